Context: an optimization exercise on an open-source flow, tuned for small area, a short achievable clock period and few clock cycles per item. The choices shown serve that exercise and are no tape-out recipe.
Where RTL was checked, it was by simulation tests only, not by an equivalence proof against the original.
The runs stand in the order in which they began. Some may have run side by side, so a run need not build on the results above it, and the first need not be the original design.
Some runs may be left out. An edit can pass the tests and still lose a function that they never use.
Only the layout flow was run in runs 2, 3, 10, 12, 14, 16 to 20 and 24 to 29; the RTL was not checked for function there.
Power and IR drop assume default switching activity.

--- flow/config.mk ---
export PLATFORM = sky130hd
export DESIGN_NAME = alu_arbiter
export DESIGN_NICKNAME = alu_arbiter
export VERILOG_FILES = /design/flow/design.v
export SDC_FILE = /design/flow/constraint.sdc
export NUM_CORES = 4
export LEC_CHECK = 0
export CAP_MARGIN = 20
export CORE_MARGIN = 2
export CORE_UTILIZATION = 40
export SLEW_MARGIN = 20
--- flow/constraint.sdc ---
create_clock -name core_clock -period 12.5 [get_ports {clk}]
set_input_delay 2.5000 -clock core_clock [delete_from_list [all_inputs] [get_ports {clk}]]
set_output_delay 2.5000 -clock core_clock [all_outputs]
set_load 0.01 [all_outputs]
--- flow/design.v ---
package alu_pkg;
  localparam logic [2:0] ALU_SUB = 3'b000;
  localparam logic [2:0] ALU_MUL = 3'b001;
  localparam logic [2:0] ALU_OR  = 3'b010;
  localparam logic [2:0] ALU_SHL = 3'b011;
  localparam logic [2:0] ALU_CMM = 3'b100;
  localparam logic [2:0] ALU_CME = 3'b101;
  localparam logic [2:0] ALU_CMP = 3'b110;
  localparam logic [2:0] ALU_ADD = 3'b111;
  typedef enum logic [1:0] {IDLE, MUL, RESP} state_t;
endpackage
module alu_core
#(
  parameter int WIDTH = 32
) (
  input  logic [2:0]       op,
  input  logic [WIDTH-1:0] a,
  input  logic [WIDTH-1:0] b,
  output logic [WIDTH-1:0] y
);
  localparam int SW = $clog2(WIDTH);
  logic lt, eq;
  assign lt = $signed(a) < $signed(b);
  assign eq = a == b;
  always_comb begin
    y = a + b;
    case (op)
      alu_pkg::ALU_SUB, alu_pkg::ALU_CMP: y = a - b;
      alu_pkg::ALU_MUL:          y = a * b;
      alu_pkg::ALU_OR:           y = a | b;
      alu_pkg::ALU_SHL:          y = a << b[SW-1:0];
      alu_pkg::ALU_CMM:          y = {{(WIDTH-1){1'b0}}, lt};
      alu_pkg::ALU_CME:          y = {{(WIDTH-1){1'b0}}, lt | eq};
      default:          y = a + b;
    endcase
  end
endmodule
module alu_arbiter
#(
  parameter int WIDTH   = 32,
  parameter int MUL_LAT = 3
) (
  input  logic             clk,
  input  logic             rst_n,
  input  logic             req0_valid,
  output logic             req0_ready,
  input  logic [2:0]       req0_op,
  input  logic [WIDTH-1:0] req0_a,
  input  logic [WIDTH-1:0] req0_b,
  input  logic             req1_valid,
  output logic             req1_ready,
  input  logic [2:0]       req1_op,
  input  logic [WIDTH-1:0] req1_a,
  input  logic [WIDTH-1:0] req1_b,
  output logic             resp_valid,
  input  logic             resp_ready,
  output logic             resp_id,
  output logic [WIDTH-1:0] resp_data,
  output logic             resp_zero,
  output logic             resp_neg
);
  localparam int CW = $clog2(MUL_LAT) + 1;
  alu_pkg::state_t state, state_n;
  logic last_grant, g, acc, id_q, load;
  logic [CW-1:0] cnt;
  logic [2:0] op_q, op_g, op_c;
  logic [WIDTH-1:0] a_q, b_q, a_g, b_g, a_c, b_c, y;
  assign g          = (req0_valid & req1_valid) ? ~last_grant : req1_valid;
  assign req0_ready = rst_n & (state == alu_pkg::IDLE) & req0_valid & ~g;
  assign req1_ready = rst_n & (state == alu_pkg::IDLE) & req1_valid & g;
  assign acc        = req0_ready | req1_ready;
  assign op_g = g ? req1_op : req0_op;
  assign a_g  = g ? req1_a : req0_a;
  assign b_g  = g ? req1_b : req0_b;
  assign op_c = (state == alu_pkg::IDLE) ? op_g : op_q;
  assign a_c  = (state == alu_pkg::IDLE) ? a_g : a_q;
  assign b_c  = (state == alu_pkg::IDLE) ? b_g : b_q;
  alu_core #(.WIDTH(WIDTH)) u_core (.op(op_c), .a(a_c), .b(b_c), .y(y));
  assign load       = (acc & (op_g != alu_pkg::ALU_MUL)) | ((state == alu_pkg::MUL) & (cnt == '0));
  assign resp_valid = state == alu_pkg::RESP;
  always_comb begin
    state_n = state;
    case (state)
      alu_pkg::IDLE:    state_n = acc ? ((op_g == alu_pkg::ALU_MUL) ? alu_pkg::MUL : alu_pkg::RESP) : alu_pkg::IDLE;
      alu_pkg::MUL:     state_n = (cnt == '0) ? alu_pkg::RESP : alu_pkg::MUL;
      default: state_n = resp_ready ? alu_pkg::IDLE : alu_pkg::RESP;
    endcase
  end
  always_ff @(posedge clk or negedge rst_n) begin
    if (!rst_n) begin
      state      <= alu_pkg::IDLE;
      last_grant <= 1'b1;
      cnt        <= '0;
    end else begin
      state <= state_n;
      if (acc) last_grant <= g;
      cnt <= acc ? CW'(MUL_LAT - 2) : ((state == alu_pkg::MUL) && (cnt != '0)) ? cnt - 1'b1 : cnt;
    end
  end
  always_ff @(posedge clk or negedge rst_n) begin
    if (!rst_n) begin
      op_q <= '0;
      a_q  <= '0;
      b_q  <= '0;
      id_q <= 1'b0;
    end else if (acc) begin
      op_q <= op_g;
      a_q  <= a_g;
      b_q  <= b_g;
      id_q <= g;
    end
  end
  always_ff @(posedge clk or negedge rst_n) begin
    if (!rst_n) begin
      resp_data <= '0;
      resp_id   <= 1'b0;
      resp_zero <= 1'b0;
      resp_neg  <= 1'b0;
    end else if (load) begin
      resp_data <= y;
      resp_id   <= (state == alu_pkg::IDLE) ? g : id_q;
      resp_zero <= y == '0;
      resp_neg  <= y[WIDTH-1];
    end
  end
endmodule
--- flow/run.sh ---
#!/bin/bash
# synth_recipe.tcl (not shown) runs the flow's synth.tcl, then flattens the netlist and writes it again
# the make line also repeats each setting of config.mk as NAME=value (left out here)
make -C /OpenROAD-flow-scripts/flow DESIGN_CONFIG=/design/flow/config.mk WORK_HOME=/design/flow/orfs CLKGATE_MAP_FILE= SYNTH_SCRIPT=/design/flow/synth_recipe.tcl finish
==> results of run 1 <==
==> state kept, by name, indices dropped and copies added, names as in the netlist, 2 cells and up <==
signal / cells
a_q: 32
b_q: 32
resp_data: 32
cnt: 3
op_q: 3
state: 2
==> Yosys cell counts (all sizes together) (6+ instances only) <==
cell type  count
clkinv         8
mux2i        126
a21o          54
a21oi        170
a31oi         14
o32ai          6
inv          459
nand3         33
o221ai        11
nand4          9
buf           71
o21a          12
mux2           8
nor3          42
xor2          20
nand2b        15
o21bai         8
o31ai          8
a22oi         14
o21ai        158
nor2b         21
nor2         559
a221oi         9
xnor2         85
nor4          16
nand2        382
o22ai         22
clkbuf       115
ha           221
or3           11
a211oi        25
o211ai        22
and3          13
dfrtp        107
fa           410
==> kinds of logic after synthesis <==
kind of cell	after synthesis	share of synthesized area
simple gates	1139	0.175
xor+xnor	109	0.0374
mux	134	0.0497
compound gates	585	0.139
buf+inv	653	0.0961
fa+ha+maj	631	0.404
flops	108	0.0995
==> cell type report <==
cell class                      count  share of cell area
Clock inverter                      7             0.00289
Antenna cell                        1           0.0000814
Clock buffer                        9             0.00733
Inverter                          467              0.0570
Timing Repair Buffer              321              0.0965
Sequential cell                   108              0.0880
Tap cell                          873              0.0355
Multi-Input combinational cell   2598               0.713
==> through the flow <==
step,setup slack (ps),util,cell area [um^2],hold WS [ps]
after floorplan,1240,-,27200,445
after global placement,424,0.453,30400,451
after detailed placement,354,0.453,30400,456
after CTS,701,0.457,30700,475
after global routing,362,0.458,30700,502
final,740,0.458,30700,470
==> worst max-delay path, delay by kind of cell <==
family                     cells  cell delay [ps]
AOI/OAI and AO/OA              4             1020
buffers and inverters          5             1630
muxes                          1              290
xor gates and xnor gates       9             2050
adders and majority gates      8             3970
and+or+nand+nor                3              590
==> per-layer routing <==
metal,vias to the layer above,wire [um]
met5,-,13
met4,2,6670
met3,309,11900
met2,1361,49800
met1,12597,46100
li1,11121,-
==> layout by cell type, fill, tap and decap left out, drive strengths merged, types with 6 or more instances in the layout <==
cell	n
dfrtp	107
a22oi	14
nand2	382
o221ai	11
xor2	20
o21ai	158
a221oi	9
a31oi	14
clkinv	11
fa	410
nor3	42
clkdlybuf4s50	175
nand4	9
nor2b	21
mux2i	126
o21a	12
clkbuf	9
nor2	559
nor4	16
a21oi	170
and3	13
o21bai	8
ha	221
or3	11
inv	463
nand3	33
buf	146
xnor2	85
a21o	54
o211ai	22
o31ai	8
nand2b	15
o22ai	22
a211oi	25
o32ai	6
mux2	8
==> worst paths after layout <==
check / depth (start not counted) / startpoint / slack [ps] / end
worst max-delay path: 30 / req1_valid / 740 / resp_zero
worst min-delay path: 2 / resp_data[16] / 470 / resp_data[16]
worst max register to register: 30 / state[1] / 2630 / resp_zero
worst min register to register: 2 / resp_data[16] / 470 / resp_data[16]
max in group asynchronous: 2 / rst_n / 9020 / resp_data[2]
min in group asynchronous: 1 / rst_n / 2130 / b_q[24]
==> results.txt, run 1 <==
post-CTS sizing = 0
Finish-stage setup viols = 0
post-synth top area share = 0.302
RSZ-0062 raised after global routing = no
Most Frequent Cell on Critical Path = fa_1
max cap viols = 0
Vias = 25390
Die Height = 265 um
Final period util = 0.941
post-route ant nets = 0
sequential area share after synthesis = 0.0995
Placed Cells = 4367
first-pass GRT wire length = 170000 um
Worst-Skew Late Latency = 390 ps
clk_skew = 14.0 ps
max incr delay on CP = 580 ps
vias in the first global route = 25749
Yosys warnings = 2
initial core utilization = 0.405
gr busiest metal = met2
setup bufs post-CTS = 0
met1 Use GR = 0.442
#FFs+latches synth = 108
DRC = 0
hold buffer count at cts = 0
pin count of the biggest net entering global routing = 129
IO Port Bufs = 176
Fillers = 6761
max_slew headroom = 0.146
share of layout cells above drive strength 1 = 0.0652
critical path peak fanout = 15
FMAX = 85.0 MHz
Reg clk slew, reported paths = 80 ps
Clock Path Buffers = 2
CTS Root Cell = clkbuf_16
Mapped Nets = 4129
clk sink count = 108
EDFF count, synth = 0
synth unique cells = 88
Rows = 95
cts bufs inserted = 9
Tot GR Track Use = 0.331
number of I/O pins = 177
critical path startpoint category = input pin
area of the multi-input gates = 21900 um^2
asr flop ratio synth = 1.00
Via density = 5.79
final hold viol count = 0
H-tree levels = 3
P&R area growth vs syn = 13.1%
die area = 70000 um^2
Avg Synthesized Cell Area = 8.09 um^2
TNS Setup = 0 ps
met2 usage = 0.502
status = finished clean
CTS tree = done
dpl hpwl = 91400 um
CP Capture Type = flip-flop
Reg area = 2700 um^2
Final Instance Count excl. Fillers = 4384
initial antenna violation count = 2
CP max-delay cell = fa_1
RePlAce Congestion = 1.03
CP arrival = 12080 ps
Main synth FF type = dfrtp_1
minimum clock period = 11760 ps
actual slew at the worst max-slew pin = 1280 ps
Post-Synthesis Cells = 3359
mapped cell area = 27200 um^2
Worst Setup Path Type = input pin to flip-flop
dominant cells by area after synthesis = fa_1, ha_1, dfrtp_1
Hold WC Path Type = flip-flop to flip-flop
Yosys top cell by area = fa_1
final wirelength = 114000 um
met3 usage = 0.0776
Iteration-0 DRC Markers = 2632
Layout Nets = 4275
core area = 67200 um^2
gr ovfl total = 0
die width = 265 um
Worst EP required = 12820 ps
Slew Viols, Final = 0
TritonRoute pass-1 iters = 6
Avg WL per Cell = 26.1 um
Testbench counts, summed over its fixed seeds: cycles 9,004, items 4,000.
Power of run 1 is left out: the tool's default activity adds up to more than one toggle a clock period on the data nets, which glitch-free logic cannot reach.
==> run 2, diff against run 1 <==
==> flow/design.v (replaced) <==
package alu_pkg;
  localparam logic [2:0] ALU_SUB = 3'b000;
  localparam logic [2:0] ALU_MUL = 3'b001;
  localparam logic [2:0] ALU_OR  = 3'b010;
  localparam logic [2:0] ALU_SHL = 3'b011;
  localparam logic [2:0] ALU_CMM = 3'b100;
  localparam logic [2:0] ALU_CME = 3'b101;
  localparam logic [2:0] ALU_CMP = 3'b110;
  localparam logic [2:0] ALU_ADD = 3'b111;
  typedef enum logic [1:0] {IDLE, MUL, RESP} state_t;
endpackage
module alu_core (
  input  logic [31:0] a,
  input  logic [15:0] one,
  input  logic [15:0] two,
  input  logic [15:0] neg,
  input  logic [31:0] by,
  input  logic        m,
  input  logic        cin,
  input  logic        f,
  output logic [31:0] y
);
  wire pp_0_0 = (one[0] & a[0]) ^ neg[0];
  wire pp_0_1 = ((one[0] & a[1]) | (two[0] & a[0])) ^ neg[0];
  wire pp_0_2 = ((one[0] & a[2]) | (two[0] & a[1])) ^ neg[0];
  wire pp_0_3 = ((one[0] & a[3]) | (two[0] & a[2])) ^ neg[0];
  wire pp_0_4 = ((one[0] & a[4]) | (two[0] & a[3])) ^ neg[0];
  wire pp_0_5 = ((one[0] & a[5]) | (two[0] & a[4])) ^ neg[0];
  wire pp_0_6 = ((one[0] & a[6]) | (two[0] & a[5])) ^ neg[0];
  wire pp_0_7 = ((one[0] & a[7]) | (two[0] & a[6])) ^ neg[0];
  wire pp_0_8 = ((one[0] & a[8]) | (two[0] & a[7])) ^ neg[0];
  wire pp_0_9 = ((one[0] & a[9]) | (two[0] & a[8])) ^ neg[0];
  wire pp_0_10 = ((one[0] & a[10]) | (two[0] & a[9])) ^ neg[0];
  wire pp_0_11 = ((one[0] & a[11]) | (two[0] & a[10])) ^ neg[0];
  wire pp_0_12 = ((one[0] & a[12]) | (two[0] & a[11])) ^ neg[0];
  wire pp_0_13 = ((one[0] & a[13]) | (two[0] & a[12])) ^ neg[0];
  wire pp_0_14 = ((one[0] & a[14]) | (two[0] & a[13])) ^ neg[0];
  wire pp_0_15 = ((one[0] & a[15]) | (two[0] & a[14])) ^ neg[0];
  wire pp_0_16 = ((one[0] & a[16]) | (two[0] & a[15])) ^ neg[0];
  wire pp_0_17 = ((one[0] & a[17]) | (two[0] & a[16])) ^ neg[0];
  wire pp_0_18 = ((one[0] & a[18]) | (two[0] & a[17])) ^ neg[0];
  wire pp_0_19 = ((one[0] & a[19]) | (two[0] & a[18])) ^ neg[0];
  wire pp_0_20 = ((one[0] & a[20]) | (two[0] & a[19])) ^ neg[0];
  wire pp_0_21 = ((one[0] & a[21]) | (two[0] & a[20])) ^ neg[0];
  wire pp_0_22 = ((one[0] & a[22]) | (two[0] & a[21])) ^ neg[0];
  wire pp_0_23 = ((one[0] & a[23]) | (two[0] & a[22])) ^ neg[0];
  wire pp_0_24 = ((one[0] & a[24]) | (two[0] & a[23])) ^ neg[0];
  wire pp_0_25 = ((one[0] & a[25]) | (two[0] & a[24])) ^ neg[0];
  wire pp_0_26 = ((one[0] & a[26]) | (two[0] & a[25])) ^ neg[0];
  wire pp_0_27 = ((one[0] & a[27]) | (two[0] & a[26])) ^ neg[0];
  wire pp_0_28 = ((one[0] & a[28]) | (two[0] & a[27])) ^ neg[0];
  wire pp_0_29 = ((one[0] & a[29]) | (two[0] & a[28])) ^ neg[0];
  wire pp_0_30 = ((one[0] & a[30]) | (two[0] & a[29])) ^ neg[0];
  wire pp_0_31 = ((one[0] & a[31]) | (two[0] & a[30])) ^ neg[0];
  wire pp_1_0 = (one[1] & a[0]) ^ neg[1];
  wire pp_1_1 = ((one[1] & a[1]) | (two[1] & a[0])) ^ neg[1];
  wire pp_1_2 = ((one[1] & a[2]) | (two[1] & a[1])) ^ neg[1];
  wire pp_1_3 = ((one[1] & a[3]) | (two[1] & a[2])) ^ neg[1];
  wire pp_1_4 = ((one[1] & a[4]) | (two[1] & a[3])) ^ neg[1];
  wire pp_1_5 = ((one[1] & a[5]) | (two[1] & a[4])) ^ neg[1];
  wire pp_1_6 = ((one[1] & a[6]) | (two[1] & a[5])) ^ neg[1];
  wire pp_1_7 = ((one[1] & a[7]) | (two[1] & a[6])) ^ neg[1];
  wire pp_1_8 = ((one[1] & a[8]) | (two[1] & a[7])) ^ neg[1];
  wire pp_1_9 = ((one[1] & a[9]) | (two[1] & a[8])) ^ neg[1];
  wire pp_1_10 = ((one[1] & a[10]) | (two[1] & a[9])) ^ neg[1];
  wire pp_1_11 = ((one[1] & a[11]) | (two[1] & a[10])) ^ neg[1];
  wire pp_1_12 = ((one[1] & a[12]) | (two[1] & a[11])) ^ neg[1];
  wire pp_1_13 = ((one[1] & a[13]) | (two[1] & a[12])) ^ neg[1];
  wire pp_1_14 = ((one[1] & a[14]) | (two[1] & a[13])) ^ neg[1];
  wire pp_1_15 = ((one[1] & a[15]) | (two[1] & a[14])) ^ neg[1];
  wire pp_1_16 = ((one[1] & a[16]) | (two[1] & a[15])) ^ neg[1];
  wire pp_1_17 = ((one[1] & a[17]) | (two[1] & a[16])) ^ neg[1];
  wire pp_1_18 = ((one[1] & a[18]) | (two[1] & a[17])) ^ neg[1];
  wire pp_1_19 = ((one[1] & a[19]) | (two[1] & a[18])) ^ neg[1];
  wire pp_1_20 = ((one[1] & a[20]) | (two[1] & a[19])) ^ neg[1];
  wire pp_1_21 = ((one[1] & a[21]) | (two[1] & a[20])) ^ neg[1];
  wire pp_1_22 = ((one[1] & a[22]) | (two[1] & a[21])) ^ neg[1];
  wire pp_1_23 = ((one[1] & a[23]) | (two[1] & a[22])) ^ neg[1];
  wire pp_1_24 = ((one[1] & a[24]) | (two[1] & a[23])) ^ neg[1];
  wire pp_1_25 = ((one[1] & a[25]) | (two[1] & a[24])) ^ neg[1];
  wire pp_1_26 = ((one[1] & a[26]) | (two[1] & a[25])) ^ neg[1];
  wire pp_1_27 = ((one[1] & a[27]) | (two[1] & a[26])) ^ neg[1];
  wire pp_1_28 = ((one[1] & a[28]) | (two[1] & a[27])) ^ neg[1];
  wire pp_1_29 = ((one[1] & a[29]) | (two[1] & a[28])) ^ neg[1];
  wire pp_2_0 = (one[2] & a[0]) ^ neg[2];
  wire pp_2_1 = ((one[2] & a[1]) | (two[2] & a[0])) ^ neg[2];
  wire pp_2_2 = ((one[2] & a[2]) | (two[2] & a[1])) ^ neg[2];
  wire pp_2_3 = ((one[2] & a[3]) | (two[2] & a[2])) ^ neg[2];
  wire pp_2_4 = ((one[2] & a[4]) | (two[2] & a[3])) ^ neg[2];
  wire pp_2_5 = ((one[2] & a[5]) | (two[2] & a[4])) ^ neg[2];
  wire pp_2_6 = ((one[2] & a[6]) | (two[2] & a[5])) ^ neg[2];
  wire pp_2_7 = ((one[2] & a[7]) | (two[2] & a[6])) ^ neg[2];
  wire pp_2_8 = ((one[2] & a[8]) | (two[2] & a[7])) ^ neg[2];
  wire pp_2_9 = ((one[2] & a[9]) | (two[2] & a[8])) ^ neg[2];
  wire pp_2_10 = ((one[2] & a[10]) | (two[2] & a[9])) ^ neg[2];
  wire pp_2_11 = ((one[2] & a[11]) | (two[2] & a[10])) ^ neg[2];
  wire pp_2_12 = ((one[2] & a[12]) | (two[2] & a[11])) ^ neg[2];
  wire pp_2_13 = ((one[2] & a[13]) | (two[2] & a[12])) ^ neg[2];
  wire pp_2_14 = ((one[2] & a[14]) | (two[2] & a[13])) ^ neg[2];
  wire pp_2_15 = ((one[2] & a[15]) | (two[2] & a[14])) ^ neg[2];
  wire pp_2_16 = ((one[2] & a[16]) | (two[2] & a[15])) ^ neg[2];
  wire pp_2_17 = ((one[2] & a[17]) | (two[2] & a[16])) ^ neg[2];
  wire pp_2_18 = ((one[2] & a[18]) | (two[2] & a[17])) ^ neg[2];
  wire pp_2_19 = ((one[2] & a[19]) | (two[2] & a[18])) ^ neg[2];
  wire pp_2_20 = ((one[2] & a[20]) | (two[2] & a[19])) ^ neg[2];
  wire pp_2_21 = ((one[2] & a[21]) | (two[2] & a[20])) ^ neg[2];
  wire pp_2_22 = ((one[2] & a[22]) | (two[2] & a[21])) ^ neg[2];
  wire pp_2_23 = ((one[2] & a[23]) | (two[2] & a[22])) ^ neg[2];
  wire pp_2_24 = ((one[2] & a[24]) | (two[2] & a[23])) ^ neg[2];
  wire pp_2_25 = ((one[2] & a[25]) | (two[2] & a[24])) ^ neg[2];
  wire pp_2_26 = ((one[2] & a[26]) | (two[2] & a[25])) ^ neg[2];
  wire pp_2_27 = ((one[2] & a[27]) | (two[2] & a[26])) ^ neg[2];
  wire pp_3_0 = (one[3] & a[0]) ^ neg[3];
  wire pp_3_1 = ((one[3] & a[1]) | (two[3] & a[0])) ^ neg[3];
  wire pp_3_2 = ((one[3] & a[2]) | (two[3] & a[1])) ^ neg[3];
  wire pp_3_3 = ((one[3] & a[3]) | (two[3] & a[2])) ^ neg[3];
  wire pp_3_4 = ((one[3] & a[4]) | (two[3] & a[3])) ^ neg[3];
  wire pp_3_5 = ((one[3] & a[5]) | (two[3] & a[4])) ^ neg[3];
  wire pp_3_6 = ((one[3] & a[6]) | (two[3] & a[5])) ^ neg[3];
  wire pp_3_7 = ((one[3] & a[7]) | (two[3] & a[6])) ^ neg[3];
  wire pp_3_8 = ((one[3] & a[8]) | (two[3] & a[7])) ^ neg[3];
  wire pp_3_9 = ((one[3] & a[9]) | (two[3] & a[8])) ^ neg[3];
  wire pp_3_10 = ((one[3] & a[10]) | (two[3] & a[9])) ^ neg[3];
  wire pp_3_11 = ((one[3] & a[11]) | (two[3] & a[10])) ^ neg[3];
  wire pp_3_12 = ((one[3] & a[12]) | (two[3] & a[11])) ^ neg[3];
  wire pp_3_13 = ((one[3] & a[13]) | (two[3] & a[12])) ^ neg[3];
  wire pp_3_14 = ((one[3] & a[14]) | (two[3] & a[13])) ^ neg[3];
  wire pp_3_15 = ((one[3] & a[15]) | (two[3] & a[14])) ^ neg[3];
  wire pp_3_16 = ((one[3] & a[16]) | (two[3] & a[15])) ^ neg[3];
  wire pp_3_17 = ((one[3] & a[17]) | (two[3] & a[16])) ^ neg[3];
  wire pp_3_18 = ((one[3] & a[18]) | (two[3] & a[17])) ^ neg[3];
  wire pp_3_19 = ((one[3] & a[19]) | (two[3] & a[18])) ^ neg[3];
  wire pp_3_20 = ((one[3] & a[20]) | (two[3] & a[19])) ^ neg[3];
  wire pp_3_21 = ((one[3] & a[21]) | (two[3] & a[20])) ^ neg[3];
  wire pp_3_22 = ((one[3] & a[22]) | (two[3] & a[21])) ^ neg[3];
  wire pp_3_23 = ((one[3] & a[23]) | (two[3] & a[22])) ^ neg[3];
  wire pp_3_24 = ((one[3] & a[24]) | (two[3] & a[23])) ^ neg[3];
  wire pp_3_25 = ((one[3] & a[25]) | (two[3] & a[24])) ^ neg[3];
  wire pp_4_0 = (one[4] & a[0]) ^ neg[4];
  wire pp_4_1 = ((one[4] & a[1]) | (two[4] & a[0])) ^ neg[4];
  wire pp_4_2 = ((one[4] & a[2]) | (two[4] & a[1])) ^ neg[4];
  wire pp_4_3 = ((one[4] & a[3]) | (two[4] & a[2])) ^ neg[4];
  wire pp_4_4 = ((one[4] & a[4]) | (two[4] & a[3])) ^ neg[4];
  wire pp_4_5 = ((one[4] & a[5]) | (two[4] & a[4])) ^ neg[4];
  wire pp_4_6 = ((one[4] & a[6]) | (two[4] & a[5])) ^ neg[4];
  wire pp_4_7 = ((one[4] & a[7]) | (two[4] & a[6])) ^ neg[4];
  wire pp_4_8 = ((one[4] & a[8]) | (two[4] & a[7])) ^ neg[4];
  wire pp_4_9 = ((one[4] & a[9]) | (two[4] & a[8])) ^ neg[4];
  wire pp_4_10 = ((one[4] & a[10]) | (two[4] & a[9])) ^ neg[4];
  wire pp_4_11 = ((one[4] & a[11]) | (two[4] & a[10])) ^ neg[4];
  wire pp_4_12 = ((one[4] & a[12]) | (two[4] & a[11])) ^ neg[4];
  wire pp_4_13 = ((one[4] & a[13]) | (two[4] & a[12])) ^ neg[4];
  wire pp_4_14 = ((one[4] & a[14]) | (two[4] & a[13])) ^ neg[4];
  wire pp_4_15 = ((one[4] & a[15]) | (two[4] & a[14])) ^ neg[4];
  wire pp_4_16 = ((one[4] & a[16]) | (two[4] & a[15])) ^ neg[4];
  wire pp_4_17 = ((one[4] & a[17]) | (two[4] & a[16])) ^ neg[4];
  wire pp_4_18 = ((one[4] & a[18]) | (two[4] & a[17])) ^ neg[4];
  wire pp_4_19 = ((one[4] & a[19]) | (two[4] & a[18])) ^ neg[4];
  wire pp_4_20 = ((one[4] & a[20]) | (two[4] & a[19])) ^ neg[4];
  wire pp_4_21 = ((one[4] & a[21]) | (two[4] & a[20])) ^ neg[4];
  wire pp_4_22 = ((one[4] & a[22]) | (two[4] & a[21])) ^ neg[4];
  wire pp_4_23 = ((one[4] & a[23]) | (two[4] & a[22])) ^ neg[4];
  wire pp_5_0 = (one[5] & a[0]) ^ neg[5];
  wire pp_5_1 = ((one[5] & a[1]) | (two[5] & a[0])) ^ neg[5];
  wire pp_5_2 = ((one[5] & a[2]) | (two[5] & a[1])) ^ neg[5];
  wire pp_5_3 = ((one[5] & a[3]) | (two[5] & a[2])) ^ neg[5];
  wire pp_5_4 = ((one[5] & a[4]) | (two[5] & a[3])) ^ neg[5];
  wire pp_5_5 = ((one[5] & a[5]) | (two[5] & a[4])) ^ neg[5];
  wire pp_5_6 = ((one[5] & a[6]) | (two[5] & a[5])) ^ neg[5];
  wire pp_5_7 = ((one[5] & a[7]) | (two[5] & a[6])) ^ neg[5];
  wire pp_5_8 = ((one[5] & a[8]) | (two[5] & a[7])) ^ neg[5];
  wire pp_5_9 = ((one[5] & a[9]) | (two[5] & a[8])) ^ neg[5];
  wire pp_5_10 = ((one[5] & a[10]) | (two[5] & a[9])) ^ neg[5];
  wire pp_5_11 = ((one[5] & a[11]) | (two[5] & a[10])) ^ neg[5];
  wire pp_5_12 = ((one[5] & a[12]) | (two[5] & a[11])) ^ neg[5];
  wire pp_5_13 = ((one[5] & a[13]) | (two[5] & a[12])) ^ neg[5];
  wire pp_5_14 = ((one[5] & a[14]) | (two[5] & a[13])) ^ neg[5];
  wire pp_5_15 = ((one[5] & a[15]) | (two[5] & a[14])) ^ neg[5];
  wire pp_5_16 = ((one[5] & a[16]) | (two[5] & a[15])) ^ neg[5];
  wire pp_5_17 = ((one[5] & a[17]) | (two[5] & a[16])) ^ neg[5];
  wire pp_5_18 = ((one[5] & a[18]) | (two[5] & a[17])) ^ neg[5];
  wire pp_5_19 = ((one[5] & a[19]) | (two[5] & a[18])) ^ neg[5];
  wire pp_5_20 = ((one[5] & a[20]) | (two[5] & a[19])) ^ neg[5];
  wire pp_5_21 = ((one[5] & a[21]) | (two[5] & a[20])) ^ neg[5];
  wire pp_6_0 = (one[6] & a[0]) ^ neg[6];
  wire pp_6_1 = ((one[6] & a[1]) | (two[6] & a[0])) ^ neg[6];
  wire pp_6_2 = ((one[6] & a[2]) | (two[6] & a[1])) ^ neg[6];
  wire pp_6_3 = ((one[6] & a[3]) | (two[6] & a[2])) ^ neg[6];
  wire pp_6_4 = ((one[6] & a[4]) | (two[6] & a[3])) ^ neg[6];
  wire pp_6_5 = ((one[6] & a[5]) | (two[6] & a[4])) ^ neg[6];
  wire pp_6_6 = ((one[6] & a[6]) | (two[6] & a[5])) ^ neg[6];
  wire pp_6_7 = ((one[6] & a[7]) | (two[6] & a[6])) ^ neg[6];
  wire pp_6_8 = ((one[6] & a[8]) | (two[6] & a[7])) ^ neg[6];
  wire pp_6_9 = ((one[6] & a[9]) | (two[6] & a[8])) ^ neg[6];
  wire pp_6_10 = ((one[6] & a[10]) | (two[6] & a[9])) ^ neg[6];
  wire pp_6_11 = ((one[6] & a[11]) | (two[6] & a[10])) ^ neg[6];
  wire pp_6_12 = ((one[6] & a[12]) | (two[6] & a[11])) ^ neg[6];
  wire pp_6_13 = ((one[6] & a[13]) | (two[6] & a[12])) ^ neg[6];
  wire pp_6_14 = ((one[6] & a[14]) | (two[6] & a[13])) ^ neg[6];
  wire pp_6_15 = ((one[6] & a[15]) | (two[6] & a[14])) ^ neg[6];
  wire pp_6_16 = ((one[6] & a[16]) | (two[6] & a[15])) ^ neg[6];
  wire pp_6_17 = ((one[6] & a[17]) | (two[6] & a[16])) ^ neg[6];
  wire pp_6_18 = ((one[6] & a[18]) | (two[6] & a[17])) ^ neg[6];
  wire pp_6_19 = ((one[6] & a[19]) | (two[6] & a[18])) ^ neg[6];
  wire pp_7_0 = (one[7] & a[0]) ^ neg[7];
  wire pp_7_1 = ((one[7] & a[1]) | (two[7] & a[0])) ^ neg[7];
  wire pp_7_2 = ((one[7] & a[2]) | (two[7] & a[1])) ^ neg[7];
  wire pp_7_3 = ((one[7] & a[3]) | (two[7] & a[2])) ^ neg[7];
  wire pp_7_4 = ((one[7] & a[4]) | (two[7] & a[3])) ^ neg[7];
  wire pp_7_5 = ((one[7] & a[5]) | (two[7] & a[4])) ^ neg[7];
  wire pp_7_6 = ((one[7] & a[6]) | (two[7] & a[5])) ^ neg[7];
  wire pp_7_7 = ((one[7] & a[7]) | (two[7] & a[6])) ^ neg[7];
  wire pp_7_8 = ((one[7] & a[8]) | (two[7] & a[7])) ^ neg[7];
  wire pp_7_9 = ((one[7] & a[9]) | (two[7] & a[8])) ^ neg[7];
  wire pp_7_10 = ((one[7] & a[10]) | (two[7] & a[9])) ^ neg[7];
  wire pp_7_11 = ((one[7] & a[11]) | (two[7] & a[10])) ^ neg[7];
  wire pp_7_12 = ((one[7] & a[12]) | (two[7] & a[11])) ^ neg[7];
  wire pp_7_13 = ((one[7] & a[13]) | (two[7] & a[12])) ^ neg[7];
  wire pp_7_14 = ((one[7] & a[14]) | (two[7] & a[13])) ^ neg[7];
  wire pp_7_15 = ((one[7] & a[15]) | (two[7] & a[14])) ^ neg[7];
  wire pp_7_16 = ((one[7] & a[16]) | (two[7] & a[15])) ^ neg[7];
  wire pp_7_17 = ((one[7] & a[17]) | (two[7] & a[16])) ^ neg[7];
  wire pp_8_0 = (one[8] & a[0]) ^ neg[8];
  wire pp_8_1 = ((one[8] & a[1]) | (two[8] & a[0])) ^ neg[8];
  wire pp_8_2 = ((one[8] & a[2]) | (two[8] & a[1])) ^ neg[8];
  wire pp_8_3 = ((one[8] & a[3]) | (two[8] & a[2])) ^ neg[8];
  wire pp_8_4 = ((one[8] & a[4]) | (two[8] & a[3])) ^ neg[8];
  wire pp_8_5 = ((one[8] & a[5]) | (two[8] & a[4])) ^ neg[8];
  wire pp_8_6 = ((one[8] & a[6]) | (two[8] & a[5])) ^ neg[8];
  wire pp_8_7 = ((one[8] & a[7]) | (two[8] & a[6])) ^ neg[8];
  wire pp_8_8 = ((one[8] & a[8]) | (two[8] & a[7])) ^ neg[8];
  wire pp_8_9 = ((one[8] & a[9]) | (two[8] & a[8])) ^ neg[8];
  wire pp_8_10 = ((one[8] & a[10]) | (two[8] & a[9])) ^ neg[8];
  wire pp_8_11 = ((one[8] & a[11]) | (two[8] & a[10])) ^ neg[8];
  wire pp_8_12 = ((one[8] & a[12]) | (two[8] & a[11])) ^ neg[8];
  wire pp_8_13 = ((one[8] & a[13]) | (two[8] & a[12])) ^ neg[8];
  wire pp_8_14 = ((one[8] & a[14]) | (two[8] & a[13])) ^ neg[8];
  wire pp_8_15 = ((one[8] & a[15]) | (two[8] & a[14])) ^ neg[8];
  wire pp_9_0 = (one[9] & a[0]) ^ neg[9];
  wire pp_9_1 = ((one[9] & a[1]) | (two[9] & a[0])) ^ neg[9];
  wire pp_9_2 = ((one[9] & a[2]) | (two[9] & a[1])) ^ neg[9];
  wire pp_9_3 = ((one[9] & a[3]) | (two[9] & a[2])) ^ neg[9];
  wire pp_9_4 = ((one[9] & a[4]) | (two[9] & a[3])) ^ neg[9];
  wire pp_9_5 = ((one[9] & a[5]) | (two[9] & a[4])) ^ neg[9];
  wire pp_9_6 = ((one[9] & a[6]) | (two[9] & a[5])) ^ neg[9];
  wire pp_9_7 = ((one[9] & a[7]) | (two[9] & a[6])) ^ neg[9];
  wire pp_9_8 = ((one[9] & a[8]) | (two[9] & a[7])) ^ neg[9];
  wire pp_9_9 = ((one[9] & a[9]) | (two[9] & a[8])) ^ neg[9];
  wire pp_9_10 = ((one[9] & a[10]) | (two[9] & a[9])) ^ neg[9];
  wire pp_9_11 = ((one[9] & a[11]) | (two[9] & a[10])) ^ neg[9];
  wire pp_9_12 = ((one[9] & a[12]) | (two[9] & a[11])) ^ neg[9];
  wire pp_9_13 = ((one[9] & a[13]) | (two[9] & a[12])) ^ neg[9];
  wire pp_10_0 = (one[10] & a[0]) ^ neg[10];
  wire pp_10_1 = ((one[10] & a[1]) | (two[10] & a[0])) ^ neg[10];
  wire pp_10_2 = ((one[10] & a[2]) | (two[10] & a[1])) ^ neg[10];
  wire pp_10_3 = ((one[10] & a[3]) | (two[10] & a[2])) ^ neg[10];
  wire pp_10_4 = ((one[10] & a[4]) | (two[10] & a[3])) ^ neg[10];
  wire pp_10_5 = ((one[10] & a[5]) | (two[10] & a[4])) ^ neg[10];
  wire pp_10_6 = ((one[10] & a[6]) | (two[10] & a[5])) ^ neg[10];
  wire pp_10_7 = ((one[10] & a[7]) | (two[10] & a[6])) ^ neg[10];
  wire pp_10_8 = ((one[10] & a[8]) | (two[10] & a[7])) ^ neg[10];
  wire pp_10_9 = ((one[10] & a[9]) | (two[10] & a[8])) ^ neg[10];
  wire pp_10_10 = ((one[10] & a[10]) | (two[10] & a[9])) ^ neg[10];
  wire pp_10_11 = ((one[10] & a[11]) | (two[10] & a[10])) ^ neg[10];
  wire pp_11_0 = (one[11] & a[0]) ^ neg[11];
  wire pp_11_1 = ((one[11] & a[1]) | (two[11] & a[0])) ^ neg[11];
  wire pp_11_2 = ((one[11] & a[2]) | (two[11] & a[1])) ^ neg[11];
  wire pp_11_3 = ((one[11] & a[3]) | (two[11] & a[2])) ^ neg[11];
  wire pp_11_4 = ((one[11] & a[4]) | (two[11] & a[3])) ^ neg[11];
  wire pp_11_5 = ((one[11] & a[5]) | (two[11] & a[4])) ^ neg[11];
  wire pp_11_6 = ((one[11] & a[6]) | (two[11] & a[5])) ^ neg[11];
  wire pp_11_7 = ((one[11] & a[7]) | (two[11] & a[6])) ^ neg[11];
  wire pp_11_8 = ((one[11] & a[8]) | (two[11] & a[7])) ^ neg[11];
  wire pp_11_9 = ((one[11] & a[9]) | (two[11] & a[8])) ^ neg[11];
  wire pp_12_0 = (one[12] & a[0]) ^ neg[12];
  wire pp_12_1 = ((one[12] & a[1]) | (two[12] & a[0])) ^ neg[12];
  wire pp_12_2 = ((one[12] & a[2]) | (two[12] & a[1])) ^ neg[12];
  wire pp_12_3 = ((one[12] & a[3]) | (two[12] & a[2])) ^ neg[12];
  wire pp_12_4 = ((one[12] & a[4]) | (two[12] & a[3])) ^ neg[12];
  wire pp_12_5 = ((one[12] & a[5]) | (two[12] & a[4])) ^ neg[12];
  wire pp_12_6 = ((one[12] & a[6]) | (two[12] & a[5])) ^ neg[12];
  wire pp_12_7 = ((one[12] & a[7]) | (two[12] & a[6])) ^ neg[12];
  wire pp_13_0 = (one[13] & a[0]) ^ neg[13];
  wire pp_13_1 = ((one[13] & a[1]) | (two[13] & a[0])) ^ neg[13];
  wire pp_13_2 = ((one[13] & a[2]) | (two[13] & a[1])) ^ neg[13];
  wire pp_13_3 = ((one[13] & a[3]) | (two[13] & a[2])) ^ neg[13];
  wire pp_13_4 = ((one[13] & a[4]) | (two[13] & a[3])) ^ neg[13];
  wire pp_13_5 = ((one[13] & a[5]) | (two[13] & a[4])) ^ neg[13];
  wire pp_14_0 = (one[14] & a[0]) ^ neg[14];
  wire pp_14_1 = ((one[14] & a[1]) | (two[14] & a[0])) ^ neg[14];
  wire pp_14_2 = ((one[14] & a[2]) | (two[14] & a[1])) ^ neg[14];
  wire pp_14_3 = ((one[14] & a[3]) | (two[14] & a[2])) ^ neg[14];
  wire pp_15_0 = (one[15] & a[0]) ^ neg[15];
  wire pp_15_1 = ((one[15] & a[1]) | (two[15] & a[0])) ^ neg[15];
  wire s1, c2;
  alu_ha u_s1 (.a(pp_0_24), .b(pp_1_22), .s(s1), .co(c2));
  wire s3, c4;
  alu_ha u_s3 (.a(pp_0_25), .b(pp_1_23), .s(s3), .co(c4));
  wire s5, c6;
  alu_fa u_s5 (.a(pp_0_26), .b(pp_1_24), .c(pp_2_22), .s(s5), .co(c6));
  wire s7, c8;
  alu_ha u_s7 (.a(pp_3_20), .b(pp_4_18), .s(s7), .co(c8));
  wire s9, c10;
  alu_fa u_s9 (.a(pp_0_27), .b(pp_1_25), .c(pp_2_23), .s(s9), .co(c10));
  wire s11, c12;
  alu_ha u_s11 (.a(pp_3_21), .b(pp_4_19), .s(s11), .co(c12));
  wire s13, c14;
  alu_fa u_s13 (.a(pp_0_28), .b(pp_1_26), .c(pp_2_24), .s(s13), .co(c14));
  wire s15, c16;
  alu_fa u_s15 (.a(pp_3_22), .b(pp_4_20), .c(pp_5_18), .s(s15), .co(c16));
  wire s17, c18;
  alu_ha u_s17 (.a(pp_6_16), .b(pp_7_14), .s(s17), .co(c18));
  wire s19, c20;
  alu_fa u_s19 (.a(pp_0_29), .b(pp_1_27), .c(pp_2_25), .s(s19), .co(c20));
  wire s21, c22;
  alu_fa u_s21 (.a(pp_3_23), .b(pp_4_21), .c(pp_5_19), .s(s21), .co(c22));
  wire s23, c24;
  alu_ha u_s23 (.a(pp_6_17), .b(pp_7_15), .s(s23), .co(c24));
  wire s25, c26;
  alu_fa u_s25 (.a(pp_0_30), .b(pp_1_28), .c(pp_2_26), .s(s25), .co(c26));
  wire s27, c28;
  alu_fa u_s27 (.a(pp_3_24), .b(pp_4_22), .c(pp_5_20), .s(s27), .co(c28));
  wire s29, c30;
  alu_fa u_s29 (.a(pp_6_18), .b(pp_7_16), .c(pp_8_14), .s(s29), .co(c30));
  wire s31, c32;
  alu_ha u_s31 (.a(pp_9_12), .b(pp_10_10), .s(s31), .co(c32));
  wire s33;
  alu_fa u_s33 (.a(pp_0_31), .b(pp_1_29), .c(pp_2_27), .s(s33), .co());
  wire s34;
  alu_fa u_s34 (.a(pp_3_25), .b(pp_4_23), .c(pp_5_21), .s(s34), .co());
  wire s35;
  alu_fa u_s35 (.a(pp_6_19), .b(pp_7_17), .c(pp_8_15), .s(s35), .co());
  wire s36;
  alu_ha u_s36 (.a(pp_9_13), .b(pp_10_11), .s(s36), .co());
  wire s37, c38;
  alu_ha u_s37 (.a(pp_0_16), .b(pp_1_14), .s(s37), .co(c38));
  wire s39, c40;
  alu_ha u_s39 (.a(pp_0_17), .b(pp_1_15), .s(s39), .co(c40));
  wire s41, c42;
  alu_fa u_s41 (.a(pp_0_18), .b(pp_1_16), .c(pp_2_14), .s(s41), .co(c42));
  wire s43, c44;
  alu_ha u_s43 (.a(pp_3_12), .b(pp_4_10), .s(s43), .co(c44));
  wire s45, c46;
  alu_fa u_s45 (.a(pp_0_19), .b(pp_1_17), .c(pp_2_15), .s(s45), .co(c46));
  wire s47, c48;
  alu_ha u_s47 (.a(pp_3_13), .b(pp_4_11), .s(s47), .co(c48));
  wire s49, c50;
  alu_fa u_s49 (.a(pp_0_20), .b(pp_1_18), .c(pp_2_16), .s(s49), .co(c50));
  wire s51, c52;
  alu_fa u_s51 (.a(pp_3_14), .b(pp_4_12), .c(pp_5_10), .s(s51), .co(c52));
  wire s53, c54;
  alu_ha u_s53 (.a(pp_6_8), .b(pp_7_6), .s(s53), .co(c54));
  wire s55, c56;
  alu_fa u_s55 (.a(pp_0_21), .b(pp_1_19), .c(pp_2_17), .s(s55), .co(c56));
  wire s57, c58;
  alu_fa u_s57 (.a(pp_3_15), .b(pp_4_13), .c(pp_5_11), .s(s57), .co(c58));
  wire s59, c60;
  alu_ha u_s59 (.a(pp_6_9), .b(pp_7_7), .s(s59), .co(c60));
  wire s61, c62;
  alu_fa u_s61 (.a(pp_0_22), .b(pp_1_20), .c(pp_2_18), .s(s61), .co(c62));
  wire s63, c64;
  alu_fa u_s63 (.a(pp_3_16), .b(pp_4_14), .c(pp_5_12), .s(s63), .co(c64));
  wire s65, c66;
  alu_fa u_s65 (.a(pp_6_10), .b(pp_7_8), .c(pp_8_6), .s(s65), .co(c66));
  wire s67, c68;
  alu_ha u_s67 (.a(pp_9_4), .b(pp_10_2), .s(s67), .co(c68));
  wire s69, c70;
  alu_fa u_s69 (.a(pp_0_23), .b(pp_1_21), .c(pp_2_19), .s(s69), .co(c70));
  wire s71, c72;
  alu_fa u_s71 (.a(pp_3_17), .b(pp_4_15), .c(pp_5_13), .s(s71), .co(c72));
  wire s73, c74;
  alu_fa u_s73 (.a(pp_6_11), .b(pp_7_9), .c(pp_8_7), .s(s73), .co(c74));
  wire s75, c76;
  alu_ha u_s75 (.a(pp_9_5), .b(pp_10_3), .s(s75), .co(c76));
  wire s77, c78;
  alu_fa u_s77 (.a(s1), .b(pp_2_20), .c(pp_3_18), .s(s77), .co(c78));
  wire s79, c80;
  alu_fa u_s79 (.a(pp_4_16), .b(pp_5_14), .c(pp_6_12), .s(s79), .co(c80));
  wire s81, c82;
  alu_fa u_s81 (.a(pp_7_10), .b(pp_8_8), .c(pp_9_6), .s(s81), .co(c82));
  wire s83, c84;
  alu_fa u_s83 (.a(pp_10_4), .b(pp_11_2), .c(pp_12_0), .s(s83), .co(c84));
  wire s85, c86;
  alu_fa u_s85 (.a(c2), .b(s3), .c(pp_2_21), .s(s85), .co(c86));
  wire s87, c88;
  alu_fa u_s87 (.a(pp_3_19), .b(pp_4_17), .c(pp_5_15), .s(s87), .co(c88));
  wire s89, c90;
  alu_fa u_s89 (.a(pp_6_13), .b(pp_7_11), .c(pp_8_9), .s(s89), .co(c90));
  wire s91, c92;
  alu_fa u_s91 (.a(pp_9_7), .b(pp_10_5), .c(pp_11_3), .s(s91), .co(c92));
  wire s93, c94;
  alu_fa u_s93 (.a(c4), .b(s5), .c(s7), .s(s93), .co(c94));
  wire s95, c96;
  alu_fa u_s95 (.a(pp_5_16), .b(pp_6_14), .c(pp_7_12), .s(s95), .co(c96));
  wire s97, c98;
  alu_fa u_s97 (.a(pp_8_10), .b(pp_9_8), .c(pp_10_6), .s(s97), .co(c98));
  wire s99, c100;
  alu_fa u_s99 (.a(pp_11_4), .b(pp_12_2), .c(pp_13_0), .s(s99), .co(c100));
  wire s101, c102;
  alu_fa u_s101 (.a(c6), .b(c8), .c(s9), .s(s101), .co(c102));
  wire s103, c104;
  alu_fa u_s103 (.a(s11), .b(pp_5_17), .c(pp_6_15), .s(s103), .co(c104));
  wire s105, c106;
  alu_fa u_s105 (.a(pp_7_13), .b(pp_8_11), .c(pp_9_9), .s(s105), .co(c106));
  wire s107, c108;
  alu_fa u_s107 (.a(pp_10_7), .b(pp_11_5), .c(pp_12_3), .s(s107), .co(c108));
  wire s109, c110;
  alu_fa u_s109 (.a(c10), .b(c12), .c(s13), .s(s109), .co(c110));
  wire s111, c112;
  alu_fa u_s111 (.a(s15), .b(s17), .c(pp_8_12), .s(s111), .co(c112));
  wire s113, c114;
  alu_fa u_s113 (.a(pp_9_10), .b(pp_10_8), .c(pp_11_6), .s(s113), .co(c114));
  wire s115, c116;
  alu_fa u_s115 (.a(pp_12_4), .b(pp_13_2), .c(pp_14_0), .s(s115), .co(c116));
  wire s117, c118;
  alu_fa u_s117 (.a(c14), .b(c16), .c(c18), .s(s117), .co(c118));
  wire s119, c120;
  alu_fa u_s119 (.a(s19), .b(s21), .c(s23), .s(s119), .co(c120));
  wire s121, c122;
  alu_fa u_s121 (.a(pp_8_13), .b(pp_9_11), .c(pp_10_9), .s(s121), .co(c122));
  wire s123, c124;
  alu_fa u_s123 (.a(pp_11_7), .b(pp_12_5), .c(pp_13_3), .s(s123), .co(c124));
  wire s125, c126;
  alu_fa u_s125 (.a(c20), .b(c22), .c(c24), .s(s125), .co(c126));
  wire s127, c128;
  alu_fa u_s127 (.a(s25), .b(s27), .c(s29), .s(s127), .co(c128));
  wire s129, c130;
  alu_fa u_s129 (.a(s31), .b(pp_11_8), .c(pp_12_6), .s(s129), .co(c130));
  wire s131, c132;
  alu_fa u_s131 (.a(pp_13_4), .b(pp_14_2), .c(pp_15_0), .s(s131), .co(c132));
  wire s133;
  alu_fa u_s133 (.a(c26), .b(c28), .c(c30), .s(s133), .co());
  wire s134;
  alu_fa u_s134 (.a(c32), .b(s33), .c(s34), .s(s134), .co());
  wire s135;
  alu_fa u_s135 (.a(s35), .b(s36), .c(pp_11_9), .s(s135), .co());
  wire s136;
  alu_fa u_s136 (.a(pp_12_7), .b(pp_13_5), .c(pp_14_3), .s(s136), .co());
  wire s137, c138;
  alu_ha u_s137 (.a(pp_0_10), .b(pp_1_8), .s(s137), .co(c138));
  wire s139, c140;
  alu_ha u_s139 (.a(pp_0_11), .b(pp_1_9), .s(s139), .co(c140));
  wire s141, c142;
  alu_fa u_s141 (.a(pp_0_12), .b(pp_1_10), .c(pp_2_8), .s(s141), .co(c142));
  wire s143, c144;
  alu_ha u_s143 (.a(pp_3_6), .b(pp_4_4), .s(s143), .co(c144));
  wire s145, c146;
  alu_fa u_s145 (.a(pp_0_13), .b(pp_1_11), .c(pp_2_9), .s(s145), .co(c146));
  wire s147, c148;
  alu_ha u_s147 (.a(pp_3_7), .b(pp_4_5), .s(s147), .co(c148));
  wire s149, c150;
  alu_fa u_s149 (.a(pp_0_14), .b(pp_1_12), .c(pp_2_10), .s(s149), .co(c150));
  wire s151, c152;
  alu_fa u_s151 (.a(pp_3_8), .b(pp_4_6), .c(pp_5_4), .s(s151), .co(c152));
  wire s153, c154;
  alu_ha u_s153 (.a(pp_6_2), .b(pp_7_0), .s(s153), .co(c154));
  wire s155, c156;
  alu_fa u_s155 (.a(pp_0_15), .b(pp_1_13), .c(pp_2_11), .s(s155), .co(c156));
  wire s157, c158;
  alu_fa u_s157 (.a(pp_3_9), .b(pp_4_7), .c(pp_5_5), .s(s157), .co(c158));
  wire s159, c160;
  alu_ha u_s159 (.a(pp_6_3), .b(pp_7_1), .s(s159), .co(c160));
  wire s161, c162;
  alu_fa u_s161 (.a(s37), .b(pp_2_12), .c(pp_3_10), .s(s161), .co(c162));
  wire s163, c164;
  alu_fa u_s163 (.a(pp_4_8), .b(pp_5_6), .c(pp_6_4), .s(s163), .co(c164));
  wire s165, c166;
  alu_fa u_s165 (.a(pp_7_2), .b(pp_8_0), .c(neg[8]), .s(s165), .co(c166));
  wire s167, c168;
  alu_fa u_s167 (.a(c38), .b(s39), .c(pp_2_13), .s(s167), .co(c168));
  wire s169, c170;
  alu_fa u_s169 (.a(pp_3_11), .b(pp_4_9), .c(pp_5_7), .s(s169), .co(c170));
  wire s171, c172;
  alu_fa u_s171 (.a(pp_6_5), .b(pp_7_3), .c(pp_8_1), .s(s171), .co(c172));
  wire s173, c174;
  alu_fa u_s173 (.a(c40), .b(s41), .c(s43), .s(s173), .co(c174));
  wire s175, c176;
  alu_fa u_s175 (.a(pp_5_8), .b(pp_6_6), .c(pp_7_4), .s(s175), .co(c176));
  wire s177, c178;
  alu_fa u_s177 (.a(pp_8_2), .b(pp_9_0), .c(neg[9]), .s(s177), .co(c178));
  wire s179, c180;
  alu_fa u_s179 (.a(c42), .b(c44), .c(s45), .s(s179), .co(c180));
  wire s181, c182;
  alu_fa u_s181 (.a(s47), .b(pp_5_9), .c(pp_6_7), .s(s181), .co(c182));
  wire s183, c184;
  alu_fa u_s183 (.a(pp_7_5), .b(pp_8_3), .c(pp_9_1), .s(s183), .co(c184));
  wire s185, c186;
  alu_fa u_s185 (.a(c46), .b(c48), .c(s49), .s(s185), .co(c186));
  wire s187, c188;
  alu_fa u_s187 (.a(s51), .b(s53), .c(pp_8_4), .s(s187), .co(c188));
  wire s189, c190;
  alu_fa u_s189 (.a(pp_9_2), .b(pp_10_0), .c(neg[10]), .s(s189), .co(c190));
  wire s191, c192;
  alu_fa u_s191 (.a(c50), .b(c52), .c(c54), .s(s191), .co(c192));
  wire s193, c194;
  alu_fa u_s193 (.a(s55), .b(s57), .c(s59), .s(s193), .co(c194));
  wire s195, c196;
  alu_fa u_s195 (.a(pp_8_5), .b(pp_9_3), .c(pp_10_1), .s(s195), .co(c196));
  wire s197, c198;
  alu_fa u_s197 (.a(c56), .b(c58), .c(c60), .s(s197), .co(c198));
  wire s199, c200;
  alu_fa u_s199 (.a(s61), .b(s63), .c(s65), .s(s199), .co(c200));
  wire s201, c202;
  alu_fa u_s201 (.a(s67), .b(pp_11_0), .c(neg[11]), .s(s201), .co(c202));
  wire s203, c204;
  alu_fa u_s203 (.a(c62), .b(c64), .c(c66), .s(s203), .co(c204));
  wire s205, c206;
  alu_fa u_s205 (.a(c68), .b(s69), .c(s71), .s(s205), .co(c206));
  wire s207, c208;
  alu_fa u_s207 (.a(s73), .b(s75), .c(pp_11_1), .s(s207), .co(c208));
  wire s209, c210;
  alu_fa u_s209 (.a(c70), .b(c72), .c(c74), .s(s209), .co(c210));
  wire s211, c212;
  alu_fa u_s211 (.a(c76), .b(s77), .c(s79), .s(s211), .co(c212));
  wire s213, c214;
  alu_fa u_s213 (.a(s81), .b(s83), .c(neg[12]), .s(s213), .co(c214));
  wire s215, c216;
  alu_fa u_s215 (.a(c78), .b(c80), .c(c82), .s(s215), .co(c216));
  wire s217, c218;
  alu_fa u_s217 (.a(c84), .b(s85), .c(s87), .s(s217), .co(c218));
  wire s219, c220;
  alu_fa u_s219 (.a(s89), .b(s91), .c(pp_12_1), .s(s219), .co(c220));
  wire s221, c222;
  alu_fa u_s221 (.a(c86), .b(c88), .c(c90), .s(s221), .co(c222));
  wire s223, c224;
  alu_fa u_s223 (.a(c92), .b(s93), .c(s95), .s(s223), .co(c224));
  wire s225, c226;
  alu_fa u_s225 (.a(s97), .b(s99), .c(neg[13]), .s(s225), .co(c226));
  wire s227, c228;
  alu_fa u_s227 (.a(c94), .b(c96), .c(c98), .s(s227), .co(c228));
  wire s229, c230;
  alu_fa u_s229 (.a(c100), .b(s101), .c(s103), .s(s229), .co(c230));
  wire s231, c232;
  alu_fa u_s231 (.a(s105), .b(s107), .c(pp_13_1), .s(s231), .co(c232));
  wire s233, c234;
  alu_fa u_s233 (.a(c102), .b(c104), .c(c106), .s(s233), .co(c234));
  wire s235, c236;
  alu_fa u_s235 (.a(c108), .b(s109), .c(s111), .s(s235), .co(c236));
  wire s237, c238;
  alu_fa u_s237 (.a(s113), .b(s115), .c(neg[14]), .s(s237), .co(c238));
  wire s239, c240;
  alu_fa u_s239 (.a(c110), .b(c112), .c(c114), .s(s239), .co(c240));
  wire s241, c242;
  alu_fa u_s241 (.a(c116), .b(s117), .c(s119), .s(s241), .co(c242));
  wire s243, c244;
  alu_fa u_s243 (.a(s121), .b(s123), .c(pp_14_1), .s(s243), .co(c244));
  wire s245, c246;
  alu_fa u_s245 (.a(c118), .b(c120), .c(c122), .s(s245), .co(c246));
  wire s247, c248;
  alu_fa u_s247 (.a(c124), .b(s125), .c(s127), .s(s247), .co(c248));
  wire s249, c250;
  alu_fa u_s249 (.a(s129), .b(s131), .c(neg[15]), .s(s249), .co(c250));
  wire s251;
  alu_fa u_s251 (.a(c126), .b(c128), .c(c130), .s(s251), .co());
  wire s252;
  alu_fa u_s252 (.a(c132), .b(s133), .c(s134), .s(s252), .co());
  wire s253;
  alu_fa u_s253 (.a(s135), .b(s136), .c(pp_15_1), .s(s253), .co());
  wire s254, c255;
  alu_ha u_s254 (.a(pp_0_6), .b(pp_1_4), .s(s254), .co(c255));
  wire s256, c257;
  alu_ha u_s256 (.a(pp_0_7), .b(pp_1_5), .s(s256), .co(c257));
  wire s258, c259;
  alu_fa u_s258 (.a(pp_0_8), .b(pp_1_6), .c(pp_2_4), .s(s258), .co(c259));
  wire s260, c261;
  alu_ha u_s260 (.a(pp_3_2), .b(pp_4_0), .s(s260), .co(c261));
  wire s262, c263;
  alu_fa u_s262 (.a(pp_0_9), .b(pp_1_7), .c(pp_2_5), .s(s262), .co(c263));
  wire s264, c265;
  alu_ha u_s264 (.a(pp_3_3), .b(pp_4_1), .s(s264), .co(c265));
  wire s266, c267;
  alu_fa u_s266 (.a(s137), .b(pp_2_6), .c(pp_3_4), .s(s266), .co(c267));
  wire s268, c269;
  alu_fa u_s268 (.a(pp_4_2), .b(pp_5_0), .c(neg[5]), .s(s268), .co(c269));
  wire s270, c271;
  alu_fa u_s270 (.a(c138), .b(s139), .c(pp_2_7), .s(s270), .co(c271));
  wire s272, c273;
  alu_fa u_s272 (.a(pp_3_5), .b(pp_4_3), .c(pp_5_1), .s(s272), .co(c273));
  wire s274, c275;
  alu_fa u_s274 (.a(c140), .b(s141), .c(s143), .s(s274), .co(c275));
  wire s276, c277;
  alu_fa u_s276 (.a(pp_5_2), .b(pp_6_0), .c(neg[6]), .s(s276), .co(c277));
  wire s278, c279;
  alu_fa u_s278 (.a(c142), .b(c144), .c(s145), .s(s278), .co(c279));
  wire s280, c281;
  alu_fa u_s280 (.a(s147), .b(pp_5_3), .c(pp_6_1), .s(s280), .co(c281));
  wire s282, c283;
  alu_fa u_s282 (.a(c146), .b(c148), .c(s149), .s(s282), .co(c283));
  wire s284, c285;
  alu_fa u_s284 (.a(s151), .b(s153), .c(neg[7]), .s(s284), .co(c285));
  wire s286, c287;
  alu_fa u_s286 (.a(c150), .b(c152), .c(c154), .s(s286), .co(c287));
  wire s288, c289;
  alu_fa u_s288 (.a(s155), .b(s157), .c(s159), .s(s288), .co(c289));
  wire s290, c291;
  alu_fa u_s290 (.a(c156), .b(c158), .c(c160), .s(s290), .co(c291));
  wire s292, c293;
  alu_fa u_s292 (.a(s161), .b(s163), .c(s165), .s(s292), .co(c293));
  wire s294, c295;
  alu_fa u_s294 (.a(c162), .b(c164), .c(c166), .s(s294), .co(c295));
  wire s296, c297;
  alu_fa u_s296 (.a(s167), .b(s169), .c(s171), .s(s296), .co(c297));
  wire s298, c299;
  alu_fa u_s298 (.a(c168), .b(c170), .c(c172), .s(s298), .co(c299));
  wire s300, c301;
  alu_fa u_s300 (.a(s173), .b(s175), .c(s177), .s(s300), .co(c301));
  wire s302, c303;
  alu_fa u_s302 (.a(c174), .b(c176), .c(c178), .s(s302), .co(c303));
  wire s304, c305;
  alu_fa u_s304 (.a(s179), .b(s181), .c(s183), .s(s304), .co(c305));
  wire s306, c307;
  alu_fa u_s306 (.a(c180), .b(c182), .c(c184), .s(s306), .co(c307));
  wire s308, c309;
  alu_fa u_s308 (.a(s185), .b(s187), .c(s189), .s(s308), .co(c309));
  wire s310, c311;
  alu_fa u_s310 (.a(c186), .b(c188), .c(c190), .s(s310), .co(c311));
  wire s312, c313;
  alu_fa u_s312 (.a(s191), .b(s193), .c(s195), .s(s312), .co(c313));
  wire s314, c315;
  alu_fa u_s314 (.a(c192), .b(c194), .c(c196), .s(s314), .co(c315));
  wire s316, c317;
  alu_fa u_s316 (.a(s197), .b(s199), .c(s201), .s(s316), .co(c317));
  wire s318, c319;
  alu_fa u_s318 (.a(c198), .b(c200), .c(c202), .s(s318), .co(c319));
  wire s320, c321;
  alu_fa u_s320 (.a(s203), .b(s205), .c(s207), .s(s320), .co(c321));
  wire s322, c323;
  alu_fa u_s322 (.a(c204), .b(c206), .c(c208), .s(s322), .co(c323));
  wire s324, c325;
  alu_fa u_s324 (.a(s209), .b(s211), .c(s213), .s(s324), .co(c325));
  wire s326, c327;
  alu_fa u_s326 (.a(c210), .b(c212), .c(c214), .s(s326), .co(c327));
  wire s328, c329;
  alu_fa u_s328 (.a(s215), .b(s217), .c(s219), .s(s328), .co(c329));
  wire s330, c331;
  alu_fa u_s330 (.a(c216), .b(c218), .c(c220), .s(s330), .co(c331));
  wire s332, c333;
  alu_fa u_s332 (.a(s221), .b(s223), .c(s225), .s(s332), .co(c333));
  wire s334, c335;
  alu_fa u_s334 (.a(c222), .b(c224), .c(c226), .s(s334), .co(c335));
  wire s336, c337;
  alu_fa u_s336 (.a(s227), .b(s229), .c(s231), .s(s336), .co(c337));
  wire s338, c339;
  alu_fa u_s338 (.a(c228), .b(c230), .c(c232), .s(s338), .co(c339));
  wire s340, c341;
  alu_fa u_s340 (.a(s233), .b(s235), .c(s237), .s(s340), .co(c341));
  wire s342, c343;
  alu_fa u_s342 (.a(c234), .b(c236), .c(c238), .s(s342), .co(c343));
  wire s344, c345;
  alu_fa u_s344 (.a(s239), .b(s241), .c(s243), .s(s344), .co(c345));
  wire s346, c347;
  alu_fa u_s346 (.a(c240), .b(c242), .c(c244), .s(s346), .co(c347));
  wire s348, c349;
  alu_fa u_s348 (.a(s245), .b(s247), .c(s249), .s(s348), .co(c349));
  wire s350;
  alu_fa u_s350 (.a(c246), .b(c248), .c(c250), .s(s350), .co());
  wire s351;
  alu_fa u_s351 (.a(s251), .b(s252), .c(s253), .s(s351), .co());
  wire s352, c353;
  alu_ha u_s352 (.a(pp_0_4), .b(pp_1_2), .s(s352), .co(c353));
  wire s354, c355;
  alu_ha u_s354 (.a(pp_0_5), .b(pp_1_3), .s(s354), .co(c355));
  wire s356, c357;
  alu_fa u_s356 (.a(s254), .b(pp_2_2), .c(pp_3_0), .s(s356), .co(c357));
  wire s358, c359;
  alu_fa u_s358 (.a(c255), .b(s256), .c(pp_2_3), .s(s358), .co(c359));
  wire s360, c361;
  alu_fa u_s360 (.a(c257), .b(s258), .c(s260), .s(s360), .co(c361));
  wire s362, c363;
  alu_fa u_s362 (.a(c259), .b(c261), .c(s262), .s(s362), .co(c363));
  wire s364, c365;
  alu_fa u_s364 (.a(c263), .b(c265), .c(s266), .s(s364), .co(c365));
  wire s366, c367;
  alu_fa u_s366 (.a(c267), .b(c269), .c(s270), .s(s366), .co(c367));
  wire s368, c369;
  alu_fa u_s368 (.a(c271), .b(c273), .c(s274), .s(s368), .co(c369));
  wire s370, c371;
  alu_fa u_s370 (.a(c275), .b(c277), .c(s278), .s(s370), .co(c371));
  wire s372, c373;
  alu_fa u_s372 (.a(c279), .b(c281), .c(s282), .s(s372), .co(c373));
  wire s374, c375;
  alu_fa u_s374 (.a(c283), .b(c285), .c(s286), .s(s374), .co(c375));
  wire s376, c377;
  alu_fa u_s376 (.a(c287), .b(c289), .c(s290), .s(s376), .co(c377));
  wire s378, c379;
  alu_fa u_s378 (.a(c291), .b(c293), .c(s294), .s(s378), .co(c379));
  wire s380, c381;
  alu_fa u_s380 (.a(c295), .b(c297), .c(s298), .s(s380), .co(c381));
  wire s382, c383;
  alu_fa u_s382 (.a(c299), .b(c301), .c(s302), .s(s382), .co(c383));
  wire s384, c385;
  alu_fa u_s384 (.a(c303), .b(c305), .c(s306), .s(s384), .co(c385));
  wire s386, c387;
  alu_fa u_s386 (.a(c307), .b(c309), .c(s310), .s(s386), .co(c387));
  wire s388, c389;
  alu_fa u_s388 (.a(c311), .b(c313), .c(s314), .s(s388), .co(c389));
  wire s390, c391;
  alu_fa u_s390 (.a(c315), .b(c317), .c(s318), .s(s390), .co(c391));
  wire s392, c393;
  alu_fa u_s392 (.a(c319), .b(c321), .c(s322), .s(s392), .co(c393));
  wire s394, c395;
  alu_fa u_s394 (.a(c323), .b(c325), .c(s326), .s(s394), .co(c395));
  wire s396, c397;
  alu_fa u_s396 (.a(c327), .b(c329), .c(s330), .s(s396), .co(c397));
  wire s398, c399;
  alu_fa u_s398 (.a(c331), .b(c333), .c(s334), .s(s398), .co(c399));
  wire s400, c401;
  alu_fa u_s400 (.a(c335), .b(c337), .c(s338), .s(s400), .co(c401));
  wire s402, c403;
  alu_fa u_s402 (.a(c339), .b(c341), .c(s342), .s(s402), .co(c403));
  wire s404, c405;
  alu_fa u_s404 (.a(c343), .b(c345), .c(s346), .s(s404), .co(c405));
  wire s406;
  alu_fa u_s406 (.a(c347), .b(c349), .c(s350), .s(s406), .co());
  wire s407, c408;
  alu_ha u_s407 (.a(pp_0_2), .b(pp_1_0), .s(s407), .co(c408));
  wire s409, c410;
  alu_ha u_s409 (.a(pp_0_3), .b(pp_1_1), .s(s409), .co(c410));
  wire s411, c412;
  alu_fa u_s411 (.a(s352), .b(pp_2_0), .c(neg[2]), .s(s411), .co(c412));
  wire s413, c414;
  alu_fa u_s413 (.a(c353), .b(s354), .c(pp_2_1), .s(s413), .co(c414));
  wire s415, c416;
  alu_fa u_s415 (.a(c355), .b(s356), .c(neg[3]), .s(s415), .co(c416));
  wire s417, c418;
  alu_fa u_s417 (.a(c357), .b(s358), .c(pp_3_1), .s(s417), .co(c418));
  wire s419, c420;
  alu_fa u_s419 (.a(c359), .b(s360), .c(neg[4]), .s(s419), .co(c420));
  wire s421, c422;
  alu_fa u_s421 (.a(c361), .b(s362), .c(s264), .s(s421), .co(c422));
  wire s423, c424;
  alu_fa u_s423 (.a(c363), .b(s364), .c(s268), .s(s423), .co(c424));
  wire s425, c426;
  alu_fa u_s425 (.a(c365), .b(s366), .c(s272), .s(s425), .co(c426));
  wire s427, c428;
  alu_fa u_s427 (.a(c367), .b(s368), .c(s276), .s(s427), .co(c428));
  wire s429, c430;
  alu_fa u_s429 (.a(c369), .b(s370), .c(s280), .s(s429), .co(c430));
  wire s431, c432;
  alu_fa u_s431 (.a(c371), .b(s372), .c(s284), .s(s431), .co(c432));
  wire s433, c434;
  alu_fa u_s433 (.a(c373), .b(s374), .c(s288), .s(s433), .co(c434));
  wire s435, c436;
  alu_fa u_s435 (.a(c375), .b(s376), .c(s292), .s(s435), .co(c436));
  wire s437, c438;
  alu_fa u_s437 (.a(c377), .b(s378), .c(s296), .s(s437), .co(c438));
  wire s439, c440;
  alu_fa u_s439 (.a(c379), .b(s380), .c(s300), .s(s439), .co(c440));
  wire s441, c442;
  alu_fa u_s441 (.a(c381), .b(s382), .c(s304), .s(s441), .co(c442));
  wire s443, c444;
  alu_fa u_s443 (.a(c383), .b(s384), .c(s308), .s(s443), .co(c444));
  wire s445, c446;
  alu_fa u_s445 (.a(c385), .b(s386), .c(s312), .s(s445), .co(c446));
  wire s447, c448;
  alu_fa u_s447 (.a(c387), .b(s388), .c(s316), .s(s447), .co(c448));
  wire s449, c450;
  alu_fa u_s449 (.a(c389), .b(s390), .c(s320), .s(s449), .co(c450));
  wire s451, c452;
  alu_fa u_s451 (.a(c391), .b(s392), .c(s324), .s(s451), .co(c452));
  wire s453, c454;
  alu_fa u_s453 (.a(c393), .b(s394), .c(s328), .s(s453), .co(c454));
  wire s455, c456;
  alu_fa u_s455 (.a(c395), .b(s396), .c(s332), .s(s455), .co(c456));
  wire s457, c458;
  alu_fa u_s457 (.a(c397), .b(s398), .c(s336), .s(s457), .co(c458));
  wire s459, c460;
  alu_fa u_s459 (.a(c399), .b(s400), .c(s340), .s(s459), .co(c460));
  wire s461, c462;
  alu_fa u_s461 (.a(c401), .b(s402), .c(s344), .s(s461), .co(c462));
  wire s463, c464;
  alu_fa u_s463 (.a(c403), .b(s404), .c(s348), .s(s463), .co(c464));
  wire s465;
  alu_fa u_s465 (.a(c405), .b(s406), .c(s351), .s(s465), .co());
  logic [31:0] ms, mc, x, yy;
  logic [30:0] lo;
  logic c31, flag;
  assign ms[0] = pp_0_0;
  assign mc[0] = neg[0];
  assign ms[1] = pp_0_1;
  assign mc[1] = 1'b0;
  assign ms[2] = s407;
  assign mc[2] = neg[1];
  assign ms[3] = c408;
  assign mc[3] = s409;
  assign ms[4] = c410;
  assign mc[4] = s411;
  assign ms[5] = c412;
  assign mc[5] = s413;
  assign ms[6] = c414;
  assign mc[6] = s415;
  assign ms[7] = c416;
  assign mc[7] = s417;
  assign ms[8] = c418;
  assign mc[8] = s419;
  assign ms[9] = c420;
  assign mc[9] = s421;
  assign ms[10] = c422;
  assign mc[10] = s423;
  assign ms[11] = c424;
  assign mc[11] = s425;
  assign ms[12] = c426;
  assign mc[12] = s427;
  assign ms[13] = c428;
  assign mc[13] = s429;
  assign ms[14] = c430;
  assign mc[14] = s431;
  assign ms[15] = c432;
  assign mc[15] = s433;
  assign ms[16] = c434;
  assign mc[16] = s435;
  assign ms[17] = c436;
  assign mc[17] = s437;
  assign ms[18] = c438;
  assign mc[18] = s439;
  assign ms[19] = c440;
  assign mc[19] = s441;
  assign ms[20] = c442;
  assign mc[20] = s443;
  assign ms[21] = c444;
  assign mc[21] = s445;
  assign ms[22] = c446;
  assign mc[22] = s447;
  assign ms[23] = c448;
  assign mc[23] = s449;
  assign ms[24] = c450;
  assign mc[24] = s451;
  assign ms[25] = c452;
  assign mc[25] = s453;
  assign ms[26] = c454;
  assign mc[26] = s455;
  assign ms[27] = c456;
  assign mc[27] = s457;
  assign ms[28] = c458;
  assign mc[28] = s459;
  assign ms[29] = c460;
  assign mc[29] = s461;
  assign ms[30] = c462;
  assign mc[30] = s463;
  assign ms[31] = c464;
  assign mc[31] = s465;
  assign x = ms | (a & {32{~m}});
  assign yy = mc | by;
  assign {c31, lo} = {1'b0, x[30:0]} + {1'b0, yy[30:0]} + {31'b0, cin};
  assign flag = (a[31] ~^ by[31]) ? a[31] : ~c31;
  assign y = f ? {31'b0, flag} : {x[31] ^ yy[31] ^ c31, lo};
endmodule
module alu_fa (input logic a, b, c, output logic s, co);
  assign s  = a ^ b ^ c;
  assign co = (a & b) | (a & c) | (b & c);
endmodule
module alu_ha (input logic a, b, output logic s, co);
  assign s  = a ^ b;
  assign co = a & b;
endmodule
module alu_booth (
  input  logic [31:0] b,
  output logic [15:0] one,
  output logic [15:0] two,
  output logic [15:0] neg
);
  logic [32:0] e;
  assign e = {b, 1'b0};
  always_comb begin
    for (int i = 0; i < 16; i++) begin
      one[i] = e[2*i+1] ^ e[2*i];
      two[i] = (e[2*i+2] & ~e[2*i+1] & ~e[2*i]) | (~e[2*i+2] & e[2*i+1] & e[2*i]);
      neg[i] = e[2*i+2];
    end
  end
endmodule
module alu_arbiter
#(
  parameter int WIDTH   = 32,
  parameter int MUL_LAT = 3
) (
  input  logic             clk,
  input  logic             rst_n,
  input  logic             req0_valid,
  output logic             req0_ready,
  input  logic [2:0]       req0_op,
  input  logic [WIDTH-1:0] req0_a,
  input  logic [WIDTH-1:0] req0_b,
  input  logic             req1_valid,
  output logic             req1_ready,
  input  logic [2:0]       req1_op,
  input  logic [WIDTH-1:0] req1_a,
  input  logic [WIDTH-1:0] req1_b,
  output logic             resp_valid,
  input  logic             resp_ready,
  output logic             resp_id,
  output logic [WIDTH-1:0] resp_data,
  output logic             resp_zero,
  output logic             resp_neg
);
  logic last_grant, cv, cid, en, acc0, acc1, acc;
  logic [2:0] op_g;
  logic [31:0] a_g, b_g, bm_g, by_g, y;
  logic m_q, cin_q, f_q;
  logic [31:0] a_q, by_q;
  logic [15:0] one_g, two_g, neg_g, one_q, two_q, neg_q;
  logic m_g, cin_g, f_g;
  assign en         = ~resp_valid | resp_ready;
  assign req0_ready = cv & ~cid & en & (last_grant | ~req1_valid);
  assign req1_ready = cv &  cid & en & (~last_grant | ~req0_valid);
  assign acc0       = req0_valid & req0_ready;
  assign acc1       = req1_valid & req1_ready;
  assign acc        = acc0 | acc1;
  assign op_g = cid ? req0_op : req1_op;
  assign a_g  = cid ? req0_a  : req1_a;
  assign b_g  = cid ? req0_b  : req1_b;
  always_comb begin
    m_g   = 1'b0;
    cin_g = 1'b0;
    f_g   = 1'b0;
    bm_g  = '0;
    by_g  = '0;
    case (op_g)
      alu_pkg::ALU_MUL: begin m_g = 1'b1; bm_g = b_g; end
      alu_pkg::ALU_SHL: begin m_g = 1'b1; bm_g = 32'd1 << b_g[4:0]; end
      alu_pkg::ALU_OR:  by_g = b_g & ~a_g;
      alu_pkg::ALU_SUB, alu_pkg::ALU_CMP: begin cin_g = 1'b1; by_g = ~b_g; end
      alu_pkg::ALU_CMM: begin cin_g = 1'b1; f_g = 1'b1; by_g = ~b_g; end
      alu_pkg::ALU_CME: begin f_g = 1'b1; by_g = ~b_g; end
      default: by_g = b_g;
    endcase
  end
  always_ff @(posedge clk or negedge rst_n) begin
    if (!rst_n) begin
      last_grant <= 1'b1;
      cid        <= 1'b0;
      cv         <= 1'b0;
      resp_valid <= 1'b0;
    end else begin
      if (acc) last_grant <= acc1;
      cid <= ~cid;
      cv  <= cid ? req0_valid : req1_valid;
      if (en) resp_valid <= acc;
    end
  end
  always_ff @(posedge clk) begin
    a_q   <= a_g;
    one_q <= one_g;
    two_q <= two_g;
    neg_q <= neg_g;
    by_q  <= by_g;
    m_q   <= m_g;
    cin_q <= cin_g;
    f_q   <= f_g;
    if (en) begin
      resp_data <= y;
      resp_id   <= cid;
    end
  end
  alu_booth u_booth (.b(bm_g), .one(one_g), .two(two_g), .neg(neg_g));
  alu_core u_core (.a(a_q), .one(one_q), .two(two_q), .neg(neg_q), .by(by_q), .m(m_q), .cin(cin_q), .f(f_q), .y(y));
  assign resp_zero = resp_data == '0;
  assign resp_neg  = resp_data[WIDTH-1];
endmodule
==> flow/flow/run.sh (new file) <==
#!/bin/bash
# Layout: the standard ORFS flow (standard.sh), unchanged except for
# make-variable settings: a larger setup repair target (the SDC, clock period
# and I/O delays are untouched) and plain buffers on the ports.
set -euo pipefail
MARGIN=6.5
bash standard.sh \
  SETUP_SLACK_MARGIN=$MARGIN \
  "BUFFER_PORTS_ARGS=-buffer_cell sky130_fd_sc_hd__buf_1" \
  finish > standard_flow.log 2>&1
==> flow/standard.sh (new file) <==
#!/bin/bash
# synth_recipe.tcl (not shown) runs the flow's synth.tcl, then flattens the netlist and writes it again
# the make line also repeats each setting of config.mk as NAME=value (left out here)
make -C /OpenROAD-flow-scripts/flow DESIGN_CONFIG=/design/flow/config.mk WORK_HOME=/design/flow/orfs CLKGATE_MAP_FILE= SYNTH_SCRIPT=/design/flow/synth_recipe.tcl "${@:-finish}"
--- a/flow/config.mk
+++ b/flow/config.mk
@@ -10,2 +10,4 @@
 export CORE_UTILIZATION = 40
 export SLEW_MARGIN = 20
+export SYNTH_HIERARCHICAL = 1
+export SYNTH_MINIMUM_KEEP_SIZE = 0
removed: flow/run.sh
==> results.txt, run 2 <==
critical path peak fanout = 19 (was 15)
max incr delay on CP = 580 ps (about the same)
Largest regs = a_q (32), by_q (32), resp_data (32) (was a_q (32), b_q (32), resp_data (32))
Avg Synthesized Cell Area = 9.80 um^2 (was 8.09 um^2)
#FFs+latches synth = 152 (was 108)
Worst Setup Path Type = flip-flop to flip-flop (was input pin to flip-flop)
first-pass GRT wire length = 99400 um (was 170000 um)
CP Capture Type = flip-flop (unchanged)
core area = 45300 um^2 (was 67200 um^2)
initial antenna violation count = 3 (was 2)
actual slew at the worst max-slew pin = 944 ps (was 1280 ps)
RePlAce Congestion = 0.944 (was 1.03)
Most Frequent Cell on Critical Path = fa_1 (unchanged)
RSZ-0062 raised after global routing = no (unchanged)
Tot GR Track Use = 0.279 (was 0.331)
critical path startpoint category = flip-flop (was input pin)
clk sink count = 152 (was 108)
die width = 218 um (was 265 um)
count leader, synth = xnor2_1 (was nor2_1)
Layout Nets = 2322 (was 4275)
Reg clk slew, reported paths = 70 ps (was 80 ps)
Reg area = 3470 um^2 (was 2700 um^2)
status = finished clean (unchanged)
CTS tree = done (unchanged)
Clock Path Buffers = 2 (unchanged)
Via density = 6.27 (was 5.79)
P&R area growth vs syn = 10.6% (was 13.1%)
Worst EP required = 12730 ps (was 12820 ps)
share of layout cells above drive strength 1 = 0.115 (was 0.0652)
post-synth top area share = 0.232 (was 0.302)
worst hold slack = 588 ps (was 470 ps)
Main synth FF type = dfxtp_1 (was dfrtp_1)
sequential area share after synthesis = 0.185 (was 0.0995)
Placed Cells = 2480 (was 4367)
number of I/O pins = 177 (unchanged)
TritonRoute pass-1 iters = 9 (was 6)
initial core utilization = 0.404 (was 0.405)
max_slew headroom = 0.371 (was 0.146)
final hold viol count = 0 (unchanged)
Leak Pwr = 7.81 nW
Post-synth top cells = xnor2_1, a22oi_1, fa_1, clkbuf_1, dfxtp_1 (was nor2_1, inv_1, fa_1, nand2_1, ha_1)
cts bufs inserted = 17 (was 9)
FMAX = 171 MHz (was 85.0 MHz)
dpl hpwl = 47800 um (was 91400 um)
Mapped Nets = 2278 (was 4129)
max cap viols = 0 (unchanged)
asr flop ratio synth = 0.0263 (was 1.00)
Power Dens Cells = 199 nW/um^2
gr ovfl total = 0 (unchanged)
most frequent cells in the layout = xnor2_1, a22oi_1, fa_1 (was nor2_1, inv_1, fa_1)
minimum clock period = 5860 ps (was 11760 ps)
pre-CTS setup slack = 6010 ps (was 354 ps)
Final Worst Setup Slack = 6640 ps (was 740 ps)
Rows = 78 (was 95)
synth unique cells = 69 (was 88)
critical-path cell list = buf_6 -> a22oi_1 -> xnor2_1 -> ha_1 -> fa_1 -> fa_1 -> fa_1 -> fa_1 -> or2_2 -> ha_1 -> a21o_1 -> o21bai_1 -> a21oi_1 -> o21ai_0 -> a311o_1 -> a21oi_1 -> mux2_2
VDD IR-drop max = 139 uV
vias in the first global route = 15808 (was 25749)
post-route ant nets = 0 (unchanged)
Hold Crit Depth = 1 (was 2)
Final Instance Count excl. Fillers = 2524 (was 4384)
final wirelength = 67100 um (was 114000 um)
CTS Root Cell = clkbuf_16 (unchanged)
TNS Setup = 0 ps (unchanged)
dominant cells by area after synthesis = fa_1, xnor2_1, dfxtp_1 (was fa_1, ha_1, dfrtp_1)
Yosys warnings = 8 (was 2)
CP max-delay cell = fa_1 (unchanged)
area of the multi-input gates = 14000 um^2 (was 21900 um^2)
Die Height = 218 um (was 265 um)
die area = 47500 um^2 (was 70000 um^2)
Finish-stage setup viols = 0 (unchanged)
Slew Viols, Final = 0 (unchanged)
EDFF count, synth = 33 (was 0)
Final period util = 0.469 (was 0.941)
Avg WL per Cell = 26.6 um (was 26.1 um)
H-tree levels = 4 (was 3)
mapped cell area = 18300 um^2 (was 27200 um^2)
antenna cells = 0 (was 1)
clk_skew = 13.6 ps (was 14.0 ps)
IO Port Bufs = 176 (unchanged)
pin count of the biggest net entering global routing = 74 (was 129)
CP arrival = 6090 ps (was 12080 ps)
Post-Synthesis Cells = 1867 (was 3359)
DRC = 0 (unchanged)
Fillers = 4426 (was 6761)
Final Cell Area = 20200 um^2 (was 30700 um^2)
Yosys top cell by area = fa_1 (unchanged)
Worst-Skew Late Latency = 470 ps (was 390 ps)
Worst R2R Path Depth = 17 (was 30)
Cell Area, Placed = 19100 um^2 (was 30400 um^2)
Vias = 15837 (was 25390)
most common cell after layout, fill and taps aside = xnor2_1 (was nor2_1)
Iteration-0 DRC Markers = 1869 (was 2632)
Hold WC Path Type = flip-flop to flip-flop (unchanged)
-- run 2: cell count changes after synthesis, moves of 118 or more --
cell,previous run,this run
o21ai_0,158,40
fa_1,410,212
nand2_1,382,48
xnor2_1,84,282
inv_1,449,22
ha_1,221,60
nor2_1,558,73
a22oi_1,14,258
-- run 2: cell families (layout without fill, tap and decap cells) --
| logic type | after synthesis | count (layout) | synth area share |
|---|---|---|---|
| compound gates | 568 | 568 | 0.220 |
| xor+xnor | 299 | 299 | 0.143 |
| fa+ha+maj | 272 | 272 | 0.273 |
| buf+inv | 229 | 285 | 0.0572 |
| flops | 152 | 152 | 0.185 |
| mux | 71 | 71 | 0.0417 |
| simple gates | 276 | 277 | 0.0797 |
-- run 2: layer usage --
layer	routed length (um)	vias up	global-route usage	share of wire
li1	-	6782	-	-
met1	27200	7949	0.372	0.41
met2	30700	968	0.443	0.46
met3	6950	136	0.0672	0.10
met4	2170	2	0.0925	0.032
met5	13	-	0	0.00019
-- run 2: layout make-up --
class                      instances  share of cell area
inverter                          22             0.00408
tap                              600              0.0371
multi-input combinational       1487               0.691
sequential                       152               0.171
clock inverter                    15             0.00890
timing repair buffer             231              0.0663
clock buffer                      17              0.0210
-- run 2: what timing repair did --
item,in CTS,in global routing
setup endpoints to repair,11,6
setup buffers,2,5
pin swaps,0,9
resized for setup,34,68
hold buffers,0,0
cloned,1,4
-- run 2: worst max-delay path, delay by kind of cell (launching register included) --
family / cells / cell delay, ps
AOI/OAI and AO/OA: 7 / 1480
DFF: 1 / 330
and+or+nand+nor: 1 / 310
xor gates and xnor gates: 1 / 150
muxes: 1 / 340
adders and majority gates: 6 / 2720
buffers and inverters: 1 / 250
-- run 2: final timing paths --
| path | startpoint | end | slack (ps) |
|---|---|---|---|
| max in group asynchronous | rst_n | last_grant | 10420 |
| max reg2reg | a_q[14] | resp_data[30] | 6640 |
| min in group asynchronous | rst_n | cv | 1840 |
| max | a_q[14] | resp_data[30] | 6640 |
| min | last_grant | last_grant | 590 |
| min reg2reg | last_grant | last_grant | 590 |
-- run 2: power by group --
group	total (mW)	internal (mW)	switching (mW)
registers	0.722	0.641	0.0807
logic	2.76	1.20	1.56
clock network	0.543	0.302	0.240
-- run 2: through the flow --
step,power (mW),util
2_1_floorplan,2.59,-
3_3_place_gp,3.30,0.422
3_5_place_dp,3.32,0.422
4_1_cts,3.88,0.438
5_1_grt,4.30,0.447
6_report,4.02,0.447
-- run 2: modules after synthesis, one instance, submodules excluded --
module,cells inside,cell area (um^2),flops+latches,copies in the design
alu_arbiter,490,5740,152,1
alu_ha,1,12.5,0,30
alu_core,1059,7440,0,1
alu_booth,78,544,0,1
alu_fa,1,20.0,0,210
==> run 3, diff against run 2 <==
--- a/flow/flow/run.sh
+++ b/flow/flow/run.sh
@@ -4,5 +4,5 @@
 # and I/O delays are untouched) and plain buffers on the ports.
 set -euo pipefail
-MARGIN=6.5
+MARGIN=7
 bash standard.sh \
   SETUP_SLACK_MARGIN=$MARGIN \
==> results.txt, run 3 <==
Tot GR Track Use = 0.284 (was 0.279)
most common cell after layout, fill and taps aside = xnor2_1 (unchanged)
Largest regs = a_q (32), by_q (32), resp_data (32) (unchanged)
Crit path max-delay family = adder cells (unchanged)
synth unique cells = 69 (unchanged)
first-pass GRT wire length = 101000 um (was 99400 um)
Leak Pwr = 8.30 nW (was 7.81 nW)
IO Port Bufs = 176 (unchanged)
asr flop ratio synth = 0.0263 (unchanged)
post-route ant nets = 0 (unchanged)
status = finished clean (unchanged)
final wirelength = 71000 um (was 67100 um)
Worst-Skew Late Latency = 460 ps (was 470 ps)
Post-synth top cells = xnor2_1, a22oi_1, fa_1, clkbuf_1, dfxtp_1 (unchanged)
Yosys warnings = 8 (unchanged)
TNS Setup = 0 ps (unchanged)
Finish-stage setup viols = 0 (unchanged)
mapped cell area = 18300 um^2 (unchanged)
Yosys top cell by area = fa_1 (unchanged)
max_slew headroom = 0.341 (was 0.371)
most frequent cells in the layout = xnor2_1, a22oi_1, fa_1 (unchanged)
Final period util = 0.452 (was 0.469)
Rows = 78 (unchanged)
clk sink count = 152 (unchanged)
#FFs+latches synth = 152 (unchanged)
Comb power frac = 0.745 (was 0.686)
max cap viols = 0 (unchanged)
number of I/O pins = 177 (unchanged)
Int Pwr = 2.53 mW (was 2.14 mW)
Avg WL per Cell = 27.5 um (was 26.6 um)
H-tree levels = 4 (unchanged)
Hold WC Path Type = flip-flop to flip-flop (unchanged)
initial antenna violation count = 5 (was 3)
Post-Synthesis Cells = 1867 (unchanged)
Switching Fraction = 0.470 (was 0.467)
critical-path cell list = buf_12 -> a22oi_1 -> xnor2_1 -> fa_1 -> fa_2 -> fa_2 -> fa_2 -> fa_1 -> fa_1 -> or2_4 -> ha_4 -> a21o_1 -> a211o_1 -> o22a_1 -> o21ai_4 -> nand3_2 -> nor3b_4 (was buf_6 -> a22oi_1 -> xnor2_1 -> ha_1 -> fa_1 -> fa_1 -> fa_1 -> fa_1 -> or2_2 -> ha_1 -> a21o_1 -> o21bai_1 -> a21oi_1 -> o21ai_0 -> a311o_1 -> a21oi_1 -> mux2_2)
critical path peak fanout = 11 (was 19)
max incr delay on CP = 580 ps (about the same)
switching power total = 2.24 mW (was 1.88 mW)
P&R area growth vs syn = 18.7% (was 10.6%)
Tot Pwr = 4.77 mW (was 4.02 mW)
Buffers & Inverters on Critical Path = 1 (unchanged)
initial core utilization = 0.404 (unchanged)
Worst Setup Path Type = flip-flop to flip-flop (unchanged)
Avg Synthesized Cell Area = 9.80 um^2 (unchanged)
die area = 47500 um^2 (unchanged)
Seq pwr share = 0.152 (was 0.179)
Worst EP required = 12680 ps (was 12730 ps)
clk_skew = 14.8 ps (was 13.6 ps)
hold buffer count at cts = 0 (unchanged)
post-synth top area share = 0.232 (unchanged)
VDD IR-drop max = 166 uV (was 139 uV)
gr ovfl total = 0 (unchanged)
cts bufs inserted = 17 (unchanged)
Slew Viols, Final = 0 (unchanged)
minimum clock period = 5660 ps (was 5860 ps)
sequential area share after synthesis = 0.185 (unchanged)
critical path startpoint category = flip-flop (unchanged)
die width = 218 um (unchanged)
Die Height = 218 um (unchanged)
Final Cell Area = 21700 um^2 (was 20200 um^2)
Power Dens Cells = 220 nW/um^2 (was 199 nW/um^2)
final hold viol count = 0 (unchanged)
actual slew at the worst max-slew pin = 989 ps (was 944 ps)
CP Capture Type = flip-flop (unchanged)
Iteration-0 DRC Markers = 1883 (was 1869)
Layout Nets = 2382 (was 2322)
Clock Path Buffers = 2 (unchanged)
Main synth FF type = dfxtp_1 (unchanged)
Mapped Nets = 2278 (unchanged)
CP max-delay cell = fa_2 (was fa_1)
proportion of power drawn by the clock network = 0.104 (was 0.135)
FMAX = 177 MHz (was 171 MHz)
vias in the first global route = 16310 (was 15808)
CTS Root Cell = clkbuf_16 (unchanged)
share of layout cells above drive strength 1 = 0.204 (was 0.115)
DRC = 0 (unchanged)
CP arrival = 5830 ps (was 6090 ps)
RSZ-0062 raised after global routing = yes (was no)
CTS tree = done (unchanged)
count leader, synth = xnor2_1 (unchanged)
dpl hpwl = 48100 um (was 47800 um)
TritonRoute pass-1 iters = 6 (was 9)
dominant cells by area after synthesis = fa_1, xnor2_1, dfxtp_1 (unchanged)
Via density = 6.39 (was 6.27)
Cell Area, Placed = 19300 um^2 (was 19100 um^2)
RePlAce Congestion = 0.927 (was 0.944)
Reg clk slew, reported paths = 70 ps (about the same)
final core occ = 0.480 (was 0.447)
EDFF count, synth = 33 (unchanged)
Vias = 16514 (was 15837)
core area = 45300 um^2 (unchanged)
pin count of the biggest net entering global routing = 77 (was 74)
[run 3: worst paths after layout]
check | from | end | slack, ps | cells after the start
hold reg to reg | last_grant | last_grant | 580 | 1
setup / recovery | two_q[1] | resp_data[31] | 6840 | 17
setup reg to reg | two_q[1] | resp_data[31] | 6840 | 17
min in group asynchronous | rst_n | cid | 1860 | 1
hold / removal | last_grant | last_grant | 580 | 1
max in group asynchronous | rst_n | last_grant | 10380 | 1
[run 3: routing by layer]
metal | global-route usage | wire, um
met2 | 0.443 | 31600
met5 | 0 | 29
met3 | 0.0791 | 7840
met1 | 0.373 | 28000
met4 | 0.111 | 3590
[run 3: cells by family (layout without fill, tap and decap cells)]
logic type | Yosys count | count (layout) | share of synthesized area
buf+inv | 229 | 345 | 0.0572
simple gates | 276 | 277 | 0.0797
fa+ha+maj | 272 | 272 | 0.273
flops | 152 | 152 | 0.185
xor+xnor | 299 | 299 | 0.143
mux | 71 | 71 | 0.0417
compound gates | 568 | 568 | 0.220
other cells | 0 | 1 | 0
[run 3: repair_timing]
| action | in CTS | in global routing |
|---|---|---|
| setup endpoints to repair | 19 | 16 |
| pin swaps | 60 | 95 |
| resized for setup | 194 | 95 |
| cloned | 8 | 7 |
| setup buffers | 27 | 23 |
[run 3: metrics by stage]
stage	hold WS [ps]	setup WS [ps]	cells
final	582	6840	2585
after global routing	595	6750	2584
after CTS	583	6850	2554
after detailed placement	572	5690	2487
after global placement	556	5730	2487
after floorplan	532	6860	1867
[run 3: Yosys stat by module, one instance, submodules excluded]
module       times used  flops+latches  cell area [um^2]  cells
alu_booth             1              0               544     78
alu_arbiter           1            152              5740    490
alu_fa              210              0              20.0      1
alu_core              1              0              7440   1059
alu_ha               30              0              12.5      1
[run 3: power by group through the flow]
stage                     logic [mW]  registers (mW)  clock network (mW)
after global placement          2.71           0.728                   0
after detailed placement        2.73           0.730                   0
after CTS                       3.20           0.721               0.499
after floorplan                 1.95           0.711                   0
after global routing            3.76           0.731               0.522
final                           3.55           0.725               0.494
[run 3: cell type report]
cell class	instances	area (um^2)
flip-flops and latches	152	3510
fillers	4217	23600
clock buffers	17	425
inverters	22	82.6
multi-input cells	1487	14600
diodes	1	2.50
repair buffers	291	2220
well taps	600	751
clock inverters	15	130
[run 3: worst reg2reg max path, cell delays in order, from the launching register on]
cell and delay [ps]:
dfxtp_2 350, buf_12 150, a22oi_1 190, xnor2_1 180, fa_1 480, fa_2 580
fa_2 460, fa_2 370, fa_1 510, fa_1 420, or2_4 280, ha_4 260
a21o_1 200, a211o_1 350, o22a_1 210, o21ai_4 130, nand3_2 90, nor3b_4 180
--- run 4: outline of the changes from run 3 ---
flow/design.v: 959 -> 1019 lines; modules unchanged: 3
  alu_core: edited, 836 -> 898 lines, shown in part
  alu_arbiter: edited, 88 -> 86 lines
==> module alu_core, changes in run 4, first 39 of 1101 lines <==
@@ -5,5 +5,4 @@
   input  logic [15:0] neg,
   input  logic [31:0] by,
-  input  logic        m,
   input  logic        cin,
   input  logic        f,
@@ -283,554 +282,617 @@
   wire pp_15_1 = ((one[15] & a[1]) | (two[15] & a[0])) ^ neg[15];
   wire s1, c2;
-  alu_ha u_s1 (.a(pp_0_24), .b(pp_1_22), .s(s1), .co(c2));
+  alu_ha u_s1 (.a(by[22]), .b(neg[11]), .s(s1), .co(c2));
   wire s3, c4;
-  alu_ha u_s3 (.a(pp_0_25), .b(pp_1_23), .s(s3), .co(c4));
+  alu_ha u_s3 (.a(by[23]), .b(pp_0_23), .s(s3), .co(c4));
   wire s5, c6;
-  alu_fa u_s5 (.a(pp_0_26), .b(pp_1_24), .c(pp_2_22), .s(s5), .co(c6));
+  alu_fa u_s5 (.a(by[24]), .b(neg[12]), .c(pp_0_24), .s(s5), .co(c6));
   wire s7, c8;
-  alu_ha u_s7 (.a(pp_3_20), .b(pp_4_18), .s(s7), .co(c8));
+  alu_ha u_s7 (.a(pp_1_22), .b(pp_2_20), .s(s7), .co(c8));
   wire s9, c10;
-  alu_fa u_s9 (.a(pp_0_27), .b(pp_1_25), .c(pp_2_23), .s(s9), .co(c10));
+  alu_fa u_s9 (.a(by[25]), .b(pp_0_25), .c(pp_1_23), .s(s9), .co(c10));
   wire s11, c12;
-  alu_ha u_s11 (.a(pp_3_21), .b(pp_4_19), .s(s11), .co(c12));
+  alu_ha u_s11 (.a(pp_2_21), .b(pp_3_19), .s(s11), .co(c12));
   wire s13, c14;
-  alu_fa u_s13 (.a(pp_0_28), .b(pp_1_26), .c(pp_2_24), .s(s13), .co(c14));
+  alu_fa u_s13 (.a(by[26]), .b(neg[13]), .c(pp_0_26), .s(s13), .co(c14));
   wire s15, c16;
-  alu_fa u_s15 (.a(pp_3_22), .b(pp_4_20), .c(pp_5_18), .s(s15), .co(c16));
+  alu_fa u_s15 (.a(pp_1_24), .b(pp_2_22), .c(pp_3_20), .s(s15), .co(c16));
   wire s17, c18;
-  alu_ha u_s17 (.a(pp_6_16), .b(pp_7_14), .s(s17), .co(c18));
+  alu_ha u_s17 (.a(pp_4_18), .b(pp_5_16), .s(s17), .co(c18));
   wire s19, c20;
-  alu_fa u_s19 (.a(pp_0_29), .b(pp_1_27), .c(pp_2_25), .s(s19), .co(c20));
+  alu_fa u_s19 (.a(by[27]), .b(pp_0_27), .c(pp_1_25), .s(s19), .co(c20));
   wire s21, c22;
==> module alu_arbiter, changes in run 4 <==
@@ -26,8 +26,8 @@
   logic [2:0] op_g;
   logic [31:0] a_g, b_g, bm_g, by_g, y;
-  logic m_q, cin_q, f_q;
+  logic cin_q, f_q;
   logic [31:0] a_q, by_q;
   logic [15:0] one_g, two_g, neg_g, one_q, two_q, neg_q;
-  logic m_g, cin_g, f_g;
+  logic cin_g, f_g;
   assign en         = ~resp_valid | resp_ready;
   assign req0_ready = cv & ~cid & en & (last_grant | ~req1_valid);
@@ -40,12 +40,11 @@
   assign b_g  = cid ? req0_b  : req1_b;
   always_comb begin
-    m_g   = 1'b0;
     cin_g = 1'b0;
     f_g   = 1'b0;
-    bm_g  = '0;
+    bm_g  = 32'd1;
     by_g  = '0;
     case (op_g)
-      alu_pkg::ALU_MUL: begin m_g = 1'b1; bm_g = b_g; end
-      alu_pkg::ALU_SHL: begin m_g = 1'b1; bm_g = 32'd1 << b_g[4:0]; end
+      alu_pkg::ALU_MUL: bm_g = b_g;
+      alu_pkg::ALU_SHL: bm_g = 32'd1 << b_g[4:0];
       alu_pkg::ALU_OR:  by_g = b_g & ~a_g;
       alu_pkg::ALU_SUB, alu_pkg::ALU_CMP: begin cin_g = 1'b1; by_g = ~b_g; end
@@ -74,5 +73,4 @@
     neg_q <= neg_g;
     by_q  <= by_g;
-    m_q   <= m_g;
     cin_q <= cin_g;
     f_q   <= f_g;
@@ -83,5 +81,5 @@
   end
   alu_booth u_booth (.b(bm_g), .one(one_g), .two(two_g), .neg(neg_g));
-  alu_core u_core (.a(a_q), .one(one_q), .two(two_q), .neg(neg_q), .by(by_q), .m(m_q), .cin(cin_q), .f(f_q), .y(y));
+  alu_core u_core (.a(a_q), .one(one_q), .two(two_q), .neg(neg_q), .by(by_q), .cin(cin_q), .f(f_q), .y(y));
   assign resp_zero = resp_data == '0;
   assign resp_neg  = resp_data[WIDTH-1];
==> results.txt, run 4 <==
asr flop ratio synth = 0.0265 (was 0.0263)
minimum clock period = 5550 ps (was 5660 ps)
TNS Setup = 0 ps (unchanged)
clk sink count = 151 (was 152)
Largest regs = a_q (32), by_q (32), resp_data (32) (unchanged)
status = finished clean (unchanged)
IO Port Bufs = 176 (unchanged)
antenna cells = 0 (was 1)
clk_skew = 29.9 ps (was 14.8 ps)
Power Dens Cells = 282 nW/um^2 (was 220 nW/um^2)
cell depth of the worst setup path = 16 (was 17)
Buffers & Inverters on Critical Path = 1 (unchanged)
Mapped Nets = 2209 (was 2278)
initial antenna violation count = 0 (was 5)
Hold Crit Depth = 1 (unchanged)
Worst-Skew Late Latency = 470 ps (was 460 ps)
max cap viols = 0 (unchanged)
Rows = 78 (unchanged)
final wirelength = 63800 um (was 71000 um)
die width = 217 um (was 218 um)
CP max-delay cell = fa_1 (was fa_2)
Reg clk slew, reported paths = 80 ps (was 70 ps)
Die Height = 217 um (was 218 um)
Final Worst Setup Slack = 6950 ps (was 6840 ps)
Leak Pwr = 8.11 nW (was 8.30 nW)
synth unique cells = 75 (was 69)
Tot Pwr = 5.94 mW (was 4.77 mW)
Avg WL per Cell = 25.8 um (was 27.5 um)
dpl hpwl = 43000 um (was 48100 um)
CTS Root Cell = clkbuf_16 (unchanged)
count leader, synth = xnor2_1 (unchanged)
pin count of the biggest net entering global routing = 76 (was 77)
vias in the first global route = 15244 (was 16310)
Avg Synthesized Cell Area = 10.3 um^2 (was 9.80 um^2)
post-synth top area share = 0.266 (was 0.232)
number of I/O pins = 177 (unchanged)
Crit path max-delay family = adder cells (unchanged)
Worst R2R Path Depth = 16 (was 17)
Post-synth top cells = xnor2_1, a22oi_1, fa_1, clkbuf_1, dfxtp_1 (unchanged)
RR Startpoint = one_q[3] (was two_q[1])
Slew Viols, Final = 0 (unchanged)
Final period util = 0.444 (was 0.452)
Yosys warnings = 8 (unchanged)
DRC = 0 (unchanged)
cts bufs inserted = 17 (unchanged)
CP Capture Type = flip-flop (unchanged)
post-route ant nets = 0 (unchanged)
sequential area share after synthesis = 0.185 (about the same)
critical path startpoint category = flip-flop (unchanged)
dominant cells by area after synthesis = fa_1, xnor2_1, dfxtp_1 (unchanged)
Clock Path Buffers = 2 (unchanged)
Yosys top cell by area = fa_1 (unchanged)
share of layout cells above drive strength 1 = 0.165 (was 0.204)
Via density = 6.05 (was 6.39)
final hold viol count = 0 (unchanged)
Crit. Startpoint = one_q[3] (was two_q[1])
Worst Setup Path Type = flip-flop to flip-flop (unchanged)
r2r setup slk = 6950 ps (was 6840 ps)
max incr delay on CP = 610 ps (was 580 ps)
VDD IR-drop max = 286 uV (was 166 uV)
Iteration-0 DRC Markers = 1517 (was 1883)
hold buffer count at cts = 0 (unchanged)
EDFF count, synth = 33 (unchanged)
Worst Setup EP = resp_data[29] (was resp_data[31])
#FFs+latches synth = 151 (was 152)
mapped cell area = 18200 um^2 (was 18300 um^2)
TritonRoute pass-1 iters = 9 (was 6)
critical-path cell list = buf_12 -> a22oi_2 -> xnor2_2 -> fa_1 -> fa_1 -> fa_1 -> fa_1 -> fa_1 -> ha_4 -> a21o_1 -> a21o_1 -> a21o_1 -> a2111oi_4 -> o21bai_1 -> or4b_4 -> o211ai_2 (was buf_12 -> a22oi_1 -> xnor2_1 -> fa_1 -> fa_2 -> fa_2 -> fa_2 -> fa_1 -> fa_1 -> or2_4 -> ha_4 -> a21o_1 -> a211o_1 -> o22a_1 -> o21ai_4 -> nand3_2 -> nor3b_4)
Most Frequent Cell on Critical Path = fa_1
CP arrival = 5860 ps (was 5830 ps)
CTS tree = done (unchanged)
Layout Nets = 2303 (was 2382)
Worst EP required = 12800 ps (was 12680 ps)
pre-CTS setup slack = 6130 ps (was 5690 ps)
Hold WC Path Type = flip-flop to flip-flop (unchanged)
most common cell after layout, fill and taps aside = xnor2_1 (unchanged)
Finish-stage setup viols = 0 (unchanged)
most frequent cells in the layout = xnor2_1, a22oi_1, fa_1 (unchanged)
initial core utilization = 0.403 (was 0.404)
P&R area growth vs syn = 15.6% (was 18.7%)
critical path peak fanout = 13 (was 11)
H-tree levels = 4 (unchanged)
first-pass GRT wire length = 93800 um (was 101000 um)
Tot GR Track Use = 0.264 (was 0.284)
worst r2r dst = resp_data[29] (was resp_data[31])
die area = 47200 um^2 (was 47500 um^2)
max_slew headroom = 0.293 (was 0.341)
RePlAce Congestion = 0.872 (was 0.927)
gr ovfl total = 0 (unchanged)
Vias = 14967 (was 16514)
RSZ-0062 raised after global routing = yes (unchanged)
Post-Synthesis Cells = 1765 (was 1867)
actual slew at the worst max-slew pin = 1060 ps (was 989 ps)
core area = 45200 um^2 (was 45300 um^2)
FMAX = 180 MHz (was 177 MHz)
Main synth FF type = dfxtp_1 (unchanged)
==> run 4: cell count changes after synthesis, sizes merged, moves of 25 or more <==
cell / delta
fa: +30
nand2: +39
nor2: -25
o21ai: -34
o21ba: +31
o221ai: -32
o22ai: -35
o31ai: +32
or2: -30
==> run 4: layer usage <==
metal	up-vias	global-route usage	part of all wire
met5	-	0	0
met4	0	0.0893	0.036
met3	173	0.0581	0.11
met2	989	0.416	0.45
met1	7369	0.359	0.41
li1	6436	-	-
==> run 4: worst register-to-register path, delay by kind of cell, from the launching register on <==
family	cells	cell delay (ps)
compound gates	7	1400
xor+xnor	1	170
flops	1	370
buf+inv	1	150
fa+ha+maj	6	2780
simple gates	1	520
==> run 4: logic make-up after synthesis <==
group / after synthesis / synth area share
fa+ha+maj: 306 / 0.310
buf+inv: 199 / 0.0467
xor+xnor: 306 / 0.147
flops: 151 / 0.185
compound gates: 490 / 0.202
simple gates: 240 / 0.0647
mux: 73 / 0.0438
==> run 4: area by class of cell <==
cell class	count	area, um^2
Fill cell	4154	24100
Multi-Input combinational cell	1416	14300
Timing Repair Buffer	261	1830
Clock buffer	17	425
Tap cell	600	751
Clock inverter	15	180
Inverter	12	45.0
Sequential cell	151	3480
==> run 4: power breakdown <==
part / leakage [nW] / internal (mW) / switching (mW)
registers: 1.36 / 0.690 / 0.0765
logic: 6.45 / 2.13 / 2.50
clock network: 0.291 / 0.271 / 0.275
total: 8.11 / 3.09 / 2.85
==> run 4: timing repair <==
item                       4_1_cts  5_1_grt
setup endpoints to repair       18       10
gates cloned                     6        2
pin swaps                       16       52
resized for setup              114       84
setup buffers                   10       28
==> run 4: worst min-delay path by stage <==
stage	from	end	slack, ps
3_5_place_dp	last_grant	last_grant	570
4_1_cts	last_grant	last_grant	580
3_3_place_gp	last_grant	last_grant	560
5_1_grt	last_grant	last_grant	600
6_report	last_grant	last_grant	580
2_1_floorplan	cid	resp_id	450
==> run 4: modules after synthesis (local to each module, per instance) <==
module       times used  cell area, um^2  cells inside
alu_fa              241             20.0             1
alu_booth             1              544            78
alu_arbiter           1             5520           437
alu_ha               32             12.5             1
alu_core              1             6910           977
==> run 4: stage by stage <==
stage / area [um^2] / hold WS [ps] / util / cells
floorplan: 18300 / 447 / - / 1765
global placement: 19100 / 558 / 0.423 / 2393
detailed placement: 19100 / 566 / 0.423 / 2393
CTS: 20400 / 578 / 0.451 / 2441
global route: 21000 / 598 / 0.466 / 2472
finish: 21000 / 578 / 0.466 / 2472
Testbench counts for the RTL of run 4, summed over its fixed seeds: cycles 4,016, items 4,000.
==> run 5, diff against run 4 <==
--- a/flow/flow/run.sh
+++ b/flow/flow/run.sh
@@ -4,5 +4,5 @@
 # and I/O delays are untouched) and plain buffers on the ports.
 set -euo pipefail
-MARGIN=7
+MARGIN=6.5
 bash standard.sh \
   SETUP_SLACK_MARGIN=$MARGIN \
==> results.txt, run 5 <==
most frequent cells in the layout = xnor2_1, a22oi_1, fa_1 (unchanged)
Final period util = 0.466 (was 0.444)
Hold WC Path Type = flip-flop to flip-flop (unchanged)
CTS Root Cell = clkbuf_16 (unchanged)
cts bufs inserted = 17 (unchanged)
Rows = 78 (unchanged)
Hold Crit Depth = 1 (unchanged)
Avg WL per Cell = 24.2 um (was 25.8 um)
final hold viol count = 0 (unchanged)
final core occ = 0.440 (was 0.466)
IO Port Bufs = 176 (unchanged)
share of layout cells above drive strength 1 = 0.104 (was 0.165)
worst r2r dst = resp_data[29] (unchanged)
post-synth top area share = 0.266 (unchanged)
Clock Path Buffers = 2 (unchanged)
status = finished clean (unchanged)
antenna cells = 0 (unchanged)
hold endpoint = last_grant (unchanged)
HP Start = last_grant (unchanged)
initial core utilization = 0.403 (unchanged)
RSZ-0062 raised after global routing = yes (unchanged)
critical path startpoint category = flip-flop (unchanged)
core area = 45200 um^2 (unchanged)
first-pass GRT wire length = 89700 um (was 93800 um)
count leader, synth = xnor2_1 (unchanged)
die area = 47200 um^2 (unchanged)
Largest regs = a_q (32), by_q (32), resp_data (32) (unchanged)
CP Capture Type = flip-flop (unchanged)
Finish-stage setup viols = 0 (unchanged)
Yosys top cell by area = fa_1 (unchanged)
Tot Pwr = 5.16 mW (was 5.94 mW)
max cap viols = 0 (unchanged)
mapped cell area = 18200 um^2 (unchanged)
pin count of the biggest net entering global routing = 77 (was 76)
RePlAce Congestion = 0.893 (was 0.872)
Worst EP required = 12800 ps (about the same)
Die Height = 217 um (unchanged)
asr flop ratio synth = 0.0265 (unchanged)
actual slew at the worst max-slew pin = 1060 ps (about the same)
most common cell after layout, fill and taps aside = xnor2_1 (unchanged)
initial antenna violation count = 0 (unchanged)
Tot GR Track Use = 0.249 (was 0.264)
TritonRoute pass-1 iters = 6 (was 9)
clk sink count = 151 (unchanged)
r2r setup slk = 6680 ps (was 6950 ps)
Slew Viols, Final = 0 (unchanged)
Worst-Skew Late Latency = 460 ps (was 470 ps)
Post-synth top cells = xnor2_1, a22oi_1, fa_1, clkbuf_1, dfxtp_1 (unchanged)
sequential area share after synthesis = 0.185 (unchanged)
Via density = 5.93 (was 6.05)
H-tree levels = 4 (unchanged)
Iteration-0 DRC Markers = 1215 (was 1517)
worst hold slack = 585 ps (was 578 ps)
CP arrival = 6120 ps (was 5860 ps)
Mapped Nets = 2209 (unchanged)
minimum clock period = 5820 ps (was 5550 ps)
Power Dens Cells = 259 nW/um^2 (was 282 nW/um^2)
post-route ant nets = 0 (unchanged)
P&R area growth vs syn = 9.19% (was 15.6%)
max_slew headroom = 0.292 (was 0.293)
synth unique cells = 75 (unchanged)
Layout Nets = 2261 (was 2303)
gr ovfl total = 0 (unchanged)
VDD IR-drop max = 258 uV (was 286 uV)
Fillers = 4310 (was 4154)
Yosys warnings = 8 (unchanged)
EDFF count, synth = 33 (unchanged)
critical path peak fanout = 13 (unchanged)
Leak Pwr = 7.67 nW (was 8.11 nW)
#FFs+latches synth = 151 (unchanged)
die width = 217 um (unchanged)
Post-Synthesis Cells = 1765 (unchanged)
TNS Setup = 0 ps (unchanged)
final wirelength = 58700 um (was 63800 um)
Main synth FF type = dfxtp_1 (unchanged)
Avg Synthesized Cell Area = 10.3 um^2 (unchanged)
DRC = 0 (unchanged)
RR Startpoint = two_q[9] (was one_q[3])
dominant cells by area after synthesis = fa_1, xnor2_1, dfxtp_1 (unchanged)
vias in the first global route = 14863 (was 15244)
CTS tree = done (unchanged)
FMAX = 172 MHz (was 180 MHz)
Worst Setup Path Type = flip-flop to flip-flop (unchanged)
clk_skew = 21.0 ps (was 29.9 ps)
Vias = 14413 (was 14967)
Reg clk slew, reported paths = 70 ps (was 80 ps)
Worst R2R Path Depth = 14 (was 16)
number of I/O pins = 177 (unchanged)
dpl hpwl = 42000 um (was 43000 um)
[run 5: timing repair]
action / in CTS / in global routing
resized for setup: 7 / 35
pin swaps: 0 / 1
gates cloned: 0 / 1
endpoints found under the setup margin: 4 / 8
hold buffers: 0 / 0
setup buffers: 0 / 2
[run 5: how the worst max path moves through the flow]
stage	cells past startpoint	slack, ps	startpoint	to
3_5_place_dp	4	6140	resp_ready	req1_ready
4_1_cts	4	6470	resp_ready	req1_ready
2_1_floorplan	16	6540	neg_q[2]	resp_data[30]
5_1_grt	15	6490	two_q[7]	resp_data[29]
3_3_place_gp	4	6150	resp_ready	req1_ready
6_report	14	6680	two_q[9]	resp_data[29]
[run 5: layout make-up]
| class | instances | area (um^2) | share of cell area |
|---|---|---|---|
| inverters | 12 | 45.0 | 0.00227 |
| clock inverters | 12 | 104 | 0.00523 |
| clock buffers | 20 | 468 | 0.0235 |
| multi-input cells | 1416 | 14000 | 0.705 |
| repair buffers | 219 | 1080 | 0.0545 |
| well taps | 600 | 751 | 0.0378 |
| flip-flops and latches | 151 | 3410 | 0.172 |
[run 5: critical path: stages, from the launching register on]
cell       delay, ps
dfxtp_1          910
a22oi_1          180
xnor2_1          250
fa_1             490
fa_1             510
fa_1             400
fa_1             540
fa_1             420
ha_1             370
a21o_1           190
a21o_1           220
a2111oi_2        420
o21bai_1         150
or4b_1           530
o211ai_2          90
[run 5: power breakdown]
part           leakage [nW]  switching (mW)  internal [mW]
logic                  6.04            2.21           1.66
registers              1.35          0.0770          0.692
clock network         0.278           0.243          0.278
[run 5: routing by layer]
metal | part of all wire | wire [um] | GRT usage
met4 | 0.027 | 1560 | 0.0888
met2 | 0.45 | 26200 | 0.384
met3 | 0.096 | 5650 | 0.0519
met1 | 0.43 | 25300 | 0.345
met5 | 0 | 0 | 0
[run 5: cell families after synthesis]
kind of cell	share of synthesized area
adders and majority gates	0.310
AOI/OAI and AO/OA	0.202
muxes	0.0438
xor gates and xnor gates	0.147
buffers and inverters	0.0467
and+or+nand+nor	0.0647
DFF	0.185
[run 5: through the flow]
stage,worst slack (ps),area [um^2],instances
after detailed placement,6140,19100,2395
final,6680,19900,2430
after global placement,6150,19100,2395
after CTS,6470,19700,2427
after floorplan,6540,18200,1765
after global routing,6490,19900,2430
[run 5: per-module statistics from Yosys (local to each module, per instance)]
| module | cell area, um^2 | flip-flops and latches | cells inside |
|---|---|---|---|
| alu_ha | 12.5 | 0 | 1 |
| alu_core | 6910 | 0 | 977 |
| alu_fa | 20.0 | 0 | 1 |
| alu_arbiter | 5520 | 151 | 437 |
| alu_booth | 544 | 0 | 78 |
==> run 6, diff against run 5 <==
--- a/flow/flow/run.sh
+++ b/flow/flow/run.sh
@@ -4,5 +4,5 @@
 # and I/O delays are untouched) and plain buffers on the ports.
 set -euo pipefail
-MARGIN=6.5
+MARGIN=6.75
 bash standard.sh \
   SETUP_SLACK_MARGIN=$MARGIN \
--- a/flow/config.mk
+++ b/flow/config.mk
@@ -8,5 +8,6 @@
 export CAP_MARGIN = 20
 export CORE_MARGIN = 2
-export CORE_UTILIZATION = 40
+export CORE_UTILIZATION = 65
+export PLACE_DENSITY = 0.75
 export SLEW_MARGIN = 20
 export SYNTH_HIERARCHICAL = 1
==> results.txt, run 6 <==
Power Dens Cells = 261 nW/um^2 (was 259 nW/um^2)
post-synth top area share = 0.266 (unchanged)
RSZ-0062 raised after global routing = yes (unchanged)
critical path peak fanout = 3 (was 13)
CP arrival = 3210 ps (was 6120 ps)
IO Port Bufs = 176 (unchanged)
Comb power frac = 0.748 (was 0.750)
gr busiest metal = met2 (unchanged)
P&R area growth vs syn = 10.4% (was 9.19%)
mapped cell area = 18200 um^2 (unchanged)
met2 usage = 0.586 (was 0.384)
Yosys warnings = 8 (unchanged)
Post-synth top cells = xnor2_1, a22oi_1, fa_1, clkbuf_1, dfxtp_1 (unchanged)
Clock Path Buffers = 2 (unchanged)
FMAX = 175 MHz (was 172 MHz)
Tot GR Track Use = 0.379 (was 0.249)
gr ovfl total = 0 (unchanged)
max incr delay on CP = 240 ps (was 910 ps)
Buffers & Inverters on Critical Path = 2 (was 0)
antenna cells = 0 (unchanged)
dpl hpwl = 38700 um (was 42000 um)
post-route ant nets = 0 (unchanged)
Mapped Nets = 2209 (unchanged)
Largest regs = a_q (32), by_q (32), resp_data (32) (unchanged)
die area = 29400 um^2 (was 47200 um^2)
dominant cells by area after synthesis = fa_1, xnor2_1, dfxtp_1 (unchanged)
max cap viols = 0 (unchanged)
Worst-Skew Late Latency = 440 ps (was 460 ps)
Main synth FF type = dfxtp_1 (unchanged)
Worst Setup EP = req1_ready (was resp_data[29])
proportion of power drawn by the clock network = 0.108 (was 0.101)
met1 Use GR = 0.520 (was 0.345)
worst r2r dst = resp_data[30] (was resp_data[29])
Reg clk slew, reported paths = 90 ps (was 70 ps)
Seq pwr share = 0.144 (was 0.149)
DRC = 0 (unchanged)
EDFF count, synth = 33 (unchanged)
Worst R2R Path Depth = 16 (was 14)
RR Startpoint = one_q[1] (was two_q[9])
minimum clock period = 5710 ps (was 5820 ps)
Avg Synthesized Cell Area = 10.3 um^2 (unchanged)
pin count of the biggest net entering global routing = 47 (was 77)
CP max-delay cell = and4_1 (was dfxtp_1)
Finish-stage setup viols = 0 (unchanged)
CTS tree = done (unchanged)
CP Capture Type = primary output (was flip-flop)
initial core utilization = 0.657 (was 0.403)
number of I/O pins = 177 (unchanged)
Worst Setup Path Type = input pin to primary output (was flip-flop to flip-flop)
Via density = 6.78 (was 5.93)
max_slew headroom = 0.272 (was 0.292)
Post-Synthesis Cells = 1765 (unchanged)
TNS Setup = 0 ps (unchanged)
VDD IR-drop max = 245 uV (was 258 uV)
count leader, synth = xnor2_1 (unchanged)
Avg WL per Cell = 25.7 um (was 24.2 um)
Final period util = 0.457 (was 0.466)
clk sink count = 151 (unchanged)
Rows = 61 (was 78)
asr flop ratio synth = 0.0265 (unchanged)
vias in the first global route = 14756 (was 14863)
#FFs+latches synth = 151 (unchanged)
Switching Fraction = 0.488 (was 0.490)
final core occ = 0.725 (was 0.440)
Crit. Startpoint = resp_ready (was two_q[9])
first-pass GRT wire length = 83700 um (was 89700 um)
Layout Nets = 2271 (was 2261)
synth unique cells = 75 (unchanged)
share of layout cells above drive strength 1 = 0.127 (was 0.104)
clk_skew = 20.6 ps (was 21.0 ps)
critical path startpoint category = input pin (was flip-flop)
Iteration-0 DRC Markers = 2122 (was 1215)
Slew Viols, Final = 0 (unchanged)
critical-path cell list = buf_2 -> nand2b_4 -> and4_1 -> buf_1 (was a22oi_1 -> xnor2_1 -> fa_1 -> fa_1 -> fa_1 -> fa_1 -> fa_1 -> ha_1 -> a21o_1 -> a21o_1 -> a2111oi_2 -> o21bai_1 -> or4b_1 -> o211ai_2)
met3 usage = 0.0950 (was 0.0519)
Int Pwr = 2.69 mW (was 2.63 mW)
RePlAce Congestion = 0.977 (was 0.893)
cell depth of the worst setup path = 4 (was 14)
switching power total = 2.56 mW (was 2.53 mW)
status = finished clean (unchanged)
Crit path max-delay family = simple AND/OR/NAND/NOR gates (was adder cells)
most common cell after layout, fill and taps aside = xnor2_1 (unchanged)
final wirelength = 57000 um (was 58700 um)
H-tree levels = 4 (unchanged)
Vias = 15030 (was 14413)
Leak Pwr = 7.85 nW (was 7.67 nW)
Worst EP required = 10000 ps (was 12800 ps)
core area = 27700 um^2 (was 45200 um^2)
CTS Root Cell = clkbuf_16 (unchanged)
final hold viol count = 0 (unchanged)
Yosys top cell by area = fa_1 (unchanged)
most frequent cells in the layout = xnor2_1, a22oi_1, fa_1 (unchanged)
hold buffer count at cts = 0 (unchanged)
initial antenna violation count = 0 (unchanged)
r2r setup slk = 6870 ps (was 6680 ps)
TritonRoute pass-1 iters = 9 (was 6)
die width = 171 um (was 217 um)
Die Height = 171 um (was 217 um)
Hold WC Path Type = flip-flop to flip-flop (unchanged)
cts bufs inserted = 17 (unchanged)
sequential area share after synthesis = 0.185 (unchanged)
actual slew at the worst max-slew pin = 1090 ps (was 1060 ps)
run 6: cell types whose count changed in the layout (fill, tap and decap cells not counted), sizes merged:
cell,delta
bufinv,+1
buf,+2
clkinv,+6
clkbuf,+5
inv,-2
clkinvlp,-2
run 6: how the worst min path moves through the flow:
stage                     startpoint         end  depth (start not counted)  slack, ps
final                     last_grant  last_grant                          1        580
after global routing      last_grant  last_grant                          1        600
after CTS                 last_grant  last_grant                          1        580
after detailed placement  last_grant  last_grant                          1        560
after global placement    last_grant  last_grant                          1        560
after floorplan                  cid     resp_id                          0        450
run 6: final cells by class:
| type | instances | area, um^2 |
|---|---|---|
| inverters | 12 | 45.0 |
| flip-flops and latches | 151 | 3450 |
| clock buffers | 17 | 425 |
| multi-input cells | 1416 | 14100 |
| clock inverters | 15 | 205 |
| fillers | 2009 | 7610 |
| repair buffers | 229 | 1410 |
| well taps | 378 | 473 |
run 6: what timing repair did:
item	4_1_cts	5_1_grt
setup buffers	1	6
pin swaps	0	15
endpoints found under the hold margin	0	0
gates resized for setup	22	93
gates cloned	1	6
setup endpoints to repair	10	7
run 6: through the flow:
step | total power [mW] | instance area (um^2) | instances | setup slack (ps) | hold slack [ps]
floorplan | 3.62 | 18200 | 1765 | 6770 | 447
global placement | 4.42 | 18800 | 2172 | 6330 | 557
detailed placement | 4.50 | 18800 | 2172 | 6200 | 562
CTS | 5.07 | 19500 | 2206 | 6670 | 575
global route | 5.71 | 20100 | 2218 | 6670 | 597
finish | 5.25 | 20100 | 2218 | 6790 | 576
run 6: per-module statistics from Yosys, one instance, submodules excluded:
module,area [um^2],flops+latches,copies in the design,cells
alu_booth,544,0,1,78
alu_arbiter,5520,151,1,437
alu_ha,12.5,0,32,1
alu_fa,20.0,0,241,1
alu_core,6910,0,1,977
run 6: power by group through the flow:
stage	Combinational, mW	Sequential, mW	Clock [mW]
floorplan	2.85	0.765	0
global placement	3.66	0.764	0
detailed placement	3.73	0.767	0
CTS	3.75	0.756	0.563
global route	4.36	0.768	0.586
finish	3.93	0.758	0.567
run 6: worst register-to-register path: cells and delay by family, from the launching register on:
family | cells | cell delay (ps)
AO/OA/AOI/OAI | 5 | 1020
multiplexers | 1 | 340
AND/OR/NAND/NOR | 1 | 90
XOR/XNOR | 1 | 170
adder cells (fa/ha/maj) | 7 | 3240
buffers and inverters | 1 | 160
flip-flops | 1 | 360
run 6: cell families after synthesis:
| logic type | share of synthesized area |
|---|---|
| AOI/OAI and AO/OA | 0.202 |
| xor gates and xnor gates | 0.147 |
| adders and majority gates | 0.310 |
| and+or+nand+nor | 0.0647 |
| buffers and inverters | 0.0467 |
| DFF | 0.185 |
| muxes | 0.0438 |
run 6: layer usage:
metal / routed length, um / vias to the layer above
li1: - / 6370
met1: 21900 / 7243
met2: 25200 / 1227
met3: 7440 / 190
met4: 2490 / 0
met5: 0 / -
==> run 7, diff against run 6 <==
--- a/flow/config.mk
+++ b/flow/config.mk
@@ -9,4 +9,5 @@
 export CORE_MARGIN = 2
 export CORE_UTILIZATION = 65
+export CTS_BUF_LIST = sky130_fd_sc_hd__clkbuf_4 sky130_fd_sc_hd__clkbuf_8 sky130_fd_sc_hd__clkbuf_16
 export PLACE_DENSITY = 0.75
 export SLEW_MARGIN = 20
==> results.txt, run 7 <==
status = finished clean (unchanged)
Reg area = 3450 um^2 (unchanged)
Final period util = 0.457 (unchanged)
critical-path cell list = buf_2 -> nand2b_4 -> and4_1 -> buf_1 (unchanged)
mapped cell area = 18200 um^2 (unchanged)
Hold WC Path Type = flip-flop to flip-flop (unchanged)
CTS tree = done (unchanged)
max cap viols = 0 (unchanged)
final wirelength = 57000 um (unchanged)
max_slew headroom = 0.272 (unchanged)
max incr delay on CP = 240 ps (about the same)
Finish-stage setup viols = 0 (unchanged)
Main synth FF type = dfxtp_1 (unchanged)
EDFF count, synth = 33 (unchanged)
antenna cells = 0 (unchanged)
most frequent cells in the layout = xnor2_1, a22oi_1, fa_1 (unchanged)
Slew Viols, Final = 0 (unchanged)
Crit path max-delay family = simple AND/OR/NAND/NOR gates (unchanged)
dpl hpwl = 38700 um (unchanged)
CP Capture Type = primary output (unchanged)
gr ovfl total = 0 (unchanged)
die area = 29400 um^2 (unchanged)
Worst EP required = 10000 ps (about the same)
TNS Setup = 0 ps (unchanged)
Mapped Nets = 2209 (unchanged)
Tot Pwr = 5.25 mW (unchanged)
Yosys warnings = 8 (unchanged)
Yosys top cell by area = fa_1 (unchanged)
Leak Pwr = 7.85 nW (unchanged)
sequential area share after synthesis = 0.185 (unchanged)
Layout Nets = 2271 (unchanged)
H-tree levels = 4 (unchanged)
count leader, synth = xnor2_1 (unchanged)
Post-Synthesis Cells = 1765 (unchanged)
share of layout cells above drive strength 1 = 0.127 (unchanged)
synth unique cells = 75 (unchanged)
CP arrival = 3210 ps (about the same)
clk_skew = 20.6 ps (unchanged)
Rows = 61 (unchanged)
RePlAce Congestion = 0.977 (unchanged)
core area = 27700 um^2 (unchanged)
cts bufs inserted = 17 (unchanged)
final hold viol count = 0 (unchanged)
initial core utilization = 0.657 (unchanged)
actual slew at the worst max-slew pin = 1090 ps (unchanged)
pin count of the biggest net entering global routing = 47 (unchanged)
asr flop ratio synth = 0.0265 (unchanged)
Avg Synthesized Cell Area = 10.3 um^2 (unchanged)
critical path startpoint category = input pin (unchanged)
Post-synth top cells = xnor2_1, a22oi_1, fa_1, clkbuf_1, dfxtp_1 (unchanged)
CP max-delay cell = and4_1 (unchanged)
Clock Path Buffers = 2 (unchanged)
dominant cells by area after synthesis = fa_1, xnor2_1, dfxtp_1 (unchanged)
IO Port Bufs = 176 (unchanged)
P&R area growth vs syn = 10.4% (unchanged)
TritonRoute pass-1 iters = 9 (unchanged)
post-route ant nets = 0 (unchanged)
die width = 171 um (unchanged)
vias in the first global route = 14756 (unchanged)
minimum clock period = 5710 ps (unchanged)
most common cell after layout, fill and taps aside = xnor2_1 (unchanged)
Via density = 6.78 (unchanged)
Reg clk slew, reported paths = 90 ps (about the same)
initial antenna violation count = 0 (unchanged)
first-pass GRT wire length = 83700 um (unchanged)
#FFs+latches synth = 151 (unchanged)
Die Height = 171 um (unchanged)
Worst-Skew Late Latency = 440 ps (about the same)
FMAX = 175 MHz (unchanged)
clk sink count = 151 (unchanged)
Avg WL per Cell = 25.7 um (unchanged)
Iteration-0 DRC Markers = 2122 (unchanged)
Vias = 15030 (unchanged)
critical path peak fanout = 3 (unchanged)
Tot GR Track Use = 0.379 (unchanged)
RSZ-0062 raised after global routing = yes (unchanged)
area of the multi-input gates = 14100 um^2 (unchanged)
VDD IR-drop max = 245 uV (unchanged)
Buffers & Inverters on Critical Path = 2 (unchanged)
Fillers = 2009 (unchanged)
Largest regs = a_q (32), by_q (32), resp_data (32) (unchanged)
DRC = 0 (unchanged)
Power Dens Cells = 261 nW/um^2 (unchanged)
post-synth top area share = 0.266 (unchanged)
Worst Setup Path Type = input pin to primary output (unchanged)
hold buffer count at cts = 0 (unchanged)
number of I/O pins = 177 (unchanged)
CTS Root Cell = clkbuf_16 (unchanged)
-- run 7: cell counts after synthesis --
No cell type changed its count.
-- run 7: path summary, 6_finish.rpt --
check	from	end	slack [ps]	depth (start not counted)
max	resp_ready	req1_ready	6790	4
min	last_grant	last_grant	580	1
max reg2reg	one_q[1]	resp_data[30]	6870	16
min reg2reg	last_grant	last_grant	580	1
max in group asynchronous	rst_n	last_grant	10380	1
min in group asynchronous	rst_n	resp_valid	1870	1
-- run 7: per-stage QoR --
stage	util	setup slack (ps)	cell area (um^2)	hold slack, ps	std cells
after floorplan	-	6770	18200	447	1765
after global placement	0.680	6330	18800	557	2172
final	0.725	6790	20100	576	2218
after global routing	0.725	6670	20100	597	2218
after detailed placement	0.680	6200	18800	562	2172
after CTS	0.705	6670	19500	575	2206
-- run 7: cell families after synthesis --
| family | after synthesis | synth area share |
|---|---|---|
| AOI/OAI and AO/OA | 490 | 0.202 |
| xor gates and xnor gates | 306 | 0.147 |
| adders and majority gates | 306 | 0.310 |
| and+or+nand+nor | 240 | 0.0647 |
| buffers and inverters | 199 | 0.0467 |
| DFF | 151 | 0.185 |
| muxes | 73 | 0.0438 |
-- run 7: timing repair --
item	in CTS	in global routing
setup buffers	1	6
endpoints found under the hold margin	0	0
pin swaps	0	15
endpoints found under the setup margin	10	7
gates resized for setup	22	93
gates cloned	1	6
-- run 7: per-module statistics from Yosys (local to each module, per instance) --
module / cell area (um^2) / cells inside / times used
alu_arbiter: 5520 / 437 / 1
alu_booth: 544 / 78 / 1
alu_core: 6910 / 977 / 1
alu_fa: 20.0 / 1 / 241
alu_ha: 12.5 / 1 / 32
-- run 7: cell type report --
type,count,area share
clock buffers,17,0.0212
multi-input cells,1416,0.701
flip-flops and latches,151,0.172
well taps,378,0.0235
clock inverters,15,0.0102
repair buffers,229,0.0704
inverters,12,0.00224
-- run 7: layer usage --
| layer | part of all wire | wire [um] | vias up | GRT usage |
|---|---|---|---|---|
| met4 | 0.044 | 2490 | 0 | 0.139 |
| met5 | 0 | 0 | - | 0 |
| met2 | 0.44 | 25200 | 1227 | 0.586 |
| met1 | 0.38 | 21900 | 7243 | 0.520 |
| met3 | 0.13 | 7440 | 190 | 0.0950 |
| li1 | - | - | 6370 | - |
-- run 7: worst reg2reg max path, stage by stage, from the launching register on --
cell     delay [ps]
dfxtp_2         360
buf_12          160
a22oi_2         290
xnor2_2         170
fa_1            480
fa_1            580
fa_1            440
fa_1            420
fa_1            480
fa_1            530
ha_2            310
a21o_1          190
a21o_1          180
a21oi_2         160
nand2_1          90
o31ai_2         200
mux2_1          340
-- run 7: report_power, final --
part,switching [mW],internal (mW)
combinational,2.22,1.71
clock,0.275,0.292
sequential,0.0685,0.690
==> run 8, diff against run 7 <==
==> flow/flow/run.sh (replaced) <==
#!/bin/bash
# Layout: the standard ORFS flow (standard.sh), unchanged except for
# make-variable settings: a larger setup repair target (the SDC, clock period
# and I/O delays are untouched), plain buffers on the ports, and clock tree
# synthesis without dummy loads.
set -euo pipefail
bash standard.sh \
  SETUP_SLACK_MARGIN=6.75 \
  "BUFFER_PORTS_ARGS=-buffer_cell sky130_fd_sc_hd__buf_1" \
  "CTS_ARGS=-sink_clustering_enable -repair_clock_nets -dont_use_dummy_load -buf_list sky130_fd_sc_hd__clkbuf_8 -sink_clustering_size 10 -sink_clustering_max_diameter 50" \
  finish > standard_flow.log 2>&1
--- a/flow/config.mk
+++ b/flow/config.mk
@@ -9,5 +9,4 @@
 export CORE_MARGIN = 2
 export CORE_UTILIZATION = 65
-export CTS_BUF_LIST = sky130_fd_sc_hd__clkbuf_4 sky130_fd_sc_hd__clkbuf_8 sky130_fd_sc_hd__clkbuf_16
 export PLACE_DENSITY = 0.75
 export SLEW_MARGIN = 20
==> results.txt, run 8 <==
count leader, synth = xnor2_1 (unchanged)
Die Height = 171 um (unchanged)
Slew Viols, Final = 0 (unchanged)
minimum clock period = 5730 ps (was 5710 ps)
status = finished clean (unchanged)
critical-path cell list = buf_2 -> nand2b_4 -> and4_1 -> buf_1 (unchanged)
TritonRoute pass-1 iters = 13 (was 9)
Mapped Nets = 2209 (unchanged)
Main synth FF type = dfxtp_1 (unchanged)
Largest regs = a_q (32), by_q (32), resp_data (32) (unchanged)
mapped cell area = 18200 um^2 (unchanged)
initial core utilization = 0.657 (unchanged)
Crit path max-delay family = simple AND/OR/NAND/NOR gates (unchanged)
critical path startpoint category = input pin (unchanged)
Finish-stage setup viols = 0 (unchanged)
clk_skew = 53.3 ps (was 20.6 ps)
synth unique cells = 75 (unchanged)
DRC = 0 (unchanged)
gr busiest metal = met2 (unchanged)
VDD IR-drop max = 243 uV (was 245 uV)
die width = 171 um (unchanged)
Avg Synthesized Cell Area = 10.3 um^2 (unchanged)
post-route ant nets = 0 (unchanged)
Yosys top cell by area = fa_1 (unchanged)
max cap viols = 0 (unchanged)
Reg clk slew, reported paths = 120 ps (was 90 ps)
Avg WL per Cell = 25.5 um (was 25.7 um)
vias in the first global route = 14577 (was 14756)
Vias = 15013 (was 15030)
dominant cells by area after synthesis = fa_1, xnor2_1, dfxtp_1 (unchanged)
Hold WC Path Type = flip-flop to flip-flop (unchanged)
Reg area = 3450 um^2 (about the same)
most frequent cells in the layout = xnor2_1, a22oi_1, fa_1 (unchanged)
r2r setup slk = 6870 ps (about the same)
sequential area share after synthesis = 0.185 (unchanged)
CP max-delay cell = and4_1 (unchanged)
first-pass GRT wire length = 82500 um (was 83700 um)
number of I/O pins = 177 (unchanged)
Final period util = 0.458 (was 0.457)
Leak Pwr = 7.64 nW (was 7.85 nW)
dpl hpwl = 38700 um (unchanged)
Layout Nets = 2269 (was 2271)
H-tree levels = 4 (unchanged)
met3 usage = 0.0946 (was 0.0950)
P&R area growth vs syn = 7.84% (was 10.4%)
area of the multi-input gates = 14000 um^2 (was 14100 um^2)
TNS Setup = 0 ps (unchanged)
RePlAce Congestion = 0.977 (unchanged)
RSZ-0062 raised after global routing = yes (unchanged)
CTS tree = done (unchanged)
Tot GR Track Use = 0.375 (was 0.379)
met2 usage = 0.576 (was 0.586)
Iteration-0 DRC Markers = 2003 (was 2122)
#FFs+latches synth = 151 (unchanged)
switching power total = 2.46 mW (was 2.56 mW)
Power Dens Cells = 253 nW/um^2 (was 261 nW/um^2)
Post-synth top cells = xnor2_1, a22oi_1, fa_1, clkbuf_1, dfxtp_1 (unchanged)
Final Instance Count excl. Fillers = 2202 (was 2218)
Clock Path Buffers = 2 (unchanged)
pin count of the biggest net entering global routing = 47 (unchanged)
met1 Use GR = 0.514 (was 0.520)
final wirelength = 56000 um (was 57000 um)
critical path peak fanout = 3 (unchanged)
actual slew at the worst max-slew pin = 1100 ps (was 1090 ps)
max_slew headroom = 0.264 (was 0.272)
Worst-Skew Late Latency = 480 ps (was 440 ps)
Seq pwr share = 0.153 (was 0.144)
Fillers = 2113 (was 2009)
share of layout cells above drive strength 1 = 0.114 (was 0.127)
Worst Setup Path Type = input pin to primary output (unchanged)
cts bufs inserted = 17 (unchanged)
core area = 27700 um^2 (unchanged)
FMAX = 175 MHz (about the same)
clk sink count = 151 (unchanged)
Worst EP required = 10000 ps (about the same)
Buffers & Inverters on Critical Path = 2 (unchanged)
IO Port Bufs = 176 (unchanged)
CP Capture Type = primary output (unchanged)
EDFF count, synth = 33 (unchanged)
Int Pwr = 2.51 mW (was 2.69 mW)
Comb power frac = 0.786 (was 0.748)
post-synth top area share = 0.266 (unchanged)
asr flop ratio synth = 0.0265 (unchanged)
hold buffer count at cts = 0 (unchanged)
most common cell after layout, fill and taps aside = xnor2_1 (unchanged)
max incr delay on CP = 240 ps (about the same)
Via density = 6.82 (was 6.78)
CTS Root Cell = clkbuf_8 (was clkbuf_16)
proportion of power drawn by the clock network = 0.062 (was 0.108)
die area = 29400 um^2 (unchanged)
Rows = 61 (unchanged)
Yosys warnings = 8 (unchanged)
Placed Cells = 2172 (unchanged)
final hold viol count = 0 (unchanged)
CP arrival = 3230 ps (was 3210 ps)
initial antenna violation count = 1 (was 0)
Post-Synthesis Cells = 1765 (unchanged)
gr ovfl total = 0 (unchanged)
Switching Fraction = 0.494 (was 0.488)
==> run 8: cell counts after synthesis <==
No cell type changed its count.
==> run 8: worst reg2reg max path: stages (launching register included) <==
cell	delay [ps]
dfxtp_1	350
buf_12	170
a22oi_1	310
xnor2_1	200
fa_1	480
fa_1	410
fa_1	550
fa_1	440
fa_1	530
ha_2	330
a21o_1	210
a21o_1	180
a21o_1	230
a2111oi_2	300
o21bai_1	130
or4b_1	530
o211ai_2	90
==> run 8: repair_timing <==
item	4_1_cts	5_1_grt
setup buffers	1	5
endpoints found under the setup margin	11	7
resized for setup	25	80
hold endpoints to repair	0	0
pin swaps	0	16
gates cloned	1	5
==> run 8: worst paths after layout <==
path                            endpoint       start  cells past startpoint
max                           req1_ready  resp_ready                      4
max in group asynchronous     last_grant       rst_n                      1
max reg2reg                resp_data[29]    one_q[4]                     16
min                           last_grant  last_grant                      1
min in group asynchronous     resp_valid       rst_n                      1
min reg2reg                   last_grant  last_grant                      1
==> run 8: kinds of logic (layout without fill, tap and decap cells) <==
logic type / count (synthesis) / count (layout) / synth area share
AOI/OAI and AO/OA: 490 / 490 / 0.202
adders and majority gates: 306 / 306 / 0.310
xor gates and xnor gates: 306 / 306 / 0.147
and+or+nand+nor: 240 / 241 / 0.0647
buffers and inverters: 199 / 256 / 0.0467
DFF: 151 / 151 / 0.185
muxes: 73 / 73 / 0.0438
other: 0 / 1 / 0
==> run 8: metal layers <==
| layer | share of wire | routed length (um) | vias to the layer above |
|---|---|---|---|
| li1 | - | - | 6346 |
| met1 | 0.39 | 21700 | 7255 |
| met2 | 0.44 | 24800 | 1220 |
| met3 | 0.13 | 7110 | 189 |
| met4 | 0.043 | 2410 | 3 |
| met5 | 0.00093 | 52 | - |
==> run 8: final cells by class <==
type / instances / share of cell area
Tap cell: 378 / 0.0241
Antenna cell: 1 / 0.000127
Timing Repair Buffer: 227 / 0.0706
Sequential cell: 151 / 0.176
Inverter: 12 / 0.00229
Multi-Input combinational cell: 1416 / 0.715
Clock buffer: 17 / 0.0119
==> run 8: power by group through the flow <==
stage / Combinational [mW] / Sequential [mW] / Clock [mW]
after global routing: 4.34 / 0.768 / 0.322
after floorplan: 2.85 / 0.765 / 0
final: 3.90 / 0.758 / 0.306
after global placement: 3.66 / 0.764 / 0
after detailed placement: 3.73 / 0.767 / 0
after CTS: 3.75 / 0.757 / 0.303
==> run 8: through the flow <==
stage / cell area [um^2] / hold slack [ps] / util / total power, mW / setup slack (ps)
2_1_floorplan: 18200 / 447 / - / 3.62 / 6770
3_5_place_dp: 18800 / 562 / 0.680 / 4.50 / 6200
6_report: 19600 / 580 / 0.708 / 4.97 / 6770
4_1_cts: 19100 / 581 / 0.691 / 4.81 / 6680
3_3_place_gp: 18800 / 557 / 0.680 / 4.42 / 6330
5_1_grt: 19600 / 602 / 0.708 / 5.43 / 6700
==> run 8: Yosys stat by module, one instance, submodules excluded <==
module / flops+latches / cells / times used
alu_ha: 0 / 1 / 32
alu_fa: 0 / 1 / 241
alu_booth: 0 / 78 / 1
alu_arbiter: 151 / 437 / 1
alu_core: 0 / 977 / 1
==> run 9, diff against run 8 <==
--- a/flow/flow/run.sh
+++ b/flow/flow/run.sh
@@ -8,4 +8,4 @@
   SETUP_SLACK_MARGIN=6.75 \
   "BUFFER_PORTS_ARGS=-buffer_cell sky130_fd_sc_hd__buf_1" \
-  "CTS_ARGS=-sink_clustering_enable -repair_clock_nets -dont_use_dummy_load -buf_list sky130_fd_sc_hd__clkbuf_8 -sink_clustering_size 10 -sink_clustering_max_diameter 50" \
+  "CTS_ARGS=-sink_clustering_enable -repair_clock_nets -dont_use_dummy_load" \
   finish > standard_flow.log 2>&1
--- a/flow/config.mk
+++ b/flow/config.mk
@@ -8,6 +8,6 @@
 export CAP_MARGIN = 20
 export CORE_MARGIN = 2
-export CORE_UTILIZATION = 65
-export PLACE_DENSITY = 0.75
+export CORE_UTILIZATION = 75
+export PLACE_DENSITY = 0.85
 export SLEW_MARGIN = 20
 export SYNTH_HIERARCHICAL = 1
==> results.txt, run 9 <==
Finish-stage setup viols = 0 (unchanged)
switching power total = 2.53 mW (was 2.46 mW)
most frequent cells in the layout = xnor2_1, a22oi_1, fa_1 (unchanged)
count leader, synth = xnor2_1 (unchanged)
die area = 25500 um^2 (was 29400 um^2)
H-tree levels = 4 (unchanged)
Vias = 15577 (was 15013)
Main synth FF type = dfxtp_1 (unchanged)
Avg WL per Cell = 26.9 um (was 25.5 um)
Power Dens Cells = 262 nW/um^2 (was 253 nW/um^2)
Mapped Nets = 2209 (unchanged)
Worst-Skew Late Latency = 450 ps (was 480 ps)
Layout Nets = 2269 (unchanged)
gr ovfl total = 0 (unchanged)
P&R area growth vs syn = 8.36% (was 7.84%)
Slew Viols, Final = 0 (unchanged)
EDFF count, synth = 33 (unchanged)
CTS tree = done (unchanged)
minimum clock period = 5770 ps (was 5730 ps)
Avg Synthesized Cell Area = 10.3 um^2 (unchanged)
Final period util = 0.461 (was 0.458)
critical path startpoint category = input pin (unchanged)
dominant cells by area after synthesis = fa_1, xnor2_1, dfxtp_1 (unchanged)
TNS Setup = 0 ps (unchanged)
VDD IR-drop max = 326 uV (was 243 uV)
Post-synth top cells = xnor2_1, a22oi_1, fa_1, clkbuf_1, dfxtp_1 (unchanged)
CTS Root Cell = clkbuf_16 (was clkbuf_8)
initial core utilization = 0.755 (was 0.657)
proportion of power drawn by the clock network = 0.085 (was 0.062)
critical-path cell list = buf_2 -> nand2b_4 -> and4_1 -> buf_1 (unchanged)
Reg area = 3450 um^2 (about the same)
most common cell after layout, fill and taps aside = xnor2_1 (unchanged)
Leak Pwr = 7.71 nW (was 7.64 nW)
#FFs+latches synth = 151 (unchanged)
Largest regs = a_q (32), by_q (32), resp_data (32) (unchanged)
Worst EP required = 10000 ps (about the same)
mapped cell area = 18200 um^2 (unchanged)
critical path peak fanout = 3 (unchanged)
Reg clk slew, reported paths = 60 ps (was 120 ps)
Fillers = 1506 (was 2113)
IO Port Bufs = 176 (unchanged)
Clock Path Buffers = 2 (unchanged)
number of I/O pins = 177 (unchanged)
Tot GR Track Use = 0.432 (was 0.375)
Switching Fraction = 0.491 (was 0.494)
RePlAce Congestion = 0.987 (was 0.977)
max cap viols = 0 (unchanged)
simple-gate share of the synthesized area = 0.0647 (unchanged)
Rows = 57 (was 61)
Yosys top cell by area = fa_1 (unchanged)
Die Height = 160 um (was 171 um)
CP max-delay cell = and4_1 (unchanged)
dpl hpwl = 38900 um (was 38700 um)
vias in the first global route = 15446 (was 14577)
post-route ant nets = 0 (unchanged)
Yosys warnings = 8 (unchanged)
Final Cell Area = 19700 um^2 (was 19600 um^2)
final wirelength = 57800 um (was 56000 um)
TritonRoute pass-1 iters = 11 (was 13)
CP arrival = 3270 ps (was 3230 ps)
core area = 24100 um^2 (was 27700 um^2)
Via density = 7.25 (was 6.82)
multiplexer share of the synthesized area = 0.0438 (unchanged)
synth unique cells = 75 (unchanged)
XOR/XNOR share of the synthesized area = 0.147 (unchanged)
Int Pwr = 2.63 mW (was 2.51 mW)
pre-CTS setup slack = 6280 ps (was 6200 ps)
Iteration-0 DRC Markers = 2758 (was 2003)
Seq pwr share = 0.147 (was 0.153)
Comb power frac = 0.768 (was 0.786)
area of the multi-input gates = 14100 um^2 (was 14000 um^2)
max incr delay on CP = 260 ps (was 240 ps)
die width = 160 um (was 171 um)
initial antenna violation count = 0 (was 1)
share of layout cells above drive strength 1 = 0.116 (was 0.114)
Worst R2R Path Depth = 16 (unchanged)
Hold WC Path Type = flip-flop to flip-flop (unchanged)
first-pass GRT wire length = 84600 um (was 82500 um)
actual slew at the worst max-slew pin = 1130 ps (was 1100 ps)
clk sink count = 151 (unchanged)
DRC = 0 (unchanged)
final hold viol count = 0 (unchanged)
Post-Synthesis Cells = 1765 (unchanged)
clk_skew = 34.4 ps (was 53.3 ps)
CP Capture Type = primary output (unchanged)
RSZ-0062 raised after global routing = yes (unchanged)
Worst Setup Path Type = input pin to primary output (unchanged)
adder-cell area share of the yosys netlist = 0.310 (unchanged)
hold buffer count at cts = 0 (unchanged)
status = finished clean (unchanged)
Final Worst Setup Slack = 6730 ps (was 6770 ps)
Hold Crit Depth = 1 (unchanged)
Cell Area, Placed = 18800 um^2 (about the same)
cts bufs inserted = 17 (unchanged)
Compound-Gate Fraction of Synth Area = 0.202 (unchanged)
max_slew headroom = 0.250 (was 0.264)
Tot Pwr = 5.16 mW (was 4.97 mW)
sequential area share after synthesis = 0.185 (unchanged)
FMAX = 173 MHz (was 175 MHz)
main combinational cell family by area after synthesis = adder cells (unchanged)
asr flop ratio synth = 0.0265 (unchanged)
pin count of the biggest net entering global routing = 82 (was 47)
post-synth top area share = 0.266 (unchanged)
-- run 9: changes by cell type in the layout (fill, tap and decap cells not counted), moves of 2 or more --
cell | previous run | this run
clkbuf_8 | 18 | 2
buf_6 | 10 | 12
buf_8 | 1 | 5
dfxtp_1 | 85 | 82
dfxtp_2 | 16 | 20
buf_12 | 13 | 7
clkbuf_16 | 5 | 22
-- run 9: cells by family after synthesis --
kind of cell	after synthesis
AND/OR/NAND/NOR	240
adder cells (fa/ha/maj)	306
flip-flops	151
multiplexers	73
AO/OA/AOI/OAI	490
XOR/XNOR	306
buffers and inverters	199
-- run 9: per-layer routing --
layer	global-route usage	share of wire
met1	0.557	0.35
met2	0.675	0.44
met3	0.134	0.14
met4	0.196	0.059
met5	0	0.0023
-- run 9: critical path, delay by kind of cell --
family	cells	cell delay [ps]
simple gates	2	420
buf+inv	2	340
-- run 9: final cells by class --
cell class,count,share of cell area
sequential,151,0.175
tap,324,0.0206
inverter,12,0.00228
multi-input combinational,1416,0.713
antenna,1,0.000127
clock buffer,17,0.0216
timing repair buffer,227,0.0677
-- run 9: metrics by stage --
stage	std cells	hold WS, ps	util
floorplan	1765	447	-
global placement	2120	560	0.780
detailed placement	2120	579	0.780
CTS	2139	586	0.799
global route	2147	607	0.818
finish	2148	589	0.818
-- run 9: final timing paths --
kind                                 start  slack (ps)            end
worst min-delay path            last_grant         590     last_grant
min in group asynchronous            rst_n        1860             cv
worst max register to register    two_q[1]        6780  resp_data[30]
worst max-delay path            resp_ready        6730     req1_ready
worst min register to register  last_grant         590     last_grant
max in group asynchronous            rst_n       10370     last_grant
-- run 9: power by group through the flow --
| stage | combinational [mW] | sequential, mW | clock, mW |
|---|---|---|---|
| after floorplan | 2.85 | 0.765 | 0 |
| after global placement | 3.62 | 0.763 | 0 |
| after detailed placement | 3.75 | 0.766 | 0 |
| after CTS | 3.77 | 0.758 | 0.428 |
| after global routing | 4.31 | 0.767 | 0.452 |
| final | 3.96 | 0.760 | 0.437 |
-- run 9: Yosys stat by module (local to each module, per instance) --
| module | cells inside | area (um^2) |
|---|---|---|
| alu_ha | 1 | 12.5 |
| alu_arbiter | 437 | 5520 |
| alu_booth | 78 | 544 |
| alu_core | 977 | 6910 |
| alu_fa | 1 | 20.0 |
-- run 9: what timing repair did --
action | CTS | global route
gates resized for setup | 20 | 83
gates cloned | 1 | 5
endpoints found under the setup margin | 11 | 7
pin swaps | 0 | 7
setup buffers | 1 | 3
==> run 10, diff against run 9 <==
--- a/flow/design.v
+++ b/flow/design.v
@@ -839,5 +839,4 @@
   alu_fa u_s530 (.a(c466), .b(s467), .c(s406), .s(s530), .co());
   logic [31:0] ms, mc, s;
-  logic flag;
   assign ms[0] = s468;
   assign mc[0] = pp_0_0;
@@ -905,6 +904,6 @@
   assign mc[31] = s530;
   assign s = ms + mc;
-  assign flag = (a[31] ~^ by[31]) ? a[31] : s[31];
-  assign y = f ? {31'b0, flag} : s;
+  assign y[31:1] = f ? 31'b0 : s[31:1];
+  assign y[0] = (f & (a[31] ^ by[31])) ? s[31] : (f ? a[31] : s[0]);
 endmodule
 module alu_fa (input logic a, b, c, output logic s, co);
@@ -956,5 +955,5 @@
   output logic             resp_neg
 );
-  logic last_grant, cv, cid, en, acc0, acc1, acc;
+  logic last_grant, cap0, cap1, cid, en, acc0, acc1, acc;
   logic [2:0] op_g;
   logic [31:0] a_g, b_g, bm_g, by_g, y;
@@ -964,6 +963,6 @@
   logic cin_g, f_g;
   assign en         = ~resp_valid | resp_ready;
-  assign req0_ready = cv & ~cid & en & (last_grant | ~req1_valid);
-  assign req1_ready = cv &  cid & en & (~last_grant | ~req0_valid);
+  assign req0_ready = cap0 & en & (last_grant | ~req1_valid);
+  assign req1_ready = cap1 & en & (~last_grant | ~req0_valid);
   assign acc0       = req0_valid & req0_ready;
   assign acc1       = req1_valid & req1_ready;
@@ -991,10 +990,12 @@
       last_grant <= 1'b1;
       cid        <= 1'b0;
-      cv         <= 1'b0;
+      cap0       <= 1'b0;
+      cap1       <= 1'b0;
       resp_valid <= 1'b0;
     end else begin
       if (acc) last_grant <= acc1;
       cid <= ~cid;
-      cv  <= cid ? req0_valid : req1_valid;
+      cap0 <= cid & req0_valid;
+      cap1 <= ~cid & req1_valid;
       if (en) resp_valid <= acc;
     end
--- a/flow/config.mk
+++ b/flow/config.mk
@@ -8,6 +8,6 @@
 export CAP_MARGIN = 20
 export CORE_MARGIN = 2
-export CORE_UTILIZATION = 75
-export PLACE_DENSITY = 0.85
+export CORE_UTILIZATION = 65
+export PLACE_DENSITY = 0.75
 export SLEW_MARGIN = 20
 export SYNTH_HIERARCHICAL = 1
==> results.txt, run 10 <==
clk sink count = 152 (was 151)
Power Dens Cells = 256 nW/um^2 (was 262 nW/um^2)
Layout Nets = 2361 (was 2269)
gr busiest metal = met2 (unchanged)
Hold WC Path Type = flip-flop to flip-flop (unchanged)
post-synth top area share = 0.263 (was 0.266)
Worst EP required = 12660 ps (was 10000 ps)
initial core utilization = 0.660 (was 0.755)
die area = 29700 um^2 (was 25500 um^2)
Post-synth top cells = xnor2_1, a22oi_1, fa_1, clkbuf_1, dfxtp_1 (unchanged)
CP Capture Type = flip-flop (was primary output)
Finish-stage setup viols = 0 (unchanged)
max cap viols = 0 (unchanged)
Avg Synthesized Cell Area = 9.87 um^2 (was 10.3 um^2)
Iteration-0 DRC Markers = 2423 (was 2758)
P&R area growth vs syn = 9.04% (was 8.36%)
FMAX = 175 MHz (was 173 MHz)
post-route ant nets = 0 (unchanged)
CTS tree = done (unchanged)
number of I/O pins = 177 (unchanged)
sequential area share after synthesis = 0.185 (about the same)
Worst R2R Path Depth = 16 (unchanged)
final core occ = 0.720 (was 0.818)
Tot Pwr = 5.13 mW (was 5.16 mW)
clk_skew = 32.9 ps (was 34.4 ps)
TritonRoute pass-1 iters = 8 (was 11)
initial antenna violation count = 0 (unchanged)
Worst-Skew Late Latency = 440 ps (was 450 ps)
actual slew at the worst max-slew pin = 917 ps (was 1130 ps)
critical path peak fanout = 16 (was 3)
#FFs+latches synth = 152 (was 151)
dpl hpwl = 40100 um (was 38900 um)
pin count of the biggest net entering global routing = 71 (was 82)
CTS Root Cell = clkbuf_16 (unchanged)
core area = 27900 um^2 (was 24100 um^2)
most common cell after layout, fill and taps aside = xnor2_1 (unchanged)
Yosys top cell by area = fa_1 (unchanged)
met1 Use GR = 0.528 (was 0.557)
met3 usage = 0.0950 (was 0.134)
mapped cell area = 18400 um^2 (was 18200 um^2)
worst r2r dst = resp_data[29] (was resp_data[30])
CP arrival = 5870 ps (was 3270 ps)
pre-CTS setup slack = 6130 ps (was 6280 ps)
Slew Viols, Final = 0 (unchanged)
final hold viol count = 0 (unchanged)
Final period util = 0.457 (was 0.461)
hold buffer count at cts = 0 (unchanged)
Main synth FF type = dfxtp_1 (unchanged)
Fillers = 1975 (was 1506)
Reg clk slew, reported paths = 80 ps (was 60 ps)
Hold Crit Depth = 2 (was 1)
critical path startpoint category = flip-flop (was input pin)
hold endpoint = last_grant (unchanged)
Mapped Nets = 2307 (was 2209)
antenna cells = 0 (was 1)
Clock Path Buffers = 2 (unchanged)
r2r setup slk = 6790 ps (was 6780 ps)
Worst Setup Path Type = flip-flop to flip-flop (was input pin to primary output)
final wirelength = 58100 um (was 57800 um)
minimum clock period = 5710 ps (was 5770 ps)
RePlAce Congestion = 0.986 (was 0.987)
Tot GR Track Use = 0.387 (was 0.432)
Yosys warnings = 8 (unchanged)
Die Height = 172 um (was 160 um)
Reg area = 3490 um^2 (was 3450 um^2)
HP Start = last_grant (unchanged)
count leader, synth = xnor2_1 (unchanged)
EDFF count, synth = 33 (unchanged)
RSZ-0062 raised after global routing = yes (unchanged)
DRC = 0 (unchanged)
Largest regs = a_q (32), by_q (32), resp_data (32) (unchanged)
Avg WL per Cell = 25.3 um (was 26.9 um)
share of layout cells above drive strength 1 = 0.0971 (was 0.116)
Rows = 61 (was 57)
most frequent cells in the layout = xnor2_1, a22oi_1, fa_1 (unchanged)
VDD IR-drop max = 206 uV (was 326 uV)
H-tree levels = 4 (unchanged)
synth unique cells = 72 (was 75)
IO Port Bufs = 176 (unchanged)
cts bufs inserted = 17 (unchanged)
asr flop ratio synth = 0.0329 (was 0.0265)
die width = 172 um (was 160 um)
max_slew headroom = 0.383 (was 0.250)
gr ovfl total = 0 (unchanged)
RR Startpoint = one_q[0] (was two_q[1])
first-pass GRT wire length = 85700 um (was 84600 um)
area of the multi-input gates = 14100 um^2 (about the same)
vias in the first global route = 15262 (was 15446)
TNS Setup = 0 ps (unchanged)
Post-Synthesis Cells = 1863 (was 1765)
dominant cells by area after synthesis = fa_1, xnor2_1, dfxtp_1 (unchanged)
Leak Pwr = 7.89 nW (was 7.71 nW)
Final Worst Setup Slack = 6790 ps (was 6730 ps)
Via density = 6.88 (was 7.25)
met2 usage = 0.589 (was 0.675)
Vias = 15780 (was 15577)
status = finished clean (unchanged)
==> run 10: changes by cell type after synthesis, moves of 5 or more <==
cell	delta
inv_1	+44
a21oi_1	+35
nand3_1	+32
o21ba_2	-31
o31ai_1	-30
o21ai_0	+27
a21o_1	-14
nand2b_1	+13
a211oi_1	+8
mux2_2	-7
o21ai_1	+6
and3_1	+5
mux2i_1	+5
==> run 10: through the flow <==
step | cells | cell area (um^2) | hold WS [ps]
floorplan | 1863 | 18400 | 441
global placement | 2261 | 19000 | 455
detailed placement | 2261 | 19000 | 462
CTS | 2280 | 19600 | 473
global route | 2293 | 20100 | 500
finish | 2293 | 20100 | 474
==> run 10: cell families after synthesis <==
family,Yosys count,synth area share
AOI/OAI and AO/OA,494,0.187
xor gates and xnor gates,300,0.143
adders and majority gates,307,0.307
buffers and inverters,249,0.0580
DFF,152,0.185
muxes,73,0.0424
and+or+nand+nor,288,0.0779
==> run 10: worst max-delay path: stages, from the launching register on <==
cell and delay [ps]:
dfxtp_2 350, buf_12 160, a22oi_2 210, xnor2_1 170, ha_1 290, fa_1 550
fa_1 440, fa_1 430, fa_1 560, fa_1 430, ha_1 380, nand2_1 180
or3_1 420, nor2_1 110, a21oi_1 170, o221ai_1 230, mux2_2 360
==> run 10: area by class of cell <==
class                           instances  share of cell area
Tap cell                              378              0.0236
Clock buffer                           17              0.0212
Sequential cell                       152               0.174
Timing Repair Buffer                  226              0.0660
Multi-Input combinational cell       1463               0.704
Inverter                               57              0.0107
==> run 10: routing by layer <==
layer,routed length [um],share of wire
met1,21900,0.38
met2,25300,0.44
met3,7540,0.13
met4,3370,0.058
met5,0,0
==> run 10: timing repair <==
item                       4_1_cts  5_1_grt
pin swaps                        3       18
cloned                           1        4
setup buffers                    1        9
gates resized for setup         48       80
setup endpoints to repair       14        9
==> run 10: worst max path at each step <==
stage,from,end,slack [ps],cells after the start
finish,one_q[0],resp_data[29],6790,16
global route,one_q[0],resp_data[0],6690,17
CTS,two_q[2],resp_data[30],6710,14
global placement,two_q[1],resp_data[30],6220,13
detailed placement,two_q[1],resp_data[30],6130,13
floorplan,neg_q[2],resp_data[30],6780,15
==> run 10: modules after synthesis, one instance, submodules excluded <==
| module | cells inside | times used |
|---|---|---|
| alu_core | 991 | 1 |
| alu_arbiter | 521 | 1 |
| alu_booth | 78 | 1 |
| alu_ha | 1 | 32 |
| alu_fa | 1 | 241 |
==> run 10: where the power goes <==
part           switching [mW]  total, mW  internal [mW]
clock                   0.197      0.434          0.236
combinational            2.22       3.93           1.71
sequential             0.0788      0.768          0.689
total                    2.49       5.13           2.63
==> run 11, diff against run 10 <==
--- a/flow/design.v
+++ b/flow/design.v
@@ -839,4 +839,5 @@
   alu_fa u_s530 (.a(c466), .b(s467), .c(s406), .s(s530), .co());
   logic [31:0] ms, mc, s;
+  logic flag;
   assign ms[0] = s468;
   assign mc[0] = pp_0_0;
@@ -904,6 +905,6 @@
   assign mc[31] = s530;
   assign s = ms + mc;
-  assign y[31:1] = f ? 31'b0 : s[31:1];
-  assign y[0] = (f & (a[31] ^ by[31])) ? s[31] : (f ? a[31] : s[0]);
+  assign flag = (a[31] ~^ by[31]) ? a[31] : s[31];
+  assign y = f ? {31'b0, flag} : s;
 endmodule
 module alu_fa (input logic a, b, c, output logic s, co);
@@ -955,5 +956,5 @@
   output logic             resp_neg
 );
-  logic last_grant, cap0, cap1, cid, en, acc0, acc1, acc;
+  logic last_grant, cv, cid, en, acc0, acc1, acc;
   logic [2:0] op_g;
   logic [31:0] a_g, b_g, bm_g, by_g, y;
@@ -963,6 +964,6 @@
   logic cin_g, f_g;
   assign en         = ~resp_valid | resp_ready;
-  assign req0_ready = cap0 & en & (last_grant | ~req1_valid);
-  assign req1_ready = cap1 & en & (~last_grant | ~req0_valid);
+  assign req0_ready = cv & ~cid & en & (last_grant | ~req1_valid);
+  assign req1_ready = cv &  cid & en & (~last_grant | ~req0_valid);
   assign acc0       = req0_valid & req0_ready;
   assign acc1       = req1_valid & req1_ready;
@@ -990,12 +991,10 @@
       last_grant <= 1'b1;
       cid        <= 1'b0;
-      cap0       <= 1'b0;
-      cap1       <= 1'b0;
+      cv         <= 1'b0;
       resp_valid <= 1'b0;
     end else begin
       if (acc) last_grant <= acc1;
       cid <= ~cid;
-      cap0 <= cid & req0_valid;
-      cap1 <= ~cid & req1_valid;
+      cv  <= cid ? req0_valid : req1_valid;
       if (en) resp_valid <= acc;
     end
==> results.txt, run 11 <==
status = finished clean (unchanged)
vias in the first global route = 14746 (was 15262)
Leak Pwr = 7.75 nW (was 7.89 nW)
CP Capture Type = primary output (was flip-flop)
P&R area growth vs syn = 9.29% (was 9.04%)
Largest regs = a_q (32), by_q (32), resp_data (32) (unchanged)
Power Dens Cells = 258 nW/um^2 (was 256 nW/um^2)
antenna cells = 0 (unchanged)
Reg clk slew, reported paths = 80 ps (about the same)
dominant cells by area after synthesis = fa_1, xnor2_1, dfxtp_1 (unchanged)
Finish-stage setup viols = 0 (unchanged)
Layout Nets = 2271 (was 2361)
asr flop ratio synth = 0.0265 (was 0.0329)
Yosys warnings = 8 (unchanged)
Hold Crit Depth = 1 (was 2)
IO Port Bufs = 176 (unchanged)
max_slew headroom = 0.268 (was 0.383)
share of layout cells above drive strength 1 = 0.118 (was 0.0971)
hold buffer count at cts = 0 (unchanged)
Post-Synthesis Cells = 1765 (was 1863)
clk_skew = 34.4 ps (was 32.9 ps)
Placed Cells = 2172 (was 2261)
Mapped Nets = 2209 (was 2307)
VDD IR-drop max = 246 uV (was 206 uV)
count leader, synth = xnor2_1 (unchanged)
Worst Setup Path Type = input pin to primary output (was flip-flop to flip-flop)
HP Start = last_grant (unchanged)
initial core utilization = 0.657 (was 0.660)
Worst EP required = 10000 ps (was 12660 ps)
minimum clock period = 5730 ps (was 5710 ps)
actual slew at the worst max-slew pin = 1100 ps (was 917 ps)
FMAX = 174 MHz (was 175 MHz)
CTS Root Cell = clkbuf_16 (unchanged)
Slew Viols, Final = 0 (unchanged)
most common cell after layout, fill and taps aside = xnor2_1 (unchanged)
Rows = 61 (unchanged)
gr ovfl total = 0 (unchanged)
mapped cell area = 18200 um^2 (was 18400 um^2)
core area = 27700 um^2 (was 27900 um^2)
critical path peak fanout = 3 (was 16)
Via density = 6.85 (was 6.88)
Iteration-0 DRC Markers = 1931 (was 2423)
synth unique cells = 75 (was 72)
DRC = 0 (unchanged)
EDFF count, synth = 33 (unchanged)
post-route ant nets = 0 (unchanged)
H-tree levels = 4 (unchanged)
sequential area share after synthesis = 0.185 (about the same)
Final period util = 0.458 (was 0.457)
RePlAce Congestion = 0.977 (was 0.986)
clk sink count = 151 (was 152)
Post-synth top cells = xnor2_1, a22oi_1, fa_1, clkbuf_1, dfxtp_1 (unchanged)
Final Instance Count excl. Fillers = 2203 (was 2293)
first-pass GRT wire length = 83500 um (was 85700 um)
pin count of the biggest net entering global routing = 47 (was 71)
cts bufs inserted = 17 (unchanged)
final hold viol count = 0 (unchanged)
post-synth top area share = 0.266 (was 0.263)
TritonRoute pass-1 iters = 8 (unchanged)
number of I/O pins = 177 (unchanged)
Worst R2R Path Depth = 17 (was 16)
Clock Path Buffers = 2 (unchanged)
Hold WC Path Type = flip-flop to flip-flop (unchanged)
Avg WL per Cell = 25.8 um (was 25.3 um)
most frequent cells in the layout = xnor2_1, a22oi_1, fa_1 (unchanged)
Vias = 15097 (was 15780)
final wirelength = 56900 um (was 58100 um)
Avg Synthesized Cell Area = 10.3 um^2 (was 9.87 um^2)
#FFs+latches synth = 151 (was 152)
die width = 171 um (was 172 um)
RSZ-0062 raised after global routing = yes (unchanged)
CTS tree = done (unchanged)
TNS Setup = 0 ps (unchanged)
Yosys top cell by area = fa_1 (unchanged)
Main synth FF type = dfxtp_1 (unchanged)
CP arrival = 3230 ps (was 5870 ps)
Worst-Skew Late Latency = 440 ps (about the same)
dpl hpwl = 38700 um (was 40100 um)
initial antenna violation count = 1 (was 0)
max cap viols = 0 (unchanged)
RR Startpoint = one_q[4] (was one_q[0])
die area = 29400 um^2 (was 29700 um^2)
Die Height = 171 um (was 172 um)
Crit. Startpoint = resp_ready (was one_q[0])
Tot GR Track Use = 0.378 (was 0.387)
critical path startpoint category = input pin (was flip-flop)
==> run 11: kinds of logic after synthesis <==
logic type	after synthesis	synth area share
fa+ha+maj	306	0.310
xor+xnor	306	0.147
compound gates	490	0.202
simple gates	240	0.0647
mux	73	0.0438
flops	151	0.185
buf+inv	199	0.0467
==> run 11: modules after synthesis (local to each module, per instance) <==
| module | cell area [um^2] | flops+latches | cells |
|---|---|---|---|
| alu_booth | 544 | 0 | 78 |
| alu_core | 6910 | 0 | 977 |
| alu_ha | 12.5 | 0 | 1 |
| alu_fa | 20.0 | 0 | 1 |
| alu_arbiter | 5520 | 151 | 437 |
==> run 11: area by class of cell <==
type | count | area [um^2]
Clock buffer | 17 | 425
Fill cell | 2046 | 7810
Inverter | 12 | 45.0
Multi-Input combinational cell | 1416 | 14100
Sequential cell | 151 | 3450
Tap cell | 378 | 473
Timing Repair Buffer | 229 | 1440
==> run 11: metal layers <==
layer	up-vias	wire length [um]	track usage
met2	1240	24900	0.579
met3	232	7430	0.103
li1	6349	-	-
met1	7273	21700	0.513
met5	-	52	0
met4	3	2880	0.146
==> run 11: final timing paths <==
| path | slack [ps] | endpoint |
|---|---|---|
| setup / recovery | 6770 | req1_ready |
| hold / removal | 570 | last_grant |
| setup reg to reg | 6900 | resp_data[31] |
| hold reg to reg | 570 | last_grant |
| max in group asynchronous | 10380 | last_grant |
| min in group asynchronous | 1870 | resp_valid |
==> run 11: power breakdown <==
| group | switching (mW) | total [mW] | internal [mW] |
|---|---|---|---|
| Sequential | 0.0686 | 0.759 | 0.691 |
| Clock | 0.203 | 0.440 | 0.237 |
| Combinational | 2.22 | 3.93 | 1.71 |
| Total | 2.50 | 5.13 | 2.64 |
==> run 11: worst max-delay path, cell delays in order <==
cell      delay [ps]
buf_2            160
nand2b_4         160
and4_1           240
buf_1            170
==> run 11: what timing repair did <==
action,in CTS,in global routing
pin swaps,0,14
setup buffers,1,5
resized for setup,22,93
endpoints found under the hold margin,0,0
gates cloned,1,7
endpoints found under the setup margin,10,7
==> run 11: per-stage QoR <==
step | setup WS, ps | hold WS, ps | area (um^2) | util | power (mW)
final | 6770 | 574 | 19900 | 0.718 | 5.13
after global routing | 6710 | 597 | 19900 | 0.718 | 5.57
after CTS | 6640 | 575 | 19300 | 0.698 | 4.95
after detailed placement | 6200 | 562 | 18800 | 0.680 | 4.50
after global placement | 6330 | 557 | 18800 | 0.680 | 4.42
after floorplan | 6770 | 447 | 18200 | - | 3.62
Testbench counts for the RTL of run 11, summed over its fixed seeds: cycles 4,016, items 4,000.
==> run 12, diff against run 11 <==
--- a/flow/design.v
+++ b/flow/design.v
@@ -17,6 +17,6 @@
   input  logic [31:0] by,
   input  logic        cin,
-  input  logic        f,
-  output logic [31:0] y
+  output logic [31:0] ms,
+  output logic [31:0] mc
 );
   wire pp_0_0 = (one[0] & a[0]) ^ neg[0];
@@ -838,6 +838,4 @@
   wire s530;
   alu_fa u_s530 (.a(c466), .b(s467), .c(s406), .s(s530), .co());
-  logic [31:0] ms, mc, s;
-  logic flag;
   assign ms[0] = s468;
   assign mc[0] = pp_0_0;
@@ -904,7 +902,4 @@
   assign ms[31] = c529;
   assign mc[31] = s530;
-  assign s = ms + mc;
-  assign flag = (a[31] ~^ by[31]) ? a[31] : s[31];
-  assign y = f ? {31'b0, flag} : s;
 endmodule
 module alu_fa (input logic a, b, c, output logic s, co);
@@ -958,9 +953,11 @@
   logic last_grant, cv, cid, en, acc0, acc1, acc;
   logic [2:0] op_g;
-  logic [31:0] a_g, b_g, bm_g, by_g, y;
-  logic cin_q, f_q;
-  logic [31:0] a_q, by_q;
-  logic [15:0] one_g, two_g, neg_g, one_q, two_q, neg_q;
-  logic cin_g, f_g;
+  logic [31:0] a_g, b_g;
+  logic [31:0] a_q, b_q;
+  logic k_mul, k_shl, k_or, k_inv, k_add, k_cin, k_f;
+  logic [31:0] bm, by;
+  logic [15:0] one, two, neg;
+  logic [31:0] ms, mc, ms_q, mc_q, s;
+  logic f_q, eq_q, a31_q;
   assign en         = ~resp_valid | resp_ready;
   assign req0_ready = cv & ~cid & en & (last_grant | ~req1_valid);
@@ -972,19 +969,4 @@
   assign a_g  = cid ? req0_a  : req1_a;
   assign b_g  = cid ? req0_b  : req1_b;
-  always_comb begin
-    cin_g = 1'b0;
-    f_g   = 1'b0;
-    bm_g  = 32'd1;
-    by_g  = '0;
-    case (op_g)
-      alu_pkg::ALU_MUL: bm_g = b_g;
-      alu_pkg::ALU_SHL: bm_g = 32'd1 << b_g[4:0];
-      alu_pkg::ALU_OR:  by_g = b_g & ~a_g;
-      alu_pkg::ALU_SUB, alu_pkg::ALU_CMP: begin cin_g = 1'b1; by_g = ~b_g; end
-      alu_pkg::ALU_CMM: begin cin_g = 1'b1; f_g = 1'b1; by_g = ~b_g; end
-      alu_pkg::ALU_CME: begin f_g = 1'b1; by_g = ~b_g; end
-      default: by_g = b_g;
-    endcase
-  end
   always_ff @(posedge clk or negedge rst_n) begin
     if (!rst_n) begin
@@ -1002,17 +984,30 @@
   always_ff @(posedge clk) begin
     a_q   <= a_g;
-    one_q <= one_g;
-    two_q <= two_g;
-    neg_q <= neg_g;
-    by_q  <= by_g;
-    cin_q <= cin_g;
-    f_q   <= f_g;
+    b_q   <= b_g;
+    k_mul <= op_g == alu_pkg::ALU_MUL;
+    k_shl <= op_g == alu_pkg::ALU_SHL;
+    k_or  <= op_g == alu_pkg::ALU_OR;
+    k_add <= op_g == alu_pkg::ALU_ADD;
+    k_inv <= (op_g == alu_pkg::ALU_SUB) | (op_g == alu_pkg::ALU_CMP) |
+             (op_g == alu_pkg::ALU_CMM) | (op_g == alu_pkg::ALU_CME);
+    k_cin <= (op_g == alu_pkg::ALU_SUB) | (op_g == alu_pkg::ALU_CMP) | (op_g == alu_pkg::ALU_CMM);
+    k_f   <= (op_g == alu_pkg::ALU_CMM) | (op_g == alu_pkg::ALU_CME);
+  end
+  assign bm = k_mul ? b_q : k_shl ? 32'd1 << b_q[4:0] : 32'd1;
+  assign by = ({32{k_add}} & b_q) | ({32{k_inv}} & ~b_q) | ({32{k_or}} & b_q & ~a_q);
+  alu_booth u_booth (.b(bm), .one(one), .two(two), .neg(neg));
+  alu_core u_core (.a(a_q), .one(one), .two(two), .neg(neg), .by(by), .cin(k_cin), .ms(ms), .mc(mc));
+  always_ff @(posedge clk) begin
     if (en) begin
-      resp_data <= y;
-      resp_id   <= cid;
+      ms_q    <= ms;
+      mc_q    <= mc;
+      f_q     <= k_f;
+      eq_q    <= a_q[31] ~^ by[31];
+      a31_q   <= a_q[31];
+      resp_id <= cid;
     end
   end
-  alu_booth u_booth (.b(bm_g), .one(one_g), .two(two_g), .neg(neg_g));
-  alu_core u_core (.a(a_q), .one(one_q), .two(two_q), .neg(neg_q), .by(by_q), .cin(cin_q), .f(f_q), .y(y));
+  assign s         = ms_q + mc_q;
+  assign resp_data = f_q ? {31'b0, eq_q ? a31_q : s[31]} : s;
   assign resp_zero = resp_data == '0;
   assign resp_neg  = resp_data[WIDTH-1];
--- a/flow/flow/run.sh
+++ b/flow/flow/run.sh
@@ -6,5 +6,5 @@
 set -euo pipefail
 bash standard.sh \
-  SETUP_SLACK_MARGIN=6.75 \
+  SETUP_SLACK_MARGIN=7.0 \
   "BUFFER_PORTS_ARGS=-buffer_cell sky130_fd_sc_hd__buf_1" \
   "CTS_ARGS=-sink_clustering_enable -repair_clock_nets -dont_use_dummy_load" \
==> results.txt, run 12 <==
Crit path max-delay family = compound AO/OA/AOI/OAI gates (was simple AND/OR/NAND/NOR gates)
sequential area share after synthesis = 0.181 (was 0.185)
critical path startpoint category = flip-flop (was input pin)
number of I/O pins = 177 (unchanged)
vias in the first global route = 16163 (was 14746)
clk_skew = 30.5 ps (was 34.4 ps)
Clock Path Buffers = 2 (unchanged)
Final Worst Setup Slack = 5670 ps (was 6770 ps)
RePlAce Congestion = 1.01 (was 0.977)
max cap viols = 0 (unchanged)
CTS Root Cell = clkbuf_16 (unchanged)
count leader, synth = xnor2_1 (unchanged)
most frequent cells in the layout = xnor2_1, fa_1, buf_1 (was xnor2_1, a22oi_1, fa_1)
share of layout cells above drive strength 1 = 0.281 (was 0.118)
mapped cell area = 19700 um^2 (was 18200 um^2)
Via density = 7.05 (was 6.85)
asr flop ratio synth = 0.0280 (was 0.0265)
Layout Nets = 2403 (was 2271)
CTS tree = done (unchanged)
die area = 31700 um^2 (was 29400 um^2)
synth unique cells = 74 (was 75)
max_slew headroom = 0.323 (was 0.268)
Worst-Skew Late Latency = 450 ps (was 440 ps)
RSZ-0062 raised after global routing = yes (unchanged)
Slew Viols, Final = 0 (unchanged)
Iteration-0 DRC Markers = 2190 (was 1931)
minimum clock period = 6830 ps (was 5730 ps)
Tot GR Track Use = 0.399 (was 0.378)
Avg WL per Cell = 28.5 um (was 25.8 um)
actual slew at the worst max-slew pin = 1010 ps (was 1100 ps)
CP arrival = 4330 ps (was 3230 ps)
cell depth of the worst setup path = 14 (was 4)
final hold viol count = 0 (unchanged)
Die Height = 178 um (was 171 um)
Main synth FF type = dfxtp_1 (unchanged)
Rows = 63 (was 61)
post-synth top area share = 0.246 (was 0.266)
Leak Pwr = 8.54 nW (was 7.75 nW)
FMAX = 146 MHz (was 174 MHz)
DRC = 0 (unchanged)
die width = 178 um (was 171 um)
critical-path cell list = ha_2 -> inv_2 -> fa_2 -> nand2b_4 -> a211oi_4 -> o21ai_2 -> mux2_4 -> a2111o_1 -> a2111oi_4 -> o2111a_1 -> or4b_1 -> or4_1 -> a211oi_2 -> buf_2 (was buf_2 -> nand2b_4 -> and4_1 -> buf_1)
CP max-delay cell = or4b_1 (was and4_1)
r2r setup slk = 7000 ps (was 6900 ps)
status = finished clean (unchanged)
H-tree levels = 4 (unchanged)
#FFs+latches synth = 143 (was 151)
critical path peak fanout = 4 (was 3)
Worst EP required = 10000 ps (about the same)
Final period util = 0.546 (was 0.458)
TritonRoute pass-1 iters = 8 (unchanged)
Post-Synthesis Cells = 1843 (was 1765)
Mapped Nets = 2287 (was 2209)
pin count of the biggest net entering global routing = 74 (was 47)
Power Dens Cells = 162 nW/um^2 (was 258 nW/um^2)
EDFF count, synth = 68 (was 33)
Finish-stage setup viols = 0 (unchanged)
max incr delay on CP = 450 ps (was 240 ps)
dominant cells by area after synthesis = fa_1, xnor2_1, edfxtp_1 (was fa_1, xnor2_1, dfxtp_1)
Worst Setup Path Type = flip-flop to primary output (was input pin to primary output)
core area = 29700 um^2 (was 27700 um^2)
Worst R2R Path Depth = 18 (was 17)
P&R area growth vs syn = 14.9% (was 9.29%)
Buffers & Inverters on Critical Path = 2 (unchanged)
Hold Crit Depth = 2 (was 1)
Yosys top cell by area = fa_1 (unchanged)
pre-CTS setup slack = 6010 ps (was 6200 ps)
most common cell after layout, fill and taps aside = xnor2_1 (unchanged)
IO Port Bufs = 176 (unchanged)
Post-synth top cells = xnor2_1, fa_1, a22oi_1, buf_4, a22oi_2 (was xnor2_1, a22oi_1, fa_1, clkbuf_1, dfxtp_1)
hold buffer count at cts = 0 (unchanged)
clk sink count = 143 (was 151)
Avg Synthesized Cell Area = 10.7 um^2 (was 10.3 um^2)
cts bufs inserted = 17 (unchanged)
VDD IR-drop max = 102 uV (was 246 uV)
first-pass GRT wire length = 93400 um (was 83500 um)
Reg clk slew, reported paths = 50 ps (was 80 ps)
Hold WC Path Type = flip-flop to flip-flop (unchanged)
gr ovfl total = 0 (unchanged)
Vias = 16544 (was 15097)
final wirelength = 66900 um (was 56900 um)
TNS Setup = 0 ps (unchanged)
CP Capture Type = primary output (unchanged)
initial antenna violation count = 0 (was 1)
dpl hpwl = 39200 um (was 38700 um)
initial core utilization = 0.662 (was 0.657)
post-route ant nets = 0 (unchanged)
Yosys warnings = 8 (unchanged)
==> run 12: worst paths after layout <==
kind | from | to
min reg2reg | last_grant | last_grant
min in group asynchronous | rst_n | cv
max | mc_q[0] | resp_zero
max reg2reg | k_mul | mc_q[29]
max in group asynchronous | rst_n | last_grant
min | last_grant | last_grant
==> run 12: area by class of cell <==
class                           instances  area, um^2
Antenna cell                            1        2.50
Clock buffer                           17         425
Fill cell                            1816        7110
Inverter                               43         165
Multi-Input combinational cell       1408       15200
Sequential cell                       143        3580
Tap cell                              390         488
Timing Repair Buffer                  346        2710
==> run 12: worst reg2reg max path, delay by kind of cell, from the launching register on <==
family / cells / cell delay [ps]
buffers and inverters: 5 / 860
AOI/OAI and AO/OA: 3 / 610
adders and majority gates: 6 / 2770
xor gates and xnor gates: 1 / 160
DFF: 1 / 350
and+or+nand+nor: 3 / 520
==> run 12: kinds of logic (layout without fill, tap and decap cells) <==
| kind of cell | after synthesis | after routing | share of synthesized area |
|---|---|---|---|
| AOI/OAI and AO/OA | 478 | 478 | 0.196 |
| xor gates and xnor gates | 309 | 309 | 0.138 |
| adders and majority gates | 305 | 305 | 0.286 |
| buffers and inverters | 294 | 406 | 0.0978 |
| and+or+nand+nor | 243 | 245 | 0.0595 |
| DFF | 143 | 143 | 0.181 |
| muxes | 71 | 71 | 0.0410 |
| other | 0 | 1 | 0 |
==> run 12: per-module statistics from Yosys (local to each module, per instance) <==
| module | flip-flops and latches | cell area [um^2] | copies in the design | cells |
|---|---|---|---|---|
| alu_ha | 0 | 12.5 | 32 | 1 |
| alu_arbiter | 143 | 7520 | 1 | 751 |
| alu_core | 0 | 6370 | 1 | 741 |
| alu_booth | 0 | 544 | 1 | 78 |
| alu_fa | 0 | 20.0 | 241 | 1 |
==> run 12: stage by stage <==
stage / cell area [um^2] / utilization / power, mW / hold WS, ps / cells
2_1_floorplan: 19700 / - / 2.70 / 386 / 1843
3_3_place_gp: 19700 / 0.662 / 2.80 / 464 / 2213
3_5_place_dp: 19700 / 0.663 / 2.88 / 478 / 2214
4_1_cts: 21300 / 0.717 / 3.41 / 483 / 2289
5_1_grt: 22600 / 0.761 / 3.92 / 502 / 2347
6_report: 22600 / 0.761 / 3.67 / 491 / 2348
==> run 12: repair_timing <==
item	CTS	global route
pin swaps	43	75
cloned	12	11
setup endpoints to repair	49	43
gates resized for setup	130	153
setup buffers	46	47
==> run 12: where the power goes <==
part,leakage (nW),total (mW),internal [mW],switching (mW)
Combinational,6.95,2.47,1.09,1.38
Clock,0.209,0.427,0.235,0.192
Sequential,1.38,0.774,0.699,0.0748
Total,8.54,3.67,2.03,1.64
==> run 12: metal layers <==
metal | vias to the layer above | track usage | share of wire
met4 | 0 | 0.234 | 0.071
met2 | 1604 | 0.600 | 0.43
met3 | 425 | 0.136 | 0.15
met1 | 7942 | 0.497 | 0.35
li1 | 6573 | - | -
met5 | - | 0.0224 | 0
==> run 13, diff against run 12 <==
==> flow/design.v: back to that of run 4 <==
--- a/flow/flow/run.sh
+++ b/flow/flow/run.sh
@@ -6,5 +6,5 @@
 set -euo pipefail
 bash standard.sh \
-  SETUP_SLACK_MARGIN=7.0 \
+  SETUP_SLACK_MARGIN=6.9 \
   "BUFFER_PORTS_ARGS=-buffer_cell sky130_fd_sc_hd__buf_1" \
   "CTS_ARGS=-sink_clustering_enable -repair_clock_nets -dont_use_dummy_load" \
==> results.txt, run 13 <==
clk_skew = 21.2 ps (was 30.5 ps)
Via density = 6.83 (was 7.05)
actual slew at the worst max-slew pin = 1050 ps (was 1010 ps)
Clock Path Buffers = 2 (unchanged)
Final Instance Count excl. Fillers = 2213 (was 2348)
Final period util = 0.446 (was 0.546)
Worst Setup Path Type = input pin to primary output (was flip-flop to primary output)
CP max-delay cell = and4_4 (was or4b_1)
CP arrival = 3070 ps (was 4330 ps)
dpl hpwl = 38300 um (was 39200 um)
most frequent cells in the layout = xnor2_1, a22oi_1, fa_1 (was xnor2_1, fa_1, buf_1)
Worst EP required = 10000 ps (about the same)
Power Dens Cells = 269 nW/um^2 (was 162 nW/um^2)
die area = 29400 um^2 (was 31700 um^2)
most common cell after layout, fill and taps aside = xnor2_1 (unchanged)
core area = 27700 um^2 (was 29700 um^2)
Finish-stage setup viols = 0 (unchanged)
H-tree levels = 4 (unchanged)
Comb power frac = 0.784 (was 0.673)
initial antenna violation count = 0 (unchanged)
hold buffer count at cts = 0 (unchanged)
vias in the first global route = 14436 (was 16163)
RSZ-0062 raised after global routing = yes (unchanged)
clk sink count = 151 (was 143)
Reg clk slew, reported paths = 60 ps (was 50 ps)
synth unique cells = 75 (was 74)
r2r setup slk = 6930 ps (was 7000 ps)
initial core utilization = 0.657 (was 0.662)
CTS Root Cell = clkbuf_16 (unchanged)
TritonRoute pass-1 iters = 9 (was 8)
Tot GR Track Use = 0.381 (was 0.399)
RR Startpoint = two_q[2] (was k_mul)
Switching Fraction = 0.473 (was 0.447)
CTS tree = done (unchanged)
Slew Viols, Final = 0 (unchanged)
Yosys warnings = 8 (unchanged)
gr ovfl total = 0 (unchanged)
post-synth top area share = 0.266 (was 0.246)
mapped cell area = 18200 um^2 (was 19700 um^2)
status = finished clean (unchanged)
Post-Synthesis Cells = 1765 (was 1843)
Iteration-0 DRC Markers = 2070 (was 2190)
DRC = 0 (unchanged)
Cell Area, Placed = 18900 um^2 (was 19700 um^2)
FMAX = 180 MHz (was 146 MHz)
Int Pwr = 2.89 mW (was 2.03 mW)
Worst R2R Path Depth = 16 (was 18)
pre-CTS setup slack = 6410 ps (was 6010 ps)
final wirelength = 57800 um (was 66900 um)
EDFF count, synth = 33 (was 68)
Worst Setup EP = req1_ready (was resp_zero)
share of layout cells above drive strength 1 = 0.145 (was 0.281)
antenna cells = 0 (was 1)
Die Height = 171 um (was 178 um)
Leak Pwr = 7.89 nW (was 8.54 nW)
count leader, synth = xnor2_1 (unchanged)
Crit path max-delay family = simple AND/OR/NAND/NOR gates (was compound AO/OA/AOI/OAI gates)
Rows = 61 (was 63)
cts bufs inserted = 17 (unchanged)
Post-synth top cells = xnor2_1, a22oi_1, fa_1, clkbuf_1, dfxtp_1 (was xnor2_1, fa_1, a22oi_1, buf_4, a22oi_2)
#FFs+latches synth = 151 (was 143)
worst r2r dst = resp_data[30] (was mc_q[29])
critical path startpoint category = input pin (was flip-flop)
Worst-Skew Late Latency = 430 ps (was 450 ps)
VDD IR-drop max = 244 uV (was 102 uV)
asr flop ratio synth = 0.0265 (was 0.0280)
Mapped Nets = 2209 (was 2287)
dominant cells by area after synthesis = fa_1, xnor2_1, dfxtp_1 (was fa_1, xnor2_1, edfxtp_1)
Layout Nets = 2281 (was 2403)
Avg Synthesized Cell Area = 10.3 um^2 (was 10.7 um^2)
minimum clock period = 5570 ps (was 6830 ps)
pin count of the biggest net entering global routing = 80 (was 74)
Largest regs = a_q (32), by_q (32), resp_data (32)
Vias = 15116 (was 16544)
critical path peak fanout = 3 (was 4)
Yosys top cell by area = fa_1 (unchanged)
proportion of power drawn by the clock network = 0.077 (was 0.116)
TNS Setup = 0 ps (unchanged)
worst hold slack = 587 ps (was 491 ps)
cell depth of the worst setup path = 4 (was 14)
number of I/O pins = 177 (unchanged)
Hold WC Path Type = flip-flop to flip-flop (unchanged)
switching power total = 2.59 mW (was 1.64 mW)
post-route ant nets = 0 (unchanged)
die width = 171 um (was 178 um)
max_slew headroom = 0.300 (was 0.323)
CP Capture Type = primary output (unchanged)
sequential area share after synthesis = 0.185 (was 0.181)
Seq pwr share = 0.139 (was 0.211)
P&R area growth vs syn = 11.7% (was 14.9%)
Placed Cells = 2176 (was 2214)
first-pass GRT wire length = 83300 um (was 93400 um)
RePlAce Congestion = 0.960 (was 1.01)
Main synth FF type = dfxtp_1 (unchanged)
Crit. Startpoint = resp_ready (was mc_q[0])
max incr delay on CP = 240 ps (was 450 ps)
Avg WL per Cell = 26.1 um (was 28.5 um)
Final Cell Area = 20300 um^2 (was 22600 um^2)
max cap viols = 0 (unchanged)
final hold viol count = 0 (unchanged)
IO Port Bufs = 176 (unchanged)
critical-path cell list = buf_8 -> nand2b_4 -> and4_4 -> buf_6 (was ha_2 -> inv_2 -> fa_2 -> nand2b_4 -> a211oi_4 -> o21ai_2 -> mux2_4 -> a2111o_1 -> a2111oi_4 -> o2111a_1 -> or4b_1 -> or4_1 -> a211oi_2 -> buf_2)
Final Worst Setup Slack = 6930 ps (was 5670 ps)
Buffers & Inverters on Critical Path = 2 (unchanged)
run 13: kinds of logic after synthesis:
| group | Yosys count | share of synthesized area |
|---|---|---|
| AO/OA/AOI/OAI | 490 | 0.202 |
| XOR/XNOR | 306 | 0.147 |
| adder cells (fa/ha/maj) | 306 | 0.310 |
| AND/OR/NAND/NOR | 240 | 0.0647 |
| buffers and inverters | 199 | 0.0467 |
| flip-flops | 151 | 0.185 |
| multiplexers | 73 | 0.0438 |
run 13: repair_timing:
item	in CTS	in global routing
setup buffers	3	7
gates resized for setup	65	113
setup endpoints to repair	12	9
pin swaps	4	33
gates cloned	4	6
hold endpoints to repair	0	0
run 13: worst min path at each step:
stage	to	from	slack (ps)	depth (start not counted)
detailed placement	last_grant	last_grant	580	1
global placement	last_grant	last_grant	560	1
floorplan	resp_id	cid	450	0
finish	last_grant	last_grant	590	1
CTS	last_grant	last_grant	590	1
global route	last_grant	last_grant	600	1
run 13: modules after synthesis, one instance, submodules excluded:
module | cells | flip-flops and latches | area (um^2) | times used
alu_arbiter | 437 | 151 | 5520 | 1
alu_booth | 78 | 0 | 544 | 1
alu_core | 977 | 0 | 6910 | 1
alu_fa | 1 | 0 | 20.0 | 241
alu_ha | 1 | 0 | 12.5 | 32
run 13: stage by stage:
step,total power [mW],util
after CTS,5.00,0.710
after global routing,5.90,0.734
final,5.47,0.734
after floorplan,3.62,-
after detailed placement,4.50,0.681
after global placement,4.41,0.681
run 13: layout make-up:
| type | count | area [um^2] |
|---|---|---|
| clock buffers | 17 | 425 |
| repair buffers | 239 | 1650 |
| fillers | 1955 | 7380 |
| flip-flops and latches | 151 | 3450 |
| multi-input cells | 1416 | 14300 |
| inverters | 12 | 45.0 |
| well taps | 378 | 473 |
run 13: power by group through the flow:
stage	clock [mW]	sequential, mW	combinational (mW)
floorplan	0	0.765	2.86
global placement	0	0.760	3.65
detailed placement	0	0.763	3.73
CTS	0.421	0.754	3.82
global route	0.440	0.769	4.69
finish	0.423	0.759	4.29
run 13: metal layers:
| metal | part of all wire | GRT usage | up-vias | wire, um |
|---|---|---|---|---|
| met5 | 0 | 0 | - | 0 |
| met2 | 0.44 | 0.590 | 1299 | 25400 |
| met4 | 0.050 | 0.143 | 0 | 2880 |
| met3 | 0.14 | 0.112 | 241 | 8140 |
| li1 | - | - | 6378 | - |
| met1 | 0.37 | 0.508 | 7198 | 21400 |
Testbench counts for the RTL of run 13, summed over its fixed seeds: cycles 4,016, items 4,000.
==> run 14, diff against run 13 <==
--- a/flow/design.v
+++ b/flow/design.v
@@ -839,5 +839,4 @@
   alu_fa u_s530 (.a(c466), .b(s467), .c(s406), .s(s530), .co());
   logic [31:0] ms, mc, s;
-  logic flag;
   assign ms[0] = s468;
   assign mc[0] = pp_0_0;
@@ -905,6 +904,6 @@
   assign mc[31] = s530;
   assign s = ms + mc;
-  assign flag = (a[31] ~^ by[31]) ? a[31] : s[31];
-  assign y = f ? {31'b0, flag} : s;
+  assign y[31:1] = f ? 31'b0 : s[31:1];
+  assign y[0] = (f & (a[31] ^ by[31])) ? s[31] : (f ? a[31] : s[0]);
 endmodule
 module alu_fa (input logic a, b, c, output logic s, co);
@@ -956,5 +955,5 @@
   output logic             resp_neg
 );
-  logic last_grant, cv, cid, en, acc0, acc1, acc;
+  logic last_grant, cap0, cap1, cid, en, acc0, acc1, acc;
   logic [2:0] op_g;
   logic [31:0] a_g, b_g, bm_g, by_g, y;
@@ -964,6 +963,6 @@
   logic cin_g, f_g;
   assign en         = ~resp_valid | resp_ready;
-  assign req0_ready = cv & ~cid & en & (last_grant | ~req1_valid);
-  assign req1_ready = cv &  cid & en & (~last_grant | ~req0_valid);
+  assign req0_ready = cap0 & en & (last_grant | ~req1_valid);
+  assign req1_ready = cap1 & en & (~last_grant | ~req0_valid);
   assign acc0       = req0_valid & req0_ready;
   assign acc1       = req1_valid & req1_ready;
@@ -991,10 +990,12 @@
       last_grant <= 1'b1;
       cid        <= 1'b0;
-      cv         <= 1'b0;
+      cap0       <= 1'b0;
+      cap1       <= 1'b0;
       resp_valid <= 1'b0;
     end else begin
       if (acc) last_grant <= acc1;
       cid <= ~cid;
-      cv  <= cid ? req0_valid : req1_valid;
+      cap0 <= cid & req0_valid;
+      cap1 <= ~cid & req1_valid;
       if (en) resp_valid <= acc;
     end
==> results.txt, run 14 <==
minimum clock period = 5590 ps (was 5570 ps)
CP Capture Type = primary output (unchanged)
CP arrival = 3090 ps (was 3070 ps)
FMAX = 179 MHz (was 180 MHz)
Clock Path Buffers = 2 (unchanged)
Yosys top cell by area = fa_1 (unchanged)
Placed Cells = 2262 (was 2176)
clk sink count = 152 (was 151)
initial antenna violation count = 0 (unchanged)
max incr delay on CP = 180 ps (was 240 ps)
Worst Setup Path Type = input pin to primary output (unchanged)
DRC = 0 (unchanged)
main combinational cell family by area after synthesis = adder cells (unchanged)
TNS Setup = 0 ps (unchanged)
met3 routed WL = 8130 um (was 8140 um)
cts bufs inserted = 17 (unchanged)
area of the multi-input gates = 14400 um^2 (was 14300 um^2)
Die Height = 172 um (was 171 um)
initial core utilization = 0.660 (was 0.657)
Final Instance Count excl. Fillers = 2319 (was 2213)
r2r setup slk = 6980 ps (was 6930 ps)
worst r2r dst = resp_data[29] (was resp_data[30])
sequential area share after synthesis = 0.185 (about the same)
post-synth top area share = 0.263 (was 0.266)
Tot GR Track Use = 0.415 (was 0.381)
max_slew headroom = 0.432 (was 0.300)
hold endpoint = last_grant (unchanged)
most frequent cells in the layout = xnor2_1, a22oi_1, fa_1 (unchanged)
Reg clk slew, reported paths = 70 ps (was 60 ps)
met2 wire len = 27500 um (was 25400 um)
final hold viol count = 0 (unchanged)
count leader, synth = xnor2_1 (unchanged)
Post-synth top cells = xnor2_1, a22oi_1, fa_1, clkbuf_1, dfxtp_1 (unchanged)
Largest regs = a_q (32), by_q (32), resp_data (32) (unchanged)
Post-Synthesis Cells = 1863 (was 1765)
Leak Pwr = 8.11 nW (was 7.89 nW)
first-pass GRT wire length = 91000 um (was 83300 um)
Hold Crit Depth = 2 (was 1)
VDD IR-drop max = 345 uV (was 244 uV)
Final period util = 0.447 (was 0.446)
gr ovfl total = 0 (unchanged)
die area = 29700 um^2 (was 29400 um^2)
Avg Synthesized Cell Area = 9.87 um^2 (was 10.3 um^2)
EDFF count, synth = 33 (unchanged)
Power Dens Cells = 277 nW/um^2 (was 269 nW/um^2)
Finish-stage setup viols = 0 (unchanged)
Layout Nets = 2387 (was 2281)
RePlAce Congestion = 0.957 (was 0.960)
Yosys warnings = 8 (unchanged)
H-tree levels = 4 (unchanged)
max cap viols = 0 (unchanged)
share of layout cells above drive strength 1 = 0.139 (was 0.145)
highest routed layer = met4 (unchanged)
Compound-Gate Fraction of Synth Area = 0.187 (was 0.202)
CTS tree = done (unchanged)
adder-cell area share of the yosys netlist = 0.307 (was 0.310)
RSZ-0062 raised after global routing = yes (unchanged)
post-route ant nets = 0 (unchanged)
critical path startpoint category = input pin (unchanged)
Worst-Skew Late Latency = 440 ps (was 430 ps)
Iteration-0 DRC Markers = 2203 (was 2070)
dpl hpwl = 41200 um (was 38300 um)
Hold WC Path Type = flip-flop to flip-flop (unchanged)
mapped cell area = 18400 um^2 (was 18200 um^2)
final wirelength = 61400 um (was 57800 um)
asr flop ratio synth = 0.0329 (was 0.0265)
vias in the first global route = 15678 (was 14436)
Fillers = 1985 (was 1955)
IO Port Bufs = 176 (unchanged)
die width = 172 um (was 171 um)
Slew Viols, Final = 0 (unchanged)
met1 wire length = 22400 um (was 21400 um)
core area = 27900 um^2 (was 27700 um^2)
Avg WL per Cell = 26.5 um (was 26.1 um)
HP Start = last_grant (unchanged)
Vias = 15908 (was 15116)
actual slew at the worst max-slew pin = 843 ps (was 1050 ps)
multiplexer share of the synthesized area = 0.0424 (was 0.0438)
critical-path cell list = buf_4 -> nand2b_4 -> and3_4 -> buf_6 (was buf_8 -> nand2b_4 -> and4_4 -> buf_6)
CP max-delay cell = and3_4 (was and4_4)
XOR/XNOR share of the synthesized area = 0.143 (was 0.147)
antenna cells = 0 (unchanged)
Reg area = 3520 um^2 (was 3450 um^2)
number of I/O pins = 177 (unchanged)
RR Startpoint = one_q[0] (was two_q[2])
simple-gate share of the synthesized area = 0.0779 (was 0.0647)
Rows = 61 (unchanged)
critical path peak fanout = 4 (was 3)
Worst R2R Path Depth = 16 (unchanged)
TritonRoute pass-1 iters = 8 (was 9)
Mapped Nets = 2307 (was 2209)
Main synth FF type = dfxtp_1 (unchanged)
synth unique cells = 72 (was 75)
P&R area growth vs syn = 12.5% (was 11.7%)
most common cell after layout, fill and taps aside = xnor2_1 (unchanged)
Via density = 6.86 (was 6.83)
pin count of the biggest net entering global routing = 69 (was 80)
Worst EP required = 10000 ps (about the same)
#FFs+latches synth = 152 (was 151)
status = finished clean (unchanged)
dominant cells by area after synthesis = fa_1, xnor2_1, dfxtp_1 (unchanged)
CTS Root Cell = clkbuf_16 (unchanged)
clk_skew = 19.6 ps (was 21.2 ps)
==> run 14: cell count changes after synthesis, moves of 14 or more <==
| cell | before | now |
|---|---|---|
| nand3_1 | 8 | 40 |
| o21ba_2 | 31 | 0 |
| o21ai_0 | 15 | 42 |
| o31ai_1 | 30 | 0 |
| a21o_1 | 25 | 11 |
| a21oi_1 | 32 | 67 |
| inv_1 | 12 | 56 |
==> run 14: where the power goes <==
part	total (mW)	leakage, nW	switching (mW)	internal (mW)
registers	0.765	1.38	0.0766	0.688
logic	4.55	6.52	2.52	2.03
clock network	0.424	0.209	0.189	0.236
total	5.74	8.11	2.79	2.95
==> run 14: repair_timing <==
item	CTS	global route
hold buffers	0	0
endpoints found under the setup margin	15	11
cloned	6	2
setup buffers	12	20
resized for setup	111	99
pin swaps	14	49
==> run 14: worst max-delay path by stage <==
stage	from	endpoint	depth (start not counted)
after global routing	one_q[0]	resp_data[29]	16
after CTS	one_q[3]	resp_data[30]	14
after floorplan	resp_ready	req1_ready	2
after global placement	one_q[1]	resp_data[0]	16
final	resp_ready	req0_ready	4
after detailed placement	one_q[1]	resp_data[0]	16
==> run 14: layout make-up <==
cell class              instances  share of cell area
inverters                      57              0.0103
repair buffers                252              0.0797
flip-flops and latches        152               0.170
well taps                     378              0.0229
multi-input cells            1463               0.696
clock buffers                  17              0.0206
==> run 14: worst max-delay path, delay by kind of cell <==
family        cells  cell delay (ps)
simple gates      2              330
buf+inv           2              250
==> run 14: per-stage QoR <==
stage	cell area, um^2	utilization	worst slack [ps]	hold WS (ps)	total power, mW
2_1_floorplan	18400	-	6890	441	3.40
3_3_place_gp	19000	0.682	6110	454	4.36
3_5_place_dp	19000	0.682	6050	467	4.39
4_1_cts	20100	0.720	6900	474	5.09
5_1_grt	20700	0.743	6800	509	6.18
6_report	20700	0.743	6910	474	5.74
==> run 14: per-layer routing <==
layer | GRT usage | up-vias
li1 | - | 6665
met5 | 0 | -
met2 | 0.640 | 1321
met4 | 0.213 | 0
met3 | 0.124 | 278
met1 | 0.533 | 7644
==> run 14: kinds of logic after synthesis <==
group | count (synthesis)
buf+inv | 249
fa+ha+maj | 307
xor+xnor | 300
flops | 152
simple gates | 288
compound gates | 494
mux | 73
==> run 14: modules after synthesis, one instance, submodules excluded <==
module,copies in the design,flip-flops and latches,cells inside
alu_core,1,0,991
alu_arbiter,1,152,521
alu_fa,241,0,1
alu_ha,32,0,1
alu_booth,1,0,78
## Run 15: large edit since run 14, in outline
flow/design.v: 1020 -> 960 lines; modules unchanged: 3
  alu_core: edited, 897 -> 836 lines, shown in part
  alu_arbiter: edited, 88 -> 89 lines
==> module alu_core, changes in run 15, first 34 of 1090 lines <==
@@ -282,616 +282,555 @@
   wire pp_15_1 = ((one[15] & a[1]) | (two[15] & a[0])) ^ neg[15];
   wire s1, c2;
-  alu_ha u_s1 (.a(by[22]), .b(neg[11]), .s(s1), .co(c2));
+  alu_ha u_s1 (.a(by[24]), .b(pp_0_24), .s(s1), .co(c2));
   wire s3, c4;
-  alu_ha u_s3 (.a(by[23]), .b(pp_0_23), .s(s3), .co(c4));
+  alu_fa u_s3 (.a(by[25]), .b(pp_0_25), .c(pp_1_23), .s(s3), .co(c4));
   wire s5, c6;
-  alu_fa u_s5 (.a(by[24]), .b(neg[12]), .c(pp_0_24), .s(s5), .co(c6));
+  alu_fa u_s5 (.a(by[26]), .b(pp_0_26), .c(pp_1_24), .s(s5), .co(c6));
   wire s7, c8;
-  alu_ha u_s7 (.a(pp_1_22), .b(pp_2_20), .s(s7), .co(c8));
+  alu_ha u_s7 (.a(pp_2_22), .b(pp_3_20), .s(s7), .co(c8));
   wire s9, c10;
-  alu_fa u_s9 (.a(by[25]), .b(pp_0_25), .c(pp_1_23), .s(s9), .co(c10));
+  alu_fa u_s9 (.a(by[27]), .b(pp_0_27), .c(pp_1_25), .s(s9), .co(c10));
   wire s11, c12;
-  alu_ha u_s11 (.a(pp_2_21), .b(pp_3_19), .s(s11), .co(c12));
+  alu_fa u_s11 (.a(pp_2_23), .b(pp_3_21), .c(pp_4_19), .s(s11), .co(c12));
   wire s13, c14;
-  alu_fa u_s13 (.a(by[26]), .b(neg[13]), .c(pp_0_26), .s(s13), .co(c14));
+  alu_fa u_s13 (.a(by[28]), .b(pp_0_28), .c(pp_1_26), .s(s13), .co(c14));
   wire s15, c16;
-  alu_fa u_s15 (.a(pp_1_24), .b(pp_2_22), .c(pp_3_20), .s(s15), .co(c16));
+  alu_fa u_s15 (.a(pp_2_24), .b(pp_3_22), .c(pp_4_20), .s(s15), .co(c16));
   wire s17, c18;
-  alu_ha u_s17 (.a(pp_4_18), .b(pp_5_16), .s(s17), .co(c18));
+  alu_ha u_s17 (.a(pp_5_18), .b(pp_6_16), .s(s17), .co(c18));
   wire s19, c20;
-  alu_fa u_s19 (.a(by[27]), .b(pp_0_27), .c(pp_1_25), .s(s19), .co(c20));
+  alu_fa u_s19 (.a(by[29]), .b(pp_0_29), .c(pp_1_27), .s(s19), .co(c20));
   wire s21, c22;
-  alu_fa u_s21 (.a(pp_2_23), .b(pp_3_21), .c(pp_4_19), .s(s21), .co(c22));
==> module alu_arbiter, changes in run 15 <==
@@ -23,5 +23,5 @@
   output logic             resp_neg
 );
-  logic last_grant, cap0, cap1, cid, en, acc0, acc1, acc;
+  logic last_grant, cv, cid, en, acc0, acc1, acc;
   logic [2:0] op_g;
   logic [31:0] a_g, b_g, bm_g, by_g, y;
@@ -31,6 +31,6 @@
   logic cin_g, f_g;
   assign en         = ~resp_valid | resp_ready;
-  assign req0_ready = cap0 & en & (last_grant | ~req1_valid);
-  assign req1_ready = cap1 & en & (~last_grant | ~req0_valid);
+  assign req0_ready = cv & ~cid & en & (last_grant | ~req1_valid);
+  assign req1_ready = cv &  cid & en & (~last_grant | ~req0_valid);
   assign acc0       = req0_valid & req0_ready;
   assign acc1       = req1_valid & req1_ready;
@@ -58,12 +58,10 @@
       last_grant <= 1'b1;
       cid        <= 1'b0;
-      cap0       <= 1'b0;
-      cap1       <= 1'b0;
+      cv         <= 1'b0;
       resp_valid <= 1'b0;
     end else begin
       if (acc) last_grant <= acc1;
       cid <= ~cid;
-      cap0 <= cid & req0_valid;
-      cap1 <= ~cid & req1_valid;
+      cv  <= cid ? req0_valid : req1_valid;
       if (en) resp_valid <= acc;
     end
@@ -74,5 +72,8 @@
     two_q <= two_g;
     neg_q <= neg_g;
-    by_q  <= by_g;
+    for (int i = 0; i < 16; i++) begin
+      by_q[2*i]   <= by_g[2*i] | neg_g[i];
+      by_q[2*i+1] <= by_g[2*i+1];
+    end
     cin_q <= cin_g;
     f_q   <= f_g;
--- a/flow/flow/run.sh
+++ b/flow/flow/run.sh
@@ -6,5 +6,5 @@
 set -euo pipefail
 bash standard.sh \
-  SETUP_SLACK_MARGIN=6.9 \
+  SETUP_SLACK_MARGIN=6.75 \
   "BUFFER_PORTS_ARGS=-buffer_cell sky130_fd_sc_hd__buf_1" \
   "CTS_ARGS=-sink_clustering_enable -repair_clock_nets -dont_use_dummy_load" \
==> results.txt, run 15 <==
status = finished clean (unchanged)
asr flop ratio synth = 0.0265 (was 0.0329)
Avg Synthesized Cell Area = 10.1 um^2 (was 9.87 um^2)
mapped cell area = 17900 um^2 (was 18400 um^2)
final hold viol count = 0 (unchanged)
clk_skew = 25.6 ps (was 19.6 ps)
Power Dens Cells = 263 nW/um^2 (was 277 nW/um^2)
Mapped Nets = 2176 (was 2307)
most frequent cells in the layout = xnor2_1, a22oi_1, fa_1 (unchanged)
VDD IR-drop max = 270 uV (was 345 uV)
HP Start = last_grant (unchanged)
RePlAce Congestion = 0.956 (was 0.957)
number of I/O pins = 177 (unchanged)
Yosys warnings = 8 (unchanged)
max cap viols = 0 (unchanged)
EDFF count, synth = 33 (unchanged)
Tot GR Track Use = 0.377 (was 0.415)
Via density = 6.96 (was 6.86)
Reg area = 3420 um^2 (was 3520 um^2)
RR Startpoint = a_q[15] (was one_q[0])
Main synth FF type = dfxtp_1 (unchanged)
hold endpoint = last_grant (unchanged)
share of layout cells above drive strength 1 = 0.109 (was 0.139)
DRC = 0 (unchanged)
initial antenna violation count = 0 (unchanged)
Avg WL per Cell = 25.5 um (was 26.5 um)
Yosys top cell by area = fa_1 (unchanged)
gr busiest metal = met2 (unchanged)
final wirelength = 55100 um (was 61400 um)
Fillers = 1988 (was 1985)
dominant cells by area after synthesis = fa_1, xnor2_1, dfxtp_1 (unchanged)
critical path startpoint category = input pin (unchanged)
#FFs+latches synth = 151 (was 152)
Worst EP required = 10000 ps (about the same)
actual slew at the worst max-slew pin = 915 ps (was 843 ps)
TNS Setup = 0 ps (unchanged)
Die Height = 170 um (was 172 um)
CP Capture Type = primary output (unchanged)
cts bufs inserted = 17 (unchanged)
die width = 170 um (was 172 um)
Rows = 60 (was 61)
CTS tree = done (unchanged)
Final Instance Count excl. Fillers = 2162 (was 2319)
core area = 27000 um^2 (was 27900 um^2)
most common cell after layout, fill and taps aside = xnor2_1 (unchanged)
FMAX = 176 MHz (was 179 MHz)
initial core utilization = 0.662 (was 0.660)
Worst-Skew Late Latency = 430 ps (was 440 ps)
RSZ-0062 raised after global routing = yes (unchanged)
vias in the first global route = 14548 (was 15678)
Hold Crit Depth = 1 (was 2)
pin count of the biggest net entering global routing = 73 (was 69)
Post-synth top cells = xnor2_1, a22oi_1, fa_1, clkbuf_1, dfxtp_1 (unchanged)
sequential area share after synthesis = 0.189 (was 0.185)
max_slew headroom = 0.390 (was 0.432)
hold buffer count at cts = 0 (unchanged)
CP arrival = 3180 ps (was 3090 ps)
TritonRoute pass-1 iters = 11 (was 8)
H-tree levels = 4 (unchanged)
Post-Synthesis Cells = 1763 (was 1863)
post-synth top area share = 0.254 (was 0.263)
Finish-stage setup viols = 0 (unchanged)
Placed Cells = 2136 (was 2262)
Worst R2R Path Depth = 16 (unchanged)
met3 usage = 0.0912 (was 0.124)
met1 Use GR = 0.523 (was 0.533)
die area = 28900 um^2 (was 29700 um^2)
P&R area growth vs syn = 8.54% (was 12.5%)
Layout Nets = 2235 (was 2387)
CTS Root Cell = clkbuf_16 (unchanged)
Leak Pwr = 7.55 nW (was 8.11 nW)
r2r setup slk = 6880 ps (was 6980 ps)
Largest regs = a_q (32), by_q (32), resp_data (32) (unchanged)
dpl hpwl = 38500 um (was 41200 um)
area of the multi-input gates = 13800 um^2 (was 14400 um^2)
gr ovfl total = 0 (unchanged)
Reg clk slew, reported paths = 70 ps (about the same)
clk sink count = 151 (was 152)
count leader, synth = xnor2_1 (unchanged)
critical path peak fanout = 3 (was 4)
worst r2r dst = resp_data[29] (unchanged)
Slew Viols, Final = 0 (unchanged)
met2 usage = 0.583 (was 0.640)
Final period util = 0.454 (was 0.447)
minimum clock period = 5680 ps (was 5590 ps)
worst hold slack = 587 ps (was 474 ps)
Clock Path Buffers = 2 (unchanged)
post-route ant nets = 0 (unchanged)
Hold WC Path Type = flip-flop to flip-flop (unchanged)
synth unique cells = 81 (was 72)
Iteration-0 DRC Markers = 1898 (was 2203)
first-pass GRT wire length = 82900 um (was 91000 um)
Worst Setup Path Type = input pin to primary output (unchanged)
Vias = 15042 (was 15908)
IO Port Bufs = 176 (unchanged)
run 15: cell count changes after synthesis, sizes merged, moves of 16 or more:
cell | previous run | this run
a21oi | 68 | 34
nand2 | 87 | 61
a21o | 11 | 39
ha | 63 | 47
o21ai | 63 | 33
inv | 57 | 25
nand3 | 40 | 10
run 15: timing repair:
| item | in CTS | in global routing |
|---|---|---|
| cloned | 1 | 6 |
| setup buffers | 1 | 0 |
| pin swaps | 1 | 16 |
| setup endpoints to repair | 4 | 8 |
| gates resized for setup | 25 | 66 |
run 15: cell type report:
cell class                      instances  share of cell area
Sequential cell                       151               0.176
Multi-Input combinational cell       1400               0.708
Inverter                               25             0.00483
Timing Repair Buffer                  227              0.0670
Clock buffer                           17              0.0219
Antenna cell                            1            0.000129
Tap cell                              341              0.0220
run 15: worst max path at each step:
stage / end / depth (start not counted) / slack (ps) / startpoint
2_1_floorplan: resp_data[29] / 16 / 6780 / neg_q[3]
3_3_place_gp: req1_ready / 4 / 6540 / resp_ready
3_5_place_dp: req1_ready / 4 / 6510 / resp_ready
4_1_cts: resp_data[30] / 15 / 6760 / two_q[3]
5_1_grt: resp_data[29] / 15 / 6700 / a_q[16]
6_report: req1_ready / 4 / 6820 / resp_ready
run 15: metrics by stage:
stage                     power, mW  area [um^2]  setup WS [ps]  utilization
after floorplan                3.56        17900           6780            -
after global placement         4.35        18500           6540        0.685
after detailed placement       4.43        18500           6510        0.685
after CTS                      4.93        19000           6760        0.704
after global routing           5.55        19400           6700        0.718
final                          5.12        19400           6820        0.718
run 15: kinds of logic (layout without fill, tap and decap cells):
kind of cell / Yosys count / in the layout / share of synthesized area
xor gates and xnor gates: 306 / 306 / 0.150
muxes: 76 / 76 / 0.0455
buffers and inverters: 213 / 269 / 0.0509
adders and majority gates: 274 / 274 / 0.287
and+or+nand+nor: 235 / 236 / 0.0677
other: 0 / 1 / 0
AOI/OAI and AO/OA: 508 / 508 / 0.211
DFF: 151 / 151 / 0.189
run 15: worst max-delay path, stage by stage:
cell      delay [ps]
buf_2            130
nand2b_4         140
and4_1           240
buf_1            160
run 15: where the power goes:
part	total, mW	switching [mW]	internal (mW)
combinational	3.92	2.20	1.72
sequential	0.758	0.0673	0.691
clock	0.436	0.200	0.237
total	5.12	2.47	2.65
run 15: metal layers:
metal | wire, um | part of all wire
met5 | 0 | 0
met4 | 1600 | 0.029
met3 | 6460 | 0.12
met2 | 25000 | 0.45
met1 | 22100 | 0.40
run 15: modules after synthesis (local to each module, per instance):
module	cells inside	times used	area [um^2]
alu_ha	1	16	12.5
alu_fa	1	226	20.0
alu_core	977	1	6910
alu_booth	78	1	544
alu_arbiter	466	1	5710
Testbench counts for the RTL of run 15, summed over its fixed seeds: cycles 4,016, items 4,000.
==> run 16, diff against run 15 <==
--- a/flow/design.v
+++ b/flow/design.v
@@ -20,5 +20,5 @@
   output logic [31:0] y
 );
-  wire pp_0_0 = (one[0] & a[0]) ^ neg[0];
+  wire pp_0_0 = one[0] & a[0];
   wire pp_0_1 = ((one[0] & a[1]) | (two[0] & a[0])) ^ neg[0];
   wire pp_0_2 = ((one[0] & a[2]) | (two[0] & a[1])) ^ neg[0];
@@ -52,5 +52,5 @@
   wire pp_0_30 = ((one[0] & a[30]) | (two[0] & a[29])) ^ neg[0];
   wire pp_0_31 = ((one[0] & a[31]) | (two[0] & a[30])) ^ neg[0];
-  wire pp_1_0 = (one[1] & a[0]) ^ neg[1];
+  wire pp_1_0 = one[1] & a[0];
   wire pp_1_1 = ((one[1] & a[1]) | (two[1] & a[0])) ^ neg[1];
   wire pp_1_2 = ((one[1] & a[2]) | (two[1] & a[1])) ^ neg[1];
@@ -82,5 +82,5 @@
   wire pp_1_28 = ((one[1] & a[28]) | (two[1] & a[27])) ^ neg[1];
   wire pp_1_29 = ((one[1] & a[29]) | (two[1] & a[28])) ^ neg[1];
-  wire pp_2_0 = (one[2] & a[0]) ^ neg[2];
+  wire pp_2_0 = one[2] & a[0];
   wire pp_2_1 = ((one[2] & a[1]) | (two[2] & a[0])) ^ neg[2];
   wire pp_2_2 = ((one[2] & a[2]) | (two[2] & a[1])) ^ neg[2];
@@ -110,5 +110,5 @@
   wire pp_2_26 = ((one[2] & a[26]) | (two[2] & a[25])) ^ neg[2];
   wire pp_2_27 = ((one[2] & a[27]) | (two[2] & a[26])) ^ neg[2];
-  wire pp_3_0 = (one[3] & a[0]) ^ neg[3];
+  wire pp_3_0 = one[3] & a[0];
   wire pp_3_1 = ((one[3] & a[1]) | (two[3] & a[0])) ^ neg[3];
   wire pp_3_2 = ((one[3] & a[2]) | (two[3] & a[1])) ^ neg[3];
@@ -136,5 +136,5 @@
   wire pp_3_24 = ((one[3] & a[24]) | (two[3] & a[23])) ^ neg[3];
   wire pp_3_25 = ((one[3] & a[25]) | (two[3] & a[24])) ^ neg[3];
-  wire pp_4_0 = (one[4] & a[0]) ^ neg[4];
+  wire pp_4_0 = one[4] & a[0];
   wire pp_4_1 = ((one[4] & a[1]) | (two[4] & a[0])) ^ neg[4];
   wire pp_4_2 = ((one[4] & a[2]) | (two[4] & a[1])) ^ neg[4];
@@ -160,5 +160,5 @@
   wire pp_4_22 = ((one[4] & a[22]) | (two[4] & a[21])) ^ neg[4];
   wire pp_4_23 = ((one[4] & a[23]) | (two[4] & a[22])) ^ neg[4];
-  wire pp_5_0 = (one[5] & a[0]) ^ neg[5];
+  wire pp_5_0 = one[5] & a[0];
   wire pp_5_1 = ((one[5] & a[1]) | (two[5] & a[0])) ^ neg[5];
   wire pp_5_2 = ((one[5] & a[2]) | (two[5] & a[1])) ^ neg[5];
@@ -182,5 +182,5 @@
   wire pp_5_20 = ((one[5] & a[20]) | (two[5] & a[19])) ^ neg[5];
   wire pp_5_21 = ((one[5] & a[21]) | (two[5] & a[20])) ^ neg[5];
-  wire pp_6_0 = (one[6] & a[0]) ^ neg[6];
+  wire pp_6_0 = one[6] & a[0];
   wire pp_6_1 = ((one[6] & a[1]) | (two[6] & a[0])) ^ neg[6];
   wire pp_6_2 = ((one[6] & a[2]) | (two[6] & a[1])) ^ neg[6];
@@ -202,5 +202,5 @@
   wire pp_6_18 = ((one[6] & a[18]) | (two[6] & a[17])) ^ neg[6];
   wire pp_6_19 = ((one[6] & a[19]) | (two[6] & a[18])) ^ neg[6];
-  wire pp_7_0 = (one[7] & a[0]) ^ neg[7];
+  wire pp_7_0 = one[7] & a[0];
   wire pp_7_1 = ((one[7] & a[1]) | (two[7] & a[0])) ^ neg[7];
   wire pp_7_2 = ((one[7] & a[2]) | (two[7] & a[1])) ^ neg[7];
@@ -220,5 +220,5 @@
   wire pp_7_16 = ((one[7] & a[16]) | (two[7] & a[15])) ^ neg[7];
   wire pp_7_17 = ((one[7] & a[17]) | (two[7] & a[16])) ^ neg[7];
-  wire pp_8_0 = (one[8] & a[0]) ^ neg[8];
+  wire pp_8_0 = one[8] & a[0];
   wire pp_8_1 = ((one[8] & a[1]) | (two[8] & a[0])) ^ neg[8];
   wire pp_8_2 = ((one[8] & a[2]) | (two[8] & a[1])) ^ neg[8];
@@ -236,5 +236,5 @@
   wire pp_8_14 = ((one[8] & a[14]) | (two[8] & a[13])) ^ neg[8];
   wire pp_8_15 = ((one[8] & a[15]) | (two[8] & a[14])) ^ neg[8];
-  wire pp_9_0 = (one[9] & a[0]) ^ neg[9];
+  wire pp_9_0 = one[9] & a[0];
   wire pp_9_1 = ((one[9] & a[1]) | (two[9] & a[0])) ^ neg[9];
   wire pp_9_2 = ((one[9] & a[2]) | (two[9] & a[1])) ^ neg[9];
@@ -250,5 +250,5 @@
   wire pp_9_12 = ((one[9] & a[12]) | (two[9] & a[11])) ^ neg[9];
   wire pp_9_13 = ((one[9] & a[13]) | (two[9] & a[12])) ^ neg[9];
-  wire pp_10_0 = (one[10] & a[0]) ^ neg[10];
+  wire pp_10_0 = one[10] & a[0];
   wire pp_10_1 = ((one[10] & a[1]) | (two[10] & a[0])) ^ neg[10];
   wire pp_10_2 = ((one[10] & a[2]) | (two[10] & a[1])) ^ neg[10];
@@ -262,5 +262,5 @@
   wire pp_10_10 = ((one[10] & a[10]) | (two[10] & a[9])) ^ neg[10];
   wire pp_10_11 = ((one[10] & a[11]) | (two[10] & a[10])) ^ neg[10];
-  wire pp_11_0 = (one[11] & a[0]) ^ neg[11];
+  wire pp_11_0 = one[11] & a[0];
   wire pp_11_1 = ((one[11] & a[1]) | (two[11] & a[0])) ^ neg[11];
   wire pp_11_2 = ((one[11] & a[2]) | (two[11] & a[1])) ^ neg[11];
@@ -272,5 +272,5 @@
   wire pp_11_8 = ((one[11] & a[8]) | (two[11] & a[7])) ^ neg[11];
   wire pp_11_9 = ((one[11] & a[9]) | (two[11] & a[8])) ^ neg[11];
-  wire pp_12_0 = (one[12] & a[0]) ^ neg[12];
+  wire pp_12_0 = one[12] & a[0];
   wire pp_12_1 = ((one[12] & a[1]) | (two[12] & a[0])) ^ neg[12];
   wire pp_12_2 = ((one[12] & a[2]) | (two[12] & a[1])) ^ neg[12];
@@ -280,5 +280,5 @@
   wire pp_12_6 = ((one[12] & a[6]) | (two[12] & a[5])) ^ neg[12];
   wire pp_12_7 = ((one[12] & a[7]) | (two[12] & a[6])) ^ neg[12];
-  wire pp_13_0 = (one[13] & a[0]) ^ neg[13];
+  wire pp_13_0 = one[13] & a[0];
   wire pp_13_1 = ((one[13] & a[1]) | (two[13] & a[0])) ^ neg[13];
   wire pp_13_2 = ((one[13] & a[2]) | (two[13] & a[1])) ^ neg[13];
@@ -286,9 +286,9 @@
   wire pp_13_4 = ((one[13] & a[4]) | (two[13] & a[3])) ^ neg[13];
   wire pp_13_5 = ((one[13] & a[5]) | (two[13] & a[4])) ^ neg[13];
-  wire pp_14_0 = (one[14] & a[0]) ^ neg[14];
+  wire pp_14_0 = one[14] & a[0];
   wire pp_14_1 = ((one[14] & a[1]) | (two[14] & a[0])) ^ neg[14];
   wire pp_14_2 = ((one[14] & a[2]) | (two[14] & a[1])) ^ neg[14];
   wire pp_14_3 = ((one[14] & a[3]) | (two[14] & a[2])) ^ neg[14];
-  wire pp_15_0 = (one[15] & a[0]) ^ neg[15];
+  wire pp_15_0 = one[15] & a[0];
   wire pp_15_1 = ((one[15] & a[1]) | (two[15] & a[0])) ^ neg[15];
   wire s1, c2;
@@ -944,6 +944,6 @@
     neg_q <= neg_g;
     for (int i = 0; i < 16; i++) begin
-      by_q[2*i]   <= by_g[2*i] | neg_g[i];
-      by_q[2*i+1] <= by_g[2*i+1];
+      by_q[2*i]   <= by_g[2*i];
+      by_q[2*i+1] <= by_g[2*i+1] | (neg_g[i] & ~(one_g[i] & a_g[0]));
     end
     cin_q <= cin_g;
==> results.txt, run 16 <==
status = finished clean (unchanged)
Hold Crit Depth = 1 (unchanged)
CTS tree = done (unchanged)
initial core utilization = 0.661 (was 0.662)
first-pass GRT wire length = 83700 um (was 82900 um)
Post-Synthesis Cells = 1744 (was 1763)
Yosys top cell by area = fa_1 (unchanged)
IO Port Bufs = 176 (unchanged)
dominant cells by area after synthesis = fa_1, xnor2_1, dfxtp_1 (unchanged)
post-synth top area share = 0.255 (was 0.254)
share of layout cells above drive strength 1 = 0.112 (was 0.109)
Main synth FF type = dfxtp_1 (unchanged)
P&R area growth vs syn = 8.48% (was 8.54%)
antenna cells = 0 (was 1)
CP max-delay cell = and4_1 (unchanged)
VDD IR-drop max = 247 uV (was 270 uV)
pin count of the biggest net entering global routing = 76 (was 73)
final hold viol count = 0 (unchanged)
Post-synth top cells = xnor2_1, a22oi_1, fa_1, clkbuf_1, dfxtp_1 (unchanged)
CP arrival = 3220 ps (was 3180 ps)
critical path startpoint category = input pin (unchanged)
number of I/O pins = 177 (unchanged)
Mapped Nets = 2157 (was 2176)
worst r2r dst = resp_data[0] (was resp_data[29])
Largest regs = a_q (32), by_q (32), resp_data (32) (unchanged)
Slew Viols, Final = 0 (unchanged)
hold endpoint = last_grant (unchanged)
vias in the first global route = 14792 (was 14548)
Vias = 15117 (was 15042)
Worst EP required = 10000 ps (about the same)
Buffers & Inverters on Critical Path = 2 (unchanged)
r2r setup slk = 6870 ps (was 6880 ps)
final wirelength = 56200 um (was 55100 um)
Tot GR Track Use = 0.380 (was 0.377)
H-tree levels = 4 (unchanged)
FMAX = 175 MHz (was 176 MHz)
Worst R2R Path Depth = 17 (was 16)
minimum clock period = 5720 ps (was 5680 ps)
max_slew headroom = 0.305 (was 0.390)
cts bufs inserted = 17 (unchanged)
Avg Synthesized Cell Area = 10.2 um^2 (was 10.1 um^2)
core area = 27000 um^2 (about the same)
Yosys warnings = 8 (unchanged)
clk sink count = 151 (unchanged)
EDFF count, synth = 33 (unchanged)
HP Start = last_grant (unchanged)
dpl hpwl = 39400 um (was 38500 um)
post-route ant nets = 0 (unchanged)
most common cell after layout, fill and taps aside = xnor2_1 (unchanged)
die width = 170 um (about the same)
Die Height = 170 um (about the same)
critical path peak fanout = 3 (unchanged)
sequential area share after synthesis = 0.189 (about the same)
Clock Path Buffers = 2 (unchanged)
Iteration-0 DRC Markers = 2391 (was 1898)
clk_skew = 30.6 ps (was 25.6 ps)
critical-path cell list = buf_2 -> nand2b_4 -> and4_1 -> clkbuf_2 (was buf_2 -> nand2b_4 -> and4_1 -> buf_1)
asr flop ratio synth = 0.0265 (unchanged)
CP Capture Type = primary output (unchanged)
RePlAce Congestion = 0.934 (was 0.956)
actual slew at the worst max-slew pin = 1040 ps (was 915 ps)
DRC = 0 (unchanged)
Avg WL per Cell = 26.3 um (was 25.5 um)
max incr delay on CP = 250 ps (was 240 ps)
max cap viols = 0 (unchanged)
TNS Setup = 0 ps (unchanged)
Final period util = 0.458 (was 0.454)
RSZ-0062 raised after global routing = no (was yes)
Power Dens Cells = 261 nW/um^2 (was 263 nW/um^2)
Leak Pwr = 7.39 nW (was 7.55 nW)
mapped cell area = 17800 um^2 (was 17900 um^2)
Reg clk slew, reported paths = 70 ps (about the same)
Crit path max-delay family = simple AND/OR/NAND/NOR gates (unchanged)
most frequent cells in the layout = xnor2_1, a22oi_1, fa_1 (unchanged)
RR Startpoint = two_q[2] (was a_q[15])
#FFs+latches synth = 151 (unchanged)
Layout Nets = 2209 (was 2235)
synth unique cells = 81 (unchanged)
Hold WC Path Type = flip-flop to flip-flop (unchanged)
die area = 28700 um^2 (was 28900 um^2)
Worst-Skew Late Latency = 440 ps (was 430 ps)
count leader, synth = xnor2_1 (unchanged)
TritonRoute pass-1 iters = 8 (was 11)
Worst Setup Path Type = input pin to primary output (unchanged)
Via density = 7.08 (was 6.96)
gr ovfl total = 0 (unchanged)
Finish-stage setup viols = 0 (unchanged)
Rows = 60 (unchanged)
CTS Root Cell = clkbuf_16 (unchanged)
initial antenna violation count = 1 (was 0)
Tot Pwr = 5.05 mW (was 5.12 mW)
-- run 16: how the worst max path moves through the flow --
stage,from,endpoint,depth (start not counted)
floorplan,two_q[2],resp_data[30],17
global placement,neg_q[0],resp_data[0],15
detailed placement,one_q[4],resp_data[0],16
CTS,one_q[4],resp_data[0],16
global route,neg_q[1],resp_data[0],16
finish,resp_ready,req1_ready,4
-- run 16: per-module statistics from Yosys, one instance, submodules excluded --
module / area, um^2 / times used / cells inside / flops+latches
alu_booth: 544 / 1 / 78 / 0
alu_core: 6690 / 1 / 948 / 0
alu_ha: 12.5 / 16 / 1 / 0
alu_fa: 20.0 / 226 / 1 / 0
alu_arbiter: 5860 / 1 / 476 / 151
-- run 16: area by class of cell --
cell class,instances,area (um^2)
fillers,1950,7630
well taps,341,427
inverters,14,55.1
flip-flops and latches,151,3470
clock buffers,17,425
multi-input cells,1392,13700
repair buffers,220,1270
-- run 16: per-stage QoR --
stage                     worst slack, ps  area [um^2]  hold WS [ps]  std cells   util
after detailed placement             6370        18300           568       2106  0.678
final                                6780        19300           574       2135  0.717
after global placement               6500        18300           557       2106  0.678
after floorplan                      6830        17800           515       1744      -
after CTS                            6680        18800           575       2125  0.697
after global routing                 6730        19300           581       2135  0.717
-- run 16: cell families (layout without fill, tap and decap cells) --
logic type,count (synthesis),in the layout,synth area share
buffers and inverters,202,251,0.0528
multiplexers,83,83,0.0496
adder cells (fa/ha/maj),274,274,0.288
flip-flops,151,151,0.189
AND/OR/NAND/NOR,234,235,0.0705
AO/OA/AOI/OAI,509,509,0.207
XOR/XNOR,291,291,0.143
-- run 16: where the power goes --
| part | total, mW | internal, mW | leakage, nW | switching (mW) |
|---|---|---|---|---|
| clock network | 0.434 | 0.236 | 0.209 | 0.197 |
| logic | 3.84 | 1.66 | 5.81 | 2.18 |
| registers | 0.775 | 0.690 | 1.37 | 0.0850 |
-- run 16: timing repair --
item / CTS / global route
cloned: 1 / 6
setup buffers: 1 / 4
endpoints found under the setup margin: 11 / 11
pin swaps: 0 / 18
hold buffers: 0 / 0
endpoints found under the hold margin: 0 / 0
gates resized for setup: 26 / 107
-- run 16: metal layers --
| metal | wire length [um] | part of all wire | global-route usage |
|---|---|---|---|
| met2 | 25800 | 0.46 | 0.606 |
| met1 | 21500 | 0.38 | 0.517 |
| met4 | 2060 | 0.037 | 0.135 |
| met3 | 6850 | 0.12 | 0.0821 |
| met5 | 9 | 0.00016 | 0 |
==> run 17, diff against run 16 <==
--- a/flow/flow/run.sh
+++ b/flow/flow/run.sh
@@ -6,5 +6,5 @@
 set -euo pipefail
 bash standard.sh \
-  SETUP_SLACK_MARGIN=6.75 \
+  SETUP_SLACK_MARGIN=6.6 \
   "BUFFER_PORTS_ARGS=-buffer_cell sky130_fd_sc_hd__buf_1" \
   "CTS_ARGS=-sink_clustering_enable -repair_clock_nets -dont_use_dummy_load" \
==> results.txt, run 17 <==
FMAX = 171 MHz (was 175 MHz)
most common cell after layout, fill and taps aside = xnor2_1 (unchanged)
CTS tree = done (unchanged)
Vias = 14857 (was 15117)
Placed Cells = 2104 (was 2106)
critical path startpoint category = input pin (unchanged)
Worst Setup Path Type = input pin to primary output (unchanged)
Power Dens Cells = 256 nW/um^2 (was 261 nW/um^2)
post-synth top area share = 0.255 (unchanged)
core area = 27000 um^2 (unchanged)
main combinational cell family by area after synthesis = adder cells (unchanged)
Fillers = 2001 (was 1950)
Reg clk slew, reported paths = 90 ps (was 70 ps)
hold buffer count at cts = 0 (unchanged)
number of I/O pins = 177 (unchanged)
P&R area growth vs syn = 7.66% (was 8.48%)
XOR/XNOR share of the synthesized area = 0.143 (unchanged)
post-route ant nets = 0 (unchanged)
initial antenna violation count = 1 (unchanged)
adder-cell area share of the yosys netlist = 0.288 (unchanged)
Avg Synthesized Cell Area = 10.2 um^2 (unchanged)
Layout Nets = 2206 (was 2209)
die area = 28700 um^2 (unchanged)
Finish-stage setup viols = 0 (unchanged)
Reg area = 3440 um^2 (was 3470 um^2)
CP Capture Type = primary output (unchanged)
dpl hpwl = 38700 um (was 39400 um)
dominant cells by area after synthesis = fa_1, xnor2_1, dfxtp_1 (unchanged)
Die Height = 170 um (unchanged)
TNS Setup = 0 ps (unchanged)
Post-Synthesis Cells = 1744 (unchanged)
CP arrival = 3360 ps (was 3220 ps)
VDD IR-drop max = 268 uV (was 247 uV)
Main synth FF type = dfxtp_1 (unchanged)
clk_skew = 36.1 ps (was 30.6 ps)
simple-gate share of the synthesized area = 0.0705 (unchanged)
synth unique cells = 81 (unchanged)
actual slew at the worst max-slew pin = 1040 ps (about the same)
antenna cells = 0 (unchanged)
die width = 170 um (unchanged)
max cap viols = 0 (unchanged)
Slew Viols, Final = 0 (unchanged)
Iteration-0 DRC Markers = 2104 (was 2391)
final core occ = 0.712 (was 0.717)
pin count of the biggest net entering global routing = 72 (was 76)
status = finished clean (unchanged)
Post-synth top cells = xnor2_1, a22oi_1, fa_1, clkbuf_1, dfxtp_1 (unchanged)
Final period util = 0.469 (was 0.458)
Rows = 60 (unchanged)
Leak Pwr = 7.35 nW (was 7.39 nW)
Tot GR Track Use = 0.378 (was 0.380)
r2r setup slk = 6770 ps (was 6870 ps)
Compound-Gate Fraction of Synth Area = 0.207 (unchanged)
Worst EP required = 10000 ps (about the same)
Yosys warnings = 8 (unchanged)
initial core utilization = 0.661 (unchanged)
first-pass GRT wire length = 83000 um (was 83700 um)
Mapped Nets = 2157 (unchanged)
final hold viol count = 0 (unchanged)
area of the multi-input gates = 13600 um^2 (was 13700 um^2)
Clock Path Buffers = 2 (unchanged)
Via density = 6.97 (was 7.08)
Final Instance Count excl. Fillers = 2132 (was 2135)
gr ovfl total = 0 (unchanged)
#FFs+latches synth = 151 (unchanged)
Worst-Skew Late Latency = 440 ps (about the same)
Largest regs = a_q (32), by_q (32), resp_data (32) (unchanged)
asr flop ratio synth = 0.0265 (unchanged)
DRC = 0 (unchanged)
Final Worst Setup Slack = 6640 ps (was 6780 ps)
CTS Root Cell = clkbuf_16 (unchanged)
critical path peak fanout = 3 (unchanged)
mapped cell area = 17800 um^2 (unchanged)
max_slew headroom = 0.301 (was 0.305)
RSZ-0062 raised after global routing = no (unchanged)
vias in the first global route = 14804 (was 14792)
share of layout cells above drive strength 1 = 0.107 (was 0.112)
final wirelength = 55900 um (was 56200 um)
IO Port Bufs = 176 (unchanged)
Yosys top cell by area = fa_1 (unchanged)
count leader, synth = xnor2_1 (unchanged)
most frequent cells in the layout = xnor2_1, a22oi_1, fa_1 (unchanged)
cts bufs inserted = 17 (unchanged)
pre-CTS setup slack = 6160 ps (was 6370 ps)
Avg WL per Cell = 26.2 um (was 26.3 um)
minimum clock period = 5860 ps (was 5720 ps)
Tot Pwr = 4.92 mW (was 5.05 mW)
H-tree levels = 4 (unchanged)
EDFF count, synth = 33 (unchanged)
clk sink count = 151 (unchanged)
Hold WC Path Type = flip-flop to flip-flop (unchanged)
TritonRoute pass-1 iters = 9 (was 8)
sequential area share after synthesis = 0.189 (unchanged)
multiplexer share of the synthesized area = 0.0496 (unchanged)
RePlAce Congestion = 0.930 (was 0.934)
==> run 17: cell counts after synthesis <==
No cell type changed its count.
==> run 17: final timing paths <==
check	startpoint	endpoint	depth (start not counted)
min reg2reg	last_grant	last_grant	1
min in group asynchronous	rst_n	cv	1
min	last_grant	last_grant	1
max reg2reg	one_q[1]	resp_data[0]	17
max	resp_ready	req1_ready	4
max in group asynchronous	rst_n	last_grant	1
==> run 17: cells by family (layout without fill, tap and decap cells) <==
family | Yosys count | after routing
AOI/OAI and AO/OA | 509 | 509
xor gates and xnor gates | 291 | 291
adders and majority gates | 274 | 274
and+or+nand+nor | 234 | 235
buffers and inverters | 202 | 248
DFF | 151 | 151
muxes | 83 | 83
==> run 17: routing by layer <==
metal / GRT usage / vias up / routed length [um]
met3: 0.0779 / 189 / 6580
met5: 0 / - / 0
met4: 0.169 / 0 / 2500
met2: 0.585 / 1155 / 24900
li1: - / 6300 / -
met1: 0.517 / 7213 / 21900
==> run 17: report_power, final <==
part | leakage [nW] | total [mW] | switching (mW) | internal [mW]
registers | 1.36 | 0.773 | 0.0830 | 0.690
clock network | 0.209 | 0.434 | 0.198 | 0.237
logic | 5.78 | 3.71 | 2.15 | 1.56
==> run 17: worst max-delay path: stages <==
cell and delay, ps:
buf_1 250, nand2b_4 210, and4_1 230, buf_1 170
==> run 17: layout make-up <==
| cell class | instances | area share |
|---|---|---|
| multi-input cells | 1392 | 0.711 |
| inverters | 14 | 0.00287 |
| clock buffers | 17 | 0.0222 |
| flip-flops and latches | 151 | 0.179 |
| repair buffers | 217 | 0.0621 |
| well taps | 341 | 0.0222 |
==> run 17: metrics by stage <==
step	instance area (um^2)	hold WS (ps)
final	19200	587
after global routing	19200	604
after CTS	18700	589
after detailed placement	18300	574
after global placement	18300	558
after floorplan	17800	515
==> run 17: what timing repair did <==
action,CTS,global route
resized for setup,13,90
pin swaps,0,23
setup buffers,1,3
gates cloned,1,6
setup endpoints to repair,8,11
==> run 17: per-module statistics from Yosys, one instance, submodules excluded <==
module       flops+latches  times used  cells inside  cell area (um^2)
alu_fa                   0         226             1              20.0
alu_arbiter            151           1           476              5860
alu_booth                0           1            78               544
alu_core                 0           1           948              6690
alu_ha                   0          16             1              12.5
==> run 18, diff against run 17 <==
--- a/flow/flow/run.sh
+++ b/flow/flow/run.sh
@@ -6,5 +6,5 @@
 set -euo pipefail
 bash standard.sh \
-  SETUP_SLACK_MARGIN=6.6 \
+  SETUP_SLACK_MARGIN=7.0 \
   "BUFFER_PORTS_ARGS=-buffer_cell sky130_fd_sc_hd__buf_1" \
   "CTS_ARGS=-sink_clustering_enable -repair_clock_nets -dont_use_dummy_load" \
==> results.txt, run 18 <==
status = finished clean (unchanged)
die width = 170 um (unchanged)
Iteration-0 DRC Markers = 2026 (was 2104)
gr busiest metal = met2 (unchanged)
Main synth FF type = dfxtp_1 (unchanged)
met2 usage = 0.608 (was 0.585)
post-synth top area share = 0.255 (unchanged)
H-tree levels = 4 (unchanged)
Die Height = 170 um (unchanged)
Finish-stage setup viols = 0 (unchanged)
Fillers = 1845 (was 2001)
pin count of the biggest net entering global routing = 81 (was 72)
worst r2r dst = resp_data[31] (was resp_data[0])
mapped cell area = 17800 um^2 (unchanged)
CTS Root Cell = clkbuf_16 (unchanged)
TritonRoute pass-1 iters = 6 (was 9)
first-pass GRT wire length = 84600 um (was 83000 um)
max incr delay on CP = 600 ps (was 250 ps)
IO Port Bufs = 176 (unchanged)
final wirelength = 57900 um (was 55900 um)
RR Startpoint = one_q[1] (unchanged)
cts bufs inserted = 17 (unchanged)
VDD IR-drop max = 252 uV (was 268 uV)
HP Start = last_grant (unchanged)
Vias = 15217 (was 14857)
vias in the first global route = 14801 (was 14804)
initial antenna violation count = 0 (was 1)
most frequent cells in the layout = xnor2_1, a22oi_1, fa_1 (unchanged)
Cell Area, Placed = 18300 um^2 (unchanged)
Post-synth top cells = xnor2_1, a22oi_1, fa_1, clkbuf_1, dfxtp_1 (unchanged)
Worst Setup Path Type = flip-flop to flip-flop (was input pin to primary output)
max cap viols = 0 (unchanged)
Final Worst Setup Slack = 6900 ps (was 6640 ps)
EDFF count, synth = 33 (unchanged)
Hold WC Path Type = flip-flop to flip-flop (unchanged)
Post-Synthesis Cells = 1744 (unchanged)
final hold viol count = 0 (unchanged)
critical path peak fanout = 15 (was 3)
Layout Nets = 2229 (was 2206)
CP max-delay cell = fa_2 (was buf_1)
core area = 27000 um^2 (unchanged)
pre-CTS setup slack = 6260 ps (was 6160 ps)
share of layout cells above drive strength 1 = 0.139 (was 0.107)
TNS Setup = 0 ps (unchanged)
Final Cell Area = 19900 um^2 (was 19200 um^2)
CP arrival = 5770 ps (was 3360 ps)
clk_skew = 40.5 ps (was 36.1 ps)
Avg Synthesized Cell Area = 10.2 um^2 (unchanged)
Clock Path Buffers = 2 (unchanged)
initial core utilization = 0.661 (unchanged)
area of the multi-input gates = 13800 um^2 (was 13600 um^2)
Power Dens Cells = 272 nW/um^2 (was 256 nW/um^2)
Largest regs = a_q (32), by_q (32), resp_data (32) (unchanged)
die area = 28700 um^2 (unchanged)
Reg clk slew, reported paths = 80 ps (was 90 ps)
Hold Crit Depth = 1 (unchanged)
Slew Viols, Final = 0 (unchanged)
met1 Use GR = 0.517 (about the same)
antenna cells = 0 (unchanged)
synth unique cells = 81 (unchanged)
worst hold slack = 586 ps (was 587 ps)
Worst EP required = 12670 ps (was 10000 ps)
Worst-Skew Late Latency = 460 ps (was 440 ps)
minimum clock period = 5600 ps (was 5860 ps)
dpl hpwl = 38600 um (was 38700 um)
post-route ant nets = 0 (unchanged)
P&R area growth vs syn = 11.6% (was 7.66%)
CP Capture Type = flip-flop (was primary output)
Tot GR Track Use = 0.389 (was 0.378)
r2r setup slk = 6900 ps (was 6770 ps)
Yosys top cell by area = fa_1 (unchanged)
Leak Pwr = 7.62 nW (was 7.35 nW)
Avg WL per Cell = 26.9 um (was 26.2 um)
dominant cells by area after synthesis = fa_1, xnor2_1, dfxtp_1 (unchanged)
Yosys warnings = 8 (unchanged)
sequential area share after synthesis = 0.189 (unchanged)
critical path startpoint category = flip-flop (was input pin)
#FFs+latches synth = 151 (unchanged)
Worst R2R Path Depth = 18 (was 17)
actual slew at the worst max-slew pin = 1010 ps (was 1040 ps)
met3 usage = 0.101 (was 0.0779)
count leader, synth = xnor2_1 (unchanged)
FMAX = 179 MHz (was 171 MHz)
RSZ-0062 raised after global routing = yes (was no)
clk sink count = 151 (unchanged)
Via density = 7.06 (was 6.97)
most common cell after layout, fill and taps aside = xnor2_1 (unchanged)
asr flop ratio synth = 0.0265 (unchanged)
max_slew headroom = 0.326 (was 0.301)
DRC = 0 (unchanged)
critical-path cell list = buf_12 -> a22oi_2 -> xnor2_2 -> fa_1 -> fa_2 -> fa_2 -> fa_1 -> fa_1 -> fa_2 -> ha_4 -> a21o_1 -> a211o_1 -> a21oi_2 -> a31oi_1 -> a31oi_1 -> xnor2_1 -> buf_4 -> nor2_1 (was buf_1 -> nand2b_4 -> and4_1 -> buf_1)
Mapped Nets = 2157 (unchanged)
Rows = 60 (unchanged)
hold endpoint = last_grant (unchanged)
number of I/O pins = 177 (unchanged)
CTS tree = done (unchanged)
Reg area = 3500 um^2 (was 3440 um^2)
gr ovfl total = 0 (unchanged)
RePlAce Congestion = 0.939 (was 0.930)
Final period util = 0.448 (was 0.469)
[run 18: cell counts after synthesis]
No cell type changed its count.
[run 18: metrics by stage]
step / std cells / utilization / total power, mW
after CTS: 2137 / 0.718 / 4.96
after detailed placement: 2103 / 0.678 / 4.25
final: 2155 / 0.738 / 5.41
after global routing: 2155 / 0.738 / 5.79
after floorplan: 1744 / - / 3.42
after global placement: 2103 / 0.678 / 4.18
[run 18: worst max-delay path by stage]
| stage | start | end | slack [ps] | cells past startpoint |
|---|---|---|---|---|
| after floorplan | resp_ready | req1_ready | 6870 | 2 |
| after global placement | two_q[3] | resp_data[0] | 6400 | 16 |
| after detailed placement | two_q[3] | resp_data[30] | 6260 | 15 |
| after CTS | resp_ready | req1_ready | 6980 | 4 |
| after global routing | one_q[1] | resp_data[31] | 6800 | 18 |
| final | one_q[1] | resp_data[31] | 6900 | 18 |
[run 18: report_power, final]
part	internal (mW)	total, mW	switching, mW
clock	0.236	0.436	0.200
sequential	0.689	0.775	0.0868
combinational	1.88	4.20	2.32
total	2.80	5.41	2.61
[run 18: layer usage]
metal / up-vias / wire length (um) / part of all wire
met2: 1282 / 26400 / 0.46
met3: 225 / 7270 / 0.13
met4: 0 / 2730 / 0.047
met5: - / 0 / 0
met1: 7360 / 21500 / 0.37
li1: 6350 / - / -
[run 18: repair_timing]
item / 4_1_cts / 5_1_grt
setup endpoints to repair: 18 / 13
setup buffers: 9 / 14
hold buffers: 0 / 0
gates cloned: 8 / 4
gates resized for setup: 109 / 91
pin swaps: 26 / 29
[run 18: cells by family after synthesis]
| kind of cell | share of synthesized area |
|---|---|
| adder cells (fa/ha/maj) | 0.288 |
| XOR/XNOR | 0.143 |
| multiplexers | 0.0496 |
| AO/OA/AOI/OAI | 0.207 |
| buffers and inverters | 0.0528 |
| AND/OR/NAND/NOR | 0.0705 |
| flip-flops | 0.189 |
[run 18: cell type report]
cell class	instances	share of cell area
Inverter	14	0.00277
Multi-Input combinational cell	1392	0.695
Timing Repair Buffer	240	0.0828
Clock buffer	17	0.0214
Sequential cell	151	0.176
Tap cell	341	0.0215
[run 18: per-module statistics from Yosys (local to each module, per instance)]
module	cells	flip-flops and latches	cell area [um^2]	times used
alu_arbiter	476	151	5860	1
alu_booth	78	0	544	1
alu_core	948	0	6690	1
alu_fa	1	0	20.0	226
alu_ha	1	0	12.5	16
[run 18: critical path, delay by kind of cell (launching register included)]
family                   cells  cell delay [ps]
adder cells (fa/ha/maj)      7             3240
flip-flops                   1              370
AND/OR/NAND/NOR              1               30
buffers and inverters        2              300
XOR/XNOR                     2              270
AO/OA/AOI/OAI                6             1100
==> run 19, diff against run 18 <==
--- a/flow/design.v
+++ b/flow/design.v
@@ -865,5 +865,5 @@
     for (int i = 0; i < 16; i++) begin
       one[i] = e[2*i+1] ^ e[2*i];
-      two[i] = (e[2*i+2] & ~e[2*i+1] & ~e[2*i]) | (~e[2*i+2] & e[2*i+1] & e[2*i]);
+      two[i] = (e[2*i+2] ^ e[2*i+1]) & ~(e[2*i+1] ^ e[2*i]);
       neg[i] = e[2*i+2];
     end
@@ -894,5 +894,5 @@
   output logic             resp_neg
 );
-  logic last_grant, cv, cid, en, acc0, acc1, acc;
+  logic last_grant, cap0, cap1, cid, en, acc0, acc1, acc;
   logic [2:0] op_g;
   logic [31:0] a_g, b_g, bm_g, by_g, y;
@@ -902,6 +902,6 @@
   logic cin_g, f_g;
   assign en         = ~resp_valid | resp_ready;
-  assign req0_ready = cv & ~cid & en & (last_grant | ~req1_valid);
-  assign req1_ready = cv &  cid & en & (~last_grant | ~req0_valid);
+  assign req0_ready = cap0 & en & (last_grant | ~req1_valid);
+  assign req1_ready = cap1 & en & (~last_grant | ~req0_valid);
   assign acc0       = req0_valid & req0_ready;
   assign acc1       = req1_valid & req1_ready;
@@ -929,10 +929,12 @@
       last_grant <= 1'b1;
       cid        <= 1'b0;
-      cv         <= 1'b0;
+      cap0       <= 1'b0;
+      cap1       <= 1'b0;
       resp_valid <= 1'b0;
     end else begin
       if (acc) last_grant <= acc1;
       cid <= ~cid;
-      cv  <= cid ? req0_valid : req1_valid;
+      cap0 <= cid & req0_valid;
+      cap1 <= ~cid & req1_valid;
       if (en) resp_valid <= acc;
     end
--- a/flow/flow/run.sh
+++ b/flow/flow/run.sh
@@ -6,5 +6,5 @@
 set -euo pipefail
 bash standard.sh \
-  SETUP_SLACK_MARGIN=7.0 \
+  SETUP_SLACK_MARGIN=6.75 \
   "BUFFER_PORTS_ARGS=-buffer_cell sky130_fd_sc_hd__buf_1" \
   "CTS_ARGS=-sink_clustering_enable -repair_clock_nets -dont_use_dummy_load" \
==> results.txt, run 19 <==
hold endpoint = last_grant (unchanged)
number of I/O pins = 177 (unchanged)
Vias = 14824 (was 15217)
Finish-stage setup viols = 0 (unchanged)
sequential area share after synthesis = 0.191 (was 0.189)
Fillers = 1947 (was 1845)
first-pass GRT wire length = 82100 um (was 84600 um)
most frequent cells in the layout = xnor2_1, a22oi_1, fa_1 (unchanged)
antenna cells = 0 (unchanged)
Via density = 6.93 (was 7.06)
Hold WC Path Type = flip-flop to flip-flop (unchanged)
final wirelength = 55300 um (was 57900 um)
met2 wire len = 26000 um (was 26400 um)
max incr delay on CP = 180 ps (was 600 ps)
final core occ = 0.716 (was 0.738)
pin count of the biggest net entering global routing = 53 (was 81)
highest routed layer = met4 (unchanged)
VDD IR-drop max = 267 uV (was 252 uV)
met1 wire length = 21500 um (about the same)
core area = 27000 um^2 (unchanged)
asr flop ratio synth = 0.0329 (was 0.0265)
H-tree levels = 4 (unchanged)
most common cell after layout, fill and taps aside = xnor2_1 (unchanged)
dpl hpwl = 39300 um (was 38600 um)
count leader, synth = xnor2_1 (unchanged)
DRC = 0 (unchanged)
hold buffer count at cts = 0 (unchanged)
worst r2r dst = resp_data[26] (was resp_data[31])
TritonRoute pass-1 iters = 7 (was 6)
die area = 28700 um^2 (about the same)
CP arrival = 3160 ps (was 5770 ps)
Post-Synthesis Cells = 1746 (was 1744)
share of layout cells above drive strength 1 = 0.113 (was 0.139)
CP max-delay cell = and3_1 (was fa_2)
#FFs+latches synth = 152 (was 151)
critical-path cell list = buf_2 -> nand2b_4 -> and3_1 -> buf_1 (was buf_12 -> a22oi_2 -> xnor2_2 -> fa_1 -> fa_2 -> fa_2 -> fa_1 -> fa_1 -> fa_2 -> ha_4 -> a21o_1 -> a211o_1 -> a21oi_2 -> a31oi_1 -> a31oi_1 -> xnor2_1 -> buf_4 -> nor2_1)
Rows = 60 (unchanged)
post-route ant nets = 0 (unchanged)
critical path startpoint category = input pin (was flip-flop)
cts bufs inserted = 17 (unchanged)
Hold Crit Depth = 2 (was 1)
critical path peak fanout = 4 (was 15)
Reg clk slew, reported paths = 80 ps (about the same)
r2r setup slk = 6850 ps (was 6900 ps)
Worst Setup Path Type = input pin to primary output (was flip-flop to flip-flop)
Worst-Skew Late Latency = 430 ps (was 460 ps)
die width = 170 um (about the same)
CTS tree = done (unchanged)
initial antenna violation count = 0 (unchanged)
actual slew at the worst max-slew pin = 1050 ps (was 1010 ps)
post-synth top area share = 0.255 (about the same)
Slew Viols, Final = 0 (unchanged)
FMAX = 177 MHz (was 179 MHz)
HP Start = last_grant (unchanged)
dominant cells by area after synthesis = fa_1, xnor2_1, dfxtp_1 (unchanged)
P&R area growth vs syn = 8.39% (was 11.6%)
Leak Pwr = 7.39 nW (was 7.62 nW)
met3 routed WL = 6090 um (was 7270 um)
clk_skew = 33.7 ps (was 40.5 ps)
Main synth FF type = dfxtp_1 (unchanged)
CTS Root Cell = clkbuf_16 (unchanged)
Yosys top cell by area = fa_1 (unchanged)
mapped cell area = 17800 um^2 (about the same)
minimum clock period = 5660 ps (was 5600 ps)
vias in the first global route = 14320 (was 14801)
IO Port Bufs = 176 (unchanged)
Power Dens Cells = 270 nW/um^2 (was 272 nW/um^2)
CP Capture Type = primary output (was flip-flop)
Largest regs = a_q (32), by_q (32), resp_data (32) (unchanged)
Avg WL per Cell = 25.9 um (was 26.9 um)
Avg Synthesized Cell Area = 10.2 um^2 (about the same)
Mapped Nets = 2159 (was 2157)
TNS Setup = 0 ps (unchanged)
initial core utilization = 0.661 (about the same)
gr ovfl total = 0 (unchanged)
Iteration-0 DRC Markers = 2024 (was 2026)
synth unique cells = 78 (was 81)
Layout Nets = 2213 (was 2229)
RR Startpoint = a_q[11] (was one_q[1])
RePlAce Congestion = 0.953 (was 0.939)
status = finished clean (unchanged)
Worst EP required = 10000 ps (was 12670 ps)
EDFF count, synth = 33 (unchanged)
Worst R2R Path Depth = 14 (was 18)
Die Height = 170 um (about the same)
Yosys warnings = 8 (unchanged)
Tot GR Track Use = 0.374 (was 0.389)
max cap viols = 0 (unchanged)
max_slew headroom = 0.300 (was 0.326)
final hold viol count = 0 (unchanged)
Final period util = 0.453 (was 0.448)
RSZ-0062 raised after global routing = no (was yes)
Clock Path Buffers = 2 (unchanged)
clk sink count = 152 (was 151)
Post-synth top cells = xnor2_1, a22oi_1, fa_1, clkbuf_1, dfxtp_1 (unchanged)
## run 19: per-layer routing
layer / vias to the layer above / GRT usage
met1: 7267 / 0.515
met5: - / 0
li1: 6315 / -
met3: 140 / 0.0812
met2: 1102 / 0.603
met4: 0 / 0.103
## run 19: worst max path at each step
| stage | to | from |
|---|---|---|
| detailed placement | resp_data[0] | two_q[3] |
| global placement | resp_data[30] | neg_q[0] |
| CTS | resp_data[0] | two_q[1] |
| global route | resp_data[30] | two_q[0] |
| finish | req1_ready | resp_ready |
| floorplan | resp_data[30] | two_q[2] |
## run 19: area by class of cell
cell class | instances | area (um^2) | share of cell area
repair buffers | 222 | 1250 | 0.0646
flip-flops and latches | 152 | 3480 | 0.180
clock buffers | 17 | 425 | 0.0220
well taps | 341 | 427 | 0.0221
multi-input cells | 1394 | 13700 | 0.708
inverters | 13 | 51.3 | 0.00266
## run 19: timing repair
action,in CTS,in global routing
gates cloned,1,5
resized for setup,31,99
pin swaps,0,31
endpoints found under the hold margin,0,0
setup buffers,2,9
endpoints found under the setup margin,16,9
## run 19: Yosys stat by module (local to each module, per instance)
module	cells	flops+latches	cell area [um^2]
alu_ha	1	0	12.5
alu_arbiter	478	152	5890
alu_fa	1	0	20.0
alu_booth	78	0	512
alu_core	948	0	6690
## run 19: per-stage QoR
| step | instance area, um^2 | total power [mW] | hold slack [ps] | setup slack, ps | instances |
|---|---|---|---|---|---|
| CTS | 18800 | 4.75 | 479 | 6690 | 2125 |
| finish | 19300 | 5.21 | 477 | 6840 | 2139 |
| global placement | 18200 | 4.21 | 461 | 6390 | 2105 |
| floorplan | 17800 | 3.42 | 444 | 6830 | 1746 |
| detailed placement | 18200 | 4.31 | 466 | 6270 | 2105 |
| global route | 19300 | 5.59 | 512 | 6680 | 2139 |
## run 19: worst max-delay path: cells and delay by family
| family | cells | cell delay, ps |
|---|---|---|
| buffers and inverters | 2 | 320 |
| and+or+nand+nor | 2 | 330 |
## run 19: cells by family after synthesis
| logic type | count (synthesis) | synth area share |
|---|---|---|
| AO/OA/AOI/OAI | 506 | 0.205 |
| XOR/XNOR | 291 | 0.143 |
| adder cells (fa/ha/maj) | 274 | 0.288 |
| AND/OR/NAND/NOR | 239 | 0.0693 |
| buffers and inverters | 201 | 0.0535 |
| flip-flops | 152 | 0.191 |
| multiplexers | 83 | 0.0498 |
## run 19: power breakdown
group / switching (mW) / leakage [nW] / total, mW / internal (mW)
Sequential: 0.0858 / 1.38 / 0.779 / 0.693
Clock: 0.200 / 0.209 / 0.437 / 0.237
Combinational: 2.26 / 5.81 / 4.00 / 1.74
==> run 20, diff against run 19 <==
--- a/flow/flow/run.sh
+++ b/flow/flow/run.sh
@@ -6,5 +6,5 @@
 set -euo pipefail
 bash standard.sh \
-  SETUP_SLACK_MARGIN=6.75 \
+  SETUP_SLACK_MARGIN=6.9 \
   "BUFFER_PORTS_ARGS=-buffer_cell sky130_fd_sc_hd__buf_1" \
   "CTS_ARGS=-sink_clustering_enable -repair_clock_nets -dont_use_dummy_load" \
==> results.txt, run 20 <==
status = finished clean (unchanged)
die width = 170 um (unchanged)
Worst EP required = 12650 ps (was 10000 ps)
Int Pwr = 2.71 mW (was 2.67 mW)
count leader, synth = xnor2_1 (unchanged)
dominant cells by area after synthesis = fa_1, xnor2_1, dfxtp_1 (unchanged)
max incr delay on CP = 560 ps (was 180 ps)
critical path peak fanout = 29 (was 4)
Final period util = 0.452 (was 0.453)
area of the multi-input gates = 13800 um^2 (was 13700 um^2)
Reg clk slew, reported paths = 80 ps (about the same)
Mapped Nets = 2159 (unchanged)
Tot GR Track Use = 0.386 (was 0.374)
RSZ-0062 raised after global routing = yes (was no)
dpl hpwl = 39400 um (was 39300 um)
Finish-stage setup viols = 0 (unchanged)
P&R area growth vs syn = 9.94% (was 8.39%)
Leak Pwr = 7.48 nW (was 7.39 nW)
first-pass GRT wire length = 84300 um (was 82100 um)
CP arrival = 5800 ps (was 3160 ps)
antenna cells = 0 (unchanged)
synth unique cells = 78 (unchanged)
Layout Nets = 2216 (was 2213)
proportion of power drawn by the clock network = 0.083 (was 0.084)
cts bufs inserted = 17 (unchanged)
r2r setup slk = 6850 ps (about the same)
VDD IR-drop max = 308 uV (was 267 uV)
Post-Synthesis Cells = 1746 (unchanged)
share of layout cells above drive strength 1 = 0.123 (was 0.113)
Worst R2R Path Depth = 16 (was 14)
pin count of the biggest net entering global routing = 58 (was 53)
Iteration-0 DRC Markers = 1969 (was 2024)
Power Dens Cells = 271 nW/um^2 (was 270 nW/um^2)
Most Frequent Cell on Critical Path = fa_1
final core occ = 0.727 (was 0.716)
final hold viol count = 0 (unchanged)
Crit path max-delay family = adder cells (was simple AND/OR/NAND/NOR gates)
CP max-delay cell = fa_1 (was and3_1)
switching power total = 2.59 mW (was 2.54 mW)
max cap viols = 0 (unchanged)
clk sink count = 152 (unchanged)
Seq pwr share = 0.146 (was 0.149)
initial core utilization = 0.661 (unchanged)
clk_skew = 40.9 ps (was 33.7 ps)
most common cell after layout, fill and taps aside = xnor2_1 (unchanged)
CTS tree = done (unchanged)
Final Worst Setup Slack = 6850 ps (was 6840 ps)
Cell Area, Placed = 18300 um^2 (was 18200 um^2)
Reg area = 3500 um^2 (was 3480 um^2)
core area = 27000 um^2 (unchanged)
Buffers & Inverters on Critical Path = 1 (was 2)
Via density = 7.05 (was 6.93)
Vias = 15104 (was 14824)
critical path startpoint category = flip-flop (was input pin)
CTS Root Cell = clkbuf_16 (unchanged)
Switching Fraction = 0.488 (about the same)
Yosys top cell by area = fa_1 (unchanged)
cell depth of the worst setup path = 16 (was 4)
hold buffer count at cts = 0 (unchanged)
H-tree levels = 4 (unchanged)
Post-synth top cells = xnor2_1, a22oi_1, fa_1, clkbuf_1, dfxtp_1 (unchanged)
Worst-Skew Late Latency = 450 ps (was 430 ps)
sequential area share after synthesis = 0.191 (unchanged)
max_slew headroom = 0.284 (was 0.300)
final wirelength = 56700 um (was 55300 um)
die area = 28700 um^2 (unchanged)
initial antenna violation count = 1 (was 0)
minimum clock period = 5650 ps (was 5660 ps)
Slew Viols, Final = 0 (unchanged)
Crit. Startpoint = neg_q[1] (was resp_ready)
vias in the first global route = 14756 (was 14320)
Die Height = 170 um (unchanged)
Clock Path Buffers = 2 (unchanged)
mapped cell area = 17800 um^2 (unchanged)
number of I/O pins = 177 (unchanged)
TNS Setup = 0 ps (unchanged)
Largest regs = a_q (32), by_q (32), resp_data (32) (unchanged)
TritonRoute pass-1 iters = 6 (was 7)
EDFF count, synth = 33 (unchanged)
Yosys warnings = 8 (unchanged)
CP Capture Type = flip-flop (was primary output)
Avg WL per Cell = 26.5 um (was 25.9 um)
Worst Setup Path Type = flip-flop to flip-flop (was input pin to primary output)
Main synth FF type = dfxtp_1 (unchanged)
Hold WC Path Type = flip-flop to flip-flop (unchanged)
critical-path cell list = clkbuf_8 -> xnor2_1 -> fa_1 -> fa_2 -> fa_1 -> fa_1 -> fa_2 -> fa_1 -> ha_4 -> nand4_1 -> nor3_2 -> nand2_1 -> a31oi_1 -> a31oi_1 -> xnor2_1 -> a31oi_1 (was buf_2 -> nand2b_4 -> and3_1 -> buf_1)
post-synth top area share = 0.255 (unchanged)
gr ovfl total = 0 (unchanged)
Worst Setup EP = resp_data[0] (was req1_ready)
Fillers = 1905 (was 1947)
worst r2r dst = resp_data[0] (was resp_data[26])
IO Port Bufs = 176 (unchanged)
#FFs+latches synth = 152 (unchanged)
actual slew at the worst max-slew pin = 1070 ps (was 1050 ps)
DRC = 0 (unchanged)
most frequent cells in the layout = xnor2_1, a22oi_1, fa_1 (unchanged)
post-route ant nets = 0 (unchanged)
Avg Synthesized Cell Area = 10.2 um^2 (unchanged)
Rows = 60 (unchanged)
Final Cell Area = 19600 um^2 (was 19300 um^2)
RR Startpoint = neg_q[1] (was a_q[11])
FMAX = 177 MHz (about the same)
RePlAce Congestion = 0.944 (was 0.953)
pre-CTS setup slack = 6120 ps (was 6270 ps)
Comb power frac = 0.771 (was 0.767)
asr flop ratio synth = 0.0329 (unchanged)
run 20: cell counts after synthesis:
Identical to the previous run, type by type.
run 20: power by group through the flow:
stage                     Combinational (mW)  Clock (mW)  Sequential [mW]
after floorplan                         2.65           0            0.766
after detailed placement                3.56           0            0.779
after global routing                    4.46       0.454            0.781
after CTS                               3.73       0.432            0.770
after global placement                  3.49           0            0.776
final                                   4.09       0.439            0.774
run 20: worst reg2reg max path, cell delays in order (launching register included):
cell and delay (ps):
dfxtp_1 320, clkbuf_8 340, xnor2_1 190, fa_1 560
fa_2 460, fa_1 430, fa_1 530, fa_2 560
fa_1 450, ha_4 330, nand4_1 170, nor3_2 270
nand2_1 110, a31oi_1 190, a31oi_1 100, xnor2_1 260
a31oi_1 120
run 20: kinds of logic after synthesis:
group,share of synthesized area
mux,0.0498
flops,0.191
xor+xnor,0.143
fa+ha+maj,0.288
compound gates,0.205
buf+inv,0.0535
simple gates,0.0693
run 20: area by class of cell:
type                       instances  share of cell area
clock buffer                      17              0.0217
sequential                       152               0.179
timing repair buffer             225              0.0713
inverter                          13             0.00262
multi-input combinational       1394               0.704
tap                              341              0.0218
run 20: timing repair:
| item | CTS | global route |
|---|---|---|
| setup buffers | 4 | 3 |
| pin swaps | 7 | 40 |
| resized for setup | 68 | 101 |
| cloned | 3 | 6 |
| endpoints found under the setup margin | 17 | 16 |
run 20: routing by layer:
metal	up-vias	part of all wire	track usage	wire length, um
met2	1218	0.46	0.618	25900
met4	2	0.045	0.154	2540
met5	-	0.00023	0	13
li1	6319	-	-	-
met3	200	0.12	0.0968	7050
met1	7365	0.37	0.506	21200
run 20: metrics by stage:
stage               total power [mW]  cells  hold WS, ps
finish                          5.30   2142          488
global route                    5.70   2142          504
CTS                             4.93   2133          490
detailed placement              4.34   2109          477
global placement                4.27   2109          457
floorplan                       3.42   1746          444
run 20: worst min path at each step:
stage               depth (start not counted)    endpoint  startpoint  slack (ps)
floorplan                                   2  last_grant  last_grant         440
global placement                            2  last_grant  last_grant         460
detailed placement                          2  last_grant  last_grant         480
CTS                                         2  last_grant  last_grant         490
global route                                2  last_grant  last_grant         500
finish                                      2  last_grant  last_grant         490
run 20: modules after synthesis (local to each module, per instance):
| module | cells | area (um^2) | flip-flops and latches | copies in the design |
|---|---|---|---|---|
| alu_core | 948 | 6690 | 0 | 1 |
| alu_booth | 78 | 512 | 0 | 1 |
| alu_fa | 1 | 20.0 | 0 | 226 |
| alu_arbiter | 478 | 5890 | 152 | 1 |
| alu_ha | 1 | 12.5 | 0 | 16 |
==> run 21, diff against run 20 <==
--- a/flow/design.v
+++ b/flow/design.v
@@ -373,67 +373,67 @@
   alu_fa u_s75 (.a(pp_8_7), .b(pp_9_5), .c(pp_10_3), .s(s75), .co(c76));
   wire s77, c78;
-  alu_fa u_s77 (.a(s1), .b(pp_1_22), .c(pp_2_20), .s(s77), .co(c78));
+  alu_fa u_s77 (.a(pp_1_22), .b(pp_2_20), .c(pp_3_18), .s(s77), .co(c78));
   wire s79, c80;
-  alu_fa u_s79 (.a(pp_3_18), .b(pp_4_16), .c(pp_5_14), .s(s79), .co(c80));
+  alu_fa u_s79 (.a(pp_4_16), .b(pp_5_14), .c(pp_6_12), .s(s79), .co(c80));
   wire s81, c82;
-  alu_fa u_s81 (.a(pp_6_12), .b(pp_7_10), .c(pp_8_8), .s(s81), .co(c82));
+  alu_fa u_s81 (.a(pp_7_10), .b(pp_8_8), .c(pp_9_6), .s(s81), .co(c82));
   wire s83, c84;
-  alu_fa u_s83 (.a(pp_9_6), .b(pp_10_4), .c(pp_11_2), .s(s83), .co(c84));
+  alu_fa u_s83 (.a(pp_10_4), .b(pp_11_2), .c(pp_12_0), .s(s83), .co(c84));
   wire s85, c86;
-  alu_fa u_s85 (.a(c2), .b(s3), .c(pp_2_21), .s(s85), .co(c86));
+  alu_fa u_s85 (.a(pp_2_21), .b(pp_3_19), .c(pp_4_17), .s(s85), .co(c86));
   wire s87, c88;
-  alu_fa u_s87 (.a(pp_3_19), .b(pp_4_17), .c(pp_5_15), .s(s87), .co(c88));
+  alu_fa u_s87 (.a(pp_5_15), .b(pp_6_13), .c(pp_7_11), .s(s87), .co(c88));
   wire s89, c90;
-  alu_fa u_s89 (.a(pp_6_13), .b(pp_7_11), .c(pp_8_9), .s(s89), .co(c90));
+  alu_fa u_s89 (.a(pp_8_9), .b(pp_9_7), .c(pp_10_5), .s(s89), .co(c90));
   wire s91, c92;
-  alu_fa u_s91 (.a(pp_9_7), .b(pp_10_5), .c(pp_11_3), .s(s91), .co(c92));
+  alu_fa u_s91 (.a(pp_11_3), .b(pp_12_1), .c(c2), .s(s91), .co(c92));
   wire s93, c94;
-  alu_fa u_s93 (.a(c4), .b(s5), .c(s7), .s(s93), .co(c94));
+  alu_fa u_s93 (.a(pp_4_18), .b(pp_5_16), .c(pp_6_14), .s(s93), .co(c94));
   wire s95, c96;
-  alu_fa u_s95 (.a(pp_4_18), .b(pp_5_16), .c(pp_6_14), .s(s95), .co(c96));
+  alu_fa u_s95 (.a(pp_7_12), .b(pp_8_10), .c(pp_9_8), .s(s95), .co(c96));
   wire s97, c98;
-  alu_fa u_s97 (.a(pp_7_12), .b(pp_8_10), .c(pp_9_8), .s(s97), .co(c98));
+  alu_fa u_s97 (.a(pp_10_6), .b(pp_11_4), .c(pp_12_2), .s(s97), .co(c98));
   wire s99, c100;
-  alu_fa u_s99 (.a(pp_10_6), .b(pp_11_4), .c(pp_12_2), .s(s99), .co(c100));
+  alu_fa u_s99 (.a(pp_13_0), .b(s7), .c(c4), .s(s99), .co(c100));
   wire s101, c102;
-  alu_fa u_s101 (.a(c6), .b(c8), .c(s9), .s(s101), .co(c102));
+  alu_fa u_s101 (.a(pp_5_17), .b(pp_6_15), .c(pp_7_13), .s(s101), .co(c102));
   wire s103, c104;
-  alu_fa u_s103 (.a(s11), .b(pp_5_17), .c(pp_6_15), .s(s103), .co(c104));
+  alu_fa u_s103 (.a(pp_8_11), .b(pp_9_9), .c(pp_10_7), .s(s103), .co(c104));
   wire s105, c106;
-  alu_fa u_s105 (.a(pp_7_13), .b(pp_8_11), .c(pp_9_9), .s(s105), .co(c106));
+  alu_fa u_s105 (.a(pp_11_5), .b(pp_12_3), .c(pp_13_1), .s(s105), .co(c106));
   wire s107, c108;
-  alu_fa u_s107 (.a(pp_10_7), .b(pp_11_5), .c(pp_12_3), .s(s107), .co(c108));
+  alu_fa u_s107 (.a(c8), .b(c6), .c(s9), .s(s107), .co(c108));
   wire s109, c110;
-  alu_fa u_s109 (.a(c10), .b(c12), .c(s13), .s(s109), .co(c110));
+  alu_fa u_s109 (.a(pp_7_14), .b(pp_8_12), .c(pp_9_10), .s(s109), .co(c110));
   wire s111, c112;
-  alu_fa u_s111 (.a(s15), .b(s17), .c(pp_7_14), .s(s111), .co(c112));
+  alu_fa u_s111 (.a(pp_10_8), .b(pp_11_6), .c(pp_12_4), .s(s111), .co(c112));
   wire s113, c114;
-  alu_fa u_s113 (.a(pp_8_12), .b(pp_9_10), .c(pp_10_8), .s(s113), .co(c114));
+  alu_fa u_s113 (.a(pp_13_2), .b(pp_14_0), .c(s17), .s(s113), .co(c114));
   wire s115, c116;
-  alu_fa u_s115 (.a(pp_11_6), .b(pp_12_4), .c(pp_13_2), .s(s115), .co(c116));
+  alu_fa u_s115 (.a(c10), .b(c12), .c(s13), .s(s115), .co(c116));
   wire s117, c118;
-  alu_fa u_s117 (.a(c14), .b(c16), .c(c18), .s(s117), .co(c118));
+  alu_fa u_s117 (.a(pp_8_13), .b(pp_9_11), .c(pp_10_9), .s(s117), .co(c118));
   wire s119, c120;
-  alu_fa u_s119 (.a(s19), .b(s21), .c(s23), .s(s119), .co(c120));
+  alu_fa u_s119 (.a(pp_11_7), .b(pp_12_5), .c(pp_13_3), .s(s119), .co(c120));
   wire s121, c122;
-  alu_fa u_s121 (.a(pp_8_13), .b(pp_9_11), .c(pp_10_9), .s(s121), .co(c122));
+  alu_fa u_s121 (.a(pp_14_1), .b(c18), .c(c14), .s(s121), .co(c122));
   wire s123, c124;
-  alu_fa u_s123 (.a(pp_11_7), .b(pp_12_5), .c(pp_13_3), .s(s123), .co(c124));
+  alu_fa u_s123 (.a(c16), .b(s19), .c(s21), .s(s123), .co(c124));
   wire s125, c126;
-  alu_fa u_s125 (.a(c20), .b(c22), .c(c24), .s(s125), .co(c126));
+  alu_fa u_s125 (.a(pp_10_10), .b(pp_11_8), .c(pp_12_6), .s(s125), .co(c126));
   wire s127, c128;
-  alu_fa u_s127 (.a(s25), .b(s27), .c(s29), .s(s127), .co(c128));
+  alu_fa u_s127 (.a(pp_13_4), .b(pp_14_2), .c(pp_15_0), .s(s127), .co(c128));
   wire s129, c130;
-  alu_fa u_s129 (.a(s31), .b(pp_10_10), .c(pp_11_8), .s(s129), .co(c130));
+  alu_fa u_s129 (.a(s31), .b(c20), .c(c22), .s(s129), .co(c130));
   wire s131, c132;
-  alu_fa u_s131 (.a(pp_12_6), .b(pp_13_4), .c(pp_14_2), .s(s131), .co(c132));
+  alu_fa u_s131 (.a(c24), .b(s25), .c(s27), .s(s131), .co(c132));
   wire s133;
-  alu_fa u_s133 (.a(c26), .b(c28), .c(c30), .s(s133), .co());
+  alu_fa u_s133 (.a(pp_11_9), .b(pp_12_7), .c(pp_13_5), .s(s133), .co());
   wire s134;
-  alu_fa u_s134 (.a(c32), .b(s33), .c(s34), .s(s134), .co());
+  alu_fa u_s134 (.a(pp_14_3), .b(pp_15_1), .c(c32), .s(s134), .co());
   wire s135;
-  alu_fa u_s135 (.a(s35), .b(s36), .c(pp_11_9), .s(s135), .co());
+  alu_fa u_s135 (.a(c26), .b(c28), .c(c30), .s(s135), .co());
   wire s136;
-  alu_fa u_s136 (.a(pp_12_7), .b(pp_13_5), .c(pp_14_3), .s(s136), .co());
+  alu_fa u_s136 (.a(s33), .b(s34), .c(s35), .s(s136), .co());
   wire s137, c138;
   alu_ha u_s137 (.a(by[10]), .b(pp_0_10), .s(s137), .co(c138));
@@ -461,99 +461,99 @@
   alu_fa u_s159 (.a(pp_5_5), .b(pp_6_3), .c(pp_7_1), .s(s159), .co(c160));
   wire s161, c162;
-  alu_fa u_s161 (.a(s37), .b(pp_1_14), .c(pp_2_12), .s(s161), .co(c162));
+  alu_fa u_s161 (.a(pp_1_14), .b(pp_2_12), .c(pp_3_10), .s(s161), .co(c162));
   wire s163, c164;
-  alu_fa u_s163 (.a(pp_3_10), .b(pp_4_8), .c(pp_5_6), .s(s163), .co(c164));
+  alu_fa u_s163 (.a(pp_4_8), .b(pp_5_6), .c(pp_6_4), .s(s163), .co(c164));
   wire s165, c166;
-  alu_fa u_s165 (.a(pp_6_4), .b(pp_7_2), .c(pp_8_0), .s(s165), .co(c166));
+  alu_fa u_s165 (.a(pp_7_2), .b(pp_8_0), .c(s37), .s(s165), .co(c166));
   wire s167, c168;
-  alu_fa u_s167 (.a(c38), .b(s39), .c(pp_2_13), .s(s167), .co(c168));
+  alu_fa u_s167 (.a(pp_2_13), .b(pp_3_11), .c(pp_4_9), .s(s167), .co(c168));
   wire s169, c170;
-  alu_fa u_s169 (.a(pp_3_11), .b(pp_4_9), .c(pp_5_7), .s(s169), .co(c170));
+  alu_fa u_s169 (.a(pp_5_7), .b(pp_6_5), .c(pp_7_3), .s(s169), .co(c170));
   wire s171, c172;
-  alu_fa u_s171 (.a(pp_6_5), .b(pp_7_3), .c(pp_8_1), .s(s171), .co(c172));
+  alu_fa u_s171 (.a(pp_8_1), .b(c38), .c(s39), .s(s171), .co(c172));
   wire s173, c174;
-  alu_fa u_s173 (.a(c40), .b(s41), .c(s43), .s(s173), .co(c174));
+  alu_fa u_s173 (.a(pp_4_10), .b(pp_5_8), .c(pp_6_6), .s(s173), .co(c174));
   wire s175, c176;
-  alu_fa u_s175 (.a(pp_4_10), .b(pp_5_8), .c(pp_6_6), .s(s175), .co(c176));
+  alu_fa u_s175 (.a(pp_7_4), .b(pp_8_2), .c(pp_9_0), .s(s175), .co(c176));
   wire s177, c178;
-  alu_fa u_s177 (.a(pp_7_4), .b(pp_8_2), .c(pp_9_0), .s(s177), .co(c178));
+  alu_fa u_s177 (.a(s43), .b(c40), .c(s41), .s(s177), .co(c178));
   wire s179, c180;
-  alu_fa u_s179 (.a(c42), .b(c44), .c(s45), .s(s179), .co(c180));
+  alu_fa u_s179 (.a(pp_5_9), .b(pp_6_7), .c(pp_7_5), .s(s179), .co(c180));
   wire s181, c182;
-  alu_fa u_s181 (.a(s47), .b(pp_5_9), .c(pp_6_7), .s(s181), .co(c182));
+  alu_fa u_s181 (.a(pp_8_3), .b(pp_9_1), .c(c44), .s(s181), .co(c182));
   wire s183, c184;
-  alu_fa u_s183 (.a(pp_7_5), .b(pp_8_3), .c(pp_9_1), .s(s183), .co(c184));
+  alu_fa u_s183 (.a(c42), .b(s45), .c(s47), .s(s183), .co(c184));
   wire s185, c186;
-  alu_fa u_s185 (.a(c46), .b(c48), .c(s49), .s(s185), .co(c186));
+  alu_fa u_s185 (.a(pp_7_6), .b(pp_8_4), .c(pp_9_2), .s(s185), .co(c186));
   wire s187, c188;
-  alu_fa u_s187 (.a(s51), .b(s53), .c(pp_7_6), .s(s187), .co(c188));
+  alu_fa u_s187 (.a(pp_10_0), .b(s53), .c(c46), .s(s187), .co(c188));
   wire s189, c190;
-  alu_fa u_s189 (.a(pp_8_4), .b(pp_9_2), .c(pp_10_0), .s(s189), .co(c190));
+  alu_fa u_s189 (.a(c48), .b(s49), .c(s51), .s(s189), .co(c190));
   wire s191, c192;
-  alu_fa u_s191 (.a(c50), .b(c52), .c(c54), .s(s191), .co(c192));
+  alu_fa u_s191 (.a(pp_8_5), .b(pp_9_3), .c(pp_10_1), .s(s191), .co(c192));
   wire s193, c194;
-  alu_fa u_s193 (.a(s55), .b(s57), .c(s59), .s(s193), .co(c194));
+  alu_fa u_s193 (.a(c54), .b(c50), .c(c52), .s(s193), .co(c194));
   wire s195, c196;
-  alu_fa u_s195 (.a(pp_8_5), .b(pp_9_3), .c(pp_10_1), .s(s195), .co(c196));
+  alu_fa u_s195 (.a(s55), .b(s57), .c(s59), .s(s195), .co(c196));
   wire s197, c198;
-  alu_fa u_s197 (.a(c56), .b(c58), .c(c60), .s(s197), .co(c198));
+  alu_fa u_s197 (.a(pp_10_2), .b(pp_11_0), .c(s67), .s(s197), .co(c198));
   wire s199, c200;
-  alu_fa u_s199 (.a(s61), .b(s63), .c(s65), .s(s199), .co(c200));
+  alu_fa u_s199 (.a(c56), .b(c58), .c(c60), .s(s199), .co(c200));
   wire s201, c202;
-  alu_fa u_s201 (.a(s67), .b(pp_10_2), .c(pp_11_0), .s(s201), .co(c202));
+  alu_fa u_s201 (.a(s61), .b(s63), .c(s65), .s(s201), .co(c202));
   wire s203, c204;
-  alu_fa u_s203 (.a(c62), .b(c64), .c(c66), .s(s203), .co(c204));
+  alu_fa u_s203 (.a(pp_11_1), .b(c68), .c(c62), .s(s203), .co(c204));
   wire s205, c206;
-  alu_fa u_s205 (.a(c68), .b(s69), .c(s71), .s(s205), .co(c206));
+  alu_fa u_s205 (.a(c64), .b(c66), .c(s69), .s(s205), .co(c206));
   wire s207, c208;
-  alu_fa u_s207 (.a(s73), .b(s75), .c(pp_11_1), .s(s207), .co(c208));
+  alu_fa u_s207 (.a(s71), .b(s73), .c(s75), .s(s207), .co(c208));
   wire s209, c210;
-  alu_fa u_s209 (.a(c70), .b(c72), .c(c74), .s(s209), .co(c210));
+  alu_fa u_s209 (.a(s1), .b(c70), .c(c72), .s(s209), .co(c210));
   wire s211, c212;
-  alu_fa u_s211 (.a(c76), .b(s77), .c(s79), .s(s211), .co(c212));
+  alu_fa u_s211 (.a(c74), .b(c76), .c(s77), .s(s211), .co(c212));
   wire s213, c214;
-  alu_fa u_s213 (.a(s81), .b(s83), .c(pp_12_0), .s(s213), .co(c214));
+  alu_fa u_s213 (.a(s79), .b(s81), .c(s83), .s(s213), .co(c214));
   wire s215, c216;
   alu_fa u_s215 (.a(c78), .b(c80), .c(c82), .s(s215), .co(c216));
   wire s217, c218;
-  alu_fa u_s217 (.a(c84), .b(s85), .c(s87), .s(s217), .co(c218));
+  alu_fa u_s217 (.a(c84), .b(s3), .c(s85), .s(s217), .co(c218));
   wire s219, c220;
-  alu_fa u_s219 (.a(s89), .b(s91), .c(pp_12_1), .s(s219), .co(c220));
+  alu_fa u_s219 (.a(s87), .b(s89), .c(s91), .s(s219), .co(c220));
   wire s221, c222;
   alu_fa u_s221 (.a(c86), .b(c88), .c(c90), .s(s221), .co(c222));
   wire s223, c224;
-  alu_fa u_s223 (.a(c92), .b(s93), .c(s95), .s(s223), .co(c224));
+  alu_fa u_s223 (.a(s5), .b(s93), .c(s95), .s(s223), .co(c224));
   wire s225, c226;
-  alu_fa u_s225 (.a(s97), .b(s99), .c(pp_13_0), .s(s225), .co(c226));
+  alu_fa u_s225 (.a(s97), .b(c92), .c(s99), .s(s225), .co(c226));
   wire s227, c228;
   alu_fa u_s227 (.a(c94), .b(c96), .c(c98), .s(s227), .co(c228));
   wire s229, c230;
-  alu_fa u_s229 (.a(c100), .b(s101), .c(s103), .s(s229), .co(c230));
+  alu_fa u_s229 (.a(s101), .b(s103), .c(s105), .s(s229), .co(c230));
   wire s231, c232;
-  alu_fa u_s231 (.a(s105), .b(s107), .c(pp_13_1), .s(s231), .co(c232));
+  alu_fa u_s231 (.a(s11), .b(c100), .c(s107), .s(s231), .co(c232));
   wire s233, c234;
   alu_fa u_s233 (.a(c102), .b(c104), .c(c106), .s(s233), .co(c234));
   wire s235, c236;
-  alu_fa u_s235 (.a(c108), .b(s109), .c(s111), .s(s235), .co(c236));
+  alu_fa u_s235 (.a(s109), .b(s111), .c(s15), .s(s235), .co(c236));
   wire s237, c238;
-  alu_fa u_s237 (.a(s113), .b(s115), .c(pp_14_0), .s(s237), .co(c238));
+  alu_fa u_s237 (.a(s113), .b(c108), .c(s115), .s(s237), .co(c238));
   wire s239, c240;
-  alu_fa u_s239 (.a(c110), .b(c112), .c(c114), .s(s239), .co(c240));
+  alu_fa u_s239 (.a(c110), .b(c112), .c(s117), .s(s239), .co(c240));
   wire s241, c242;
-  alu_fa u_s241 (.a(c116), .b(s117), .c(s119), .s(s241), .co(c242));
+  alu_fa u_s241 (.a(s119), .b(s23), .c(c114), .s(s241), .co(c242));
   wire s243, c244;
-  alu_fa u_s243 (.a(s121), .b(s123), .c(pp_14_1), .s(s243), .co(c244));
+  alu_fa u_s243 (.a(s121), .b(c116), .c(s123), .s(s243), .co(c244));
   wire s245, c246;
-  alu_fa u_s245 (.a(c118), .b(c120), .c(c122), .s(s245), .co(c246));
+  alu_fa u_s245 (.a(c118), .b(c120), .c(s125), .s(s245), .co(c246));
   wire s247, c248;
-  alu_fa u_s247 (.a(c124), .b(s125), .c(s127), .s(s247), .co(c248));
+  alu_fa u_s247 (.a(s127), .b(s29), .c(c122), .s(s247), .co(c248));
   wire s249, c250;
-  alu_fa u_s249 (.a(s129), .b(s131), .c(pp_15_0), .s(s249), .co(c250));
+  alu_fa u_s249 (.a(c124), .b(s129), .c(s131), .s(s249), .co(c250));
   wire s251;
-  alu_fa u_s251 (.a(c126), .b(c128), .c(c130), .s(s251), .co());
+  alu_fa u_s251 (.a(c126), .b(c128), .c(s133), .s(s251), .co());
   wire s252;
-  alu_fa u_s252 (.a(c132), .b(s133), .c(s134), .s(s252), .co());
+  alu_fa u_s252 (.a(s36), .b(s134), .c(c130), .s(s252), .co());
   wire s253;
-  alu_fa u_s253 (.a(s135), .b(s136), .c(pp_15_1), .s(s253), .co());
+  alu_fa u_s253 (.a(c132), .b(s135), .c(s136), .s(s253), .co());
   wire s254, c255;
   alu_ha u_s254 (.a(by[6]), .b(pp_0_6), .s(s254), .co(c255));
@@ -569,25 +569,25 @@
   alu_fa u_s264 (.a(pp_2_5), .b(pp_3_3), .c(pp_4_1), .s(s264), .co(c265));
   wire s266, c267;
-  alu_fa u_s266 (.a(s137), .b(pp_1_8), .c(pp_2_6), .s(s266), .co(c267));
+  alu_fa u_s266 (.a(pp_1_8), .b(pp_2_6), .c(pp_3_4), .s(s266), .co(c267));
   wire s268, c269;
-  alu_fa u_s268 (.a(pp_3_4), .b(pp_4_2), .c(pp_5_0), .s(s268), .co(c269));
+  alu_fa u_s268 (.a(pp_4_2), .b(pp_5_0), .c(s137), .s(s268), .co(c269));
   wire s270, c271;
-  alu_fa u_s270 (.a(c138), .b(s139), .c(pp_2_7), .s(s270), .co(c271));
+  alu_fa u_s270 (.a(pp_2_7), .b(pp_3_5), .c(pp_4_3), .s(s270), .co(c271));
   wire s272, c273;
-  alu_fa u_s272 (.a(pp_3_5), .b(pp_4_3), .c(pp_5_1), .s(s272), .co(c273));
+  alu_fa u_s272 (.a(pp_5_1), .b(c138), .c(s139), .s(s272), .co(c273));
   wire s274, c275;
-  alu_fa u_s274 (.a(c140), .b(s141), .c(s143), .s(s274), .co(c275));
+  alu_fa u_s274 (.a(pp_4_4), .b(pp_5_2), .c(pp_6_0), .s(s274), .co(c275));
   wire s276, c277;
-  alu_fa u_s276 (.a(pp_4_4), .b(pp_5_2), .c(pp_6_0), .s(s276), .co(c277));
+  alu_fa u_s276 (.a(s143), .b(c140), .c(s141), .s(s276), .co(c277));
   wire s278, c279;
-  alu_fa u_s278 (.a(c142), .b(c144), .c(s145), .s(s278), .co(c279));
+  alu_fa u_s278 (.a(pp_5_3), .b(pp_6_1), .c(c144), .s(s278), .co(c279));
   wire s280, c281;
-  alu_fa u_s280 (.a(s147), .b(pp_5_3), .c(pp_6_1), .s(s280), .co(c281));
+  alu_fa u_s280 (.a(c142), .b(s145), .c(s147), .s(s280), .co(c281));
   wire s282, c283;
-  alu_fa u_s282 (.a(c146), .b(c148), .c(s149), .s(s282), .co(c283));
+  alu_fa u_s282 (.a(pp_7_0), .b(s153), .c(c146), .s(s282), .co(c283));
   wire s284, c285;
-  alu_fa u_s284 (.a(s151), .b(s153), .c(pp_7_0), .s(s284), .co(c285));
+  alu_fa u_s284 (.a(c148), .b(s149), .c(s151), .s(s284), .co(c285));
   wire s286, c287;
-  alu_fa u_s286 (.a(c150), .b(c152), .c(c154), .s(s286), .co(c287));
+  alu_fa u_s286 (.a(c154), .b(c150), .c(c152), .s(s286), .co(c287));
   wire s288, c289;
   alu_fa u_s288 (.a(s155), .b(s157), .c(s159), .s(s288), .co(c289));
@@ -597,63 +597,63 @@
   alu_fa u_s292 (.a(s161), .b(s163), .c(s165), .s(s292), .co(c293));
   wire s294, c295;
-  alu_fa u_s294 (.a(c162), .b(c164), .c(c166), .s(s294), .co(c295));
+  alu_fa u_s294 (.a(c162), .b(c164), .c(s167), .s(s294), .co(c295));
   wire s296, c297;
-  alu_fa u_s296 (.a(s167), .b(s169), .c(s171), .s(s296), .co(c297));
+  alu_fa u_s296 (.a(s169), .b(c166), .c(s171), .s(s296), .co(c297));
   wire s298, c299;
-  alu_fa u_s298 (.a(c168), .b(c170), .c(c172), .s(s298), .co(c299));
+  alu_fa u_s298 (.a(c168), .b(c170), .c(s173), .s(s298), .co(c299));
   wire s300, c301;
-  alu_fa u_s300 (.a(s173), .b(s175), .c(s177), .s(s300), .co(c301));
+  alu_fa u_s300 (.a(s175), .b(c172), .c(s177), .s(s300), .co(c301));
   wire s302, c303;
-  alu_fa u_s302 (.a(c174), .b(c176), .c(c178), .s(s302), .co(c303));
+  alu_fa u_s302 (.a(c174), .b(c176), .c(s179), .s(s302), .co(c303));
   wire s304, c305;
-  alu_fa u_s304 (.a(s179), .b(s181), .c(s183), .s(s304), .co(c305));
+  alu_fa u_s304 (.a(s181), .b(c178), .c(s183), .s(s304), .co(c305));
   wire s306, c307;
-  alu_fa u_s306 (.a(c180), .b(c182), .c(c184), .s(s306), .co(c307));
+  alu_fa u_s306 (.a(c180), .b(s185), .c(c182), .s(s306), .co(c307));
   wire s308, c309;
-  alu_fa u_s308 (.a(s185), .b(s187), .c(s189), .s(s308), .co(c309));
+  alu_fa u_s308 (.a(s187), .b(c184), .c(s189), .s(s308), .co(c309));
   wire s310, c311;
-  alu_fa u_s310 (.a(c186), .b(c188), .c(c190), .s(s310), .co(c311));
+  alu_fa u_s310 (.a(c186), .b(s191), .c(c188), .s(s310), .co(c311));
   wire s312, c313;
-  alu_fa u_s312 (.a(s191), .b(s193), .c(s195), .s(s312), .co(c313));
+  alu_fa u_s312 (.a(s193), .b(c190), .c(s195), .s(s312), .co(c313));
   wire s314, c315;
-  alu_fa u_s314 (.a(c192), .b(c194), .c(c196), .s(s314), .co(c315));
+  alu_fa u_s314 (.a(c192), .b(c194), .c(s197), .s(s314), .co(c315));
   wire s316, c317;
-  alu_fa u_s316 (.a(s197), .b(s199), .c(s201), .s(s316), .co(c317));
+  alu_fa u_s316 (.a(c196), .b(s199), .c(s201), .s(s316), .co(c317));
   wire s318, c319;
-  alu_fa u_s318 (.a(c198), .b(c200), .c(c202), .s(s318), .co(c319));
+  alu_fa u_s318 (.a(c198), .b(c200), .c(s203), .s(s318), .co(c319));
   wire s320, c321;
-  alu_fa u_s320 (.a(s203), .b(s205), .c(s207), .s(s320), .co(c321));
+  alu_fa u_s320 (.a(c202), .b(s205), .c(s207), .s(s320), .co(c321));
   wire s322, c323;
-  alu_fa u_s322 (.a(c204), .b(c206), .c(c208), .s(s322), .co(c323));
+  alu_fa u_s322 (.a(c204), .b(c206), .c(s209), .s(s322), .co(c323));
   wire s324, c325;
-  alu_fa u_s324 (.a(s209), .b(s211), .c(s213), .s(s324), .co(c325));
+  alu_fa u_s324 (.a(c208), .b(s211), .c(s213), .s(s324), .co(c325));
   wire s326, c327;
-  alu_fa u_s326 (.a(c210), .b(c212), .c(c214), .s(s326), .co(c327));
+  alu_fa u_s326 (.a(c210), .b(c212), .c(s215), .s(s326), .co(c327));
   wire s328, c329;
-  alu_fa u_s328 (.a(s215), .b(s217), .c(s219), .s(s328), .co(c329));
+  alu_fa u_s328 (.a(c214), .b(s217), .c(s219), .s(s328), .co(c329));
   wire s330, c331;
-  alu_fa u_s330 (.a(c216), .b(c218), .c(c220), .s(s330), .co(c331));
+  alu_fa u_s330 (.a(c216), .b(c218), .c(s221), .s(s330), .co(c331));
   wire s332, c333;
-  alu_fa u_s332 (.a(s221), .b(s223), .c(s225), .s(s332), .co(c333));
+  alu_fa u_s332 (.a(c220), .b(s223), .c(s225), .s(s332), .co(c333));
   wire s334, c335;
-  alu_fa u_s334 (.a(c222), .b(c224), .c(c226), .s(s334), .co(c335));
+  alu_fa u_s334 (.a(c222), .b(c224), .c(s227), .s(s334), .co(c335));
   wire s336, c337;
-  alu_fa u_s336 (.a(s227), .b(s229), .c(s231), .s(s336), .co(c337));
+  alu_fa u_s336 (.a(s229), .b(c226), .c(s231), .s(s336), .co(c337));
   wire s338, c339;
-  alu_fa u_s338 (.a(c228), .b(c230), .c(c232), .s(s338), .co(c339));
+  alu_fa u_s338 (.a(c228), .b(s233), .c(c230), .s(s338), .co(c339));
   wire s340, c341;
-  alu_fa u_s340 (.a(s233), .b(s235), .c(s237), .s(s340), .co(c341));
+  alu_fa u_s340 (.a(s235), .b(c232), .c(s237), .s(s340), .co(c341));
   wire s342, c343;
-  alu_fa u_s342 (.a(c234), .b(c236), .c(c238), .s(s342), .co(c343));
+  alu_fa u_s342 (.a(c234), .b(c236), .c(s239), .s(s342), .co(c343));
   wire s344, c345;
-  alu_fa u_s344 (.a(s239), .b(s241), .c(s243), .s(s344), .co(c345));
+  alu_fa u_s344 (.a(s241), .b(c238), .c(s243), .s(s344), .co(c345));
   wire s346, c347;
-  alu_fa u_s346 (.a(c240), .b(c242), .c(c244), .s(s346), .co(c347));
+  alu_fa u_s346 (.a(c240), .b(s245), .c(c242), .s(s346), .co(c347));
   wire s348, c349;
-  alu_fa u_s348 (.a(s245), .b(s247), .c(s249), .s(s348), .co(c349));
+  alu_fa u_s348 (.a(s247), .b(c244), .c(s249), .s(s348), .co(c349));
   wire s350;
-  alu_fa u_s350 (.a(c246), .b(c248), .c(c250), .s(s350), .co());
+  alu_fa u_s350 (.a(c246), .b(s251), .c(c248), .s(s350), .co());
   wire s351;
-  alu_fa u_s351 (.a(s251), .b(s252), .c(s253), .s(s351), .co());
+  alu_fa u_s351 (.a(s252), .b(c250), .c(s253), .s(s351), .co());
   wire s352, c353;
   alu_ha u_s352 (.a(by[4]), .b(pp_0_4), .s(s352), .co(c353));
@@ -661,55 +661,55 @@
   alu_fa u_s354 (.a(by[5]), .b(pp_0_5), .c(pp_1_3), .s(s354), .co(c355));
   wire s356, c357;
-  alu_fa u_s356 (.a(s254), .b(pp_1_4), .c(pp_2_2), .s(s356), .co(c357));
+  alu_fa u_s356 (.a(pp_1_4), .b(pp_2_2), .c(pp_3_0), .s(s356), .co(c357));
   wire s358, c359;
-  alu_fa u_s358 (.a(c255), .b(s256), .c(pp_2_3), .s(s358), .co(c359));
+  alu_fa u_s358 (.a(pp_2_3), .b(pp_3_1), .c(c255), .s(s358), .co(c359));
   wire s360, c361;
-  alu_fa u_s360 (.a(c257), .b(s258), .c(s260), .s(s360), .co(c361));
+  alu_fa u_s360 (.a(pp_4_0), .b(s260), .c(c257), .s(s360), .co(c361));
   wire s362, c363;
-  alu_fa u_s362 (.a(c259), .b(c261), .c(s262), .s(s362), .co(c363));
+  alu_fa u_s362 (.a(c261), .b(c259), .c(s262), .s(s362), .co(c363));
   wire s364, c365;
   alu_fa u_s364 (.a(c263), .b(c265), .c(s266), .s(s364), .co(c365));
   wire s366, c367;
-  alu_fa u_s366 (.a(c267), .b(c269), .c(s270), .s(s366), .co(c367));
+  alu_fa u_s366 (.a(c267), .b(s270), .c(c269), .s(s366), .co(c367));
   wire s368, c369;
-  alu_fa u_s368 (.a(c271), .b(c273), .c(s274), .s(s368), .co(c369));
+  alu_fa u_s368 (.a(c271), .b(s274), .c(c273), .s(s368), .co(c369));
   wire s370, c371;
-  alu_fa u_s370 (.a(c275), .b(c277), .c(s278), .s(s370), .co(c371));
+  alu_fa u_s370 (.a(c275), .b(s278), .c(c277), .s(s370), .co(c371));
   wire s372, c373;
-  alu_fa u_s372 (.a(c279), .b(c281), .c(s282), .s(s372), .co(c373));
+  alu_fa u_s372 (.a(c279), .b(s282), .c(c281), .s(s372), .co(c373));
   wire s374, c375;
-  alu_fa u_s374 (.a(c283), .b(c285), .c(s286), .s(s374), .co(c375));
+  alu_fa u_s374 (.a(c283), .b(s286), .c(c285), .s(s374), .co(c375));
   wire s376, c377;
   alu_fa u_s376 (.a(c287), .b(c289), .c(s290), .s(s376), .co(c377));
   wire s378, c379;
-  alu_fa u_s378 (.a(c291), .b(c293), .c(s294), .s(s378), .co(c379));
+  alu_fa u_s378 (.a(c291), .b(s294), .c(c293), .s(s378), .co(c379));
   wire s380, c381;
-  alu_fa u_s380 (.a(c295), .b(c297), .c(s298), .s(s380), .co(c381));
+  alu_fa u_s380 (.a(c295), .b(s298), .c(c297), .s(s380), .co(c381));
   wire s382, c383;
-  alu_fa u_s382 (.a(c299), .b(c301), .c(s302), .s(s382), .co(c383));
+  alu_fa u_s382 (.a(c299), .b(s302), .c(c301), .s(s382), .co(c383));
   wire s384, c385;
-  alu_fa u_s384 (.a(c303), .b(c305), .c(s306), .s(s384), .co(c385));
+  alu_fa u_s384 (.a(c303), .b(s306), .c(c305), .s(s384), .co(c385));
   wire s386, c387;
-  alu_fa u_s386 (.a(c307), .b(c309), .c(s310), .s(s386), .co(c387));
+  alu_fa u_s386 (.a(c307), .b(s310), .c(c309), .s(s386), .co(c387));
   wire s388, c389;
-  alu_fa u_s388 (.a(c311), .b(c313), .c(s314), .s(s388), .co(c389));
+  alu_fa u_s388 (.a(c311), .b(s314), .c(c313), .s(s388), .co(c389));
   wire s390, c391;
-  alu_fa u_s390 (.a(c315), .b(c317), .c(s318), .s(s390), .co(c391));
+  alu_fa u_s390 (.a(c315), .b(s318), .c(c317), .s(s390), .co(c391));
   wire s392, c393;
-  alu_fa u_s392 (.a(c319), .b(c321), .c(s322), .s(s392), .co(c393));
+  alu_fa u_s392 (.a(c319), .b(s322), .c(c321), .s(s392), .co(c393));
   wire s394, c395;
-  alu_fa u_s394 (.a(c323), .b(c325), .c(s326), .s(s394), .co(c395));
+  alu_fa u_s394 (.a(c323), .b(s326), .c(c325), .s(s394), .co(c395));
   wire s396, c397;
-  alu_fa u_s396 (.a(c327), .b(c329), .c(s330), .s(s396), .co(c397));
+  alu_fa u_s396 (.a(c327), .b(s330), .c(c329), .s(s396), .co(c397));
   wire s398, c399;
-  alu_fa u_s398 (.a(c331), .b(c333), .c(s334), .s(s398), .co(c399));
+  alu_fa u_s398 (.a(c331), .b(s334), .c(c333), .s(s398), .co(c399));
   wire s400, c401;
-  alu_fa u_s400 (.a(c335), .b(c337), .c(s338), .s(s400), .co(c401));
+  alu_fa u_s400 (.a(c335), .b(s338), .c(c337), .s(s400), .co(c401));
   wire s402, c403;
-  alu_fa u_s402 (.a(c339), .b(c341), .c(s342), .s(s402), .co(c403));
+  alu_fa u_s402 (.a(c339), .b(s342), .c(c341), .s(s402), .co(c403));
   wire s404, c405;
-  alu_fa u_s404 (.a(c343), .b(c345), .c(s346), .s(s404), .co(c405));
+  alu_fa u_s404 (.a(c343), .b(s346), .c(c345), .s(s404), .co(c405));
   wire s406;
-  alu_fa u_s406 (.a(c347), .b(c349), .c(s350), .s(s406), .co());
+  alu_fa u_s406 (.a(c347), .b(s350), .c(c349), .s(s406), .co());
   wire s407, c408;
   alu_ha u_s407 (.a(cin), .b(by[0]), .s(s407), .co(c408));
@@ -721,59 +721,59 @@
   alu_fa u_s413 (.a(by[3]), .b(pp_0_3), .c(pp_1_1), .s(s413), .co(c414));
   wire s415, c416;
-  alu_fa u_s415 (.a(s352), .b(pp_1_2), .c(pp_2_0), .s(s415), .co(c416));
+  alu_fa u_s415 (.a(pp_1_2), .b(pp_2_0), .c(s352), .s(s415), .co(c416));
   wire s417, c418;
-  alu_fa u_s417 (.a(c353), .b(s354), .c(pp_2_1), .s(s417), .co(c418));
+  alu_fa u_s417 (.a(pp_2_1), .b(c353), .c(s354), .s(s417), .co(c418));
   wire s419, c420;
-  alu_fa u_s419 (.a(c355), .b(s356), .c(pp_3_0), .s(s419), .co(c420));
+  alu_fa u_s419 (.a(s254), .b(c355), .c(s356), .s(s419), .co(c420));
   wire s421, c422;
-  alu_fa u_s421 (.a(c357), .b(s358), .c(pp_3_1), .s(s421), .co(c422));
+  alu_fa u_s421 (.a(c357), .b(s256), .c(s358), .s(s421), .co(c422));
   wire s423, c424;
-  alu_fa u_s423 (.a(c359), .b(s360), .c(pp_4_0), .s(s423), .co(c424));
+  alu_fa u_s423 (.a(s258), .b(c359), .c(s360), .s(s423), .co(c424));
   wire s425, c426;
-  alu_fa u_s425 (.a(c361), .b(s362), .c(s264), .s(s425), .co(c426));
+  alu_fa u_s425 (.a(s264), .b(c361), .c(s362), .s(s425), .co(c426));
   wire s427, c428;
-  alu_fa u_s427 (.a(c363), .b(s364), .c(s268), .s(s427), .co(c428));
+  alu_fa u_s427 (.a(s268), .b(c363), .c(s364), .s(s427), .co(c428));
   wire s429, c430;
-  alu_fa u_s429 (.a(c365), .b(s366), .c(s272), .s(s429), .co(c430));
+  alu_fa u_s429 (.a(s272), .b(c365), .c(s366), .s(s429), .co(c430));
   wire s431, c432;
-  alu_fa u_s431 (.a(c367), .b(s368), .c(s276), .s(s431), .co(c432));
+  alu_fa u_s431 (.a(s276), .b(c367), .c(s368), .s(s431), .co(c432));
   wire s433, c434;
-  alu_fa u_s433 (.a(c369), .b(s370), .c(s280), .s(s433), .co(c434));
+  alu_fa u_s433 (.a(s280), .b(c369), .c(s370), .s(s433), .co(c434));
   wire s435, c436;
-  alu_fa u_s435 (.a(c371), .b(s372), .c(s284), .s(s435), .co(c436));
+  alu_fa u_s435 (.a(s284), .b(c371), .c(s372), .s(s435), .co(c436));
   wire s437, c438;
-  alu_fa u_s437 (.a(c373), .b(s374), .c(s288), .s(s437), .co(c438));
+  alu_fa u_s437 (.a(s288), .b(c373), .c(s374), .s(s437), .co(c438));
   wire s439, c440;
-  alu_fa u_s439 (.a(c375), .b(s376), .c(s292), .s(s439), .co(c440));
+  alu_fa u_s439 (.a(s292), .b(c375), .c(s376), .s(s439), .co(c440));
   wire s441, c442;
-  alu_fa u_s441 (.a(c377), .b(s378), .c(s296), .s(s441), .co(c442));
+  alu_fa u_s441 (.a(s296), .b(c377), .c(s378), .s(s441), .co(c442));
   wire s443, c444;
-  alu_fa u_s443 (.a(c379), .b(s380), .c(s300), .s(s443), .co(c444));
+  alu_fa u_s443 (.a(s300), .b(c379), .c(s380), .s(s443), .co(c444));
   wire s445, c446;
-  alu_fa u_s445 (.a(c381), .b(s382), .c(s304), .s(s445), .co(c446));
+  alu_fa u_s445 (.a(s304), .b(c381), .c(s382), .s(s445), .co(c446));
   wire s447, c448;
-  alu_fa u_s447 (.a(c383), .b(s384), .c(s308), .s(s447), .co(c448));
+  alu_fa u_s447 (.a(s308), .b(c383), .c(s384), .s(s447), .co(c448));
   wire s449, c450;
-  alu_fa u_s449 (.a(c385), .b(s386), .c(s312), .s(s449), .co(c450));
+  alu_fa u_s449 (.a(s312), .b(c385), .c(s386), .s(s449), .co(c450));
   wire s451, c452;
-  alu_fa u_s451 (.a(c387), .b(s388), .c(s316), .s(s451), .co(c452));
+  alu_fa u_s451 (.a(s316), .b(c387), .c(s388), .s(s451), .co(c452));
   wire s453, c454;
-  alu_fa u_s453 (.a(c389), .b(s390), .c(s320), .s(s453), .co(c454));
+  alu_fa u_s453 (.a(s320), .b(c389), .c(s390), .s(s453), .co(c454));
   wire s455, c456;
-  alu_fa u_s455 (.a(c391), .b(s392), .c(s324), .s(s455), .co(c456));
+  alu_fa u_s455 (.a(s324), .b(c391), .c(s392), .s(s455), .co(c456));
   wire s457, c458;
-  alu_fa u_s457 (.a(c393), .b(s394), .c(s328), .s(s457), .co(c458));
+  alu_fa u_s457 (.a(s328), .b(c393), .c(s394), .s(s457), .co(c458));
   wire s459, c460;
-  alu_fa u_s459 (.a(c395), .b(s396), .c(s332), .s(s459), .co(c460));
+  alu_fa u_s459 (.a(s332), .b(c395), .c(s396), .s(s459), .co(c460));
   wire s461, c462;
-  alu_fa u_s461 (.a(c397), .b(s398), .c(s336), .s(s461), .co(c462));
+  alu_fa u_s461 (.a(s336), .b(c397), .c(s398), .s(s461), .co(c462));
   wire s463, c464;
-  alu_fa u_s463 (.a(c399), .b(s400), .c(s340), .s(s463), .co(c464));
+  alu_fa u_s463 (.a(s340), .b(c399), .c(s400), .s(s463), .co(c464));
   wire s465, c466;
-  alu_fa u_s465 (.a(c401), .b(s402), .c(s344), .s(s465), .co(c466));
+  alu_fa u_s465 (.a(s344), .b(c401), .c(s402), .s(s465), .co(c466));
   wire s467, c468;
-  alu_fa u_s467 (.a(c403), .b(s404), .c(s348), .s(s467), .co(c468));
+  alu_fa u_s467 (.a(s348), .b(c403), .c(s404), .s(s467), .co(c468));
   wire s469;
-  alu_fa u_s469 (.a(c405), .b(s406), .c(s351), .s(s469), .co());
+  alu_fa u_s469 (.a(s351), .b(c405), .c(s406), .s(s469), .co());
   logic [31:0] ms, mc, s;
   logic flag;
--- a/flow/flow/run.sh
+++ b/flow/flow/run.sh
@@ -6,5 +6,5 @@
 set -euo pipefail
 bash standard.sh \
-  SETUP_SLACK_MARGIN=6.9 \
+  SETUP_SLACK_MARGIN=6.75 \
   "BUFFER_PORTS_ARGS=-buffer_cell sky130_fd_sc_hd__buf_1" \
   "CTS_ARGS=-sink_clustering_enable -repair_clock_nets -dont_use_dummy_load" \
==> results.txt, run 21 <==
status = finished clean (unchanged)
Vias = 14906 (was 15104)
Crit path max-delay family = simple AND/OR/NAND/NOR gates (was adder cells)
clk_skew = 44.6 ps (was 40.9 ps)
Die Height = 170 um (unchanged)
post-synth top area share = 0.255 (unchanged)
critical-path cell list = buf_2 -> nand2b_4 -> and3_1 -> buf_1 (was clkbuf_8 -> xnor2_1 -> fa_1 -> fa_2 -> fa_1 -> fa_1 -> fa_2 -> fa_1 -> ha_4 -> nand4_1 -> nor3_2 -> nand2_1 -> a31oi_1 -> a31oi_1 -> xnor2_1 -> a31oi_1)
Worst-Skew Late Latency = 440 ps (was 450 ps)
Leak Pwr = 7.34 nW (was 7.48 nW)
Main synth FF type = dfxtp_1 (unchanged)
max_slew headroom = 0.290 (was 0.284)
dpl hpwl = 38600 um (was 39400 um)
antenna cells = 0 (unchanged)
number of I/O pins = 177 (unchanged)
Post-synth top cells = xnor2_1, a22oi_1, fa_1, clkbuf_1, dfxtp_1 (unchanged)
actual slew at the worst max-slew pin = 1060 ps (was 1070 ps)
CP arrival = 3140 ps (was 5800 ps)
initial core utilization = 0.661 (unchanged)
VDD IR-drop max = 233 uV (was 308 uV)
cts bufs inserted = 17 (unchanged)
clk sink count = 152 (unchanged)
CP max-delay cell = and3_1 (was fa_1)
initial antenna violation count = 1 (unchanged)
Layout Nets = 2205 (was 2216)
Hold WC Path Type = flip-flop to flip-flop (unchanged)
Power Dens Cells = 260 nW/um^2 (was 271 nW/um^2)
asr flop ratio synth = 0.0329 (unchanged)
post-route ant nets = 0 (unchanged)
gr ovfl total = 0 (unchanged)
H-tree levels = 4 (unchanged)
most frequent cells in the layout = xnor2_1, a22oi_1, fa_1 (unchanged)
DRC = 0 (unchanged)
Tot GR Track Use = 0.372 (was 0.386)
synth unique cells = 78 (unchanged)
share of layout cells above drive strength 1 = 0.0894 (was 0.123)
Slew Viols, Final = 0 (unchanged)
Fillers = 2044 (was 1905)
EDFF count, synth = 33 (unchanged)
Cell Area, Placed = 18300 um^2 (about the same)
Yosys warnings = 8 (unchanged)
Finish-stage setup viols = 0 (unchanged)
pin count of the biggest net entering global routing = 60 (was 58)
Buffers & Inverters on Critical Path = 2 (was 1)
Avg WL per Cell = 25.5 um (was 26.5 um)
max incr delay on CP = 180 ps (was 560 ps)
die width = 170 um (unchanged)
Final period util = 0.451 (was 0.452)
core area = 27000 um^2 (unchanged)
Clock Path Buffers = 2 (unchanged)
CP Capture Type = primary output (was flip-flop)
CTS tree = done (unchanged)
final wirelength = 54400 um (was 56700 um)
area of the multi-input gates = 13500 um^2 (was 13800 um^2)
r2r setup slk = 6870 ps (was 6850 ps)
mapped cell area = 17800 um^2 (unchanged)
die area = 28700 um^2 (unchanged)
IO Port Bufs = 176 (unchanged)
Largest regs = a_q (32), by_q (32), resp_data (32) (unchanged)
critical path peak fanout = 4 (was 29)
Via density = 6.99 (was 7.05)
Worst EP required = 10000 ps (was 12650 ps)
TritonRoute pass-1 iters = 10 (was 6)
Iteration-0 DRC Markers = 1907 (was 1969)
Rows = 60 (unchanged)
Worst Setup Path Type = input pin to primary output (was flip-flop to flip-flop)
#FFs+latches synth = 152 (unchanged)
max cap viols = 0 (unchanged)
sequential area share after synthesis = 0.191 (unchanged)
RePlAce Congestion = 0.933 (was 0.944)
Final Cell Area = 19000 um^2 (was 19600 um^2)
final hold viol count = 0 (unchanged)
FMAX = 177 MHz (about the same)
dominant cells by area after synthesis = fa_1, xnor2_1, dfxtp_1 (unchanged)
minimum clock period = 5640 ps (was 5650 ps)
TNS Setup = 0 ps (unchanged)
Mapped Nets = 2159 (unchanged)
P&R area growth vs syn = 6.75% (was 9.94%)
Yosys top cell by area = fa_1 (unchanged)
CTS Root Cell = clkbuf_16 (unchanged)
most common cell after layout, fill and taps aside = xnor2_1 (unchanged)
Post-Synthesis Cells = 1746 (unchanged)
RSZ-0062 raised after global routing = yes (unchanged)
Reg clk slew, reported paths = 80 ps (about the same)
Avg Synthesized Cell Area = 10.2 um^2 (unchanged)
critical path startpoint category = input pin (was flip-flop)
Reg area = 3460 um^2 (was 3500 um^2)
count leader, synth = xnor2_1 (unchanged)
vias in the first global route = 14281 (was 14756)
first-pass GRT wire length = 82100 um (was 84300 um)
[run 21: cell counts after synthesis]
No cell type changed its count.
[run 21: layout make-up]
| class | instances | area share |
|---|---|---|
| Inverter | 13 | 0.00270 |
| Sequential cell | 152 | 0.182 |
| Tap cell | 341 | 0.0224 |
| Multi-Input combinational cell | 1394 | 0.712 |
| Timing Repair Buffer | 214 | 0.0584 |
| Clock buffer | 17 | 0.0224 |
[run 21: Yosys stat by module, one instance, submodules excluded]
module / cells / copies in the design / area [um^2] / flops+latches
alu_core: 948 / 1 / 6690 / 0
alu_arbiter: 478 / 1 / 5890 / 152
alu_booth: 78 / 1 / 512 / 0
alu_fa: 1 / 226 / 20.0 / 0
alu_ha: 1 / 16 / 12.5 / 0
[run 21: worst paths after layout]
| kind | startpoint | end | cells past startpoint |
|---|---|---|---|
| setup / recovery | resp_ready | req1_ready | 4 |
| hold / removal | last_grant | last_grant | 2 |
| setup reg to reg | one_q[1] | resp_data[0] | 17 |
| hold reg to reg | last_grant | last_grant | 2 |
| max in group asynchronous | rst_n | last_grant | 1 |
| min in group asynchronous | rst_n | cap1 | 1 |
[run 21: timing repair]
item | CTS | global route
gates resized for setup | 18 | 54
endpoints found under the setup margin | 6 | 6
pin swaps | 0 | 8
gates cloned | 1 | 3
hold buffers | 0 | 0
setup buffers | 1 | 1
[run 21: where the power goes]
part           switching, mW  internal, mW
logic                   2.19          1.55
clock network          0.200         0.236
registers             0.0789         0.694
[run 21: cells by family after synthesis]
logic type      count (synthesis)  synth area share
fa+ha+maj                     274             0.288
simple gates                  239            0.0693
mux                            83            0.0498
xor+xnor                      291             0.143
compound gates                506             0.205
flops                         152             0.191
buf+inv                       201            0.0535
[run 21: worst min-delay path: cells and delay by family (launching register included)]
kind | cells | cell delay (ps)
flip-flops | 1 | 380
AND/OR/NAND/NOR | 2 | 100
[run 21: layer usage]
layer	share of wire	track usage	vias up
met1	0.40	0.523	7324
met2	0.46	0.592	1157
met5	0	0	-
li1	-	-	6293
met3	0.11	0.0781	132
met4	0.028	0.0970	0
[run 21: metrics by stage]
step	hold slack, ps	utilization	power (mW)	cells	worst slack, ps
2_1_floorplan	444	-	3.41	1746	6830
3_3_place_gp	453	0.678	4.24	2108	6590
3_5_place_dp	463	0.678	4.30	2108	6480
4_1_cts	474	0.695	4.75	2127	6780
5_1_grt	504	0.705	5.29	2131	6710
6_report	477	0.705	4.95	2131	6860
Testbench counts for the RTL of run 21, summed over its fixed seeds: cycles 4,016, items 4,000.
==> run 22, diff against run 21 <==
--- a/flow/flow/run.sh
+++ b/flow/flow/run.sh
@@ -6,5 +6,5 @@
 set -euo pipefail
 bash standard.sh \
-  SETUP_SLACK_MARGIN=6.75 \
+  SETUP_SLACK_MARGIN=7.1 \
   "BUFFER_PORTS_ARGS=-buffer_cell sky130_fd_sc_hd__buf_1" \
   "CTS_ARGS=-sink_clustering_enable -repair_clock_nets -dont_use_dummy_load" \
==> results.txt, run 22 <==
first-pass GRT wire length = 83600 um (was 82100 um)
initial antenna violation count = 0 (was 1)
Clock Path Buffers = 2 (unchanged)
max_slew headroom = 0.329 (was 0.290)
post-route ant nets = 0 (unchanged)
Slew Viols, Final = 0 (unchanged)
TNS Setup = 0 ps (unchanged)
number of I/O pins = 177 (unchanged)
Iteration-0 DRC Markers = 1982 (was 1907)
die width = 170 um (unchanged)
RR Startpoint = a_q[25] (was one_q[1])
critical path startpoint category = flip-flop (was input pin)
Power Dens Cells = 273 nW/um^2 (was 260 nW/um^2)
Via density = 6.94 (was 6.99)
Reg clk slew, reported paths = 80 ps (about the same)
synth unique cells = 78 (unchanged)
worst r2r dst = resp_data[0] (unchanged)
Yosys top cell by area = fa_1 (unchanged)
TritonRoute pass-1 iters = 6 (was 10)
Hold WC Path Type = flip-flop to flip-flop (unchanged)
Rows = 60 (unchanged)
mapped cell area = 17800 um^2 (unchanged)
CP arrival = 5660 ps (was 3140 ps)
#FFs+latches synth = 152 (unchanged)
IO Port Bufs = 176 (unchanged)
most common cell after layout, fill and taps aside = xnor2_1 (unchanged)
Cell Area, Placed = 18300 um^2 (about the same)
CTS tree = done (unchanged)
r2r setup slk = 6980 ps (was 6870 ps)
dominant cells by area after synthesis = fa_1, xnor2_1, dfxtp_1 (unchanged)
Finish-stage setup viols = 0 (unchanged)
DRC = 0 (unchanged)
Vias = 14920 (was 14906)
Crit. Startpoint = a_q[25] (was resp_ready)
dpl hpwl = 38700 um (was 38600 um)
max cap viols = 0 (unchanged)
final core occ = 0.718 (was 0.705)
Fillers = 1976 (was 2044)
CTS Root Cell = clkbuf_16 (unchanged)
Final period util = 0.442 (was 0.451)
minimum clock period = 5520 ps (was 5640 ps)
actual slew at the worst max-slew pin = 1000 ps (was 1060 ps)
final wirelength = 54600 um (was 54400 um)
Layout Nets = 2223 (was 2205)
Worst-Skew Late Latency = 430 ps (was 440 ps)
critical path peak fanout = 7 (was 4)
Leak Pwr = 7.46 nW (was 7.34 nW)
Tot GR Track Use = 0.381 (was 0.372)
Post-Synthesis Cells = 1746 (unchanged)
most frequent cells in the layout = xnor2_1, a22oi_1, fa_1 (unchanged)
initial core utilization = 0.661 (unchanged)
critical-path cell list = a22oi_1 -> xnor2_1 -> fa_1 -> fa_1 -> fa_1 -> fa_2 -> fa_1 -> fa_2 -> ha_4 -> a21o_1 -> a211o_1 -> a21oi_2 -> a31oi_1 -> a31oi_1 -> xnor2_2 -> a31oi_1 (was buf_2 -> nand2b_4 -> and3_1 -> buf_1)
Mapped Nets = 2159 (unchanged)
CP max-delay cell = fa_2 (was and3_1)
CP Capture Type = flip-flop (was primary output)
Tot Pwr = 5.28 mW (was 4.95 mW)
post-synth top area share = 0.255 (unchanged)
final hold viol count = 0 (unchanged)
Worst EP required = 12630 ps (was 10000 ps)
EDFF count, synth = 33 (unchanged)
status = finished clean (unchanged)
P&R area growth vs syn = 8.65% (was 6.75%)
sequential area share after synthesis = 0.191 (unchanged)
Largest regs = a_q (32), by_q (32), resp_data (32) (unchanged)
VDD IR-drop max = 257 uV (was 233 uV)
Most Frequent Cell on Critical Path = fa_1
asr flop ratio synth = 0.0329 (unchanged)
gr ovfl total = 0 (unchanged)
RSZ-0062 raised after global routing = yes (unchanged)
Yosys warnings = 8 (unchanged)
count leader, synth = xnor2_1 (unchanged)
clk sink count = 152 (unchanged)
Main synth FF type = dfxtp_1 (unchanged)
pin count of the biggest net entering global routing = 52 (was 60)
Post-synth top cells = xnor2_1, a22oi_1, fa_1, clkbuf_1, dfxtp_1 (unchanged)
Worst R2R Path Depth = 16 (was 17)
H-tree levels = 4 (unchanged)
Die Height = 170 um (unchanged)
FMAX = 181 MHz (was 177 MHz)
antenna cells = 0 (unchanged)
hold buffer count at cts = 0 (unchanged)
Final Cell Area = 19300 um^2 (was 19000 um^2)
die area = 28700 um^2 (unchanged)
clk_skew = 33.9 ps (was 44.6 ps)
Worst Setup Path Type = flip-flop to flip-flop (was input pin to primary output)
max incr delay on CP = 590 ps (was 180 ps)
Avg WL per Cell = 25.4 um (was 25.5 um)
core area = 27000 um^2 (unchanged)
RePlAce Congestion = 0.940 (was 0.933)
Worst Setup EP = resp_data[0] (was req1_ready)
share of layout cells above drive strength 1 = 0.115 (was 0.0894)
Avg Synthesized Cell Area = 10.2 um^2 (unchanged)
cts bufs inserted = 17 (unchanged)
vias in the first global route = 14379 (was 14281)
[run 22: cell counts after synthesis]
No cell type changed its count.
[run 22: worst min path at each step]
stage | to | cells after the start | startpoint
after global placement | last_grant | 2 | last_grant
after global routing | last_grant | 2 | last_grant
after detailed placement | last_grant | 2 | last_grant
after floorplan | last_grant | 2 | last_grant
after CTS | last_grant | 2 | last_grant
final | last_grant | 2 | last_grant
[run 22: per-module statistics from Yosys, one instance, submodules excluded]
module | cell area, um^2 | times used
alu_core | 6690 | 1
alu_fa | 20.0 | 226
alu_booth | 512 | 1
alu_ha | 12.5 | 16
alu_arbiter | 5890 | 1
[run 22: worst max-delay path: cells and delay by family (launching register included)]
family	cells	cell delay, ps
adders and majority gates	7	3110
AOI/OAI and AO/OA	7	1180
DFF	1	520
xor gates and xnor gates	2	420
[run 22: final cells by class]
type                       instances  area, um^2  area share
multi-input combinational       1394       13700       0.706
clock buffer                      17         425      0.0220
inverter                          13        51.3     0.00265
sequential                       152        3450       0.179
timing repair buffer             232        1330      0.0687
tap                              341         427      0.0220
[run 22: timing repair]
action / 4_1_cts / 5_1_grt
setup endpoints to repair: 13 / 14
pin swaps: 9 / 13
endpoints found under the hold margin: 0 / 0
setup buffers: 10 / 4
resized for setup: 70 / 51
gates cloned: 5 / 0
[run 22: through the flow]
| stage | hold WS [ps] | cells | worst slack, ps |
|---|---|---|---|
| 2_1_floorplan | 444 | 1746 | 6900 |
| 3_3_place_gp | 457 | 2113 | 6560 |
| 3_5_place_dp | 468 | 2113 | 6500 |
| 4_1_cts | 482 | 2145 | 6980 |
| 5_1_grt | 518 | 2149 | 6820 |
| 6_report | 480 | 2149 | 6980 |
[run 22: where the power goes]
part           total [mW]  internal [mW]  switching [mW]
clock network       0.431          0.236           0.195
registers           0.765          0.694          0.0714
logic                4.08           1.75            2.33
[run 22: routing by layer]
| layer | up-vias | global-route usage | share of wire |
|---|---|---|---|
| met5 | - | 0 | 0 |
| met3 | 173 | 0.0767 | 0.11 |
| met1 | 7344 | 0.528 | 0.40 |
| li1 | 6337 | - | - |
| met4 | 0 | 0.143 | 0.038 |
| met2 | 1066 | 0.596 | 0.46 |
[run 22: kinds of logic after synthesis]
group | synth area share
multiplexers | 0.0498
flip-flops | 0.191
adder cells (fa/ha/maj) | 0.288
buffers and inverters | 0.0535
AND/OR/NAND/NOR | 0.0693
XOR/XNOR | 0.143
AO/OA/AOI/OAI | 0.205
==> run 23, diff against run 22 <==
--- a/flow/flow/run.sh
+++ b/flow/flow/run.sh
@@ -6,5 +6,5 @@
 set -euo pipefail
 bash standard.sh \
-  SETUP_SLACK_MARGIN=7.1 \
+  SETUP_SLACK_MARGIN=6.9 \
   "BUFFER_PORTS_ARGS=-buffer_cell sky130_fd_sc_hd__buf_1" \
   "CTS_ARGS=-sink_clustering_enable -repair_clock_nets -dont_use_dummy_load" \
==> results.txt, run 23 <==
status = finished clean (unchanged)
switching power total = 2.49 mW (was 2.60 mW)
CTS tree = done (unchanged)
core area = 27000 um^2 (unchanged)
Worst EP required = 10000 ps (was 12630 ps)
met3 usage = 0.0907 (was 0.0767)
actual slew at the worst max-slew pin = 1080 ps (was 1000 ps)
VDD IR-drop max = 236 uV (was 257 uV)
Die Height = 170 um (unchanged)
hold buffer count at cts = 0 (unchanged)
Reg area = 3500 um^2 (was 3450 um^2)
CTS Root Cell = clkbuf_16 (unchanged)
Yosys top cell by area = fa_1 (unchanged)
post-route ant nets = 0 (unchanged)
Leak Pwr = 7.37 nW (was 7.46 nW)
Int Pwr = 2.59 mW (was 2.68 mW)
asr flop ratio synth = 0.0329 (unchanged)
CP max-delay cell = and3_4 (was fa_2)
Comb power frac = 0.760 (was 0.773)
Hold WC Path Type = flip-flop to flip-flop (unchanged)
Tot GR Track Use = 0.379 (was 0.381)
met1 Use GR = 0.520 (was 0.528)
dominant cells by area after synthesis = fa_1, xnor2_1, dfxtp_1 (unchanged)
Largest regs = a_q (32), by_q (32), resp_data (32) (unchanged)
Via density = 6.94 (about the same)
RSZ-0062 raised after global routing = yes (unchanged)
Final period util = 0.449 (was 0.442)
#FFs+latches synth = 152 (unchanged)
critical path peak fanout = 3 (was 7)
CP Capture Type = primary output (was flip-flop)
count leader, synth = xnor2_1 (unchanged)
number of I/O pins = 177 (unchanged)
Worst-Skew Late Latency = 440 ps (was 430 ps)
mapped cell area = 17800 um^2 (unchanged)
Vias = 14815 (was 14920)
initial core utilization = 0.661 (unchanged)
Seq pwr share = 0.153 (was 0.145)
first-pass GRT wire length = 82800 um (was 83600 um)
cts bufs inserted = 17 (unchanged)
Post-Synthesis Cells = 1746 (unchanged)
pin count of the biggest net entering global routing = 52 (unchanged)
Power Dens Cells = 265 nW/um^2 (was 273 nW/um^2)
TritonRoute pass-1 iters = 6 (unchanged)
EDFF count, synth = 33 (unchanged)
Finish-stage setup viols = 0 (unchanged)
Iteration-0 DRC Markers = 1724 (was 1982)
TNS Setup = 0 ps (unchanged)
minimum clock period = 5610 ps (was 5520 ps)
area of the multi-input gates = 13600 um^2 (was 13700 um^2)
RePlAce Congestion = 0.950 (was 0.940)
die area = 28700 um^2 (unchanged)
proportion of power drawn by the clock network = 0.086 (was 0.082)
Worst Setup Path Type = input pin to primary output (was flip-flop to flip-flop)
critical path startpoint category = input pin (was flip-flop)
share of layout cells above drive strength 1 = 0.103 (was 0.115)
final core occ = 0.711 (was 0.718)
Fillers = 1993 (was 1976)
die width = 170 um (unchanged)
Yosys warnings = 8 (unchanged)
met2 usage = 0.587 (was 0.596)
max_slew headroom = 0.279 (was 0.329)
final wirelength = 55200 um (was 54600 um)
most frequent cells in the layout = xnor2_1, a22oi_1, fa_1 (unchanged)
sequential area share after synthesis = 0.191 (unchanged)
critical-path cell list = buf_4 -> nand2b_4 -> and3_4 -> buf_2 (was a22oi_1 -> xnor2_1 -> fa_1 -> fa_1 -> fa_1 -> fa_2 -> fa_1 -> fa_2 -> ha_4 -> a21o_1 -> a211o_1 -> a21oi_2 -> a31oi_1 -> a31oi_1 -> xnor2_2 -> a31oi_1)
clk sink count = 152 (unchanged)
H-tree levels = 4 (unchanged)
post-synth top area share = 0.255 (unchanged)
P&R area growth vs syn = 7.66% (was 8.65%)
Main synth FF type = dfxtp_1 (unchanged)
Mapped Nets = 2159 (unchanged)
Slew Viols, Final = 0 (unchanged)
max incr delay on CP = 180 ps (was 590 ps)
synth unique cells = 78 (unchanged)
Rows = 60 (unchanged)
initial antenna violation count = 0 (unchanged)
IO Port Bufs = 176 (unchanged)
vias in the first global route = 14473 (was 14379)
Switching Fraction = 0.490 (was 0.492)
DRC = 0 (unchanged)
Clock Path Buffers = 2 (unchanged)
Avg Synthesized Cell Area = 10.2 um^2 (unchanged)
gr ovfl total = 0 (unchanged)
max cap viols = 0 (unchanged)
Avg WL per Cell = 25.9 um (was 25.4 um)
CP arrival = 3110 ps (was 5660 ps)
Reg clk slew, reported paths = 90 ps (was 80 ps)
Post-synth top cells = xnor2_1, a22oi_1, fa_1, clkbuf_1, dfxtp_1 (unchanged)
gr busiest metal = met2 (unchanged)
dpl hpwl = 38600 um (was 38700 um)
most common cell after layout, fill and taps aside = xnor2_1 (unchanged)
clk_skew = 36.6 ps (was 33.9 ps)
FMAX = 178 MHz (was 181 MHz)
final hold viol count = 0 (unchanged)
Layout Nets = 2208 (was 2223)
==> run 23: final cells by class <==
| cell class | count | share of cell area |
|---|---|---|
| inverters | 13 | 0.00268 |
| clock buffers | 17 | 0.0222 |
| flip-flops and latches | 152 | 0.182 |
| multi-input cells | 1394 | 0.710 |
| diodes | 1 | 0.000131 |
| repair buffers | 217 | 0.0600 |
| well taps | 341 | 0.0223 |
==> run 23: power groups by stage <==
stage	Sequential, mW	Clock [mW]	Combinational, mW
2_1_floorplan	0.766	0	2.64
3_3_place_gp	0.785	0	3.41
3_5_place_dp	0.787	0	3.49
4_1_cts	0.778	0.432	3.52
5_1_grt	0.787	0.456	4.23
6_report	0.779	0.438	3.86
==> run 23: metrics by stage <==
step / hold WS [ps] / area (um^2) / std cells / total power [mW] / setup WS (ps)
finish: 484 / 19200 / 2135 / 5.08 / 6890
global placement: 455 / 18200 / 2102 / 4.19 / 6430
global route: 517 / 19200 / 2134 / 5.47 / 6810
detailed placement: 473 / 18200 / 2102 / 4.28 / 6300
CTS: 484 / 18800 / 2123 / 4.73 / 6900
floorplan: 444 / 17800 / 1746 / 3.41 / 6890
==> run 23: cell families (layout without fill, tap and decap cells) <==
logic type,count (synthesis),after routing,synth area share
AOI/OAI and AO/OA,506,506,0.205
xor gates and xnor gates,291,291,0.143
adders and majority gates,274,274,0.288
and+or+nand+nor,239,240,0.0693
buffers and inverters,201,247,0.0535
DFF,152,152,0.191
muxes,83,83,0.0498
other,0,1,0
==> run 23: path summary, 6_finish.rpt <==
path | from | slack (ps) | endpoint | depth (start not counted)
setup / recovery | resp_ready | 6890 | req1_ready | 4
hold / removal | last_grant | 480 | last_grant | 2
setup reg to reg | one_q[0] | 6980 | resp_data[0] | 17
hold reg to reg | last_grant | 480 | last_grant | 2
max in group asynchronous | rst_n | 10320 | last_grant | 1
min in group asynchronous | rst_n | 1900 | cap0 | 1
==> run 23: timing repair <==
item / 4_1_cts / 5_1_grt
gates resized for setup: 46 / 75
setup buffers: 3 / 9
pin swaps: 0 / 21
endpoints found under the setup margin: 16 / 9
cloned: 1 / 2
==> run 23: worst max-delay path, delay by kind of cell <==
family	cells	cell delay, ps
simple gates	2	330
buf+inv	2	270
==> run 23: routing by layer <==
layer | vias up | share of wire
li1 | 6314 | -
met1 | 7224 | 0.39
met2 | 1095 | 0.45
met3 | 182 | 0.12
met4 | 0 | 0.038
met5 | - | 0
==> run 23: per-module statistics from Yosys (local to each module, per instance) <==
| module | area, um^2 | times used |
|---|---|---|
| alu_core | 6690 | 1 |
| alu_arbiter | 5890 | 1 |
| alu_booth | 512 | 1 |
| alu_fa | 20.0 | 226 |
| alu_ha | 12.5 | 16 |
==> run 24, diff against run 23 <==
--- a/flow/design.v
+++ b/flow/design.v
@@ -902,8 +902,10 @@
   logic cin_g, f_g;
   assign en         = ~resp_valid | resp_ready;
-  assign req0_ready = cap0 & en & (last_grant | ~req1_valid);
-  assign req1_ready = cap1 & en & (~last_grant | ~req0_valid);
-  assign acc0       = req0_valid & req0_ready;
-  assign acc1       = req1_valid & req1_ready;
+  alu_ready u_ready0 (.cap(cap0), .resp_valid(resp_valid), .resp_ready(resp_ready),
+                      .prio(last_grant), .other_valid(req1_valid), .ready(req0_ready));
+  alu_ready u_ready1 (.cap(cap1), .resp_valid(resp_valid), .resp_ready(resp_ready),
+                      .prio(~last_grant), .other_valid(req0_valid), .ready(req1_ready));
+  assign acc0       = req0_valid & cap0 & en & (last_grant | ~req1_valid);
+  assign acc1       = req1_valid & cap1 & en & (~last_grant | ~req0_valid);
   assign acc        = acc0 | acc1;
   assign op_g = cid ? req0_op : req1_op;
@@ -961,2 +963,12 @@
   assign resp_neg  = resp_data[WIDTH-1];
 endmodule
+module alu_ready (
+  input  logic cap,
+  input  logic resp_valid,
+  input  logic resp_ready,
+  input  logic prio,
+  input  logic other_valid,
+  output logic ready
+);
+  assign ready = cap & (~resp_valid | resp_ready) & (prio | ~other_valid);
+endmodule
==> results.txt, run 24 <==
Via density = 6.96 (was 6.94)
Vias = 14898 (was 14815)
critical path startpoint category = input pin (unchanged)
max cap viols = 0 (unchanged)
share of layout cells above drive strength 1 = 0.0951 (was 0.103)
actual slew at the worst max-slew pin = 1110 ps (was 1080 ps)
Hold WC Path Type = flip-flop to flip-flop (unchanged)
hold buffer count at cts = 0 (unchanged)
dominant cells by area after synthesis = fa_1, xnor2_1, dfxtp_1 (unchanged)
asr flop ratio synth = 0.0329 (unchanged)
Power Dens Cells = 262 nW/um^2 (was 265 nW/um^2)
FMAX = 180 MHz (was 178 MHz)
r2r setup slk = 6970 ps (was 6980 ps)
RSZ-0062 raised after global routing = yes (unchanged)
TNS Setup = 0 ps (unchanged)
Mapped Nets = 2164 (was 2159)
Rows = 60 (unchanged)
HP Start = cap0 (was last_grant)
CP Capture Type = primary output (unchanged)
#FFs+latches synth = 152 (unchanged)
CTS tree = done (unchanged)
core area = 27000 um^2 (unchanged)
Worst EP required = 10000 ps (about the same)
vias in the first global route = 14437 (was 14473)
VDD IR-drop max = 259 uV (was 236 uV)
number of I/O pins = 177 (unchanged)
RR Startpoint = one_q[1] (was one_q[0])
mapped cell area = 17800 um^2 (about the same)
Worst-Skew Late Latency = 440 ps (about the same)
TritonRoute pass-1 iters = 8 (was 6)
gr ovfl total = 0 (unchanged)
Worst Setup Path Type = input pin to primary output (unchanged)
post-route ant nets = 0 (unchanged)
Iteration-0 DRC Markers = 1930 (was 1724)
max_slew headroom = 0.255 (was 0.279)
Avg Synthesized Cell Area = 10.2 um^2 (about the same)
Final period util = 0.445 (was 0.449)
RePlAce Congestion = 0.954 (was 0.950)
CTS Root Cell = clkbuf_16 (unchanged)
CP arrival = 3060 ps (was 3110 ps)
Cell Area, Placed = 18300 um^2 (was 18200 um^2)
Yosys top cell by area = fa_1 (unchanged)
IO Port Bufs = 176 (unchanged)
worst hold slack = 512 ps (was 484 ps)
Reg area = 3480 um^2 (was 3500 um^2)
Layout Nets = 2213 (was 2208)
DRC = 0 (unchanged)
post-synth top area share = 0.255 (about the same)
first-pass GRT wire length = 82800 um (about the same)
Clock Path Buffers = 2 (unchanged)
synth unique cells = 80 (was 78)
Placed Cells = 2114 (was 2102)
dpl hpwl = 39200 um (was 38600 um)
minimum clock period = 5560 ps (was 5610 ps)
pre-CTS setup slack = 6190 ps (was 6300 ps)
initial antenna violation count = 0 (unchanged)
pin count of the biggest net entering global routing = 71 (was 52)
die width = 170 um (about the same)
Avg WL per Cell = 25.9 um (about the same)
die area = 28800 um^2 (was 28700 um^2)
initial core utilization = 0.662 (was 0.661)
H-tree levels = 4 (unchanged)
hold endpoint = last_grant (unchanged)
clk_skew = 47.1 ps (was 36.6 ps)
Finish-stage setup viols = 0 (unchanged)
final hold viol count = 0 (unchanged)
Final Instance Count excl. Fillers = 2139 (was 2135)
Die Height = 170 um (about the same)
antenna cells = 0 (was 1)
critical path peak fanout = 5 (was 3)
Reg clk slew, reported paths = 80 ps (was 90 ps)
most common cell after layout, fill and taps aside = xnor2_1 (unchanged)
Hold Crit Depth = 1 (was 2)
Post-Synthesis Cells = 1751 (was 1746)
Tot GR Track Use = 0.378 (was 0.379)
count leader, synth = xnor2_1 (unchanged)
Slew Viols, Final = 0 (unchanged)
sequential area share after synthesis = 0.190 (was 0.191)
EDFF count, synth = 33 (unchanged)
status = finished clean (unchanged)
Final Worst Setup Slack = 6940 ps (was 6890 ps)
clk sink count = 152 (unchanged)
worst r2r dst = resp_data[0] (unchanged)
Final Cell Area = 19200 um^2 (about the same)
Largest regs = a_q (32), by_q (32), resp_data (32) (unchanged)
Leak Pwr = 7.38 nW (was 7.37 nW)
Yosys warnings = 8 (unchanged)
most frequent cells in the layout = xnor2_1, a22oi_1, fa_1 (unchanged)
P&R area growth vs syn = 7.40% (was 7.66%)
final wirelength = 55300 um (was 55200 um)
cts bufs inserted = 17 (unchanged)
Worst R2R Path Depth = 18 (was 17)
Main synth FF type = dfxtp_1 (unchanged)
Fillers = 2030 (was 1993)
area of the multi-input gates = 13600 um^2 (about the same)
Post-synth top cells = xnor2_1, a22oi_1, fa_1, clkbuf_1, dfxtp_1 (unchanged)
==> run 24: layout make-up <==
type,count,area share
multi-input combinational,1393,0.708
tap,341,0.0223
timing repair buffer,218,0.0616
inverter,18,0.00366
clock buffer,17,0.0222
sequential,152,0.182
==> run 24: report_power, final <==
| part | internal, mW | total [mW] | switching (mW) |
|---|---|---|---|
| Sequential | 0.693 | 0.773 | 0.0794 |
| Clock | 0.237 | 0.439 | 0.203 |
| Combinational | 1.62 | 3.81 | 2.19 |
| Total | 2.55 | 5.02 | 2.47 |
==> run 24: repair_timing <==
action,4_1_cts,5_1_grt
setup buffers,4,1
gates cloned,0,3
pin swaps,1,5
endpoints found under the setup margin,15,10
resized for setup,47,59
==> run 24: kinds of logic (layout without fill, tap and decap cells) <==
family                     Yosys count  in the layout  synth area share
muxes                               83             83            0.0497
adders and majority gates          274            274             0.288
DFF                                152            152             0.190
xor gates and xnor gates           291            291             0.143
AOI/OAI and AO/OA                  511            511             0.207
and+or+nand+nor                    234            234            0.0677
buffers and inverters              206            253            0.0544
==> run 24: layer usage <==
layer	wire length, um	GRT usage	part of all wire	vias up
met4	2080	0.137	0.038	0
met2	25000	0.591	0.45	1154
met5	0	0	0	-
li1	-	-	-	6325
met3	6610	0.104	0.12	167
met1	21600	0.506	0.39	7252
==> run 24: metrics by stage <==
step / util / power [mW]
floorplan: - / 3.41
global placement: 0.679 / 4.24
detailed placement: 0.679 / 4.31
CTS: 0.700 / 4.82
global route: 0.711 / 5.39
finish: 0.711 / 5.02
==> run 24: worst max-delay path, stage by stage <==
cell	delay (ps)
buf_1	160
inv_1	60
o221a_1	210
buf_1	120
==> run 24: modules after synthesis, one instance, submodules excluded <==
module	flip-flops and latches	area [um^2]	cells inside
alu_arbiter	152	5890	477
alu_fa	0	20.0	1
alu_ready	0	18.8	3
alu_ha	0	12.5	1
alu_core	0	6690	948
alu_booth	0	512	78
==> run 24: how the worst max path moves through the flow <==
stage	startpoint	to	slack, ps	cells after the start
after floorplan	neg_q[6]	resp_data[29]	7000	17
after detailed placement	one_q[0]	resp_data[0]	6190	16
after global routing	one_q[1]	resp_data[0]	6830	18
final	req1_valid	req0_ready	6940	4
after CTS	two_q[2]	resp_data[0]	6910	18
after global placement	one_q[0]	resp_data[0]	6370	16
==> run 25, diff against run 24 <==
--- a/flow/flow/run.sh
+++ b/flow/flow/run.sh
@@ -6,5 +6,5 @@
 set -euo pipefail
 bash standard.sh \
-  SETUP_SLACK_MARGIN=6.9 \
+  SETUP_SLACK_MARGIN=7.05 \
   "BUFFER_PORTS_ARGS=-buffer_cell sky130_fd_sc_hd__buf_1" \
   "CTS_ARGS=-sink_clustering_enable -repair_clock_nets -dont_use_dummy_load" \
==> results.txt, run 25 <==
status = finished clean (unchanged)
Main synth FF type = dfxtp_1 (unchanged)
Final period util = 0.437 (was 0.445)
Tot Pwr = 5.22 mW (was 5.02 mW)
critical path startpoint category = flip-flop (was input pin)
final hold viol count = 0 (unchanged)
count leader, synth = xnor2_1 (unchanged)
Mapped Nets = 2164 (unchanged)
Avg WL per Cell = 25.8 um (was 25.9 um)
Worst Setup Path Type = flip-flop to flip-flop (was input pin to primary output)
post-synth top area share = 0.255 (unchanged)
DRC = 0 (unchanged)
Cell Area, Placed = 18300 um^2 (about the same)
Leak Pwr = 7.47 nW (was 7.38 nW)
actual slew at the worst max-slew pin = 1070 ps (was 1110 ps)
vias in the first global route = 14602 (was 14437)
TNS Setup = 0 ps (unchanged)
synth unique cells = 80 (unchanged)
CP Capture Type = flip-flop (was primary output)
cts bufs inserted = 17 (unchanged)
Die Height = 170 um (unchanged)
most common cell after layout, fill and taps aside = xnor2_1 (unchanged)
max_slew headroom = 0.286 (was 0.255)
core area = 27000 um^2 (unchanged)
Post-Synthesis Cells = 1751 (unchanged)
Worst Setup EP = resp_data[0] (was req0_ready)
RR Startpoint = neg_q[1] (was one_q[1])
critical path peak fanout = 29 (was 5)
CTS tree = done (unchanged)
CP arrival = 5600 ps (was 3060 ps)
H-tree levels = 4 (unchanged)
CTS Root Cell = clkbuf_16 (unchanged)
Worst R2R Path Depth = 16 (was 18)
most frequent cells in the layout = xnor2_1, a22oi_1, fa_1 (unchanged)
post-route ant nets = 0 (unchanged)
Final Cell Area = 19400 um^2 (was 19200 um^2)
initial core utilization = 0.662 (unchanged)
Crit. Startpoint = neg_q[1] (was req1_valid)
Power Dens Cells = 269 nW/um^2 (was 262 nW/um^2)
minimum clock period = 5470 ps (was 5560 ps)
Rows = 60 (unchanged)
VDD IR-drop max = 301 uV (was 259 uV)
Tot GR Track Use = 0.384 (was 0.378)
asr flop ratio synth = 0.0329 (unchanged)
P&R area growth vs syn = 8.74% (was 7.40%)
r2r setup slk = 7030 ps (was 6970 ps)
Placed Cells = 2117 (was 2114)
final core occ = 0.720 (was 0.711)
mapped cell area = 17800 um^2 (unchanged)
dpl hpwl = 39000 um (was 39200 um)
final wirelength = 55300 um (about the same)
FMAX = 183 MHz (was 180 MHz)
share of layout cells above drive strength 1 = 0.106 (was 0.0951)
sequential area share after synthesis = 0.190 (unchanged)
Slew Viols, Final = 0 (unchanged)
dominant cells by area after synthesis = fa_1, xnor2_1, dfxtp_1 (unchanged)
Reg clk slew, reported paths = 80 ps (about the same)
Worst-Skew Late Latency = 440 ps (about the same)
TritonRoute pass-1 iters = 7 (was 8)
Worst EP required = 12640 ps (was 10000 ps)
worst r2r dst = resp_data[0] (unchanged)
#FFs+latches synth = 152 (unchanged)
die width = 170 um (unchanged)
Post-synth top cells = xnor2_1, a22oi_1, fa_1, clkbuf_1, dfxtp_1 (unchanged)
Finish-stage setup viols = 0 (unchanged)
die area = 28800 um^2 (unchanged)
initial antenna violation count = 0 (unchanged)
Yosys top cell by area = fa_1 (unchanged)
max cap viols = 0 (unchanged)
RSZ-0062 raised after global routing = yes (unchanged)
Vias = 14897 (was 14898)
Layout Nets = 2219 (was 2213)
IO Port Bufs = 176 (unchanged)
number of I/O pins = 177 (unchanged)
first-pass GRT wire length = 84200 um (was 82800 um)
gr ovfl total = 0 (unchanged)
Yosys warnings = 8 (unchanged)
EDFF count, synth = 33 (unchanged)
Iteration-0 DRC Markers = 1907 (was 1930)
pin count of the biggest net entering global routing = 78 (was 71)
Largest regs = a_q (32), by_q (32), resp_data (32) (unchanged)
Avg Synthesized Cell Area = 10.2 um^2 (unchanged)
clk_skew = 34.6 ps (was 47.1 ps)
Via density = 6.94 (was 6.96)
Hold WC Path Type = flip-flop to flip-flop (unchanged)
Final Instance Count excl. Fillers = 2146 (was 2139)
clk sink count = 152 (unchanged)
Clock Path Buffers = 2 (unchanged)
RePlAce Congestion = 0.947 (was 0.954)
run 25: cell types whose count changed in the layout (fill, tap and decap cells not counted), moves of 5 or more:
cell,previous run,this run
buf_8,4,10
dfxtp_2,20,13
ha_1,44,38
ha_2,1,6
run 25: worst min path at each step:
stage / from / end / slack [ps] / depth (start not counted)
global route: cap0 / last_grant / 540 / 1
global placement: cap0 / last_grant / 480 / 1
finish: cap0 / last_grant / 520 / 1
floorplan: cap0 / last_grant / 450 / 1
detailed placement: cap0 / last_grant / 480 / 1
CTS: cap0 / last_grant / 490 / 1
run 25: repair_timing:
| action | 4_1_cts | 5_1_grt |
|---|---|---|
| cloned | 3 | 1 |
| resized for setup | 68 | 84 |
| pin swaps | 8 | 23 |
| endpoints found under the setup margin | 15 | 14 |
| setup buffers | 1 | 6 |
| hold buffers | 0 | 0 |
run 25: area by class of cell:
class / count / area (um^2)
Antenna cell: 1 / 2.50
Multi-Input combinational cell: 1393 / 13600
Fill cell: 1979 / 7540
Sequential cell: 152 / 3490
Tap cell: 341 / 427
Inverter: 18 / 70.1
Clock buffer: 17 / 425
Timing Repair Buffer: 224 / 1360
run 25: per-stage QoR:
step | hold WS, ps | setup WS (ps)
after floorplan | 454 | 7040
after global placement | 478 | 6550
after detailed placement | 482 | 6460
after CTS | 494 | 7020
after global routing | 536 | 6880
final | 519 | 7030
run 25: metal layers:
layer	track usage	wire length [um]	vias to the layer above
met5	0	0	-
met4	0.141	2160	0
met3	0.0975	6750	185
met2	0.606	25200	1153
met1	0.516	21200	7231
li1	-	-	6328
run 25: power by group:
group,switching [mW],leakage (nW),total (mW),internal [mW]
logic,2.27,5.88,4.01,1.74
clock network,0.207,0.209,0.444,0.237
registers,0.0773,1.37,0.770,0.693
run 25: logic make-up (layout without fill, tap and decap cells):
logic type	Yosys count	count (layout)	share of synthesized area
AOI/OAI and AO/OA	511	511	0.207
xor gates and xnor gates	291	291	0.143
adders and majority gates	274	274	0.288
buffers and inverters	206	259	0.0544
DFF	152	152	0.190
muxes	83	83	0.0497
other	0	1	0
and+or+nand+nor	234	234	0.0677
run 25: worst max-delay path, stage by stage, from the launching register on:
cell,delay (ps)
dfxtp_1,340
buf_8,300
xnor2_1,160
fa_1,570
fa_1,430
fa_1,480
fa_2,360
fa_1,480
fa_2,590
ha_4,230
a21o_1,200
a211o_1,300
a21oi_2,180
a31oi_1,60
a31oi_1,190
xnor2_1,170
a31oi_1,110
run 25: Yosys stat by module (local to each module, per instance):
module | copies in the design | cells inside | cell area [um^2]
alu_core | 1 | 948 | 6690
alu_arbiter | 1 | 477 | 5890
alu_ha | 16 | 1 | 12.5
alu_fa | 226 | 1 | 20.0
alu_booth | 1 | 78 | 512
alu_ready | 2 | 3 | 18.8
==> run 26, diff against run 25 <==
--- a/flow/design.v
+++ b/flow/design.v
@@ -776,74 +776,272 @@
   wire s469;
   alu_fa u_s469 (.a(s351), .b(c405), .c(s406), .s(s469), .co());
-  logic [31:0] ms, mc, s;
+  logic [31:0] s;
   logic flag;
-  assign ms[0] = s407;
-  assign mc[0] = pp_0_0;
-  assign ms[1] = c408;
-  assign mc[1] = s409;
-  assign ms[2] = c410;
-  assign mc[2] = s411;
-  assign ms[3] = c412;
-  assign mc[3] = s413;
-  assign ms[4] = c414;
-  assign mc[4] = s415;
-  assign ms[5] = c416;
-  assign mc[5] = s417;
-  assign ms[6] = c418;
-  assign mc[6] = s419;
-  assign ms[7] = c420;
-  assign mc[7] = s421;
-  assign ms[8] = c422;
-  assign mc[8] = s423;
-  assign ms[9] = c424;
-  assign mc[9] = s425;
-  assign ms[10] = c426;
-  assign mc[10] = s427;
-  assign ms[11] = c428;
-  assign mc[11] = s429;
-  assign ms[12] = c430;
-  assign mc[12] = s431;
-  assign ms[13] = c432;
-  assign mc[13] = s433;
-  assign ms[14] = c434;
-  assign mc[14] = s435;
-  assign ms[15] = c436;
-  assign mc[15] = s437;
-  assign ms[16] = c438;
-  assign mc[16] = s439;
-  assign ms[17] = c440;
-  assign mc[17] = s441;
-  assign ms[18] = c442;
-  assign mc[18] = s443;
-  assign ms[19] = c444;
-  assign mc[19] = s445;
-  assign ms[20] = c446;
-  assign mc[20] = s447;
-  assign ms[21] = c448;
-  assign mc[21] = s449;
-  assign ms[22] = c450;
-  assign mc[22] = s451;
-  assign ms[23] = c452;
-  assign mc[23] = s453;
-  assign ms[24] = c454;
-  assign mc[24] = s455;
-  assign ms[25] = c456;
-  assign mc[25] = s457;
-  assign ms[26] = c458;
-  assign mc[26] = s459;
-  assign ms[27] = c460;
-  assign mc[27] = s461;
-  assign ms[28] = c462;
-  assign mc[28] = s463;
-  assign ms[29] = c464;
-  assign mc[29] = s465;
-  assign ms[30] = c466;
-  assign mc[30] = s467;
-  assign ms[31] = c468;
-  assign mc[31] = s469;
-  assign s = ms + mc;
+  wire p0, g0;
+  alu_ha u_pg0 (.a(s407), .b(pp_0_0), .s(p0), .co(g0));
+  wire p1, g1;
+  alu_ha u_pg1 (.a(c408), .b(s409), .s(p1), .co(g1));
+  wire p2, g2;
+  alu_ha u_pg2 (.a(c410), .b(s411), .s(p2), .co(g2));
+  wire p3, g3;
+  alu_ha u_pg3 (.a(c412), .b(s413), .s(p3), .co(g3));
+  wire p4, g4;
+  alu_ha u_pg4 (.a(c414), .b(s415), .s(p4), .co(g4));
+  wire p5, g5;
+  alu_ha u_pg5 (.a(c416), .b(s417), .s(p5), .co(g5));
+  wire p6, g6;
+  alu_ha u_pg6 (.a(c418), .b(s419), .s(p6), .co(g6));
+  wire p7, g7;
+  alu_ha u_pg7 (.a(c420), .b(s421), .s(p7), .co(g7));
+  wire p8, g8;
+  alu_ha u_pg8 (.a(c422), .b(s423), .s(p8), .co(g8));
+  wire p9, g9;
+  alu_ha u_pg9 (.a(c424), .b(s425), .s(p9), .co(g9));
+  wire p10, g10;
+  alu_ha u_pg10 (.a(c426), .b(s427), .s(p10), .co(g10));
+  wire p11, g11;
+  alu_ha u_pg11 (.a(c428), .b(s429), .s(p11), .co(g11));
+  wire p12, g12;
+  alu_ha u_pg12 (.a(c430), .b(s431), .s(p12), .co(g12));
+  wire p13, g13;
+  alu_ha u_pg13 (.a(c432), .b(s433), .s(p13), .co(g13));
+  wire p14, g14;
+  alu_ha u_pg14 (.a(c434), .b(s435), .s(p14), .co(g14));
+  wire p15, g15;
+  alu_ha u_pg15 (.a(c436), .b(s437), .s(p15), .co(g15));
+  wire p16, g16;
+  alu_ha u_pg16 (.a(c438), .b(s439), .s(p16), .co(g16));
+  wire p17, g17;
+  alu_ha u_pg17 (.a(c440), .b(s441), .s(p17), .co(g17));
+  wire p18, g18;
+  alu_ha u_pg18 (.a(c442), .b(s443), .s(p18), .co(g18));
+  wire p19, g19;
+  alu_ha u_pg19 (.a(c444), .b(s445), .s(p19), .co(g19));
+  wire p20, g20;
+  alu_ha u_pg20 (.a(c446), .b(s447), .s(p20), .co(g20));
+  wire p21, g21;
+  alu_ha u_pg21 (.a(c448), .b(s449), .s(p21), .co(g21));
+  wire p22, g22;
+  alu_ha u_pg22 (.a(c450), .b(s451), .s(p22), .co(g22));
+  wire p23, g23;
+  alu_ha u_pg23 (.a(c452), .b(s453), .s(p23), .co(g23));
+  wire p24, g24;
+  alu_ha u_pg24 (.a(c454), .b(s455), .s(p24), .co(g24));
+  wire p25, g25;
+  alu_ha u_pg25 (.a(c456), .b(s457), .s(p25), .co(g25));
+  wire p26, g26;
+  alu_ha u_pg26 (.a(c458), .b(s459), .s(p26), .co(g26));
+  wire p27, g27;
+  alu_ha u_pg27 (.a(c460), .b(s461), .s(p27), .co(g27));
+  wire p28, g28;
+  alu_ha u_pg28 (.a(c462), .b(s463), .s(p28), .co(g28));
+  wire p29, g29;
+  alu_ha u_pg29 (.a(c464), .b(s465), .s(p29), .co(g29));
+  wire p30, g30;
+  alu_ha u_pg30 (.a(c466), .b(s467), .s(p30), .co(g30));
+  wire p31, g31;
+  alu_ha u_pg31 (.a(c468), .b(s469), .s(p31), .co(g31));
+  wire pfx1;
+  alu_g u_pfx1 (.gh(g1), .ph(p1), .gl(g0), .g(pfx1));
+  wire pfx2, pfx2p;
+  alu_gp u_pfx2 (.gh(g3), .ph(p3), .gl(g2), .pl(p2), .g(pfx2), .p(pfx2p));
+  wire pfx3, pfx3p;
+  alu_gp u_pfx3 (.gh(g5), .ph(p5), .gl(g4), .pl(p4), .g(pfx3), .p(pfx3p));
+  wire pfx4, pfx4p;
+  alu_gp u_pfx4 (.gh(g7), .ph(p7), .gl(g6), .pl(p6), .g(pfx4), .p(pfx4p));
+  wire pfx5, pfx5p;
+  alu_gp u_pfx5 (.gh(g9), .ph(p9), .gl(g8), .pl(p8), .g(pfx5), .p(pfx5p));
+  wire pfx6, pfx6p;
+  alu_gp u_pfx6 (.gh(g11), .ph(p11), .gl(g10), .pl(p10), .g(pfx6), .p(pfx6p));
+  wire pfx7, pfx7p;
+  alu_gp u_pfx7 (.gh(g13), .ph(p13), .gl(g12), .pl(p12), .g(pfx7), .p(pfx7p));
+  wire pfx8, pfx8p;
+  alu_gp u_pfx8 (.gh(g15), .ph(p15), .gl(g14), .pl(p14), .g(pfx8), .p(pfx8p));
+  wire pfx9, pfx9p;
+  alu_gp u_pfx9 (.gh(g17), .ph(p17), .gl(g16), .pl(p16), .g(pfx9), .p(pfx9p));
+  wire pfx10, pfx10p;
+  alu_gp u_pfx10 (.gh(g19), .ph(p19), .gl(g18), .pl(p18), .g(pfx10), .p(pfx10p));
+  wire pfx11, pfx11p;
+  alu_gp u_pfx11 (.gh(g21), .ph(p21), .gl(g20), .pl(p20), .g(pfx11), .p(pfx11p));
+  wire pfx12, pfx12p;
+  alu_gp u_pfx12 (.gh(g23), .ph(p23), .gl(g22), .pl(p22), .g(pfx12), .p(pfx12p));
+  wire pfx13, pfx13p;
+  alu_gp u_pfx13 (.gh(g25), .ph(p25), .gl(g24), .pl(p24), .g(pfx13), .p(pfx13p));
+  wire pfx14, pfx14p;
+  alu_gp u_pfx14 (.gh(g27), .ph(p27), .gl(g26), .pl(p26), .g(pfx14), .p(pfx14p));
+  wire pfx15, pfx15p;
+  alu_gp u_pfx15 (.gh(g29), .ph(p29), .gl(g28), .pl(p28), .g(pfx15), .p(pfx15p));
+  wire pfx16, pfx16p;
+  alu_gp u_pfx16 (.gh(g31), .ph(p31), .gl(g30), .pl(p30), .g(pfx16), .p(pfx16p));
+  wire pfx17;
+  alu_g u_pfx17 (.gh(g2), .ph(p2), .gl(pfx1), .g(pfx17));
+  wire pfx18;
+  alu_g u_pfx18 (.gh(pfx2), .ph(pfx2p), .gl(pfx1), .g(pfx18));
+  wire pfx19, pfx19p;
+  alu_gp u_pfx19 (.gh(g6), .ph(p6), .gl(pfx3), .pl(pfx3p), .g(pfx19), .p(pfx19p));
+  wire pfx20, pfx20p;
+  alu_gp u_pfx20 (.gh(pfx4), .ph(pfx4p), .gl(pfx3), .pl(pfx3p), .g(pfx20), .p(pfx20p));
+  wire pfx21, pfx21p;
+  alu_gp u_pfx21 (.gh(g10), .ph(p10), .gl(pfx5), .pl(pfx5p), .g(pfx21), .p(pfx21p));
+  wire pfx22, pfx22p;
+  alu_gp u_pfx22 (.gh(pfx6), .ph(pfx6p), .gl(pfx5), .pl(pfx5p), .g(pfx22), .p(pfx22p));
+  wire pfx23, pfx23p;
+  alu_gp u_pfx23 (.gh(g14), .ph(p14), .gl(pfx7), .pl(pfx7p), .g(pfx23), .p(pfx23p));
+  wire pfx24, pfx24p;
+  alu_gp u_pfx24 (.gh(pfx8), .ph(pfx8p), .gl(pfx7), .pl(pfx7p), .g(pfx24), .p(pfx24p));
+  wire pfx25, pfx25p;
+  alu_gp u_pfx25 (.gh(g18), .ph(p18), .gl(pfx9), .pl(pfx9p), .g(pfx25), .p(pfx25p));
+  wire pfx26, pfx26p;
+  alu_gp u_pfx26 (.gh(pfx10), .ph(pfx10p), .gl(pfx9), .pl(pfx9p), .g(pfx26), .p(pfx26p));
+  wire pfx27, pfx27p;
+  alu_gp u_pfx27 (.gh(g22), .ph(p22), .gl(pfx11), .pl(pfx11p), .g(pfx27), .p(pfx27p));
+  wire pfx28, pfx28p;
+  alu_gp u_pfx28 (.gh(pfx12), .ph(pfx12p), .gl(pfx11), .pl(pfx11p), .g(pfx28), .p(pfx28p));
+  wire pfx29, pfx29p;
+  alu_gp u_pfx29 (.gh(g26), .ph(p26), .gl(pfx13), .pl(pfx13p), .g(pfx29), .p(pfx29p));
+  wire pfx30, pfx30p;
+  alu_gp u_pfx30 (.gh(pfx14), .ph(pfx14p), .gl(pfx13), .pl(pfx13p), .g(pfx30), .p(pfx30p));
+  wire pfx31, pfx31p;
+  alu_gp u_pfx31 (.gh(g30), .ph(p30), .gl(pfx15), .pl(pfx15p), .g(pfx31), .p(pfx31p));
+  wire pfx32, pfx32p;
+  alu_gp u_pfx32 (.gh(pfx16), .ph(pfx16p), .gl(pfx15), .pl(pfx15p), .g(pfx32), .p(pfx32p));
+  wire pfx33;
+  alu_g u_pfx33 (.gh(g4), .ph(p4), .gl(pfx18), .g(pfx33));
+  wire pfx34;
+  alu_g u_pfx34 (.gh(pfx3), .ph(pfx3p), .gl(pfx18), .g(pfx34));
+  wire pfx35;
+  alu_g u_pfx35 (.gh(pfx19), .ph(pfx19p), .gl(pfx18), .g(pfx35));
+  wire pfx36;
+  alu_g u_pfx36 (.gh(pfx20), .ph(pfx20p), .gl(pfx18), .g(pfx36));
+  wire pfx37, pfx37p;
+  alu_gp u_pfx37 (.gh(g12), .ph(p12), .gl(pfx22), .pl(pfx22p), .g(pfx37), .p(pfx37p));
+  wire pfx38, pfx38p;
+  alu_gp u_pfx38 (.gh(pfx7), .ph(pfx7p), .gl(pfx22), .pl(pfx22p), .g(pfx38), .p(pfx38p));
+  wire pfx39, pfx39p;
+  alu_gp u_pfx39 (.gh(pfx23), .ph(pfx23p), .gl(pfx22), .pl(pfx22p), .g(pfx39), .p(pfx39p));
+  wire pfx40, pfx40p;
+  alu_gp u_pfx40 (.gh(pfx24), .ph(pfx24p), .gl(pfx22), .pl(pfx22p), .g(pfx40), .p(pfx40p));
+  wire pfx41, pfx41p;
+  alu_gp u_pfx41 (.gh(g20), .ph(p20), .gl(pfx26), .pl(pfx26p), .g(pfx41), .p(pfx41p));
+  wire pfx42, pfx42p;
+  alu_gp u_pfx42 (.gh(pfx11), .ph(pfx11p), .gl(pfx26), .pl(pfx26p), .g(pfx42), .p(pfx42p));
+  wire pfx43, pfx43p;
+  alu_gp u_pfx43 (.gh(pfx27), .ph(pfx27p), .gl(pfx26), .pl(pfx26p), .g(pfx43), .p(pfx43p));
+  wire pfx44, pfx44p;
+  alu_gp u_pfx44 (.gh(pfx28), .ph(pfx28p), .gl(pfx26), .pl(pfx26p), .g(pfx44), .p(pfx44p));
+  wire pfx45, pfx45p;
+  alu_gp u_pfx45 (.gh(g28), .ph(p28), .gl(pfx30), .pl(pfx30p), .g(pfx45), .p(pfx45p));
+  wire pfx46, pfx46p;
+  alu_gp u_pfx46 (.gh(pfx15), .ph(pfx15p), .gl(pfx30), .pl(pfx30p), .g(pfx46), .p(pfx46p));
+  wire pfx47, pfx47p;
+  alu_gp u_pfx47 (.gh(pfx31), .ph(pfx31p), .gl(pfx30), .pl(pfx30p), .g(pfx47), .p(pfx47p));
+  wire pfx48, pfx48p;
+  alu_gp u_pfx48 (.gh(pfx32), .ph(pfx32p), .gl(pfx30), .pl(pfx30p), .g(pfx48), .p(pfx48p));
+  wire pfx49;
+  alu_g u_pfx49 (.gh(g8), .ph(p8), .gl(pfx36), .g(pfx49));
+  wire pfx50;
+  alu_g u_pfx50 (.gh(pfx5), .ph(pfx5p), .gl(pfx36), .g(pfx50));
+  wire pfx51;
+  alu_g u_pfx51 (.gh(pfx21), .ph(pfx21p), .gl(pfx36), .g(pfx51));
+  wire pfx52;
+  alu_g u_pfx52 (.gh(pfx22), .ph(pfx22p), .gl(pfx36), .g(pfx52));
+  wire pfx53;
+  alu_g u_pfx53 (.gh(pfx37), .ph(pfx37p), .gl(pfx36), .g(pfx53));
+  wire pfx54;
+  alu_g u_pfx54 (.gh(pfx38), .ph(pfx38p), .gl(pfx36), .g(pfx54));
+  wire pfx55;
+  alu_g u_pfx55 (.gh(pfx39), .ph(pfx39p), .gl(pfx36), .g(pfx55));
+  wire pfx56;
+  alu_g u_pfx56 (.gh(pfx40), .ph(pfx40p), .gl(pfx36), .g(pfx56));
+  wire pfx57, pfx57p;
+  alu_gp u_pfx57 (.gh(g24), .ph(p24), .gl(pfx44), .pl(pfx44p), .g(pfx57), .p(pfx57p));
+  wire pfx58, pfx58p;
+  alu_gp u_pfx58 (.gh(pfx13), .ph(pfx13p), .gl(pfx44), .pl(pfx44p), .g(pfx58), .p(pfx58p));
+  wire pfx59, pfx59p;
+  alu_gp u_pfx59 (.gh(pfx29), .ph(pfx29p), .gl(pfx44), .pl(pfx44p), .g(pfx59), .p(pfx59p));
+  wire pfx60, pfx60p;
+  alu_gp u_pfx60 (.gh(pfx30), .ph(pfx30p), .gl(pfx44), .pl(pfx44p), .g(pfx60), .p(pfx60p));
+  wire pfx61, pfx61p;
+  alu_gp u_pfx61 (.gh(pfx45), .ph(pfx45p), .gl(pfx44), .pl(pfx44p), .g(pfx61), .p(pfx61p));
+  wire pfx62, pfx62p;
+  alu_gp u_pfx62 (.gh(pfx46), .ph(pfx46p), .gl(pfx44), .pl(pfx44p), .g(pfx62), .p(pfx62p));
+  wire pfx63, pfx63p;
+  alu_gp u_pfx63 (.gh(pfx47), .ph(pfx47p), .gl(pfx44), .pl(pfx44p), .g(pfx63), .p(pfx63p));
+  wire pfx64, pfx64p;
+  alu_gp u_pfx64 (.gh(pfx48), .ph(pfx48p), .gl(pfx44), .pl(pfx44p), .g(pfx64), .p(pfx64p));
+  wire pfx65;
+  alu_g u_pfx65 (.gh(g16), .ph(p16), .gl(pfx56), .g(pfx65));
+  wire pfx66;
+  alu_g u_pfx66 (.gh(pfx9), .ph(pfx9p), .gl(pfx56), .g(pfx66));
+  wire pfx67;
+  alu_g u_pfx67 (.gh(pfx25), .ph(pfx25p), .gl(pfx56), .g(pfx67));
+  wire pfx68;
+  alu_g u_pfx68 (.gh(pfx26), .ph(pfx26p), .gl(pfx56), .g(pfx68));
+  wire pfx69;
+  alu_g u_pfx69 (.gh(pfx41), .ph(pfx41p), .gl(pfx56), .g(pfx69));
+  wire pfx70;
+  alu_g u_pfx70 (.gh(pfx42), .ph(pfx42p), .gl(pfx56), .g(pfx70));
+  wire pfx71;
+  alu_g u_pfx71 (.gh(pfx43), .ph(pfx43p), .gl(pfx56), .g(pfx71));
+  wire pfx72;
+  alu_g u_pfx72 (.gh(pfx44), .ph(pfx44p), .gl(pfx56), .g(pfx72));
+  wire pfx73;
+  alu_g u_pfx73 (.gh(pfx57), .ph(pfx57p), .gl(pfx56), .g(pfx73));
+  wire pfx74;
+  alu_g u_pfx74 (.gh(pfx58), .ph(pfx58p), .gl(pfx56), .g(pfx74));
+  wire pfx75;
+  alu_g u_pfx75 (.gh(pfx59), .ph(pfx59p), .gl(pfx56), .g(pfx75));
+  wire pfx76;
+  alu_g u_pfx76 (.gh(pfx60), .ph(pfx60p), .gl(pfx56), .g(pfx76));
+  wire pfx77;
+  alu_g u_pfx77 (.gh(pfx61), .ph(pfx61p), .gl(pfx56), .g(pfx77));
+  wire pfx78;
+  alu_g u_pfx78 (.gh(pfx62), .ph(pfx62p), .gl(pfx56), .g(pfx78));
+  wire pfx79;
+  alu_g u_pfx79 (.gh(pfx63), .ph(pfx63p), .gl(pfx56), .g(pfx79));
+  wire pfx80;
+  alu_g u_pfx80 (.gh(pfx64), .ph(pfx64p), .gl(pfx56), .g(pfx80));
+  assign s[0] = p0;
+  assign s[1] = p1 ^ g0;
+  assign s[2] = p2 ^ pfx1;
+  assign s[3] = p3 ^ pfx17;
+  assign s[4] = p4 ^ pfx18;
+  assign s[5] = p5 ^ pfx33;
+  assign s[6] = p6 ^ pfx34;
+  assign s[7] = p7 ^ pfx35;
+  assign s[8] = p8 ^ pfx36;
+  assign s[9] = p9 ^ pfx49;
+  assign s[10] = p10 ^ pfx50;
+  assign s[11] = p11 ^ pfx51;
+  assign s[12] = p12 ^ pfx52;
+  assign s[13] = p13 ^ pfx53;
+  assign s[14] = p14 ^ pfx54;
+  assign s[15] = p15 ^ pfx55;
+  assign s[16] = p16 ^ pfx56;
+  assign s[17] = p17 ^ pfx65;
+  assign s[18] = p18 ^ pfx66;
+  assign s[19] = p19 ^ pfx67;
+  assign s[20] = p20 ^ pfx68;
+  assign s[21] = p21 ^ pfx69;
+  assign s[22] = p22 ^ pfx70;
+  assign s[23] = p23 ^ pfx71;
+  assign s[24] = p24 ^ pfx72;
+  assign s[25] = p25 ^ pfx73;
+  assign s[26] = p26 ^ pfx74;
+  assign s[27] = p27 ^ pfx75;
+  assign s[28] = p28 ^ pfx76;
+  assign s[29] = p29 ^ pfx77;
+  assign s[30] = p30 ^ pfx78;
+  assign s[31] = p31 ^ pfx79;
   assign flag = (a[31] ~^ by[31]) ? a[31] : s[31];
   assign y = f ? {31'b0, flag} : s;
 endmodule
+module alu_g (input logic gh, ph, gl, output logic g);
+  assign g = gh | (ph & gl);
+endmodule
+module alu_gp (input logic gh, ph, gl, pl, output logic g, p);
+  assign g = gh | (ph & gl);
+  assign p = ph & pl;
+endmodule
 module alu_fa (input logic a, b, c, output logic s, co);
   assign s  = a ^ b ^ c;
--- a/flow/flow/run.sh
+++ b/flow/flow/run.sh
@@ -6,5 +6,5 @@
 set -euo pipefail
 bash standard.sh \
-  SETUP_SLACK_MARGIN=7.05 \
+  SETUP_SLACK_MARGIN=6.9 \
   "BUFFER_PORTS_ARGS=-buffer_cell sky130_fd_sc_hd__buf_1" \
   "CTS_ARGS=-sink_clustering_enable -repair_clock_nets -dont_use_dummy_load" \
==> results.txt, run 26 <==
status = finished clean (unchanged)
#FFs+latches synth = 152 (unchanged)
core area = 27900 um^2 (was 27000 um^2)
initial core utilization = 0.663 (was 0.662)
pin count of the biggest net entering global routing = 63 (was 78)
Leak Pwr = 7.82 nW (was 7.47 nW)
hold buffer count at cts = 0 (unchanged)
clk_skew = 18.2 ps (was 34.6 ps)
FMAX = 181 MHz (was 183 MHz)
actual slew at the worst max-slew pin = 1070 ps (about the same)
critical path peak fanout = 16 (was 29)
max cap viols = 0 (unchanged)
cts bufs inserted = 17 (unchanged)
Vias = 14153 (was 14897)
CTS tree = done (unchanged)
most common cell after layout, fill and taps aside = xnor2_1 (unchanged)
CP Capture Type = flip-flop (unchanged)
DRC = 0 (unchanged)
Post-synth top cells = xnor2_1, fa_1, a22oi_1, dfxtp_1, a22oi_2 (was xnor2_1, a22oi_1, fa_1, clkbuf_1, dfxtp_1)
Tot Pwr = 4.47 mW (was 5.22 mW)
Via density = 6.68 (was 6.94)
die width = 173 um (was 170 um)
RePlAce Congestion = 0.931 (was 0.947)
max incr delay on CP = 570 ps (was 590 ps)
clk sink count = 152 (unchanged)
Final period util = 0.442 (was 0.437)
Avg WL per Cell = 25.2 um (was 25.8 um)
H-tree levels = 4 (unchanged)
CTS Root Cell = clkbuf_16 (unchanged)
initial antenna violation count = 0 (unchanged)
Power Dens Cells = 229 nW/um^2 (was 269 nW/um^2)
worst r2r dst = resp_data[0] (unchanged)
Post-Synthesis Cells = 1683 (was 1751)
Avg Synthesized Cell Area = 11.0 um^2 (was 10.2 um^2)
TNS Setup = 0 ps (unchanged)
Main synth FF type = dfxtp_1 (unchanged)
Rows = 61 (was 60)
mapped cell area = 18500 um^2 (was 17800 um^2)
Final Cell Area = 19500 um^2 (was 19400 um^2)
antenna cells = 0 (was 1)
final hold viol count = 0 (unchanged)
VDD IR-drop max = 231 uV (was 301 uV)
P&R area growth vs syn = 5.39% (was 8.74%)
HP Start = cap0 (unchanged)
Worst Setup Path Type = flip-flop to flip-flop (unchanged)
Die Height = 173 um (was 170 um)
Yosys warnings = 8 (unchanged)
asr flop ratio synth = 0.0329 (unchanged)
vias in the first global route = 13975 (was 14602)
Buffers & Inverters on Critical Path = 1 (unchanged)
critical-path cell list = buf_12 -> a22oi_1 -> xnor2_1 -> fa_1 -> fa_1 -> fa_1 -> fa_1 -> fa_1 -> fa_1 -> ha_4 -> and2_1 -> and2_1 -> and2_1 -> and2_1 -> a21o_1 -> xor2_1 -> a21oi_1 -> o22ai_1 (was buf_8 -> xnor2_1 -> fa_1 -> fa_1 -> fa_1 -> fa_2 -> fa_1 -> fa_2 -> ha_4 -> a21o_1 -> a211o_1 -> a21oi_2 -> a31oi_1 -> a31oi_1 -> xnor2_1 -> a31oi_1)
Crit path max-delay family = adder cells (unchanged)
sequential area share after synthesis = 0.184 (was 0.190)
CP arrival = 5700 ps (was 5600 ps)
CP max-delay cell = fa_1 (was fa_2)
Yosys top cell by area = fa_1 (unchanged)
RSZ-0062 raised after global routing = yes (unchanged)
Worst R2R Path Depth = 18 (was 16)
Cell Area, Placed = 18600 um^2 (was 18300 um^2)
Placed Cells = 2093 (was 2117)
Finish-stage setup viols = 0 (unchanged)
first-pass GRT wire length = 80600 um (was 84200 um)
area of the multi-input gates = 13800 um^2 (was 13600 um^2)
synth unique cells = 64 (was 80)
max_slew headroom = 0.283 (was 0.286)
TritonRoute pass-1 iters = 6 (was 7)
post-synth top area share = 0.244 (was 0.255)
Iteration-0 DRC Markers = 1722 (was 1907)
count leader, synth = xnor2_1 (unchanged)
Reg clk slew, reported paths = 70 ps (was 80 ps)
RR Startpoint = one_q[0] (was neg_q[1])
critical path startpoint category = flip-flop (unchanged)
gr ovfl total = 0 (unchanged)
hold endpoint = last_grant (unchanged)
EDFF count, synth = 33 (unchanged)
Hold WC Path Type = flip-flop to flip-flop (unchanged)
share of layout cells above drive strength 1 = 0.148 (was 0.106)
Largest regs = a_q (32), by_q (32), resp_data (32) (unchanged)
Worst-Skew Late Latency = 430 ps (was 440 ps)
r2r setup slk = 6970 ps (was 7030 ps)
most frequent cells in the layout = xnor2_1, fa_1, buf_1 (was xnor2_1, a22oi_1, fa_1)
Fillers = 2109 (was 1979)
Reg area = 3450 um^2 (was 3490 um^2)
dominant cells by area after synthesis = fa_1, xnor2_1, dfxtp_1 (unchanged)
Clock Path Buffers = 2 (unchanged)
dpl hpwl = 37800 um (was 39000 um)
Mapped Nets = 2096 (was 2164)
Hold Crit Depth = 1 (unchanged)
Crit. Startpoint = one_q[0] (was neg_q[1])
minimum clock period = 5530 ps (was 5470 ps)
Most Frequent Cell on Critical Path = fa_1 (unchanged)
die area = 29800 um^2 (was 28800 um^2)
Layout Nets = 2155 (was 2219)
Slew Viols, Final = 0 (unchanged)
Worst EP required = 12670 ps (was 12640 ps)
number of I/O pins = 177 (unchanged)
Final Instance Count excl. Fillers = 2118 (was 2146)
Tot GR Track Use = 0.346 (was 0.384)
IO Port Bufs = 176 (unchanged)
post-route ant nets = 0 (unchanged)
final wirelength = 53400 um (was 55300 um)
==> run 26: layer usage <==
metal	wire, um	part of all wire	up-vias	track usage
li1	-	-	6030	-
met1	21000	0.39	6955	0.477
met2	24300	0.45	1040	0.534
met3	6330	0.12	128	0.0851
met4	1740	0.033	0	0.121
met5	0	0	-	0
==> run 26: per-stage QoR <==
step | util | setup slack (ps) | hold WS (ps)
after floorplan | - | 7230 | 454
after global placement | 0.666 | 6700 | 475
after detailed placement | 0.667 | 6590 | 489
after CTS | 0.685 | 6900 | 498
after global routing | 0.698 | 6780 | 534
final | 0.698 | 6970 | 504
==> run 26: worst reg2reg max path: cells and delay by family, from the launching register on <==
kind	cells	cell delay, ps
adder cells (fa/ha/maj)	7	3100
AO/OA/AOI/OAI	4	700
AND/OR/NAND/NOR	4	620
flip-flops	1	350
buffers and inverters	1	160
XOR/XNOR	2	360
==> run 26: cells by family after synthesis <==
| family | Yosys count | synth area share |
|---|---|---|
| buf+inv | 191 | 0.0733 |
| flops | 152 | 0.184 |
| compound gates | 486 | 0.219 |
| mux | 81 | 0.0467 |
| xor+xnor | 302 | 0.143 |
| simple gates | 197 | 0.0579 |
| fa+ha+maj | 274 | 0.277 |
==> run 26: repair_timing <==
| action | in CTS | in global routing |
|---|---|---|
| gates resized for setup | 35 | 50 |
| setup buffers | 0 | 1 |
| pin swaps | 0 | 6 |
| setup endpoints to repair | 4 | 6 |
| gates cloned | 0 | 7 |
==> run 26: how the worst max path moves through the flow <==
stage | cells past startpoint | endpoint | slack (ps)
2_1_floorplan | 2 | req0_ready | 7230
3_3_place_gp | 16 | resp_data[0] | 6700
3_5_place_dp | 16 | resp_data[0] | 6590
4_1_cts | 15 | resp_data[0] | 6900
5_1_grt | 18 | resp_data[0] | 6780
6_report | 18 | resp_data[0] | 6970
==> run 26: final cells by class <==
class	instances	area share
Clock buffer	17	0.0218
Multi-Input combinational cell	1340	0.709
Timing Repair Buffer	222	0.0666
Tap cell	378	0.0242
Inverter	9	0.00186
Sequential cell	152	0.177
==> run 26: Yosys stat by module (local to each module, per instance), excerpt <==
module,cells,area [um^2],copies in the design
alu_gp,2,13.8,45
alu_arbiter,477,5890,1
alu_fa,1,20.0,226
alu_ha,1,12.5,48
alu_g,1,7.51,30
alu_core,728,6110,1
alu_ready,3,18.8,2
==> run 26: power breakdown <==
| part | switching (mW) | leakage, nW | internal, mW |
|---|---|---|---|
| clock network | 0.196 | 0.209 | 0.236 |
| logic | 1.68 | 6.24 | 1.57 |
| registers | 0.0775 | 1.37 | 0.704 |
==> run 27, diff against run 26 <==
--- a/flow/flow/run.sh
+++ b/flow/flow/run.sh
@@ -6,5 +6,5 @@
 set -euo pipefail
 bash standard.sh \
-  SETUP_SLACK_MARGIN=6.9 \
+  SETUP_SLACK_MARGIN=7.1 \
   "BUFFER_PORTS_ARGS=-buffer_cell sky130_fd_sc_hd__buf_1" \
   "CTS_ARGS=-sink_clustering_enable -repair_clock_nets -dont_use_dummy_load" \
==> results.txt, run 27 <==
Worst Setup EP = req1_ready (was resp_data[0])
die width = 173 um (unchanged)
number of I/O pins = 177 (unchanged)
share of layout cells above drive strength 1 = 0.158 (was 0.148)
cts bufs inserted = 17 (unchanged)
Final Instance Count excl. Fillers = 2118 (unchanged)
Vias = 14316 (was 14153)
Worst-Skew Late Latency = 440 ps (was 430 ps)
RePlAce Congestion = 0.931 (unchanged)
initial core utilization = 0.663 (unchanged)
Finish-stage setup viols = 0 (unchanged)
EDFF count, synth = 33 (unchanged)
Post-synth top cells = xnor2_1, fa_1, a22oi_1, dfxtp_1, a22oi_2 (unchanged)
synth unique cells = 64 (unchanged)
status = finished clean (unchanged)
CP arrival = 2960 ps (was 5700 ps)
RSZ-0062 raised after global routing = yes (unchanged)
Layout Nets = 2155 (unchanged)
Crit. Startpoint = resp_ready (was one_q[0])
FMAX = 183 MHz (was 181 MHz)
HP Start = cap0 (unchanged)
Worst EP required = 10000 ps (was 12670 ps)
max_slew headroom = 0.291 (was 0.283)
clk_skew = 18.9 ps (was 18.2 ps)
Slew Viols, Final = 0 (unchanged)
post-route ant nets = 0 (unchanged)
final core occ = 0.705 (was 0.698)
Hold Crit Depth = 1 (unchanged)
final wirelength = 53900 um (was 53400 um)
Buffers & Inverters on Critical Path = 2 (was 1)
P&R area growth vs syn = 6.35% (was 5.39%)
minimum clock period = 5460 ps (was 5530 ps)
r2r setup slk = 7070 ps (was 6970 ps)
Placed Cells = 2093 (unchanged)
Post-Synthesis Cells = 1683 (unchanged)
Final period util = 0.437 (was 0.442)
Mapped Nets = 2096 (unchanged)
max cap viols = 0 (unchanged)
count leader, synth = xnor2_1 (unchanged)
Die Height = 173 um (unchanged)
Rows = 61 (unchanged)
Avg Synthesized Cell Area = 11.0 um^2 (unchanged)
CP Capture Type = primary output (was flip-flop)
hold buffer count at cts = 0 (unchanged)
CP max-delay cell = o221a_1 (was fa_1)
VDD IR-drop max = 236 uV (was 231 uV)
actual slew at the worst max-slew pin = 1060 ps (was 1070 ps)
sequential area share after synthesis = 0.184 (unchanged)
CTS tree = done (unchanged)
Clock Path Buffers = 2 (unchanged)
asr flop ratio synth = 0.0329 (unchanged)
Avg WL per Cell = 25.4 um (was 25.2 um)
most common cell after layout, fill and taps aside = xnor2_1 (unchanged)
Yosys warnings = 8 (unchanged)
dpl hpwl = 37800 um (unchanged)
worst r2r dst = resp_data[0] (unchanged)
Tot GR Track Use = 0.351 (was 0.346)
Main synth FF type = dfxtp_1 (unchanged)
Via density = 6.76 (was 6.68)
clk sink count = 152 (unchanged)
H-tree levels = 4 (unchanged)
Worst R2R Path Depth = 17 (was 18)
die area = 29800 um^2 (unchanged)
pin count of the biggest net entering global routing = 63 (unchanged)
IO Port Bufs = 176 (unchanged)
Largest regs = a_q (32), by_q (32), resp_data (32) (unchanged)
core area = 27900 um^2 (unchanged)
cell depth of the worst setup path = 3 (was 18)
DRC = 0 (unchanged)
Reg clk slew, reported paths = 70 ps (about the same)
Leak Pwr = 7.89 nW (was 7.82 nW)
antenna cells = 0 (unchanged)
final hold viol count = 0 (unchanged)
post-synth top area share = 0.244 (unchanged)
max incr delay on CP = 220 ps (was 570 ps)
Iteration-0 DRC Markers = 1635 (was 1722)
RR Startpoint = a_q[26] (was one_q[0])
mapped cell area = 18500 um^2 (unchanged)
TNS Setup = 0 ps (unchanged)
initial antenna violation count = 0 (unchanged)
CTS Root Cell = clkbuf_16 (unchanged)
critical path startpoint category = input pin (was flip-flop)
first-pass GRT wire length = 81700 um (was 80600 um)
critical path peak fanout = 3 (was 16)
Worst Setup Path Type = input pin to primary output (was flip-flop to flip-flop)
Hold WC Path Type = flip-flop to flip-flop (unchanged)
dominant cells by area after synthesis = fa_1, xnor2_1, dfxtp_1 (unchanged)
vias in the first global route = 14030 (was 13975)
most frequent cells in the layout = xnor2_1, fa_1, buf_1 (unchanged)
TritonRoute pass-1 iters = 7 (was 6)
#FFs+latches synth = 152 (unchanged)
Crit path max-delay family = buffers and inverters (was adder cells)
gr ovfl total = 0 (unchanged)
Yosys top cell by area = fa_1 (unchanged)
critical-path cell list = buf_6 -> o221a_1 -> buf_2 (was buf_12 -> a22oi_1 -> xnor2_1 -> fa_1 -> fa_1 -> fa_1 -> fa_1 -> fa_1 -> fa_1 -> ha_4 -> and2_1 -> and2_1 -> and2_1 -> and2_1 -> a21o_1 -> xor2_1 -> a21oi_1 -> o22ai_1)
Power Dens Cells = 233 nW/um^2 (was 229 nW/um^2)
-- run 27: cell counts after synthesis --
Identical to the previous run, type by type.
-- run 27: stage by stage --
stage | setup slack [ps] | hold slack (ps) | total power, mW | instance area [um^2]
after floorplan | 7230 | 454 | 3.20 | 18500
after global placement | 6700 | 475 | 3.82 | 18600
after detailed placement | 6590 | 489 | 3.93 | 18600
after CTS | 7040 | 498 | 4.45 | 19400
after global routing | 6870 | 534 | 4.95 | 19700
final | 7040 | 501 | 4.60 | 19700
-- run 27: modules after synthesis (local to each module, per instance) --
module	cells inside	copies in the design	flops+latches
alu_fa	1	226	0
alu_arbiter	477	1	152
alu_g	1	30	0
alu_booth	78	1	0
alu_ha	1	48	0
alu_ready	3	2	0
alu_core	728	1	0
alu_gp	2	45	0
-- run 27: kinds of logic after synthesis --
family | count (synthesis) | share of synthesized area
compound gates | 486 | 0.219
xor+xnor | 302 | 0.143
fa+ha+maj | 274 | 0.277
buf+inv | 191 | 0.0733
flops | 152 | 0.184
mux | 81 | 0.0467
simple gates | 197 | 0.0579
-- run 27: layout make-up --
cell class / instances / area [um^2]
flip-flops and latches: 152 / 3470
repair buffers: 222 / 1380
inverters: 9 / 36.3
well taps: 378 / 473
multi-input cells: 1340 / 13900
clock buffers: 17 / 425
fillers: 2061 / 8250
-- run 27: power by group --
group	internal, mW	switching [mW]
clock network	0.236	0.195
logic	1.66	1.72
registers	0.704	0.0780
total	2.60	2.00
-- run 27: worst reg2reg max path, cell delays in order, from the launching register on --
cell and delay [ps]:
dfxtp_1 560, a22oi_2 140, xnor2_2 170, fa_1 440, fa_1 580, fa_1 440
fa_2 350, fa_1 450, fa_1 560, ha_4 240, and2_1 180, and2_1 150
and2_1 160, and2_1 150, a21o_1 200, xor2_1 180, o21ai_0 160, o22ai_1 80
-- run 27: worst min path at each step --
stage / endpoint / slack (ps)
after global placement: last_grant / 480
after floorplan: last_grant / 450
after global routing: last_grant / 530
after detailed placement: last_grant / 490
after CTS: last_grant / 500
final: last_grant / 500
-- run 27: what timing repair did --
item                                    4_1_cts  5_1_grt
pin swaps                                     1        3
gates resized for setup                      82       43
setup buffers                                 1        0
endpoints found under the setup margin       10        6
gates cloned                                  3        4
-- run 27: per-layer routing --
| layer | global-route usage | vias up | part of all wire |
|---|---|---|---|
| met5 | 0 | - | 0 |
| met4 | 0.128 | 0 | 0.042 |
| met3 | 0.0838 | 162 | 0.11 |
| met2 | 0.544 | 1039 | 0.45 |
| met1 | 0.484 | 7078 | 0.40 |
| li1 | - | 6037 | - |
==> run 28, diff against run 27 <==
==> flow/design.v: back to that of run 24 <==
--- a/flow/flow/run.sh
+++ b/flow/flow/run.sh
@@ -6,5 +6,5 @@
 set -euo pipefail
 bash standard.sh \
-  SETUP_SLACK_MARGIN=7.1 \
+  SETUP_SLACK_MARGIN=6.9 \
   "BUFFER_PORTS_ARGS=-buffer_cell sky130_fd_sc_hd__buf_1" \
   "CTS_ARGS=-sink_clustering_enable -repair_clock_nets -dont_use_dummy_load" \
--- a/flow/config.mk
+++ b/flow/config.mk
@@ -8,6 +8,6 @@
 export CAP_MARGIN = 20
 export CORE_MARGIN = 2
-export CORE_UTILIZATION = 65
-export PLACE_DENSITY = 0.75
+export CORE_UTILIZATION = 55
+export PLACE_DENSITY = 0.7
 export SLEW_MARGIN = 20
 export SYNTH_HIERARCHICAL = 1
==> results.txt, run 28 <==
final core occ = 0.607 (was 0.705)
core area = 31700 um^2 (was 27900 um^2)
asr flop ratio synth = 0.0329 (unchanged)
TNS Setup = 0 ps (unchanged)
Tot Pwr = 5.01 mW (was 4.60 mW)
pin count of the biggest net entering global routing = 61 (was 63)
cts bufs inserted = 17 (unchanged)
final wirelength = 55000 um (was 53900 um)
hold buffer count at cts = 0 (unchanged)
first-pass GRT wire length = 84000 um (was 81700 um)
post-route ant nets = 0 (unchanged)
max cap viols = 0 (unchanged)
Hold WC Path Type = flip-flop to flip-flop (unchanged)
Yosys top cell by area = fa_1 (unchanged)
share of layout cells above drive strength 1 = 0.0928 (was 0.158)
number of I/O pins = 177 (unchanged)
RePlAce Congestion = 0.900 (was 0.931)
mapped cell area = 17800 um^2 (was 18500 um^2)
TritonRoute pass-1 iters = 8 (was 7)
Via density = 6.58 (was 6.76)
P&R area growth vs syn = 7.86% (was 6.35%)
Power Dens Cells = 260 nW/um^2 (was 233 nW/um^2)
Tot GR Track Use = 0.327 (was 0.351)
gr ovfl total = 0 (unchanged)
Avg WL per Cell = 25.0 um (was 25.4 um)
CP arrival = 5690 ps (was 2960 ps)
Worst-Skew Late Latency = 440 ps (about the same)
Iteration-0 DRC Markers = 1519 (was 1635)
die width = 184 um (was 173 um)
Slew Viols, Final = 0 (unchanged)
Post-Synthesis Cells = 1751 (was 1683)
Reg clk slew, reported paths = 60 ps (was 70 ps)
Final Worst Setup Slack = 6960 ps (was 7040 ps)
Mapped Nets = 2164 (was 2096)
Main synth FF type = dfxtp_1 (unchanged)
CTS Root Cell = clkbuf_16 (unchanged)
CTS tree = done (unchanged)
Clock Path Buffers = 2 (unchanged)
clk sink count = 152 (unchanged)
H-tree levels = 4 (unchanged)
worst hold slack = 534 ps (was 501 ps)
antenna cells = 0 (unchanged)
Die Height = 184 um (was 173 um)
critical path startpoint category = flip-flop (was input pin)
clk_skew = 18.9 ps (about the same)
Post-synth top cells = xnor2_1, a22oi_1, fa_1, clkbuf_1, dfxtp_1 (was xnor2_1, fa_1, a22oi_1, dfxtp_1, a22oi_2)
Final Cell Area = 19200 um^2 (was 19700 um^2)
Yosys warnings = 8 (unchanged)
synth unique cells = 80 (was 64)
Final period util = 0.443 (was 0.437)
most frequent cells in the layout = xnor2_1, a22oi_1, fa_1 (was xnor2_1, fa_1, buf_1)
minimum clock period = 5540 ps (was 5460 ps)
initial core utilization = 0.563 (was 0.663)
die area = 33900 um^2 (was 29800 um^2)
status = finished clean (unchanged)
vias in the first global route = 14307 (was 14030)
Avg Synthesized Cell Area = 10.2 um^2 (was 11.0 um^2)
Worst Setup Path Type = flip-flop to flip-flop (was input pin to primary output)
post-synth top area share = 0.255 (was 0.244)
Vias = 14484 (was 14316)
Cell Area, Placed = 18400 um^2 (was 18600 um^2)
final hold viol count = 0 (unchanged)
EDFF count, synth = 33 (unchanged)
VDD IR-drop max = 256 uV (was 236 uV)
max_slew headroom = 0.295 (was 0.291)
Worst EP required = 12650 ps (was 10000 ps)
actual slew at the worst max-slew pin = 1050 ps (was 1060 ps)
Leak Pwr = 7.37 nW (was 7.89 nW)
sequential area share after synthesis = 0.190 (was 0.184)
count leader, synth = xnor2_1 (unchanged)
Rows = 65 (was 61)
IO Port Bufs = 176 (unchanged)
initial antenna violation count = 0 (unchanged)
Finish-stage setup viols = 0 (unchanged)
RSZ-0062 raised after global routing = yes (unchanged)
dominant cells by area after synthesis = fa_1, xnor2_1, dfxtp_1 (unchanged)
dpl hpwl = 40600 um (was 37800 um)
pre-CTS setup slack = 6490 ps (was 6590 ps)
FMAX = 181 MHz (was 183 MHz)
DRC = 0 (unchanged)
Placed Cells = 2182 (was 2093)
most common cell after layout, fill and taps aside = xnor2_1 (unchanged)
Final Instance Count excl. Fillers = 2202 (was 2118)
Layout Nets = 2215 (was 2155)
CP Capture Type = flip-flop (was primary output)
#FFs+latches synth = 152 (unchanged)
Largest regs = a_q (32), by_q (32), resp_data (32) (unchanged)
critical path peak fanout = 30 (was 3)
-- run 28: where the power goes --
| group | leakage, nW | internal [mW] | switching, mW | total, mW |
|---|---|---|---|---|
| clock network | 0.209 | 0.235 | 0.193 | 0.429 |
| registers | 1.37 | 0.694 | 0.0684 | 0.763 |
| logic | 5.79 | 1.62 | 2.20 | 3.82 |
-- run 28: path summary, 6_finish.rpt --
kind	from	endpoint	slack, ps	cells after the start
worst max-delay path	one_q[1]	resp_data[0]	6960	17
worst min-delay path	cap0	last_grant	530	1
worst max register to register	one_q[1]	resp_data[0]	6960	17
worst min register to register	cap0	last_grant	530	1
max in group asynchronous	rst_n	last_grant	10290	1
min in group asynchronous	rst_n	cap0	1920	1
-- run 28: modules after synthesis (local to each module, per instance) --
module	copies in the design	cells inside	cell area, um^2	flip-flops and latches
alu_fa	226	1	20.0	0
alu_booth	1	78	512	0
alu_ready	2	3	18.8	0
alu_arbiter	1	477	5890	152
alu_ha	16	1	12.5	0
alu_core	1	948	6690	0
-- run 28: cells by family after synthesis --
logic type,count (synthesis),synth area share
AO/OA/AOI/OAI,511,0.207
flip-flops,152,0.190
XOR/XNOR,291,0.143
multiplexers,83,0.0497
buffers and inverters,206,0.0544
adder cells (fa/ha/maj),274,0.288
AND/OR/NAND/NOR,234,0.0677
-- run 28: final cells by class --
| type | count | area (um^2) |
|---|---|---|
| Clock buffer | 17 | 425 |
| Sequential cell | 152 | 3440 |
| Inverter | 18 | 70.1 |
| Multi-Input combinational cell | 1393 | 13600 |
| Timing Repair Buffer | 220 | 1200 |
| Tap cell | 402 | 503 |
| Fill cell | 2686 | 12500 |
-- run 28: layer usage --
metal,vias to the layer above,part of all wire,track usage
met1,7138,0.41,0.439
met3,116,0.095,0.0709
li1,6326,-,-
met5,-,0,0
met2,904,0.46,0.523
met4,0,0.036,0.119
-- run 28: what timing repair did --
action / 4_1_cts / 5_1_grt
setup buffers: 1 / 1
setup endpoints to repair: 7 / 6
resized for setup: 40 / 57
cloned: 0 / 1
pin swaps: 0 / 6
-- run 28: worst max-delay path: stages (launching register included) --
cell     delay [ps]
dfxtp_1         370
buf_12          200
a22oi_2         110
xnor2_1         230
fa_2            500
fa_1            500
fa_1            440
fa_2            360
fa_2            540
fa_2            480
ha_4            260
a21o_1          190
a211o_1         300
a21oi_2         140
a31oi_1          50
a31oi_1         230
xnor2_1         190
a31oi_1         120
==> run 29, diff against run 28 <==
--- a/flow/config.mk
+++ b/flow/config.mk
@@ -8,6 +8,7 @@
 export CAP_MARGIN = 20
 export CORE_MARGIN = 2
-export CORE_UTILIZATION = 55
-export PLACE_DENSITY = 0.7
+export CORE_UTILIZATION = 65
+export GPL_ROUTABILITY_DRIVEN = 0
+export PLACE_DENSITY = 0.75
 export SLEW_MARGIN = 20
 export SYNTH_HIERARCHICAL = 1
==> results.txt, run 29 <==
die width = 170 um (was 184 um)
r2r setup slk = 6950 ps (was 6960 ps)
CTS tree = done (unchanged)
Clock Path Buffers = 2 (unchanged)
CP arrival = 5680 ps (was 5690 ps)
Most Frequent Cell on Critical Path = fa_1 (was fa_2)
max incr delay on CP = 610 ps (was 540 ps)
most common cell after layout, fill and taps aside = xnor2_1 (unchanged)
H-tree levels = 4 (unchanged)
RR Startpoint = one_q[0] (was one_q[1])
critical path startpoint category = flip-flop (unchanged)
CP max-delay cell = fa_2 (unchanged)
EDFF count, synth = 33 (unchanged)
Mapped Nets = 2164 (unchanged)
CTS Root Cell = clkbuf_16 (unchanged)
CP Capture Type = flip-flop (unchanged)
FMAX = 180 MHz (was 181 MHz)
gr ovfl total = 0 (unchanged)
max cap viols = 0 (unchanged)
critical-path cell list = buf_12 -> a22oi_1 -> xnor2_1 -> fa_1 -> fa_1 -> fa_1 -> fa_2 -> fa_1 -> fa_2 -> ha_4 -> a21o_1 -> a211o_1 -> a21oi_2 -> a31oi_1 -> a31oi_1 -> xnor2_1 -> a31oi_1 (was buf_12 -> a22oi_2 -> xnor2_1 -> fa_2 -> fa_1 -> fa_1 -> fa_2 -> fa_2 -> fa_2 -> ha_4 -> a21o_1 -> a211o_1 -> a21oi_2 -> a31oi_1 -> a31oi_1 -> xnor2_1 -> a31oi_1)
TritonRoute pass-1 iters = 6 (was 8)
Avg Synthesized Cell Area = 10.2 um^2 (unchanged)
pin count of the biggest net entering global routing = 55 (was 61)
sequential area share after synthesis = 0.190 (unchanged)
RSZ-0062 raised after global routing = yes (unchanged)
final wirelength = 54000 um (was 55000 um)
#FFs+latches synth = 152 (unchanged)
Placed Cells = 2109 (was 2182)
initial core utilization = 0.662 (was 0.563)
hold buffer count at cts = 0 (unchanged)
most frequent cells in the layout = xnor2_1, a22oi_1, fa_1 (unchanged)
asr flop ratio synth = 0.0329 (unchanged)
first-pass GRT wire length = 81800 um (was 84000 um)
Worst-Skew Late Latency = 440 ps (about the same)
initial antenna violation count = 0 (unchanged)
Power Dens Cells = 259 nW/um^2 (was 260 nW/um^2)
Avg WL per Cell = 25.3 um (was 25.0 um)
Final period util = 0.444 (was 0.443)
Final Worst Setup Slack = 6950 ps (was 6960 ps)
Iteration-0 DRC Markers = 2106 (was 1519)
Main synth FF type = dfxtp_1 (unchanged)
post-synth top area share = 0.255 (unchanged)
post-route ant nets = 0 (unchanged)
Worst R2R Path Depth = 17 (unchanged)
minimum clock period = 5550 ps (was 5540 ps)
Buffers & Inverters on Critical Path = 1 (unchanged)
pre-CTS setup slack = 6510 ps (was 6490 ps)
P&R area growth vs syn = 7.25% (was 7.86%)
Yosys top cell by area = fa_1 (unchanged)
Slew Viols, Final = 0 (unchanged)
Cell Area, Placed = 18300 um^2 (was 18400 um^2)
cts bufs inserted = 17 (unchanged)
Final Cell Area = 19100 um^2 (was 19200 um^2)
cell depth of the worst setup path = 17 (unchanged)
dpl hpwl = 38800 um (was 40600 um)
share of layout cells above drive strength 1 = 0.0954 (was 0.0928)
Largest regs = a_q (32), by_q (32), resp_data (32) (unchanged)
synth unique cells = 80 (unchanged)
Vias = 14855 (was 14484)
count leader, synth = xnor2_1 (unchanged)
die area = 28800 um^2 (was 33900 um^2)
Leak Pwr = 7.36 nW (was 7.37 nW)
dominant cells by area after synthesis = fa_1, xnor2_1, dfxtp_1 (unchanged)
Final Instance Count excl. Fillers = 2133 (was 2202)
mapped cell area = 17800 um^2 (unchanged)
Worst Setup EP = resp_data[0] (unchanged)
Post-Synthesis Cells = 1751 (unchanged)
antenna cells = 0 (unchanged)
number of I/O pins = 177 (unchanged)
clk_skew = 34.0 ps (was 18.9 ps)
VDD IR-drop max = 223 uV (was 256 uV)
Worst Setup Path Type = flip-flop to flip-flop (unchanged)
TNS Setup = 0 ps (unchanged)
Rows = 60 (was 65)
critical path peak fanout = 16 (was 30)
vias in the first global route = 14188 (was 14307)
Crit. Startpoint = one_q[0] (was one_q[1])
Layout Nets = 2207 (was 2215)
worst hold slack = 484 ps (was 534 ps)
max_slew headroom = 0.303 (was 0.295)
final hold viol count = 0 (unchanged)
Reg clk slew, reported paths = 80 ps (was 60 ps)
Finish-stage setup viols = 0 (unchanged)
clk sink count = 152 (unchanged)
IO Port Bufs = 176 (unchanged)
Yosys warnings = 8 (unchanged)
Die Height = 170 um (was 184 um)
core area = 27000 um^2 (was 31700 um^2)
Crit path max-delay family = adder cells (unchanged)
actual slew at the worst max-slew pin = 1040 ps (was 1050 ps)
Hold WC Path Type = flip-flop to flip-flop (unchanged)
Tot GR Track Use = 0.370 (was 0.327)
status = finished clean (unchanged)
DRC = 0 (unchanged)
Worst EP required = 12630 ps (was 12650 ps)
Post-synth top cells = xnor2_1, a22oi_1, fa_1, clkbuf_1, dfxtp_1 (unchanged)
worst r2r dst = resp_data[0] (unchanged)
Via density = 6.96 (was 6.58)
run 29: metrics by stage:
stage,power (mW),util
after floorplan,3.41,-
after global placement,4.18,0.678
after detailed placement,4.26,0.678
after CTS,4.71,0.697
after global routing,5.32,0.710
final,4.96,0.710
run 29: cell type report:
class                           count  area [um^2]
Fill cell                        1964         7810
Tap cell                          341          427
Multi-Input combinational cell   1393        13600
Timing Repair Buffer              212         1130
Clock buffer                       17          425
Inverter                           18         70.1
Sequential cell                   152         3500
run 29: modules after synthesis, one instance, submodules excluded:
module,cell area [um^2],cells inside
alu_core,6690,948
alu_ha,12.5,1
alu_fa,20.0,1
alu_ready,18.8,3
alu_booth,512,78
alu_arbiter,5890,477
run 29: cells by family (layout without fill, tap and decap cells):
kind of cell,Yosys count,after routing,synth area share
buffers and inverters,206,247,0.0544
adders and majority gates,274,274,0.288
and+or+nand+nor,234,234,0.0677
muxes,83,83,0.0497
AOI/OAI and AO/OA,511,511,0.207
xor gates and xnor gates,291,291,0.143
DFF,152,152,0.190
run 29: worst min-delay path by stage:
stage | slack, ps | start | cells after the start | to
floorplan | 450 | cap0 | 1 | last_grant
global placement | 480 | cap0 | 1 | last_grant
detailed placement | 470 | cap0 | 1 | last_grant
CTS | 480 | cap0 | 1 | last_grant
global route | 520 | cap0 | 1 | last_grant
finish | 480 | cap0 | 1 | last_grant
run 29: report_power, final:
group / internal [mW] / switching, mW / leakage, nW
registers: 0.693 / 0.0823 / 1.38
clock network: 0.236 / 0.197 / 0.209
logic: 1.58 / 2.17 / 5.77
total: 2.51 / 2.45 / 7.36
run 29: what timing repair did:
action                     in CTS  in global routing
setup buffers                   1                  2
pin swaps                       0                 11
gates cloned                    0                  4
gates resized for setup        29                 77
setup endpoints to repair       9                 10
run 29: layer usage:
| metal | routed length (um) | vias up | GRT usage |
|---|---|---|---|
| met1 | 21200 | 7223 | 0.512 |
| met5 | 71 | - | 0 |
| met3 | 6240 | 155 | 0.0849 |
| met2 | 24700 | 1168 | 0.581 |
| li1 | - | 6307 | - |
| met4 | 1790 | 2 | 0.119 |
==> run 30, diff against run 29 <==
==> flow/design.v (replaced) <==
package alu_pkg;
  localparam logic [2:0] ALU_SUB = 3'b000;
  localparam logic [2:0] ALU_MUL = 3'b001;
  localparam logic [2:0] ALU_OR  = 3'b010;
  localparam logic [2:0] ALU_SHL = 3'b011;
  localparam logic [2:0] ALU_CMM = 3'b100;
  localparam logic [2:0] ALU_CME = 3'b101;
  localparam logic [2:0] ALU_CMP = 3'b110;
  localparam logic [2:0] ALU_ADD = 3'b111;
  typedef enum logic [1:0] {IDLE, MUL, RESP} state_t;
endpackage
module alu_core (
  input  logic [31:0] a,
  input  logic [15:0] one,
  input  logic [15:0] two,
  input  logic [15:0] neg,
  input  logic [31:0] by,
  input  logic        cin,
  input  logic        f,
  output logic [31:0] y
);
  wire pp_0_0 = one[0] & a[0];
  wire pp_0_1 = ((one[0] & a[1]) | (two[0] & a[0])) ^ neg[0];
  wire pp_0_2 = ((one[0] & a[2]) | (two[0] & a[1])) ^ neg[0];
  wire pp_0_3 = ((one[0] & a[3]) | (two[0] & a[2])) ^ neg[0];
  wire pp_0_4 = ((one[0] & a[4]) | (two[0] & a[3])) ^ neg[0];
  wire pp_0_5 = ((one[0] & a[5]) | (two[0] & a[4])) ^ neg[0];
  wire pp_0_6 = ((one[0] & a[6]) | (two[0] & a[5])) ^ neg[0];
  wire pp_0_7 = ((one[0] & a[7]) | (two[0] & a[6])) ^ neg[0];
  wire pp_0_8 = ((one[0] & a[8]) | (two[0] & a[7])) ^ neg[0];
  wire pp_0_9 = ((one[0] & a[9]) | (two[0] & a[8])) ^ neg[0];
  wire pp_0_10 = ((one[0] & a[10]) | (two[0] & a[9])) ^ neg[0];
  wire pp_0_11 = ((one[0] & a[11]) | (two[0] & a[10])) ^ neg[0];
  wire pp_0_12 = ((one[0] & a[12]) | (two[0] & a[11])) ^ neg[0];
  wire pp_0_13 = ((one[0] & a[13]) | (two[0] & a[12])) ^ neg[0];
  wire pp_0_14 = ((one[0] & a[14]) | (two[0] & a[13])) ^ neg[0];
  wire pp_0_15 = ((one[0] & a[15]) | (two[0] & a[14])) ^ neg[0];
  wire pp_0_16 = ((one[0] & a[16]) | (two[0] & a[15])) ^ neg[0];
  wire pp_0_17 = ((one[0] & a[17]) | (two[0] & a[16])) ^ neg[0];
  wire pp_0_18 = ((one[0] & a[18]) | (two[0] & a[17])) ^ neg[0];
  wire pp_0_19 = ((one[0] & a[19]) | (two[0] & a[18])) ^ neg[0];
  wire pp_0_20 = ((one[0] & a[20]) | (two[0] & a[19])) ^ neg[0];
  wire pp_0_21 = ((one[0] & a[21]) | (two[0] & a[20])) ^ neg[0];
  wire pp_0_22 = ((one[0] & a[22]) | (two[0] & a[21])) ^ neg[0];
  wire pp_0_23 = ((one[0] & a[23]) | (two[0] & a[22])) ^ neg[0];
  wire pp_0_24 = ((one[0] & a[24]) | (two[0] & a[23])) ^ neg[0];
  wire pp_0_25 = ((one[0] & a[25]) | (two[0] & a[24])) ^ neg[0];
  wire pp_0_26 = ((one[0] & a[26]) | (two[0] & a[25])) ^ neg[0];
  wire pp_0_27 = ((one[0] & a[27]) | (two[0] & a[26])) ^ neg[0];
  wire pp_0_28 = ((one[0] & a[28]) | (two[0] & a[27])) ^ neg[0];
  wire pp_0_29 = ((one[0] & a[29]) | (two[0] & a[28])) ^ neg[0];
  wire pp_0_30 = ((one[0] & a[30]) | (two[0] & a[29])) ^ neg[0];
  wire pp_0_31 = ((one[0] & a[31]) | (two[0] & a[30])) ^ neg[0];
  wire pp_1_1 = ((one[1] & a[1]) | (two[1] & a[0])) ^ neg[1];
  wire pp_1_2 = ((one[1] & a[2]) | (two[1] & a[1])) ^ neg[1];
  wire pp_1_3 = ((one[1] & a[3]) | (two[1] & a[2])) ^ neg[1];
  wire pp_1_4 = ((one[1] & a[4]) | (two[1] & a[3])) ^ neg[1];
  wire pp_1_5 = ((one[1] & a[5]) | (two[1] & a[4])) ^ neg[1];
  wire pp_1_6 = ((one[1] & a[6]) | (two[1] & a[5])) ^ neg[1];
  wire pp_1_7 = ((one[1] & a[7]) | (two[1] & a[6])) ^ neg[1];
  wire pp_1_8 = ((one[1] & a[8]) | (two[1] & a[7])) ^ neg[1];
  wire pp_1_9 = ((one[1] & a[9]) | (two[1] & a[8])) ^ neg[1];
  wire pp_1_10 = ((one[1] & a[10]) | (two[1] & a[9])) ^ neg[1];
  wire pp_1_11 = ((one[1] & a[11]) | (two[1] & a[10])) ^ neg[1];
  wire pp_1_12 = ((one[1] & a[12]) | (two[1] & a[11])) ^ neg[1];
  wire pp_1_13 = ((one[1] & a[13]) | (two[1] & a[12])) ^ neg[1];
  wire pp_1_14 = ((one[1] & a[14]) | (two[1] & a[13])) ^ neg[1];
  wire pp_1_15 = ((one[1] & a[15]) | (two[1] & a[14])) ^ neg[1];
  wire pp_1_16 = ((one[1] & a[16]) | (two[1] & a[15])) ^ neg[1];
  wire pp_1_17 = ((one[1] & a[17]) | (two[1] & a[16])) ^ neg[1];
  wire pp_1_18 = ((one[1] & a[18]) | (two[1] & a[17])) ^ neg[1];
  wire pp_1_19 = ((one[1] & a[19]) | (two[1] & a[18])) ^ neg[1];
  wire pp_1_20 = ((one[1] & a[20]) | (two[1] & a[19])) ^ neg[1];
  wire pp_1_21 = ((one[1] & a[21]) | (two[1] & a[20])) ^ neg[1];
  wire pp_1_22 = ((one[1] & a[22]) | (two[1] & a[21])) ^ neg[1];
  wire pp_1_23 = ((one[1] & a[23]) | (two[1] & a[22])) ^ neg[1];
  wire pp_1_24 = ((one[1] & a[24]) | (two[1] & a[23])) ^ neg[1];
  wire pp_1_25 = ((one[1] & a[25]) | (two[1] & a[24])) ^ neg[1];
  wire pp_1_26 = ((one[1] & a[26]) | (two[1] & a[25])) ^ neg[1];
  wire pp_1_27 = ((one[1] & a[27]) | (two[1] & a[26])) ^ neg[1];
  wire pp_1_28 = ((one[1] & a[28]) | (two[1] & a[27])) ^ neg[1];
  wire pp_1_29 = ((one[1] & a[29]) | (two[1] & a[28])) ^ neg[1];
  wire pp_2_1 = ((one[2] & a[1]) | (two[2] & a[0])) ^ neg[2];
  wire pp_2_2 = ((one[2] & a[2]) | (two[2] & a[1])) ^ neg[2];
  wire pp_2_3 = ((one[2] & a[3]) | (two[2] & a[2])) ^ neg[2];
  wire pp_2_4 = ((one[2] & a[4]) | (two[2] & a[3])) ^ neg[2];
  wire pp_2_5 = ((one[2] & a[5]) | (two[2] & a[4])) ^ neg[2];
  wire pp_2_6 = ((one[2] & a[6]) | (two[2] & a[5])) ^ neg[2];
  wire pp_2_7 = ((one[2] & a[7]) | (two[2] & a[6])) ^ neg[2];
  wire pp_2_8 = ((one[2] & a[8]) | (two[2] & a[7])) ^ neg[2];
  wire pp_2_9 = ((one[2] & a[9]) | (two[2] & a[8])) ^ neg[2];
  wire pp_2_10 = ((one[2] & a[10]) | (two[2] & a[9])) ^ neg[2];
  wire pp_2_11 = ((one[2] & a[11]) | (two[2] & a[10])) ^ neg[2];
  wire pp_2_12 = ((one[2] & a[12]) | (two[2] & a[11])) ^ neg[2];
  wire pp_2_13 = ((one[2] & a[13]) | (two[2] & a[12])) ^ neg[2];
  wire pp_2_14 = ((one[2] & a[14]) | (two[2] & a[13])) ^ neg[2];
  wire pp_2_15 = ((one[2] & a[15]) | (two[2] & a[14])) ^ neg[2];
  wire pp_2_16 = ((one[2] & a[16]) | (two[2] & a[15])) ^ neg[2];
  wire pp_2_17 = ((one[2] & a[17]) | (two[2] & a[16])) ^ neg[2];
  wire pp_2_18 = ((one[2] & a[18]) | (two[2] & a[17])) ^ neg[2];
  wire pp_2_19 = ((one[2] & a[19]) | (two[2] & a[18])) ^ neg[2];
  wire pp_2_20 = ((one[2] & a[20]) | (two[2] & a[19])) ^ neg[2];
  wire pp_2_21 = ((one[2] & a[21]) | (two[2] & a[20])) ^ neg[2];
  wire pp_2_22 = ((one[2] & a[22]) | (two[2] & a[21])) ^ neg[2];
  wire pp_2_23 = ((one[2] & a[23]) | (two[2] & a[22])) ^ neg[2];
  wire pp_2_24 = ((one[2] & a[24]) | (two[2] & a[23])) ^ neg[2];
  wire pp_2_25 = ((one[2] & a[25]) | (two[2] & a[24])) ^ neg[2];
  wire pp_2_26 = ((one[2] & a[26]) | (two[2] & a[25])) ^ neg[2];
  wire pp_2_27 = ((one[2] & a[27]) | (two[2] & a[26])) ^ neg[2];
  wire pp_3_1 = ((one[3] & a[1]) | (two[3] & a[0])) ^ neg[3];
  wire pp_3_2 = ((one[3] & a[2]) | (two[3] & a[1])) ^ neg[3];
  wire pp_3_3 = ((one[3] & a[3]) | (two[3] & a[2])) ^ neg[3];
  wire pp_3_4 = ((one[3] & a[4]) | (two[3] & a[3])) ^ neg[3];
  wire pp_3_5 = ((one[3] & a[5]) | (two[3] & a[4])) ^ neg[3];
  wire pp_3_6 = ((one[3] & a[6]) | (two[3] & a[5])) ^ neg[3];
  wire pp_3_7 = ((one[3] & a[7]) | (two[3] & a[6])) ^ neg[3];
  wire pp_3_8 = ((one[3] & a[8]) | (two[3] & a[7])) ^ neg[3];
  wire pp_3_9 = ((one[3] & a[9]) | (two[3] & a[8])) ^ neg[3];
  wire pp_3_10 = ((one[3] & a[10]) | (two[3] & a[9])) ^ neg[3];
  wire pp_3_11 = ((one[3] & a[11]) | (two[3] & a[10])) ^ neg[3];
  wire pp_3_12 = ((one[3] & a[12]) | (two[3] & a[11])) ^ neg[3];
  wire pp_3_13 = ((one[3] & a[13]) | (two[3] & a[12])) ^ neg[3];
  wire pp_3_14 = ((one[3] & a[14]) | (two[3] & a[13])) ^ neg[3];
  wire pp_3_15 = ((one[3] & a[15]) | (two[3] & a[14])) ^ neg[3];
  wire pp_3_16 = ((one[3] & a[16]) | (two[3] & a[15])) ^ neg[3];
  wire pp_3_17 = ((one[3] & a[17]) | (two[3] & a[16])) ^ neg[3];
  wire pp_3_18 = ((one[3] & a[18]) | (two[3] & a[17])) ^ neg[3];
  wire pp_3_19 = ((one[3] & a[19]) | (two[3] & a[18])) ^ neg[3];
  wire pp_3_20 = ((one[3] & a[20]) | (two[3] & a[19])) ^ neg[3];
  wire pp_3_21 = ((one[3] & a[21]) | (two[3] & a[20])) ^ neg[3];
  wire pp_3_22 = ((one[3] & a[22]) | (two[3] & a[21])) ^ neg[3];
  wire pp_3_23 = ((one[3] & a[23]) | (two[3] & a[22])) ^ neg[3];
  wire pp_3_24 = ((one[3] & a[24]) | (two[3] & a[23])) ^ neg[3];
  wire pp_3_25 = ((one[3] & a[25]) | (two[3] & a[24])) ^ neg[3];
  wire pp_4_1 = ((one[4] & a[1]) | (two[4] & a[0])) ^ neg[4];
  wire pp_4_2 = ((one[4] & a[2]) | (two[4] & a[1])) ^ neg[4];
  wire pp_4_3 = ((one[4] & a[3]) | (two[4] & a[2])) ^ neg[4];
  wire pp_4_4 = ((one[4] & a[4]) | (two[4] & a[3])) ^ neg[4];
  wire pp_4_5 = ((one[4] & a[5]) | (two[4] & a[4])) ^ neg[4];
  wire pp_4_6 = ((one[4] & a[6]) | (two[4] & a[5])) ^ neg[4];
  wire pp_4_7 = ((one[4] & a[7]) | (two[4] & a[6])) ^ neg[4];
  wire pp_4_8 = ((one[4] & a[8]) | (two[4] & a[7])) ^ neg[4];
  wire pp_4_9 = ((one[4] & a[9]) | (two[4] & a[8])) ^ neg[4];
  wire pp_4_10 = ((one[4] & a[10]) | (two[4] & a[9])) ^ neg[4];
  wire pp_4_11 = ((one[4] & a[11]) | (two[4] & a[10])) ^ neg[4];
  wire pp_4_12 = ((one[4] & a[12]) | (two[4] & a[11])) ^ neg[4];
  wire pp_4_13 = ((one[4] & a[13]) | (two[4] & a[12])) ^ neg[4];
  wire pp_4_14 = ((one[4] & a[14]) | (two[4] & a[13])) ^ neg[4];
  wire pp_4_15 = ((one[4] & a[15]) | (two[4] & a[14])) ^ neg[4];
  wire pp_4_16 = ((one[4] & a[16]) | (two[4] & a[15])) ^ neg[4];
  wire pp_4_17 = ((one[4] & a[17]) | (two[4] & a[16])) ^ neg[4];
  wire pp_4_18 = ((one[4] & a[18]) | (two[4] & a[17])) ^ neg[4];
  wire pp_4_19 = ((one[4] & a[19]) | (two[4] & a[18])) ^ neg[4];
  wire pp_4_20 = ((one[4] & a[20]) | (two[4] & a[19])) ^ neg[4];
  wire pp_4_21 = ((one[4] & a[21]) | (two[4] & a[20])) ^ neg[4];
  wire pp_4_22 = ((one[4] & a[22]) | (two[4] & a[21])) ^ neg[4];
  wire pp_4_23 = ((one[4] & a[23]) | (two[4] & a[22])) ^ neg[4];
  wire pp_5_1 = ((one[5] & a[1]) | (two[5] & a[0])) ^ neg[5];
  wire pp_5_2 = ((one[5] & a[2]) | (two[5] & a[1])) ^ neg[5];
  wire pp_5_3 = ((one[5] & a[3]) | (two[5] & a[2])) ^ neg[5];
  wire pp_5_4 = ((one[5] & a[4]) | (two[5] & a[3])) ^ neg[5];
  wire pp_5_5 = ((one[5] & a[5]) | (two[5] & a[4])) ^ neg[5];
  wire pp_5_6 = ((one[5] & a[6]) | (two[5] & a[5])) ^ neg[5];
  wire pp_5_7 = ((one[5] & a[7]) | (two[5] & a[6])) ^ neg[5];
  wire pp_5_8 = ((one[5] & a[8]) | (two[5] & a[7])) ^ neg[5];
  wire pp_5_9 = ((one[5] & a[9]) | (two[5] & a[8])) ^ neg[5];
  wire pp_5_10 = ((one[5] & a[10]) | (two[5] & a[9])) ^ neg[5];
  wire pp_5_11 = ((one[5] & a[11]) | (two[5] & a[10])) ^ neg[5];
  wire pp_5_12 = ((one[5] & a[12]) | (two[5] & a[11])) ^ neg[5];
  wire pp_5_13 = ((one[5] & a[13]) | (two[5] & a[12])) ^ neg[5];
  wire pp_5_14 = ((one[5] & a[14]) | (two[5] & a[13])) ^ neg[5];
  wire pp_5_15 = ((one[5] & a[15]) | (two[5] & a[14])) ^ neg[5];
  wire pp_5_16 = ((one[5] & a[16]) | (two[5] & a[15])) ^ neg[5];
  wire pp_5_17 = ((one[5] & a[17]) | (two[5] & a[16])) ^ neg[5];
  wire pp_5_18 = ((one[5] & a[18]) | (two[5] & a[17])) ^ neg[5];
  wire pp_5_19 = ((one[5] & a[19]) | (two[5] & a[18])) ^ neg[5];
  wire pp_5_20 = ((one[5] & a[20]) | (two[5] & a[19])) ^ neg[5];
  wire pp_5_21 = ((one[5] & a[21]) | (two[5] & a[20])) ^ neg[5];
  wire pp_6_1 = ((one[6] & a[1]) | (two[6] & a[0])) ^ neg[6];
  wire pp_6_2 = ((one[6] & a[2]) | (two[6] & a[1])) ^ neg[6];
  wire pp_6_3 = ((one[6] & a[3]) | (two[6] & a[2])) ^ neg[6];
  wire pp_6_4 = ((one[6] & a[4]) | (two[6] & a[3])) ^ neg[6];
  wire pp_6_5 = ((one[6] & a[5]) | (two[6] & a[4])) ^ neg[6];
  wire pp_6_6 = ((one[6] & a[6]) | (two[6] & a[5])) ^ neg[6];
  wire pp_6_7 = ((one[6] & a[7]) | (two[6] & a[6])) ^ neg[6];
  wire pp_6_8 = ((one[6] & a[8]) | (two[6] & a[7])) ^ neg[6];
  wire pp_6_9 = ((one[6] & a[9]) | (two[6] & a[8])) ^ neg[6];
  wire pp_6_10 = ((one[6] & a[10]) | (two[6] & a[9])) ^ neg[6];
  wire pp_6_11 = ((one[6] & a[11]) | (two[6] & a[10])) ^ neg[6];
  wire pp_6_12 = ((one[6] & a[12]) | (two[6] & a[11])) ^ neg[6];
  wire pp_6_13 = ((one[6] & a[13]) | (two[6] & a[12])) ^ neg[6];
  wire pp_6_14 = ((one[6] & a[14]) | (two[6] & a[13])) ^ neg[6];
  wire pp_6_15 = ((one[6] & a[15]) | (two[6] & a[14])) ^ neg[6];
  wire pp_6_16 = ((one[6] & a[16]) | (two[6] & a[15])) ^ neg[6];
  wire pp_6_17 = ((one[6] & a[17]) | (two[6] & a[16])) ^ neg[6];
  wire pp_6_18 = ((one[6] & a[18]) | (two[6] & a[17])) ^ neg[6];
  wire pp_6_19 = ((one[6] & a[19]) | (two[6] & a[18])) ^ neg[6];
  wire pp_7_1 = ((one[7] & a[1]) | (two[7] & a[0])) ^ neg[7];
  wire pp_7_2 = ((one[7] & a[2]) | (two[7] & a[1])) ^ neg[7];
  wire pp_7_3 = ((one[7] & a[3]) | (two[7] & a[2])) ^ neg[7];
  wire pp_7_4 = ((one[7] & a[4]) | (two[7] & a[3])) ^ neg[7];
  wire pp_7_5 = ((one[7] & a[5]) | (two[7] & a[4])) ^ neg[7];
  wire pp_7_6 = ((one[7] & a[6]) | (two[7] & a[5])) ^ neg[7];
  wire pp_7_7 = ((one[7] & a[7]) | (two[7] & a[6])) ^ neg[7];
  wire pp_7_8 = ((one[7] & a[8]) | (two[7] & a[7])) ^ neg[7];
  wire pp_7_9 = ((one[7] & a[9]) | (two[7] & a[8])) ^ neg[7];
  wire pp_7_10 = ((one[7] & a[10]) | (two[7] & a[9])) ^ neg[7];
  wire pp_7_11 = ((one[7] & a[11]) | (two[7] & a[10])) ^ neg[7];
  wire pp_7_12 = ((one[7] & a[12]) | (two[7] & a[11])) ^ neg[7];
  wire pp_7_13 = ((one[7] & a[13]) | (two[7] & a[12])) ^ neg[7];
  wire pp_7_14 = ((one[7] & a[14]) | (two[7] & a[13])) ^ neg[7];
  wire pp_7_15 = ((one[7] & a[15]) | (two[7] & a[14])) ^ neg[7];
  wire pp_7_16 = ((one[7] & a[16]) | (two[7] & a[15])) ^ neg[7];
  wire pp_7_17 = ((one[7] & a[17]) | (two[7] & a[16])) ^ neg[7];
  wire pp_8_1 = ((one[8] & a[1]) | (two[8] & a[0])) ^ neg[8];
  wire pp_8_2 = ((one[8] & a[2]) | (two[8] & a[1])) ^ neg[8];
  wire pp_8_3 = ((one[8] & a[3]) | (two[8] & a[2])) ^ neg[8];
  wire pp_8_4 = ((one[8] & a[4]) | (two[8] & a[3])) ^ neg[8];
  wire pp_8_5 = ((one[8] & a[5]) | (two[8] & a[4])) ^ neg[8];
  wire pp_8_6 = ((one[8] & a[6]) | (two[8] & a[5])) ^ neg[8];
  wire pp_8_7 = ((one[8] & a[7]) | (two[8] & a[6])) ^ neg[8];
  wire pp_8_8 = ((one[8] & a[8]) | (two[8] & a[7])) ^ neg[8];
  wire pp_8_9 = ((one[8] & a[9]) | (two[8] & a[8])) ^ neg[8];
  wire pp_8_10 = ((one[8] & a[10]) | (two[8] & a[9])) ^ neg[8];
  wire pp_8_11 = ((one[8] & a[11]) | (two[8] & a[10])) ^ neg[8];
  wire pp_8_12 = ((one[8] & a[12]) | (two[8] & a[11])) ^ neg[8];
  wire pp_8_13 = ((one[8] & a[13]) | (two[8] & a[12])) ^ neg[8];
  wire pp_8_14 = ((one[8] & a[14]) | (two[8] & a[13])) ^ neg[8];
  wire pp_8_15 = ((one[8] & a[15]) | (two[8] & a[14])) ^ neg[8];
  wire pp_9_1 = ((one[9] & a[1]) | (two[9] & a[0])) ^ neg[9];
  wire pp_9_2 = ((one[9] & a[2]) | (two[9] & a[1])) ^ neg[9];
  wire pp_9_3 = ((one[9] & a[3]) | (two[9] & a[2])) ^ neg[9];
  wire pp_9_4 = ((one[9] & a[4]) | (two[9] & a[3])) ^ neg[9];
  wire pp_9_5 = ((one[9] & a[5]) | (two[9] & a[4])) ^ neg[9];
  wire pp_9_6 = ((one[9] & a[6]) | (two[9] & a[5])) ^ neg[9];
  wire pp_9_7 = ((one[9] & a[7]) | (two[9] & a[6])) ^ neg[9];
  wire pp_9_8 = ((one[9] & a[8]) | (two[9] & a[7])) ^ neg[9];
  wire pp_9_9 = ((one[9] & a[9]) | (two[9] & a[8])) ^ neg[9];
  wire pp_9_10 = ((one[9] & a[10]) | (two[9] & a[9])) ^ neg[9];
  wire pp_9_11 = ((one[9] & a[11]) | (two[9] & a[10])) ^ neg[9];
  wire pp_9_12 = ((one[9] & a[12]) | (two[9] & a[11])) ^ neg[9];
  wire pp_9_13 = ((one[9] & a[13]) | (two[9] & a[12])) ^ neg[9];
  wire pp_10_1 = ((one[10] & a[1]) | (two[10] & a[0])) ^ neg[10];
  wire pp_10_2 = ((one[10] & a[2]) | (two[10] & a[1])) ^ neg[10];
  wire pp_10_3 = ((one[10] & a[3]) | (two[10] & a[2])) ^ neg[10];
  wire pp_10_4 = ((one[10] & a[4]) | (two[10] & a[3])) ^ neg[10];
  wire pp_10_5 = ((one[10] & a[5]) | (two[10] & a[4])) ^ neg[10];
  wire pp_10_6 = ((one[10] & a[6]) | (two[10] & a[5])) ^ neg[10];
  wire pp_10_7 = ((one[10] & a[7]) | (two[10] & a[6])) ^ neg[10];
  wire pp_10_8 = ((one[10] & a[8]) | (two[10] & a[7])) ^ neg[10];
  wire pp_10_9 = ((one[10] & a[9]) | (two[10] & a[8])) ^ neg[10];
  wire pp_10_10 = ((one[10] & a[10]) | (two[10] & a[9])) ^ neg[10];
  wire pp_10_11 = ((one[10] & a[11]) | (two[10] & a[10])) ^ neg[10];
  wire pp_11_1 = ((one[11] & a[1]) | (two[11] & a[0])) ^ neg[11];
  wire pp_11_2 = ((one[11] & a[2]) | (two[11] & a[1])) ^ neg[11];
  wire pp_11_3 = ((one[11] & a[3]) | (two[11] & a[2])) ^ neg[11];
  wire pp_11_4 = ((one[11] & a[4]) | (two[11] & a[3])) ^ neg[11];
  wire pp_11_5 = ((one[11] & a[5]) | (two[11] & a[4])) ^ neg[11];
  wire pp_11_6 = ((one[11] & a[6]) | (two[11] & a[5])) ^ neg[11];
  wire pp_11_7 = ((one[11] & a[7]) | (two[11] & a[6])) ^ neg[11];
  wire pp_11_8 = ((one[11] & a[8]) | (two[11] & a[7])) ^ neg[11];
  wire pp_11_9 = ((one[11] & a[9]) | (two[11] & a[8])) ^ neg[11];
  wire pp_12_1 = ((one[12] & a[1]) | (two[12] & a[0])) ^ neg[12];
  wire pp_12_2 = ((one[12] & a[2]) | (two[12] & a[1])) ^ neg[12];
  wire pp_12_3 = ((one[12] & a[3]) | (two[12] & a[2])) ^ neg[12];
  wire pp_12_4 = ((one[12] & a[4]) | (two[12] & a[3])) ^ neg[12];
  wire pp_12_5 = ((one[12] & a[5]) | (two[12] & a[4])) ^ neg[12];
  wire pp_12_6 = ((one[12] & a[6]) | (two[12] & a[5])) ^ neg[12];
  wire pp_12_7 = ((one[12] & a[7]) | (two[12] & a[6])) ^ neg[12];
  wire pp_13_1 = ((one[13] & a[1]) | (two[13] & a[0])) ^ neg[13];
  wire pp_13_2 = ((one[13] & a[2]) | (two[13] & a[1])) ^ neg[13];
  wire pp_13_3 = ((one[13] & a[3]) | (two[13] & a[2])) ^ neg[13];
  wire pp_13_4 = ((one[13] & a[4]) | (two[13] & a[3])) ^ neg[13];
  wire pp_13_5 = ((one[13] & a[5]) | (two[13] & a[4])) ^ neg[13];
  wire pp_14_1 = ((one[14] & a[1]) | (two[14] & a[0])) ^ neg[14];
  wire pp_14_2 = ((one[14] & a[2]) | (two[14] & a[1])) ^ neg[14];
  wire pp_14_3 = ((one[14] & a[3]) | (two[14] & a[2])) ^ neg[14];
  wire pp_15_1 = ((one[15] & a[1]) | (two[15] & a[0])) ^ neg[15];
  wire s1, c2;
  alu_ha u_s1 (.a(by[25]), .b(pp_0_25), .s(s1), .co(c2));
  wire s3, c4;
  alu_fa u_s3 (.a(by[26]), .b(pp_0_26), .c(pp_1_24), .s(s3), .co(c4));
  wire s5, c6;
  alu_fa u_s5 (.a(by[27]), .b(pp_0_27), .c(pp_1_25), .s(s5), .co(c6));
  wire s7, c8;
  alu_ha u_s7 (.a(pp_2_23), .b(pp_3_21), .s(s7), .co(c8));
  wire s9, c10;
  alu_fa u_s9 (.a(by[28]), .b(pp_0_28), .c(pp_1_26), .s(s9), .co(c10));
  wire s11, c12;
  alu_fa u_s11 (.a(pp_2_24), .b(pp_3_22), .c(pp_4_20), .s(s11), .co(c12));
  wire s13, c14;
  alu_fa u_s13 (.a(by[29]), .b(pp_0_29), .c(pp_1_27), .s(s13), .co(c14));
  wire s15, c16;
  alu_fa u_s15 (.a(pp_2_25), .b(pp_3_23), .c(pp_4_21), .s(s15), .co(c16));
  wire s17, c18;
  alu_ha u_s17 (.a(pp_5_19), .b(pp_6_17), .s(s17), .co(c18));
  wire s19, c20;
  alu_fa u_s19 (.a(by[30]), .b(pp_0_30), .c(pp_1_28), .s(s19), .co(c20));
  wire s21, c22;
  alu_fa u_s21 (.a(pp_2_26), .b(pp_3_24), .c(pp_4_22), .s(s21), .co(c22));
  wire s23, c24;
  alu_fa u_s23 (.a(pp_5_20), .b(pp_6_18), .c(pp_7_16), .s(s23), .co(c24));
  wire s25;
  alu_fa u_s25 (.a(by[31]), .b(pp_0_31), .c(pp_1_29), .s(s25), .co());
  wire s26;
  alu_fa u_s26 (.a(pp_2_27), .b(pp_3_25), .c(pp_4_23), .s(s26), .co());
  wire s27;
  alu_fa u_s27 (.a(pp_5_21), .b(pp_6_19), .c(pp_7_17), .s(s27), .co());
  wire s28;
  alu_ha u_s28 (.a(pp_8_15), .b(pp_9_13), .s(s28), .co());
  wire s29, c30;
  alu_ha u_s29 (.a(by[17]), .b(pp_0_17), .s(s29), .co(c30));
  wire s31, c32;
  alu_fa u_s31 (.a(by[18]), .b(pp_0_18), .c(pp_1_16), .s(s31), .co(c32));
  wire s33, c34;
  alu_fa u_s33 (.a(by[19]), .b(pp_0_19), .c(pp_1_17), .s(s33), .co(c34));
  wire s35, c36;
  alu_ha u_s35 (.a(pp_2_15), .b(pp_3_13), .s(s35), .co(c36));
  wire s37, c38;
  alu_fa u_s37 (.a(by[20]), .b(pp_0_20), .c(pp_1_18), .s(s37), .co(c38));
  wire s39, c40;
  alu_fa u_s39 (.a(pp_2_16), .b(pp_3_14), .c(pp_4_12), .s(s39), .co(c40));
  wire s41, c42;
  alu_fa u_s41 (.a(by[21]), .b(pp_0_21), .c(pp_1_19), .s(s41), .co(c42));
  wire s43, c44;
  alu_fa u_s43 (.a(pp_2_17), .b(pp_3_15), .c(pp_4_13), .s(s43), .co(c44));
  wire s45, c46;
  alu_ha u_s45 (.a(pp_5_11), .b(pp_6_9), .s(s45), .co(c46));
  wire s47, c48;
  alu_fa u_s47 (.a(by[22]), .b(pp_0_22), .c(pp_1_20), .s(s47), .co(c48));
  wire s49, c50;
  alu_fa u_s49 (.a(pp_2_18), .b(pp_3_16), .c(pp_4_14), .s(s49), .co(c50));
  wire s51, c52;
  alu_fa u_s51 (.a(pp_5_12), .b(pp_6_10), .c(pp_7_8), .s(s51), .co(c52));
  wire s53, c54;
  alu_fa u_s53 (.a(by[23]), .b(pp_0_23), .c(pp_1_21), .s(s53), .co(c54));
  wire s55, c56;
  alu_fa u_s55 (.a(pp_2_19), .b(pp_3_17), .c(pp_4_15), .s(s55), .co(c56));
  wire s57, c58;
  alu_fa u_s57 (.a(pp_5_13), .b(pp_6_11), .c(pp_7_9), .s(s57), .co(c58));
  wire s59, c60;
  alu_ha u_s59 (.a(pp_8_7), .b(pp_9_5), .s(s59), .co(c60));
  wire s61, c62;
  alu_fa u_s61 (.a(by[24]), .b(pp_0_24), .c(pp_1_22), .s(s61), .co(c62));
  wire s63, c64;
  alu_fa u_s63 (.a(pp_2_20), .b(pp_3_18), .c(pp_4_16), .s(s63), .co(c64));
  wire s65, c66;
  alu_fa u_s65 (.a(pp_5_14), .b(pp_6_12), .c(pp_7_10), .s(s65), .co(c66));
  wire s67, c68;
  alu_fa u_s67 (.a(pp_8_8), .b(pp_9_6), .c(pp_10_4), .s(s67), .co(c68));
  wire s69, c70;
  alu_fa u_s69 (.a(pp_1_23), .b(pp_2_21), .c(pp_3_19), .s(s69), .co(c70));
  wire s71, c72;
  alu_fa u_s71 (.a(pp_4_17), .b(pp_5_15), .c(pp_6_13), .s(s71), .co(c72));
  wire s73, c74;
  alu_fa u_s73 (.a(pp_7_11), .b(pp_8_9), .c(pp_9_7), .s(s73), .co(c74));
  wire s75, c76;
  alu_fa u_s75 (.a(pp_10_5), .b(pp_11_3), .c(pp_12_1), .s(s75), .co(c76));
  wire s77, c78;
  alu_fa u_s77 (.a(pp_2_22), .b(pp_3_20), .c(pp_4_18), .s(s77), .co(c78));
  wire s79, c80;
  alu_fa u_s79 (.a(pp_5_16), .b(pp_6_14), .c(pp_7_12), .s(s79), .co(c80));
  wire s81, c82;
  alu_fa u_s81 (.a(pp_8_10), .b(pp_9_8), .c(pp_10_6), .s(s81), .co(c82));
  wire s83, c84;
  alu_fa u_s83 (.a(pp_11_4), .b(pp_12_2), .c(c2), .s(s83), .co(c84));
  wire s85, c86;
  alu_fa u_s85 (.a(pp_4_19), .b(pp_5_17), .c(pp_6_15), .s(s85), .co(c86));
  wire s87, c88;
  alu_fa u_s87 (.a(pp_7_13), .b(pp_8_11), .c(pp_9_9), .s(s87), .co(c88));
  wire s89, c90;
  alu_fa u_s89 (.a(pp_10_7), .b(pp_11_5), .c(pp_12_3), .s(s89), .co(c90));
  wire s91, c92;
  alu_fa u_s91 (.a(pp_13_1), .b(s7), .c(c4), .s(s91), .co(c92));
  wire s93, c94;
  alu_fa u_s93 (.a(pp_5_18), .b(pp_6_16), .c(pp_7_14), .s(s93), .co(c94));
  wire s95, c96;
  alu_fa u_s95 (.a(pp_8_12), .b(pp_9_10), .c(pp_10_8), .s(s95), .co(c96));
  wire s97, c98;
  alu_fa u_s97 (.a(pp_11_6), .b(pp_12_4), .c(pp_13_2), .s(s97), .co(c98));
  wire s99, c100;
  alu_fa u_s99 (.a(c8), .b(c6), .c(s9), .s(s99), .co(c100));
  wire s101, c102;
  alu_fa u_s101 (.a(pp_7_15), .b(pp_8_13), .c(pp_9_11), .s(s101), .co(c102));
  wire s103, c104;
  alu_fa u_s103 (.a(pp_10_9), .b(pp_11_7), .c(pp_12_5), .s(s103), .co(c104));
  wire s105, c106;
  alu_fa u_s105 (.a(pp_13_3), .b(pp_14_1), .c(s17), .s(s105), .co(c106));
  wire s107, c108;
  alu_fa u_s107 (.a(c10), .b(c12), .c(s13), .s(s107), .co(c108));
  wire s109, c110;
  alu_fa u_s109 (.a(pp_8_14), .b(pp_9_12), .c(pp_10_10), .s(s109), .co(c110));
  wire s111, c112;
  alu_fa u_s111 (.a(pp_11_8), .b(pp_12_6), .c(pp_13_4), .s(s111), .co(c112));
  wire s113, c114;
  alu_fa u_s113 (.a(pp_14_2), .b(c18), .c(c14), .s(s113), .co(c114));
  wire s115, c116;
  alu_fa u_s115 (.a(c16), .b(s19), .c(s21), .s(s115), .co(c116));
  wire s117;
  alu_fa u_s117 (.a(pp_10_11), .b(pp_11_9), .c(pp_12_7), .s(s117), .co());
  wire s118;
  alu_fa u_s118 (.a(pp_13_5), .b(pp_14_3), .c(pp_15_1), .s(s118), .co());
  wire s119;
  alu_fa u_s119 (.a(s28), .b(c20), .c(c22), .s(s119), .co());
  wire s120;
  alu_fa u_s120 (.a(c24), .b(s25), .c(s26), .s(s120), .co());
  wire s121, c122;
  alu_ha u_s121 (.a(by[11]), .b(pp_0_11), .s(s121), .co(c122));
  wire s123, c124;
  alu_fa u_s123 (.a(by[12]), .b(pp_0_12), .c(pp_1_10), .s(s123), .co(c124));
  wire s125, c126;
  alu_fa u_s125 (.a(by[13]), .b(pp_0_13), .c(pp_1_11), .s(s125), .co(c126));
  wire s127, c128;
  alu_ha u_s127 (.a(pp_2_9), .b(pp_3_7), .s(s127), .co(c128));
  wire s129, c130;
  alu_fa u_s129 (.a(by[14]), .b(pp_0_14), .c(pp_1_12), .s(s129), .co(c130));
  wire s131, c132;
  alu_fa u_s131 (.a(pp_2_10), .b(pp_3_8), .c(pp_4_6), .s(s131), .co(c132));
  wire s133, c134;
  alu_fa u_s133 (.a(by[15]), .b(pp_0_15), .c(pp_1_13), .s(s133), .co(c134));
  wire s135, c136;
  alu_fa u_s135 (.a(pp_2_11), .b(pp_3_9), .c(pp_4_7), .s(s135), .co(c136));
  wire s137, c138;
  alu_ha u_s137 (.a(pp_5_5), .b(pp_6_3), .s(s137), .co(c138));
  wire s139, c140;
  alu_fa u_s139 (.a(by[16]), .b(pp_0_16), .c(pp_1_14), .s(s139), .co(c140));
  wire s141, c142;
  alu_fa u_s141 (.a(pp_2_12), .b(pp_3_10), .c(pp_4_8), .s(s141), .co(c142));
  wire s143, c144;
  alu_fa u_s143 (.a(pp_5_6), .b(pp_6_4), .c(pp_7_2), .s(s143), .co(c144));
  wire s145, c146;
  alu_fa u_s145 (.a(pp_1_15), .b(pp_2_13), .c(pp_3_11), .s(s145), .co(c146));
  wire s147, c148;
  alu_fa u_s147 (.a(pp_4_9), .b(pp_5_7), .c(pp_6_5), .s(s147), .co(c148));
  wire s149, c150;
  alu_fa u_s149 (.a(pp_7_3), .b(pp_8_1), .c(s29), .s(s149), .co(c150));
  wire s151, c152;
  alu_fa u_s151 (.a(pp_2_14), .b(pp_3_12), .c(pp_4_10), .s(s151), .co(c152));
  wire s153, c154;
  alu_fa u_s153 (.a(pp_5_8), .b(pp_6_6), .c(pp_7_4), .s(s153), .co(c154));
  wire s155, c156;
  alu_fa u_s155 (.a(pp_8_2), .b(c30), .c(s31), .s(s155), .co(c156));
  wire s157, c158;
  alu_fa u_s157 (.a(pp_4_11), .b(pp_5_9), .c(pp_6_7), .s(s157), .co(c158));
  wire s159, c160;
  alu_fa u_s159 (.a(pp_7_5), .b(pp_8_3), .c(pp_9_1), .s(s159), .co(c160));
  wire s161, c162;
  alu_fa u_s161 (.a(s35), .b(c32), .c(s33), .s(s161), .co(c162));
  wire s163, c164;
  alu_fa u_s163 (.a(pp_5_10), .b(pp_6_8), .c(pp_7_6), .s(s163), .co(c164));
  wire s165, c166;
  alu_fa u_s165 (.a(pp_8_4), .b(pp_9_2), .c(c36), .s(s165), .co(c166));
  wire s167, c168;
  alu_fa u_s167 (.a(c34), .b(s37), .c(s39), .s(s167), .co(c168));
  wire s169, c170;
  alu_fa u_s169 (.a(pp_7_7), .b(pp_8_5), .c(pp_9_3), .s(s169), .co(c170));
  wire s171, c172;
  alu_fa u_s171 (.a(pp_10_1), .b(s45), .c(c38), .s(s171), .co(c172));
  wire s173, c174;
  alu_fa u_s173 (.a(c40), .b(s41), .c(s43), .s(s173), .co(c174));
  wire s175, c176;
  alu_fa u_s175 (.a(pp_8_6), .b(pp_9_4), .c(pp_10_2), .s(s175), .co(c176));
  wire s177, c178;
  alu_fa u_s177 (.a(c46), .b(c42), .c(c44), .s(s177), .co(c178));
  wire s179, c180;
  alu_fa u_s179 (.a(s47), .b(s49), .c(s51), .s(s179), .co(c180));
  wire s181, c182;
  alu_fa u_s181 (.a(pp_10_3), .b(pp_11_1), .c(s59), .s(s181), .co(c182));
  wire s183, c184;
  alu_fa u_s183 (.a(c48), .b(c50), .c(c52), .s(s183), .co(c184));
  wire s185, c186;
  alu_fa u_s185 (.a(s53), .b(s55), .c(s57), .s(s185), .co(c186));
  wire s187, c188;
  alu_fa u_s187 (.a(pp_11_2), .b(c60), .c(c54), .s(s187), .co(c188));
  wire s189, c190;
  alu_fa u_s189 (.a(c56), .b(c58), .c(s61), .s(s189), .co(c190));
  wire s191, c192;
  alu_fa u_s191 (.a(s63), .b(s65), .c(s67), .s(s191), .co(c192));
  wire s193, c194;
  alu_fa u_s193 (.a(s1), .b(c62), .c(c64), .s(s193), .co(c194));
  wire s195, c196;
  alu_fa u_s195 (.a(c66), .b(c68), .c(s69), .s(s195), .co(c196));
  wire s197, c198;
  alu_fa u_s197 (.a(s71), .b(s73), .c(s75), .s(s197), .co(c198));
  wire s199, c200;
  alu_fa u_s199 (.a(c70), .b(c72), .c(c74), .s(s199), .co(c200));
  wire s201, c202;
  alu_fa u_s201 (.a(c76), .b(s3), .c(s77), .s(s201), .co(c202));
  wire s203, c204;
  alu_fa u_s203 (.a(s79), .b(s81), .c(s83), .s(s203), .co(c204));
  wire s205, c206;
  alu_fa u_s205 (.a(c78), .b(c80), .c(c82), .s(s205), .co(c206));
  wire s207, c208;
  alu_fa u_s207 (.a(s5), .b(s85), .c(s87), .s(s207), .co(c208));
  wire s209, c210;
  alu_fa u_s209 (.a(s89), .b(c84), .c(s91), .s(s209), .co(c210));
  wire s211, c212;
  alu_fa u_s211 (.a(c86), .b(c88), .c(c90), .s(s211), .co(c212));
  wire s213, c214;
  alu_fa u_s213 (.a(s93), .b(s95), .c(s97), .s(s213), .co(c214));
  wire s215, c216;
  alu_fa u_s215 (.a(s11), .b(c92), .c(s99), .s(s215), .co(c216));
  wire s217, c218;
  alu_fa u_s217 (.a(c94), .b(c96), .c(c98), .s(s217), .co(c218));
  wire s219, c220;
  alu_fa u_s219 (.a(s101), .b(s103), .c(s15), .s(s219), .co(c220));
  wire s221, c222;
  alu_fa u_s221 (.a(s105), .b(c100), .c(s107), .s(s221), .co(c222));
  wire s223, c224;
  alu_fa u_s223 (.a(c102), .b(c104), .c(s109), .s(s223), .co(c224));
  wire s225, c226;
  alu_fa u_s225 (.a(s111), .b(s23), .c(c106), .s(s225), .co(c226));
  wire s227, c228;
  alu_fa u_s227 (.a(s113), .b(c108), .c(s115), .s(s227), .co(c228));
  wire s229;
  alu_fa u_s229 (.a(c110), .b(c112), .c(s117), .s(s229), .co());
  wire s230;
  alu_fa u_s230 (.a(s118), .b(s27), .c(c114), .s(s230), .co());
  wire s231;
  alu_fa u_s231 (.a(c116), .b(s119), .c(s120), .s(s231), .co());
  wire s232, c233;
  alu_ha u_s232 (.a(by[7]), .b(pp_0_7), .s(s232), .co(c233));
  wire s234, c235;
  alu_fa u_s234 (.a(by[8]), .b(pp_0_8), .c(pp_1_6), .s(s234), .co(c235));
  wire s236, c237;
  alu_fa u_s236 (.a(by[9]), .b(pp_0_9), .c(pp_1_7), .s(s236), .co(c237));
  wire s238, c239;
  alu_ha u_s238 (.a(pp_2_5), .b(pp_3_3), .s(s238), .co(c239));
  wire s240, c241;
  alu_fa u_s240 (.a(by[10]), .b(pp_0_10), .c(pp_1_8), .s(s240), .co(c241));
  wire s242, c243;
  alu_fa u_s242 (.a(pp_2_6), .b(pp_3_4), .c(pp_4_2), .s(s242), .co(c243));
  wire s244, c245;
  alu_fa u_s244 (.a(pp_1_9), .b(pp_2_7), .c(pp_3_5), .s(s244), .co(c245));
  wire s246, c247;
  alu_fa u_s246 (.a(pp_4_3), .b(pp_5_1), .c(s121), .s(s246), .co(c247));
  wire s248, c249;
  alu_fa u_s248 (.a(pp_2_8), .b(pp_3_6), .c(pp_4_4), .s(s248), .co(c249));
  wire s250, c251;
  alu_fa u_s250 (.a(pp_5_2), .b(c122), .c(s123), .s(s250), .co(c251));
  wire s252, c253;
  alu_fa u_s252 (.a(pp_4_5), .b(pp_5_3), .c(pp_6_1), .s(s252), .co(c253));
  wire s254, c255;
  alu_fa u_s254 (.a(s127), .b(c124), .c(s125), .s(s254), .co(c255));
  wire s256, c257;
  alu_fa u_s256 (.a(pp_5_4), .b(pp_6_2), .c(c128), .s(s256), .co(c257));
  wire s258, c259;
  alu_fa u_s258 (.a(c126), .b(s129), .c(s131), .s(s258), .co(c259));
  wire s260, c261;
  alu_fa u_s260 (.a(pp_7_1), .b(s137), .c(c130), .s(s260), .co(c261));
  wire s262, c263;
  alu_fa u_s262 (.a(c132), .b(s133), .c(s135), .s(s262), .co(c263));
  wire s264, c265;
  alu_fa u_s264 (.a(c138), .b(c134), .c(c136), .s(s264), .co(c265));
  wire s266, c267;
  alu_fa u_s266 (.a(s139), .b(s141), .c(s143), .s(s266), .co(c267));
  wire s268, c269;
  alu_fa u_s268 (.a(c140), .b(c142), .c(c144), .s(s268), .co(c269));
  wire s270, c271;
  alu_fa u_s270 (.a(s145), .b(s147), .c(s149), .s(s270), .co(c271));
  wire s272, c273;
  alu_fa u_s272 (.a(c146), .b(c148), .c(s151), .s(s272), .co(c273));
  wire s274, c275;
  alu_fa u_s274 (.a(s153), .b(c150), .c(s155), .s(s274), .co(c275));
  wire s276, c277;
  alu_fa u_s276 (.a(c152), .b(c154), .c(s157), .s(s276), .co(c277));
  wire s278, c279;
  alu_fa u_s278 (.a(s159), .b(c156), .c(s161), .s(s278), .co(c279));
  wire s280, c281;
  alu_fa u_s280 (.a(c158), .b(c160), .c(s163), .s(s280), .co(c281));
  wire s282, c283;
  alu_fa u_s282 (.a(s165), .b(c162), .c(s167), .s(s282), .co(c283));
  wire s284, c285;
  alu_fa u_s284 (.a(c164), .b(s169), .c(c166), .s(s284), .co(c285));
  wire s286, c287;
  alu_fa u_s286 (.a(s171), .b(c168), .c(s173), .s(s286), .co(c287));
  wire s288, c289;
  alu_fa u_s288 (.a(c170), .b(s175), .c(c172), .s(s288), .co(c289));
  wire s290, c291;
  alu_fa u_s290 (.a(s177), .b(c174), .c(s179), .s(s290), .co(c291));
  wire s292, c293;
  alu_fa u_s292 (.a(c176), .b(c178), .c(s181), .s(s292), .co(c293));
  wire s294, c295;
  alu_fa u_s294 (.a(c180), .b(s183), .c(s185), .s(s294), .co(c295));
  wire s296, c297;
  alu_fa u_s296 (.a(c182), .b(c184), .c(s187), .s(s296), .co(c297));
  wire s298, c299;
  alu_fa u_s298 (.a(c186), .b(s189), .c(s191), .s(s298), .co(c299));
  wire s300, c301;
  alu_fa u_s300 (.a(c188), .b(c190), .c(s193), .s(s300), .co(c301));
  wire s302, c303;
  alu_fa u_s302 (.a(c192), .b(s195), .c(s197), .s(s302), .co(c303));
  wire s304, c305;
  alu_fa u_s304 (.a(c194), .b(c196), .c(s199), .s(s304), .co(c305));
  wire s306, c307;
  alu_fa u_s306 (.a(c198), .b(s201), .c(s203), .s(s306), .co(c307));
  wire s308, c309;
  alu_fa u_s308 (.a(c200), .b(c202), .c(s205), .s(s308), .co(c309));
  wire s310, c311;
  alu_fa u_s310 (.a(c204), .b(s207), .c(s209), .s(s310), .co(c311));
  wire s312, c313;
  alu_fa u_s312 (.a(c206), .b(c208), .c(s211), .s(s312), .co(c313));
  wire s314, c315;
  alu_fa u_s314 (.a(s213), .b(c210), .c(s215), .s(s314), .co(c315));
  wire s316, c317;
  alu_fa u_s316 (.a(c212), .b(s217), .c(c214), .s(s316), .co(c317));
  wire s318, c319;
  alu_fa u_s318 (.a(s219), .b(c216), .c(s221), .s(s318), .co(c319));
  wire s320, c321;
  alu_fa u_s320 (.a(c218), .b(c220), .c(s223), .s(s320), .co(c321));
  wire s322, c323;
  alu_fa u_s322 (.a(s225), .b(c222), .c(s227), .s(s322), .co(c323));
  wire s324;
  alu_fa u_s324 (.a(c224), .b(s229), .c(c226), .s(s324), .co());
  wire s325;
  alu_fa u_s325 (.a(s230), .b(c228), .c(s231), .s(s325), .co());
  wire s326, c327;
  alu_ha u_s326 (.a(by[5]), .b(pp_0_5), .s(s326), .co(c327));
  wire s328, c329;
  alu_fa u_s328 (.a(by[6]), .b(pp_0_6), .c(pp_1_4), .s(s328), .co(c329));
  wire s330, c331;
  alu_fa u_s330 (.a(pp_1_5), .b(pp_2_3), .c(pp_3_1), .s(s330), .co(c331));
  wire s332, c333;
  alu_fa u_s332 (.a(pp_2_4), .b(pp_3_2), .c(c233), .s(s332), .co(c333));
  wire s334, c335;
  alu_fa u_s334 (.a(pp_4_1), .b(s238), .c(c235), .s(s334), .co(c335));
  wire s336, c337;
  alu_fa u_s336 (.a(c239), .b(c237), .c(s240), .s(s336), .co(c337));
  wire s338, c339;
  alu_fa u_s338 (.a(c241), .b(c243), .c(s244), .s(s338), .co(c339));
  wire s340, c341;
  alu_fa u_s340 (.a(c245), .b(s248), .c(c247), .s(s340), .co(c341));
  wire s342, c343;
  alu_fa u_s342 (.a(c249), .b(s252), .c(c251), .s(s342), .co(c343));
  wire s344, c345;
  alu_fa u_s344 (.a(c253), .b(s256), .c(c255), .s(s344), .co(c345));
  wire s346, c347;
  alu_fa u_s346 (.a(c257), .b(s260), .c(c259), .s(s346), .co(c347));
  wire s348, c349;
  alu_fa u_s348 (.a(c261), .b(s264), .c(c263), .s(s348), .co(c349));
  wire s350, c351;
  alu_fa u_s350 (.a(c265), .b(c267), .c(s268), .s(s350), .co(c351));
  wire s352, c353;
  alu_fa u_s352 (.a(c269), .b(s272), .c(c271), .s(s352), .co(c353));
  wire s354, c355;
  alu_fa u_s354 (.a(c273), .b(s276), .c(c275), .s(s354), .co(c355));
  wire s356, c357;
  alu_fa u_s356 (.a(c277), .b(s280), .c(c279), .s(s356), .co(c357));
  wire s358, c359;
  alu_fa u_s358 (.a(c281), .b(s284), .c(c283), .s(s358), .co(c359));
  wire s360, c361;
  alu_fa u_s360 (.a(c285), .b(s288), .c(c287), .s(s360), .co(c361));
  wire s362, c363;
  alu_fa u_s362 (.a(c289), .b(s292), .c(c291), .s(s362), .co(c363));
  wire s364, c365;
  alu_fa u_s364 (.a(c293), .b(s296), .c(c295), .s(s364), .co(c365));
  wire s366, c367;
  alu_fa u_s366 (.a(c297), .b(s300), .c(c299), .s(s366), .co(c367));
  wire s368, c369;
  alu_fa u_s368 (.a(c301), .b(s304), .c(c303), .s(s368), .co(c369));
  wire s370, c371;
  alu_fa u_s370 (.a(c305), .b(s308), .c(c307), .s(s370), .co(c371));
  wire s372, c373;
  alu_fa u_s372 (.a(c309), .b(s312), .c(c311), .s(s372), .co(c373));
  wire s374, c375;
  alu_fa u_s374 (.a(c313), .b(s316), .c(c315), .s(s374), .co(c375));
  wire s376, c377;
  alu_fa u_s376 (.a(c317), .b(s320), .c(c319), .s(s376), .co(c377));
  wire s378;
  alu_fa u_s378 (.a(c321), .b(s324), .c(c323), .s(s378), .co());
  wire s379, c380;
  alu_ha u_s379 (.a(cin), .b(by[0]), .s(s379), .co(c380));
  wire s381, c382;
  alu_ha u_s381 (.a(by[1]), .b(pp_0_1), .s(s381), .co(c382));
  wire s383, c384;
  alu_ha u_s383 (.a(by[2]), .b(pp_0_2), .s(s383), .co(c384));
  wire s385, c386;
  alu_fa u_s385 (.a(by[3]), .b(pp_0_3), .c(pp_1_1), .s(s385), .co(c386));
  wire s387, c388;
  alu_fa u_s387 (.a(by[4]), .b(pp_0_4), .c(pp_1_2), .s(s387), .co(c388));
  wire s389, c390;
  alu_fa u_s389 (.a(pp_1_3), .b(pp_2_1), .c(s326), .s(s389), .co(c390));
  wire s391, c392;
  alu_fa u_s391 (.a(pp_2_2), .b(c327), .c(s328), .s(s391), .co(c392));
  wire s393, c394;
  alu_fa u_s393 (.a(s232), .b(c329), .c(s330), .s(s393), .co(c394));
  wire s395, c396;
  alu_fa u_s395 (.a(c331), .b(s234), .c(s332), .s(s395), .co(c396));
  wire s397, c398;
  alu_fa u_s397 (.a(s236), .b(c333), .c(s334), .s(s397), .co(c398));
  wire s399, c400;
  alu_fa u_s399 (.a(s242), .b(c335), .c(s336), .s(s399), .co(c400));
  wire s401, c402;
  alu_fa u_s401 (.a(s246), .b(c337), .c(s338), .s(s401), .co(c402));
  wire s403, c404;
  alu_fa u_s403 (.a(s250), .b(c339), .c(s340), .s(s403), .co(c404));
  wire s405, c406;
  alu_fa u_s405 (.a(s254), .b(c341), .c(s342), .s(s405), .co(c406));
  wire s407, c408;
  alu_fa u_s407 (.a(s258), .b(c343), .c(s344), .s(s407), .co(c408));
  wire s409, c410;
  alu_fa u_s409 (.a(s262), .b(c345), .c(s346), .s(s409), .co(c410));
  wire s411, c412;
  alu_fa u_s411 (.a(s266), .b(c347), .c(s348), .s(s411), .co(c412));
  wire s413, c414;
  alu_fa u_s413 (.a(s270), .b(c349), .c(s350), .s(s413), .co(c414));
  wire s415, c416;
  alu_fa u_s415 (.a(s274), .b(c351), .c(s352), .s(s415), .co(c416));
  wire s417, c418;
  alu_fa u_s417 (.a(s278), .b(c353), .c(s354), .s(s417), .co(c418));
  wire s419, c420;
  alu_fa u_s419 (.a(s282), .b(c355), .c(s356), .s(s419), .co(c420));
  wire s421, c422;
  alu_fa u_s421 (.a(s286), .b(c357), .c(s358), .s(s421), .co(c422));
  wire s423, c424;
  alu_fa u_s423 (.a(s290), .b(c359), .c(s360), .s(s423), .co(c424));
  wire s425, c426;
  alu_fa u_s425 (.a(s294), .b(c361), .c(s362), .s(s425), .co(c426));
  wire s427, c428;
  alu_fa u_s427 (.a(s298), .b(c363), .c(s364), .s(s427), .co(c428));
  wire s429, c430;
  alu_fa u_s429 (.a(s302), .b(c365), .c(s366), .s(s429), .co(c430));
  wire s431, c432;
  alu_fa u_s431 (.a(s306), .b(c367), .c(s368), .s(s431), .co(c432));
  wire s433, c434;
  alu_fa u_s433 (.a(s310), .b(c369), .c(s370), .s(s433), .co(c434));
  wire s435, c436;
  alu_fa u_s435 (.a(s314), .b(c371), .c(s372), .s(s435), .co(c436));
  wire s437, c438;
  alu_fa u_s437 (.a(s318), .b(c373), .c(s374), .s(s437), .co(c438));
  wire s439, c440;
  alu_fa u_s439 (.a(s322), .b(c375), .c(s376), .s(s439), .co(c440));
  wire s441;
  alu_fa u_s441 (.a(s325), .b(c377), .c(s378), .s(s441), .co());
  logic [31:0] ms, mc, s;
  logic flag;
  assign ms[0] = s379;
  assign mc[0] = pp_0_0;
  assign ms[1] = c380;
  assign mc[1] = s381;
  assign ms[2] = c382;
  assign mc[2] = s383;
  assign ms[3] = c384;
  assign mc[3] = s385;
  assign ms[4] = c386;
  assign mc[4] = s387;
  assign ms[5] = c388;
  assign mc[5] = s389;
  assign ms[6] = c390;
  assign mc[6] = s391;
  assign ms[7] = c392;
  assign mc[7] = s393;
  assign ms[8] = c394;
  assign mc[8] = s395;
  assign ms[9] = c396;
  assign mc[9] = s397;
  assign ms[10] = c398;
  assign mc[10] = s399;
  assign ms[11] = c400;
  assign mc[11] = s401;
  assign ms[12] = c402;
  assign mc[12] = s403;
  assign ms[13] = c404;
  assign mc[13] = s405;
  assign ms[14] = c406;
  assign mc[14] = s407;
  assign ms[15] = c408;
  assign mc[15] = s409;
  assign ms[16] = c410;
  assign mc[16] = s411;
  assign ms[17] = c412;
  assign mc[17] = s413;
  assign ms[18] = c414;
  assign mc[18] = s415;
  assign ms[19] = c416;
  assign mc[19] = s417;
  assign ms[20] = c418;
  assign mc[20] = s419;
  assign ms[21] = c420;
  assign mc[21] = s421;
  assign ms[22] = c422;
  assign mc[22] = s423;
  assign ms[23] = c424;
  assign mc[23] = s425;
  assign ms[24] = c426;
  assign mc[24] = s427;
  assign ms[25] = c428;
  assign mc[25] = s429;
  assign ms[26] = c430;
  assign mc[26] = s431;
  assign ms[27] = c432;
  assign mc[27] = s433;
  assign ms[28] = c434;
  assign mc[28] = s435;
  assign ms[29] = c436;
  assign mc[29] = s437;
  assign ms[30] = c438;
  assign mc[30] = s439;
  assign ms[31] = c440;
  assign mc[31] = s441;
  assign s = ms + mc;
  assign flag = (a[31] ~^ by[31]) ? a[31] : s[31];
  assign y = f ? {31'b0, flag} : s;
endmodule
module alu_fa (input logic a, b, c, output logic s, co);
  assign s  = a ^ b ^ c;
  assign co = (a & b) | (a & c) | (b & c);
endmodule
module alu_ha (input logic a, b, output logic s, co);
  assign s  = a ^ b;
  assign co = a & b;
endmodule
module alu_booth (
  input  logic [31:0] b,
  output logic [15:0] one,
  output logic [15:0] two,
  output logic [15:0] neg
);
  logic [32:0] e;
  assign e = {b, 1'b0};
  always_comb begin
    for (int i = 0; i < 16; i++) begin
      one[i] = e[2*i+1] ^ e[2*i];
      two[i] = (e[2*i+2] ^ e[2*i+1]) & ~(e[2*i+1] ^ e[2*i]);
      neg[i] = e[2*i+2];
    end
  end
endmodule
module alu_arbiter
#(
  parameter int WIDTH   = 32,
  parameter int MUL_LAT = 3
) (
  input  logic             clk,
  input  logic             rst_n,
  input  logic             req0_valid,
  output logic             req0_ready,
  input  logic [2:0]       req0_op,
  input  logic [WIDTH-1:0] req0_a,
  input  logic [WIDTH-1:0] req0_b,
  input  logic             req1_valid,
  output logic             req1_ready,
  input  logic [2:0]       req1_op,
  input  logic [WIDTH-1:0] req1_a,
  input  logic [WIDTH-1:0] req1_b,
  output logic             resp_valid,
  input  logic             resp_ready,
  output logic             resp_id,
  output logic [WIDTH-1:0] resp_data,
  output logic             resp_zero,
  output logic             resp_neg
);
  logic last_grant, cap0, cap1, cid, en, acc0, acc1, acc;
  logic [2:0] op_g;
  logic [31:0] a_g, b_g, bm_g, by_g, y;
  logic cin_q, f_q;
  logic [31:0] a_q, by_q;
  logic [15:0] one_g, two_g, neg_g, one_q, two_q, neg_q;
  logic cin_g, f_g;
  assign en         = ~resp_valid | resp_ready;
  alu_ready u_ready0 (.cap(cap0), .resp_valid(resp_valid), .resp_ready(resp_ready),
                      .prio(last_grant), .other_valid(req1_valid), .ready(req0_ready));
  alu_ready u_ready1 (.cap(cap1), .resp_valid(resp_valid), .resp_ready(resp_ready),
                      .prio(~last_grant), .other_valid(req0_valid), .ready(req1_ready));
  assign acc0       = req0_valid & cap0 & en & (last_grant | ~req1_valid);
  assign acc1       = req1_valid & cap1 & en & (~last_grant | ~req0_valid);
  assign acc        = acc0 | acc1;
  assign op_g = cid ? req0_op : req1_op;
  assign a_g  = cid ? req0_a  : req1_a;
  assign b_g  = cid ? req0_b  : req1_b;
  always_comb begin
    cin_g = 1'b0;
    f_g   = 1'b0;
    bm_g  = 32'd1;
    by_g  = '0;
    case (op_g)
      alu_pkg::ALU_MUL: bm_g = b_g;
      alu_pkg::ALU_SHL: bm_g = 32'd1 << b_g[4:0];
      alu_pkg::ALU_OR:  by_g = b_g & ~a_g;
      alu_pkg::ALU_SUB, alu_pkg::ALU_CMP: begin cin_g = 1'b1; by_g = ~b_g; end
      alu_pkg::ALU_CMM: begin cin_g = 1'b1; f_g = 1'b1; by_g = ~b_g; end
      alu_pkg::ALU_CME: begin f_g = 1'b1; by_g = ~b_g; end
      default: by_g = b_g;
    endcase
  end
  always_ff @(posedge clk or negedge rst_n) begin
    if (!rst_n) begin
      last_grant <= 1'b1;
      cid        <= 1'b0;
      cap0       <= 1'b0;
      cap1       <= 1'b0;
      resp_valid <= 1'b0;
    end else begin
      if (acc) last_grant <= acc1;
      cid <= ~cid;
      cap0 <= cid & req0_valid;
      cap1 <= ~cid & req1_valid;
      if (en) resp_valid <= acc;
    end
  end
  always_ff @(posedge clk) begin
    a_q   <= a_g;
    one_q <= one_g;
    two_q <= two_g;
    neg_q <= neg_g;
    for (int i = 0; i < 16; i++) begin
      by_q[2*i]   <= by_g[2*i] | ((i > 0) & one_g[i] & a_g[0]);
      by_q[2*i+1] <= by_g[2*i+1] | (neg_g[i] & ~(one_g[i] & a_g[0]));
    end
    cin_q <= cin_g;
    f_q   <= f_g;
    if (en) begin
      resp_data <= y;
      resp_id   <= cid;
    end
  end
  alu_booth u_booth (.b(bm_g), .one(one_g), .two(two_g), .neg(neg_g));
  alu_core u_core (.a(a_q), .one(one_q), .two(two_q), .neg(neg_q), .by(by_q), .cin(cin_q), .f(f_q), .y(y));
  assign resp_zero = resp_data == '0;
  assign resp_neg  = resp_data[WIDTH-1];
endmodule
module alu_ready (
  input  logic cap,
  input  logic resp_valid,
  input  logic resp_ready,
  input  logic prio,
  input  logic other_valid,
  output logic ready
);
  assign ready = cap & (~resp_valid | resp_ready) & (prio | ~other_valid);
endmodule
--- a/flow/config.mk
+++ b/flow/config.mk
@@ -9,5 +9,4 @@
 export CORE_MARGIN = 2
 export CORE_UTILIZATION = 65
-export GPL_ROUTABILITY_DRIVEN = 0
 export PLACE_DENSITY = 0.75
 export SLEW_MARGIN = 20
==> results.txt, run 30 <==
highest routed layer = met4 (was met5)
P&R area growth vs syn = 8.45% (was 7.25%)
share of layout cells above drive strength 1 = 0.0863 (was 0.0954)
proportion of power drawn by the clock network = 0.088 (was 0.087)
CP max-delay cell = fa_2 (unchanged)
VDD IR-drop max = 411 uV (was 223 uV)
EDFF count, synth = 33 (unchanged)
sequential area share after synthesis = 0.197 (was 0.190)
CTS tree = done (unchanged)
met2 wire len = 23600 um (was 24700 um)
gr ovfl total = 0 (unchanged)
status = finished clean (unchanged)
Yosys top cell by area = fa_1 (unchanged)
first-pass GRT wire length = 79600 um (was 81800 um)
max incr delay on CP = 610 ps (about the same)
initial core utilization = 0.663 (was 0.662)
Comb power frac = 0.754 (was 0.756)
Tot Pwr = 4.90 mW (was 4.96 mW)
hold buffer count at cts = 0 (unchanged)
switching power total = 2.41 mW (was 2.45 mW)
met1 wire length = 20200 um (was 21200 um)
asr flop ratio synth = 0.0329 (unchanged)
count leader, synth = xnor2_1 (unchanged)
critical path startpoint category = flip-flop (unchanged)
Post-synth top cells = xnor2_1, a22oi_1, fa_1, dfxtp_1, clkbuf_1 (was xnor2_1, a22oi_1, fa_1, clkbuf_1, dfxtp_1)
Worst Setup Path Type = flip-flop to flip-flop (unchanged)
area of the multi-input gates = 13000 um^2 (was 13600 um^2)
CTS Root Cell = clkbuf_16 (unchanged)
mapped cell area = 17300 um^2 (was 17800 um^2)
dpl hpwl = 37500 um (was 38800 um)
met3 routed WL = 6830 um (was 6240 um)
TritonRoute pass-1 iters = 9 (was 6)
CP arrival = 5680 ps (about the same)
H-tree levels = 4 (unchanged)
pre-CTS setup slack = 6550 ps (was 6510 ps)
IO Port Bufs = 176 (unchanged)
Avg WL per Cell = 24.7 um (was 25.3 um)
number of I/O pins = 177 (unchanged)
Placed Cells = 2106 (was 2109)
Reg area = 3480 um^2 (was 3500 um^2)
Yosys warnings = 8 (unchanged)
Via density = 6.84 (was 6.96)
most frequent cells in the layout = xnor2_1, a22oi_1, fa_1 (unchanged)
#FFs+latches synth = 152 (unchanged)
post-route ant nets = 0 (unchanged)
Most Frequent Cell on Critical Path = fa_1 (unchanged)
RePlAce Congestion = 0.984
Rows = 59 (was 60)
Die Height = 167 um (was 170 um)
die width = 167 um (was 170 um)
final wirelength = 53100 um (was 54000 um)
RSZ-0062 raised after global routing = yes (unchanged)
Post-Synthesis Cells = 1738 (was 1751)
vias in the first global route = 14032 (was 14188)
Final Worst Setup Slack = 6940 ps (was 6950 ps)
synth unique cells = 67 (was 80)
critical path peak fanout = 15 (was 16)
actual slew at the worst max-slew pin = 1060 ps (was 1040 ps)
initial antenna violation count = 2 (was 0)
critical-path cell list = buf_12 -> a22oi_2 -> xnor2_2 -> fa_1 -> fa_1 -> fa_1 -> fa_2 -> fa_1 -> fa_2 -> ha_4 -> and3_4 -> a211o_1 -> a21oi_2 -> a31oi_1 -> a31oi_1 -> xnor2_1 -> a31oi_1 (was buf_12 -> a22oi_1 -> xnor2_1 -> fa_1 -> fa_1 -> fa_1 -> fa_2 -> fa_1 -> fa_2 -> ha_4 -> a21o_1 -> a211o_1 -> a21oi_2 -> a31oi_1 -> a31oi_1 -> xnor2_1 -> a31oi_1)
clk sink count = 152 (unchanged)
CP Capture Type = flip-flop (unchanged)
max cap viols = 0 (unchanged)
die area = 27900 um^2 (was 28800 um^2)
cts bufs inserted = 17 (unchanged)
most common cell after layout, fill and taps aside = xnor2_1 (unchanged)
Buffers & Inverters on Critical Path = 1 (unchanged)
Int Pwr = 2.49 mW (was 2.51 mW)
Tot GR Track Use = 0.368 (was 0.370)
Crit path max-delay family = adder cells (unchanged)
core area = 26100 um^2 (was 27000 um^2)
Layout Nets = 2208 (was 2207)
max_slew headroom = 0.296 (was 0.303)
Clock Path Buffers = 2 (unchanged)
Vias = 14665 (was 14855)
Avg Synthesized Cell Area = 9.95 um^2 (was 10.2 um^2)
pin count of the biggest net entering global routing = 72 (was 55)
Main synth FF type = dfxtp_1 (unchanged)
TNS Setup = 0 ps (unchanged)
final hold viol count = 0 (unchanged)
Iteration-0 DRC Markers = 2038 (was 2106)
Largest regs = a_q (32), by_q (32), resp_data (32) (unchanged)
worst hold slack = 505 ps (was 484 ps)
Fillers = 1888 (was 1964)
clk_skew = 24.0 ps (was 34.0 ps)
dominant cells by area after synthesis = fa_1, xnor2_1, dfxtp_1 (unchanged)
Seq pwr share = 0.157 (was 0.156)
minimum clock period = 5560 ps (was 5550 ps)
post-synth top area share = 0.246 (was 0.255)
Final Instance Count excl. Fillers = 2144 (was 2133)
Worst EP required = 12620 ps (was 12630 ps)
Power Dens Cells = 261 nW/um^2 (was 259 nW/um^2)
Worst-Skew Late Latency = 430 ps (was 440 ps)
Final period util = 0.445 (was 0.444)
Finish-stage setup viols = 0 (unchanged)
Leak Pwr = 7.42 nW (was 7.36 nW)
Switching Fraction = 0.492 (was 0.494)
Reg clk slew, reported paths = 70 ps (was 80 ps)
FMAX = 180 MHz (about the same)
Hold WC Path Type = flip-flop to flip-flop (unchanged)
Slew Viols, Final = 0 (unchanged)
DRC = 0 (unchanged)
Mapped Nets = 2137 (was 2164)
==> run 30: changes by cell type in the layout (fill, tap and decap cells not counted), sizes merged, moves of 13 or more <==
| cell | change |
|---|---|
| a211oi | +16 |
| mux2 | -26 |
| fa | -15 |
| mux2i | +18 |
| a21oi | -20 |
| a221o | -16 |
| o211ai | +13 |
| buf | +17 |
| inv | +30 |
| o21bai | -16 |
| and2 | -13 |
| nand2 | +28 |
==> run 30: cells by family after synthesis <==
logic type / Yosys count / share of synthesized area
AOI/OAI and AO/OA: 480 / 0.199
xor gates and xnor gates: 291 / 0.147
adders and majority gates: 261 / 0.281
and+or+nand+nor: 253 / 0.0708
buffers and inverters: 226 / 0.0591
DFF: 152 / 0.197
muxes: 75 / 0.0463
==> run 30: path summary, 6_finish.rpt <==
kind / from / depth (start not counted) / end / slack (ps)
worst max-delay path: two_q[1] / 17 / resp_data[0] / 6940
worst min register to register: cap0 / 1 / last_grant / 500
worst min-delay path: cap0 / 1 / last_grant / 500
max in group asynchronous: rst_n / 1 / last_grant / 10330
min in group asynchronous: rst_n / 1 / cid / 1900
worst max register to register: two_q[1] / 17 / resp_data[0] / 6940
==> run 30: cell type report <==
type	count	share of cell area
Tap cell	335	0.0224
Antenna cell	2	0.000267
Inverter	48	0.00961
Sequential cell	152	0.185
Clock buffer	17	0.0227
Timing Repair Buffer	230	0.0669
Multi-Input combinational cell	1360	0.693
==> run 30: power groups by stage <==
| stage | Clock (mW) | Sequential [mW] | Combinational (mW) |
|---|---|---|---|
| 2_1_floorplan | 0 | 0.764 | 2.56 |
| 3_3_place_gp | 0 | 0.776 | 3.26 |
| 3_5_place_dp | 0 | 0.781 | 3.37 |
| 4_1_cts | 0.431 | 0.771 | 3.43 |
| 5_1_grt | 0.451 | 0.780 | 4.05 |
| 6_report | 0.433 | 0.772 | 3.70 |
==> run 30: stage by stage <==
stage,cell area (um^2),util
finish,18700,0.719
global route,18700,0.719
floorplan,17300,-
detailed placement,17800,0.683
CTS,18300,0.703
global placement,17800,0.683
==> run 30: routing by layer <==
layer  global-route usage  up-vias
met2                0.569     1237
met3               0.0896      217
met5                    0        -
li1                     -     6255
met1                0.504     6956
met4                0.139        0
==> run 30: modules after synthesis (local to each module, per instance) <==
module	flops+latches	copies in the design	cell area, um^2	cells inside
alu_core	0	1	6580	930
alu_arbiter	152	1	5720	496
alu_ready	0	2	18.8	3
alu_booth	0	1	512	78
alu_fa	0	211	20.0	1
alu_ha	0	17	12.5	1
==> run 30: repair_timing <==
item	4_1_cts	5_1_grt
setup endpoints to repair	6	10
pin swaps	0	18
hold endpoints to repair	0	0
setup buffers	1	14
gates cloned	0	4
gates resized for setup	26	71
Testbench counts for the RTL of run 30, summed over its fixed seeds: cycles 4,016, items 4,000.
==> run 31, diff against run 30 <==
--- a/flow/flow/run.sh
+++ b/flow/flow/run.sh
@@ -6,5 +6,5 @@
 set -euo pipefail
 bash standard.sh \
-  SETUP_SLACK_MARGIN=6.9 \
+  SETUP_SLACK_MARGIN=6.75 \
   "BUFFER_PORTS_ARGS=-buffer_cell sky130_fd_sc_hd__buf_1" \
   "CTS_ARGS=-sink_clustering_enable -repair_clock_nets -dont_use_dummy_load" \
==> results.txt, run 31 <==
Worst EP required = 12610 ps (was 12620 ps)
Slew Viols, Final = 0 (unchanged)
most common cell after layout, fill and taps aside = xnor2_1 (unchanged)
pre-CTS setup slack = 6550 ps (unchanged)
Rows = 59 (unchanged)
Reg clk slew, reported paths = 70 ps (about the same)
Yosys top cell by area = fa_1 (unchanged)
FMAX = 178 MHz (was 180 MHz)
HP Start = cap0 (unchanged)
critical-path cell list = buf_12 -> a22oi_2 -> xnor2_1 -> fa_1 -> fa_1 -> fa_1 -> fa_1 -> fa_1 -> fa_1 -> ha_4 -> and3_1 -> a211o_1 -> a21oi_2 -> a31oi_1 -> a31oi_1 -> xnor2_1 -> a31oi_1 (was buf_12 -> a22oi_2 -> xnor2_2 -> fa_1 -> fa_1 -> fa_1 -> fa_2 -> fa_1 -> fa_2 -> ha_4 -> and3_4 -> a211o_1 -> a21oi_2 -> a31oi_1 -> a31oi_1 -> xnor2_1 -> a31oi_1)
P&R area growth vs syn = 6.95% (was 8.45%)
Tot GR Track Use = 0.367 (was 0.368)
RePlAce Congestion = 0.984 (unchanged)
EDFF count, synth = 33 (unchanged)
cts bufs inserted = 17 (unchanged)
final wirelength = 51800 um (was 53100 um)
Final Cell Area = 18500 um^2 (was 18700 um^2)
Power Dens Cells = 257 nW/um^2 (was 261 nW/um^2)
first-pass GRT wire length = 79500 um (was 79600 um)
Main synth FF type = dfxtp_1 (unchanged)
most frequent cells in the layout = xnor2_1, a22oi_1, fa_1 (unchanged)
Worst R2R Path Depth = 17 (unchanged)
Die Height = 167 um (unchanged)
DRC = 0 (unchanged)
Vias = 14410 (was 14665)
Clock Path Buffers = 2 (unchanged)
Iteration-0 DRC Markers = 2062 (was 2038)
pin count of the biggest net entering global routing = 72 (unchanged)
RSZ-0062 raised after global routing = no (was yes)
max incr delay on CP = 620 ps (was 610 ps)
final hold viol count = 0 (unchanged)
Worst Setup Path Type = flip-flop to flip-flop (unchanged)
worst r2r dst = resp_data[0] (unchanged)
synth unique cells = 67 (unchanged)
Avg Synthesized Cell Area = 9.95 um^2 (unchanged)
Buffers & Inverters on Critical Path = 1 (unchanged)
asr flop ratio synth = 0.0329 (unchanged)
die area = 27900 um^2 (unchanged)
Crit path max-delay family = adder cells (unchanged)
Mapped Nets = 2137 (unchanged)
CP max-delay cell = fa_1 (was fa_2)
number of I/O pins = 177 (unchanged)
Cell Area, Placed = 17800 um^2 (unchanged)
dpl hpwl = 37500 um (unchanged)
Leak Pwr = 7.31 nW (was 7.42 nW)
Most Frequent Cell on Critical Path = fa_1 (unchanged)
IO Port Bufs = 176 (unchanged)
gr ovfl total = 0 (unchanged)
critical path startpoint category = flip-flop (unchanged)
clk sink count = 152 (unchanged)
Hold WC Path Type = flip-flop to flip-flop (unchanged)
Final period util = 0.449 (was 0.445)
H-tree levels = 4 (unchanged)
CP Capture Type = flip-flop (unchanged)
final core occ = 0.709 (was 0.719)
vias in the first global route = 13974 (was 14032)
VDD IR-drop max = 412 uV (was 411 uV)
Post-synth top cells = xnor2_1, a22oi_1, fa_1, dfxtp_1, clkbuf_1 (unchanged)
r2r setup slk = 6890 ps (was 6940 ps)
Post-Synthesis Cells = 1738 (unchanged)
status = finished clean (unchanged)
actual slew at the worst max-slew pin = 1060 ps (about the same)
Yosys warnings = 8 (unchanged)
CTS tree = done (unchanged)
mapped cell area = 17300 um^2 (unchanged)
RR Startpoint = one_q[1] (was two_q[1])
Avg WL per Cell = 24.3 um (was 24.7 um)
CTS Root Cell = clkbuf_16 (unchanged)
initial core utilization = 0.663 (unchanged)
Via density = 6.77 (was 6.84)
Worst-Skew Late Latency = 430 ps (about the same)
die width = 167 um (unchanged)
Final Worst Setup Slack = 6890 ps (was 6940 ps)
count leader, synth = xnor2_1 (unchanged)
dominant cells by area after synthesis = fa_1, xnor2_1, dfxtp_1 (unchanged)
minimum clock period = 5610 ps (was 5560 ps)
max cap viols = 0 (unchanged)
Layout Nets = 2192 (was 2208)
Hold Crit Depth = 1 (unchanged)
TritonRoute pass-1 iters = 8 (was 9)
#FFs+latches synth = 152 (unchanged)
CP arrival = 5720 ps (was 5680 ps)
sequential area share after synthesis = 0.197 (unchanged)
TNS Setup = 0 ps (unchanged)
hold endpoint = last_grant (unchanged)
clk_skew = 26.3 ps (was 24.0 ps)
max_slew headroom = 0.291 (was 0.296)
initial antenna violation count = 2 (unchanged)
post-route ant nets = 0 (unchanged)
critical path peak fanout = 15 (unchanged)
Largest regs = a_q (32), by_q (32), resp_data (32) (unchanged)
Finish-stage setup viols = 0 (unchanged)
post-synth top area share = 0.246 (unchanged)
core area = 26100 um^2 (unchanged)
share of layout cells above drive strength 1 = 0.0676 (was 0.0863)
run 31: worst max path at each step:
stage,from,end,slack [ps],depth (start not counted)
after CTS,two_q[0],resp_data[0],6760,17
after global routing,one_q[1],resp_data[0],6750,17
after detailed placement,neg_q[0],resp_data[0],6550,15
after floorplan,neg_q[2],resp_data[30],6970,16
final,one_q[1],resp_data[0],6890,17
after global placement,neg_q[0],resp_data[0],6660,15
run 31: final cells by class:
class                      count  area (um^2)
multi-input combinational   1360        12900
clock buffer                  17          425
sequential                   152         3460
tap                          335          419
timing repair buffer         214         1070
fill                        1927         7570
inverter                      48          180
antenna                        2         5.00
run 31: power breakdown:
part	internal, mW	switching [mW]	total, mW
registers	0.691	0.0798	0.771
clock network	0.236	0.196	0.432
logic	1.47	2.08	3.56
run 31: logic make-up after synthesis:
family                     after synthesis  share of synthesized area
DFF                                    152                      0.197
AOI/OAI and AO/OA                      480                      0.199
and+or+nand+nor                        253                     0.0708
muxes                                   75                     0.0463
adders and majority gates              261                      0.281
buffers and inverters                  226                     0.0591
xor gates and xnor gates               291                      0.147
run 31: timing repair:
item                                    CTS  global route
resized for setup                        10            52
pin swaps                                 0             4
endpoints found under the setup margin    4             7
setup buffers                             0             1
hold buffers                              0             0
endpoints found under the hold margin     0             0
gates cloned                              0             2
run 31: stage by stage:
step / total power, mW / hold WS [ps] / instances
2_1_floorplan: 3.32 / 454 / 1738
3_3_place_gp: 4.03 / 485 / 2106
3_5_place_dp: 4.15 / 488 / 2106
4_1_cts: 4.59 / 498 / 2123
5_1_grt: 5.12 / 523 / 2126
6_report: 4.76 / 497 / 2128
run 31: worst register-to-register path: stages, from the launching register on:
cell	delay, ps
dfxtp_2	360
buf_12	160
a22oi_2	210
xnor2_1	110
fa_1	570
fa_1	430
fa_1	470
fa_1	390
fa_1	470
fa_1	620
ha_4	250
and3_1	220
a211o_1	300
a21oi_2	150
a31oi_1	70
a31oi_1	200
xnor2_1	170
a31oi_1	140
run 31: layer usage:
metal	track usage	vias up	part of all wire
met5	0	-	0.00079
met4	0.132	2	0.040
met3	0.0875	162	0.13
met2	0.571	1100	0.45
met1	0.505	6924	0.38
li1	-	6222	-
run 31: Yosys stat by module, one instance, submodules excluded:
module	cells	copies in the design	cell area, um^2
alu_fa	1	211	20.0
alu_core	930	1	6580
alu_arbiter	496	1	5720
alu_ready	3	2	18.8
alu_ha	1	17	12.5
alu_booth	78	1	512
==> run 32, diff against run 31 <==
--- a/flow/flow/run.sh
+++ b/flow/flow/run.sh
@@ -6,5 +6,5 @@
 set -euo pipefail
 bash standard.sh \
-  SETUP_SLACK_MARGIN=6.75 \
+  SETUP_SLACK_MARGIN=6.6 \
   "BUFFER_PORTS_ARGS=-buffer_cell sky130_fd_sc_hd__buf_1" \
   "CTS_ARGS=-sink_clustering_enable -repair_clock_nets -dont_use_dummy_load" \
==> results.txt, run 32 <==
pin count of the biggest net entering global routing = 72 (unchanged)
first-pass GRT wire length = 79400 um (was 79500 um)
Final Worst Setup Slack = 6790 ps (was 6890 ps)
#FFs+latches synth = 152 (unchanged)
TritonRoute pass-1 iters = 9 (was 8)
number of I/O pins = 177 (unchanged)
dominant cells by area after synthesis = fa_1, xnor2_1, dfxtp_1 (unchanged)
most frequent cells in the layout = xnor2_1, a22oi_1, fa_1 (unchanged)
Mapped Nets = 2137 (unchanged)
P&R area growth vs syn = 6.14% (was 6.95%)
Main synth FF type = dfxtp_1 (unchanged)
Largest regs = a_q (32), by_q (32), resp_data (32) (unchanged)
Via density = 6.78 (was 6.77)
Layout Nets = 2190 (was 2192)
post-route ant nets = 0 (unchanged)
final hold viol count = 0 (unchanged)
Reg clk slew, reported paths = 70 ps (about the same)
Power Dens Cells = 255 nW/um^2 (was 257 nW/um^2)
max_slew headroom = 0.291 (about the same)
cts bufs inserted = 17 (unchanged)
Hold WC Path Type = flip-flop to flip-flop (unchanged)
critical-path cell list = buf_8 -> a22oi_1 -> xnor2_1 -> fa_1 -> fa_1 -> fa_1 -> fa_1 -> fa_1 -> fa_1 -> ha_2 -> and3_1 -> a211o_1 -> a21oi_1 -> a31oi_1 -> a31oi_1 -> xnor2_1 -> a31oi_1 (was buf_12 -> a22oi_2 -> xnor2_1 -> fa_1 -> fa_1 -> fa_1 -> fa_1 -> fa_1 -> fa_1 -> ha_4 -> and3_1 -> a211o_1 -> a21oi_2 -> a31oi_1 -> a31oi_1 -> xnor2_1 -> a31oi_1)
initial antenna violation count = 2 (unchanged)
Buffers & Inverters on Critical Path = 1 (unchanged)
CTS Root Cell = clkbuf_16 (unchanged)
CP Capture Type = flip-flop (unchanged)
max incr delay on CP = 560 ps (was 620 ps)
Rows = 59 (unchanged)
CP arrival = 5830 ps (was 5720 ps)
sequential area share after synthesis = 0.197 (unchanged)
Yosys warnings = 8 (unchanged)
met2 usage = 0.572 (was 0.571)
worst hold slack = 495 ps (was 497 ps)
Worst Setup Path Type = flip-flop to flip-flop (unchanged)
EDFF count, synth = 33 (unchanged)
Tot GR Track Use = 0.367 (about the same)
critical path startpoint category = flip-flop (unchanged)
die area = 27900 um^2 (unchanged)
initial core utilization = 0.663 (unchanged)
most common cell after layout, fill and taps aside = xnor2_1 (unchanged)
RSZ-0062 raised after global routing = no (unchanged)
critical path peak fanout = 31 (was 15)
Worst-Skew Late Latency = 430 ps (about the same)
vias in the first global route = 13950 (was 13974)
Worst EP required = 12620 ps (was 12610 ps)
Vias = 14399 (was 14410)
Avg Synthesized Cell Area = 9.95 um^2 (unchanged)
Slew Viols, Final = 0 (unchanged)
dpl hpwl = 37500 um (unchanged)
max cap viols = 0 (unchanged)
IO Port Bufs = 176 (unchanged)
Avg WL per Cell = 24.3 um (about the same)
H-tree levels = 4 (unchanged)
synth unique cells = 67 (unchanged)
clk_skew = 25.0 ps (was 26.3 ps)
Crit path max-delay family = adder cells (unchanged)
Post-Synthesis Cells = 1738 (unchanged)
Yosys top cell by area = fa_1 (unchanged)
count leader, synth = xnor2_1 (unchanged)
RePlAce Congestion = 0.984 (unchanged)
Clock Path Buffers = 2 (unchanged)
gr busiest metal = met2 (unchanged)
CTS tree = done (unchanged)
Iteration-0 DRC Markers = 2006 (was 2062)
gr ovfl total = 0 (unchanged)
minimum clock period = 5710 ps (was 5610 ps)
VDD IR-drop max = 412 uV (about the same)
clk sink count = 152 (unchanged)
share of layout cells above drive strength 1 = 0.0615 (was 0.0676)
mapped cell area = 17300 um^2 (unchanged)
CP max-delay cell = fa_1 (unchanged)
TNS Setup = 0 ps (unchanged)
actual slew at the worst max-slew pin = 1060 ps (about the same)
final core occ = 0.704 (was 0.709)
Finish-stage setup viols = 0 (unchanged)
DRC = 0 (unchanged)
status = finished clean (unchanged)
die width = 167 um (unchanged)
met3 usage = 0.0882 (was 0.0875)
asr flop ratio synth = 0.0329 (unchanged)
met1 Use GR = 0.503 (was 0.505)
FMAX = 175 MHz (was 178 MHz)
Leak Pwr = 7.26 nW (was 7.31 nW)
Final period util = 0.457 (was 0.449)
post-synth top area share = 0.246 (unchanged)
final wirelength = 51600 um (was 51800 um)
Post-synth top cells = xnor2_1, a22oi_1, fa_1, dfxtp_1, clkbuf_1 (unchanged)
Most Frequent Cell on Critical Path = fa_1 (unchanged)
pre-CTS setup slack = 6550 ps (unchanged)
core area = 26100 um^2 (unchanged)
Die Height = 167 um (unchanged)
==> run 32: kinds of logic (layout without fill, tap and decap cells) <==
kind of cell / after synthesis / in the layout / synth area share
compound gates: 480 / 480 / 0.199
xor+xnor: 291 / 291 / 0.147
fa+ha+maj: 261 / 261 / 0.281
buf+inv: 226 / 277 / 0.0591
flops: 152 / 152 / 0.197
mux: 75 / 75 / 0.0463
other cells: 0 / 1 / 0
simple gates: 253 / 253 / 0.0708
==> run 32: per-layer routing <==
layer	vias to the layer above	wire [um]
met3	159	6580
met1	6897	19900
li1	6207	-
met4	0	2060
met2	1136	23000
met5	-	0
==> run 32: modules after synthesis, one instance, submodules excluded <==
module       cells inside  times used  area (um^2)  flops+latches
alu_core              930           1         6580              0
alu_arbiter           496           1         5720            152
alu_booth              78           1          512              0
alu_fa                  1         211         20.0              0
alu_ready               3           2         18.8              0
alu_ha                  1          17         12.5              0
==> run 32: layout make-up <==
cell class	count	area (um^2)
sequential	152	3460
antenna	1	2.50
fill	1943	7710
inverter	48	180
clock buffer	17	425
tap	335	419
timing repair buffer	212	977
multi-input combinational	1360	12900
==> run 32: path summary, 6_finish.rpt <==
path / startpoint / end / slack, ps / depth (start not counted)
max: two_q[0] / resp_data[0] / 6790 / 17
min: cap0 / last_grant / 490 / 1
max reg2reg: two_q[0] / resp_data[0] / 6790 / 17
min reg2reg: cap0 / last_grant / 490 / 1
max in group asynchronous: rst_n / last_grant / 10330 / 1
min in group asynchronous: rst_n / cid / 1900 / 1
==> run 32: worst reg2reg max path: cells and delay by family (launching register included) <==
family | cells | cell delay [ps]
simple gates | 1 | 230
flops | 1 | 350
fa+ha+maj | 7 | 3170
compound gates | 6 | 1030
xor+xnor | 2 | 390
buf+inv | 1 | 230
==> run 32: what timing repair did <==
item / 4_1_cts / 5_1_grt
endpoints found under the setup margin: 2 / 6
hold buffers: 0 / 0
setup buffers: 0 / 1
resized for setup: 1 / 41
==> run 32: where the power goes <==
part           total (mW)  internal [mW]  switching (mW)
Clock               0.431          0.236           0.195
Combinational        3.48           1.43            2.05
Sequential          0.771          0.691          0.0795
Total                4.69           2.36            2.32
==> run 32: through the flow <==
stage               instance area (um^2)  instances  power [mW]
floorplan                          17300       1738        3.32
global placement                   17800       2106        4.03
detailed placement                 17800       2106        4.15
CTS                                18200       2123        4.59
global route                       18300       2124        5.05
finish                             18300       2125        4.69
==> run 33, diff against run 32 <==
--- a/flow/flow/run.sh
+++ b/flow/flow/run.sh
@@ -6,5 +6,5 @@
 set -euo pipefail
 bash standard.sh \
-  SETUP_SLACK_MARGIN=6.6 \
+  SETUP_SLACK_MARGIN=7.0 \
   "BUFFER_PORTS_ARGS=-buffer_cell sky130_fd_sc_hd__buf_1" \
   "CTS_ARGS=-sink_clustering_enable -repair_clock_nets -dont_use_dummy_load" \
==> results.txt, run 33 <==
status = finished clean (unchanged)
gr ovfl total = 0 (unchanged)
adder-cell area share of the yosys netlist = 0.281 (unchanged)
RSZ-0062 raised after global routing = yes (was no)
die area = 27900 um^2 (unchanged)
Layout Nets = 2203 (was 2190)
Tot GR Track Use = 0.375 (was 0.367)
met1 wire length = 20900 um (was 19900 um)
cts bufs inserted = 17 (unchanged)
Slew Viols, Final = 0 (unchanged)
TNS Setup = 0 ps (unchanged)
most frequent cells in the layout = xnor2_1, a22oi_1, fa_1 (unchanged)
asr flop ratio synth = 0.0329 (unchanged)
vias in the first global route = 14159 (was 13950)
VDD IR-drop max = 419 uV (was 412 uV)
Final Cell Area = 18700 um^2 (was 18300 um^2)
#FFs+latches synth = 152 (unchanged)
pin count of the biggest net entering global routing = 60 (was 72)
dpl hpwl = 38100 um (was 37500 um)
main combinational cell family by area after synthesis = adder cells (unchanged)
actual slew at the worst max-slew pin = 1020 ps (was 1060 ps)
Placed Cells = 2109 (was 2106)
Final Instance Count excl. Fillers = 2137 (was 2125)
EDFF count, synth = 33 (unchanged)
Cell Area, Placed = 17800 um^2 (about the same)
highest routed layer = met4 (unchanged)
Power Dens Cells = 261 nW/um^2 (was 255 nW/um^2)
simple-gate share of the synthesized area = 0.0708 (unchanged)
max incr delay on CP = 240 ps (was 560 ps)
initial antenna violation count = 0 (was 2)
mapped cell area = 17300 um^2 (unchanged)
dominant cells by area after synthesis = fa_1, xnor2_1, dfxtp_1 (unchanged)
core area = 26100 um^2 (unchanged)
Tot Pwr = 4.88 mW (was 4.69 mW)
Post-synth top cells = xnor2_1, a22oi_1, fa_1, dfxtp_1, clkbuf_1 (unchanged)
XOR/XNOR share of the synthesized area = 0.147 (unchanged)
final hold viol count = 0 (unchanged)
Via density = 6.82 (was 6.78)
IO Port Bufs = 176 (unchanged)
initial core utilization = 0.663 (unchanged)
Avg Synthesized Cell Area = 9.95 um^2 (unchanged)
most common cell after layout, fill and taps aside = xnor2_1 (unchanged)
Rows = 59 (unchanged)
share of layout cells above drive strength 1 = 0.0816 (was 0.0615)
Hold Crit Depth = 1 (unchanged)
Worst EP required = 10000 ps (was 12620 ps)
FMAX = 183 MHz (was 175 MHz)
met2 wire len = 24700 um (was 23000 um)
clk sink count = 152 (unchanged)
multiplexer share of the synthesized area = 0.0463 (unchanged)
Die Height = 167 um (unchanged)
CP Capture Type = primary output (was flip-flop)
number of I/O pins = 177 (unchanged)
CP max-delay cell = o221a_1 (was fa_1)
Avg WL per Cell = 25.1 um (was 24.3 um)
critical path peak fanout = 3 (was 31)
critical path startpoint category = input pin (was flip-flop)
Final period util = 0.438 (was 0.457)
Worst R2R Path Depth = 17 (unchanged)
clk_skew = 31.3 ps (was 25.0 ps)
post-route ant nets = 0 (unchanged)
Iteration-0 DRC Markers = 1810 (was 2006)
count leader, synth = xnor2_1 (unchanged)
first-pass GRT wire length = 80700 um (was 79400 um)
Worst-Skew Late Latency = 430 ps (about the same)
Reg clk slew, reported paths = 70 ps (about the same)
RePlAce Congestion = 0.932 (was 0.984)
Main synth FF type = dfxtp_1 (unchanged)
critical-path cell list = buf_1 -> o221a_1 -> buf_2 (was buf_8 -> a22oi_1 -> xnor2_1 -> fa_1 -> fa_1 -> fa_1 -> fa_1 -> fa_1 -> fa_1 -> ha_2 -> and3_1 -> a211o_1 -> a21oi_1 -> a31oi_1 -> a31oi_1 -> xnor2_1 -> a31oi_1)
synth unique cells = 67 (unchanged)
die width = 167 um (unchanged)
post-synth top area share = 0.246 (unchanged)
Worst Setup Path Type = input pin to primary output (was flip-flop to flip-flop)
Finish-stage setup viols = 0 (unchanged)
Leak Pwr = 7.39 nW (was 7.26 nW)
Yosys warnings = 8 (unchanged)
Yosys top cell by area = fa_1 (unchanged)
minimum clock period = 5470 ps (was 5710 ps)
max_slew headroom = 0.319 (was 0.291)
CTS tree = done (unchanged)
Vias = 14567 (was 14399)
DRC = 0 (unchanged)
H-tree levels = 4 (unchanged)
Hold WC Path Type = flip-flop to flip-flop (unchanged)
worst hold slack = 508 ps (was 495 ps)
final wirelength = 53500 um (was 51600 um)
antenna cells = 0 (was 1)
Post-Synthesis Cells = 1738 (unchanged)
TritonRoute pass-1 iters = 10 (was 9)
sequential area share after synthesis = 0.197 (unchanged)
met3 routed WL = 5960 um (was 6580 um)
Largest regs = a_q (32), by_q (32), resp_data (32) (unchanged)
CTS Root Cell = clkbuf_16 (unchanged)
CP arrival = 2970 ps (was 5830 ps)
P&R area growth vs syn = 8.22% (was 6.14%)
Clock Path Buffers = 2 (unchanged)
max cap viols = 0 (unchanged)
Mapped Nets = 2137 (unchanged)
Compound-Gate Fraction of Synth Area = 0.199 (unchanged)
## run 33: worst max-delay path, delay by kind of cell
kind                   cells  cell delay [ps]
buffers and inverters      2              230
AO/OA/AOI/OAI              1              240
## run 33: routing by layer
metal | track usage | vias up
met4 | 0.135 | 0
met5 | 0 | -
met1 | 0.515 | 7073
li1 | - | 6239
met3 | 0.0737 | 142
met2 | 0.594 | 1113
## run 33: repair_timing
| item | 4_1_cts | 5_1_grt |
|---|---|---|
| gates resized for setup | 42 | 62 |
| hold buffers | 0 | 0 |
| gates cloned | 0 | 3 |
| setup endpoints to repair | 12 | 8 |
| setup buffers | 3 | 5 |
| pin swaps | 0 | 19 |
## run 33: layout make-up
class	instances	area, um^2
clock buffers	17	425
fillers	1956	7350
inverters	48	180
multi-input cells	1360	13000
flip-flops and latches	152	3480
well taps	335	419
repair buffers	225	1240
## run 33: path summary, 6_finish.rpt
kind	from	slack (ps)	to
worst max-delay path	resp_ready	7030	req1_ready
worst min register to register	cap0	510	last_grant
min in group asynchronous	rst_n	1910	cid
worst max register to register	two_q[0]	7030	resp_data[0]
worst min-delay path	cap0	510	last_grant
max in group asynchronous	rst_n	10310	last_grant
## run 33: cells by family (layout without fill, tap and decap cells)
| kind of cell | count (synthesis) | after routing |
|---|---|---|
| xor+xnor | 291 | 291 |
| compound gates | 480 | 480 |
| buf+inv | 226 | 290 |
| flops | 152 | 152 |
| fa+ha+maj | 261 | 261 |
| mux | 75 | 75 |
| simple gates | 253 | 253 |
## run 33: stage by stage
step / utilization / worst slack, ps
6_report: 0.718 / 7030
5_1_grt: 0.718 / 6840
4_1_cts: 0.705 / 6980
3_5_place_dp: 0.684 / 6330
3_3_place_gp: 0.684 / 6430
2_1_floorplan: - / 7040
## run 33: per-module statistics from Yosys, one instance, submodules excluded
module,times used,flip-flops and latches,cell area [um^2]
alu_booth,1,0,512
alu_ready,2,0,18.8
alu_ha,17,0,12.5
alu_core,1,0,6580
alu_fa,211,0,20.0
alu_arbiter,1,152,5720
## run 33: power breakdown
group,switching [mW],leakage [nW],internal [mW]
Sequential,0.0806,1.37,0.691
Combinational,2.11,5.81,1.57
Clock,0.197,0.209,0.236

[afterwards: timing with drivers on the ports]
No port has a modelled driver above. Below, the same layouts with a new extraction and two added sets of constraints.
Step 1: set_driving_cell puts a clkbuf_16 on clk and a buf_2 on each other input, an assumption about the parent block.
Step 2 times the ports against the registers' clock, not the clock port: input delays grow and output delays shrink by t, the midpoint of the rising clock arrivals with the driver on.
Three values: no drivers, after step 1, after step 2; two values: the first two.
| run | t (ns) | setup WS [ns] | hold WS [ns] |
|---|---|---|---|
| run 1 | 0.432 | 0.740 / 0.769 / 0.337 | 0.470 / 0.470 / 0.470 |
| run 2 | 0.520 | 6.641 / 6.641 / 6.641 | 0.588 / 0.588 / 0.588 |
| run 3 | 0.506 | 6.844 / 6.844 / 6.844 | 0.582 / 0.582 / 0.582 |
| run 4 | 0.509 | 6.948 / 6.911 / 6.911 | 0.578 / 0.578 / 0.578 |
| run 5 | 0.506 | 6.679 / 6.679 / 6.679 | 0.585 / 0.585 / 0.585 |
| run 6 | 0.483 | 6.792 / 6.770 / 6.770 | 0.576 / 0.576 / 0.576 |
| run 7 | 0.483 | 6.792 / 6.770 / 6.770 | 0.576 / 0.576 / 0.576 |
| run 8 | 0.502 | 6.770 / 6.747 / 6.747 | 0.580 / 0.580 / 0.580 |
| run 9 | 0.482 | 6.735 / 6.714 / 6.714 | 0.589 / 0.589 / 0.589 |
| run 10 | 0.475 | 6.790 / 6.790 / 6.790 | 0.474 / 0.474 / 0.474 |
| run 11 | 0.476 | 6.769 / 6.747 / 6.747 | 0.574 / 0.574 / 0.574 |
| run 12 | 0.487 | 5.674 / 5.623 / 6.111 | 0.491 / 0.491 / 0.491 |
| run 13 | 0.478 | 6.931 / 6.857 / 6.857 | 0.587 / 0.587 / 0.587 |
| run 14 | 0.484 | 6.914 / 6.892 / 6.892 | 0.474 / 0.474 / 0.474 |
| run 15 | 0.469 | 6.823 / 6.800 / 6.800 | 0.587 / 0.587 / 0.587 |
| run 16 | 0.475 | 6.780 / 6.759 / 6.759 | 0.574 / 0.574 / 0.574 |
| run 17 | 0.468 | 6.642 / 6.621 / 6.621 | 0.587 / 0.587 / 0.587 |
| run 18 | 0.489 | 6.902 / 6.902 / 6.902 | 0.586 / 0.586 / 0.586 |
| run 19 | 0.469 | 6.843 / 6.821 / 6.821 | 0.477 / 0.477 / 0.477 |
| run 20 | 0.477 | 6.853 / 6.853 / 6.853 | 0.488 / 0.488 / 0.488 |
| run 21 | 0.477 | 6.863 / 6.843 / 6.843 | 0.477 / 0.477 / 0.477 |
| run 22 | 0.468 | 6.977 / 6.935 / 6.935 | 0.480 / 0.480 / 0.480 |
| run 23 | 0.478 | 6.892 / 6.869 / 6.869 | 0.484 / 0.484 / 0.484 |
| run 24 | 0.473 | 6.938 / 6.914 / 6.914 | 0.512 / 0.512 / 0.512 |
| run 25 | 0.471 | 7.032 / 6.994 / 6.994 | 0.519 / 0.519 / 0.519 |
| run 26 | 0.476 | 6.974 / 6.940 / 6.940 | 0.504 / 0.504 / 0.504 |
| run 27 | 0.476 | 7.041 / 7.000 / 7.000 | 0.501 / 0.501 / 0.501 |
| run 28 | 0.486 | 6.962 / 6.932 / 6.932 | 0.534 / 0.534 / 0.534 |
| run 29 | 0.477 | 6.948 / 6.948 / 6.948 | 0.484 / 0.484 / 0.484 |
| run 30 | 0.472 | 6.937 / 6.937 / 6.937 | 0.505 / 0.505 / 0.505 |
| run 31 | 0.468 | 6.891 / 6.878 / 6.878 | 0.497 / 0.497 / 0.497 |
| run 32 | 0.472 | 6.786 / 6.786 / 6.786 | 0.495 / 0.495 / 0.495 |
| run 33 | 0.467 | 7.029 / 6.991 / 6.991 | 0.508 / 0.508 / 0.508 |
After both steps setup and hold are still met in every run listed. For run 1, which loses most, drivers alone change the setup slack by +0.029 ns; drivers and shift together by -0.403 ns.
